From an optimization exercise on the open Yosys and OpenROAD flow, aimed at small area, a short achievable clock period and few clock cycles per item; shortcuts taken in it are not production practice.
RTL that was checked went through simulation tests only; none was proved equivalent to the original.
Runs are listed by start time; runs that overlapped did not see each other's results, and the first one shown may already differ from the original design.
The series may have gaps, and a smaller design here may also do less where the tests do not look.
Only the layout flow was run in runs 6 to 9, 14 and 16; the RTL was not checked for function there.
Power and IR drop assume default switching activity.

### flow/config.mk
export PLATFORM = sky130hd
export DESIGN_NAME = calendar_time_to_rtc_registers_unit
export DESIGN_NICKNAME = calendar_time_to_rtc_registers_unit
export VERILOG_FILES = /design/flow/design.v
export SDC_FILE = /design/flow/constraint.sdc
export NUM_CORES = 4
export LEC_CHECK = 0
export CAP_MARGIN = 20
export CORE_MARGIN = 2
export CORE_UTILIZATION = 40
export SLEW_MARGIN = 20
### flow/design.v
`timescale 1ns / 1ps
`default_nettype none
package ctrr_pkg;
    typedef struct packed {
        logic [11:0] year;
        logic [3:0]  month;
        logic [4:0]  day;
        logic [4:0]  hours;
        logic [5:0]  minutes;
        logic [5:0]  seconds;
    } t_in_item;
    typedef struct packed {
        logic [6:0] seconds_bcd;
        logic [6:0] minutes_bcd;
        logic [5:0] hours_bcd;
        logic [2:0] weekday_code;
        logic [5:0] date_bcd;
        logic [4:0] month_bcd;
        logic [7:0] year_bcd;
    } t_out_item;
    localparam logic [11:0] YEAR_BASE = 12'd2000;
    localparam logic [3:0] MONTH_FEB = 4'd2;
    localparam logic [7:0]  DIV10_MUL_SMALL = 8'd205;     
    localparam logic [12:0] DIV10_MUL_WIDE  = 13'd6554;   
    localparam logic [12:0] DIV100_MUL      = 13'd5243;   
    localparam logic [13:0] DIV7_MUL        = 14'd9363;   
endpackage
`default_nettype wire
`timescale 1ns / 1ps
`default_nettype none
module ctrr_bcd2 (
    input  wire logic [5:0] i_value,
    output logic      [2:0] o_tens,
    output logic      [3:0] o_ones
);
    logic [13:0] w_prod;
    logic [5:0]  w_rem;
    assign w_prod = i_value * ctrr_pkg::DIV10_MUL_SMALL;
    assign o_tens = w_prod[13:11];
    assign w_rem  = i_value - (6'({o_tens, 3'b000}) + 6'({o_tens, 1'b0}));
    assign o_ones = w_rem[3:0];
endmodule
`default_nettype wire
`timescale 1ns / 1ps
`default_nettype none
module calendar_time_to_rtc_registers_unit (
    input  wire logic                 i_clk,
    input  wire logic                 i_rst_n,
    input  wire logic                 i_in_valid,
    output logic                      o_in_stall,
    input  wire logic [37:0]          i_in_item,
    output logic                      o_out_valid,
    input  wire logic                 i_out_stall,
    output logic      [41:0]          o_out_item
);
    ctrr_pkg::t_in_item w_in;
    assign w_in = ctrr_pkg::t_in_item'(i_in_item);
    logic r_v1, r_v2, r_v3, r_v4, r_v5;
    logic w_rdy1, w_rdy2, w_rdy3, w_rdy4, w_rdy5;
    assign w_rdy5     = !r_v5 || !i_out_stall;
    assign w_rdy4     = !r_v4 || w_rdy5;
    assign w_rdy3     = !r_v3 || w_rdy4;
    assign w_rdy2     = !r_v2 || w_rdy3;
    assign w_rdy1     = !r_v1 || w_rdy2;
    assign o_in_stall = !w_rdy1;
    always_ff @(posedge i_clk) begin
        if (!i_rst_n) begin
            r_v1 <= 1'b0;
            r_v2 <= 1'b0;
            r_v3 <= 1'b0;
            r_v4 <= 1'b0;
            r_v5 <= 1'b0;
        end else begin
            if (w_rdy1) r_v1 <= i_in_valid;
            if (w_rdy2) r_v2 <= r_v1;
            if (w_rdy3) r_v3 <= r_v2;
            if (w_rdy4) r_v4 <= r_v3;
            if (w_rdy5) r_v5 <= r_v4;
        end
    end
    logic [2:0] w_sec_t, w_min_t, w_hr_t, w_day_t, w_mon_t;
    logic [3:0] w_sec_o, w_min_o, w_hr_o, w_day_o, w_mon_o;
    logic       w_early;
    logic [5:0] w_mterm;
    ctrr_pkg::t_out_item w_o1;
    ctrr_bcd2 u_bcd_sec (.i_value(w_in.seconds),      .o_tens(w_sec_t), .o_ones(w_sec_o));
    ctrr_bcd2 u_bcd_min (.i_value(w_in.minutes),      .o_tens(w_min_t), .o_ones(w_min_o));
    ctrr_bcd2 u_bcd_hr  (.i_value({1'b0, w_in.hours}), .o_tens(w_hr_t), .o_ones(w_hr_o));
    ctrr_bcd2 u_bcd_day (.i_value({1'b0, w_in.day}),   .o_tens(w_day_t), .o_ones(w_day_o));
    ctrr_bcd2 u_bcd_mon (.i_value({2'b00, w_in.month}), .o_tens(w_mon_t), .o_ones(w_mon_o));
    always_comb begin
        w_o1              = '0;
        w_o1.seconds_bcd  = {w_sec_t, w_sec_o};
        w_o1.minutes_bcd  = {w_min_t, w_min_o};
        w_o1.hours_bcd    = {w_hr_t[1:0], w_hr_o};
        w_o1.date_bcd     = {w_day_t[1:0], w_day_o};
        w_o1.month_bcd    = {w_mon_t[0], w_mon_o};
    end
    assign w_early = (w_in.month <= ctrr_pkg::MONTH_FEB);
    always_comb begin
        case (w_in.month)
            4'd0:    w_mterm = 6'd25;
            4'd1:    w_mterm = 6'd28;
            4'd2:    w_mterm = 6'd31;
            4'd3:    w_mterm = 6'd2;
            4'd4:    w_mterm = 6'd5;
            4'd5:    w_mterm = 6'd7;
            4'd6:    w_mterm = 6'd10;
            4'd7:    w_mterm = 6'd12;
            4'd8:    w_mterm = 6'd15;
            4'd9:    w_mterm = 6'd18;
            4'd10:   w_mterm = 6'd20;
            4'd11:   w_mterm = 6'd23;
            4'd12:   w_mterm = 6'd25;
            4'd13:   w_mterm = 6'd28;
            4'd14:   w_mterm = 6'd31;
            4'd15:   w_mterm = 6'd33;
            default: w_mterm = 6'd0;
        endcase
    end
    ctrr_pkg::t_out_item r_s1_o;
    logic [4:0]  r_s1_day;
    logic [5:0]  r_s1_mterm;
    logic [11:0] r_s1_yy;
    logic        r_s1_yneg;
    logic        r_s1_ylow;
    logic [11:0] r_s1_yd;
    always_ff @(posedge i_clk) begin
        if (w_rdy1) begin
            r_s1_o     <= w_o1;
            r_s1_day   <= w_in.day;
            r_s1_mterm <= w_mterm;
            r_s1_yy    <= w_in.year - {11'd0, w_early};
            r_s1_yneg  <= w_early && (w_in.year == 12'd0);
            r_s1_ylow  <= (w_in.year < ctrr_pkg::YEAR_BASE);
            r_s1_yd    <= w_in.year - ctrr_pkg::YEAR_BASE;
        end
    end
    logic [24:0] w_p100;
    logic [24:0] w_p10;
    assign w_p100 = r_s1_yy * ctrr_pkg::DIV100_MUL;
    assign w_p10  = r_s1_yd * ctrr_pkg::DIV10_MUL_WIDE;
    ctrr_pkg::t_out_item r_s2_o;
    logic [4:0]  r_s2_day;
    logic [5:0]  r_s2_mterm;
    logic [11:0] r_s2_yy;
    logic        r_s2_yneg;
    logic        r_s2_ylow;
    logic [11:0] r_s2_yd;
    logic [5:0]  r_s2_q100;
    logic [7:0]  r_s2_q10;
    always_ff @(posedge i_clk) begin
        if (w_rdy2) begin
            r_s2_o     <= r_s1_o;
            r_s2_day   <= r_s1_day;
            r_s2_mterm <= r_s1_mterm;
            r_s2_yy    <= r_s1_yy;
            r_s2_yneg  <= r_s1_yneg;
            r_s2_ylow  <= r_s1_ylow;
            r_s2_yd    <= r_s1_yd;
            r_s2_q100  <= w_p100[24:19];
            r_s2_q10   <= w_p10[23:16];
        end
    end
    logic [11:0] w_yrem;
    logic [12:0] w_sum;
    ctrr_pkg::t_out_item w_o3;
    assign w_yrem = r_s2_yd - (12'({r_s2_q10, 3'b000}) + 12'({r_s2_q10, 1'b0}));
    always_comb begin
        w_o3 = r_s2_o;
        w_o3.year_bcd = r_s2_ylow ? r_s2_yd[7:0] : {r_s2_q10[3:0], w_yrem[3:0]};
    end
    always_comb begin
        if (r_s2_yneg) begin
            w_sum = 13'(r_s2_day) + 13'(r_s2_mterm) - 13'd1;
        end else begin
            w_sum = 13'(r_s2_day) + 13'(r_s2_mterm) + 13'(r_s2_yy) + 13'(r_s2_yy[11:2])
                  - 13'(r_s2_q100) + 13'(r_s2_q100[5:2]);
        end
    end
    ctrr_pkg::t_out_item r_s3_o;
    logic [12:0] r_s3_sum;
    always_ff @(posedge i_clk) begin
        if (w_rdy3) begin
            r_s3_o   <= w_o3;
            r_s3_sum <= w_sum;
        end
    end
    logic [26:0] w_p7;
    assign w_p7 = r_s3_sum * ctrr_pkg::DIV7_MUL;
    ctrr_pkg::t_out_item r_s4_o;
    logic [12:0] r_s4_sum;
    logic [9:0]  r_s4_q7;
    always_ff @(posedge i_clk) begin
        if (w_rdy4) begin
            r_s4_o   <= r_s3_o;
            r_s4_sum <= r_s3_sum;
            r_s4_q7  <= w_p7[25:16];
        end
    end
    logic [12:0] w_r7;
    ctrr_pkg::t_out_item w_o5;
    assign w_r7 = r_s4_sum - (13'({r_s4_q7, 3'b000}) - 13'(r_s4_q7));
    always_comb begin
        w_o5 = r_s4_o;
        w_o5.weekday_code = w_r7[2:0] + 3'd1;
    end
    ctrr_pkg::t_out_item r_s5_o;
    always_ff @(posedge i_clk) begin
        if (w_rdy5) begin
            r_s5_o <= w_o5;
        end
    end
    assign o_out_valid = r_v5;
    assign o_out_item  = r_s5_o;
endmodule
`default_nettype wire
### flow/constraint.sdc
create_clock -name core_clock -period 6.0 [get_ports {i_clk}]
set_input_delay 1.2000 -clock core_clock [delete_from_list [all_inputs] [get_ports {i_clk}]]
set_output_delay 1.2000 -clock core_clock [all_outputs]
set_load 0.01 [all_outputs]
### flow/run.sh
#!/bin/bash
# synth_recipe.tcl (not shown) runs the flow's synth.tcl, then flattens the netlist and writes it again
# the make line also repeats each setting of config.mk as NAME=value (left out here)
make -C /OpenROAD-flow-scripts/flow DESIGN_CONFIG=/design/flow/config.mk WORK_HOME=/design/flow/orfs CLKGATE_MAP_FILE= SYNTH_SCRIPT=/design/flow/synth_recipe.tcl finish
==> out/results.ini, run 1 <==
[timing]
slew_headroom_pct=36.3
fin_hold_ws_ps=414
rsz0062_at_grt=no
period_needed_ps=5420
finClkSkew_ps=5.93
worst_pin_slew_ps=955
slew_violations=0
timing.fmax_mhz=184
finalSetupViolCount=0
min_period_over_period_pct=90.4
fin_setup_tns_ps=0
hold_viol=0
setup_slack_ps=576

[synth]
ys_ff_latch=286
syn_avg_cell_area_um2=12.7
synth_top_area_share_pct=42.0
synth-edff-count=281
synthAdderAreaFrac_pct=37.2
synth_xor_area_share_pct=3.97
synth.distinct_cells=60
synth_warnings=1
synth_ff_type=edfxtp_1
synth_top_area_cell=edfxtp_1
synth_area_mm2=0.0201
synthesis.nets=2131
synth-async-reset-ratio_pct=0
synth_mux_area_share_pct=0.655
synthTopCellsByArea=edfxtp_1 42%, ha_1 23%, fa_1 14%
synth_compound_area_share_pct=4.89
synthSimpleGateAreaFrac_pct=3.60
synthCells=1577
seq_area_frac_synth_pct=42.5
synth_comb_area_leader=adder cells

[final_layout]
final_common_cell=inv_1
nets=2248
drive_gt1_share_pct=5.18
layout_common_cells=375 x inv_1, 372 x ha_1, 281 x edfxtp_1
syn_to_final_growth_pct=14.0

[grt]
antenna_found_initial=4
grt_max_degree=69
grt_pass1_vias=12000
grt_overflow=0
gr-usage-all-layers_pct=14.0
grt_pass1_wl_um=59300

[worst_setup_path]
reg2reg_slack_ps=580
path_max_fanout=6
startpoint_type=flop
r2r-start=r_s1_yy[7]
cp.required_ps=6320
worstPathArrival_ps=5750
endpoint_kind=flop
path_class=flop to flop
r2r_end=r_s2_q100[5]
reg2reg_depth=18

[floorplan]
fp.dieH_um=228
io_pins=86
die-area_mm2=0.0520
rows=82
coreArea_mm2=0.0499
start_util_pct=40.2
fp.dieW_um=228

[clocking]
numClockSinks=286
ctsResizeCount=0
ctsHtreeMaxLevel=1
cts_hold_buf=0
cts_setup_buffers=0
cts-root-buf=clkbuf_16
cts_tree=built
clkLatencyLatePin_ps=570
clk_pin_slew_worst_paths_ps=60
numCtsBuffers=30
cts_buffer_depth=3

[worst_hold_path]
hold_end=r_s4_o[6]
hp-start=r_s3_o[6]
min_path_cells=0
min_path_type=flop to flop

[power_and_ir_drop]
ir_worst_vdd_mv=0.582
power.density_mw_per_mm2=544
p_leak_nw=10.8

[route]
via_per_inst=4.60
wire_per_inst_um=14.5
detail-route-antenna-nets=0
drc=0
vias=11000
drtIter0Drc=428
wl_um=34600
dr.pass1.iters=4

[placement]
dp_slack_ps=371
io_buffers=85
gp_congestion=0.841
hpwl_um=27700

[run]
maxCapViolCount=0

[outcome]
outcome=complete, no violations

-- flip-flops by register name (all words and copies together) (netlist names), 8 cells and up --
| signal | cells |
|---|---|
| r_s3_sum | 13 |
| r_s2_yy | 12 |
| r_s5_o | 42 |
| r_s2_yd | 8 |
| r_s4_o | 39 |
| r_s1_yd | 12 |
| r_s2_o | 31 |
| r_s1_yy | 12 |
| r_s1_o | 31 |
| r_s3_o | 39 |
-- cell families (layout without fill, tap and decap cells) --
family          after synthesis  in the layout
mux                          10             10
flops                       286            286
other cells                   0              1
compound gates              148            148
buf+inv                     384            525
simple gates                146            146
xor+xnor                     91             91
fa+ha+maj                   512            512
-- report_power, final --
part / switching, W / leakage (nW) / internal [W]
clock network: 0.000771 / 0.515 / 0.00118
registers: 0.000269 / 3.06 / 0.00307
logic: 0.00379 / 7.24 / 0.00336
-- metrics by stage --
stage | total power (W) | instance area [µm²] | cells | utilization [%]
after CTS | 0.0127 | 22900 | 2390 | 45.9
after global placement | 0.0104 | 21800 | 2333 | 43.7
after detailed placement | 0.0106 | 21800 | 2334 | 43.7
after floorplan | 0.00878 | 20100 | 1577 | -
final | 0.0124 | 22900 | 2391 | 45.9
after global routing | 0.0139 | 22900 | 2391 | 45.9
-- synthesized netlist by cell type, drive strengths merged, types with 4 or more instances --
master  count
o21a        9
mux2        5
clkbuf      7
xor2       30
inv       377
or2         9
a21oi      41
dfxtp       5
a31oi       6
a211oi      4
o31ai       8
o211ai      7
fa        140
o21bai      5
a21o       11
or3         7
o21ai      37
and3        5
nand3       8
nand2      43
edfxtp    281
xnor2      61
nand2b      4
nor2       37
ha        372
nor2b       7
nor3       11
-- final cells by class --
cell class	count	area (µm²)
flip-flops and latches	286	8540
inverters	377	1420
fillers	4554	27000
diodes	1	2.50
well taps	672	841
multi-input cells	907	10100
clock inverters	22	293
clock buffers	34	766
repair buffers	92	916
-- critical path, stage by stage, from the launching register on --
cell	delay [ps]
edfxtp_1	510
inv_1	120
fa_1	560
fa_1	440
fa_1	510
inv_1	50
fa_1	520
inv_1	60
fa_1	550
inv_1	50
ha_1	280
nand2_1	70
nor3_1	200
a21oi_1	140
a311oi_1	570
o21ai_2	120
a21boi_2	210
or4b_1	140
nand3_1	70
-- per-layer routing --
| layer | vias to the layer above | wire (µm) | part of all wire [%] | GRT usage (%) |
|---|---|---|---|---|
| li1 | 5551 | - | - | - |
| met1 | 5292 | 15500 | 45 | 17.6 |
| met4 | 6 | 845 | 2.4 | 3.94 |
| met3 | 52 | 991 | 2.9 | 2.03 |
| met2 | 86 | 17300 | 50 | 25.0 |
| met5 | - | 37 | 0.11 | 0 |
-- how the worst max path moves through the flow --
stage                        from      endpoint  slack [ps]  depth (start not counted)
floorplan              r_s1_yy[9]  r_s2_q100[5]        1050                         17
global placement    i_in_item[10]    r_s1_o[31]         450                         18
detailed placement  i_in_item[10]    r_s1_o[31]         370                         18
CTS                    r_s1_yy[7]  r_s2_q100[5]         530                         18
global route           r_s1_yy[9]  r_s2_q100[5]         230                         17
finish                 r_s1_yy[7]  r_s2_q100[5]         580                         18
Testbench counts, summed over its fixed seeds: cycles 16,040, items 16,000.
==> run 2: changes to the inputs <==
==> flow/design.v (replaced) <==
`timescale 1ns / 1ps
`default_nettype none
package ctrr_pkg;
    typedef struct packed {
        logic [11:0] year;
        logic [3:0]  month;
        logic [4:0]  day;
        logic [4:0]  hours;
        logic [5:0]  minutes;
        logic [5:0]  seconds;
    } t_in_item;
    typedef struct packed {
        logic [6:0] seconds_bcd;
        logic [6:0] minutes_bcd;
        logic [5:0] hours_bcd;
        logic [2:0] weekday_code;
        logic [5:0] date_bcd;
        logic [4:0] month_bcd;
        logic [7:0] year_bcd;
    } t_out_item;
    localparam logic [11:0] YEAR_BASE = 12'd2000;
    localparam logic [3:0] MONTH_FEB = 4'd2;
    localparam logic [7:0]  DIV10_MUL_SMALL = 8'd205;     
    localparam logic [12:0] DIV10_MUL_WIDE  = 13'd6554;   
    localparam logic [12:0] DIV100_MUL      = 13'd5243;   
    localparam logic [13:0] DIV7_MUL        = 14'd9363;   
endpackage
`default_nettype wire
`timescale 1ns / 1ps
`default_nettype none
module ctrr_bcd2 (
    input  wire logic [5:0] i_value,
    output logic      [2:0] o_tens,
    output logic      [3:0] o_ones
);
    logic [3:0] w_a, w_b, w_c;
    logic [3:0] w_ax, w_bx, w_cx;
    assign w_a  = {1'b0, i_value[5:3]};
    assign w_ax = (w_a >= 4'd5) ? 4'(w_a + 4'd3) : w_a;
    assign w_b  = {w_ax[2:0], i_value[2]};
    assign w_bx = (w_b >= 4'd5) ? 4'(w_b + 4'd3) : w_b;
    assign w_c  = {w_bx[2:0], i_value[1]};
    assign w_cx = (w_c >= 4'd5) ? 4'(w_c + 4'd3) : w_c;
    assign o_tens = {w_ax[3], w_bx[3], w_cx[3]};
    assign o_ones = {w_cx[2:0], i_value[0]};
endmodule
module ctrr_year (
    input  wire logic [11:0] i_y,
    output logic      [7:0]  o_yb
);
    logic [2:0] w_m5;
    logic [3:0] w_tens, w_lowhi;
    logic       w_ylow;
    logic [5:0] w_ns;
    assign w_ns = 6'(i_y[4:1]) + 6'(i_y[8:5]) + 6'(i_y[11:9]);
    logic [5:0] w_tab1_i;
    logic w_tab1_new_n10, w_tab1_new_n11, w_tab1_new_n12, w_tab1_new_n13, w_tab1_new_n14, w_tab1_new_n15, w_tab1_new_n16, w_tab1_new_n17, w_tab1_new_n18, w_tab1_new_n19, w_tab1_new_n20, w_tab1_new_n21, w_tab1_new_n22, w_tab1_new_n23, w_tab1_new_n24, w_tab1_new_n25, w_tab1_new_n26, w_tab1_new_n27, w_tab1_new_n28, w_tab1_new_n29, w_tab1_new_n30, w_tab1_new_n31, w_tab1_new_n32, w_tab1_new_n33, w_tab1_new_n34, w_tab1_new_n35, w_tab1_new_n37, w_tab1_new_n38, w_tab1_new_n39, w_tab1_new_n40, w_tab1_new_n41, w_tab1_new_n42, w_tab1_new_n43, w_tab1_new_n44, w_tab1_new_n45, w_tab1_new_n46, w_tab1_new_n47, w_tab1_new_n48, w_tab1_new_n49, w_tab1_new_n50, w_tab1_new_n51, w_tab1_new_n53, w_tab1_new_n54, w_tab1_new_n55, w_tab1_new_n56, w_tab1_new_n57, w_tab1_new_n58, w_tab1_new_n59, w_tab1_new_n60, w_tab1_new_n61, w_tab1_new_n62, w_tab1_new_n63, w_tab1_new_n64;
    assign w_tab1_i = w_ns;
    assign w_tab1_new_n10 = ~w_tab1_i[2] & w_tab1_i[0];
    assign w_tab1_new_n11 = w_tab1_i[4] & w_tab1_new_n10;
    assign w_tab1_new_n12 = w_tab1_i[2] & ~w_tab1_i[0];
    assign w_tab1_new_n13 = w_tab1_i[4] & ~w_tab1_new_n12;
    assign w_tab1_new_n14 = ~w_tab1_new_n10 & ~w_tab1_new_n13;
    assign w_tab1_new_n15 = ~w_tab1_i[5] & ~w_tab1_new_n14;
    assign w_tab1_new_n16 = ~w_tab1_new_n11 & w_tab1_new_n15;
    assign w_tab1_new_n17 = w_tab1_i[5] & ~w_tab1_i[4];
    assign w_tab1_new_n18 = w_tab1_new_n12 & w_tab1_new_n17;
    assign w_tab1_new_n19 = ~w_tab1_new_n16 & ~w_tab1_new_n18;
    assign w_tab1_new_n20 = w_tab1_i[3] & ~w_tab1_i[1];
    assign w_tab1_new_n21 = ~w_tab1_new_n19 & w_tab1_new_n20;
    assign w_tab1_new_n22 = ~w_tab1_i[3] & w_tab1_i[1];
    assign w_tab1_new_n23 = ~w_tab1_i[5] & w_tab1_i[4];
    assign w_tab1_new_n24 = w_tab1_new_n10 & w_tab1_new_n23;
    assign w_tab1_new_n25 = ~w_tab1_new_n10 & ~w_tab1_new_n12;
    assign w_tab1_new_n26 = w_tab1_new_n17 & w_tab1_new_n25;
    assign w_tab1_new_n27 = ~w_tab1_new_n24 & ~w_tab1_new_n26;
    assign w_tab1_new_n28 = w_tab1_new_n22 & ~w_tab1_new_n27;
    assign w_tab1_new_n29 = ~w_tab1_i[3] & ~w_tab1_i[1];
    assign w_tab1_new_n30 = w_tab1_i[3] & w_tab1_i[1];
    assign w_tab1_new_n31 = ~w_tab1_new_n29 & ~w_tab1_new_n30;
    assign w_tab1_new_n32 = ~w_tab1_i[4] & w_tab1_new_n12;
    assign w_tab1_new_n33 = ~w_tab1_i[5] & w_tab1_new_n32;
    assign w_tab1_new_n34 = ~w_tab1_new_n31 & w_tab1_new_n33;
    assign w_tab1_new_n35 = ~w_tab1_new_n28 & ~w_tab1_new_n34;
    assign w_m5[2] = w_tab1_new_n21 | ~w_tab1_new_n35;
    assign w_tab1_new_n37 = w_tab1_i[5] & ~w_tab1_new_n32;
    assign w_tab1_new_n38 = ~w_tab1_new_n11 & w_tab1_new_n22;
    assign w_tab1_new_n39 = ~w_tab1_new_n37 & w_tab1_new_n38;
    assign w_tab1_new_n40 = ~w_tab1_new_n33 & w_tab1_new_n39;
    assign w_tab1_new_n41 = ~w_tab1_i[2] & w_tab1_new_n17;
    assign w_tab1_new_n42 = ~w_tab1_new_n24 & ~w_tab1_new_n41;
    assign w_tab1_new_n43 = ~w_tab1_new_n31 & ~w_tab1_new_n42;
    assign w_tab1_new_n44 = ~w_tab1_i[5] & ~w_tab1_i[1];
    assign w_tab1_new_n45 = w_tab1_i[3] & w_tab1_new_n44;
    assign w_tab1_new_n46 = ~w_tab1_new_n13 & w_tab1_new_n45;
    assign w_tab1_new_n47 = ~w_tab1_new_n10 & w_tab1_new_n46;
    assign w_tab1_new_n48 = w_tab1_i[0] & w_tab1_new_n29;
    assign w_tab1_new_n49 = w_tab1_new_n17 & w_tab1_new_n48;
    assign w_tab1_new_n50 = ~w_tab1_new_n47 & ~w_tab1_new_n49;
    assign w_tab1_new_n51 = ~w_tab1_new_n43 & w_tab1_new_n50;
    assign w_m5[1] = w_tab1_new_n40 | ~w_tab1_new_n51;
    assign w_tab1_new_n53 = w_tab1_new_n32 & ~w_tab1_new_n44;
    assign w_tab1_new_n54 = ~w_tab1_new_n16 & ~w_tab1_new_n53;
    assign w_tab1_new_n55 = ~w_tab1_i[3] & ~w_tab1_new_n54;
    assign w_tab1_new_n56 = w_tab1_i[4] & w_tab1_new_n46;
    assign w_tab1_new_n57 = ~w_tab1_new_n55 & ~w_tab1_new_n56;
    assign w_tab1_new_n58 = w_tab1_i[1] & w_tab1_new_n23;
    assign w_tab1_new_n59 = ~w_tab1_new_n46 & ~w_tab1_new_n58;
    assign w_tab1_new_n60 = w_tab1_new_n25 & ~w_tab1_new_n59;
    assign w_tab1_new_n61 = ~w_tab1_new_n22 & ~w_tab1_new_n45;
    assign w_tab1_new_n62 = ~w_tab1_i[4] & w_tab1_new_n10;
    assign w_tab1_new_n63 = w_tab1_new_n61 & w_tab1_new_n62;
    assign w_tab1_new_n64 = ~w_tab1_new_n60 & ~w_tab1_new_n63;
    assign w_m5[0] = ~w_tab1_new_n57 | ~w_tab1_new_n64;
    logic [6:0] w_tab2_i;
    logic w_tab2_new_n12, w_tab2_new_n13, w_tab2_new_n14, w_tab2_new_n15, w_tab2_new_n16, w_tab2_new_n17, w_tab2_new_n18, w_tab2_new_n19, w_tab2_new_n20, w_tab2_new_n21, w_tab2_new_n22, w_tab2_new_n23, w_tab2_new_n24, w_tab2_new_n25, w_tab2_new_n26, w_tab2_new_n27, w_tab2_new_n28, w_tab2_new_n29, w_tab2_new_n30, w_tab2_new_n31, w_tab2_new_n32, w_tab2_new_n33, w_tab2_new_n34, w_tab2_new_n35, w_tab2_new_n36, w_tab2_new_n37, w_tab2_new_n38, w_tab2_new_n39, w_tab2_new_n40, w_tab2_new_n41, w_tab2_new_n42, w_tab2_new_n43, w_tab2_new_n44, w_tab2_new_n45, w_tab2_new_n46, w_tab2_new_n47, w_tab2_new_n48, w_tab2_new_n49, w_tab2_new_n50, w_tab2_new_n51, w_tab2_new_n52, w_tab2_new_n53, w_tab2_new_n54, w_tab2_new_n55, w_tab2_new_n56, w_tab2_new_n57, w_tab2_new_n58, w_tab2_new_n59, w_tab2_new_n60, w_tab2_new_n61, w_tab2_new_n62, w_tab2_new_n63, w_tab2_new_n65, w_tab2_new_n66, w_tab2_new_n67, w_tab2_new_n68, w_tab2_new_n69, w_tab2_new_n70, w_tab2_new_n71, w_tab2_new_n72, w_tab2_new_n73, w_tab2_new_n74, w_tab2_new_n75, w_tab2_new_n76, w_tab2_new_n77, w_tab2_new_n78, w_tab2_new_n80, w_tab2_new_n81, w_tab2_new_n82, w_tab2_new_n83;
    assign w_tab2_i = {w_m5, i_y[4:1]};
    assign w_tab2_new_n12 = ~w_tab2_i[4] & w_tab2_i[0];
    assign w_tab2_new_n13 = w_tab2_i[5] & ~w_tab2_i[1];
    assign w_tab2_new_n14 = ~w_tab2_i[6] & w_tab2_new_n13;
    assign w_tab2_new_n15 = ~w_tab2_i[5] & w_tab2_i[1];
    assign w_tab2_new_n16 = ~w_tab2_i[6] & w_tab2_i[2];
    assign w_tab2_new_n17 = ~w_tab2_new_n15 & w_tab2_new_n16;
    assign w_tab2_new_n18 = ~w_tab2_new_n14 & ~w_tab2_new_n17;
    assign w_tab2_new_n19 = w_tab2_new_n12 & w_tab2_new_n18;
    assign w_tab2_new_n20 = ~w_tab2_new_n13 & ~w_tab2_new_n15;
    assign w_tab2_new_n21 = ~w_tab2_i[6] & w_tab2_new_n20;
    assign w_tab2_new_n22 = ~w_tab2_new_n12 & ~w_tab2_new_n21;
    assign w_tab2_new_n23 = ~w_tab2_new_n19 & ~w_tab2_new_n22;
    assign w_tab2_new_n24 = ~w_tab2_i[3] & ~w_tab2_new_n23;
    assign w_tab2_new_n25 = ~w_tab2_i[2] & w_tab2_new_n12;
    assign w_tab2_new_n26 = ~w_tab2_i[6] & w_tab2_new_n15;
    assign w_tab2_new_n27 = w_tab2_i[4] & ~w_tab2_i[0];
    assign w_tab2_new_n28 = w_tab2_i[2] & w_tab2_new_n27;
    assign w_tab2_new_n29 = w_tab2_new_n26 & ~w_tab2_new_n28;
    assign w_tab2_new_n30 = ~w_tab2_new_n25 & w_tab2_new_n29;
    assign w_tab2_new_n31 = w_tab2_i[2] & ~w_tab2_i[0];
    assign w_tab2_new_n32 = ~w_tab2_i[2] & w_tab2_i[0];
    assign w_tab2_new_n33 = w_tab2_i[4] & ~w_tab2_new_n32;
    assign w_tab2_new_n34 = ~w_tab2_new_n31 & ~w_tab2_new_n33;
    assign w_tab2_new_n35 = w_tab2_new_n14 & ~w_tab2_new_n34;
    assign w_tab2_new_n36 = w_tab2_i[3] & ~w_tab2_new_n35;
    assign w_tab2_new_n37 = ~w_tab2_new_n30 & w_tab2_new_n36;
    assign w_tab2_new_n38 = ~w_tab2_new_n24 & ~w_tab2_new_n37;
    assign w_tab2_new_n39 = w_tab2_i[3] & w_tab2_i[1];
    assign w_tab2_new_n40 = w_tab2_new_n12 & w_tab2_new_n39;
    assign w_tab2_new_n41 = ~w_tab2_i[4] & ~w_tab2_i[0];
    assign w_tab2_new_n42 = w_tab2_i[4] & w_tab2_i[0];
    assign w_tab2_new_n43 = ~w_tab2_new_n41 & ~w_tab2_new_n42;
    assign w_tab2_new_n44 = ~w_tab2_i[3] & ~w_tab2_new_n43;
    assign w_tab2_new_n45 = ~w_tab2_new_n40 & ~w_tab2_new_n44;
    assign w_tab2_new_n46 = ~w_tab2_i[6] & ~w_tab2_i[2];
    assign w_tab2_new_n47 = ~w_tab2_new_n45 & w_tab2_new_n46;
    assign w_tab2_new_n48 = w_tab2_i[5] & w_tab2_new_n47;
    assign w_tab2_new_n49 = ~w_tab2_i[5] & ~w_tab2_i[4];
    assign w_tab2_new_n50 = ~w_tab2_new_n31 & w_tab2_new_n49;
    assign w_tab2_new_n51 = ~w_tab2_i[3] & ~w_tab2_i[1];
    assign w_tab2_new_n52 = ~w_tab2_new_n39 & ~w_tab2_new_n51;
    assign w_tab2_new_n53 = ~w_tab2_i[6] & ~w_tab2_new_n32;
    assign w_tab2_new_n54 = w_tab2_new_n52 & ~w_tab2_new_n53;
    assign w_tab2_new_n55 = w_tab2_new_n50 & w_tab2_new_n54;
    assign w_tab2_new_n56 = w_tab2_i[2] & w_tab2_new_n41;
    assign w_tab2_new_n57 = ~w_tab2_new_n52 & w_tab2_new_n56;
    assign w_tab2_new_n58 = ~w_tab2_i[3] & w_tab2_new_n27;
    assign w_tab2_new_n59 = w_tab2_new_n16 & w_tab2_new_n58;
    assign w_tab2_new_n60 = ~w_tab2_new_n57 & ~w_tab2_new_n59;
    assign w_tab2_new_n61 = ~w_tab2_i[5] & ~w_tab2_new_n60;
    assign w_tab2_new_n62 = ~w_tab2_new_n55 & ~w_tab2_new_n61;
    assign w_tab2_new_n63 = ~w_tab2_new_n48 & w_tab2_new_n62;
    assign w_tens[3] = w_tab2_new_n38 | ~w_tab2_new_n63;
    assign w_tab2_new_n65 = w_tab2_new_n15 & w_tab2_new_n46;
    assign w_tab2_new_n66 = ~w_tab2_new_n17 & ~w_tab2_new_n65;
    assign w_tab2_new_n67 = w_tab2_new_n27 & ~w_tab2_new_n66;
    assign w_tab2_new_n68 = w_tab2_new_n14 & ~w_tab2_new_n33;
    assign w_tab2_new_n69 = ~w_tab2_new_n25 & w_tab2_new_n68;
    assign w_tab2_new_n70 = ~w_tab2_new_n31 & w_tab2_new_n69;
    assign w_tab2_new_n71 = ~w_tab2_new_n32 & w_tab2_new_n50;
    assign w_tab2_new_n72 = w_tab2_i[6] & ~w_tab2_new_n71;
    assign w_tab2_new_n73 = w_tab2_i[2] & ~w_tab2_new_n43;
    assign w_tab2_new_n74 = ~w_tab2_i[6] & ~w_tab2_new_n25;
    assign w_tab2_new_n75 = ~w_tab2_new_n73 & w_tab2_new_n74;
    assign w_tab2_new_n76 = ~w_tab2_new_n72 & ~w_tab2_new_n75;
    assign w_tab2_new_n77 = ~w_tab2_new_n14 & w_tab2_new_n76;
    assign w_tab2_new_n78 = ~w_tab2_new_n70 & ~w_tab2_new_n77;
    assign w_tens[2] = w_tab2_new_n67 | ~w_tab2_new_n78;
    assign w_tab2_new_n80 = w_tab2_new_n21 & w_tab2_new_n27;
    assign w_tab2_new_n81 = w_tab2_i[6] & ~w_tab2_new_n49;
    assign w_tab2_new_n82 = ~w_tab2_new_n20 & ~w_tab2_new_n81;
    assign w_tab2_new_n83 = ~w_tab2_new_n27 & w_tab2_new_n82;
    assign w_tens[1] = w_tab2_new_n80 | w_tab2_new_n83;
    assign w_tens[0] = w_tab2_new_n43 & ~w_tab2_new_n81;
    assign w_ylow  = (i_y < 12'd2000);
    assign w_lowhi = i_y[7:4] + 4'd3;
    assign o_yb    = w_ylow ? {w_lowhi, i_y[3:0]} : {w_tens, w_m5, i_y[0]};
endmodule
module ctrr_ypart (
    input  wire logic [11:0] i_y,
    output logic      [2:0]  o_h,
    output logic      [2:0]  o_k,
    output logic             o_leap
);
    logic [5:0] w_s;
    logic [1:0] w_code;
    logic       w_nl;
    assign w_s = 6'(i_y[7:4]) + {1'b0, i_y[8], 4'b0000} + (i_y[9] ? 6'd7 : 6'd0)
               + (i_y[10] ? 6'd14 : 6'd0) + (i_y[11] ? 6'd3 : 6'd0);
    logic [5:0] w_tab3_i;
    logic w_tab3_new_n10, w_tab3_new_n11, w_tab3_new_n12, w_tab3_new_n13, w_tab3_new_n14, w_tab3_new_n15, w_tab3_new_n16, w_tab3_new_n17, w_tab3_new_n18, w_tab3_new_n19, w_tab3_new_n20, w_tab3_new_n21, w_tab3_new_n22, w_tab3_new_n23, w_tab3_new_n24, w_tab3_new_n25, w_tab3_new_n26, w_tab3_new_n27, w_tab3_new_n28, w_tab3_new_n29, w_tab3_new_n30, w_tab3_new_n31, w_tab3_new_n32, w_tab3_new_n33, w_tab3_new_n34, w_tab3_new_n35, w_tab3_new_n36, w_tab3_new_n37, w_tab3_new_n38, w_tab3_new_n40, w_tab3_new_n41, w_tab3_new_n42, w_tab3_new_n43, w_tab3_new_n44, w_tab3_new_n45, w_tab3_new_n46, w_tab3_new_n47, w_tab3_new_n48, w_tab3_new_n49, w_tab3_new_n50, w_tab3_new_n51, w_tab3_new_n52, w_tab3_new_n53, w_tab3_new_n54, w_tab3_new_n55, w_tab3_new_n56, w_tab3_new_n57, w_tab3_new_n58, w_tab3_new_n59, w_tab3_new_n60, w_tab3_new_n61, w_tab3_new_n62, w_tab3_new_n63, w_tab3_new_n64, w_tab3_new_n65, w_tab3_new_n67, w_tab3_new_n68, w_tab3_new_n69, w_tab3_new_n70, w_tab3_new_n71, w_tab3_new_n72, w_tab3_new_n73, w_tab3_new_n74, w_tab3_new_n75, w_tab3_new_n76, w_tab3_new_n77, w_tab3_new_n78;
    assign w_tab3_i = w_s;
    assign w_tab3_new_n10 = ~w_tab3_i[5] & ~w_tab3_i[0];
    assign w_tab3_new_n11 = w_tab3_i[2] & ~w_tab3_i[1];
    assign w_tab3_new_n12 = ~w_tab3_i[4] & w_tab3_new_n11;
    assign w_tab3_new_n13 = w_tab3_i[2] & w_tab3_i[1];
    assign w_tab3_new_n14 = ~w_tab3_i[2] & ~w_tab3_i[1];
    assign w_tab3_new_n15 = ~w_tab3_new_n13 & ~w_tab3_new_n14;
    assign w_tab3_new_n16 = ~w_tab3_i[3] & ~w_tab3_new_n15;
    assign w_tab3_new_n17 = ~w_tab3_new_n12 & ~w_tab3_new_n16;
    assign w_tab3_new_n18 = w_tab3_new_n10 & ~w_tab3_new_n17;
    assign w_tab3_new_n19 = ~w_tab3_i[2] & w_tab3_i[1];
    assign w_tab3_new_n20 = ~w_tab3_i[4] & w_tab3_new_n19;
    assign w_tab3_new_n21 = w_tab3_i[3] & w_tab3_new_n20;
    assign w_tab3_new_n22 = ~w_tab3_i[1] & w_tab3_i[0];
    assign w_tab3_new_n23 = ~w_tab3_i[5] & ~w_tab3_new_n22;
    assign w_tab3_new_n24 = w_tab3_i[3] & ~w_tab3_new_n23;
    assign w_tab3_new_n25 = w_tab3_new_n15 & ~w_tab3_new_n24;
    assign w_tab3_new_n26 = w_tab3_i[4] & ~w_tab3_new_n25;
    assign w_tab3_new_n27 = ~w_tab3_new_n21 & ~w_tab3_new_n26;
    assign w_tab3_new_n28 = ~w_tab3_i[3] & w_tab3_new_n12;
    assign w_tab3_new_n29 = w_tab3_i[5] & w_tab3_i[0];
    assign w_tab3_new_n30 = w_tab3_i[3] & ~w_tab3_new_n11;
    assign w_tab3_new_n31 = ~w_tab3_new_n20 & ~w_tab3_new_n30;
    assign w_tab3_new_n32 = w_tab3_new_n29 & ~w_tab3_new_n31;
    assign w_tab3_new_n33 = w_tab3_i[4] & ~w_tab3_i[3];
    assign w_tab3_new_n34 = ~w_tab3_i[0] & w_tab3_new_n33;
    assign w_tab3_new_n35 = ~w_tab3_i[2] & w_tab3_new_n34;
    assign w_tab3_new_n36 = ~w_tab3_new_n32 & ~w_tab3_new_n35;
    assign w_tab3_new_n37 = ~w_tab3_new_n28 & w_tab3_new_n36;
    assign w_tab3_new_n38 = w_tab3_new_n27 & w_tab3_new_n37;
    assign o_h[2] = ~w_tab3_new_n18 & w_tab3_new_n38;
    assign w_tab3_new_n40 = ~w_tab3_i[5] & w_tab3_i[0];
    assign w_tab3_new_n41 = ~w_tab3_i[3] & w_tab3_new_n40;
    assign w_tab3_new_n42 = ~w_tab3_i[4] & w_tab3_new_n29;
    assign w_tab3_new_n43 = w_tab3_i[3] & w_tab3_new_n42;
    assign w_tab3_new_n44 = ~w_tab3_new_n41 & ~w_tab3_new_n43;
    assign w_tab3_new_n45 = ~w_tab3_new_n15 & ~w_tab3_new_n44;
    assign w_tab3_new_n46 = w_tab3_new_n21 & ~w_tab3_new_n29;
    assign w_tab3_new_n47 = ~w_tab3_i[0] & ~w_tab3_new_n14;
    assign w_tab3_new_n48 = ~w_tab3_new_n22 & w_tab3_new_n33;
    assign w_tab3_new_n49 = ~w_tab3_new_n47 & w_tab3_new_n48;
    assign w_tab3_new_n50 = ~w_tab3_new_n46 & ~w_tab3_new_n49;
    assign w_tab3_new_n51 = ~w_tab3_new_n45 & w_tab3_new_n50;
    assign w_tab3_new_n52 = w_tab3_i[3] & w_tab3_new_n10;
    assign w_tab3_new_n53 = ~w_tab3_i[3] & w_tab3_new_n29;
    assign w_tab3_new_n54 = ~w_tab3_new_n52 & ~w_tab3_new_n53;
    assign w_tab3_new_n55 = w_tab3_new_n19 & ~w_tab3_new_n54;
    assign w_tab3_new_n56 = w_tab3_i[4] & w_tab3_new_n10;
    assign w_tab3_new_n57 = w_tab3_new_n13 & w_tab3_new_n56;
    assign w_tab3_new_n58 = ~w_tab3_new_n33 & w_tab3_new_n40;
    assign w_tab3_new_n59 = w_tab3_new_n11 & w_tab3_new_n58;
    assign w_tab3_new_n60 = ~w_tab3_new_n57 & ~w_tab3_new_n59;
    assign w_tab3_new_n61 = ~w_tab3_new_n55 & w_tab3_new_n60;
    assign w_tab3_new_n62 = ~w_tab3_i[5] & ~w_tab3_new_n28;
    assign w_tab3_new_n63 = ~w_tab3_new_n17 & ~w_tab3_new_n62;
    assign w_tab3_new_n64 = ~w_tab3_i[0] & w_tab3_new_n63;
    assign w_tab3_new_n65 = w_tab3_new_n61 & ~w_tab3_new_n64;
    assign o_h[1] = ~w_tab3_new_n51 | ~w_tab3_new_n65;
    assign w_tab3_new_n67 = ~w_tab3_i[3] & w_tab3_i[1];
    assign w_tab3_new_n68 = w_tab3_i[4] & ~w_tab3_new_n67;
    assign w_tab3_new_n69 = w_tab3_new_n10 & ~w_tab3_new_n68;
    assign w_tab3_new_n70 = w_tab3_i[3] & w_tab3_new_n40;
    assign w_tab3_new_n71 = w_tab3_i[4] & w_tab3_new_n70;
    assign w_tab3_new_n72 = ~w_tab3_new_n69 & ~w_tab3_new_n71;
    assign w_tab3_new_n73 = ~w_tab3_new_n14 & ~w_tab3_new_n72;
    assign w_tab3_new_n74 = w_tab3_i[2] & w_tab3_new_n34;
    assign w_tab3_new_n75 = ~w_tab3_new_n73 & ~w_tab3_new_n74;
    assign w_tab3_new_n76 = w_tab3_new_n54 & ~w_tab3_new_n56;
    assign w_tab3_new_n77 = w_tab3_new_n14 & ~w_tab3_new_n76;
    assign w_tab3_new_n78 = ~w_tab3_new_n42 & ~w_tab3_new_n77;
    assign o_h[0] = ~w_tab3_new_n75 | ~w_tab3_new_n78;
    logic [5:0] w_tab4_i;
    logic w_tab4_new_n9, w_tab4_new_n10, w_tab4_new_n11, w_tab4_new_n12, w_tab4_new_n13, w_tab4_new_n14, w_tab4_new_n15, w_tab4_new_n16, w_tab4_new_n17, w_tab4_new_n18, w_tab4_new_n19, w_tab4_new_n20, w_tab4_new_n21, w_tab4_new_n22, w_tab4_new_n23, w_tab4_new_n24, w_tab4_new_n25, w_tab4_new_n27, w_tab4_new_n28, w_tab4_new_n29, w_tab4_new_n30, w_tab4_new_n31, w_tab4_new_n32, w_tab4_new_n33, w_tab4_new_n34;
    assign w_tab4_i = w_s;
    assign w_tab4_new_n9 = ~w_tab4_i[5] & ~w_tab4_i[0];
    assign w_tab4_new_n10 = ~w_tab4_i[3] & w_tab4_new_n9;
    assign w_tab4_new_n11 = w_tab4_i[1] & w_tab4_new_n10;
    assign w_tab4_new_n12 = ~w_tab4_i[2] & w_tab4_new_n11;
    assign w_tab4_new_n13 = w_tab4_i[4] & w_tab4_new_n12;
    assign w_tab4_new_n14 = ~w_tab4_i[4] & ~w_tab4_i[2];
    assign w_tab4_new_n15 = w_tab4_i[5] & w_tab4_i[0];
    assign w_tab4_new_n16 = w_tab4_new_n14 & w_tab4_new_n15;
    assign w_tab4_new_n17 = w_tab4_i[3] & w_tab4_i[1];
    assign w_tab4_new_n18 = w_tab4_new_n16 & w_tab4_new_n17;
    assign w_tab4_new_n19 = ~w_tab4_i[3] & ~w_tab4_new_n15;
    assign w_tab4_new_n20 = w_tab4_i[2] & ~w_tab4_i[1];
    assign w_tab4_new_n21 = w_tab4_i[3] & ~w_tab4_new_n9;
    assign w_tab4_new_n22 = w_tab4_new_n20 & ~w_tab4_new_n21;
    assign w_tab4_new_n23 = ~w_tab4_new_n19 & w_tab4_new_n22;
    assign w_tab4_new_n24 = ~w_tab4_i[4] & w_tab4_new_n23;
    assign w_tab4_new_n25 = ~w_tab4_new_n18 & ~w_tab4_new_n24;
    assign w_code[1] = w_tab4_new_n13 | ~w_tab4_new_n25;
    assign w_tab4_new_n27 = w_tab4_i[4] & w_tab4_i[2];
    assign w_tab4_new_n28 = ~w_tab4_new_n14 & ~w_tab4_new_n27;
    assign w_tab4_new_n29 = w_tab4_new_n10 & w_tab4_new_n28;
    assign w_tab4_new_n30 = ~w_tab4_i[5] & w_tab4_i[3];
    assign w_tab4_new_n31 = w_tab4_new_n27 & w_tab4_new_n30;
    assign w_tab4_new_n32 = w_tab4_i[0] & w_tab4_new_n31;
    assign w_tab4_new_n33 = ~w_tab4_new_n29 & ~w_tab4_new_n32;
    assign w_tab4_new_n34 = w_tab4_i[1] & ~w_tab4_new_n33;
    assign w_code[0] = w_tab4_new_n18 | w_tab4_new_n34;
    logic [2:0] w_k0, w_k1, w_k2, w_k3;
    logic [3:0] w_tab5_i;
    logic w_tab5_new_n8, w_tab5_new_n9, w_tab5_new_n10, w_tab5_new_n11, w_tab5_new_n12, w_tab5_new_n13, w_tab5_new_n15, w_tab5_new_n16, w_tab5_new_n17, w_tab5_new_n18, w_tab5_new_n20;
    assign w_tab5_i = i_y[3:0];
    assign w_tab5_new_n8 = w_tab5_i[2] & ~w_tab5_i[1];
    assign w_tab5_new_n9 = ~w_tab5_i[3] & ~w_tab5_new_n8;
    assign w_tab5_new_n10 = ~w_tab5_i[2] & w_tab5_i[1];
    assign w_tab5_new_n11 = w_tab5_i[0] & ~w_tab5_new_n8;
    assign w_tab5_new_n12 = w_tab5_i[3] & ~w_tab5_new_n11;
    assign w_tab5_new_n13 = ~w_tab5_new_n10 & w_tab5_new_n12;
    assign w_k0[2] = ~w_tab5_new_n9 & ~w_tab5_new_n13;
    assign w_tab5_new_n15 = ~w_tab5_new_n8 & ~w_tab5_new_n10;
    assign w_tab5_new_n16 = ~w_tab5_i[0] & ~w_tab5_new_n9;
    assign w_tab5_new_n17 = w_tab5_new_n15 & ~w_tab5_new_n16;
    assign w_tab5_new_n18 = ~w_tab5_new_n15 & w_tab5_new_n16;
    assign w_k0[1] = ~w_tab5_new_n17 & ~w_tab5_new_n18;
    assign w_tab5_new_n20 = w_tab5_i[0] & w_tab5_new_n9;
    assign w_k0[0] = w_tab5_new_n16 | w_tab5_new_n20;
    logic [3:0] w_tab6_i;
    logic w_tab6_new_n8, w_tab6_new_n9, w_tab6_new_n10, w_tab6_new_n11, w_tab6_new_n12, w_tab6_new_n14, w_tab6_new_n15, w_tab6_new_n16, w_tab6_new_n18;
    assign w_tab6_i = i_y[3:0];
    assign w_tab6_new_n8 = w_tab6_i[3] & ~w_tab6_i[2];
    assign w_tab6_new_n9 = w_tab6_i[1] & w_tab6_new_n8;
    assign w_tab6_new_n10 = ~w_tab6_i[3] & w_tab6_i[2];
    assign w_tab6_new_n11 = w_tab6_i[1] & w_tab6_i[0];
    assign w_tab6_new_n12 = w_tab6_new_n10 & ~w_tab6_new_n11;
    assign w_k1[2] = w_tab6_new_n9 | w_tab6_new_n12;
    assign w_tab6_new_n14 = w_tab6_i[0] & w_tab6_new_n10;
    assign w_tab6_new_n15 = ~w_tab6_i[1] & ~w_tab6_new_n8;
    assign w_tab6_new_n16 = ~w_tab6_new_n9 & ~w_tab6_new_n15;
    assign w_k1[1] = ~w_tab6_new_n14 & w_tab6_new_n16;
    assign w_tab6_new_n18 = w_tab6_i[1] & w_tab6_new_n10;
    assign w_k1[0] = w_tab6_i[0] & ~w_tab6_new_n18;
    logic [3:0] w_tab7_i;
    logic w_tab7_new_n8, w_tab7_new_n9, w_tab7_new_n10, w_tab7_new_n11, w_tab7_new_n13, w_tab7_new_n14, w_tab7_new_n15, w_tab7_new_n16, w_tab7_new_n18;
    assign w_tab7_i = i_y[3:0];
    assign w_tab7_new_n8 = w_tab7_i[2] & ~w_tab7_i[1];
    assign w_tab7_new_n9 = ~w_tab7_i[3] & w_tab7_new_n8;
    assign w_tab7_new_n10 = ~w_tab7_i[2] & w_tab7_i[1];
    assign w_tab7_new_n11 = w_tab7_i[3] & w_tab7_new_n10;
    assign w_k2[2] = w_tab7_new_n9 | w_tab7_new_n11;
    assign w_tab7_new_n13 = w_tab7_i[0] & w_tab7_new_n9;
    assign w_tab7_new_n14 = ~w_tab7_i[3] & ~w_tab7_new_n10;
    assign w_tab7_new_n15 = ~w_tab7_new_n8 & ~w_tab7_new_n11;
    assign w_tab7_new_n16 = ~w_tab7_new_n14 & w_tab7_new_n15;
    assign w_k2[1] = w_tab7_new_n13 | w_tab7_new_n16;
    assign w_tab7_new_n18 = ~w_tab7_i[0] & ~w_tab7_new_n9;
    assign w_k2[0] = ~w_tab7_new_n13 & ~w_tab7_new_n18;
    logic [3:0] w_tab8_i;
    logic w_tab8_new_n8, w_tab8_new_n9, w_tab8_new_n10, w_tab8_new_n11, w_tab8_new_n12, w_tab8_new_n14, w_tab8_new_n15, w_tab8_new_n16, w_tab8_new_n17, w_tab8_new_n18, w_tab8_new_n19, w_tab8_new_n21, w_tab8_new_n22, w_tab8_new_n23;
    assign w_tab8_i = i_y[3:0];
    assign w_tab8_new_n8 = ~w_tab8_i[3] & w_tab8_i[2];
    assign w_tab8_new_n9 = ~w_tab8_i[1] & w_tab8_new_n8;
    assign w_tab8_new_n10 = w_tab8_i[3] & ~w_tab8_i[2];
    assign w_tab8_new_n11 = ~w_tab8_i[1] & ~w_tab8_i[0];
    assign w_tab8_new_n12 = w_tab8_new_n10 & ~w_tab8_new_n11;
    assign w_k3[2] = w_tab8_new_n9 | w_tab8_new_n12;
    assign w_tab8_new_n14 = ~w_tab8_i[0] & w_tab8_new_n10;
    assign w_tab8_new_n15 = ~w_tab8_new_n8 & ~w_tab8_new_n14;
    assign w_tab8_new_n16 = w_tab8_i[1] & w_tab8_new_n15;
    assign w_tab8_new_n17 = w_tab8_i[0] & w_tab8_new_n8;
    assign w_tab8_new_n18 = ~w_tab8_new_n14 & ~w_tab8_new_n17;
    assign w_tab8_new_n19 = ~w_tab8_i[1] & ~w_tab8_new_n18;
    assign w_k3[1] = w_tab8_new_n16 | w_tab8_new_n19;
    assign w_tab8_new_n21 = ~w_tab8_new_n9 & ~w_tab8_new_n10;
    assign w_tab8_new_n22 = w_tab8_i[0] & w_tab8_new_n21;
    assign w_tab8_new_n23 = ~w_tab8_i[0] & ~w_tab8_new_n21;
    assign w_k3[0] = w_tab8_new_n22 | w_tab8_new_n23;
    always_comb begin
        case (w_code)
            2'd0:    o_k = w_k0;
            2'd1:    o_k = w_k1;
            2'd2:    o_k = w_k2;
            default: o_k = w_k3;
        endcase
    end
    assign w_nl   = (w_code != 2'd0) && (w_code == i_y[3:2]);
    assign o_leap = (i_y[1:0] == 2'd0) && (i_y != 12'd0) && !w_nl;
endmodule
module ctrr_dm (
    input  wire logic [4:0] i_d,
    input  wire logic [3:0] i_m,
    output logic      [2:0] o_r,
    output logic            o_early
);
    logic [2:0] w_mt, w_d7;
    logic [3:0] w_s;
    logic [3:0] w_tab9_i;
    logic w_tab9_new_n8, w_tab9_new_n9, w_tab9_new_n10, w_tab9_new_n11, w_tab9_new_n12, w_tab9_new_n14, w_tab9_new_n15, w_tab9_new_n16, w_tab9_new_n17, w_tab9_new_n18, w_tab9_new_n19, w_tab9_new_n21, w_tab9_new_n22, w_tab9_new_n23, w_tab9_new_n24, w_tab9_new_n25;
    assign w_tab9_i = i_m;
    assign w_tab9_new_n8 = ~w_tab9_i[1] & w_tab9_i[0];
    assign w_tab9_new_n9 = ~w_tab9_i[3] & ~w_tab9_i[1];
    assign w_tab9_new_n10 = ~w_tab9_i[2] & ~w_tab9_new_n9;
    assign w_tab9_new_n11 = ~w_tab9_new_n8 & w_tab9_new_n10;
    assign w_tab9_new_n12 = w_tab9_new_n8 & ~w_tab9_new_n10;
    assign w_mt[2] = ~w_tab9_new_n11 & ~w_tab9_new_n12;
    assign w_tab9_new_n14 = ~w_tab9_i[3] & ~w_tab9_i[2];
    assign w_tab9_new_n15 = ~w_tab9_i[0] & ~w_tab9_new_n14;
    assign w_tab9_new_n16 = w_tab9_i[3] & w_tab9_i[2];
    assign w_tab9_new_n17 = ~w_tab9_i[1] & ~w_tab9_new_n16;
    assign w_tab9_new_n18 = w_tab9_new_n15 & ~w_tab9_new_n17;
    assign w_tab9_new_n19 = ~w_tab9_i[1] & ~w_tab9_new_n15;
    assign w_mt[1] = ~w_tab9_new_n18 & ~w_tab9_new_n19;
    assign w_tab9_new_n21 = w_tab9_i[3] & ~w_tab9_i[0];
    assign w_tab9_new_n22 = w_tab9_new_n10 & ~w_tab9_new_n21;
    assign w_tab9_new_n23 = ~w_tab9_i[3] & ~w_tab9_i[0];
    assign w_tab9_new_n24 = w_tab9_i[2] & ~w_tab9_i[1];
    assign w_tab9_new_n25 = ~w_tab9_new_n23 & w_tab9_new_n24;
    assign w_mt[0] = w_tab9_new_n22 | w_tab9_new_n25;
    logic [4:0] w_tab10_i;
    logic w_tab10_new_n9, w_tab10_new_n10, w_tab10_new_n11, w_tab10_new_n12, w_tab10_new_n13, w_tab10_new_n14, w_tab10_new_n15, w_tab10_new_n16, w_tab10_new_n17, w_tab10_new_n18, w_tab10_new_n20, w_tab10_new_n21, w_tab10_new_n22, w_tab10_new_n23, w_tab10_new_n24, w_tab10_new_n26, w_tab10_new_n27, w_tab10_new_n28, w_tab10_new_n29;
    assign w_tab10_i = i_d;
    assign w_tab10_new_n9 = ~w_tab10_i[4] & ~w_tab10_i[1];
    assign w_tab10_new_n10 = w_tab10_i[3] & w_tab10_i[0];
    assign w_tab10_new_n11 = ~w_tab10_new_n9 & w_tab10_new_n10;
    assign w_tab10_new_n12 = w_tab10_i[4] & w_tab10_i[1];
    assign w_tab10_new_n13 = ~w_tab10_i[2] & ~w_tab10_new_n12;
    assign w_tab10_new_n14 = ~w_tab10_new_n11 & w_tab10_new_n13;
    assign w_tab10_new_n15 = w_tab10_i[2] & ~w_tab10_new_n9;
    assign w_tab10_new_n16 = ~w_tab10_i[3] & ~w_tab10_i[0];
    assign w_tab10_new_n17 = ~w_tab10_new_n12 & w_tab10_new_n16;
    assign w_tab10_new_n18 = w_tab10_new_n15 & ~w_tab10_new_n17;
    assign w_d7[2] = ~w_tab10_new_n14 & ~w_tab10_new_n18;
    assign w_tab10_new_n20 = ~w_tab10_new_n9 & ~w_tab10_new_n12;
    assign w_tab10_new_n21 = ~w_tab10_new_n10 & ~w_tab10_new_n15;
    assign w_tab10_new_n22 = ~w_tab10_new_n16 & ~w_tab10_new_n21;
    assign w_tab10_new_n23 = ~w_tab10_new_n20 & w_tab10_new_n22;
    assign w_tab10_new_n24 = w_tab10_new_n20 & ~w_tab10_new_n22;
    assign w_d7[1] = w_tab10_new_n23 | w_tab10_new_n24;
    assign w_tab10_new_n26 = w_tab10_i[2] & w_tab10_new_n12;
    assign w_tab10_new_n27 = w_tab10_new_n16 & ~w_tab10_new_n26;
    assign w_tab10_new_n28 = ~w_tab10_new_n22 & ~w_tab10_new_n27;
    assign w_tab10_new_n29 = w_tab10_new_n10 & w_tab10_new_n15;
    assign w_d7[0] = w_tab10_new_n28 | w_tab10_new_n29;
    logic [5:0] w_tab11_i;
    logic w_tab11_new_n10, w_tab11_new_n11, w_tab11_new_n12, w_tab11_new_n13, w_tab11_new_n14, w_tab11_new_n15, w_tab11_new_n16, w_tab11_new_n17, w_tab11_new_n18, w_tab11_new_n19, w_tab11_new_n20, w_tab11_new_n21, w_tab11_new_n22, w_tab11_new_n23, w_tab11_new_n24, w_tab11_new_n25, w_tab11_new_n26, w_tab11_new_n28, w_tab11_new_n29, w_tab11_new_n30, w_tab11_new_n31, w_tab11_new_n32, w_tab11_new_n33, w_tab11_new_n34, w_tab11_new_n35, w_tab11_new_n36, w_tab11_new_n37, w_tab11_new_n38, w_tab11_new_n39, w_tab11_new_n41, w_tab11_new_n42, w_tab11_new_n43, w_tab11_new_n44, w_tab11_new_n45, w_tab11_new_n46, w_tab11_new_n47, w_tab11_new_n48, w_tab11_new_n49;
    assign w_tab11_i = {w_mt, w_d7};
    assign w_tab11_new_n10 = ~w_tab11_i[4] & ~w_tab11_i[1];
    assign w_tab11_new_n11 = w_tab11_i[4] & w_tab11_i[1];
    assign w_tab11_new_n12 = w_tab11_i[3] & w_tab11_i[0];
    assign w_tab11_new_n13 = ~w_tab11_new_n11 & ~w_tab11_new_n12;
    assign w_tab11_new_n14 = ~w_tab11_i[5] & ~w_tab11_i[2];
    assign w_tab11_new_n15 = ~w_tab11_new_n13 & w_tab11_new_n14;
    assign w_tab11_new_n16 = ~w_tab11_new_n10 & w_tab11_new_n15;
    assign w_tab11_new_n17 = ~w_tab11_i[3] & ~w_tab11_i[0];
    assign w_tab11_new_n18 = ~w_tab11_new_n11 & w_tab11_new_n17;
    assign w_tab11_new_n19 = ~w_tab11_new_n10 & ~w_tab11_new_n18;
    assign w_tab11_new_n20 = w_tab11_i[5] & w_tab11_i[2];
    assign w_tab11_new_n21 = w_tab11_new_n11 & w_tab11_new_n12;
    assign w_tab11_new_n22 = w_tab11_new_n20 & ~w_tab11_new_n21;
    assign w_tab11_new_n23 = w_tab11_new_n19 & w_tab11_new_n22;
    assign w_tab11_new_n24 = ~w_tab11_new_n16 & ~w_tab11_new_n23;
    assign w_tab11_new_n25 = ~w_tab11_new_n19 & ~w_tab11_new_n20;
    assign w_tab11_new_n26 = ~w_tab11_new_n14 & w_tab11_new_n25;
    assign o_r[2] = ~w_tab11_new_n24 | w_tab11_new_n26;
    assign w_tab11_new_n28 = w_tab11_new_n11 & ~w_tab11_new_n20;
    assign w_tab11_new_n29 = ~w_tab11_new_n10 & ~w_tab11_new_n28;
    assign w_tab11_new_n30 = ~w_tab11_new_n12 & ~w_tab11_new_n20;
    assign w_tab11_new_n31 = ~w_tab11_new_n17 & ~w_tab11_new_n30;
    assign w_tab11_new_n32 = ~w_tab11_new_n29 & w_tab11_new_n31;
    assign w_tab11_new_n33 = ~w_tab11_new_n12 & ~w_tab11_new_n17;
    assign w_tab11_new_n34 = w_tab11_new_n11 & ~w_tab11_new_n14;
    assign w_tab11_new_n35 = w_tab11_new_n33 & w_tab11_new_n34;
    assign w_tab11_new_n36 = ~w_tab11_new_n14 & ~w_tab11_new_n17;
    assign w_tab11_new_n37 = ~w_tab11_new_n10 & w_tab11_new_n13;
    assign w_tab11_new_n38 = ~w_tab11_new_n36 & w_tab11_new_n37;
    assign w_tab11_new_n39 = ~w_tab11_new_n35 & ~w_tab11_new_n38;
    assign o_r[1] = w_tab11_new_n32 | ~w_tab11_new_n39;
    assign w_tab11_new_n41 = ~w_tab11_new_n10 & ~w_tab11_new_n14;
    assign w_tab11_new_n42 = ~w_tab11_new_n20 & ~w_tab11_new_n41;
    assign w_tab11_new_n43 = w_tab11_new_n33 & w_tab11_new_n42;
    assign w_tab11_new_n44 = ~w_tab11_new_n20 & ~w_tab11_new_n34;
    assign w_tab11_new_n45 = w_tab11_new_n17 & ~w_tab11_new_n44;
    assign w_tab11_new_n46 = ~w_tab11_new_n43 & ~w_tab11_new_n45;
    assign w_tab11_new_n47 = w_tab11_new_n11 & w_tab11_new_n20;
    assign w_tab11_new_n48 = w_tab11_new_n12 & ~w_tab11_new_n42;
    assign w_tab11_new_n49 = ~w_tab11_new_n47 & w_tab11_new_n48;
    assign o_r[0] = ~w_tab11_new_n46 | w_tab11_new_n49;
    assign o_early = (i_m <= 4'd2);
endmodule
module ctrr_wdfin (
    input  wire logic [2:0] i_dm,
    input  wire logic [2:0] i_y,
    input  wire logic       i_lp,
    output logic      [2:0] o_wd
);
    logic [6:0] w_tab12_i;
    logic w_tab12_new_n11, w_tab12_new_n12, w_tab12_new_n13, w_tab12_new_n14, w_tab12_new_n15, w_tab12_new_n16, w_tab12_new_n17, w_tab12_new_n18, w_tab12_new_n19, w_tab12_new_n20, w_tab12_new_n21, w_tab12_new_n22, w_tab12_new_n23, w_tab12_new_n24, w_tab12_new_n25, w_tab12_new_n26, w_tab12_new_n27, w_tab12_new_n28, w_tab12_new_n29, w_tab12_new_n30, w_tab12_new_n31, w_tab12_new_n32, w_tab12_new_n33, w_tab12_new_n34, w_tab12_new_n35, w_tab12_new_n36, w_tab12_new_n37, w_tab12_new_n38, w_tab12_new_n39, w_tab12_new_n40, w_tab12_new_n41, w_tab12_new_n42, w_tab12_new_n43, w_tab12_new_n44, w_tab12_new_n45, w_tab12_new_n46, w_tab12_new_n47, w_tab12_new_n48, w_tab12_new_n49, w_tab12_new_n50, w_tab12_new_n51, w_tab12_new_n52, w_tab12_new_n54, w_tab12_new_n55, w_tab12_new_n56, w_tab12_new_n57, w_tab12_new_n58, w_tab12_new_n59, w_tab12_new_n60, w_tab12_new_n61, w_tab12_new_n62, w_tab12_new_n63, w_tab12_new_n64, w_tab12_new_n65, w_tab12_new_n66, w_tab12_new_n67, w_tab12_new_n69, w_tab12_new_n70, w_tab12_new_n71, w_tab12_new_n72, w_tab12_new_n73, w_tab12_new_n74, w_tab12_new_n75, w_tab12_new_n76, w_tab12_new_n77;
    assign w_tab12_i = {i_dm, i_y, i_lp};
    assign w_tab12_new_n11 = ~w_tab12_i[6] & ~w_tab12_i[3];
    assign w_tab12_new_n12 = ~w_tab12_i[5] & ~w_tab12_i[2];
    assign w_tab12_new_n13 = w_tab12_i[1] & ~w_tab12_i[0];
    assign w_tab12_new_n14 = w_tab12_i[4] & w_tab12_new_n13;
    assign w_tab12_new_n15 = ~w_tab12_new_n12 & w_tab12_new_n14;
    assign w_tab12_new_n16 = ~w_tab12_new_n11 & w_tab12_new_n15;
    assign w_tab12_new_n17 = w_tab12_i[6] & w_tab12_i[3];
    assign w_tab12_new_n18 = ~w_tab12_i[1] & w_tab12_i[0];
    assign w_tab12_new_n19 = ~w_tab12_i[4] & w_tab12_new_n18;
    assign w_tab12_new_n20 = ~w_tab12_new_n17 & w_tab12_new_n19;
    assign w_tab12_new_n21 = w_tab12_i[5] & w_tab12_i[2];
    assign w_tab12_new_n22 = ~w_tab12_new_n17 & ~w_tab12_new_n21;
    assign w_tab12_new_n23 = ~w_tab12_new_n11 & ~w_tab12_new_n22;
    assign w_tab12_new_n24 = ~w_tab12_new_n20 & w_tab12_new_n23;
    assign w_tab12_new_n25 = ~w_tab12_new_n16 & ~w_tab12_new_n24;
    assign w_tab12_new_n26 = ~w_tab12_i[4] & ~w_tab12_new_n13;
    assign w_tab12_new_n27 = ~w_tab12_new_n18 & ~w_tab12_new_n26;
    assign w_tab12_new_n28 = ~w_tab12_new_n19 & ~w_tab12_new_n27;
    assign w_tab12_new_n29 = ~w_tab12_i[2] & w_tab12_new_n28;
    assign w_tab12_new_n30 = w_tab12_new_n17 & w_tab12_new_n18;
    assign w_tab12_new_n31 = ~w_tab12_new_n12 & w_tab12_new_n17;
    assign w_tab12_new_n32 = ~w_tab12_i[5] & w_tab12_new_n26;
    assign w_tab12_new_n33 = w_tab12_new_n31 & ~w_tab12_new_n32;
    assign w_tab12_new_n34 = ~w_tab12_new_n30 & ~w_tab12_new_n33;
    assign w_tab12_new_n35 = ~w_tab12_new_n29 & ~w_tab12_new_n34;
    assign w_tab12_new_n36 = ~w_tab12_new_n25 & ~w_tab12_new_n35;
    assign w_tab12_new_n37 = w_tab12_new_n12 & ~w_tab12_new_n17;
    assign w_tab12_new_n38 = ~w_tab12_new_n11 & ~w_tab12_new_n37;
    assign w_tab12_new_n39 = ~w_tab12_i[2] & w_tab12_new_n11;
    assign w_tab12_new_n40 = w_tab12_new_n19 & ~w_tab12_new_n39;
    assign w_tab12_new_n41 = ~w_tab12_new_n38 & w_tab12_new_n40;
    assign w_tab12_new_n42 = ~w_tab12_new_n36 & ~w_tab12_new_n41;
    assign w_tab12_new_n43 = ~w_tab12_new_n12 & ~w_tab12_new_n21;
    assign w_tab12_new_n44 = w_tab12_new_n30 & w_tab12_new_n43;
    assign w_tab12_new_n45 = w_tab12_new_n13 & w_tab12_new_n21;
    assign w_tab12_new_n46 = w_tab12_new_n11 & ~w_tab12_new_n15;
    assign w_tab12_new_n47 = ~w_tab12_new_n45 & w_tab12_new_n46;
    assign w_tab12_new_n48 = ~w_tab12_new_n44 & ~w_tab12_new_n47;
    assign w_tab12_new_n49 = ~w_tab12_new_n13 & w_tab12_new_n21;
    assign w_tab12_new_n50 = w_tab12_new_n12 & ~w_tab12_new_n27;
    assign w_tab12_new_n51 = ~w_tab12_new_n49 & ~w_tab12_new_n50;
    assign w_tab12_new_n52 = ~w_tab12_new_n48 & w_tab12_new_n51;
    assign o_wd[2] = w_tab12_new_n42 & ~w_tab12_new_n52;
    assign w_tab12_new_n54 = w_tab12_new_n17 & w_tab12_new_n27;
    assign w_tab12_new_n55 = ~w_tab12_new_n14 & ~w_tab12_new_n54;
    assign w_tab12_new_n56 = ~w_tab12_new_n20 & w_tab12_new_n55;
    assign w_tab12_new_n57 = w_tab12_new_n43 & ~w_tab12_new_n56;
    assign w_tab12_new_n58 = w_tab12_new_n28 & ~w_tab12_new_n43;
    assign w_tab12_new_n59 = ~w_tab12_new_n39 & w_tab12_new_n58;
    assign w_tab12_new_n60 = w_tab12_new_n11 & ~w_tab12_new_n18;
    assign w_tab12_new_n61 = ~w_tab12_new_n14 & w_tab12_new_n60;
    assign w_tab12_new_n62 = ~w_tab12_new_n30 & ~w_tab12_new_n61;
    assign w_tab12_new_n63 = w_tab12_new_n21 & ~w_tab12_new_n62;
    assign w_tab12_new_n64 = ~w_tab12_new_n14 & w_tab12_new_n27;
    assign w_tab12_new_n65 = w_tab12_new_n37 & w_tab12_new_n64;
    assign w_tab12_new_n66 = ~w_tab12_new_n63 & ~w_tab12_new_n65;
    assign w_tab12_new_n67 = ~w_tab12_new_n59 & w_tab12_new_n66;
    assign o_wd[1] = ~w_tab12_new_n57 & w_tab12_new_n67;
    assign w_tab12_new_n69 = ~w_tab12_i[5] & w_tab12_new_n39;
    assign w_tab12_new_n70 = ~w_tab12_new_n31 & ~w_tab12_new_n69;
    assign w_tab12_new_n71 = w_tab12_new_n19 & ~w_tab12_new_n70;
    assign w_tab12_new_n72 = w_tab12_new_n14 & ~w_tab12_new_n38;
    assign w_tab12_new_n73 = ~w_tab12_new_n71 & ~w_tab12_new_n72;
    assign w_tab12_new_n74 = ~w_tab12_new_n23 & ~w_tab12_new_n69;
    assign w_tab12_new_n75 = w_tab12_new_n28 & w_tab12_new_n74;
    assign w_tab12_new_n76 = w_tab12_new_n23 & w_tab12_new_n64;
    assign w_tab12_new_n77 = ~w_tab12_new_n75 & ~w_tab12_new_n76;
    assign o_wd[0] = w_tab12_new_n73 & w_tab12_new_n77;
endmodule
`default_nettype wire
`timescale 1ns / 1ps
`default_nettype none
module calendar_time_to_rtc_registers_unit (
    input  wire logic                 i_clk,
    input  wire logic                 i_rst_n,
    input  wire logic                 i_in_valid,
    output logic                      o_in_stall,
    input  wire logic [37:0]          i_in_item,
    output logic                      o_out_valid,
    input  wire logic                 i_out_stall,
    output logic      [41:0]          o_out_item
);
    ctrr_pkg::t_in_item  w_in;
    ctrr_pkg::t_out_item w_o;
    assign w_in = ctrr_pkg::t_in_item'(i_in_item);
    logic r_v;
    assign o_in_stall  = r_v && i_out_stall;
    assign o_out_valid = r_v;
    always_ff @(posedge i_clk) begin
        if (!i_rst_n) r_v <= 1'b0;
        else          r_v <= i_in_valid || (r_v && i_out_stall);
    end
    logic [7:0] w_yb;
    logic [2:0] w_h, w_k, w_dm;
    logic [3:0] w_hk;
    logic [2:0] w_yr;
    logic       w_leap, w_early;
    ctrr_year  u_year  (.i_y(w_in.year), .o_yb(w_yb));
    ctrr_ypart u_ypart (.i_y(w_in.year), .o_h(w_h), .o_k(w_k), .o_leap(w_leap));
    ctrr_dm    u_dm    (.i_d(w_in.day), .i_m(w_in.month), .o_r(w_dm), .o_early(w_early));
    assign w_hk = 4'(w_h) + 4'(w_k);
    assign w_yr = w_hk[2:0] + {2'b00, w_hk[3]};
    logic [5:0] r_sec, r_min;
    logic [4:0] r_hr, r_day;
    logic [3:0] r_mon;
    logic [7:0] r_yb;
    logic [2:0] r_yr, r_dm;
    logic       r_lp;
    always_ff @(posedge i_clk) begin
        if (i_in_valid && !o_in_stall) begin
            r_sec  <= w_in.seconds;
            r_min  <= w_in.minutes;
            r_hr   <= w_in.hours;
            r_day  <= w_in.day;
            r_mon  <= w_in.month;
            r_yb   <= w_yb;
            r_yr   <= w_yr;
            r_dm   <= w_dm;
            r_lp   <= w_early && w_leap;
        end
    end
    logic [2:0] w_sec_t, w_min_t, w_hr_t, w_day_t, w_mon_t;
    logic [3:0] w_sec_o, w_min_o, w_hr_o, w_day_o, w_mon_o;
    logic [2:0] w_wd;
    ctrr_bcd2 u_bcd_sec (.i_value(r_sec),          .o_tens(w_sec_t), .o_ones(w_sec_o));
    ctrr_bcd2 u_bcd_min (.i_value(r_min),          .o_tens(w_min_t), .o_ones(w_min_o));
    ctrr_bcd2 u_bcd_hr  (.i_value({1'b0, r_hr}),   .o_tens(w_hr_t),  .o_ones(w_hr_o));
    ctrr_bcd2 u_bcd_day (.i_value({1'b0, r_day}),  .o_tens(w_day_t), .o_ones(w_day_o));
    ctrr_bcd2 u_bcd_mon (.i_value({2'b00, r_mon}), .o_tens(w_mon_t), .o_ones(w_mon_o));
    ctrr_wdfin u_wdfin (.i_dm(r_dm), .i_y(r_yr), .i_lp(r_lp), .o_wd(w_wd));
    always_comb begin
        w_o              = '0;
        w_o.seconds_bcd  = {w_sec_t, w_sec_o};
        w_o.minutes_bcd  = {w_min_t, w_min_o};
        w_o.hours_bcd    = {w_hr_t[1:0], w_hr_o};
        w_o.date_bcd     = {w_day_t[1:0], w_day_o};
        w_o.month_bcd    = {w_mon_t[0], w_mon_o};
        w_o.weekday_code = w_wd;
        w_o.year_bcd     = r_yb;
    end
    assign o_out_item = w_o;
endmodule
`default_nettype wire
==> flow/flow/run.sh (new file) <==
#!/bin/bash
# Layout flow: the standard synthesis; then the combinational logic is
# mapped again by ABC (registers, their names and cell types are kept as the
# standard synthesis made them): the cones that drive the outputs with one
# delay target, the rest with another; then the standard layout from
# floorplan to finish, with the settings in params.sh.
set -euo pipefail
F=$(pwd)/flow
R=orfs/results/$FLOW_PLATFORM/calendar_time_to_rtc_registers_unit/base
LIB=$FLOW_HOME/platforms/$FLOW_PLATFORM/lib/sky130_fd_sc_hd__tt_025C_1v80.lib
D_OUT=1200
D_IN=2000
FINISH_ARGS=()
[ -f $F/params.sh ] && source $F/params.sh

bash standard.sh synth > synth.log 2>&1

cp $R/1_2_yosys.v std_1_2_yosys.v
python3 $F/mkcells.py $LIB std_1_2_yosys.v cells.v > mkcells.log 2>&1
sed "s/@D@/$D_OUT/" $F/map.abc.in > map_out.abc
sed "s/@D@/$D_IN/" $F/map.abc.in > map_in.abc
FF=$(grep -o "sky130_fd_sc_hd__[a-z0-9_]*df[a-z0-9_]*" std_1_2_yosys.v | sort -u | sed 's/^/:-/' | tr -d '\n')
ABC="abc -liberty $LIB $(cat $F/du.txt) -constr $F/abc.constr"
yosys -l resynth.log -p "read_verilog cells.v; read_verilog std_1_2_yosys.v; hierarchy -top $FLOW_TOP; flatten; techmap; opt -fast -purge; select -set outc o:o_out_item o:o_in_stall %u o:o_out_valid %u %ci*$FF; select -set outg @outc t:\$_* %i; $ABC -script map_out.abc @outg; select -clear; $ABC -script map_in.abc; opt_clean -purge; hilomap -singleton -hicell sky130_fd_sc_hd__conb_1 HI -locell sky130_fd_sc_hd__conb_1 LO; insbuf -buf sky130_fd_sc_hd__buf_4 A X; splitnets; opt_clean -purge; hierarchy -top $FLOW_TOP; stat -liberty $LIB; write_verilog -noattr -noexpr -nohex -nodec -selected resynth.v" > /dev/null 2>&1
python3 $F/checkregs.py std_1_2_yosys.v resynth.v > checkregs.log 2>&1
cp resynth.v $R/1_2_yosys.v
rm -f $R/1_synth.odb $R/1_synth.sdc
bash standard.sh "${FINISH_ARGS[@]}" finish > finish.log 2>&1
==> flow/flow/abc.constr (new file) <==
set_driving_cell sky130_fd_sc_hd__buf_1
set_load 5
==> flow/flow/checkregs.py (new file) <==
#!/usr/bin/env python3
"""Fails unless two netlists hold the same register instances (name and cell type)."""
import re, sys
def regs(p):
    r = {}
    for cell, name in re.findall(r'^\s*(sky130_fd_sc_hd__\w*df\w*)\s+(\S+)\s*\(', open(p).read(), re.M):
        r[name] = cell
    return r
a, b = regs(sys.argv[1]), regs(sys.argv[2])
print(len(a), "registers in", sys.argv[1], len(b), "in", sys.argv[2])
if a != b:
    print("MISMATCH", set(a.items()) ^ set(b.items()))
    sys.exit(1)
print("same registers")
==> flow/flow/du.txt (new file) <==
 -dont_use sky130_fd_sc_hd__probe_p_8 -dont_use sky130_fd_sc_hd__probec_p_8 -dont_use sky130_fd_sc_hd__lpflow_bleeder_1 -dont_use sky130_fd_sc_hd__lpflow_clkbufkapwr_1 -dont_use sky130_fd_sc_hd__lpflow_clkbufkapwr_16 -dont_use sky130_fd_sc_hd__lpflow_clkbufkapwr_2 -dont_use sky130_fd_sc_hd__lpflow_clkbufkapwr_4 -dont_use sky130_fd_sc_hd__lpflow_clkbufkapwr_8 -dont_use sky130_fd_sc_hd__lpflow_clkinvkapwr_1 -dont_use sky130_fd_sc_hd__lpflow_clkinvkapwr_16 -dont_use sky130_fd_sc_hd__lpflow_clkinvkapwr_2 -dont_use sky130_fd_sc_hd__lpflow_clkinvkapwr_4 -dont_use sky130_fd_sc_hd__lpflow_clkinvkapwr_8 -dont_use sky130_fd_sc_hd__lpflow_decapkapwr_12 -dont_use sky130_fd_sc_hd__lpflow_decapkapwr_3 -dont_use sky130_fd_sc_hd__lpflow_decapkapwr_4 -dont_use sky130_fd_sc_hd__lpflow_decapkapwr_6 -dont_use sky130_fd_sc_hd__lpflow_decapkapwr_8 -dont_use sky130_fd_sc_hd__lpflow_inputiso0n_1 -dont_use sky130_fd_sc_hd__lpflow_inputiso0p_1 -dont_use sky130_fd_sc_hd__lpflow_inputiso1n_1 -dont_use sky130_fd_sc_hd__lpflow_inputiso1p_1 -dont_use sky130_fd_sc_hd__lpflow_inputisolatch_1 -dont_use sky130_fd_sc_hd__lpflow_isobufsrc_1 -dont_use sky130_fd_sc_hd__lpflow_isobufsrc_16 -dont_use sky130_fd_sc_hd__lpflow_isobufsrc_2 -dont_use sky130_fd_sc_hd__lpflow_isobufsrc_4 -dont_use sky130_fd_sc_hd__lpflow_isobufsrc_8 -dont_use sky130_fd_sc_hd__lpflow_isobufsrckapwr_16 -dont_use sky130_fd_sc_hd__lpflow_lsbuf_lh_hl_isowell_tap_1 -dont_use sky130_fd_sc_hd__lpflow_lsbuf_lh_hl_isowell_tap_2 -dont_use sky130_fd_sc_hd__lpflow_lsbuf_lh_hl_isowell_tap_4 -dont_use sky130_fd_sc_hd__lpflow_lsbuf_lh_isowell_4 -dont_use sky130_fd_sc_hd__lpflow_lsbuf_lh_isowell_tap_1 -dont_use sky130_fd_sc_hd__lpflow_lsbuf_lh_isowell_tap_2 -dont_use sky130_fd_sc_hd__lpflow_lsbuf_lh_isowell_tap_4
==> flow/flow/map.abc.in (new file) <==
strash
dch -f
if -K 6
mfs2
strash
dch -f
map -D @D@
topo
==> flow/flow/mkcells.py (new file) <==
#!/usr/bin/env python3
"""Writes a Verilog model of the liberty's cells used by a netlist: combinational
cells as assigns (from the liberty functions), sequential and function-less cells
as blackboxes. usage: mkcells.py LIB NETLIST OUT"""
import re, sys
lib, net, out = sys.argv[1:4]
used = set(re.findall(r'^\s*(sky130_fd_sc_hd__\w+)\s', open(net).read(), re.M))
text = open(lib).read()
cells = {}
for part in re.split(r'\n\s*cell\s*\(', text)[1:]:
    name = part.split(')')[0].strip().strip('"')
    cells[name] = part
def body_pins(part):
    pins = []
    for m in re.finditer(r'\n\s*pin\s*\(\s*"?(\w+)"?\s*\)\s*\{', part):
        start = m.end(); depth = 1; i = start
        while depth:
            if part[i] == '{': depth += 1
            elif part[i] == '}': depth -= 1
            i += 1
        blk = part[start:i]
        d = re.search(r'direction\s*:\s*"?(\w+)"?', blk)
        f = re.search(r'\n\s*function\s*:\s*"([^"]*)"', blk)
        pins.append((m.group(1), d.group(1) if d else None, f.group(1) if f else None))
    return pins
def vexpr(f):
    f = f.replace('!', '~').replace('+', '|').replace('*', '&')
    f = re.sub(r'\)\s+\(', ')&(', f)
    return f
L = []
for c in sorted(used):
    part = cells[c]
    pins = [p for p in body_pins(part) if p[1] in ('input', 'output')]
    seq = bool(re.search(r'\n\s*(ff|latch|statetable)\s*\(', part))
    outs = [p for p in pins if p[1] == 'output']
    if any(p[2] is None for p in outs):
        seq = True
    ports = ", ".join(p[0] for p in pins)
    if seq:
        L.append("(* blackbox *)")
    L.append(f"module {c} ({ports});")
    for p in pins:
        L.append(f"  {p[1]} {p[0]};")
    if not seq:
        for p in outs:
            L.append(f"  assign {p[0]} = {vexpr(p[2])};")
    L.append("endmodule")
open(out, "w").write("\n".join(L) + "\n")
==> flow/flow/params.sh (new file) <==
FINISH_ARGS=(BUFFER_PORTS_ARGS="-buffer_cell sky130_fd_sc_hd__buf_2" SETUP_SLACK_MARGIN=2.6)
==> flow/standard.sh (new file) <==
#!/bin/bash
# synth_recipe.tcl (not shown) runs the flow's synth.tcl, then flattens the netlist and writes it again
# the make line also repeats each setting of config.mk as NAME=value (left out here)
make -C /OpenROAD-flow-scripts/flow DESIGN_CONFIG=/design/flow/config.mk WORK_HOME=/design/flow/orfs CLKGATE_MAP_FILE= SYNTH_SCRIPT=/design/flow/synth_recipe.tcl "${@:-finish}"
removed: flow/run.sh
==> run 2 against run 1 <==
- clock skew barely moved
- clock-buffer cell count fell by 28
- worst setup slack gained 1700 ps
- non-clock buffer count increased by 46
- sequential cell count down 244
- worst hold slack improved by 240 ps
- die area shrank 78%
- clock power fell by 89%
- combinational power decreased by 87%
- critical path type is now input pin to flop
- synthesized cell count down 57%
- design area down 71%
==> out/results.ini, run 2 <==
[outcome]
outcome=complete, no violations

[floorplan]
coreArea_mm2=0.0104  ; -79%
start_util_pct=41.3  ; +1.0 points
fp.dieH_um=107  ; -53%
rows=37  ; -55%
io_pins=86  ; unchanged
fp.dieW_um=107  ; -53%
die-area_mm2=0.0115  ; -78%

[timing]
worst_pin_slew_ps=1070  ; +112 ps
fin_hold_ws_ps=656  ; +242 ps
rsz0062_at_grt=yes
min_period_over_period_pct=61.9  ; -29 points
slew_violations=0  ; unchanged
finalSetupViolCount=0  ; unchanged
hold_viol=0  ; unchanged
slew_headroom_pct=28.2  ; -8.1 points
period_needed_ps=3710  ; -1710 ps
fin_setup_tns_ps=0  ; unchanged
finClkSkew_ps=6.25  ; +0.324 ps
timing.fmax_mhz=269  ; +46%

[clocking]
clkLatencyLatePin_ps=290  ; -280 ps
cts_buffer_depth=2  ; -1
ctsHtreeMaxLevel=2  ; +1
numClockSinks=42  ; -85%
cts_tree=built
cts_hold_buf=0  ; unchanged
numCtsBuffers=5  ; -83%
cts-root-buf=clkbuf_8
clk_pin_slew_worst_paths_ps=80  ; +20 ps

[placement]
gp_congestion=0.924  ; +9.9%
hpwl_um=9400  ; -66%
io_buffers=85  ; unchanged
dp.cells=887  ; -62%

[worst_hold_path]
min_path_cells=2  ; +2
hold_end=r_v
hp-start=r_v
min_path_type=flop to flop

[worst_setup_path]
r2r_end=r_day[4]
reg2reg_slack_ps=4370  ; +3790 ps
worstPathArrival_ps=3850  ; -1900 ps
startpoint_type=input pin
reg2reg_depth=3  ; -15
cp.required_ps=6130  ; -190 ps
path_max_fanout=6  ; unchanged
endpoint_kind=flop
path_class=input pin to flop
r2r-start=r_v

[route]
drtIter0Drc=446  ; +4.2%
vias=5392  ; -51%
wl_um=14200  ; -59%
dr.pass1.iters=5  ; +1
via_per_inst=5.68  ; +24%
detail-route-antenna-nets=0  ; unchanged
drc=0  ; unchanged
wire_per_inst_um=14.9  ; +3.1%

[final_layout]
largest_reg_flops=8  ; -81%
diodes=0  ; -1
num-fill-cells=873  ; -81%
drive_gt1_share_pct=39.6  ; +34 points
reg_top3=r_yb (8), r_min (6), r_sec (6)
layout_common_cells=98 x nand2_1, 82 x clkinv_1, 75 x buf_2
regMostFlops=r_yb
syn_to_final_growth_pct=54.6
nets=854  ; -62%
stdcell_count=949  ; -60%
final_common_cell=nand2_1

[power_and_ir_drop]
ir_worst_vdd_mv=0.101  ; -83%
power_w=0.00153  ; -88%
p_leak_nw=2.60  ; -76%
power.density_mw_per_mm2=231  ; -57%

[synth]
syn_avg_cell_area_um2=6.38  ; -50%
synth_warnings=2  ; +1
synthesis.nets=713  ; -67%
synth_area_mm2=0.00428  ; -79%
synthCells=671  ; -57%

[run]
maxCapViolCount=0  ; unchanged

[grt]
antenna_found_initial=0  ; -4
grt_pass1_vias=4965  ; -59%
grt_overflow=0  ; unchanged
grt_max_degree=42  ; -39%
gr-usage-all-layers_pct=23.2  ; +9.3 points
grt_pass1_wl_um=22200  ; -63%

==> run 2: where the power goes <==
group          internal [W]  total, W  switching, W
logic              0.000379  0.000928      0.000548
clock network      0.000124  0.000217     0.0000926
registers          0.000364  0.000386     0.0000223
total              0.000867   0.00153      0.000663
==> run 2: metrics by stage <==
stage          setup slack (ps)  util [%]  cell area [µm²]
2_1_floorplan              2360         -             4520
3_3_place_gp               1480      49.0             5080
3_5_place_dp               1510      49.0             5080
4_1_cts                    2390      57.7             5990
5_1_grt                    2150      63.8             6610
6_report                   2290      63.8             6610
==> run 2: how the worst max path moves through the flow <==
stage,end,start,cells past startpoint
2_1_floorplan,r_yr[0],i_in_item[31],19
3_3_place_gp,r_yb[6],i_in_item[31],20
3_5_place_dp,r_yb[6],i_in_item[31],20
4_1_cts,r_yb[6],i_in_item[27],18
5_1_grt,r_yr[2],i_in_item[37],19
6_report,r_yb[7],i_in_item[32],20
==> run 2: routing by layer <==
layer / up-vias / global-route usage (%) / wire (µm)
met5: - / 0 / 0
li1: 2632 / - / -
met1: 2486 / 29.2 / 5900
met2: 231 / 41.0 / 7050
met4: 0 / 8.06 / 336
met3: 43 / 2.91 / 887
==> run 2: final cells by class <==
cell class	count	area [µm²]	share of cell area, %
well taps	136	170	2.57
clock buffers	6	72.6	1.10
inverters	109	533	8.06
clock inverters	2	37.5	0.568
repair buffers	138	1030	15.6
multi-input cells	516	3520	53.2
flip-flops and latches	42	1250	18.9
==> run 2: critical path, cell delays in order <==
cell	delay, ps
buf_12	120
nand2_8	80
clkinv_2	60
or2_4	250
o21ai_4	150
nand3_2	110
nand3_4	100
nand2_4	80
nor2_4	260
nor2_4	60
o21ai_2	170
o32a_4	180
o211ai_1	90
buf_4	190
buf_6	140
o21ai_2	50
a31oi_1	50
a211oi_1	180
o211ai_1	120
a32oi_1	170
==> run 2: repair_timing <==
action / 4_1_cts / 5_1_grt
setup buffers: 34 / 17
setup endpoints to repair: 10 / 11
endpoints found under the hold margin: 0 / 0
cloned: 1 / 1
pin swaps: 49 / 56
resized for setup: 139 / 105
Testbench counts for the RTL of run 2, summed over its fixed seeds: cycles 16,008, items 16,000.
==> run 3: changes to the inputs <==
==> flow/flow/params.sh (replaced) <==
FINISH_ARGS=(BUFFER_PORTS_ARGS="-buffer_cell sky130_fd_sc_hd__buf_2" SETUP_SLACK_MARGIN=2.0)
==> run 3 against run 2 <==
- clock power fell by 14%
- fmax shrank 4.4%
- combinational power decreased by 21%
- clock-buffer cell count stayed put
- clock skew grew 6.0 ps
- non-clock buffer count down 24
- global-route usage fell by 3.0 points
- via count down 5.4%
- critical endpoint is now r_yr[1]
==> out/results.ini, run 3 <==
[synth]
synth_warnings=2  ; unchanged
synth_area_mm2=0.00428  ; unchanged
syn_avg_cell_area_um2=6.38  ; unchanged
synthCells=671  ; unchanged
synthesis.nets=713  ; unchanged

[worst_setup_path]
cp_num_buf_inv=5  ; +1
startpoint_type=input pin
path_max_fanout=9  ; +3
worstPathArrival_ps=3930  ; +80 ps
endpoint_kind=flop
path_class=input pin to flop
path_cells=clkbuf_4, clkinvlp_4, nand2_1, nand2_1, xnor2_1, a22oi_2, buf_4, nor2_2, clkinv_1, nor2_2, nand3_2, o31ai_4, a22o_4, o21ai_0, a31oi_1, o21bai_2, buf_4, nand3_1, o2bb2ai_1, a21oi_1
critPathMaxStageDelay_ps=230  ; -30 ps
cp_slowest_cell=a31oi_1
crit_cells=20  ; unchanged
crit_family=compound AO/OA/AOI/OAI gates
reg2reg_depth=3  ; unchanged
cp.required_ps=6040  ; -90 ps

[final_layout]
reg_top3=r_yb (8), r_min (6), r_sec (6)
syn_to_final_growth_pct=30.7
final_common_cell=nand2_1
largest_reg_flops=8  ; unchanged
nets=831  ; -2.7%
diodes=0  ; unchanged
fin_area_mm2=0.00559  ; -15%
regMostFlops=r_yb
layout_common_cells=120 x nand2_1, 92 x clkinv_1, 84 x nor2_1
num-fill-cells=1008  ; +15%
drive_gt1_share_pct=26.6  ; -13 points

[route]
detail-route-antenna-nets=0  ; unchanged
dr.pass1.iters=5  ; unchanged
wire_per_inst_um=13.7  ; -8.3%
via_per_inst=5.51  ; -3.0%
wl_um=12700  ; -11%
drtIter0Drc=290  ; -35%
drc=0  ; unchanged
vias=5102  ; -5.4%

[worst_hold_path]
min_path_type=flop to flop
min_path_cells=2  ; unchanged

[floorplan]
coreArea_mm2=0.0104  ; unchanged
start_util_pct=41.3  ; unchanged
die-area_mm2=0.0115  ; unchanged
rows=37  ; unchanged
fp.dieH_um=107  ; unchanged
fp.dieW_um=107  ; unchanged
io_pins=86  ; unchanged

[run]
maxCapViolCount=0  ; unchanged

[placement]
gp_congestion=0.975  ; +5.5%
place_area_mm2=0.00487  ; -4.1%
io_buffers=85  ; unchanged
hpwl_um=9220  ; -1.9%

[timing]
fin_setup_tns_ps=0  ; unchanged
timing.fmax_mhz=257  ; -4.4%
hold_viol=0  ; unchanged
finalSetupViolCount=0  ; unchanged
rsz0062_at_grt=yes
slew_violations=0  ; unchanged
slew_headroom_pct=34.3  ; +6.1 points
min_period_over_period_pct=64.7  ; +2.9 points
worst_pin_slew_ps=961  ; -106 ps
period_needed_ps=3880  ; +171 ps
finClkSkew_ps=12.3  ; +6.03 ps

[grt]
antenna_found_initial=0  ; unchanged
grt_pass1_wl_um=19400  ; -13%
grt_max_degree=23  ; -45%
gr-usage-all-layers_pct=20.2  ; -3.0 points
grt_pass1_vias=4406  ; -11%
grt_overflow=0  ; unchanged

[clocking]
ctsHtreeMaxLevel=2  ; unchanged
cts_hold_buf=0  ; unchanged
numCtsBuffers=5  ; unchanged
cts_tree=built
cts-root-buf=clkbuf_8
clkLatencyLatePin_ps=300  ; about the same
cts_buffer_depth=2  ; unchanged
numClockSinks=42  ; unchanged
clk_pin_slew_worst_paths_ps=90  ; about the same

[power_and_ir_drop]
p_leak_nw=2.25  ; -13%
power.density_mw_per_mm2=234  ; +0.98%
ir_worst_vdd_mv=0.0997  ; -1.4%

[outcome]
outcome=complete, no violations

-- run 3: area by class of cell --
cell class / count / area (µm²) / area share, %
Multi-Input combinational cell: 517 / 2950 / 52.8
Sequential cell: 42 / 1250 / 22.4
Timing Repair Buffer: 114 / 683 / 12.2
Inverter: 109 / 440 / 7.88
Tap cell: 136 / 170 / 3.04
Clock buffer: 6 / 82.6 / 1.48
Clock inverter: 2 / 12.5 / 0.224
-- run 3: what timing repair did --
item                                    in CTS  in global routing
setup buffers                                9                 19
pin swaps                                    5                 13
cloned                                       1                  1
endpoints found under the setup margin       8                  8
resized for setup                           33                 89
-- run 3: metal layers --
layer	global-route usage, %	vias to the layer above	wire length (µm)
met5	0	-	0
met3	2.42	16	746
met1	26.2	2331	5610
li1	-	2589	-
met4	5.95	0	206
met2	35.3	166	6120
-- run 3: worst reg2reg max path, stage by stage (launching register included) --
cell and delay [ps]:
dfxtp_1 310, and2_2 210, nor2_4 540, buf_16 240
-- run 3: stage by stage --
| stage | utilization (%) | worst slack [ps] | instances | hold slack [ps] | power (W) |
|---|---|---|---|---|---|
| 6_report | 53.9 | 2120 | 926 | 654 | 0.00131 |
| 5_1_grt | 53.9 | 1960 | 926 | 682 | 0.00140 |
| 4_1_cts | 49.7 | 2010 | 906 | 658 | 0.00120 |
| 3_5_place_dp | 47.0 | 1010 | 888 | 636 | 0.000969 |
| 3_3_place_gp | 46.7 | 1030 | 887 | 631 | 0.000958 |
| 2_1_floorplan | - | 2030 | 671 | 693 | 0.000810 |
-- run 3: path summary, 6_finish.rpt --
check                           slack [ps]      end     startpoint
worst max-delay path                  2120  r_yr[1]  i_in_item[37]
worst min-delay path                   650      r_v            r_v
worst max register to register        4390  r_yb[0]            r_v
worst min register to register         650      r_v            r_v
-- run 3: power by group --
group          switching [W]  internal (W)
Combinational       0.000445      0.000290
Sequential         0.0000219      0.000364
Clock              0.0000935     0.0000924
Total               0.000560      0.000746
==> run 4: changes to the inputs <==
--- a/flow/flow/run.sh
+++ b/flow/flow/run.sh
@@ -10,6 +10,7 @@
 LIB=$FLOW_HOME/platforms/$FLOW_PLATFORM/lib/sky130_fd_sc_hd__tt_025C_1v80.lib
 D_OUT=1200
 D_IN=2000
+SIZE=0
 FINISH_ARGS=()
 [ -f $F/params.sh ] && source $F/params.sh
 
@@ -17,8 +18,13 @@
 
 cp $R/1_2_yosys.v std_1_2_yosys.v
 python3 $F/mkcells.py $LIB std_1_2_yosys.v cells.v > mkcells.log 2>&1
-sed "s/@D@/$D_OUT/" $F/map.abc.in > map_out.abc
-sed "s/@D@/$D_IN/" $F/map.abc.in > map_in.abc
+mkscript() {  # delay target, output file
+  local sz=""
+  [ "$SIZE" = 1 ] && sz="buffer -p\nupsize -D $1\ndnsize -D $1"
+  sed -e "s/@D@/$1/" -e "s/@SIZE@/$sz/" $F/map.abc.in > $2
+}
+mkscript $D_OUT map_out.abc
+mkscript $D_IN map_in.abc
 FF=$(grep -o "sky130_fd_sc_hd__[a-z0-9_]*df[a-z0-9_]*" std_1_2_yosys.v | sort -u | sed 's/^/:-/' | tr -d '\n')
 ABC="abc -liberty $LIB $(cat $F/du.txt) -constr $F/abc.constr"
 yosys -l resynth.log -p "read_verilog cells.v; read_verilog std_1_2_yosys.v; hierarchy -top $FLOW_TOP; flatten; techmap; opt -fast -purge; select -set outc o:o_out_item o:o_in_stall %u o:o_out_valid %u %ci*$FF; select -set outg @outc t:\$_* %i; $ABC -script map_out.abc @outg; select -clear; $ABC -script map_in.abc; opt_clean -purge; hilomap -singleton -hicell sky130_fd_sc_hd__conb_1 HI -locell sky130_fd_sc_hd__conb_1 LO; insbuf -buf sky130_fd_sc_hd__buf_4 A X; splitnets; opt_clean -purge; hierarchy -top $FLOW_TOP; stat -liberty $LIB; write_verilog -noattr -noexpr -nohex -nodec -selected resynth.v" > /dev/null 2>&1
==> flow/flow/map.abc.in (replaced) <==
strash
dch -f
if -K 6
mfs2
strash
dch -f
map -D @D@
topo
@SIZE@
==> flow/flow/params.sh (replaced) <==
SIZE=1
FINISH_ARGS=(BUFFER_PORTS_ARGS="-buffer_cell sky130_fd_sc_hd__buf_2")
==> run 4 against run 3 <==
- combinational power shrank 15%
- sequential power is essentially flat
- routed wire length shrank 4.4%
- synthesized cell count grew 1.6%
- global-route usage shrank 0.47 points
- clock skew shrank 10 ps
- worst hold slack gained 59 ps
==> out/results.ini, run 4 <==
[route]
met2WireLength_um=5820  ; -4.8%
wl_um=12100  ; -4.4%
drtIter0Drc=375  ; +29%
wl_met1_um=5170  ; -7.9%
dr.pass1.iters=7  ; +2
detail-route-antenna-nets=0  ; unchanged
via_per_inst=5.55  ; +0.69%
dr.max_layer_used=met4
met3WireLength_um=881  ; +18%
wire_per_inst_um=13.5  ; -1.7%
drc=0  ; unchanged
vias=4993  ; -2.1%

[grt]
grt_max_degree=27  ; +17%
grt_overflow=0  ; unchanged
grt_pass1_wl_um=19500  ; +0.25%
antenna_found_initial=0  ; unchanged
grt_pass1_vias=4500  ; +2.1%
gr-usage-all-layers_pct=19.8  ; -0.47 points

[worst_setup_path]
worstPathArrival_ps=3990  ; +60 ps
reg2reg_depth=3  ; unchanged
startpoint=i_in_item[28]
r2r_end=r_sec[2]
path_max_fanout=11  ; +2
endpoint_kind=flop
path_class=input pin to flop
startpoint_type=input pin
cp.required_ps=6020  ; -20 ps
r2r-start=r_v
reg2reg_slack_ps=4490  ; +100 ps
endpoint=r_yb[7]

[floorplan]
start_util_pct=41.3  ; +0.052 points
coreArea_mm2=0.0109  ; +5.5%
fp.dieH_um=110  ; +2.7%
die-area_mm2=0.0122  ; +5.4%
rows=38  ; +2.7%
fp.dieW_um=110  ; +2.7%
io_pins=86  ; unchanged

[timing]
finalSetupViolCount=0  ; unchanged
worst_pin_slew_ps=841  ; -120 ps
fin_setup_tns_ps=0  ; unchanged
timing.fmax_mhz=252  ; -2.2%
rsz0062_at_grt=no
hold_viol=0  ; unchanged
finClkSkew_ps=1.96  ; -10.3 ps
period_needed_ps=3970  ; +86.3 ps
slew_violations=0  ; unchanged
slew_headroom_pct=42.5  ; +8.2 points
setup_slack_ps=2030  ; -86.3 ps
min_period_over_period_pct=66.2  ; +1.4 points

[clocking]
cts_tree=built
cts_buffer_depth=2  ; unchanged
ctsResizeCount=0  ; -100%
cts_setup_buffers=0  ; -9
clkLatencyLatePin_ps=280  ; -20 ps
cts-root-buf=clkbuf_16
ctsHtreeMaxLevel=2  ; unchanged
numClockSinks=42  ; unchanged
clk_pin_slew_worst_paths_ps=60  ; -30 ps
cts_hold_buf=0  ; unchanged
numCtsBuffers=5  ; unchanged

[final_layout]
largest_reg_flops=8  ; unchanged
fin_area_mm2=0.00521  ; -6.8%
regMostFlops=r_yb
syn_to_final_growth_pct=15.3
nets=801  ; -3.6%
drive_gt1_share_pct=19.5  ; -7.1 points
num-fill-cells=1135  ; +13%
layout_common_cells=122 x nand2_1, 94 x inv_1, 94 x nor2_1
diodes=0  ; unchanged
final_util_pct=47.6  ; -6.3 points
reg_top3=r_yb (8), r_min (6), r_sec (6)
final_common_cell=nand2_1

[outcome]
outcome=complete, no violations

[synth]
synth_area_mm2=0.00452  ; +5.6%
synthCells=682  ; +1.6%
syn_avg_cell_area_um2=6.62  ; +3.9%
synth_warnings=2  ; unchanged
synthesis.nets=724  ; +1.5%

[power_and_ir_drop]
power.density_mw_per_mm2=252  ; +8.0%
p_leak_nw=2.42  ; +7.4%
ir_worst_vdd_mv=0.172  ; +73%

[placement]
gp_congestion=0.934  ; -4.2%
dp_slack_ps=1780  ; +776 ps
hpwl_um=9600  ; +4.1%
place_area_mm2=0.00504  ; +3.5%
io_buffers=85  ; unchanged

[run]
maxCapViolCount=0  ; unchanged

[worst_hold_path]
min_path_type=flop to flop

[run 4: cell type report]
cell class                 instances  area [µm²]  share of cell area [%]
tap                              140         175                    3.36
clock inverter                     2        37.5                   0.720
timing repair buffer              86         445                    8.55
inverter                         109         412                    7.90
sequential                        42        1250                    24.0
multi-input combinational        515        2760                    53.0
clock buffer                       6         129                    2.47
[run 4: worst min-delay path by stage]
stage / start / to / slack (ps) / cells past startpoint
after floorplan: r_v / r_v / 730 / 2
after global placement: r_v / r_v / 670 / 2
after detailed placement: r_v / r_v / 700 / 2
after CTS: r_v / r_v / 720 / 2
after global routing: r_v / r_v / 760 / 2
final: r_v / r_v / 710 / 2
[run 4: routing by layer]
| metal | vias to the layer above | track usage, % |
|---|---|---|
| li1 | 2489 | - |
| met1 | 2296 | 23.6 |
| met2 | 188 | 36.2 |
| met3 | 20 | 3.00 |
| met4 | 0 | 6.25 |
| met5 | - | 0 |
[run 4: per-stage QoR]
stage	total power, W	hold slack, ps	instances
after floorplan	0.000858	728	682
after global placement	0.000999	669	891
after detailed placement	0.00101	698	892
after CTS	0.00132	718	900
after global routing	0.00142	758	900
final	0.00131	714	900
[run 4: power by group]
group	internal [W]	total (W)	leakage [nW]	switching, W
clock	0.000196	0.000305	0.0771	0.000109
sequential	0.000364	0.000385	0.406	0.0000208
combinational	0.000223	0.000625	1.93	0.000402
[run 4: worst max-delay path, cell delays in order]
cell and delay (ps):
buf_2 180, nor2_1 250, or2_1 170, nand3_1 100, nand2_1 100, xor2_1 670, nand2_1 170, o32a_1 340
o211ai_2 170, inv_1 180, a21oi_1 160, a21oi_1 80, o211ai_1 160, a32oi_1 80
==> run 5: changes to the inputs <==
==> flow/flow/params.sh (replaced) <==
SIZE=1
FINISH_ARGS=(BUFFER_PORTS_ARGS="-buffer_cell sky130_fd_sc_hd__buf_2" SETUP_SLACK_MARGIN=1.6)
==> run 5 against run 4 <==
- combinational power about the same
- cell count unchanged
- sequential cell count did not move
- still clean on timing, DRC and antenna
- die area did not move
- design area did not move
- clock-buffer cell count stayed put
- utilization unchanged
- worst hold slack is the same
- first-iteration DRC count unchanged
- worst setup slack is the same
- synthesized cell count unchanged
- fmax is the same
==> out/results.ini, run 5 <==
[worst_setup_path]
path_max_fanout=11  ; unchanged
critPathMaxStageDelay_ps=670  ; about the same
crit_cells=14  ; unchanged
cp_slowest_cell=xor2_1
cp_num_buf_inv=2  ; unchanged
reg2reg_depth=3  ; unchanged
startpoint_type=input pin
endpoint_kind=flop
cp.required_ps=6020  ; about the same
path_class=input pin to flop
r2r-start=r_v
crit_family=compound AO/OA/AOI/OAI gates
reg2reg_slack_ps=4490  ; about the same
worstPathArrival_ps=3990  ; about the same
r2r_end=r_sec[2]
path_cells=buf_2, nor2_1, or2_1, nand3_1, nand2_1, xor2_1, nand2_1, o32a_1, o211ai_2, inv_1, a21oi_1, a21oi_1, o211ai_1, a32oi_1

[placement]
place_area_mm2=0.00504  ; unchanged
gp_congestion=0.934  ; unchanged
dp_slack_ps=1780  ; unchanged
io_buffers=85  ; unchanged
dp.cells=892  ; unchanged
hpwl_um=9600  ; unchanged

[clocking]
cts_tree=built
ctsHtreeMaxLevel=2  ; unchanged
numCtsBuffers=5  ; unchanged
ctsResizeCount=0  ; unchanged
cts-root-buf=clkbuf_16
cts_buffer_depth=2  ; unchanged
clkLatencyLatePin_ps=280  ; about the same
cts_hold_buf=0  ; unchanged
numClockSinks=42  ; unchanged
cts_setup_buffers=0  ; unchanged
clk_pin_slew_worst_paths_ps=60  ; about the same

[timing]
timing.fmax_mhz=252  ; unchanged
hold_viol=0  ; unchanged
period_needed_ps=3970  ; unchanged
finClkSkew_ps=1.96  ; unchanged
slew_headroom_pct=42.5  ; unchanged
finalSetupViolCount=0  ; unchanged
setup_slack_ps=2030  ; unchanged
min_period_over_period_pct=66.2  ; unchanged
fin_setup_tns_ps=0  ; unchanged
worst_pin_slew_ps=841  ; unchanged
rsz0062_at_grt=no
slew_violations=0  ; unchanged

[synth]
synth_warnings=2  ; unchanged
synthesis.nets=724  ; unchanged
syn_avg_cell_area_um2=6.62  ; unchanged
synth_area_mm2=0.00452  ; unchanged
synthCells=682  ; unchanged

[run]
maxCapViolCount=0  ; unchanged

[route]
detail-route-antenna-nets=0  ; unchanged
drc=0  ; unchanged
drtIter0Drc=375  ; unchanged
via_per_inst=5.55  ; unchanged
wl_um=12100  ; unchanged
vias=4993  ; unchanged
dr.pass1.iters=7  ; unchanged
wire_per_inst_um=13.5  ; unchanged

[power_and_ir_drop]
combPwrFrac_pct=47.5  ; about the same
ir_worst_vdd_mv=0.172  ; unchanged
switchingPower_w=0.000532  ; unchanged
power.density_mw_per_mm2=252  ; unchanged
switching_share_pct=40.4  ; unchanged
p_int_w=0.000783  ; unchanged
power.share.clock_pct=23.2  ; about the same
p_leak_nw=2.42  ; unchanged
p_seq_share_pct=29.3  ; about the same

[final_layout]
regArea_mm2=0.00125  ; unchanged
reg_top3=r_yb (8), r_min (6), r_sec (6)
nets=801  ; unchanged
layout_common_cells=122 x nand2_1, 94 x inv_1, 94 x nor2_1
multi_input_area_mm2=0.00276  ; unchanged
drive_gt1_share_pct=19.5  ; unchanged
final_common_cell=nand2_1
syn_to_final_growth_pct=15.3  ; unchanged
stdcell_count=900  ; unchanged
largest_reg_flops=8  ; unchanged
num-fill-cells=1135  ; unchanged
fin_area_mm2=0.00521  ; unchanged
diodes=0  ; unchanged
regMostFlops=r_yb

[grt]
grt_pass1_vias=4500  ; unchanged
grt_overflow=0  ; unchanged
grt_pass1_wl_um=19500  ; unchanged
gr-usage-all-layers_pct=19.8  ; unchanged
grt_max_degree=27  ; unchanged
antenna_found_initial=0  ; unchanged

[floorplan]
start_util_pct=41.3  ; unchanged
die-area_mm2=0.0122  ; unchanged
fp.dieW_um=110  ; unchanged
coreArea_mm2=0.0109  ; unchanged
io_pins=86  ; unchanged
fp.dieH_um=110  ; unchanged
rows=38  ; unchanged

[worst_hold_path]
min_path_type=flop to flop
min_path_cells=2  ; unchanged
hold_end=r_v
hp-start=r_v

[outcome]
outcome=complete, no violations

-- run 5: worst max-delay path by stage --
stage	startpoint	end	slack [ps]
finish	i_in_item[28]	r_yb[7]	2030
CTS	i_in_item[28]	r_yb[7]	2080
global placement	i_in_item[30]	r_yr[1]	1780
floorplan	i_in_item[28]	r_yb[6]	2300
detailed placement	i_in_item[28]	r_yb[7]	1780
global route	i_in_item[30]	r_yr[1]	1640
-- run 5: metrics by stage --
| step | total power (W) | hold WS [ps] | util, % |
|---|---|---|---|
| 6_report | 0.00131 | 714 | 47.6 |
| 5_1_grt | 0.00142 | 758 | 47.6 |
| 4_1_cts | 0.00132 | 718 | 47.6 |
| 3_5_place_dp | 0.00101 | 698 | 46.1 |
| 3_3_place_gp | 0.000999 | 669 | 45.9 |
| 2_1_floorplan | 0.000858 | 728 | - |
-- run 5: layout make-up --
type	instances	area share, %
Multi-Input combinational cell	515	53.0
Sequential cell	42	24.0
Timing Repair Buffer	86	8.55
Inverter	109	7.90
Tap cell	140	3.36
Clock buffer	6	2.47
Clock inverter	2	0.720
-- run 5: power by group through the flow --
stage	clock network [W]	logic [W]	registers, W
5_1_grt	0.000326	0.000705	0.000389
6_report	0.000305	0.000625	0.000385
4_1_cts	0.000315	0.000620	0.000385
2_1_floorplan	0	0.000468	0.000390
3_3_place_gp	0	0.000610	0.000390
3_5_place_dp	0	0.000618	0.000391
-- run 5: worst register-to-register path, delay by kind of cell (launching register included) --
family,cells,cell delay (ps)
buffers and inverters,1,250
flip-flops,1,310
AND/OR/NAND/NOR,2,640
-- run 5: metal layers --
layer	wire, µm	track usage, %	part of all wire [%]
met1	5170	23.6	43
met2	5820	36.2	48
met3	881	3.00	7.3
met4	248	6.25	2.0
met5	0	0	0
==> run 6: changes to the inputs <==
==> flow/design.v (replaced) <==
`timescale 1ns / 1ps
`default_nettype none
package ctrr_pkg;
    typedef struct packed {
        logic [11:0] year;
        logic [3:0]  month;
        logic [4:0]  day;
        logic [4:0]  hours;
        logic [5:0]  minutes;
        logic [5:0]  seconds;
    } t_in_item;
    typedef struct packed {
        logic [6:0] seconds_bcd;
        logic [6:0] minutes_bcd;
        logic [5:0] hours_bcd;
        logic [2:0] weekday_code;
        logic [5:0] date_bcd;
        logic [4:0] month_bcd;
        logic [7:0] year_bcd;
    } t_out_item;
    localparam logic [11:0] YEAR_BASE = 12'd2000;
    localparam logic [3:0] MONTH_FEB = 4'd2;
    localparam logic [7:0]  DIV10_MUL_SMALL = 8'd205;     
    localparam logic [12:0] DIV10_MUL_WIDE  = 13'd6554;   
    localparam logic [12:0] DIV100_MUL      = 13'd5243;   
    localparam logic [13:0] DIV7_MUL        = 14'd9363;   
endpackage
`default_nettype wire
`timescale 1ns / 1ps
`default_nettype none
module ctrr_bcd2 (
    input  wire logic [5:0] i_value,
    output logic      [2:0] o_tens,
    output logic      [3:0] o_ones
);
    logic [3:0] w_a, w_b, w_c;
    logic [3:0] w_ax, w_bx, w_cx;
    assign w_a  = {1'b0, i_value[5:3]};
    assign w_ax = (w_a >= 4'd5) ? 4'(w_a + 4'd3) : w_a;
    assign w_b  = {w_ax[2:0], i_value[2]};
    assign w_bx = (w_b >= 4'd5) ? 4'(w_b + 4'd3) : w_b;
    assign w_c  = {w_bx[2:0], i_value[1]};
    assign w_cx = (w_c >= 4'd5) ? 4'(w_c + 4'd3) : w_c;
    assign o_tens = {w_ax[3], w_bx[3], w_cx[3]};
    assign o_ones = {w_cx[2:0], i_value[0]};
endmodule
module ctrr_year_a (
    input  wire logic [11:0] i_y,
    output logic      [2:0]  o_m5,
    output logic             o_ylow
);
    logic [5:0] w_ns;
    assign w_ns   = 6'(i_y[4:1]) + 6'(i_y[8:5]) + 6'(i_y[11:9]);
    assign o_ylow = (i_y < 12'd2000);
    logic [5:0] w_tab3_i;
    logic w_tab3_new_n10, w_tab3_new_n11, w_tab3_new_n12, w_tab3_new_n13, w_tab3_new_n14, w_tab3_new_n15, w_tab3_new_n16, w_tab3_new_n17, w_tab3_new_n18, w_tab3_new_n19, w_tab3_new_n20, w_tab3_new_n21, w_tab3_new_n22, w_tab3_new_n23, w_tab3_new_n24, w_tab3_new_n25, w_tab3_new_n26, w_tab3_new_n27, w_tab3_new_n28, w_tab3_new_n29, w_tab3_new_n30, w_tab3_new_n31, w_tab3_new_n32, w_tab3_new_n33, w_tab3_new_n34, w_tab3_new_n35, w_tab3_new_n37, w_tab3_new_n38, w_tab3_new_n39, w_tab3_new_n40, w_tab3_new_n41, w_tab3_new_n42, w_tab3_new_n43, w_tab3_new_n44, w_tab3_new_n45, w_tab3_new_n46, w_tab3_new_n47, w_tab3_new_n48, w_tab3_new_n49, w_tab3_new_n50, w_tab3_new_n51, w_tab3_new_n53, w_tab3_new_n54, w_tab3_new_n55, w_tab3_new_n56, w_tab3_new_n57, w_tab3_new_n58, w_tab3_new_n59, w_tab3_new_n60, w_tab3_new_n61, w_tab3_new_n62, w_tab3_new_n63, w_tab3_new_n64;
    assign w_tab3_i = w_ns;
    assign w_tab3_new_n10 = ~w_tab3_i[2] & w_tab3_i[0];
    assign w_tab3_new_n11 = w_tab3_i[4] & w_tab3_new_n10;
    assign w_tab3_new_n12 = w_tab3_i[2] & ~w_tab3_i[0];
    assign w_tab3_new_n13 = w_tab3_i[4] & ~w_tab3_new_n12;
    assign w_tab3_new_n14 = ~w_tab3_new_n10 & ~w_tab3_new_n13;
    assign w_tab3_new_n15 = ~w_tab3_i[5] & ~w_tab3_new_n14;
    assign w_tab3_new_n16 = ~w_tab3_new_n11 & w_tab3_new_n15;
    assign w_tab3_new_n17 = w_tab3_i[5] & ~w_tab3_i[4];
    assign w_tab3_new_n18 = w_tab3_new_n12 & w_tab3_new_n17;
    assign w_tab3_new_n19 = ~w_tab3_new_n16 & ~w_tab3_new_n18;
    assign w_tab3_new_n20 = w_tab3_i[3] & ~w_tab3_i[1];
    assign w_tab3_new_n21 = ~w_tab3_new_n19 & w_tab3_new_n20;
    assign w_tab3_new_n22 = ~w_tab3_i[3] & w_tab3_i[1];
    assign w_tab3_new_n23 = ~w_tab3_i[5] & w_tab3_i[4];
    assign w_tab3_new_n24 = w_tab3_new_n10 & w_tab3_new_n23;
    assign w_tab3_new_n25 = ~w_tab3_new_n10 & ~w_tab3_new_n12;
    assign w_tab3_new_n26 = w_tab3_new_n17 & w_tab3_new_n25;
    assign w_tab3_new_n27 = ~w_tab3_new_n24 & ~w_tab3_new_n26;
    assign w_tab3_new_n28 = w_tab3_new_n22 & ~w_tab3_new_n27;
    assign w_tab3_new_n29 = ~w_tab3_i[3] & ~w_tab3_i[1];
    assign w_tab3_new_n30 = w_tab3_i[3] & w_tab3_i[1];
    assign w_tab3_new_n31 = ~w_tab3_new_n29 & ~w_tab3_new_n30;
    assign w_tab3_new_n32 = ~w_tab3_i[4] & w_tab3_new_n12;
    assign w_tab3_new_n33 = ~w_tab3_i[5] & w_tab3_new_n32;
    assign w_tab3_new_n34 = ~w_tab3_new_n31 & w_tab3_new_n33;
    assign w_tab3_new_n35 = ~w_tab3_new_n28 & ~w_tab3_new_n34;
    assign o_m5[2] = w_tab3_new_n21 | ~w_tab3_new_n35;
    assign w_tab3_new_n37 = w_tab3_i[5] & ~w_tab3_new_n32;
    assign w_tab3_new_n38 = ~w_tab3_new_n11 & w_tab3_new_n22;
    assign w_tab3_new_n39 = ~w_tab3_new_n37 & w_tab3_new_n38;
    assign w_tab3_new_n40 = ~w_tab3_new_n33 & w_tab3_new_n39;
    assign w_tab3_new_n41 = ~w_tab3_i[2] & w_tab3_new_n17;
    assign w_tab3_new_n42 = ~w_tab3_new_n24 & ~w_tab3_new_n41;
    assign w_tab3_new_n43 = ~w_tab3_new_n31 & ~w_tab3_new_n42;
    assign w_tab3_new_n44 = ~w_tab3_i[5] & ~w_tab3_i[1];
    assign w_tab3_new_n45 = w_tab3_i[3] & w_tab3_new_n44;
    assign w_tab3_new_n46 = ~w_tab3_new_n13 & w_tab3_new_n45;
    assign w_tab3_new_n47 = ~w_tab3_new_n10 & w_tab3_new_n46;
    assign w_tab3_new_n48 = w_tab3_i[0] & w_tab3_new_n29;
    assign w_tab3_new_n49 = w_tab3_new_n17 & w_tab3_new_n48;
    assign w_tab3_new_n50 = ~w_tab3_new_n47 & ~w_tab3_new_n49;
    assign w_tab3_new_n51 = ~w_tab3_new_n43 & w_tab3_new_n50;
    assign o_m5[1] = w_tab3_new_n40 | ~w_tab3_new_n51;
    assign w_tab3_new_n53 = w_tab3_new_n32 & ~w_tab3_new_n44;
    assign w_tab3_new_n54 = ~w_tab3_new_n16 & ~w_tab3_new_n53;
    assign w_tab3_new_n55 = ~w_tab3_i[3] & ~w_tab3_new_n54;
    assign w_tab3_new_n56 = w_tab3_i[4] & w_tab3_new_n46;
    assign w_tab3_new_n57 = ~w_tab3_new_n55 & ~w_tab3_new_n56;
    assign w_tab3_new_n58 = w_tab3_i[1] & w_tab3_new_n23;
    assign w_tab3_new_n59 = ~w_tab3_new_n46 & ~w_tab3_new_n58;
    assign w_tab3_new_n60 = w_tab3_new_n25 & ~w_tab3_new_n59;
    assign w_tab3_new_n61 = ~w_tab3_new_n22 & ~w_tab3_new_n45;
    assign w_tab3_new_n62 = ~w_tab3_i[4] & w_tab3_new_n10;
    assign w_tab3_new_n63 = w_tab3_new_n61 & w_tab3_new_n62;
    assign w_tab3_new_n64 = ~w_tab3_new_n60 & ~w_tab3_new_n63;
    assign o_m5[0] = ~w_tab3_new_n57 | ~w_tab3_new_n64;
endmodule
module ctrr_year_b (
    input  wire logic [2:0] i_m5,
    input  wire logic       i_ylow,
    input  wire logic [7:0] i_y,
    output logic      [7:0] o_yb
);
    logic [3:0] w_tens, w_lowhi;
    logic [6:0] w_tab4_i;
    logic w_tab4_new_n12, w_tab4_new_n13, w_tab4_new_n14, w_tab4_new_n15, w_tab4_new_n16, w_tab4_new_n17, w_tab4_new_n18, w_tab4_new_n19, w_tab4_new_n20, w_tab4_new_n21, w_tab4_new_n22, w_tab4_new_n23, w_tab4_new_n24, w_tab4_new_n25, w_tab4_new_n26, w_tab4_new_n27, w_tab4_new_n28, w_tab4_new_n29, w_tab4_new_n30, w_tab4_new_n31, w_tab4_new_n32, w_tab4_new_n33, w_tab4_new_n34, w_tab4_new_n35, w_tab4_new_n36, w_tab4_new_n37, w_tab4_new_n38, w_tab4_new_n39, w_tab4_new_n40, w_tab4_new_n41, w_tab4_new_n42, w_tab4_new_n43, w_tab4_new_n44, w_tab4_new_n45, w_tab4_new_n46, w_tab4_new_n47, w_tab4_new_n48, w_tab4_new_n49, w_tab4_new_n50, w_tab4_new_n51, w_tab4_new_n52, w_tab4_new_n53, w_tab4_new_n54, w_tab4_new_n55, w_tab4_new_n56, w_tab4_new_n57, w_tab4_new_n58, w_tab4_new_n59, w_tab4_new_n60, w_tab4_new_n61, w_tab4_new_n62, w_tab4_new_n63, w_tab4_new_n65, w_tab4_new_n66, w_tab4_new_n67, w_tab4_new_n68, w_tab4_new_n69, w_tab4_new_n70, w_tab4_new_n71, w_tab4_new_n72, w_tab4_new_n73, w_tab4_new_n74, w_tab4_new_n75, w_tab4_new_n76, w_tab4_new_n77, w_tab4_new_n78, w_tab4_new_n80, w_tab4_new_n81, w_tab4_new_n82, w_tab4_new_n83;
    assign w_tab4_i = {i_m5, i_y[4:1]};
    assign w_tab4_new_n12 = ~w_tab4_i[4] & w_tab4_i[0];
    assign w_tab4_new_n13 = w_tab4_i[5] & ~w_tab4_i[1];
    assign w_tab4_new_n14 = ~w_tab4_i[6] & w_tab4_new_n13;
    assign w_tab4_new_n15 = ~w_tab4_i[5] & w_tab4_i[1];
    assign w_tab4_new_n16 = ~w_tab4_i[6] & w_tab4_i[2];
    assign w_tab4_new_n17 = ~w_tab4_new_n15 & w_tab4_new_n16;
    assign w_tab4_new_n18 = ~w_tab4_new_n14 & ~w_tab4_new_n17;
    assign w_tab4_new_n19 = w_tab4_new_n12 & w_tab4_new_n18;
    assign w_tab4_new_n20 = ~w_tab4_new_n13 & ~w_tab4_new_n15;
    assign w_tab4_new_n21 = ~w_tab4_i[6] & w_tab4_new_n20;
    assign w_tab4_new_n22 = ~w_tab4_new_n12 & ~w_tab4_new_n21;
    assign w_tab4_new_n23 = ~w_tab4_new_n19 & ~w_tab4_new_n22;
    assign w_tab4_new_n24 = ~w_tab4_i[3] & ~w_tab4_new_n23;
    assign w_tab4_new_n25 = ~w_tab4_i[2] & w_tab4_new_n12;
    assign w_tab4_new_n26 = ~w_tab4_i[6] & w_tab4_new_n15;
    assign w_tab4_new_n27 = w_tab4_i[4] & ~w_tab4_i[0];
    assign w_tab4_new_n28 = w_tab4_i[2] & w_tab4_new_n27;
    assign w_tab4_new_n29 = w_tab4_new_n26 & ~w_tab4_new_n28;
    assign w_tab4_new_n30 = ~w_tab4_new_n25 & w_tab4_new_n29;
    assign w_tab4_new_n31 = w_tab4_i[2] & ~w_tab4_i[0];
    assign w_tab4_new_n32 = ~w_tab4_i[2] & w_tab4_i[0];
    assign w_tab4_new_n33 = w_tab4_i[4] & ~w_tab4_new_n32;
    assign w_tab4_new_n34 = ~w_tab4_new_n31 & ~w_tab4_new_n33;
    assign w_tab4_new_n35 = w_tab4_new_n14 & ~w_tab4_new_n34;
    assign w_tab4_new_n36 = w_tab4_i[3] & ~w_tab4_new_n35;
    assign w_tab4_new_n37 = ~w_tab4_new_n30 & w_tab4_new_n36;
    assign w_tab4_new_n38 = ~w_tab4_new_n24 & ~w_tab4_new_n37;
    assign w_tab4_new_n39 = w_tab4_i[3] & w_tab4_i[1];
    assign w_tab4_new_n40 = w_tab4_new_n12 & w_tab4_new_n39;
    assign w_tab4_new_n41 = ~w_tab4_i[4] & ~w_tab4_i[0];
    assign w_tab4_new_n42 = w_tab4_i[4] & w_tab4_i[0];
    assign w_tab4_new_n43 = ~w_tab4_new_n41 & ~w_tab4_new_n42;
    assign w_tab4_new_n44 = ~w_tab4_i[3] & ~w_tab4_new_n43;
    assign w_tab4_new_n45 = ~w_tab4_new_n40 & ~w_tab4_new_n44;
    assign w_tab4_new_n46 = ~w_tab4_i[6] & ~w_tab4_i[2];
    assign w_tab4_new_n47 = ~w_tab4_new_n45 & w_tab4_new_n46;
    assign w_tab4_new_n48 = w_tab4_i[5] & w_tab4_new_n47;
    assign w_tab4_new_n49 = ~w_tab4_i[5] & ~w_tab4_i[4];
    assign w_tab4_new_n50 = ~w_tab4_new_n31 & w_tab4_new_n49;
    assign w_tab4_new_n51 = ~w_tab4_i[3] & ~w_tab4_i[1];
    assign w_tab4_new_n52 = ~w_tab4_new_n39 & ~w_tab4_new_n51;
    assign w_tab4_new_n53 = ~w_tab4_i[6] & ~w_tab4_new_n32;
    assign w_tab4_new_n54 = w_tab4_new_n52 & ~w_tab4_new_n53;
    assign w_tab4_new_n55 = w_tab4_new_n50 & w_tab4_new_n54;
    assign w_tab4_new_n56 = w_tab4_i[2] & w_tab4_new_n41;
    assign w_tab4_new_n57 = ~w_tab4_new_n52 & w_tab4_new_n56;
    assign w_tab4_new_n58 = ~w_tab4_i[3] & w_tab4_new_n27;
    assign w_tab4_new_n59 = w_tab4_new_n16 & w_tab4_new_n58;
    assign w_tab4_new_n60 = ~w_tab4_new_n57 & ~w_tab4_new_n59;
    assign w_tab4_new_n61 = ~w_tab4_i[5] & ~w_tab4_new_n60;
    assign w_tab4_new_n62 = ~w_tab4_new_n55 & ~w_tab4_new_n61;
    assign w_tab4_new_n63 = ~w_tab4_new_n48 & w_tab4_new_n62;
    assign w_tens[3] = w_tab4_new_n38 | ~w_tab4_new_n63;
    assign w_tab4_new_n65 = w_tab4_new_n15 & w_tab4_new_n46;
    assign w_tab4_new_n66 = ~w_tab4_new_n17 & ~w_tab4_new_n65;
    assign w_tab4_new_n67 = w_tab4_new_n27 & ~w_tab4_new_n66;
    assign w_tab4_new_n68 = w_tab4_new_n14 & ~w_tab4_new_n33;
    assign w_tab4_new_n69 = ~w_tab4_new_n25 & w_tab4_new_n68;
    assign w_tab4_new_n70 = ~w_tab4_new_n31 & w_tab4_new_n69;
    assign w_tab4_new_n71 = ~w_tab4_new_n32 & w_tab4_new_n50;
    assign w_tab4_new_n72 = w_tab4_i[6] & ~w_tab4_new_n71;
    assign w_tab4_new_n73 = w_tab4_i[2] & ~w_tab4_new_n43;
    assign w_tab4_new_n74 = ~w_tab4_i[6] & ~w_tab4_new_n25;
    assign w_tab4_new_n75 = ~w_tab4_new_n73 & w_tab4_new_n74;
    assign w_tab4_new_n76 = ~w_tab4_new_n72 & ~w_tab4_new_n75;
    assign w_tab4_new_n77 = ~w_tab4_new_n14 & w_tab4_new_n76;
    assign w_tab4_new_n78 = ~w_tab4_new_n70 & ~w_tab4_new_n77;
    assign w_tens[2] = w_tab4_new_n67 | ~w_tab4_new_n78;
    assign w_tab4_new_n80 = w_tab4_new_n21 & w_tab4_new_n27;
    assign w_tab4_new_n81 = w_tab4_i[6] & ~w_tab4_new_n49;
    assign w_tab4_new_n82 = ~w_tab4_new_n20 & ~w_tab4_new_n81;
    assign w_tab4_new_n83 = ~w_tab4_new_n27 & w_tab4_new_n82;
    assign w_tens[1] = w_tab4_new_n80 | w_tab4_new_n83;
    assign w_tens[0] = w_tab4_new_n43 & ~w_tab4_new_n81;
    assign w_lowhi = i_y[7:4] + 4'd3;
    assign o_yb    = i_ylow ? {w_lowhi, i_y[3:0]} : {w_tens, i_m5, i_y[0]};
endmodule
module ctrr_ypart (
    input  wire logic [11:0] i_y,
    output logic      [2:0]  o_h,
    output logic      [2:0]  o_k,
    output logic             o_leap
);
    logic [5:0] w_s;
    logic [1:0] w_code;
    logic       w_nl;
    assign w_s = 6'(i_y[7:4]) + {1'b0, i_y[8], 4'b0000} + (i_y[9] ? 6'd7 : 6'd0)
               + (i_y[10] ? 6'd14 : 6'd0) + (i_y[11] ? 6'd3 : 6'd0);
    logic [5:0] w_tab5_i;
    logic w_tab5_new_n10, w_tab5_new_n11, w_tab5_new_n12, w_tab5_new_n13, w_tab5_new_n14, w_tab5_new_n15, w_tab5_new_n16, w_tab5_new_n17, w_tab5_new_n18, w_tab5_new_n19, w_tab5_new_n20, w_tab5_new_n21, w_tab5_new_n22, w_tab5_new_n23, w_tab5_new_n24, w_tab5_new_n25, w_tab5_new_n26, w_tab5_new_n27, w_tab5_new_n28, w_tab5_new_n29, w_tab5_new_n30, w_tab5_new_n31, w_tab5_new_n32, w_tab5_new_n33, w_tab5_new_n34, w_tab5_new_n35, w_tab5_new_n36, w_tab5_new_n37, w_tab5_new_n38, w_tab5_new_n40, w_tab5_new_n41, w_tab5_new_n42, w_tab5_new_n43, w_tab5_new_n44, w_tab5_new_n45, w_tab5_new_n46, w_tab5_new_n47, w_tab5_new_n48, w_tab5_new_n49, w_tab5_new_n50, w_tab5_new_n51, w_tab5_new_n52, w_tab5_new_n53, w_tab5_new_n54, w_tab5_new_n55, w_tab5_new_n56, w_tab5_new_n57, w_tab5_new_n58, w_tab5_new_n59, w_tab5_new_n60, w_tab5_new_n61, w_tab5_new_n62, w_tab5_new_n63, w_tab5_new_n64, w_tab5_new_n65, w_tab5_new_n67, w_tab5_new_n68, w_tab5_new_n69, w_tab5_new_n70, w_tab5_new_n71, w_tab5_new_n72, w_tab5_new_n73, w_tab5_new_n74, w_tab5_new_n75, w_tab5_new_n76, w_tab5_new_n77, w_tab5_new_n78;
    assign w_tab5_i = w_s;
    assign w_tab5_new_n10 = ~w_tab5_i[5] & ~w_tab5_i[0];
    assign w_tab5_new_n11 = w_tab5_i[2] & ~w_tab5_i[1];
    assign w_tab5_new_n12 = ~w_tab5_i[4] & w_tab5_new_n11;
    assign w_tab5_new_n13 = w_tab5_i[2] & w_tab5_i[1];
    assign w_tab5_new_n14 = ~w_tab5_i[2] & ~w_tab5_i[1];
    assign w_tab5_new_n15 = ~w_tab5_new_n13 & ~w_tab5_new_n14;
    assign w_tab5_new_n16 = ~w_tab5_i[3] & ~w_tab5_new_n15;
    assign w_tab5_new_n17 = ~w_tab5_new_n12 & ~w_tab5_new_n16;
    assign w_tab5_new_n18 = w_tab5_new_n10 & ~w_tab5_new_n17;
    assign w_tab5_new_n19 = ~w_tab5_i[2] & w_tab5_i[1];
    assign w_tab5_new_n20 = ~w_tab5_i[4] & w_tab5_new_n19;
    assign w_tab5_new_n21 = w_tab5_i[3] & w_tab5_new_n20;
    assign w_tab5_new_n22 = ~w_tab5_i[1] & w_tab5_i[0];
    assign w_tab5_new_n23 = ~w_tab5_i[5] & ~w_tab5_new_n22;
    assign w_tab5_new_n24 = w_tab5_i[3] & ~w_tab5_new_n23;
    assign w_tab5_new_n25 = w_tab5_new_n15 & ~w_tab5_new_n24;
    assign w_tab5_new_n26 = w_tab5_i[4] & ~w_tab5_new_n25;
    assign w_tab5_new_n27 = ~w_tab5_new_n21 & ~w_tab5_new_n26;
    assign w_tab5_new_n28 = ~w_tab5_i[3] & w_tab5_new_n12;
    assign w_tab5_new_n29 = w_tab5_i[5] & w_tab5_i[0];
    assign w_tab5_new_n30 = w_tab5_i[3] & ~w_tab5_new_n11;
    assign w_tab5_new_n31 = ~w_tab5_new_n20 & ~w_tab5_new_n30;
    assign w_tab5_new_n32 = w_tab5_new_n29 & ~w_tab5_new_n31;
    assign w_tab5_new_n33 = w_tab5_i[4] & ~w_tab5_i[3];
    assign w_tab5_new_n34 = ~w_tab5_i[0] & w_tab5_new_n33;
    assign w_tab5_new_n35 = ~w_tab5_i[2] & w_tab5_new_n34;
    assign w_tab5_new_n36 = ~w_tab5_new_n32 & ~w_tab5_new_n35;
    assign w_tab5_new_n37 = ~w_tab5_new_n28 & w_tab5_new_n36;
    assign w_tab5_new_n38 = w_tab5_new_n27 & w_tab5_new_n37;
    assign o_h[2] = ~w_tab5_new_n18 & w_tab5_new_n38;
    assign w_tab5_new_n40 = ~w_tab5_i[5] & w_tab5_i[0];
    assign w_tab5_new_n41 = ~w_tab5_i[3] & w_tab5_new_n40;
    assign w_tab5_new_n42 = ~w_tab5_i[4] & w_tab5_new_n29;
    assign w_tab5_new_n43 = w_tab5_i[3] & w_tab5_new_n42;
    assign w_tab5_new_n44 = ~w_tab5_new_n41 & ~w_tab5_new_n43;
    assign w_tab5_new_n45 = ~w_tab5_new_n15 & ~w_tab5_new_n44;
    assign w_tab5_new_n46 = w_tab5_new_n21 & ~w_tab5_new_n29;
    assign w_tab5_new_n47 = ~w_tab5_i[0] & ~w_tab5_new_n14;
    assign w_tab5_new_n48 = ~w_tab5_new_n22 & w_tab5_new_n33;
    assign w_tab5_new_n49 = ~w_tab5_new_n47 & w_tab5_new_n48;
    assign w_tab5_new_n50 = ~w_tab5_new_n46 & ~w_tab5_new_n49;
    assign w_tab5_new_n51 = ~w_tab5_new_n45 & w_tab5_new_n50;
    assign w_tab5_new_n52 = w_tab5_i[3] & w_tab5_new_n10;
    assign w_tab5_new_n53 = ~w_tab5_i[3] & w_tab5_new_n29;
    assign w_tab5_new_n54 = ~w_tab5_new_n52 & ~w_tab5_new_n53;
    assign w_tab5_new_n55 = w_tab5_new_n19 & ~w_tab5_new_n54;
    assign w_tab5_new_n56 = w_tab5_i[4] & w_tab5_new_n10;
    assign w_tab5_new_n57 = w_tab5_new_n13 & w_tab5_new_n56;
    assign w_tab5_new_n58 = ~w_tab5_new_n33 & w_tab5_new_n40;
    assign w_tab5_new_n59 = w_tab5_new_n11 & w_tab5_new_n58;
    assign w_tab5_new_n60 = ~w_tab5_new_n57 & ~w_tab5_new_n59;
    assign w_tab5_new_n61 = ~w_tab5_new_n55 & w_tab5_new_n60;
    assign w_tab5_new_n62 = ~w_tab5_i[5] & ~w_tab5_new_n28;
    assign w_tab5_new_n63 = ~w_tab5_new_n17 & ~w_tab5_new_n62;
    assign w_tab5_new_n64 = ~w_tab5_i[0] & w_tab5_new_n63;
    assign w_tab5_new_n65 = w_tab5_new_n61 & ~w_tab5_new_n64;
    assign o_h[1] = ~w_tab5_new_n51 | ~w_tab5_new_n65;
    assign w_tab5_new_n67 = ~w_tab5_i[3] & w_tab5_i[1];
    assign w_tab5_new_n68 = w_tab5_i[4] & ~w_tab5_new_n67;
    assign w_tab5_new_n69 = w_tab5_new_n10 & ~w_tab5_new_n68;
    assign w_tab5_new_n70 = w_tab5_i[3] & w_tab5_new_n40;
    assign w_tab5_new_n71 = w_tab5_i[4] & w_tab5_new_n70;
    assign w_tab5_new_n72 = ~w_tab5_new_n69 & ~w_tab5_new_n71;
    assign w_tab5_new_n73 = ~w_tab5_new_n14 & ~w_tab5_new_n72;
    assign w_tab5_new_n74 = w_tab5_i[2] & w_tab5_new_n34;
    assign w_tab5_new_n75 = ~w_tab5_new_n73 & ~w_tab5_new_n74;
    assign w_tab5_new_n76 = w_tab5_new_n54 & ~w_tab5_new_n56;
    assign w_tab5_new_n77 = w_tab5_new_n14 & ~w_tab5_new_n76;
    assign w_tab5_new_n78 = ~w_tab5_new_n42 & ~w_tab5_new_n77;
    assign o_h[0] = ~w_tab5_new_n75 | ~w_tab5_new_n78;
    logic [5:0] w_tab6_i;
    logic w_tab6_new_n9, w_tab6_new_n10, w_tab6_new_n11, w_tab6_new_n12, w_tab6_new_n13, w_tab6_new_n14, w_tab6_new_n15, w_tab6_new_n16, w_tab6_new_n17, w_tab6_new_n18, w_tab6_new_n19, w_tab6_new_n20, w_tab6_new_n21, w_tab6_new_n22, w_tab6_new_n23, w_tab6_new_n24, w_tab6_new_n25, w_tab6_new_n27, w_tab6_new_n28, w_tab6_new_n29, w_tab6_new_n30, w_tab6_new_n31, w_tab6_new_n32, w_tab6_new_n33, w_tab6_new_n34;
    assign w_tab6_i = w_s;
    assign w_tab6_new_n9 = ~w_tab6_i[5] & ~w_tab6_i[0];
    assign w_tab6_new_n10 = ~w_tab6_i[3] & w_tab6_new_n9;
    assign w_tab6_new_n11 = w_tab6_i[1] & w_tab6_new_n10;
    assign w_tab6_new_n12 = ~w_tab6_i[2] & w_tab6_new_n11;
    assign w_tab6_new_n13 = w_tab6_i[4] & w_tab6_new_n12;
    assign w_tab6_new_n14 = ~w_tab6_i[4] & ~w_tab6_i[2];
    assign w_tab6_new_n15 = w_tab6_i[5] & w_tab6_i[0];
    assign w_tab6_new_n16 = w_tab6_new_n14 & w_tab6_new_n15;
    assign w_tab6_new_n17 = w_tab6_i[3] & w_tab6_i[1];
    assign w_tab6_new_n18 = w_tab6_new_n16 & w_tab6_new_n17;
    assign w_tab6_new_n19 = ~w_tab6_i[3] & ~w_tab6_new_n15;
    assign w_tab6_new_n20 = w_tab6_i[2] & ~w_tab6_i[1];
    assign w_tab6_new_n21 = w_tab6_i[3] & ~w_tab6_new_n9;
    assign w_tab6_new_n22 = w_tab6_new_n20 & ~w_tab6_new_n21;
    assign w_tab6_new_n23 = ~w_tab6_new_n19 & w_tab6_new_n22;
    assign w_tab6_new_n24 = ~w_tab6_i[4] & w_tab6_new_n23;
    assign w_tab6_new_n25 = ~w_tab6_new_n18 & ~w_tab6_new_n24;
    assign w_code[1] = w_tab6_new_n13 | ~w_tab6_new_n25;
    assign w_tab6_new_n27 = w_tab6_i[4] & w_tab6_i[2];
    assign w_tab6_new_n28 = ~w_tab6_new_n14 & ~w_tab6_new_n27;
    assign w_tab6_new_n29 = w_tab6_new_n10 & w_tab6_new_n28;
    assign w_tab6_new_n30 = ~w_tab6_i[5] & w_tab6_i[3];
    assign w_tab6_new_n31 = w_tab6_new_n27 & w_tab6_new_n30;
    assign w_tab6_new_n32 = w_tab6_i[0] & w_tab6_new_n31;
    assign w_tab6_new_n33 = ~w_tab6_new_n29 & ~w_tab6_new_n32;
    assign w_tab6_new_n34 = w_tab6_i[1] & ~w_tab6_new_n33;
    assign w_code[0] = w_tab6_new_n18 | w_tab6_new_n34;
    logic [2:0] w_k0, w_k1, w_k2, w_k3;
    logic [3:0] w_tab7_i;
    logic w_tab7_new_n8, w_tab7_new_n9, w_tab7_new_n10, w_tab7_new_n11, w_tab7_new_n12, w_tab7_new_n13, w_tab7_new_n15, w_tab7_new_n16, w_tab7_new_n17, w_tab7_new_n18, w_tab7_new_n20;
    assign w_tab7_i = i_y[3:0];
    assign w_tab7_new_n8 = w_tab7_i[2] & ~w_tab7_i[1];
    assign w_tab7_new_n9 = ~w_tab7_i[3] & ~w_tab7_new_n8;
    assign w_tab7_new_n10 = ~w_tab7_i[2] & w_tab7_i[1];
    assign w_tab7_new_n11 = w_tab7_i[0] & ~w_tab7_new_n8;
    assign w_tab7_new_n12 = w_tab7_i[3] & ~w_tab7_new_n11;
    assign w_tab7_new_n13 = ~w_tab7_new_n10 & w_tab7_new_n12;
    assign w_k0[2] = ~w_tab7_new_n9 & ~w_tab7_new_n13;
    assign w_tab7_new_n15 = ~w_tab7_new_n8 & ~w_tab7_new_n10;
    assign w_tab7_new_n16 = ~w_tab7_i[0] & ~w_tab7_new_n9;
    assign w_tab7_new_n17 = w_tab7_new_n15 & ~w_tab7_new_n16;
    assign w_tab7_new_n18 = ~w_tab7_new_n15 & w_tab7_new_n16;
    assign w_k0[1] = ~w_tab7_new_n17 & ~w_tab7_new_n18;
    assign w_tab7_new_n20 = w_tab7_i[0] & w_tab7_new_n9;
    assign w_k0[0] = w_tab7_new_n16 | w_tab7_new_n20;
    logic [3:0] w_tab8_i;
    logic w_tab8_new_n8, w_tab8_new_n9, w_tab8_new_n10, w_tab8_new_n11, w_tab8_new_n12, w_tab8_new_n14, w_tab8_new_n15, w_tab8_new_n16, w_tab8_new_n18;
    assign w_tab8_i = i_y[3:0];
    assign w_tab8_new_n8 = w_tab8_i[3] & ~w_tab8_i[2];
    assign w_tab8_new_n9 = w_tab8_i[1] & w_tab8_new_n8;
    assign w_tab8_new_n10 = ~w_tab8_i[3] & w_tab8_i[2];
    assign w_tab8_new_n11 = w_tab8_i[1] & w_tab8_i[0];
    assign w_tab8_new_n12 = w_tab8_new_n10 & ~w_tab8_new_n11;
    assign w_k1[2] = w_tab8_new_n9 | w_tab8_new_n12;
    assign w_tab8_new_n14 = w_tab8_i[0] & w_tab8_new_n10;
    assign w_tab8_new_n15 = ~w_tab8_i[1] & ~w_tab8_new_n8;
    assign w_tab8_new_n16 = ~w_tab8_new_n9 & ~w_tab8_new_n15;
    assign w_k1[1] = ~w_tab8_new_n14 & w_tab8_new_n16;
    assign w_tab8_new_n18 = w_tab8_i[1] & w_tab8_new_n10;
    assign w_k1[0] = w_tab8_i[0] & ~w_tab8_new_n18;
    logic [3:0] w_tab9_i;
    logic w_tab9_new_n8, w_tab9_new_n9, w_tab9_new_n10, w_tab9_new_n11, w_tab9_new_n13, w_tab9_new_n14, w_tab9_new_n15, w_tab9_new_n16, w_tab9_new_n18;
    assign w_tab9_i = i_y[3:0];
    assign w_tab9_new_n8 = w_tab9_i[2] & ~w_tab9_i[1];
    assign w_tab9_new_n9 = ~w_tab9_i[3] & w_tab9_new_n8;
    assign w_tab9_new_n10 = ~w_tab9_i[2] & w_tab9_i[1];
    assign w_tab9_new_n11 = w_tab9_i[3] & w_tab9_new_n10;
    assign w_k2[2] = w_tab9_new_n9 | w_tab9_new_n11;
    assign w_tab9_new_n13 = w_tab9_i[0] & w_tab9_new_n9;
    assign w_tab9_new_n14 = ~w_tab9_i[3] & ~w_tab9_new_n10;
    assign w_tab9_new_n15 = ~w_tab9_new_n8 & ~w_tab9_new_n11;
    assign w_tab9_new_n16 = ~w_tab9_new_n14 & w_tab9_new_n15;
    assign w_k2[1] = w_tab9_new_n13 | w_tab9_new_n16;
    assign w_tab9_new_n18 = ~w_tab9_i[0] & ~w_tab9_new_n9;
    assign w_k2[0] = ~w_tab9_new_n13 & ~w_tab9_new_n18;
    logic [3:0] w_tab10_i;
    logic w_tab10_new_n8, w_tab10_new_n9, w_tab10_new_n10, w_tab10_new_n11, w_tab10_new_n12, w_tab10_new_n14, w_tab10_new_n15, w_tab10_new_n16, w_tab10_new_n17, w_tab10_new_n18, w_tab10_new_n19, w_tab10_new_n21, w_tab10_new_n22, w_tab10_new_n23;
    assign w_tab10_i = i_y[3:0];
    assign w_tab10_new_n8 = ~w_tab10_i[3] & w_tab10_i[2];
    assign w_tab10_new_n9 = ~w_tab10_i[1] & w_tab10_new_n8;
    assign w_tab10_new_n10 = w_tab10_i[3] & ~w_tab10_i[2];
    assign w_tab10_new_n11 = ~w_tab10_i[1] & ~w_tab10_i[0];
    assign w_tab10_new_n12 = w_tab10_new_n10 & ~w_tab10_new_n11;
    assign w_k3[2] = w_tab10_new_n9 | w_tab10_new_n12;
    assign w_tab10_new_n14 = ~w_tab10_i[0] & w_tab10_new_n10;
    assign w_tab10_new_n15 = ~w_tab10_new_n8 & ~w_tab10_new_n14;
    assign w_tab10_new_n16 = w_tab10_i[1] & w_tab10_new_n15;
    assign w_tab10_new_n17 = w_tab10_i[0] & w_tab10_new_n8;
    assign w_tab10_new_n18 = ~w_tab10_new_n14 & ~w_tab10_new_n17;
    assign w_tab10_new_n19 = ~w_tab10_i[1] & ~w_tab10_new_n18;
    assign w_k3[1] = w_tab10_new_n16 | w_tab10_new_n19;
    assign w_tab10_new_n21 = ~w_tab10_new_n9 & ~w_tab10_new_n10;
    assign w_tab10_new_n22 = w_tab10_i[0] & w_tab10_new_n21;
    assign w_tab10_new_n23 = ~w_tab10_i[0] & ~w_tab10_new_n21;
    assign w_k3[0] = w_tab10_new_n22 | w_tab10_new_n23;
    always_comb begin
        case (w_code)
            2'd0:    o_k = w_k0;
            2'd1:    o_k = w_k1;
            2'd2:    o_k = w_k2;
            default: o_k = w_k3;
        endcase
    end
    assign w_nl   = (w_code != 2'd0) && (w_code == i_y[3:2]);
    assign o_leap = (i_y[1:0] == 2'd0) && (i_y != 12'd0) && !w_nl;
endmodule
module ctrr_dm (
    input  wire logic [4:0] i_d,
    input  wire logic [3:0] i_m,
    output logic      [2:0] o_r,
    output logic            o_early
);
    logic [2:0] w_mt, w_d7;
    logic [3:0] w_s;
    logic [3:0] w_tab11_i;
    logic w_tab11_new_n8, w_tab11_new_n9, w_tab11_new_n10, w_tab11_new_n11, w_tab11_new_n12, w_tab11_new_n14, w_tab11_new_n15, w_tab11_new_n16, w_tab11_new_n17, w_tab11_new_n18, w_tab11_new_n19, w_tab11_new_n21, w_tab11_new_n22, w_tab11_new_n23, w_tab11_new_n24, w_tab11_new_n25;
    assign w_tab11_i = i_m;
    assign w_tab11_new_n8 = ~w_tab11_i[1] & w_tab11_i[0];
    assign w_tab11_new_n9 = ~w_tab11_i[3] & ~w_tab11_i[1];
    assign w_tab11_new_n10 = ~w_tab11_i[2] & ~w_tab11_new_n9;
    assign w_tab11_new_n11 = ~w_tab11_new_n8 & w_tab11_new_n10;
    assign w_tab11_new_n12 = w_tab11_new_n8 & ~w_tab11_new_n10;
    assign w_mt[2] = ~w_tab11_new_n11 & ~w_tab11_new_n12;
    assign w_tab11_new_n14 = ~w_tab11_i[3] & ~w_tab11_i[2];
    assign w_tab11_new_n15 = ~w_tab11_i[0] & ~w_tab11_new_n14;
    assign w_tab11_new_n16 = w_tab11_i[3] & w_tab11_i[2];
    assign w_tab11_new_n17 = ~w_tab11_i[1] & ~w_tab11_new_n16;
    assign w_tab11_new_n18 = w_tab11_new_n15 & ~w_tab11_new_n17;
    assign w_tab11_new_n19 = ~w_tab11_i[1] & ~w_tab11_new_n15;
    assign w_mt[1] = ~w_tab11_new_n18 & ~w_tab11_new_n19;
    assign w_tab11_new_n21 = w_tab11_i[3] & ~w_tab11_i[0];
    assign w_tab11_new_n22 = w_tab11_new_n10 & ~w_tab11_new_n21;
    assign w_tab11_new_n23 = ~w_tab11_i[3] & ~w_tab11_i[0];
    assign w_tab11_new_n24 = w_tab11_i[2] & ~w_tab11_i[1];
    assign w_tab11_new_n25 = ~w_tab11_new_n23 & w_tab11_new_n24;
    assign w_mt[0] = w_tab11_new_n22 | w_tab11_new_n25;
    logic [4:0] w_tab12_i;
    logic w_tab12_new_n9, w_tab12_new_n10, w_tab12_new_n11, w_tab12_new_n12, w_tab12_new_n13, w_tab12_new_n14, w_tab12_new_n15, w_tab12_new_n16, w_tab12_new_n17, w_tab12_new_n18, w_tab12_new_n20, w_tab12_new_n21, w_tab12_new_n22, w_tab12_new_n23, w_tab12_new_n24, w_tab12_new_n26, w_tab12_new_n27, w_tab12_new_n28, w_tab12_new_n29;
    assign w_tab12_i = i_d;
    assign w_tab12_new_n9 = ~w_tab12_i[4] & ~w_tab12_i[1];
    assign w_tab12_new_n10 = w_tab12_i[3] & w_tab12_i[0];
    assign w_tab12_new_n11 = ~w_tab12_new_n9 & w_tab12_new_n10;
    assign w_tab12_new_n12 = w_tab12_i[4] & w_tab12_i[1];
    assign w_tab12_new_n13 = ~w_tab12_i[2] & ~w_tab12_new_n12;
    assign w_tab12_new_n14 = ~w_tab12_new_n11 & w_tab12_new_n13;
    assign w_tab12_new_n15 = w_tab12_i[2] & ~w_tab12_new_n9;
    assign w_tab12_new_n16 = ~w_tab12_i[3] & ~w_tab12_i[0];
    assign w_tab12_new_n17 = ~w_tab12_new_n12 & w_tab12_new_n16;
    assign w_tab12_new_n18 = w_tab12_new_n15 & ~w_tab12_new_n17;
    assign w_d7[2] = ~w_tab12_new_n14 & ~w_tab12_new_n18;
    assign w_tab12_new_n20 = ~w_tab12_new_n9 & ~w_tab12_new_n12;
    assign w_tab12_new_n21 = ~w_tab12_new_n10 & ~w_tab12_new_n15;
    assign w_tab12_new_n22 = ~w_tab12_new_n16 & ~w_tab12_new_n21;
    assign w_tab12_new_n23 = ~w_tab12_new_n20 & w_tab12_new_n22;
    assign w_tab12_new_n24 = w_tab12_new_n20 & ~w_tab12_new_n22;
    assign w_d7[1] = w_tab12_new_n23 | w_tab12_new_n24;
    assign w_tab12_new_n26 = w_tab12_i[2] & w_tab12_new_n12;
    assign w_tab12_new_n27 = w_tab12_new_n16 & ~w_tab12_new_n26;
    assign w_tab12_new_n28 = ~w_tab12_new_n22 & ~w_tab12_new_n27;
    assign w_tab12_new_n29 = w_tab12_new_n10 & w_tab12_new_n15;
    assign w_d7[0] = w_tab12_new_n28 | w_tab12_new_n29;
    logic [5:0] w_tab13_i;
    logic w_tab13_new_n10, w_tab13_new_n11, w_tab13_new_n12, w_tab13_new_n13, w_tab13_new_n14, w_tab13_new_n15, w_tab13_new_n16, w_tab13_new_n17, w_tab13_new_n18, w_tab13_new_n19, w_tab13_new_n20, w_tab13_new_n21, w_tab13_new_n22, w_tab13_new_n23, w_tab13_new_n24, w_tab13_new_n25, w_tab13_new_n26, w_tab13_new_n28, w_tab13_new_n29, w_tab13_new_n30, w_tab13_new_n31, w_tab13_new_n32, w_tab13_new_n33, w_tab13_new_n34, w_tab13_new_n35, w_tab13_new_n36, w_tab13_new_n37, w_tab13_new_n38, w_tab13_new_n39, w_tab13_new_n41, w_tab13_new_n42, w_tab13_new_n43, w_tab13_new_n44, w_tab13_new_n45, w_tab13_new_n46, w_tab13_new_n47, w_tab13_new_n48, w_tab13_new_n49;
    assign w_tab13_i = {w_mt, w_d7};
    assign w_tab13_new_n10 = ~w_tab13_i[4] & ~w_tab13_i[1];
    assign w_tab13_new_n11 = w_tab13_i[4] & w_tab13_i[1];
    assign w_tab13_new_n12 = w_tab13_i[3] & w_tab13_i[0];
    assign w_tab13_new_n13 = ~w_tab13_new_n11 & ~w_tab13_new_n12;
    assign w_tab13_new_n14 = ~w_tab13_i[5] & ~w_tab13_i[2];
    assign w_tab13_new_n15 = ~w_tab13_new_n13 & w_tab13_new_n14;
    assign w_tab13_new_n16 = ~w_tab13_new_n10 & w_tab13_new_n15;
    assign w_tab13_new_n17 = ~w_tab13_i[3] & ~w_tab13_i[0];
    assign w_tab13_new_n18 = ~w_tab13_new_n11 & w_tab13_new_n17;
    assign w_tab13_new_n19 = ~w_tab13_new_n10 & ~w_tab13_new_n18;
    assign w_tab13_new_n20 = w_tab13_i[5] & w_tab13_i[2];
    assign w_tab13_new_n21 = w_tab13_new_n11 & w_tab13_new_n12;
    assign w_tab13_new_n22 = w_tab13_new_n20 & ~w_tab13_new_n21;
    assign w_tab13_new_n23 = w_tab13_new_n19 & w_tab13_new_n22;
    assign w_tab13_new_n24 = ~w_tab13_new_n16 & ~w_tab13_new_n23;
    assign w_tab13_new_n25 = ~w_tab13_new_n19 & ~w_tab13_new_n20;
    assign w_tab13_new_n26 = ~w_tab13_new_n14 & w_tab13_new_n25;
    assign o_r[2] = ~w_tab13_new_n24 | w_tab13_new_n26;
    assign w_tab13_new_n28 = w_tab13_new_n11 & ~w_tab13_new_n20;
    assign w_tab13_new_n29 = ~w_tab13_new_n10 & ~w_tab13_new_n28;
    assign w_tab13_new_n30 = ~w_tab13_new_n12 & ~w_tab13_new_n20;
    assign w_tab13_new_n31 = ~w_tab13_new_n17 & ~w_tab13_new_n30;
    assign w_tab13_new_n32 = ~w_tab13_new_n29 & w_tab13_new_n31;
    assign w_tab13_new_n33 = ~w_tab13_new_n12 & ~w_tab13_new_n17;
    assign w_tab13_new_n34 = w_tab13_new_n11 & ~w_tab13_new_n14;
    assign w_tab13_new_n35 = w_tab13_new_n33 & w_tab13_new_n34;
    assign w_tab13_new_n36 = ~w_tab13_new_n14 & ~w_tab13_new_n17;
    assign w_tab13_new_n37 = ~w_tab13_new_n10 & w_tab13_new_n13;
    assign w_tab13_new_n38 = ~w_tab13_new_n36 & w_tab13_new_n37;
    assign w_tab13_new_n39 = ~w_tab13_new_n35 & ~w_tab13_new_n38;
    assign o_r[1] = w_tab13_new_n32 | ~w_tab13_new_n39;
    assign w_tab13_new_n41 = ~w_tab13_new_n10 & ~w_tab13_new_n14;
    assign w_tab13_new_n42 = ~w_tab13_new_n20 & ~w_tab13_new_n41;
    assign w_tab13_new_n43 = w_tab13_new_n33 & w_tab13_new_n42;
    assign w_tab13_new_n44 = ~w_tab13_new_n20 & ~w_tab13_new_n34;
    assign w_tab13_new_n45 = w_tab13_new_n17 & ~w_tab13_new_n44;
    assign w_tab13_new_n46 = ~w_tab13_new_n43 & ~w_tab13_new_n45;
    assign w_tab13_new_n47 = w_tab13_new_n11 & w_tab13_new_n20;
    assign w_tab13_new_n48 = w_tab13_new_n12 & ~w_tab13_new_n42;
    assign w_tab13_new_n49 = ~w_tab13_new_n47 & w_tab13_new_n48;
    assign o_r[0] = ~w_tab13_new_n46 | w_tab13_new_n49;
    assign o_early = (i_m <= 4'd2);
endmodule
module ctrr_wdfin (
    input  wire logic [2:0] i_dm,
    input  wire logic [2:0] i_h,
    input  wire logic [2:0] i_k,
    input  wire logic       i_lp,
    output logic      [2:0] o_wd
);
    logic [2:0] w_a, w_t;
    logic [3:0] w_ab;
    logic w_fs0, w_fc0;
    logic w_fs1, w_fc1;
    logic w_fs2, w_fc2;
    logic w_fs3, w_fc3;
    logic w_fs4, w_fc4;
    logic w_fs5, w_fc5;
    assign w_fs0 = i_dm[0] ^ i_h[0] ^ i_k[0];
    assign w_fc0 = (i_dm[0] & i_h[0]) | (i_dm[0] & i_k[0]) | (i_h[0] & i_k[0]);
    assign w_fs1 = i_dm[1] ^ i_h[1] ^ i_k[1];
    assign w_fc1 = (i_dm[1] & i_h[1]) | (i_dm[1] & i_k[1]) | (i_h[1] & i_k[1]);
    assign w_fs2 = i_lp ^ w_fc0 ^ w_fs1;
    assign w_fc2 = (i_lp & w_fc0) | (i_lp & w_fs1) | (w_fc0 & w_fs1);
    assign w_fs3 = i_dm[2] ^ i_h[2] ^ i_k[2];
    assign w_fc3 = (i_dm[2] & i_h[2]) | (i_dm[2] & i_k[2]) | (i_h[2] & i_k[2]);
    assign w_fs4 = i_lp ^ w_fc1 ^ w_fs3;
    assign w_fc4 = (i_lp & w_fc1) | (i_lp & w_fs3) | (w_fc1 & w_fs3);
    assign w_fs5 = w_fs0 ^ w_fc3 ^ w_fc4;
    assign w_fc5 = (w_fs0 & w_fc3) | (w_fs0 & w_fc4) | (w_fc3 & w_fc4);
    assign w_a = {w_fc2, w_fs2, w_fs5};
    logic [5:0] w_tab14_i;
    logic w_tab14_new_n10, w_tab14_new_n11, w_tab14_new_n12, w_tab14_new_n13, w_tab14_new_n14, w_tab14_new_n15, w_tab14_new_n16, w_tab14_new_n17, w_tab14_new_n18, w_tab14_new_n19, w_tab14_new_n20, w_tab14_new_n21, w_tab14_new_n22, w_tab14_new_n23, w_tab14_new_n24, w_tab14_new_n25, w_tab14_new_n26, w_tab14_new_n28, w_tab14_new_n29, w_tab14_new_n30, w_tab14_new_n31, w_tab14_new_n32, w_tab14_new_n33, w_tab14_new_n34, w_tab14_new_n35, w_tab14_new_n36, w_tab14_new_n37, w_tab14_new_n38, w_tab14_new_n39, w_tab14_new_n41, w_tab14_new_n42, w_tab14_new_n43, w_tab14_new_n44, w_tab14_new_n45, w_tab14_new_n46, w_tab14_new_n47, w_tab14_new_n48, w_tab14_new_n49, w_tab14_new_n50;
    assign w_tab14_i = {w_fs4, w_fc5, 1'b0, w_a};
    assign w_tab14_new_n10 = ~w_tab14_i[5] & ~w_tab14_i[2];
    assign w_tab14_new_n11 = w_tab14_i[5] & w_tab14_i[2];
    assign w_tab14_new_n12 = ~w_tab14_new_n10 & ~w_tab14_new_n11;
    assign w_tab14_new_n13 = w_tab14_i[4] & w_tab14_i[1];
    assign w_tab14_new_n14 = ~w_tab14_i[4] & ~w_tab14_i[1];
    assign w_tab14_new_n15 = w_tab14_i[3] & w_tab14_i[0];
    assign w_tab14_new_n16 = ~w_tab14_new_n14 & w_tab14_new_n15;
    assign w_tab14_new_n17 = ~w_tab14_new_n13 & ~w_tab14_new_n16;
    assign w_tab14_new_n18 = w_tab14_new_n12 & ~w_tab14_new_n17;
    assign w_tab14_new_n19 = ~w_tab14_i[3] & ~w_tab14_i[0];
    assign w_tab14_new_n20 = ~w_tab14_new_n14 & ~w_tab14_new_n19;
    assign w_tab14_new_n21 = w_tab14_new_n11 & ~w_tab14_new_n13;
    assign w_tab14_new_n22 = ~w_tab14_new_n20 & w_tab14_new_n21;
    assign w_tab14_new_n23 = ~w_tab14_new_n18 & ~w_tab14_new_n22;
    assign w_tab14_new_n24 = w_tab14_new_n14 & w_tab14_new_n19;
    assign w_tab14_new_n25 = w_tab14_new_n10 & w_tab14_new_n17;
    assign w_tab14_new_n26 = ~w_tab14_new_n24 & w_tab14_new_n25;
    assign o_wd[2] = w_tab14_new_n23 & ~w_tab14_new_n26;
    assign w_tab14_new_n28 = ~w_tab14_new_n11 & ~w_tab14_new_n15;
    assign w_tab14_new_n29 = ~w_tab14_new_n13 & w_tab14_new_n20;
    assign w_tab14_new_n30 = ~w_tab14_new_n28 & w_tab14_new_n29;
    assign w_tab14_new_n31 = ~w_tab14_new_n10 & w_tab14_new_n24;
    assign w_tab14_new_n32 = ~w_tab14_new_n30 & ~w_tab14_new_n31;
    assign w_tab14_new_n33 = ~w_tab14_new_n10 & ~w_tab14_new_n19;
    assign w_tab14_new_n34 = w_tab14_new_n13 & ~w_tab14_new_n15;
    assign w_tab14_new_n35 = ~w_tab14_new_n33 & w_tab14_new_n34;
    assign w_tab14_new_n36 = ~w_tab14_new_n15 & ~w_tab14_new_n19;
    assign w_tab14_new_n37 = ~w_tab14_new_n11 & w_tab14_new_n14;
    assign w_tab14_new_n38 = w_tab14_new_n36 & w_tab14_new_n37;
    assign w_tab14_new_n39 = ~w_tab14_new_n35 & ~w_tab14_new_n38;
    assign o_wd[1] = w_tab14_new_n32 & w_tab14_new_n39;
    assign w_tab14_new_n41 = ~w_tab14_new_n11 & ~w_tab14_new_n13;
    assign w_tab14_new_n42 = w_tab14_new_n36 & ~w_tab14_new_n41;
    assign w_tab14_new_n43 = w_tab14_new_n19 & w_tab14_new_n41;
    assign w_tab14_new_n44 = ~w_tab14_new_n42 & ~w_tab14_new_n43;
    assign w_tab14_new_n45 = ~w_tab14_new_n10 & ~w_tab14_new_n44;
    assign w_tab14_new_n46 = w_tab14_new_n14 & ~w_tab14_new_n15;
    assign w_tab14_new_n47 = w_tab14_new_n10 & ~w_tab14_new_n46;
    assign w_tab14_new_n48 = ~w_tab14_new_n36 & w_tab14_new_n47;
    assign w_tab14_new_n49 = w_tab14_new_n15 & w_tab14_new_n37;
    assign w_tab14_new_n50 = ~w_tab14_new_n48 & ~w_tab14_new_n49;
    assign o_wd[0] = ~w_tab14_new_n45 & w_tab14_new_n50;
endmodule
`default_nettype wire
`timescale 1ns / 1ps
`default_nettype none
module calendar_time_to_rtc_registers_unit (
    input  wire logic                 i_clk,
    input  wire logic                 i_rst_n,
    input  wire logic                 i_in_valid,
    output logic                      o_in_stall,
    input  wire logic [37:0]          i_in_item,
    output logic                      o_out_valid,
    input  wire logic                 i_out_stall,
    output logic      [41:0]          o_out_item
);
    ctrr_pkg::t_in_item  w_in;
    ctrr_pkg::t_out_item w_o;
    assign w_in = ctrr_pkg::t_in_item'(i_in_item);
    logic r_v;
    assign o_in_stall  = r_v && i_out_stall;
    assign o_out_valid = r_v;
    always_ff @(posedge i_clk) begin
        if (!i_rst_n) r_v <= 1'b0;
        else          r_v <= i_in_valid || (r_v && i_out_stall);
    end
    logic [2:0] w_m5;
    logic       w_ylow;
    logic [2:0] w_h, w_k, w_dm;
    logic       w_leap, w_early;
    ctrr_year_a u_year_a (.i_y(w_in.year), .o_m5(w_m5), .o_ylow(w_ylow));
    ctrr_ypart u_ypart (.i_y(w_in.year), .o_h(w_h), .o_k(w_k), .o_leap(w_leap));
    ctrr_dm    u_dm    (.i_d(w_in.day), .i_m(w_in.month), .o_r(w_dm), .o_early(w_early));
    logic [5:0] r_sec, r_min;
    logic [4:0] r_hr, r_day;
    logic [3:0] r_mon;
    logic [7:0] r_y;
    logic [2:0] r_m5;
    logic       r_ylow;
    logic [2:0] r_h, r_k, r_dm;
    logic       r_lp;
    always_ff @(posedge i_clk) begin
        if (i_in_valid && !o_in_stall) begin
            r_sec  <= w_in.seconds;
            r_min  <= w_in.minutes;
            r_hr   <= w_in.hours;
            r_day  <= w_in.day;
            r_mon  <= w_in.month;
            r_y    <= w_in.year[7:0];
            r_m5   <= w_m5;
            r_ylow <= w_ylow;
            r_h    <= w_h;
            r_k    <= w_k;
            r_dm   <= w_dm;
            r_lp   <= w_early && w_leap;
        end
    end
    logic [2:0] w_sec_t, w_min_t, w_hr_t, w_day_t, w_mon_t;
    logic [3:0] w_sec_o, w_min_o, w_hr_o, w_day_o, w_mon_o;
    logic [2:0] w_wd;
    logic [7:0] w_yb;
    ctrr_year_b u_year_b (.i_m5(r_m5), .i_ylow(r_ylow), .i_y(r_y), .o_yb(w_yb));
    ctrr_bcd2 u_bcd_sec (.i_value(r_sec),          .o_tens(w_sec_t), .o_ones(w_sec_o));
    ctrr_bcd2 u_bcd_min (.i_value(r_min),          .o_tens(w_min_t), .o_ones(w_min_o));
    ctrr_bcd2 u_bcd_hr  (.i_value({1'b0, r_hr}),   .o_tens(w_hr_t),  .o_ones(w_hr_o));
    ctrr_bcd2 u_bcd_day (.i_value({1'b0, r_day}),  .o_tens(w_day_t), .o_ones(w_day_o));
    ctrr_bcd2 u_bcd_mon (.i_value({2'b00, r_mon}), .o_tens(w_mon_t), .o_ones(w_mon_o));
    ctrr_wdfin u_wdfin (.i_dm(r_dm), .i_h(r_h), .i_k(r_k), .i_lp(r_lp), .o_wd(w_wd));
    always_comb begin
        w_o              = '0;
        w_o.seconds_bcd  = {w_sec_t, w_sec_o};
        w_o.minutes_bcd  = {w_min_t, w_min_o};
        w_o.hours_bcd    = {w_hr_t[1:0], w_hr_o};
        w_o.date_bcd     = {w_day_t[1:0], w_day_o};
        w_o.month_bcd    = {w_mon_t[0], w_mon_o};
        w_o.weekday_code = w_wd;
        w_o.year_bcd     = w_yb;
    end
    assign o_out_item = w_o;
endmodule
`default_nettype wire
==> flow/flow/params.sh (replaced) <==
SIZE=1
D_OUT=1400
D_IN=2000
FINISH_ARGS=(BUFFER_PORTS_ARGS="-buffer_cell sky130_fd_sc_hd__buf_2")
==> run 6 against run 5 <==
- still clean
- clock power shrank 7.5%
- cell count shrank 0.11%
- fmax grew 7.2%
- non-clock buffer count is the same
- sequential share of layout area grew 3.6 points
- largest power group unchanged
==> out/results.ini, run 6 <==
[synth]
synthesis.nets=718  ; -0.83%
syn_avg_cell_area_um2=6.82  ; +3.0%
synth_warnings=2  ; unchanged
synthCells=676  ; -0.88%
synth_area_mm2=0.00461  ; +2.1%

[power_and_ir_drop]
p_leak_nw=2.41  ; -0.18%
switching_share_pct=39.3  ; -1.2 points
switchingPower_w=0.000523  ; -1.6%
ir_worst_vdd_mv=0.145  ; -16%
combPwrFrac_pct=45.2  ; -2.3 points
p_int_w=0.000810  ; +3.4%
power.share.clock_pct=21.2  ; -2.0 points
p_seq_share_pct=33.6  ; +4.3 points
power.density_mw_per_mm2=252  ; -0.21%

[worst_setup_path]
path_class=input pin to flop
path_max_fanout=13  ; +2
startpoint=i_in_item[36]
r2r-start=r_v
endpoint_kind=flop
cp.required_ps=6020  ; about the same
worstPathArrival_ps=3720  ; -270 ps
startpoint_type=input pin

[timing]
setup_slack_ps=2300  ; +268 ps
slew_violations=0  ; unchanged
fin_hold_ws_ps=672  ; -41.9 ps
timing.fmax_mhz=270  ; +7.2%
finClkSkew_ps=3.57  ; +1.61 ps
worst_pin_slew_ps=575  ; -266 ps
min_period_over_period_pct=61.7  ; -4.5 points
period_needed_ps=3700  ; -268 ps
hold_viol=0  ; unchanged
slew_headroom_pct=61.3  ; +19 points
fin_setup_tns_ps=0  ; unchanged
finalSetupViolCount=0  ; unchanged
rsz0062_at_grt=no

[clocking]
cts-root-buf=clkbuf_16
numCtsBuffers=5  ; unchanged
ctsResizeCount=0  ; unchanged
cts_setup_buffers=0  ; unchanged
cts_buffer_depth=2  ; unchanged
ctsHtreeMaxLevel=2  ; unchanged
clk_pin_slew_worst_paths_ps=60  ; about the same
cts_hold_buf=0  ; unchanged
numClockSinks=49  ; +17%
cts_tree=built
clkLatencyLatePin_ps=290  ; about the same

[worst_hold_path]
min_path_type=flop to flop
hp-start=r_v

[route]
drc=0  ; unchanged
detail-route-antenna-nets=0  ; unchanged
wire_per_inst_um=12.6  ; -6.3%
via_per_inst=5.37  ; -3.2%
wl_um=11300  ; -6.4%
vias=4830  ; -3.3%
drtIter0Drc=264  ; -30%
dr.pass1.iters=5  ; -2

[outcome]
outcome=complete, no violations

[run]
maxCapViolCount=0  ; unchanged

[floorplan]
coreArea_mm2=0.0113  ; +3.5%
fp.dieW_um=111  ; +0.99%
rows=39  ; +2.6%
fp.dieH_um=111  ; +0.99%
die-area_mm2=0.0124  ; +2.0%
io_pins=86  ; unchanged
start_util_pct=40.7  ; -0.58 points

[grt]
grt_max_degree=42  ; +56%
grt_pass1_wl_um=19700  ; +1.1%
grt_pass1_vias=4534  ; +0.76%
grt_overflow=0  ; unchanged
gr-usage-all-layers_pct=18.5  ; -1.3 points
antenna_found_initial=1  ; +1

[final_layout]
regMostFlops=r_y
num-fill-cells=1122  ; -1.1%
final_common_cell=nor2_1
fin_area_mm2=0.00529  ; +1.6%
layout_common_cells=108 x nor2_1, 104 x nand2_1, 99 x inv_1
drive_gt1_share_pct=17.1  ; -2.4 points
syn_to_final_growth_pct=14.8
nets=796  ; -0.62%
largest_reg_flops=8  ; unchanged
reg_top3=r_y (8), r_min (6), r_sec (6)
stdcell_count=899  ; -0.11%

[placement]
dp_slack_ps=2000  ; +220 ps
gp_congestion=0.925  ; -1.0%
dp.cells=890  ; -0.22%
hpwl_um=8990  ; -6.3%
place_area_mm2=0.00514  ; +1.9%
io_buffers=85  ; unchanged

run 6: path summary, 6_finish.rpt:
check / slack (ps) / to / depth (start not counted)
setup / recovery: 2300 / r_k[1] / 18
hold / removal: 670 / r_v / 2
setup reg to reg: 4370 / r_dm[1] / 3
hold reg to reg: 670 / r_v / 2
run 6: power groups by stage:
stage               sequential (W)  combinational [W]  clock [W]
finish                    0.000448           0.000603   0.000282
global route              0.000453           0.000682   0.000305
CTS                       0.000448           0.000600   0.000293
detailed placement        0.000455           0.000598          0
global placement          0.000455           0.000584          0
floorplan                 0.000444           0.000460          0
run 6: layout make-up:
| class | count | area (µm²) | area share, % |
|---|---|---|---|
| multi-input cells | 500 | 2650 | 50.0 |
| flip-flops and latches | 49 | 1460 | 27.6 |
| repair buffers | 86 | 433 | 8.18 |
| inverters | 112 | 420 | 7.94 |
| well taps | 143 | 179 | 3.38 |
| clock buffers | 6 | 139 | 2.62 |
| clock inverters | 2 | 13.8 | 0.260 |
| diodes | 1 | 2.50 | 0.0473 |
run 6: routing by layer:
metal,wire [µm],global-route usage [%],up-vias
met5,0,0,-
met4,185,5.02,0
met3,651,2.72,15
met2,5380,33.1,155
met1,5130,23.4,2177
li1,-,-,2483
run 6: per-stage QoR:
stage / total power (W) / utilization, %
2_1_floorplan: 0.000903 / -
3_3_place_gp: 0.00104 / 45.4
3_5_place_dp: 0.00105 / 45.4
4_1_cts: 0.00134 / 46.7
5_1_grt: 0.00144 / 46.8
6_report: 0.00133 / 46.8
run 6: critical path, cell delays in order:
cell and delay [ps]:
buf_2 230, nor2_1 140, a32oi_1 200, nand4_1 120, nor2_2 220, inv_2 100
nor2_4 110, nand2_1 60, o21ai_0 70, a21oi_1 90, o221ai_1 290, nand3_1 190
nand2_2 150, inv_2 80, nand2_2 90, inv_2 50, a221oi_2 200, o2111ai_1 140
==> run 7: changes to the inputs <==
--- a/flow/design.v
+++ b/flow/design.v
@@ -495,77 +495,81 @@
 endmodule
 module ctrr_wdfin (
     input  wire logic [2:0] i_dm,
-    input  wire logic [2:0] i_h,
-    input  wire logic [2:0] i_k,
+    input  wire logic [2:0] i_y,
     input  wire logic       i_lp,
     output logic      [2:0] o_wd
 );
-    logic [2:0] w_a, w_t;
-    logic [3:0] w_ab;
-    logic w_fs0, w_fc0;
-    logic w_fs1, w_fc1;
-    logic w_fs2, w_fc2;
-    logic w_fs3, w_fc3;
-    logic w_fs4, w_fc4;
-    logic w_fs5, w_fc5;
-    assign w_fs0 = i_dm[0] ^ i_h[0] ^ i_k[0];
-    assign w_fc0 = (i_dm[0] & i_h[0]) | (i_dm[0] & i_k[0]) | (i_h[0] & i_k[0]);
-    assign w_fs1 = i_dm[1] ^ i_h[1] ^ i_k[1];
-    assign w_fc1 = (i_dm[1] & i_h[1]) | (i_dm[1] & i_k[1]) | (i_h[1] & i_k[1]);
-    assign w_fs2 = i_lp ^ w_fc0 ^ w_fs1;
-    assign w_fc2 = (i_lp & w_fc0) | (i_lp & w_fs1) | (w_fc0 & w_fs1);
-    assign w_fs3 = i_dm[2] ^ i_h[2] ^ i_k[2];
-    assign w_fc3 = (i_dm[2] & i_h[2]) | (i_dm[2] & i_k[2]) | (i_h[2] & i_k[2]);
-    assign w_fs4 = i_lp ^ w_fc1 ^ w_fs3;
-    assign w_fc4 = (i_lp & w_fc1) | (i_lp & w_fs3) | (w_fc1 & w_fs3);
-    assign w_fs5 = w_fs0 ^ w_fc3 ^ w_fc4;
-    assign w_fc5 = (w_fs0 & w_fc3) | (w_fs0 & w_fc4) | (w_fc3 & w_fc4);
-    assign w_a = {w_fc2, w_fs2, w_fs5};
-    logic [5:0] w_tab14_i;
-    logic w_tab14_new_n10, w_tab14_new_n11, w_tab14_new_n12, w_tab14_new_n13, w_tab14_new_n14, w_tab14_new_n15, w_tab14_new_n16, w_tab14_new_n17, w_tab14_new_n18, w_tab14_new_n19, w_tab14_new_n20, w_tab14_new_n21, w_tab14_new_n22, w_tab14_new_n23, w_tab14_new_n24, w_tab14_new_n25, w_tab14_new_n26, w_tab14_new_n28, w_tab14_new_n29, w_tab14_new_n30, w_tab14_new_n31, w_tab14_new_n32, w_tab14_new_n33, w_tab14_new_n34, w_tab14_new_n35, w_tab14_new_n36, w_tab14_new_n37, w_tab14_new_n38, w_tab14_new_n39, w_tab14_new_n41, w_tab14_new_n42, w_tab14_new_n43, w_tab14_new_n44, w_tab14_new_n45, w_tab14_new_n46, w_tab14_new_n47, w_tab14_new_n48, w_tab14_new_n49, w_tab14_new_n50;
-    assign w_tab14_i = {w_fs4, w_fc5, 1'b0, w_a};
-    assign w_tab14_new_n10 = ~w_tab14_i[5] & ~w_tab14_i[2];
-    assign w_tab14_new_n11 = w_tab14_i[5] & w_tab14_i[2];
-    assign w_tab14_new_n12 = ~w_tab14_new_n10 & ~w_tab14_new_n11;
-    assign w_tab14_new_n13 = w_tab14_i[4] & w_tab14_i[1];
-    assign w_tab14_new_n14 = ~w_tab14_i[4] & ~w_tab14_i[1];
-    assign w_tab14_new_n15 = w_tab14_i[3] & w_tab14_i[0];
-    assign w_tab14_new_n16 = ~w_tab14_new_n14 & w_tab14_new_n15;
-    assign w_tab14_new_n17 = ~w_tab14_new_n13 & ~w_tab14_new_n16;
-    assign w_tab14_new_n18 = w_tab14_new_n12 & ~w_tab14_new_n17;
-    assign w_tab14_new_n19 = ~w_tab14_i[3] & ~w_tab14_i[0];
-    assign w_tab14_new_n20 = ~w_tab14_new_n14 & ~w_tab14_new_n19;
-    assign w_tab14_new_n21 = w_tab14_new_n11 & ~w_tab14_new_n13;
-    assign w_tab14_new_n22 = ~w_tab14_new_n20 & w_tab14_new_n21;
-    assign w_tab14_new_n23 = ~w_tab14_new_n18 & ~w_tab14_new_n22;
-    assign w_tab14_new_n24 = w_tab14_new_n14 & w_tab14_new_n19;
-    assign w_tab14_new_n25 = w_tab14_new_n10 & w_tab14_new_n17;
-    assign w_tab14_new_n26 = ~w_tab14_new_n24 & w_tab14_new_n25;
-    assign o_wd[2] = w_tab14_new_n23 & ~w_tab14_new_n26;
-    assign w_tab14_new_n28 = ~w_tab14_new_n11 & ~w_tab14_new_n15;
-    assign w_tab14_new_n29 = ~w_tab14_new_n13 & w_tab14_new_n20;
-    assign w_tab14_new_n30 = ~w_tab14_new_n28 & w_tab14_new_n29;
-    assign w_tab14_new_n31 = ~w_tab14_new_n10 & w_tab14_new_n24;
-    assign w_tab14_new_n32 = ~w_tab14_new_n30 & ~w_tab14_new_n31;
-    assign w_tab14_new_n33 = ~w_tab14_new_n10 & ~w_tab14_new_n19;
-    assign w_tab14_new_n34 = w_tab14_new_n13 & ~w_tab14_new_n15;
-    assign w_tab14_new_n35 = ~w_tab14_new_n33 & w_tab14_new_n34;
-    assign w_tab14_new_n36 = ~w_tab14_new_n15 & ~w_tab14_new_n19;
-    assign w_tab14_new_n37 = ~w_tab14_new_n11 & w_tab14_new_n14;
-    assign w_tab14_new_n38 = w_tab14_new_n36 & w_tab14_new_n37;
-    assign w_tab14_new_n39 = ~w_tab14_new_n35 & ~w_tab14_new_n38;
-    assign o_wd[1] = w_tab14_new_n32 & w_tab14_new_n39;
-    assign w_tab14_new_n41 = ~w_tab14_new_n11 & ~w_tab14_new_n13;
-    assign w_tab14_new_n42 = w_tab14_new_n36 & ~w_tab14_new_n41;
-    assign w_tab14_new_n43 = w_tab14_new_n19 & w_tab14_new_n41;
-    assign w_tab14_new_n44 = ~w_tab14_new_n42 & ~w_tab14_new_n43;
-    assign w_tab14_new_n45 = ~w_tab14_new_n10 & ~w_tab14_new_n44;
-    assign w_tab14_new_n46 = w_tab14_new_n14 & ~w_tab14_new_n15;
-    assign w_tab14_new_n47 = w_tab14_new_n10 & ~w_tab14_new_n46;
-    assign w_tab14_new_n48 = ~w_tab14_new_n36 & w_tab14_new_n47;
-    assign w_tab14_new_n49 = w_tab14_new_n15 & w_tab14_new_n37;
-    assign w_tab14_new_n50 = ~w_tab14_new_n48 & ~w_tab14_new_n49;
-    assign o_wd[0] = ~w_tab14_new_n45 & w_tab14_new_n50;
+    logic [6:0] w_tab14_i;
+    logic w_tab14_new_n11, w_tab14_new_n12, w_tab14_new_n13, w_tab14_new_n14, w_tab14_new_n15, w_tab14_new_n16, w_tab14_new_n17, w_tab14_new_n18, w_tab14_new_n19, w_tab14_new_n20, w_tab14_new_n21, w_tab14_new_n22, w_tab14_new_n23, w_tab14_new_n24, w_tab14_new_n25, w_tab14_new_n26, w_tab14_new_n27, w_tab14_new_n28, w_tab14_new_n29, w_tab14_new_n30, w_tab14_new_n31, w_tab14_new_n32, w_tab14_new_n33, w_tab14_new_n34, w_tab14_new_n35, w_tab14_new_n36, w_tab14_new_n37, w_tab14_new_n38, w_tab14_new_n39, w_tab14_new_n40, w_tab14_new_n41, w_tab14_new_n42, w_tab14_new_n43, w_tab14_new_n44, w_tab14_new_n45, w_tab14_new_n46, w_tab14_new_n47, w_tab14_new_n48, w_tab14_new_n49, w_tab14_new_n50, w_tab14_new_n51, w_tab14_new_n52, w_tab14_new_n54, w_tab14_new_n55, w_tab14_new_n56, w_tab14_new_n57, w_tab14_new_n58, w_tab14_new_n59, w_tab14_new_n60, w_tab14_new_n61, w_tab14_new_n62, w_tab14_new_n63, w_tab14_new_n64, w_tab14_new_n65, w_tab14_new_n66, w_tab14_new_n67, w_tab14_new_n69, w_tab14_new_n70, w_tab14_new_n71, w_tab14_new_n72, w_tab14_new_n73, w_tab14_new_n74, w_tab14_new_n75, w_tab14_new_n76, w_tab14_new_n77;
+    assign w_tab14_i = {i_dm, i_y, i_lp};
+    assign w_tab14_new_n11 = ~w_tab14_i[6] & ~w_tab14_i[3];
+    assign w_tab14_new_n12 = ~w_tab14_i[5] & ~w_tab14_i[2];
+    assign w_tab14_new_n13 = w_tab14_i[1] & ~w_tab14_i[0];
+    assign w_tab14_new_n14 = w_tab14_i[4] & w_tab14_new_n13;
+    assign w_tab14_new_n15 = ~w_tab14_new_n12 & w_tab14_new_n14;
+    assign w_tab14_new_n16 = ~w_tab14_new_n11 & w_tab14_new_n15;
+    assign w_tab14_new_n17 = w_tab14_i[6] & w_tab14_i[3];
+    assign w_tab14_new_n18 = ~w_tab14_i[1] & w_tab14_i[0];
+    assign w_tab14_new_n19 = ~w_tab14_i[4] & w_tab14_new_n18;
+    assign w_tab14_new_n20 = ~w_tab14_new_n17 & w_tab14_new_n19;
+    assign w_tab14_new_n21 = w_tab14_i[5] & w_tab14_i[2];
+    assign w_tab14_new_n22 = ~w_tab14_new_n17 & ~w_tab14_new_n21;
+    assign w_tab14_new_n23 = ~w_tab14_new_n11 & ~w_tab14_new_n22;
+    assign w_tab14_new_n24 = ~w_tab14_new_n20 & w_tab14_new_n23;
+    assign w_tab14_new_n25 = ~w_tab14_new_n16 & ~w_tab14_new_n24;
+    assign w_tab14_new_n26 = ~w_tab14_i[4] & ~w_tab14_new_n13;
+    assign w_tab14_new_n27 = ~w_tab14_new_n18 & ~w_tab14_new_n26;
+    assign w_tab14_new_n28 = ~w_tab14_new_n19 & ~w_tab14_new_n27;
+    assign w_tab14_new_n29 = ~w_tab14_i[2] & w_tab14_new_n28;
+    assign w_tab14_new_n30 = w_tab14_new_n17 & w_tab14_new_n18;
+    assign w_tab14_new_n31 = ~w_tab14_new_n12 & w_tab14_new_n17;
+    assign w_tab14_new_n32 = ~w_tab14_i[5] & w_tab14_new_n26;
+    assign w_tab14_new_n33 = w_tab14_new_n31 & ~w_tab14_new_n32;
+    assign w_tab14_new_n34 = ~w_tab14_new_n30 & ~w_tab14_new_n33;
+    assign w_tab14_new_n35 = ~w_tab14_new_n29 & ~w_tab14_new_n34;
+    assign w_tab14_new_n36 = ~w_tab14_new_n25 & ~w_tab14_new_n35;
+    assign w_tab14_new_n37 = w_tab14_new_n12 & ~w_tab14_new_n17;
+    assign w_tab14_new_n38 = ~w_tab14_new_n11 & ~w_tab14_new_n37;
+    assign w_tab14_new_n39 = ~w_tab14_i[2] & w_tab14_new_n11;
+    assign w_tab14_new_n40 = w_tab14_new_n19 & ~w_tab14_new_n39;
+    assign w_tab14_new_n41 = ~w_tab14_new_n38 & w_tab14_new_n40;
+    assign w_tab14_new_n42 = ~w_tab14_new_n36 & ~w_tab14_new_n41;
+    assign w_tab14_new_n43 = ~w_tab14_new_n12 & ~w_tab14_new_n21;
+    assign w_tab14_new_n44 = w_tab14_new_n30 & w_tab14_new_n43;
+    assign w_tab14_new_n45 = w_tab14_new_n13 & w_tab14_new_n21;
+    assign w_tab14_new_n46 = w_tab14_new_n11 & ~w_tab14_new_n15;
+    assign w_tab14_new_n47 = ~w_tab14_new_n45 & w_tab14_new_n46;
+    assign w_tab14_new_n48 = ~w_tab14_new_n44 & ~w_tab14_new_n47;
+    assign w_tab14_new_n49 = ~w_tab14_new_n13 & w_tab14_new_n21;
+    assign w_tab14_new_n50 = w_tab14_new_n12 & ~w_tab14_new_n27;
+    assign w_tab14_new_n51 = ~w_tab14_new_n49 & ~w_tab14_new_n50;
+    assign w_tab14_new_n52 = ~w_tab14_new_n48 & w_tab14_new_n51;
+    assign o_wd[2] = w_tab14_new_n42 & ~w_tab14_new_n52;
+    assign w_tab14_new_n54 = w_tab14_new_n17 & w_tab14_new_n27;
+    assign w_tab14_new_n55 = ~w_tab14_new_n14 & ~w_tab14_new_n54;
+    assign w_tab14_new_n56 = ~w_tab14_new_n20 & w_tab14_new_n55;
+    assign w_tab14_new_n57 = w_tab14_new_n43 & ~w_tab14_new_n56;
+    assign w_tab14_new_n58 = w_tab14_new_n28 & ~w_tab14_new_n43;
+    assign w_tab14_new_n59 = ~w_tab14_new_n39 & w_tab14_new_n58;
+    assign w_tab14_new_n60 = w_tab14_new_n11 & ~w_tab14_new_n18;
+    assign w_tab14_new_n61 = ~w_tab14_new_n14 & w_tab14_new_n60;
+    assign w_tab14_new_n62 = ~w_tab14_new_n30 & ~w_tab14_new_n61;
+    assign w_tab14_new_n63 = w_tab14_new_n21 & ~w_tab14_new_n62;
+    assign w_tab14_new_n64 = ~w_tab14_new_n14 & w_tab14_new_n27;
+    assign w_tab14_new_n65 = w_tab14_new_n37 & w_tab14_new_n64;
+    assign w_tab14_new_n66 = ~w_tab14_new_n63 & ~w_tab14_new_n65;
+    assign w_tab14_new_n67 = ~w_tab14_new_n59 & w_tab14_new_n66;
+    assign o_wd[1] = ~w_tab14_new_n57 & w_tab14_new_n67;
+    assign w_tab14_new_n69 = ~w_tab14_i[5] & w_tab14_new_n39;
+    assign w_tab14_new_n70 = ~w_tab14_new_n31 & ~w_tab14_new_n69;
+    assign w_tab14_new_n71 = w_tab14_new_n19 & ~w_tab14_new_n70;
+    assign w_tab14_new_n72 = w_tab14_new_n14 & ~w_tab14_new_n38;
+    assign w_tab14_new_n73 = ~w_tab14_new_n71 & ~w_tab14_new_n72;
+    assign w_tab14_new_n74 = ~w_tab14_new_n23 & ~w_tab14_new_n69;
+    assign w_tab14_new_n75 = w_tab14_new_n28 & w_tab14_new_n74;
+    assign w_tab14_new_n76 = w_tab14_new_n23 & w_tab14_new_n64;
+    assign w_tab14_new_n77 = ~w_tab14_new_n75 & ~w_tab14_new_n76;
+    assign o_wd[0] = w_tab14_new_n73 & w_tab14_new_n77;
 endmodule
 `default_nettype wire
 `timescale 1ns / 1ps
@@ -593,17 +597,21 @@
     logic [2:0] w_m5;
     logic       w_ylow;
     logic [2:0] w_h, w_k, w_dm;
+    logic [3:0] w_hk;
+    logic [2:0] w_yr;
     logic       w_leap, w_early;
     ctrr_year_a u_year_a (.i_y(w_in.year), .o_m5(w_m5), .o_ylow(w_ylow));
     ctrr_ypart u_ypart (.i_y(w_in.year), .o_h(w_h), .o_k(w_k), .o_leap(w_leap));
     ctrr_dm    u_dm    (.i_d(w_in.day), .i_m(w_in.month), .o_r(w_dm), .o_early(w_early));
+    assign w_hk = 4'(w_h) + 4'(w_k);
+    assign w_yr = w_hk[2:0] + {2'b00, w_hk[3]};
     logic [5:0] r_sec, r_min;
     logic [4:0] r_hr, r_day;
     logic [3:0] r_mon;
     logic [7:0] r_y;
     logic [2:0] r_m5;
     logic       r_ylow;
-    logic [2:0] r_h, r_k, r_dm;
+    logic [2:0] r_yr, r_dm;
     logic       r_lp;
     always_ff @(posedge i_clk) begin
         if (i_in_valid && !o_in_stall) begin
@@ -615,8 +623,7 @@
             r_y    <= w_in.year[7:0];
             r_m5   <= w_m5;
             r_ylow <= w_ylow;
-            r_h    <= w_h;
-            r_k    <= w_k;
+            r_yr   <= w_yr;
             r_dm   <= w_dm;
             r_lp   <= w_early && w_leap;
         end
@@ -631,7 +638,7 @@
     ctrr_bcd2 u_bcd_hr  (.i_value({1'b0, r_hr}),   .o_tens(w_hr_t),  .o_ones(w_hr_o));
     ctrr_bcd2 u_bcd_day (.i_value({1'b0, r_day}),  .o_tens(w_day_t), .o_ones(w_day_o));
     ctrr_bcd2 u_bcd_mon (.i_value({2'b00, r_mon}), .o_tens(w_mon_t), .o_ones(w_mon_o));
-    ctrr_wdfin u_wdfin (.i_dm(r_dm), .i_h(r_h), .i_k(r_k), .i_lp(r_lp), .o_wd(w_wd));
+    ctrr_wdfin u_wdfin (.i_dm(r_dm), .i_y(r_yr), .i_lp(r_lp), .o_wd(w_wd));
     always_comb begin
         w_o              = '0;
         w_o.seconds_bcd  = {w_sec_t, w_sec_o};
==> flow/flow/params.sh (replaced) <==
SIZE=1
D_OUT=1200
D_IN=2000
FINISH_ARGS=(BUFFER_PORTS_ARGS="-buffer_cell sky130_fd_sc_hd__buf_2")
==> run 7 against run 6 <==
- still clean on timing, DRC and antenna
- die area is 2.5% lower
- global-route usage increased by 0.14 points
- sequential power is 5.6% lower
- worst setup slack got worse by 190 ps
- sequential cell count fell by 3
- critical path depth unchanged
- design area down 3.6%
- critical path type unchanged
- largest cell class unchanged
- highest routed layer unchanged
==> out/results.ini, run 7 <==
[outcome]
outcome=complete, no violations

[timing]
worst_pin_slew_ps=469  ; -106 ps
rsz0062_at_grt=no
finalSetupViolCount=0  ; unchanged
fin_setup_tns_ps=0  ; unchanged
fin_hold_ws_ps=703  ; +31.3 ps
min_period_over_period_pct=64.9  ; +3.2 points
finClkSkew_ps=11.8  ; +8.22 ps
slew_headroom_pct=68.7  ; +7.4 points
timing.fmax_mhz=257  ; -4.9%
slew_violations=0  ; unchanged
period_needed_ps=3890  ; +189 ps
hold_viol=0  ; unchanged

[route]
vias=4790  ; -0.83%
drtIter0Drc=376  ; +42%
wl_um=11300  ; about the same
drc=0  ; unchanged
detail-route-antenna-nets=0  ; unchanged
dr.pass1.iters=7  ; +2
wire_per_inst_um=12.7  ; +0.23%
via_per_inst=5.34  ; -0.61%

[placement]
place_area_mm2=0.00501  ; -2.6%
io_buffers=85  ; unchanged
gp_congestion=0.882  ; -4.6%
dp.cells=888  ; -0.22%
hpwl_um=9050  ; +0.57%

[synth]
syn_avg_cell_area_um2=6.63  ; -2.8%
synth_area_mm2=0.00449  ; -2.6%
synthesis.nets=720  ; +0.28%
synth_warnings=2  ; unchanged
synthCells=678  ; +0.30%

[clocking]
ctsHtreeMaxLevel=2  ; unchanged
cts_tree=built
numClockSinks=46  ; -6.1%
clkLatencyLatePin_ps=300  ; about the same
cts_setup_buffers=0  ; unchanged
cts-root-buf=clkbuf_8
cts_hold_buf=0  ; unchanged
cts_buffer_depth=2  ; unchanged
numCtsBuffers=5  ; unchanged
clk_pin_slew_worst_paths_ps=100  ; +40 ps
ctsResizeCount=0  ; unchanged

[worst_setup_path]
path_max_fanout=10  ; -3
crit_family=simple AND/OR/NAND/NOR gates
path_cells=buf_2, nor2_1, o21ai_1, xor2_1, inv_1, o21ai_1, and2_1, nand2_2, o21ai_2, nand2_2, o41ai_2, nand2_1, o21ai_0, o21ai_1, nand3b_2, inv_2, nor3_1, nor4_2
endpoint_kind=flop
r2r_end=r_y[6]
path_class=input pin to flop
crit_top_cell=o21ai_1
worstPathArrival_ps=3950  ; +230 ps
startpoint_type=input pin
critPathMaxStageDelay_ps=370  ; +80 ps
cp_num_buf_inv=3  ; -1
r2r-start=r_v
cp.required_ps=6060  ; +40 ps
cp_slowest_cell=and2_1
reg2reg_slack_ps=4370  ; about the same
reg2reg_depth=3  ; unchanged

[final_layout]
reg_top3=r_y (8), r_min (6), r_sec (6)
regMostFlops=r_y
nets=797  ; +0.13%
final_common_cell=nor2_1
fin_area_mm2=0.00510  ; -3.6%
stdcell_count=897  ; -0.22%
drive_gt1_share_pct=16.7  ; -0.42 points
largest_reg_flops=8  ; unchanged
layout_common_cells=121 x nor2_1, 105 x inv_1, 100 x nand2_1
syn_to_final_growth_pct=13.6

[grt]
grt_max_degree=38  ; -9.5%
gr-usage-all-layers_pct=18.6  ; +0.14 points
antenna_found_initial=1  ; unchanged
grt_pass1_wl_um=18500  ; -6.2%
grt_pass1_vias=4210  ; -7.1%
grt_overflow=0  ; unchanged

[power_and_ir_drop]
combPwrFrac_pct=47.1  ; +1.9 points
p_int_w=0.000674  ; -17%
power.density_mw_per_mm2=230  ; -8.7%
switching_share_pct=42.5  ; +3.2 points
ir_worst_vdd_mv=0.108  ; -25%
p_seq_share_pct=36.1  ; +2.5 points
power.share.clock_pct=16.7  ; -4.5 points
power_w=0.00117  ; -12%
p_leak_nw=2.37  ; -1.7%
switchingPower_w=0.000498  ; -4.8%

[floorplan]
io_pins=86  ; unchanged
fp.dieW_um=110  ; -1.2%
rows=38  ; -2.6%
coreArea_mm2=0.0109  ; -3.8%
fp.dieH_um=110  ; -1.2%
start_util_pct=41.3  ; +0.54 points
die-area_mm2=0.0121  ; -2.5%

[run]
maxCapViolCount=0  ; unchanged

[worst_hold_path]
hp-start=r_v
min_path_type=flop to flop
hold_end=r_v
min_path_cells=2  ; unchanged

## run 7: final cells by class
class	instances	area (µm²)
repair buffers	86	433
clock inverters	3	25.0
multi-input cells	505	2610
flip-flops and latches	46	1370
clock buffers	5	68.8
diodes	1	2.50
well taps	140	175
fillers	1104	5790
inverters	111	417
## run 7: per-layer routing
metal	track usage (%)	up-vias	part of all wire [%]
li1	-	2463	-
met1	24.1	2157	45
met2	32.5	158	47
met3	2.00	12	6.3
met4	5.88	0	1.6
met5	0	-	0
## run 7: worst max-delay path by stage
| stage | from | endpoint | slack (ps) | cells past startpoint |
|---|---|---|---|---|
| 2_1_floorplan | i_out_stall | r_day[0] | 2250 | 2 |
| 3_3_place_gp | i_in_item[36] | r_yr[2] | 1960 | 19 |
| 3_5_place_dp | i_in_item[32] | r_yr[2] | 1830 | 18 |
| 4_1_cts | i_in_item[32] | r_yr[2] | 2160 | 18 |
| 5_1_grt | i_in_item[32] | r_yr[2] | 1680 | 18 |
| 6_report | i_in_item[32] | r_yr[1] | 2110 | 18 |
## run 7: per-stage QoR
| step | util, % | setup slack (ps) |
|---|---|---|
| 6_report | 46.9 | 2110 |
| 5_1_grt | 46.9 | 1680 |
| 4_1_cts | 46.8 | 2160 |
| 3_5_place_dp | 46.0 | 1830 |
| 3_3_place_gp | 46.0 | 1960 |
| 2_1_floorplan | - | 2250 |
## run 7: worst reg2reg max path, cell delays in order, from the launching register on
cell	delay [ps]
dfxtp_1	320
and2_1	190
nor2_4	270
buf_4	470
## run 7: power by group through the flow
| stage | sequential, W | combinational (W) | clock [W] |
|---|---|---|---|
| 3_3_place_gp | 0.000430 | 0.000535 | 0 |
| 5_1_grt | 0.000429 | 0.000627 | 0.000218 |
| 4_1_cts | 0.000424 | 0.000546 | 0.000204 |
| 2_1_floorplan | 0.000422 | 0.000411 | 0 |
| 3_5_place_dp | 0.000431 | 0.000544 | 0 |
| 6_report | 0.000423 | 0.000553 | 0.000196 |
==> run 8: changes to the inputs <==
--- a/flow/design.v
+++ b/flow/design.v
@@ -392,6 +392,222 @@
     assign w_nl   = (w_code != 2'd0) && (w_code == i_y[3:2]);
     assign o_leap = (i_y[1:0] == 2'd0) && (i_y != 12'd0) && !w_nl;
 endmodule
+module ctrr_ypart_e (
+    input  wire logic [11:0] i_y,
+    input  wire logic        i_early,
+    output logic      [2:0]  o_h,
+    output logic             o_c1,
+    output logic             o_lp
+);
+    logic [5:0] w_s;
+    logic [1:0] w_code;
+    logic       w_nl;
+    assign w_s  = 6'(i_y[7:4]) + {1'b0, i_y[8], 4'b0000} + (i_y[9] ? 6'd7 : 6'd0)
+                + (i_y[10] ? 6'd14 : 6'd0) + (i_y[11] ? 6'd3 : 6'd0);
+    logic [5:0] w_tab11_i;
+    logic w_tab11_new_n10, w_tab11_new_n11, w_tab11_new_n12, w_tab11_new_n13, w_tab11_new_n14, w_tab11_new_n15, w_tab11_new_n16, w_tab11_new_n17, w_tab11_new_n18, w_tab11_new_n19, w_tab11_new_n20, w_tab11_new_n21, w_tab11_new_n22, w_tab11_new_n23, w_tab11_new_n24, w_tab11_new_n25, w_tab11_new_n26, w_tab11_new_n27, w_tab11_new_n28, w_tab11_new_n29, w_tab11_new_n30, w_tab11_new_n31, w_tab11_new_n32, w_tab11_new_n33, w_tab11_new_n34, w_tab11_new_n35, w_tab11_new_n36, w_tab11_new_n37, w_tab11_new_n38, w_tab11_new_n40, w_tab11_new_n41, w_tab11_new_n42, w_tab11_new_n43, w_tab11_new_n44, w_tab11_new_n45, w_tab11_new_n46, w_tab11_new_n47, w_tab11_new_n48, w_tab11_new_n49, w_tab11_new_n50, w_tab11_new_n51, w_tab11_new_n52, w_tab11_new_n53, w_tab11_new_n54, w_tab11_new_n55, w_tab11_new_n56, w_tab11_new_n57, w_tab11_new_n58, w_tab11_new_n59, w_tab11_new_n60, w_tab11_new_n61, w_tab11_new_n62, w_tab11_new_n63, w_tab11_new_n64, w_tab11_new_n65, w_tab11_new_n67, w_tab11_new_n68, w_tab11_new_n69, w_tab11_new_n70, w_tab11_new_n71, w_tab11_new_n72, w_tab11_new_n73, w_tab11_new_n74, w_tab11_new_n75, w_tab11_new_n76, w_tab11_new_n77, w_tab11_new_n78;
+    assign w_tab11_i = w_s;
+    assign w_tab11_new_n10 = ~w_tab11_i[5] & ~w_tab11_i[0];
+    assign w_tab11_new_n11 = w_tab11_i[2] & ~w_tab11_i[1];
+    assign w_tab11_new_n12 = ~w_tab11_i[4] & w_tab11_new_n11;
+    assign w_tab11_new_n13 = w_tab11_i[2] & w_tab11_i[1];
+    assign w_tab11_new_n14 = ~w_tab11_i[2] & ~w_tab11_i[1];
+    assign w_tab11_new_n15 = ~w_tab11_new_n13 & ~w_tab11_new_n14;
+    assign w_tab11_new_n16 = ~w_tab11_i[3] & ~w_tab11_new_n15;
+    assign w_tab11_new_n17 = ~w_tab11_new_n12 & ~w_tab11_new_n16;
+    assign w_tab11_new_n18 = w_tab11_new_n10 & ~w_tab11_new_n17;
+    assign w_tab11_new_n19 = ~w_tab11_i[2] & w_tab11_i[1];
+    assign w_tab11_new_n20 = ~w_tab11_i[4] & w_tab11_new_n19;
+    assign w_tab11_new_n21 = w_tab11_i[3] & w_tab11_new_n20;
+    assign w_tab11_new_n22 = ~w_tab11_i[1] & w_tab11_i[0];
+    assign w_tab11_new_n23 = ~w_tab11_i[5] & ~w_tab11_new_n22;
+    assign w_tab11_new_n24 = w_tab11_i[3] & ~w_tab11_new_n23;
+    assign w_tab11_new_n25 = w_tab11_new_n15 & ~w_tab11_new_n24;
+    assign w_tab11_new_n26 = w_tab11_i[4] & ~w_tab11_new_n25;
+    assign w_tab11_new_n27 = ~w_tab11_new_n21 & ~w_tab11_new_n26;
+    assign w_tab11_new_n28 = ~w_tab11_i[3] & w_tab11_new_n12;
+    assign w_tab11_new_n29 = w_tab11_i[5] & w_tab11_i[0];
+    assign w_tab11_new_n30 = w_tab11_i[3] & ~w_tab11_new_n11;
+    assign w_tab11_new_n31 = ~w_tab11_new_n20 & ~w_tab11_new_n30;
+    assign w_tab11_new_n32 = w_tab11_new_n29 & ~w_tab11_new_n31;
+    assign w_tab11_new_n33 = w_tab11_i[4] & ~w_tab11_i[3];
+    assign w_tab11_new_n34 = ~w_tab11_i[0] & w_tab11_new_n33;
+    assign w_tab11_new_n35 = ~w_tab11_i[2] & w_tab11_new_n34;
+    assign w_tab11_new_n36 = ~w_tab11_new_n32 & ~w_tab11_new_n35;
+    assign w_tab11_new_n37 = ~w_tab11_new_n28 & w_tab11_new_n36;
+    assign w_tab11_new_n38 = w_tab11_new_n27 & w_tab11_new_n37;
+    assign o_h[2] = ~w_tab11_new_n18 & w_tab11_new_n38;
+    assign w_tab11_new_n40 = ~w_tab11_i[5] & w_tab11_i[0];
+    assign w_tab11_new_n41 = ~w_tab11_i[3] & w_tab11_new_n40;
+    assign w_tab11_new_n42 = ~w_tab11_i[4] & w_tab11_new_n29;
+    assign w_tab11_new_n43 = w_tab11_i[3] & w_tab11_new_n42;
+    assign w_tab11_new_n44 = ~w_tab11_new_n41 & ~w_tab11_new_n43;
+    assign w_tab11_new_n45 = ~w_tab11_new_n15 & ~w_tab11_new_n44;
+    assign w_tab11_new_n46 = w_tab11_new_n21 & ~w_tab11_new_n29;
+    assign w_tab11_new_n47 = ~w_tab11_i[0] & ~w_tab11_new_n14;
+    assign w_tab11_new_n48 = ~w_tab11_new_n22 & w_tab11_new_n33;
+    assign w_tab11_new_n49 = ~w_tab11_new_n47 & w_tab11_new_n48;
+    assign w_tab11_new_n50 = ~w_tab11_new_n46 & ~w_tab11_new_n49;
+    assign w_tab11_new_n51 = ~w_tab11_new_n45 & w_tab11_new_n50;
+    assign w_tab11_new_n52 = w_tab11_i[3] & w_tab11_new_n10;
+    assign w_tab11_new_n53 = ~w_tab11_i[3] & w_tab11_new_n29;
+    assign w_tab11_new_n54 = ~w_tab11_new_n52 & ~w_tab11_new_n53;
+    assign w_tab11_new_n55 = w_tab11_new_n19 & ~w_tab11_new_n54;
+    assign w_tab11_new_n56 = w_tab11_i[4] & w_tab11_new_n10;
+    assign w_tab11_new_n57 = w_tab11_new_n13 & w_tab11_new_n56;
+    assign w_tab11_new_n58 = ~w_tab11_new_n33 & w_tab11_new_n40;
+    assign w_tab11_new_n59 = w_tab11_new_n11 & w_tab11_new_n58;
+    assign w_tab11_new_n60 = ~w_tab11_new_n57 & ~w_tab11_new_n59;
+    assign w_tab11_new_n61 = ~w_tab11_new_n55 & w_tab11_new_n60;
+    assign w_tab11_new_n62 = ~w_tab11_i[5] & ~w_tab11_new_n28;
+    assign w_tab11_new_n63 = ~w_tab11_new_n17 & ~w_tab11_new_n62;
+    assign w_tab11_new_n64 = ~w_tab11_i[0] & w_tab11_new_n63;
+    assign w_tab11_new_n65 = w_tab11_new_n61 & ~w_tab11_new_n64;
+    assign o_h[1] = ~w_tab11_new_n51 | ~w_tab11_new_n65;
+    assign w_tab11_new_n67 = ~w_tab11_i[3] & w_tab11_i[1];
+    assign w_tab11_new_n68 = w_tab11_i[4] & ~w_tab11_new_n67;
+    assign w_tab11_new_n69 = w_tab11_new_n10 & ~w_tab11_new_n68;
+    assign w_tab11_new_n70 = w_tab11_i[3] & w_tab11_new_n40;
+    assign w_tab11_new_n71 = w_tab11_i[4] & w_tab11_new_n70;
+    assign w_tab11_new_n72 = ~w_tab11_new_n69 & ~w_tab11_new_n71;
+    assign w_tab11_new_n73 = ~w_tab11_new_n14 & ~w_tab11_new_n72;
+    assign w_tab11_new_n74 = w_tab11_i[2] & w_tab11_new_n34;
+    assign w_tab11_new_n75 = ~w_tab11_new_n73 & ~w_tab11_new_n74;
+    assign w_tab11_new_n76 = w_tab11_new_n54 & ~w_tab11_new_n56;
+    assign w_tab11_new_n77 = w_tab11_new_n14 & ~w_tab11_new_n76;
+    assign w_tab11_new_n78 = ~w_tab11_new_n42 & ~w_tab11_new_n77;
+    assign o_h[0] = ~w_tab11_new_n75 | ~w_tab11_new_n78;
+    logic [5:0] w_tab12_i;
+    logic w_tab12_new_n9, w_tab12_new_n10, w_tab12_new_n11, w_tab12_new_n12, w_tab12_new_n13, w_tab12_new_n14, w_tab12_new_n15, w_tab12_new_n16, w_tab12_new_n17, w_tab12_new_n18, w_tab12_new_n19, w_tab12_new_n20, w_tab12_new_n21, w_tab12_new_n22, w_tab12_new_n23, w_tab12_new_n24, w_tab12_new_n25, w_tab12_new_n27, w_tab12_new_n28, w_tab12_new_n29, w_tab12_new_n30, w_tab12_new_n31, w_tab12_new_n32, w_tab12_new_n33, w_tab12_new_n34;
+    assign w_tab12_i = w_s;
+    assign w_tab12_new_n9 = ~w_tab12_i[5] & ~w_tab12_i[0];
+    assign w_tab12_new_n10 = ~w_tab12_i[3] & w_tab12_new_n9;
+    assign w_tab12_new_n11 = w_tab12_i[1] & w_tab12_new_n10;
+    assign w_tab12_new_n12 = ~w_tab12_i[2] & w_tab12_new_n11;
+    assign w_tab12_new_n13 = w_tab12_i[4] & w_tab12_new_n12;
+    assign w_tab12_new_n14 = ~w_tab12_i[4] & ~w_tab12_i[2];
+    assign w_tab12_new_n15 = w_tab12_i[5] & w_tab12_i[0];
+    assign w_tab12_new_n16 = w_tab12_new_n14 & w_tab12_new_n15;
+    assign w_tab12_new_n17 = w_tab12_i[3] & w_tab12_i[1];
+    assign w_tab12_new_n18 = w_tab12_new_n16 & w_tab12_new_n17;
+    assign w_tab12_new_n19 = ~w_tab12_i[3] & ~w_tab12_new_n15;
+    assign w_tab12_new_n20 = w_tab12_i[2] & ~w_tab12_i[1];
+    assign w_tab12_new_n21 = w_tab12_i[3] & ~w_tab12_new_n9;
+    assign w_tab12_new_n22 = w_tab12_new_n20 & ~w_tab12_new_n21;
+    assign w_tab12_new_n23 = ~w_tab12_new_n19 & w_tab12_new_n22;
+    assign w_tab12_new_n24 = ~w_tab12_i[4] & w_tab12_new_n23;
+    assign w_tab12_new_n25 = ~w_tab12_new_n18 & ~w_tab12_new_n24;
+    assign w_code[1] = w_tab12_new_n13 | ~w_tab12_new_n25;
+    assign w_tab12_new_n27 = w_tab12_i[4] & w_tab12_i[2];
+    assign w_tab12_new_n28 = ~w_tab12_new_n14 & ~w_tab12_new_n27;
+    assign w_tab12_new_n29 = w_tab12_new_n10 & w_tab12_new_n28;
+    assign w_tab12_new_n30 = ~w_tab12_i[5] & w_tab12_i[3];
+    assign w_tab12_new_n31 = w_tab12_new_n27 & w_tab12_new_n30;
+    assign w_tab12_new_n32 = w_tab12_i[0] & w_tab12_new_n31;
+    assign w_tab12_new_n33 = ~w_tab12_new_n29 & ~w_tab12_new_n32;
+    assign w_tab12_new_n34 = w_tab12_i[1] & ~w_tab12_new_n33;
+    assign w_code[0] = w_tab12_new_n18 | w_tab12_new_n34;
+    assign o_c1 = (w_code != 2'd0) && (i_y[3:2] >= w_code);
+    assign w_nl = (w_code != 2'd0) && (w_code == i_y[3:2]);
+    assign o_lp = i_early && (i_y[1:0] == 2'd0) && (i_y != 12'd0) && !w_nl;
+endmodule
+module ctrr_wdfin_e (
+    input  wire logic [2:0] i_dm,
+    input  wire logic [2:0] i_h,
+    input  wire logic [3:0] i_yl,
+    input  wire logic       i_c1,
+    input  wire logic       i_lp,
+    output logic      [2:0] o_wd
+);
+    logic [2:0] w_l, w_a;
+    logic [3:0] w_tab13_i;
+    logic w_tab13_new_n8, w_tab13_new_n9, w_tab13_new_n10, w_tab13_new_n11, w_tab13_new_n12, w_tab13_new_n13, w_tab13_new_n15, w_tab13_new_n16, w_tab13_new_n17, w_tab13_new_n18, w_tab13_new_n20;
+    assign w_tab13_i = i_yl;
+    assign w_tab13_new_n8 = w_tab13_i[2] & ~w_tab13_i[1];
+    assign w_tab13_new_n9 = ~w_tab13_i[3] & ~w_tab13_new_n8;
+    assign w_tab13_new_n10 = ~w_tab13_i[2] & w_tab13_i[1];
+    assign w_tab13_new_n11 = w_tab13_i[0] & ~w_tab13_new_n8;
+    assign w_tab13_new_n12 = w_tab13_i[3] & ~w_tab13_new_n11;
+    assign w_tab13_new_n13 = ~w_tab13_new_n10 & w_tab13_new_n12;
+    assign w_l[2] = ~w_tab13_new_n9 & ~w_tab13_new_n13;
+    assign w_tab13_new_n15 = ~w_tab13_new_n8 & ~w_tab13_new_n10;
+    assign w_tab13_new_n16 = ~w_tab13_i[0] & ~w_tab13_new_n9;
+    assign w_tab13_new_n17 = w_tab13_new_n15 & ~w_tab13_new_n16;
+    assign w_tab13_new_n18 = ~w_tab13_new_n15 & w_tab13_new_n16;
+    assign w_l[1] = ~w_tab13_new_n17 & ~w_tab13_new_n18;
+    assign w_tab13_new_n20 = w_tab13_i[0] & w_tab13_new_n9;
+    assign w_l[0] = w_tab13_new_n16 | w_tab13_new_n20;
+    logic w_fs0, w_fc0;
+    logic w_fs1, w_fc1;
+    logic w_fs2, w_fc2;
+    logic w_fs3, w_fc3;
+    logic w_fs4, w_fc4;
+    logic w_fs5, w_fc5;
+    logic w_fs6, w_fc6;
+    logic w_fs7, w_fc7;
+    assign w_fs0 = i_dm[0] ^ i_h[0] ^ w_l[0];
+    assign w_fc0 = (i_dm[0] & i_h[0]) | (i_dm[0] & w_l[0]) | (i_h[0] & w_l[0]);
+    assign w_fs1 = i_dm[1] ^ i_h[1] ^ i_c1;
+    assign w_fc1 = (i_dm[1] & i_h[1]) | (i_dm[1] & i_c1) | (i_h[1] & i_c1);
+    assign w_fs2 = i_lp ^ w_l[1] ^ w_fs1;
+    assign w_fc2 = (i_lp & w_l[1]) | (i_lp & w_fs1) | (w_l[1] & w_fs1);
+    assign w_fs3 = i_dm[2] ^ i_h[2] ^ i_c1;
+    assign w_fc3 = (i_dm[2] & i_h[2]) | (i_dm[2] & i_c1) | (i_h[2] & i_c1);
+    assign w_fs4 = i_lp ^ w_l[2] ^ w_fc1;
+    assign w_fc4 = (i_lp & w_l[2]) | (i_lp & w_fc1) | (w_l[2] & w_fc1);
+    assign w_fs5 = w_fs3 ^ w_fc2 ^ w_fs4;
+    assign w_fc5 = (w_fs3 & w_fc2) | (w_fs3 & w_fs4) | (w_fc2 & w_fs4);
+    assign w_fs6 = w_fc3 ^ w_fs0 ^ w_fc4;
+    assign w_fc6 = (w_fc3 & w_fs0) | (w_fc3 & w_fc4) | (w_fs0 & w_fc4);
+    assign w_fs7 = w_fc0 ^ w_fs2 ^ w_fc6;
+    assign w_fc7 = (w_fc0 & w_fs2) | (w_fc0 & w_fc6) | (w_fs2 & w_fc6);
+    assign w_a = {w_fs5, w_fs7, w_fc5};
+    logic [5:0] w_tab14_i;
+    logic w_tab14_new_n10, w_tab14_new_n11, w_tab14_new_n12, w_tab14_new_n13, w_tab14_new_n14, w_tab14_new_n15, w_tab14_new_n16, w_tab14_new_n17, w_tab14_new_n18, w_tab14_new_n19, w_tab14_new_n20, w_tab14_new_n21, w_tab14_new_n22, w_tab14_new_n23, w_tab14_new_n24, w_tab14_new_n25, w_tab14_new_n26, w_tab14_new_n28, w_tab14_new_n29, w_tab14_new_n30, w_tab14_new_n31, w_tab14_new_n32, w_tab14_new_n33, w_tab14_new_n34, w_tab14_new_n35, w_tab14_new_n36, w_tab14_new_n37, w_tab14_new_n38, w_tab14_new_n39, w_tab14_new_n41, w_tab14_new_n42, w_tab14_new_n43, w_tab14_new_n44, w_tab14_new_n45, w_tab14_new_n46, w_tab14_new_n47, w_tab14_new_n48, w_tab14_new_n49, w_tab14_new_n50;
+    assign w_tab14_i = {w_fc7, 1'b0, w_fs6, w_a};
+    assign w_tab14_new_n10 = ~w_tab14_i[5] & ~w_tab14_i[2];
+    assign w_tab14_new_n11 = w_tab14_i[5] & w_tab14_i[2];
+    assign w_tab14_new_n12 = ~w_tab14_new_n10 & ~w_tab14_new_n11;
+    assign w_tab14_new_n13 = w_tab14_i[4] & w_tab14_i[1];
+    assign w_tab14_new_n14 = ~w_tab14_i[4] & ~w_tab14_i[1];
+    assign w_tab14_new_n15 = w_tab14_i[3] & w_tab14_i[0];
+    assign w_tab14_new_n16 = ~w_tab14_new_n14 & w_tab14_new_n15;
+    assign w_tab14_new_n17 = ~w_tab14_new_n13 & ~w_tab14_new_n16;
+    assign w_tab14_new_n18 = w_tab14_new_n12 & ~w_tab14_new_n17;
+    assign w_tab14_new_n19 = ~w_tab14_i[3] & ~w_tab14_i[0];
+    assign w_tab14_new_n20 = ~w_tab14_new_n14 & ~w_tab14_new_n19;
+    assign w_tab14_new_n21 = w_tab14_new_n11 & ~w_tab14_new_n13;
+    assign w_tab14_new_n22 = ~w_tab14_new_n20 & w_tab14_new_n21;
+    assign w_tab14_new_n23 = ~w_tab14_new_n18 & ~w_tab14_new_n22;
+    assign w_tab14_new_n24 = w_tab14_new_n14 & w_tab14_new_n19;
+    assign w_tab14_new_n25 = w_tab14_new_n10 & w_tab14_new_n17;
+    assign w_tab14_new_n26 = ~w_tab14_new_n24 & w_tab14_new_n25;
+    assign o_wd[2] = w_tab14_new_n23 & ~w_tab14_new_n26;
+    assign w_tab14_new_n28 = ~w_tab14_new_n11 & ~w_tab14_new_n15;
+    assign w_tab14_new_n29 = ~w_tab14_new_n13 & w_tab14_new_n20;
+    assign w_tab14_new_n30 = ~w_tab14_new_n28 & w_tab14_new_n29;
+    assign w_tab14_new_n31 = ~w_tab14_new_n10 & w_tab14_new_n24;
+    assign w_tab14_new_n32 = ~w_tab14_new_n30 & ~w_tab14_new_n31;
+    assign w_tab14_new_n33 = ~w_tab14_new_n10 & ~w_tab14_new_n19;
+    assign w_tab14_new_n34 = w_tab14_new_n13 & ~w_tab14_new_n15;
+    assign w_tab14_new_n35 = ~w_tab14_new_n33 & w_tab14_new_n34;
+    assign w_tab14_new_n36 = ~w_tab14_new_n15 & ~w_tab14_new_n19;
+    assign w_tab14_new_n37 = ~w_tab14_new_n11 & w_tab14_new_n14;
+    assign w_tab14_new_n38 = w_tab14_new_n36 & w_tab14_new_n37;
+    assign w_tab14_new_n39 = ~w_tab14_new_n35 & ~w_tab14_new_n38;
+    assign o_wd[1] = w_tab14_new_n32 & w_tab14_new_n39;
+    assign w_tab14_new_n41 = ~w_tab14_new_n11 & ~w_tab14_new_n13;
+    assign w_tab14_new_n42 = w_tab14_new_n36 & ~w_tab14_new_n41;
+    assign w_tab14_new_n43 = w_tab14_new_n19 & w_tab14_new_n41;
+    assign w_tab14_new_n44 = ~w_tab14_new_n42 & ~w_tab14_new_n43;
+    assign w_tab14_new_n45 = ~w_tab14_new_n10 & ~w_tab14_new_n44;
+    assign w_tab14_new_n46 = w_tab14_new_n14 & ~w_tab14_new_n15;
+    assign w_tab14_new_n47 = w_tab14_new_n10 & ~w_tab14_new_n46;
+    assign w_tab14_new_n48 = ~w_tab14_new_n36 & w_tab14_new_n47;
+    assign w_tab14_new_n49 = w_tab14_new_n15 & w_tab14_new_n37;
+    assign w_tab14_new_n50 = ~w_tab14_new_n48 & ~w_tab14_new_n49;
+    assign o_wd[0] = ~w_tab14_new_n45 & w_tab14_new_n50;
+endmodule
 module ctrr_dm (
     input  wire logic [4:0] i_d,
     input  wire logic [3:0] i_m,
@@ -400,176 +616,172 @@
 );
     logic [2:0] w_mt, w_d7;
     logic [3:0] w_s;
-    logic [3:0] w_tab11_i;
-    logic w_tab11_new_n8, w_tab11_new_n9, w_tab11_new_n10, w_tab11_new_n11, w_tab11_new_n12, w_tab11_new_n14, w_tab11_new_n15, w_tab11_new_n16, w_tab11_new_n17, w_tab11_new_n18, w_tab11_new_n19, w_tab11_new_n21, w_tab11_new_n22, w_tab11_new_n23, w_tab11_new_n24, w_tab11_new_n25;
-    assign w_tab11_i = i_m;
-    assign w_tab11_new_n8 = ~w_tab11_i[1] & w_tab11_i[0];
-    assign w_tab11_new_n9 = ~w_tab11_i[3] & ~w_tab11_i[1];
-    assign w_tab11_new_n10 = ~w_tab11_i[2] & ~w_tab11_new_n9;
-    assign w_tab11_new_n11 = ~w_tab11_new_n8 & w_tab11_new_n10;
-    assign w_tab11_new_n12 = w_tab11_new_n8 & ~w_tab11_new_n10;
-    assign w_mt[2] = ~w_tab11_new_n11 & ~w_tab11_new_n12;
-    assign w_tab11_new_n14 = ~w_tab11_i[3] & ~w_tab11_i[2];
-    assign w_tab11_new_n15 = ~w_tab11_i[0] & ~w_tab11_new_n14;
-    assign w_tab11_new_n16 = w_tab11_i[3] & w_tab11_i[2];
-    assign w_tab11_new_n17 = ~w_tab11_i[1] & ~w_tab11_new_n16;
-    assign w_tab11_new_n18 = w_tab11_new_n15 & ~w_tab11_new_n17;
-    assign w_tab11_new_n19 = ~w_tab11_i[1] & ~w_tab11_new_n15;
-    assign w_mt[1] = ~w_tab11_new_n18 & ~w_tab11_new_n19;
-    assign w_tab11_new_n21 = w_tab11_i[3] & ~w_tab11_i[0];
-    assign w_tab11_new_n22 = w_tab11_new_n10 & ~w_tab11_new_n21;
-    assign w_tab11_new_n23 = ~w_tab11_i[3] & ~w_tab11_i[0];
-    assign w_tab11_new_n24 = w_tab11_i[2] & ~w_tab11_i[1];
-    assign w_tab11_new_n25 = ~w_tab11_new_n23 & w_tab11_new_n24;
-    assign w_mt[0] = w_tab11_new_n22 | w_tab11_new_n25;
-    logic [4:0] w_tab12_i;
-    logic w_tab12_new_n9, w_tab12_new_n10, w_tab12_new_n11, w_tab12_new_n12, w_tab12_new_n13, w_tab12_new_n14, w_tab12_new_n15, w_tab12_new_n16, w_tab12_new_n17, w_tab12_new_n18, w_tab12_new_n20, w_tab12_new_n21, w_tab12_new_n22, w_tab12_new_n23, w_tab12_new_n24, w_tab12_new_n26, w_tab12_new_n27, w_tab12_new_n28, w_tab12_new_n29;
-    assign w_tab12_i = i_d;
-    assign w_tab12_new_n9 = ~w_tab12_i[4] & ~w_tab12_i[1];
-    assign w_tab12_new_n10 = w_tab12_i[3] & w_tab12_i[0];
-    assign w_tab12_new_n11 = ~w_tab12_new_n9 & w_tab12_new_n10;
-    assign w_tab12_new_n12 = w_tab12_i[4] & w_tab12_i[1];
-    assign w_tab12_new_n13 = ~w_tab12_i[2] & ~w_tab12_new_n12;
-    assign w_tab12_new_n14 = ~w_tab12_new_n11 & w_tab12_new_n13;
-    assign w_tab12_new_n15 = w_tab12_i[2] & ~w_tab12_new_n9;
-    assign w_tab12_new_n16 = ~w_tab12_i[3] & ~w_tab12_i[0];
-    assign w_tab12_new_n17 = ~w_tab12_new_n12 & w_tab12_new_n16;
-    assign w_tab12_new_n18 = w_tab12_new_n15 & ~w_tab12_new_n17;
-    assign w_d7[2] = ~w_tab12_new_n14 & ~w_tab12_new_n18;
-    assign w_tab12_new_n20 = ~w_tab12_new_n9 & ~w_tab12_new_n12;
-    assign w_tab12_new_n21 = ~w_tab12_new_n10 & ~w_tab12_new_n15;
-    assign w_tab12_new_n22 = ~w_tab12_new_n16 & ~w_tab12_new_n21;
-    assign w_tab12_new_n23 = ~w_tab12_new_n20 & w_tab12_new_n22;
-    assign w_tab12_new_n24 = w_tab12_new_n20 & ~w_tab12_new_n22;
-    assign w_d7[1] = w_tab12_new_n23 | w_tab12_new_n24;
-    assign w_tab12_new_n26 = w_tab12_i[2] & w_tab12_new_n12;
-    assign w_tab12_new_n27 = w_tab12_new_n16 & ~w_tab12_new_n26;
-    assign w_tab12_new_n28 = ~w_tab12_new_n22 & ~w_tab12_new_n27;
-    assign w_tab12_new_n29 = w_tab12_new_n10 & w_tab12_new_n15;
-    assign w_d7[0] = w_tab12_new_n28 | w_tab12_new_n29;
-    logic [5:0] w_tab13_i;
-    logic w_tab13_new_n10, w_tab13_new_n11, w_tab13_new_n12, w_tab13_new_n13, w_tab13_new_n14, w_tab13_new_n15, w_tab13_new_n16, w_tab13_new_n17, w_tab13_new_n18, w_tab13_new_n19, w_tab13_new_n20, w_tab13_new_n21, w_tab13_new_n22, w_tab13_new_n23, w_tab13_new_n24, w_tab13_new_n25, w_tab13_new_n26, w_tab13_new_n28, w_tab13_new_n29, w_tab13_new_n30, w_tab13_new_n31, w_tab13_new_n32, w_tab13_new_n33, w_tab13_new_n34, w_tab13_new_n35, w_tab13_new_n36, w_tab13_new_n37, w_tab13_new_n38, w_tab13_new_n39, w_tab13_new_n41, w_tab13_new_n42, w_tab13_new_n43, w_tab13_new_n44, w_tab13_new_n45, w_tab13_new_n46, w_tab13_new_n47, w_tab13_new_n48, w_tab13_new_n49;
-    assign w_tab13_i = {w_mt, w_d7};
-    assign w_tab13_new_n10 = ~w_tab13_i[4] & ~w_tab13_i[1];
-    assign w_tab13_new_n11 = w_tab13_i[4] & w_tab13_i[1];
-    assign w_tab13_new_n12 = w_tab13_i[3] & w_tab13_i[0];
-    assign w_tab13_new_n13 = ~w_tab13_new_n11 & ~w_tab13_new_n12;
-    assign w_tab13_new_n14 = ~w_tab13_i[5] & ~w_tab13_i[2];
-    assign w_tab13_new_n15 = ~w_tab13_new_n13 & w_tab13_new_n14;
-    assign w_tab13_new_n16 = ~w_tab13_new_n10 & w_tab13_new_n15;
-    assign w_tab13_new_n17 = ~w_tab13_i[3] & ~w_tab13_i[0];
-    assign w_tab13_new_n18 = ~w_tab13_new_n11 & w_tab13_new_n17;
-    assign w_tab13_new_n19 = ~w_tab13_new_n10 & ~w_tab13_new_n18;
-    assign w_tab13_new_n20 = w_tab13_i[5] & w_tab13_i[2];
-    assign w_tab13_new_n21 = w_tab13_new_n11 & w_tab13_new_n12;
-    assign w_tab13_new_n22 = w_tab13_new_n20 & ~w_tab13_new_n21;
-    assign w_tab13_new_n23 = w_tab13_new_n19 & w_tab13_new_n22;
-    assign w_tab13_new_n24 = ~w_tab13_new_n16 & ~w_tab13_new_n23;
-    assign w_tab13_new_n25 = ~w_tab13_new_n19 & ~w_tab13_new_n20;
-    assign w_tab13_new_n26 = ~w_tab13_new_n14 & w_tab13_new_n25;
-    assign o_r[2] = ~w_tab13_new_n24 | w_tab13_new_n26;
-    assign w_tab13_new_n28 = w_tab13_new_n11 & ~w_tab13_new_n20;
-    assign w_tab13_new_n29 = ~w_tab13_new_n10 & ~w_tab13_new_n28;
-    assign w_tab13_new_n30 = ~w_tab13_new_n12 & ~w_tab13_new_n20;
-    assign w_tab13_new_n31 = ~w_tab13_new_n17 & ~w_tab13_new_n30;
-    assign w_tab13_new_n32 = ~w_tab13_new_n29 & w_tab13_new_n31;
-    assign w_tab13_new_n33 = ~w_tab13_new_n12 & ~w_tab13_new_n17;
-    assign w_tab13_new_n34 = w_tab13_new_n11 & ~w_tab13_new_n14;
-    assign w_tab13_new_n35 = w_tab13_new_n33 & w_tab13_new_n34;
-    assign w_tab13_new_n36 = ~w_tab13_new_n14 & ~w_tab13_new_n17;
-    assign w_tab13_new_n37 = ~w_tab13_new_n10 & w_tab13_new_n13;
-    assign w_tab13_new_n38 = ~w_tab13_new_n36 & w_tab13_new_n37;
-    assign w_tab13_new_n39 = ~w_tab13_new_n35 & ~w_tab13_new_n38;
-    assign o_r[1] = w_tab13_new_n32 | ~w_tab13_new_n39;
-    assign w_tab13_new_n41 = ~w_tab13_new_n10 & ~w_tab13_new_n14;
-    assign w_tab13_new_n42 = ~w_tab13_new_n20 & ~w_tab13_new_n41;
-    assign w_tab13_new_n43 = w_tab13_new_n33 & w_tab13_new_n42;
-    assign w_tab13_new_n44 = ~w_tab13_new_n20 & ~w_tab13_new_n34;
-    assign w_tab13_new_n45 = w_tab13_new_n17 & ~w_tab13_new_n44;
-    assign w_tab13_new_n46 = ~w_tab13_new_n43 & ~w_tab13_new_n45;
-    assign w_tab13_new_n47 = w_tab13_new_n11 & w_tab13_new_n20;
-    assign w_tab13_new_n48 = w_tab13_new_n12 & ~w_tab13_new_n42;
-    assign w_tab13_new_n49 = ~w_tab13_new_n47 & w_tab13_new_n48;
-    assign o_r[0] = ~w_tab13_new_n46 | w_tab13_new_n49;
+    logic [3:0] w_tab15_i;
+    logic w_tab15_new_n8, w_tab15_new_n9, w_tab15_new_n10, w_tab15_new_n11, w_tab15_new_n12, w_tab15_new_n14, w_tab15_new_n15, w_tab15_new_n16, w_tab15_new_n17, w_tab15_new_n18, w_tab15_new_n19, w_tab15_new_n21, w_tab15_new_n22, w_tab15_new_n23, w_tab15_new_n24, w_tab15_new_n25;
+    assign w_tab15_i = i_m;
+    assign w_tab15_new_n8 = ~w_tab15_i[1] & w_tab15_i[0];
+    assign w_tab15_new_n9 = ~w_tab15_i[3] & ~w_tab15_i[1];
+    assign w_tab15_new_n10 = ~w_tab15_i[2] & ~w_tab15_new_n9;
+    assign w_tab15_new_n11 = ~w_tab15_new_n8 & w_tab15_new_n10;
+    assign w_tab15_new_n12 = w_tab15_new_n8 & ~w_tab15_new_n10;
+    assign w_mt[2] = ~w_tab15_new_n11 & ~w_tab15_new_n12;
+    assign w_tab15_new_n14 = ~w_tab15_i[3] & ~w_tab15_i[2];
+    assign w_tab15_new_n15 = ~w_tab15_i[0] & ~w_tab15_new_n14;
+    assign w_tab15_new_n16 = w_tab15_i[3] & w_tab15_i[2];
+    assign w_tab15_new_n17 = ~w_tab15_i[1] & ~w_tab15_new_n16;
+    assign w_tab15_new_n18 = w_tab15_new_n15 & ~w_tab15_new_n17;
+    assign w_tab15_new_n19 = ~w_tab15_i[1] & ~w_tab15_new_n15;
+    assign w_mt[1] = ~w_tab15_new_n18 & ~w_tab15_new_n19;
+    assign w_tab15_new_n21 = w_tab15_i[3] & ~w_tab15_i[0];
+    assign w_tab15_new_n22 = w_tab15_new_n10 & ~w_tab15_new_n21;
+    assign w_tab15_new_n23 = ~w_tab15_i[3] & ~w_tab15_i[0];
+    assign w_tab15_new_n24 = w_tab15_i[2] & ~w_tab15_i[1];
+    assign w_tab15_new_n25 = ~w_tab15_new_n23 & w_tab15_new_n24;
+    assign w_mt[0] = w_tab15_new_n22 | w_tab15_new_n25;
+    logic [4:0] w_tab16_i;
+    logic w_tab16_new_n9, w_tab16_new_n10, w_tab16_new_n11, w_tab16_new_n12, w_tab16_new_n13, w_tab16_new_n14, w_tab16_new_n15, w_tab16_new_n16, w_tab16_new_n17, w_tab16_new_n18, w_tab16_new_n20, w_tab16_new_n21, w_tab16_new_n22, w_tab16_new_n23, w_tab16_new_n24, w_tab16_new_n26, w_tab16_new_n27, w_tab16_new_n28, w_tab16_new_n29;
+    assign w_tab16_i = i_d;
+    assign w_tab16_new_n9 = ~w_tab16_i[4] & ~w_tab16_i[1];
+    assign w_tab16_new_n10 = w_tab16_i[3] & w_tab16_i[0];
+    assign w_tab16_new_n11 = ~w_tab16_new_n9 & w_tab16_new_n10;
+    assign w_tab16_new_n12 = w_tab16_i[4] & w_tab16_i[1];
+    assign w_tab16_new_n13 = ~w_tab16_i[2] & ~w_tab16_new_n12;
+    assign w_tab16_new_n14 = ~w_tab16_new_n11 & w_tab16_new_n13;
+    assign w_tab16_new_n15 = w_tab16_i[2] & ~w_tab16_new_n9;
+    assign w_tab16_new_n16 = ~w_tab16_i[3] & ~w_tab16_i[0];
+    assign w_tab16_new_n17 = ~w_tab16_new_n12 & w_tab16_new_n16;
+    assign w_tab16_new_n18 = w_tab16_new_n15 & ~w_tab16_new_n17;
+    assign w_d7[2] = ~w_tab16_new_n14 & ~w_tab16_new_n18;
+    assign w_tab16_new_n20 = ~w_tab16_new_n9 & ~w_tab16_new_n12;
+    assign w_tab16_new_n21 = ~w_tab16_new_n10 & ~w_tab16_new_n15;
+    assign w_tab16_new_n22 = ~w_tab16_new_n16 & ~w_tab16_new_n21;
+    assign w_tab16_new_n23 = ~w_tab16_new_n20 & w_tab16_new_n22;
+    assign w_tab16_new_n24 = w_tab16_new_n20 & ~w_tab16_new_n22;
+    assign w_d7[1] = w_tab16_new_n23 | w_tab16_new_n24;
+    assign w_tab16_new_n26 = w_tab16_i[2] & w_tab16_new_n12;
+    assign w_tab16_new_n27 = w_tab16_new_n16 & ~w_tab16_new_n26;
+    assign w_tab16_new_n28 = ~w_tab16_new_n22 & ~w_tab16_new_n27;
+    assign w_tab16_new_n29 = w_tab16_new_n10 & w_tab16_new_n15;
+    assign w_d7[0] = w_tab16_new_n28 | w_tab16_new_n29;
+    logic [5:0] w_tab17_i;
+    logic w_tab17_new_n10, w_tab17_new_n11, w_tab17_new_n12, w_tab17_new_n13, w_tab17_new_n14, w_tab17_new_n15, w_tab17_new_n16, w_tab17_new_n17, w_tab17_new_n18, w_tab17_new_n19, w_tab17_new_n20, w_tab17_new_n21, w_tab17_new_n22, w_tab17_new_n23, w_tab17_new_n24, w_tab17_new_n25, w_tab17_new_n26, w_tab17_new_n28, w_tab17_new_n29, w_tab17_new_n30, w_tab17_new_n31, w_tab17_new_n32, w_tab17_new_n33, w_tab17_new_n34, w_tab17_new_n35, w_tab17_new_n36, w_tab17_new_n37, w_tab17_new_n38, w_tab17_new_n39, w_tab17_new_n41, w_tab17_new_n42, w_tab17_new_n43, w_tab17_new_n44, w_tab17_new_n45, w_tab17_new_n46, w_tab17_new_n47, w_tab17_new_n48, w_tab17_new_n49;
+    assign w_tab17_i = {w_mt, w_d7};
+    assign w_tab17_new_n10 = ~w_tab17_i[4] & ~w_tab17_i[1];
+    assign w_tab17_new_n11 = w_tab17_i[4] & w_tab17_i[1];
+    assign w_tab17_new_n12 = w_tab17_i[3] & w_tab17_i[0];
+    assign w_tab17_new_n13 = ~w_tab17_new_n11 & ~w_tab17_new_n12;
+    assign w_tab17_new_n14 = ~w_tab17_i[5] & ~w_tab17_i[2];
+    assign w_tab17_new_n15 = ~w_tab17_new_n13 & w_tab17_new_n14;
+    assign w_tab17_new_n16 = ~w_tab17_new_n10 & w_tab17_new_n15;
+    assign w_tab17_new_n17 = ~w_tab17_i[3] & ~w_tab17_i[0];
+    assign w_tab17_new_n18 = ~w_tab17_new_n11 & w_tab17_new_n17;
+    assign w_tab17_new_n19 = ~w_tab17_new_n10 & ~w_tab17_new_n18;
+    assign w_tab17_new_n20 = w_tab17_i[5] & w_tab17_i[2];
+    assign w_tab17_new_n21 = w_tab17_new_n11 & w_tab17_new_n12;
+    assign w_tab17_new_n22 = w_tab17_new_n20 & ~w_tab17_new_n21;
+    assign w_tab17_new_n23 = w_tab17_new_n19 & w_tab17_new_n22;
+    assign w_tab17_new_n24 = ~w_tab17_new_n16 & ~w_tab17_new_n23;
+    assign w_tab17_new_n25 = ~w_tab17_new_n19 & ~w_tab17_new_n20;
+    assign w_tab17_new_n26 = ~w_tab17_new_n14 & w_tab17_new_n25;
+    assign o_r[2] = ~w_tab17_new_n24 | w_tab17_new_n26;
+    assign w_tab17_new_n28 = w_tab17_new_n11 & ~w_tab17_new_n20;
+    assign w_tab17_new_n29 = ~w_tab17_new_n10 & ~w_tab17_new_n28;
+    assign w_tab17_new_n30 = ~w_tab17_new_n12 & ~w_tab17_new_n20;
+    assign w_tab17_new_n31 = ~w_tab17_new_n17 & ~w_tab17_new_n30;
+    assign w_tab17_new_n32 = ~w_tab17_new_n29 & w_tab17_new_n31;
+    assign w_tab17_new_n33 = ~w_tab17_new_n12 & ~w_tab17_new_n17;
+    assign w_tab17_new_n34 = w_tab17_new_n11 & ~w_tab17_new_n14;
+    assign w_tab17_new_n35 = w_tab17_new_n33 & w_tab17_new_n34;
+    assign w_tab17_new_n36 = ~w_tab17_new_n14 & ~w_tab17_new_n17;
+    assign w_tab17_new_n37 = ~w_tab17_new_n10 & w_tab17_new_n13;
+    assign w_tab17_new_n38 = ~w_tab17_new_n36 & w_tab17_new_n37;
+    assign w_tab17_new_n39 = ~w_tab17_new_n35 & ~w_tab17_new_n38;
+    assign o_r[1] = w_tab17_new_n32 | ~w_tab17_new_n39;
+    assign w_tab17_new_n41 = ~w_tab17_new_n10 & ~w_tab17_new_n14;
+    assign w_tab17_new_n42 = ~w_tab17_new_n20 & ~w_tab17_new_n41;
+    assign w_tab17_new_n43 = w_tab17_new_n33 & w_tab17_new_n42;
+    assign w_tab17_new_n44 = ~w_tab17_new_n20 & ~w_tab17_new_n34;
+    assign w_tab17_new_n45 = w_tab17_new_n17 & ~w_tab17_new_n44;
+    assign w_tab17_new_n46 = ~w_tab17_new_n43 & ~w_tab17_new_n45;
+    assign w_tab17_new_n47 = w_tab17_new_n11 & w_tab17_new_n20;
+    assign w_tab17_new_n48 = w_tab17_new_n12 & ~w_tab17_new_n42;
+    assign w_tab17_new_n49 = ~w_tab17_new_n47 & w_tab17_new_n48;
+    assign o_r[0] = ~w_tab17_new_n46 | w_tab17_new_n49;
     assign o_early = (i_m <= 4'd2);
 endmodule
 module ctrr_wdfin (
     input  wire logic [2:0] i_dm,
-    input  wire logic [2:0] i_y,
+    input  wire logic [2:0] i_h,
+    input  wire logic [2:0] i_k,
     input  wire logic       i_lp,
     output logic      [2:0] o_wd
 );
-    logic [6:0] w_tab14_i;
-    logic w_tab14_new_n11, w_tab14_new_n12, w_tab14_new_n13, w_tab14_new_n14, w_tab14_new_n15, w_tab14_new_n16, w_tab14_new_n17, w_tab14_new_n18, w_tab14_new_n19, w_tab14_new_n20, w_tab14_new_n21, w_tab14_new_n22, w_tab14_new_n23, w_tab14_new_n24, w_tab14_new_n25, w_tab14_new_n26, w_tab14_new_n27, w_tab14_new_n28, w_tab14_new_n29, w_tab14_new_n30, w_tab14_new_n31, w_tab14_new_n32, w_tab14_new_n33, w_tab14_new_n34, w_tab14_new_n35, w_tab14_new_n36, w_tab14_new_n37, w_tab14_new_n38, w_tab14_new_n39, w_tab14_new_n40, w_tab14_new_n41, w_tab14_new_n42, w_tab14_new_n43, w_tab14_new_n44, w_tab14_new_n45, w_tab14_new_n46, w_tab14_new_n47, w_tab14_new_n48, w_tab14_new_n49, w_tab14_new_n50, w_tab14_new_n51, w_tab14_new_n52, w_tab14_new_n54, w_tab14_new_n55, w_tab14_new_n56, w_tab14_new_n57, w_tab14_new_n58, w_tab14_new_n59, w_tab14_new_n60, w_tab14_new_n61, w_tab14_new_n62, w_tab14_new_n63, w_tab14_new_n64, w_tab14_new_n65, w_tab14_new_n66, w_tab14_new_n67, w_tab14_new_n69, w_tab14_new_n70, w_tab14_new_n71, w_tab14_new_n72, w_tab14_new_n73, w_tab14_new_n74, w_tab14_new_n75, w_tab14_new_n76, w_tab14_new_n77;
-    assign w_tab14_i = {i_dm, i_y, i_lp};
-    assign w_tab14_new_n11 = ~w_tab14_i[6] & ~w_tab14_i[3];
-    assign w_tab14_new_n12 = ~w_tab14_i[5] & ~w_tab14_i[2];
-    assign w_tab14_new_n13 = w_tab14_i[1] & ~w_tab14_i[0];
-    assign w_tab14_new_n14 = w_tab14_i[4] & w_tab14_new_n13;
-    assign w_tab14_new_n15 = ~w_tab14_new_n12 & w_tab14_new_n14;
-    assign w_tab14_new_n16 = ~w_tab14_new_n11 & w_tab14_new_n15;
-    assign w_tab14_new_n17 = w_tab14_i[6] & w_tab14_i[3];
-    assign w_tab14_new_n18 = ~w_tab14_i[1] & w_tab14_i[0];
-    assign w_tab14_new_n19 = ~w_tab14_i[4] & w_tab14_new_n18;
-    assign w_tab14_new_n20 = ~w_tab14_new_n17 & w_tab14_new_n19;
-    assign w_tab14_new_n21 = w_tab14_i[5] & w_tab14_i[2];
-    assign w_tab14_new_n22 = ~w_tab14_new_n17 & ~w_tab14_new_n21;
-    assign w_tab14_new_n23 = ~w_tab14_new_n11 & ~w_tab14_new_n22;
-    assign w_tab14_new_n24 = ~w_tab14_new_n20 & w_tab14_new_n23;
-    assign w_tab14_new_n25 = ~w_tab14_new_n16 & ~w_tab14_new_n24;
-    assign w_tab14_new_n26 = ~w_tab14_i[4] & ~w_tab14_new_n13;
-    assign w_tab14_new_n27 = ~w_tab14_new_n18 & ~w_tab14_new_n26;
-    assign w_tab14_new_n28 = ~w_tab14_new_n19 & ~w_tab14_new_n27;
-    assign w_tab14_new_n29 = ~w_tab14_i[2] & w_tab14_new_n28;
-    assign w_tab14_new_n30 = w_tab14_new_n17 & w_tab14_new_n18;
-    assign w_tab14_new_n31 = ~w_tab14_new_n12 & w_tab14_new_n17;
-    assign w_tab14_new_n32 = ~w_tab14_i[5] & w_tab14_new_n26;
-    assign w_tab14_new_n33 = w_tab14_new_n31 & ~w_tab14_new_n32;
-    assign w_tab14_new_n34 = ~w_tab14_new_n30 & ~w_tab14_new_n33;
-    assign w_tab14_new_n35 = ~w_tab14_new_n29 & ~w_tab14_new_n34;
-    assign w_tab14_new_n36 = ~w_tab14_new_n25 & ~w_tab14_new_n35;
-    assign w_tab14_new_n37 = w_tab14_new_n12 & ~w_tab14_new_n17;
-    assign w_tab14_new_n38 = ~w_tab14_new_n11 & ~w_tab14_new_n37;
-    assign w_tab14_new_n39 = ~w_tab14_i[2] & w_tab14_new_n11;
-    assign w_tab14_new_n40 = w_tab14_new_n19 & ~w_tab14_new_n39;
-    assign w_tab14_new_n41 = ~w_tab14_new_n38 & w_tab14_new_n40;
-    assign w_tab14_new_n42 = ~w_tab14_new_n36 & ~w_tab14_new_n41;
-    assign w_tab14_new_n43 = ~w_tab14_new_n12 & ~w_tab14_new_n21;
-    assign w_tab14_new_n44 = w_tab14_new_n30 & w_tab14_new_n43;
-    assign w_tab14_new_n45 = w_tab14_new_n13 & w_tab14_new_n21;
-    assign w_tab14_new_n46 = w_tab14_new_n11 & ~w_tab14_new_n15;
-    assign w_tab14_new_n47 = ~w_tab14_new_n45 & w_tab14_new_n46;
-    assign w_tab14_new_n48 = ~w_tab14_new_n44 & ~w_tab14_new_n47;
-    assign w_tab14_new_n49 = ~w_tab14_new_n13 & w_tab14_new_n21;
-    assign w_tab14_new_n50 = w_tab14_new_n12 & ~w_tab14_new_n27;
-    assign w_tab14_new_n51 = ~w_tab14_new_n49 & ~w_tab14_new_n50;
-    assign w_tab14_new_n52 = ~w_tab14_new_n48 & w_tab14_new_n51;
-    assign o_wd[2] = w_tab14_new_n42 & ~w_tab14_new_n52;
-    assign w_tab14_new_n54 = w_tab14_new_n17 & w_tab14_new_n27;
-    assign w_tab14_new_n55 = ~w_tab14_new_n14 & ~w_tab14_new_n54;
-    assign w_tab14_new_n56 = ~w_tab14_new_n20 & w_tab14_new_n55;
-    assign w_tab14_new_n57 = w_tab14_new_n43 & ~w_tab14_new_n56;
-    assign w_tab14_new_n58 = w_tab14_new_n28 & ~w_tab14_new_n43;
-    assign w_tab14_new_n59 = ~w_tab14_new_n39 & w_tab14_new_n58;
-    assign w_tab14_new_n60 = w_tab14_new_n11 & ~w_tab14_new_n18;
-    assign w_tab14_new_n61 = ~w_tab14_new_n14 & w_tab14_new_n60;
-    assign w_tab14_new_n62 = ~w_tab14_new_n30 & ~w_tab14_new_n61;
-    assign w_tab14_new_n63 = w_tab14_new_n21 & ~w_tab14_new_n62;
-    assign w_tab14_new_n64 = ~w_tab14_new_n14 & w_tab14_new_n27;
-    assign w_tab14_new_n65 = w_tab14_new_n37 & w_tab14_new_n64;
-    assign w_tab14_new_n66 = ~w_tab14_new_n63 & ~w_tab14_new_n65;
-    assign w_tab14_new_n67 = ~w_tab14_new_n59 & w_tab14_new_n66;
-    assign o_wd[1] = ~w_tab14_new_n57 & w_tab14_new_n67;
-    assign w_tab14_new_n69 = ~w_tab14_i[5] & w_tab14_new_n39;
-    assign w_tab14_new_n70 = ~w_tab14_new_n31 & ~w_tab14_new_n69;
-    assign w_tab14_new_n71 = w_tab14_new_n19 & ~w_tab14_new_n70;
-    assign w_tab14_new_n72 = w_tab14_new_n14 & ~w_tab14_new_n38;
-    assign w_tab14_new_n73 = ~w_tab14_new_n71 & ~w_tab14_new_n72;
-    assign w_tab14_new_n74 = ~w_tab14_new_n23 & ~w_tab14_new_n69;
-    assign w_tab14_new_n75 = w_tab14_new_n28 & w_tab14_new_n74;
-    assign w_tab14_new_n76 = w_tab14_new_n23 & w_tab14_new_n64;
-    assign w_tab14_new_n77 = ~w_tab14_new_n75 & ~w_tab14_new_n76;
-    assign o_wd[0] = w_tab14_new_n73 & w_tab14_new_n77;
+    logic [2:0] w_a, w_t;
+    logic [3:0] w_ab;
+    logic w_fs0, w_fc0;
+    logic w_fs1, w_fc1;
+    logic w_fs2, w_fc2;
+    logic w_fs3, w_fc3;
+    logic w_fs4, w_fc4;
+    logic w_fs5, w_fc5;
+    assign w_fs0 = i_dm[0] ^ i_h[0] ^ i_k[0];
+    assign w_fc0 = (i_dm[0] & i_h[0]) | (i_dm[0] & i_k[0]) | (i_h[0] & i_k[0]);
+    assign w_fs1 = i_dm[1] ^ i_h[1] ^ i_k[1];
+    assign w_fc1 = (i_dm[1] & i_h[1]) | (i_dm[1] & i_k[1]) | (i_h[1] & i_k[1]);
+    assign w_fs2 = i_lp ^ w_fc0 ^ w_fs1;
+    assign w_fc2 = (i_lp & w_fc0) | (i_lp & w_fs1) | (w_fc0 & w_fs1);
+    assign w_fs3 = i_dm[2] ^ i_h[2] ^ i_k[2];
+    assign w_fc3 = (i_dm[2] & i_h[2]) | (i_dm[2] & i_k[2]) | (i_h[2] & i_k[2]);
+    assign w_fs4 = i_lp ^ w_fc1 ^ w_fs3;
+    assign w_fc4 = (i_lp & w_fc1) | (i_lp & w_fs3) | (w_fc1 & w_fs3);
+    assign w_fs5 = w_fs0 ^ w_fc3 ^ w_fc4;
+    assign w_fc5 = (w_fs0 & w_fc3) | (w_fs0 & w_fc4) | (w_fc3 & w_fc4);
+    assign w_a = {w_fc2, w_fs2, w_fs5};
+    logic [5:0] w_tab18_i;
+    logic w_tab18_new_n10, w_tab18_new_n11, w_tab18_new_n12, w_tab18_new_n13, w_tab18_new_n14, w_tab18_new_n15, w_tab18_new_n16, w_tab18_new_n17, w_tab18_new_n18, w_tab18_new_n19, w_tab18_new_n20, w_tab18_new_n21, w_tab18_new_n22, w_tab18_new_n23, w_tab18_new_n24, w_tab18_new_n25, w_tab18_new_n26, w_tab18_new_n28, w_tab18_new_n29, w_tab18_new_n30, w_tab18_new_n31, w_tab18_new_n32, w_tab18_new_n33, w_tab18_new_n34, w_tab18_new_n35, w_tab18_new_n36, w_tab18_new_n37, w_tab18_new_n38, w_tab18_new_n39, w_tab18_new_n41, w_tab18_new_n42, w_tab18_new_n43, w_tab18_new_n44, w_tab18_new_n45, w_tab18_new_n46, w_tab18_new_n47, w_tab18_new_n48, w_tab18_new_n49, w_tab18_new_n50;
+    assign w_tab18_i = {w_fs4, w_fc5, 1'b0, w_a};
+    assign w_tab18_new_n10 = ~w_tab18_i[5] & ~w_tab18_i[2];
+    assign w_tab18_new_n11 = w_tab18_i[5] & w_tab18_i[2];
+    assign w_tab18_new_n12 = ~w_tab18_new_n10 & ~w_tab18_new_n11;
+    assign w_tab18_new_n13 = w_tab18_i[4] & w_tab18_i[1];
+    assign w_tab18_new_n14 = ~w_tab18_i[4] & ~w_tab18_i[1];
+    assign w_tab18_new_n15 = w_tab18_i[3] & w_tab18_i[0];
+    assign w_tab18_new_n16 = ~w_tab18_new_n14 & w_tab18_new_n15;
+    assign w_tab18_new_n17 = ~w_tab18_new_n13 & ~w_tab18_new_n16;
+    assign w_tab18_new_n18 = w_tab18_new_n12 & ~w_tab18_new_n17;
+    assign w_tab18_new_n19 = ~w_tab18_i[3] & ~w_tab18_i[0];
+    assign w_tab18_new_n20 = ~w_tab18_new_n14 & ~w_tab18_new_n19;
+    assign w_tab18_new_n21 = w_tab18_new_n11 & ~w_tab18_new_n13;
+    assign w_tab18_new_n22 = ~w_tab18_new_n20 & w_tab18_new_n21;
+    assign w_tab18_new_n23 = ~w_tab18_new_n18 & ~w_tab18_new_n22;
+    assign w_tab18_new_n24 = w_tab18_new_n14 & w_tab18_new_n19;
+    assign w_tab18_new_n25 = w_tab18_new_n10 & w_tab18_new_n17;
+    assign w_tab18_new_n26 = ~w_tab18_new_n24 & w_tab18_new_n25;
+    assign o_wd[2] = w_tab18_new_n23 & ~w_tab18_new_n26;
+    assign w_tab18_new_n28 = ~w_tab18_new_n11 & ~w_tab18_new_n15;
+    assign w_tab18_new_n29 = ~w_tab18_new_n13 & w_tab18_new_n20;
+    assign w_tab18_new_n30 = ~w_tab18_new_n28 & w_tab18_new_n29;
+    assign w_tab18_new_n31 = ~w_tab18_new_n10 & w_tab18_new_n24;
+    assign w_tab18_new_n32 = ~w_tab18_new_n30 & ~w_tab18_new_n31;
+    assign w_tab18_new_n33 = ~w_tab18_new_n10 & ~w_tab18_new_n19;
+    assign w_tab18_new_n34 = w_tab18_new_n13 & ~w_tab18_new_n15;
+    assign w_tab18_new_n35 = ~w_tab18_new_n33 & w_tab18_new_n34;
+    assign w_tab18_new_n36 = ~w_tab18_new_n15 & ~w_tab18_new_n19;
+    assign w_tab18_new_n37 = ~w_tab18_new_n11 & w_tab18_new_n14;
+    assign w_tab18_new_n38 = w_tab18_new_n36 & w_tab18_new_n37;
+    assign w_tab18_new_n39 = ~w_tab18_new_n35 & ~w_tab18_new_n38;
+    assign o_wd[1] = w_tab18_new_n32 & w_tab18_new_n39;
+    assign w_tab18_new_n41 = ~w_tab18_new_n11 & ~w_tab18_new_n13;
+    assign w_tab18_new_n42 = w_tab18_new_n36 & ~w_tab18_new_n41;
+    assign w_tab18_new_n43 = w_tab18_new_n19 & w_tab18_new_n41;
+    assign w_tab18_new_n44 = ~w_tab18_new_n42 & ~w_tab18_new_n43;
+    assign w_tab18_new_n45 = ~w_tab18_new_n10 & ~w_tab18_new_n44;
+    assign w_tab18_new_n46 = w_tab18_new_n14 & ~w_tab18_new_n15;
+    assign w_tab18_new_n47 = w_tab18_new_n10 & ~w_tab18_new_n46;
+    assign w_tab18_new_n48 = ~w_tab18_new_n36 & w_tab18_new_n47;
+    assign w_tab18_new_n49 = w_tab18_new_n15 & w_tab18_new_n37;
+    assign w_tab18_new_n50 = ~w_tab18_new_n48 & ~w_tab18_new_n49;
+    assign o_wd[0] = ~w_tab18_new_n45 & w_tab18_new_n50;
 endmodule
 `default_nettype wire
 `timescale 1ns / 1ps
@@ -596,23 +808,19 @@
     end
     logic [2:0] w_m5;
     logic       w_ylow;
-    logic [2:0] w_h, w_k, w_dm;
-    logic [3:0] w_hk;
-    logic [2:0] w_yr;
-    logic       w_leap, w_early;
+    logic [2:0] w_h, w_dm;
+    logic       w_c1, w_lp, w_early;
     ctrr_year_a u_year_a (.i_y(w_in.year), .o_m5(w_m5), .o_ylow(w_ylow));
-    ctrr_ypart u_ypart (.i_y(w_in.year), .o_h(w_h), .o_k(w_k), .o_leap(w_leap));
     ctrr_dm    u_dm    (.i_d(w_in.day), .i_m(w_in.month), .o_r(w_dm), .o_early(w_early));
-    assign w_hk = 4'(w_h) + 4'(w_k);
-    assign w_yr = w_hk[2:0] + {2'b00, w_hk[3]};
+    ctrr_ypart_e u_ypart_e (.i_y(w_in.year), .i_early(w_early), .o_h(w_h), .o_c1(w_c1), .o_lp(w_lp));
     logic [5:0] r_sec, r_min;
     logic [4:0] r_hr, r_day;
     logic [3:0] r_mon;
     logic [7:0] r_y;
     logic [2:0] r_m5;
     logic       r_ylow;
-    logic [2:0] r_yr, r_dm;
-    logic       r_lp;
+    logic [2:0] r_h, r_dm;
+    logic       r_c1, r_lp;
     always_ff @(posedge i_clk) begin
         if (i_in_valid && !o_in_stall) begin
             r_sec  <= w_in.seconds;
@@ -623,9 +831,10 @@
             r_y    <= w_in.year[7:0];
             r_m5   <= w_m5;
             r_ylow <= w_ylow;
-            r_yr   <= w_yr;
+            r_h    <= w_h;
             r_dm   <= w_dm;
-            r_lp   <= w_early && w_leap;
+            r_c1   <= w_c1;
+            r_lp   <= w_lp;
         end
     end
     logic [2:0] w_sec_t, w_min_t, w_hr_t, w_day_t, w_mon_t;
@@ -638,7 +847,7 @@
     ctrr_bcd2 u_bcd_hr  (.i_value({1'b0, r_hr}),   .o_tens(w_hr_t),  .o_ones(w_hr_o));
     ctrr_bcd2 u_bcd_day (.i_value({1'b0, r_day}),  .o_tens(w_day_t), .o_ones(w_day_o));
     ctrr_bcd2 u_bcd_mon (.i_value({2'b00, r_mon}), .o_tens(w_mon_t), .o_ones(w_mon_o));
-    ctrr_wdfin u_wdfin (.i_dm(r_dm), .i_y(r_yr), .i_lp(r_lp), .o_wd(w_wd));
+    ctrr_wdfin_e u_wdfin_e (.i_dm(r_dm), .i_h(r_h), .i_yl(r_y[3:0]), .i_c1(r_c1), .i_lp(r_lp), .o_wd(w_wd));
     always_comb begin
         w_o              = '0;
         w_o.seconds_bcd  = {w_sec_t, w_sec_o};
==> flow/flow/params.sh (replaced) <==
SIZE=1
D_OUT=1400
D_IN=2000
FINISH_ARGS=(BUFFER_PORTS_ARGS="-buffer_cell sky130_fd_sc_hd__buf_2")
==> run 8 against run 7 <==
- clock power is 8% higher
- worst hold slack worse by 18 ps
- worst setup slack better by 86 ps
- fmax up 2.3%
- critical path type is now flop to output pin
==> out/results.ini, run 8 <==
[clocking]
ctsResizeCount=0  ; unchanged
clkLatencyLatePin_ps=320  ; +20 ps
cts_buffer_depth=2  ; unchanged
cts_tree=built
cts-root-buf=clkbuf_8
clk_pin_slew_worst_paths_ps=100  ; about the same
cts_setup_buffers=0  ; unchanged
numCtsBuffers=5  ; unchanged
numClockSinks=47  ; +2.2%
ctsHtreeMaxLevel=2  ; unchanged
cts_hold_buf=0  ; unchanged

[worst_setup_path]
path_max_fanout=5  ; -5
cp_num_buf_inv=3  ; unchanged
startpoint=r_y[1]
crit_top_cell=nand2_1
r2r-start=r_v
path_cells=inv_2, nand2_2, nand2_2, nand2_2, nand3_1, nand2_1, nand2_1, inv_2, nor3_2, nor2_1, nand2_1, nand2_1, nand2_1, nand2_1, o21ai_1, nand2_1, o21ai_1, buf_2
worstPathArrival_ps=2610  ; -1340 ps
startpoint_type=flop
endpoint_kind=output pin
cp_slowest_cell=edfxtp_1
critPathMaxStageDelay_ps=460  ; +90 ps
cp.required_ps=4800  ; -1260 ps
crit_family=simple AND/OR/NAND/NOR gates
path_class=flop to output pin

[final_layout]
drive_gt1_share_pct=17.8  ; +1.1 points
diodes=0  ; -1
regMostFlops=r_y
reg_top3=r_y (8), r_min (6), r_sec (6)
num-fill-cells=1052  ; -4.7%
layout_common_cells=109 x nand2_1, 109 x nor2_1, 95 x inv_1
stdcell_count=861  ; -4.0%
largest_reg_flops=8  ; unchanged
syn_to_final_growth_pct=15.1
nets=766  ; -3.9%

[timing]
slew_violations=0  ; unchanged
finalSetupViolCount=0  ; unchanged
hold_viol=0  ; unchanged
slew_headroom_pct=49.5  ; -19 points
rsz0062_at_grt=no
setup_slack_ps=2190  ; +85.7 ps
worst_pin_slew_ps=756  ; +286 ps
finClkSkew_ps=11.4  ; -0.426 ps
period_needed_ps=3810  ; -85.7 ps
min_period_over_period_pct=63.4  ; -1.4 points
timing.fmax_mhz=263  ; +2.3%
fin_setup_tns_ps=0  ; unchanged

[floorplan]
die-area_mm2=0.0116  ; -4.4%
io_pins=86  ; unchanged
start_util_pct=41.4  ; +0.11 points
rows=37  ; -2.6%
fp.dieW_um=108  ; -2.2%
fp.dieH_um=108  ; -2.2%
coreArea_mm2=0.0104  ; -4.8%

[route]
detail-route-antenna-nets=0  ; unchanged
vias=4528  ; -5.5%
wl_um=11200  ; -1.1%
drtIter0Drc=354  ; -5.9%
dr.pass1.iters=5  ; -2
wire_per_inst_um=13.0  ; +3.1%
via_per_inst=5.26  ; -1.5%
drc=0  ; unchanged

[synth]
synthCells=640  ; -5.6%
synthesis.nets=682  ; -5.3%
syn_avg_cell_area_um2=6.70  ; +1.2%
synth_warnings=1  ; -1
synth_area_mm2=0.00429  ; -4.5%

[grt]
grt_pass1_vias=4106  ; -2.5%
grt_pass1_wl_um=18100  ; -2.1%
grt_max_degree=31  ; -18%
grt_overflow=0  ; unchanged
antenna_found_initial=0  ; -1
gr-usage-all-layers_pct=19.4  ; +0.73 points

[placement]
hpwl_um=8970  ; -0.81%
dp_slack_ps=2200  ; +375 ps
dp.cells=853  ; -3.9%
io_buffers=85  ; unchanged
gp_congestion=0.948  ; +7.5%

[worst_hold_path]
hp-start=r_v
min_path_type=flop to flop

[power_and_ir_drop]
p_leak_nw=2.31  ; -2.4%
power.density_mw_per_mm2=246  ; +7.1%
ir_worst_vdd_mv=0.193  ; +78%

[outcome]
outcome=complete, no violations

[run]
maxCapViolCount=0  ; unchanged

[run 8: changes by cell type in the layout (fill, tap and decap cells not counted), moves of 7 or more]
cell,change
nor2_1,-12
inv_1,-10
nand2_1,+9
a31oi_1,-7
o22ai_1,-7
[run 8: layout make-up]
class / instances / area [µm²] / area share (%)
multi-input cells: 480 / 2450 / 49.6
flip-flops and latches: 47 / 1400 / 28.4
repair buffers: 86 / 433 / 8.77
inverters: 104 / 390 / 7.90
well taps: 136 / 170 / 3.45
clock buffers: 5 / 68.8 / 1.39
clock inverters: 3 / 27.5 / 0.557
[run 8: per-stage QoR]
stage | util [%] | total power (W) | hold slack [ps] | cell area, µm²
CTS | 47.6 | 0.00122 | 695 | 4940
detailed placement | 46.7 | 0.00101 | 669 | 4840
global route | 47.6 | 0.00131 | 746 | 4940
global placement | 46.7 | 0.00100 | 657 | 4840
floorplan | - | 0.000849 | 713 | 4290
finish | 47.6 | 0.00121 | 685 | 4940
[run 8: worst min-delay path: stages (launching register included)]
cell	delay, ps
dfxtp_1	340
and2_1	200
o21a_1	120
[run 8: final timing paths]
| check | to | slack [ps] | depth (start not counted) |
|---|---|---|---|
| min reg2reg | r_v | 690 | 2 |
| max | o_out_item[20] | 2190 | 18 |
| max reg2reg | r_y[5] | 4240 | 3 |
| min | r_v | 690 | 2 |
[run 8: power by group]
group          leakage [nW]  switching (W)  internal (W)
clock network        0.0467       0.000124     0.0000865
registers             0.456      0.0000241      0.000398
logic                  1.81       0.000372      0.000210
[run 8: routing by layer]
| layer | global-route usage (%) | share of wire, % | vias to the layer above |
|---|---|---|---|
| met4 | 7.14 | 2.1 | 0 |
| met3 | 2.60 | 5.4 | 19 |
| li1 | - | - | 2345 |
| met5 | 0 | 0 | - |
| met1 | 24.7 | 45 | 2028 |
| met2 | 33.3 | 48 | 136 |
==> run 9: changes to the inputs <==
--- a/flow/config.mk
+++ b/flow/config.mk
@@ -7,5 +7,6 @@
 export LEC_CHECK = 0
 export CAP_MARGIN = 20
 export CORE_MARGIN = 2
-export CORE_UTILIZATION = 40
+export CORE_UTILIZATION = 60
+export CTS_BUF_LIST = sky130_fd_sc_hd__clkbuf_4 sky130_fd_sc_hd__clkbuf_8
 export SLEW_MARGIN = 20
==> run 9 against run 8 <==
- synthesized area unchanged
- critical path type unchanged
- utilization increased by 24 points
- fmax decreased by 0.82%
- largest power group unchanged
- largest cell class unchanged
==> out/results.ini, run 9 <==
[worst_hold_path]
min_path_type=flop to flop
hp-start=r_v
min_path_cells=2  ; unchanged
hold_end=r_v

[worst_setup_path]
worstPathArrival_ps=2640  ; +30 ps
path_cells=inv_1, o21ai_0, nand2_1, nand2_1, nand2_1, a21oi_1, nor2_1, nand2_1, nand2_1, nand2_1, nand2_1, o21ai_1, nand2_1, o21ai_1, buf_2
cp_slowest_cell=edfxtp_1
cp_num_buf_inv=2  ; -1
r2r_end=r_y[2]
path_class=flop to output pin
reg2reg_slack_ps=4510  ; +270 ps
startpoint_type=flop
path_max_fanout=4  ; -1
r2r-start=r_v
reg2reg_depth=3  ; unchanged
cp.required_ps=4800  ; about the same
critPathMaxStageDelay_ps=400  ; -60 ps
endpoint_kind=output pin
crit_family=compound AO/OA/AOI/OAI gates
crit_top_cell=nand2_1

[placement]
gp_congestion=0.974  ; +2.7%
dp.cells=813  ; -4.7%
hpwl_um=8630  ; -3.9%
io_buffers=85  ; unchanged

[timing]
rsz0062_at_grt=no
slew_headroom_pct=40.9  ; -8.6 points
min_period_over_period_pct=64.0  ; +0.52 points
finClkSkew_ps=10.8  ; -0.566 ps
finalSetupViolCount=0  ; unchanged
period_needed_ps=3840  ; +31.4 ps
timing.fmax_mhz=261  ; -0.82%
slew_violations=0  ; unchanged
worst_pin_slew_ps=885  ; +129 ps
hold_viol=0  ; unchanged
fin_hold_ws_ps=679  ; -6.58 ps
fin_setup_tns_ps=0  ; unchanged

[final_layout]
syn_to_final_growth_pct=13.9
num-fill-cells=581  ; -45%
regMostFlops=r_y
stdcell_count=821  ; -4.6%
largest_reg_flops=8  ; unchanged
layout_common_cells=109 x nand2_1, 109 x nor2_1, 95 x inv_1
nets=766  ; unchanged
diodes=0  ; unchanged
drive_gt1_share_pct=17.8  ; unchanged
final_util_pct=71.1  ; +24 points
reg_top3=r_y (8), r_min (6), r_sec (6)

[route]
wire_per_inst_um=13.1  ; +0.51%
detail-route-antenna-nets=0  ; unchanged
wl_um=10800  ; -4.2%
via_per_inst=5.66  ; +7.7%
vias=4650  ; +2.7%
drc=0  ; unchanged
drtIter0Drc=288  ; -19%
dr.pass1.iters=6  ; +1

[clocking]
numClockSinks=47  ; unchanged
cts_buffer_depth=2  ; unchanged
cts_tree=built
ctsHtreeMaxLevel=2  ; unchanged
clk_pin_slew_worst_paths_ps=100  ; about the same
cts_hold_buf=0  ; unchanged
cts_setup_buffers=0  ; unchanged
cts-root-buf=clkbuf_8
ctsResizeCount=0  ; unchanged
numCtsBuffers=5  ; unchanged
clkLatencyLatePin_ps=310  ; about the same

[floorplan]
rows=30  ; -19%
start_util_pct=62.5  ; +21 points
fp.dieH_um=88.6  ; -18%
coreArea_mm2=0.00687  ; -34%
fp.dieW_um=88.6  ; -18%
io_pins=86  ; unchanged
die-area_mm2=0.00784  ; -32%

[grt]
grt_pass1_vias=4134  ; +0.68%
grt_max_degree=47  ; +52%
grt_pass1_wl_um=17400  ; -3.6%
gr-usage-all-layers_pct=27.4  ; +8.1 points
grt_overflow=0  ; unchanged
antenna_found_initial=0  ; unchanged

[synth]
synth_area_mm2=0.00429  ; unchanged
synth_warnings=1  ; unchanged
syn_avg_cell_area_um2=6.70  ; unchanged
synthCells=640  ; unchanged
synthesis.nets=682  ; unchanged

[outcome]
outcome=complete, no violations

[power_and_ir_drop]
p_leak_nw=2.31  ; about the same
power.density_mw_per_mm2=247  ; +0.40%
ir_worst_vdd_mv=0.147  ; -24%

[run]
maxCapViolCount=0  ; unchanged

==> run 9: layout make-up <==
class / instances / area (µm²) / area share (%)
multi-input combinational: 480 / 2450 / 50.1
clock inverter: 3 / 25.0 / 0.512
clock buffer: 5 / 68.8 / 1.41
timing repair buffer: 86 / 433 / 8.86
sequential: 47 / 1400 / 28.7
inverter: 104 / 390 / 7.99
tap: 96 / 120 / 2.46
==> run 9: worst max path at each step <==
| stage | from | depth (start not counted) | to |
|---|---|---|---|
| finish | r_c1 | 15 | o_out_item[20] |
| global route | r_c1 | 14 | o_out_item[21] |
| CTS | r_y[1] | 15 | o_out_item[21] |
| detailed placement | i_in_item[36] | 15 | r_lp |
| global placement | i_in_item[31] | 11 | r_h[2] |
| floorplan | i_out_stall | 2 | r_c1 |
==> run 9: report_power, final <==
group	total [W]	internal, W	switching (W)
clock network	0.000202	0.0000850	0.000117
logic	0.000581	0.000209	0.000372
registers	0.000424	0.000399	0.0000251
==> run 9: worst reg2reg max path, stage by stage (launching register included) <==
cell	delay, ps
dfxtp_1	320
and2_1	190
nor2_4	100
buf_4	480
==> run 9: per-layer routing <==
layer	track usage [%]	vias up	share of wire, %
li1	-	2353	-
met1	33.7	2103	42
met2	51.3	176	50
met3	2.71	18	6.2
met4	7.02	0	1.6
met5	0	-	0
==> run 9: through the flow <==
step	cell area (µm²)	setup slack [ps]	total power, W
floorplan	4290	2210	0.000849
global placement	4790	2330	0.000983
detailed placement	4790	2240	0.00100
CTS	4890	2180	0.00120
global route	4890	1890	0.00130
finish	4890	2160	0.00121
==> run 10: too many edits to list; what changed since run 9 <==
flow/design.v: 863 -> 963 lines; modules unchanged: 5
  ctrr_wdfin_e: edited, 97 -> 134 lines
  ctrr_dm: edited, 101 -> 164 lines
  ctrr_wdfin: edited, 74 -> 74 lines
  calendar_time_to_rtc_registers_unit: edited, 74 -> 74 lines
==> module ctrr_wdfin_e as of run 10 <==
module ctrr_wdfin_e (
    input  wire logic [2:0] i_dm,
    input  wire logic [2:0] i_h,
    input  wire logic       i_c1,
    input  wire logic       i_lp,
    output logic      [2:0] o_wd
);
    logic [7:0] w_tab13_i;
    logic w_tab13_new_n12, w_tab13_new_n13, w_tab13_new_n14, w_tab13_new_n15, w_tab13_new_n16, w_tab13_new_n17, w_tab13_new_n18, w_tab13_new_n19, w_tab13_new_n20, w_tab13_new_n21, w_tab13_new_n22, w_tab13_new_n23, w_tab13_new_n24, w_tab13_new_n25, w_tab13_new_n26, w_tab13_new_n27, w_tab13_new_n28, w_tab13_new_n29, w_tab13_new_n30, w_tab13_new_n31, w_tab13_new_n32, w_tab13_new_n33, w_tab13_new_n34, w_tab13_new_n35, w_tab13_new_n36, w_tab13_new_n37, w_tab13_new_n38, w_tab13_new_n39, w_tab13_new_n40, w_tab13_new_n41, w_tab13_new_n42, w_tab13_new_n43, w_tab13_new_n44, w_tab13_new_n45, w_tab13_new_n46, w_tab13_new_n47, w_tab13_new_n48, w_tab13_new_n49, w_tab13_new_n50, w_tab13_new_n51, w_tab13_new_n52, w_tab13_new_n53, w_tab13_new_n54, w_tab13_new_n55, w_tab13_new_n56, w_tab13_new_n57, w_tab13_new_n58, w_tab13_new_n59, w_tab13_new_n60, w_tab13_new_n61, w_tab13_new_n62, w_tab13_new_n63, w_tab13_new_n64, w_tab13_new_n65, w_tab13_new_n66, w_tab13_new_n67, w_tab13_new_n68, w_tab13_new_n69, w_tab13_new_n70, w_tab13_new_n71, w_tab13_new_n72, w_tab13_new_n73, w_tab13_new_n74, w_tab13_new_n75, w_tab13_new_n77, w_tab13_new_n78, w_tab13_new_n79, w_tab13_new_n80, w_tab13_new_n81, w_tab13_new_n82, w_tab13_new_n83, w_tab13_new_n84, w_tab13_new_n85, w_tab13_new_n86, w_tab13_new_n87, w_tab13_new_n88, w_tab13_new_n89, w_tab13_new_n90, w_tab13_new_n91, w_tab13_new_n92, w_tab13_new_n93, w_tab13_new_n94, w_tab13_new_n95, w_tab13_new_n96, w_tab13_new_n97, w_tab13_new_n98, w_tab13_new_n99, w_tab13_new_n100, w_tab13_new_n101, w_tab13_new_n102, w_tab13_new_n103, w_tab13_new_n104, w_tab13_new_n105, w_tab13_new_n106, w_tab13_new_n107, w_tab13_new_n108, w_tab13_new_n109, w_tab13_new_n110, w_tab13_new_n112, w_tab13_new_n113, w_tab13_new_n114, w_tab13_new_n115, w_tab13_new_n116, w_tab13_new_n117, w_tab13_new_n118, w_tab13_new_n119, w_tab13_new_n120, w_tab13_new_n121, w_tab13_new_n122, w_tab13_new_n123, w_tab13_new_n124, w_tab13_new_n125, w_tab13_new_n126, w_tab13_new_n127, w_tab13_new_n128, w_tab13_new_n129, w_tab13_new_n130, w_tab13_new_n131, w_tab13_new_n132, w_tab13_new_n133;
    assign w_tab13_i = {i_dm, i_h, i_c1, i_lp};
    assign w_tab13_new_n12 = w_tab13_i[6] & w_tab13_i[3];
    assign w_tab13_new_n13 = ~w_tab13_i[5] & w_tab13_i[1];
    assign w_tab13_new_n14 = w_tab13_new_n12 & ~w_tab13_new_n13;
    assign w_tab13_new_n15 = w_tab13_i[5] & ~w_tab13_i[1];
    assign w_tab13_new_n16 = ~w_tab13_i[6] & ~w_tab13_i[3];
    assign w_tab13_new_n17 = ~w_tab13_new_n15 & w_tab13_new_n16;
    assign w_tab13_new_n18 = ~w_tab13_i[7] & ~w_tab13_i[4];
    assign w_tab13_new_n19 = w_tab13_i[2] & ~w_tab13_i[0];
    assign w_tab13_new_n20 = ~w_tab13_i[2] & w_tab13_i[0];
    assign w_tab13_new_n21 = ~w_tab13_new_n19 & ~w_tab13_new_n20;
    assign w_tab13_new_n22 = w_tab13_new_n18 & w_tab13_new_n21;
    assign w_tab13_new_n23 = w_tab13_i[7] & w_tab13_i[4];
    assign w_tab13_new_n24 = w_tab13_new_n20 & w_tab13_new_n23;
    assign w_tab13_new_n25 = ~w_tab13_new_n22 & ~w_tab13_new_n24;
    assign w_tab13_new_n26 = ~w_tab13_new_n17 & ~w_tab13_new_n25;
    assign w_tab13_new_n27 = ~w_tab13_new_n13 & ~w_tab13_new_n16;
    assign w_tab13_new_n28 = w_tab13_new_n19 & w_tab13_new_n23;
    assign w_tab13_new_n29 = ~w_tab13_new_n12 & w_tab13_new_n28;
    assign w_tab13_new_n30 = ~w_tab13_new_n27 & w_tab13_new_n29;
    assign w_tab13_new_n31 = ~w_tab13_new_n26 & ~w_tab13_new_n30;
    assign w_tab13_new_n32 = ~w_tab13_new_n14 & ~w_tab13_new_n31;
    assign w_tab13_new_n33 = w_tab13_new_n18 & w_tab13_new_n19;
    assign w_tab13_new_n34 = ~w_tab13_new_n20 & w_tab13_new_n23;
    assign w_tab13_new_n35 = ~w_tab13_new_n33 & ~w_tab13_new_n34;
    assign w_tab13_new_n36 = w_tab13_new_n16 & ~w_tab13_new_n35;
    assign w_tab13_new_n37 = ~w_tab13_new_n12 & ~w_tab13_new_n16;
    assign w_tab13_new_n38 = w_tab13_i[0] & w_tab13_new_n18;
    assign w_tab13_new_n39 = ~w_tab13_i[1] & ~w_tab13_new_n38;
    assign w_tab13_new_n40 = w_tab13_new_n37 & ~w_tab13_new_n39;
    assign w_tab13_new_n41 = ~w_tab13_new_n36 & ~w_tab13_new_n40;
    assign w_tab13_new_n42 = ~w_tab13_i[1] & ~w_tab13_new_n41;
    assign w_tab13_new_n43 = ~w_tab13_i[6] & ~w_tab13_new_n27;
    assign w_tab13_new_n44 = w_tab13_new_n18 & w_tab13_new_n20;
    assign w_tab13_new_n45 = w_tab13_i[5] & w_tab13_i[1];
    assign w_tab13_new_n46 = ~w_tab13_i[5] & w_tab13_i[3];
    assign w_tab13_new_n47 = ~w_tab13_new_n45 & ~w_tab13_new_n46;
    assign w_tab13_new_n48 = w_tab13_new_n44 & ~w_tab13_new_n47;
    assign w_tab13_new_n49 = ~w_tab13_new_n43 & w_tab13_new_n48;
    assign w_tab13_new_n50 = ~w_tab13_i[0] & w_tab13_new_n18;
    assign w_tab13_new_n51 = ~w_tab13_new_n19 & w_tab13_new_n23;
    assign w_tab13_new_n52 = ~w_tab13_new_n50 & ~w_tab13_new_n51;
    assign w_tab13_new_n53 = w_tab13_new_n40 & ~w_tab13_new_n52;
    assign w_tab13_new_n54 = ~w_tab13_new_n49 & ~w_tab13_new_n53;
    assign w_tab13_new_n55 = ~w_tab13_new_n42 & w_tab13_new_n54;
    assign w_tab13_new_n56 = ~w_tab13_new_n32 & w_tab13_new_n55;
    assign w_tab13_new_n57 = ~w_tab13_new_n18 & ~w_tab13_new_n23;
    assign w_tab13_new_n58 = ~w_tab13_new_n13 & ~w_tab13_new_n20;
    assign w_tab13_new_n59 = ~w_tab13_new_n15 & ~w_tab13_new_n19;
    assign w_tab13_new_n60 = ~w_tab13_new_n58 & w_tab13_new_n59;
    assign w_tab13_new_n61 = w_tab13_new_n12 & ~w_tab13_new_n60;
    assign w_tab13_new_n62 = w_tab13_new_n16 & w_tab13_new_n60;
    assign w_tab13_new_n63 = w_tab13_new_n15 & w_tab13_new_n19;
    assign w_tab13_new_n64 = ~w_tab13_new_n16 & w_tab13_new_n63;
    assign w_tab13_new_n65 = ~w_tab13_new_n62 & ~w_tab13_new_n64;
    assign w_tab13_new_n66 = ~w_tab13_new_n61 & w_tab13_new_n65;
    assign w_tab13_new_n67 = w_tab13_new_n57 & ~w_tab13_new_n66;
    assign w_tab13_new_n68 = w_tab13_new_n21 & w_tab13_new_n23;
    assign w_tab13_new_n69 = ~w_tab13_new_n33 & ~w_tab13_new_n68;
    assign w_tab13_new_n70 = ~w_tab13_new_n13 & ~w_tab13_new_n15;
    assign w_tab13_new_n71 = ~w_tab13_i[6] & ~w_tab13_i[5];
    assign w_tab13_new_n72 = w_tab13_i[3] & ~w_tab13_new_n71;
    assign w_tab13_new_n73 = w_tab13_new_n70 & ~w_tab13_new_n72;
    assign w_tab13_new_n74 = ~w_tab13_new_n69 & w_tab13_new_n73;
    assign w_tab13_new_n75 = ~w_tab13_new_n67 & ~w_tab13_new_n74;
    assign o_wd[2] = w_tab13_new_n56 & w_tab13_new_n75;
    assign w_tab13_new_n77 = w_tab13_i[0] & w_tab13_new_n23;
    assign w_tab13_new_n78 = w_tab13_new_n45 & w_tab13_new_n77;
    assign w_tab13_new_n79 = w_tab13_i[1] & ~w_tab13_new_n69;
    assign w_tab13_new_n80 = ~w_tab13_i[5] & w_tab13_new_n50;
    assign w_tab13_new_n81 = w_tab13_new_n25 & ~w_tab13_new_n80;
    assign w_tab13_new_n82 = ~w_tab13_i[1] & ~w_tab13_new_n81;
    assign w_tab13_new_n83 = ~w_tab13_new_n79 & ~w_tab13_new_n82;
    assign w_tab13_new_n84 = ~w_tab13_new_n78 & w_tab13_new_n83;
    assign w_tab13_new_n85 = w_tab13_new_n12 & ~w_tab13_new_n84;
    assign w_tab13_new_n86 = ~w_tab13_new_n21 & ~w_tab13_new_n70;
    assign w_tab13_new_n87 = ~w_tab13_new_n58 & ~w_tab13_new_n86;
    assign w_tab13_new_n88 = ~w_tab13_new_n23 & w_tab13_new_n87;
    assign w_tab13_new_n89 = ~w_tab13_new_n13 & w_tab13_new_n28;
    assign w_tab13_new_n90 = w_tab13_new_n15 & w_tab13_new_n34;
    assign w_tab13_new_n91 = ~w_tab13_new_n89 & ~w_tab13_new_n90;
    assign w_tab13_new_n92 = w_tab13_new_n13 & w_tab13_new_n20;
    assign w_tab13_new_n93 = ~w_tab13_new_n18 & w_tab13_new_n92;
    assign w_tab13_new_n94 = ~w_tab13_new_n63 & ~w_tab13_new_n93;
    assign w_tab13_new_n95 = w_tab13_new_n91 & w_tab13_new_n94;
    assign w_tab13_new_n96 = ~w_tab13_new_n88 & w_tab13_new_n95;
    assign w_tab13_new_n97 = w_tab13_new_n37 & ~w_tab13_new_n96;
    assign w_tab13_new_n98 = w_tab13_new_n16 & ~w_tab13_new_n23;
    assign w_tab13_new_n99 = ~w_tab13_new_n59 & ~w_tab13_new_n86;
    assign w_tab13_new_n100 = w_tab13_new_n98 & w_tab13_new_n99;
    assign w_tab13_new_n101 = ~w_tab13_new_n97 & ~w_tab13_new_n100;
    assign w_tab13_new_n102 = w_tab13_new_n58 & ~w_tab13_new_n59;
    assign w_tab13_new_n103 = ~w_tab13_new_n60 & ~w_tab13_new_n102;
    assign w_tab13_new_n104 = ~w_tab13_new_n12 & w_tab13_new_n18;
    assign w_tab13_new_n105 = ~w_tab13_new_n37 & ~w_tab13_new_n104;
    assign w_tab13_new_n106 = w_tab13_new_n103 & w_tab13_new_n105;
    assign w_tab13_new_n107 = w_tab13_new_n16 & w_tab13_new_n18;
    assign w_tab13_new_n108 = w_tab13_new_n92 & w_tab13_new_n107;
    assign w_tab13_new_n109 = ~w_tab13_new_n106 & ~w_tab13_new_n108;
    assign w_tab13_new_n110 = w_tab13_new_n101 & w_tab13_new_n109;
    assign o_wd[1] = ~w_tab13_new_n85 & w_tab13_new_n110;
    assign w_tab13_new_n112 = ~w_tab13_new_n12 & w_tab13_new_n57;
    assign w_tab13_new_n113 = w_tab13_new_n103 & w_tab13_new_n112;
    assign w_tab13_new_n114 = w_tab13_new_n15 & ~w_tab13_new_n16;
    assign w_tab13_new_n115 = w_tab13_new_n44 & w_tab13_new_n114;
    assign w_tab13_new_n116 = ~w_tab13_new_n113 & ~w_tab13_new_n115;
    assign w_tab13_new_n117 = w_tab13_new_n87 & w_tab13_new_n107;
    assign w_tab13_new_n118 = w_tab13_new_n63 & w_tab13_new_n98;
    assign w_tab13_new_n119 = ~w_tab13_new_n117 & ~w_tab13_new_n118;
    assign w_tab13_new_n120 = w_tab13_new_n116 & w_tab13_new_n119;
    assign w_tab13_new_n121 = ~w_tab13_new_n18 & w_tab13_new_n99;
    assign w_tab13_new_n122 = w_tab13_new_n12 & w_tab13_new_n121;
    assign w_tab13_new_n123 = w_tab13_new_n120 & ~w_tab13_new_n122;
    assign w_tab13_new_n124 = ~w_tab13_new_n16 & ~w_tab13_new_n25;
    assign w_tab13_new_n125 = ~w_tab13_new_n28 & ~w_tab13_new_n124;
    assign w_tab13_new_n126 = w_tab13_new_n70 & ~w_tab13_new_n125;
    assign w_tab13_new_n127 = ~w_tab13_new_n17 & ~w_tab13_new_n70;
    assign w_tab13_new_n128 = ~w_tab13_new_n69 & w_tab13_new_n127;
    assign w_tab13_new_n129 = ~w_tab13_new_n16 & w_tab13_new_n23;
    assign w_tab13_new_n130 = w_tab13_new_n92 & ~w_tab13_new_n129;
    assign w_tab13_new_n131 = ~w_tab13_new_n104 & w_tab13_new_n130;
    assign w_tab13_new_n132 = ~w_tab13_new_n128 & ~w_tab13_new_n131;
    assign w_tab13_new_n133 = ~w_tab13_new_n126 & w_tab13_new_n132;
    assign o_wd[0] = w_tab13_new_n123 & w_tab13_new_n133;
endmodule
==> module ctrr_dm as of run 10 <==
module ctrr_dm (
    input  wire logic [4:0] i_d,
    input  wire logic [3:0] i_m,
    input  wire logic [3:0] i_yl,
    output logic      [2:0] o_r,
    output logic            o_early
);
    logic [2:0] w_mt, w_d7;
    logic [3:0] w_s;
    logic [3:0] w_tab14_i;
    logic w_tab14_new_n8, w_tab14_new_n9, w_tab14_new_n10, w_tab14_new_n11, w_tab14_new_n12, w_tab14_new_n14, w_tab14_new_n15, w_tab14_new_n16, w_tab14_new_n17, w_tab14_new_n18, w_tab14_new_n19, w_tab14_new_n21, w_tab14_new_n22, w_tab14_new_n23, w_tab14_new_n24, w_tab14_new_n25;
    assign w_tab14_i = i_m;
    assign w_tab14_new_n8 = ~w_tab14_i[1] & w_tab14_i[0];
    assign w_tab14_new_n9 = ~w_tab14_i[3] & ~w_tab14_i[1];
    assign w_tab14_new_n10 = ~w_tab14_i[2] & ~w_tab14_new_n9;
    assign w_tab14_new_n11 = ~w_tab14_new_n8 & w_tab14_new_n10;
    assign w_tab14_new_n12 = w_tab14_new_n8 & ~w_tab14_new_n10;
    assign w_mt[2] = ~w_tab14_new_n11 & ~w_tab14_new_n12;
    assign w_tab14_new_n14 = ~w_tab14_i[3] & ~w_tab14_i[2];
    assign w_tab14_new_n15 = ~w_tab14_i[0] & ~w_tab14_new_n14;
    assign w_tab14_new_n16 = w_tab14_i[3] & w_tab14_i[2];
    assign w_tab14_new_n17 = ~w_tab14_i[1] & ~w_tab14_new_n16;
    assign w_tab14_new_n18 = w_tab14_new_n15 & ~w_tab14_new_n17;
    assign w_tab14_new_n19 = ~w_tab14_i[1] & ~w_tab14_new_n15;
    assign w_mt[1] = ~w_tab14_new_n18 & ~w_tab14_new_n19;
    assign w_tab14_new_n21 = w_tab14_i[3] & ~w_tab14_i[0];
    assign w_tab14_new_n22 = w_tab14_new_n10 & ~w_tab14_new_n21;
    assign w_tab14_new_n23 = ~w_tab14_i[3] & ~w_tab14_i[0];
    assign w_tab14_new_n24 = w_tab14_i[2] & ~w_tab14_i[1];
    assign w_tab14_new_n25 = ~w_tab14_new_n23 & w_tab14_new_n24;
    assign w_mt[0] = w_tab14_new_n22 | w_tab14_new_n25;
    logic [4:0] w_tab15_i;
    logic w_tab15_new_n9, w_tab15_new_n10, w_tab15_new_n11, w_tab15_new_n12, w_tab15_new_n13, w_tab15_new_n14, w_tab15_new_n15, w_tab15_new_n16, w_tab15_new_n17, w_tab15_new_n18, w_tab15_new_n20, w_tab15_new_n21, w_tab15_new_n22, w_tab15_new_n23, w_tab15_new_n24, w_tab15_new_n26, w_tab15_new_n27, w_tab15_new_n28, w_tab15_new_n29;
    assign w_tab15_i = i_d;
    assign w_tab15_new_n9 = ~w_tab15_i[4] & ~w_tab15_i[1];
    assign w_tab15_new_n10 = w_tab15_i[3] & w_tab15_i[0];
    assign w_tab15_new_n11 = ~w_tab15_new_n9 & w_tab15_new_n10;
    assign w_tab15_new_n12 = w_tab15_i[4] & w_tab15_i[1];
    assign w_tab15_new_n13 = ~w_tab15_i[2] & ~w_tab15_new_n12;
    assign w_tab15_new_n14 = ~w_tab15_new_n11 & w_tab15_new_n13;
    assign w_tab15_new_n15 = w_tab15_i[2] & ~w_tab15_new_n9;
    assign w_tab15_new_n16 = ~w_tab15_i[3] & ~w_tab15_i[0];
    assign w_tab15_new_n17 = ~w_tab15_new_n12 & w_tab15_new_n16;
    assign w_tab15_new_n18 = w_tab15_new_n15 & ~w_tab15_new_n17;
    assign w_d7[2] = ~w_tab15_new_n14 & ~w_tab15_new_n18;
    assign w_tab15_new_n20 = ~w_tab15_new_n9 & ~w_tab15_new_n12;
    assign w_tab15_new_n21 = ~w_tab15_new_n10 & ~w_tab15_new_n15;
    assign w_tab15_new_n22 = ~w_tab15_new_n16 & ~w_tab15_new_n21;
    assign w_tab15_new_n23 = ~w_tab15_new_n20 & w_tab15_new_n22;
    assign w_tab15_new_n24 = w_tab15_new_n20 & ~w_tab15_new_n22;
    assign w_d7[1] = w_tab15_new_n23 | w_tab15_new_n24;
    assign w_tab15_new_n26 = w_tab15_i[2] & w_tab15_new_n12;
    assign w_tab15_new_n27 = w_tab15_new_n16 & ~w_tab15_new_n26;
    assign w_tab15_new_n28 = ~w_tab15_new_n22 & ~w_tab15_new_n27;
    assign w_tab15_new_n29 = w_tab15_new_n10 & w_tab15_new_n15;
    assign w_d7[0] = w_tab15_new_n28 | w_tab15_new_n29;
    logic [2:0] w_r0, w_l;
    logic [5:0] w_tab16_i;
    logic w_tab16_new_n10, w_tab16_new_n11, w_tab16_new_n12, w_tab16_new_n13, w_tab16_new_n14, w_tab16_new_n15, w_tab16_new_n16, w_tab16_new_n17, w_tab16_new_n18, w_tab16_new_n19, w_tab16_new_n20, w_tab16_new_n21, w_tab16_new_n22, w_tab16_new_n23, w_tab16_new_n24, w_tab16_new_n25, w_tab16_new_n26, w_tab16_new_n28, w_tab16_new_n29, w_tab16_new_n30, w_tab16_new_n31, w_tab16_new_n32, w_tab16_new_n33, w_tab16_new_n34, w_tab16_new_n35, w_tab16_new_n36, w_tab16_new_n37, w_tab16_new_n38, w_tab16_new_n39, w_tab16_new_n41, w_tab16_new_n42, w_tab16_new_n43, w_tab16_new_n44, w_tab16_new_n45, w_tab16_new_n46, w_tab16_new_n47, w_tab16_new_n48, w_tab16_new_n49;
    assign w_tab16_i = {w_mt, w_d7};
    assign w_tab16_new_n10 = ~w_tab16_i[4] & ~w_tab16_i[1];
    assign w_tab16_new_n11 = w_tab16_i[4] & w_tab16_i[1];
    assign w_tab16_new_n12 = w_tab16_i[3] & w_tab16_i[0];
    assign w_tab16_new_n13 = ~w_tab16_new_n11 & ~w_tab16_new_n12;
    assign w_tab16_new_n14 = ~w_tab16_i[5] & ~w_tab16_i[2];
    assign w_tab16_new_n15 = ~w_tab16_new_n13 & w_tab16_new_n14;
    assign w_tab16_new_n16 = ~w_tab16_new_n10 & w_tab16_new_n15;
    assign w_tab16_new_n17 = ~w_tab16_i[3] & ~w_tab16_i[0];
    assign w_tab16_new_n18 = ~w_tab16_new_n11 & w_tab16_new_n17;
    assign w_tab16_new_n19 = ~w_tab16_new_n10 & ~w_tab16_new_n18;
    assign w_tab16_new_n20 = w_tab16_i[5] & w_tab16_i[2];
    assign w_tab16_new_n21 = w_tab16_new_n11 & w_tab16_new_n12;
    assign w_tab16_new_n22 = w_tab16_new_n20 & ~w_tab16_new_n21;
    assign w_tab16_new_n23 = w_tab16_new_n19 & w_tab16_new_n22;
    assign w_tab16_new_n24 = ~w_tab16_new_n16 & ~w_tab16_new_n23;
    assign w_tab16_new_n25 = ~w_tab16_new_n19 & ~w_tab16_new_n20;
    assign w_tab16_new_n26 = ~w_tab16_new_n14 & w_tab16_new_n25;
    assign w_r0[2] = ~w_tab16_new_n24 | w_tab16_new_n26;
    assign w_tab16_new_n28 = w_tab16_new_n11 & ~w_tab16_new_n20;
    assign w_tab16_new_n29 = ~w_tab16_new_n10 & ~w_tab16_new_n28;
    assign w_tab16_new_n30 = ~w_tab16_new_n12 & ~w_tab16_new_n20;
    assign w_tab16_new_n31 = ~w_tab16_new_n17 & ~w_tab16_new_n30;
    assign w_tab16_new_n32 = ~w_tab16_new_n29 & w_tab16_new_n31;
    assign w_tab16_new_n33 = ~w_tab16_new_n12 & ~w_tab16_new_n17;
    assign w_tab16_new_n34 = w_tab16_new_n11 & ~w_tab16_new_n14;
    assign w_tab16_new_n35 = w_tab16_new_n33 & w_tab16_new_n34;
    assign w_tab16_new_n36 = ~w_tab16_new_n14 & ~w_tab16_new_n17;
    assign w_tab16_new_n37 = ~w_tab16_new_n10 & w_tab16_new_n13;
    assign w_tab16_new_n38 = ~w_tab16_new_n36 & w_tab16_new_n37;
    assign w_tab16_new_n39 = ~w_tab16_new_n35 & ~w_tab16_new_n38;
    assign w_r0[1] = w_tab16_new_n32 | ~w_tab16_new_n39;
    assign w_tab16_new_n41 = ~w_tab16_new_n10 & ~w_tab16_new_n14;
    assign w_tab16_new_n42 = ~w_tab16_new_n20 & ~w_tab16_new_n41;
    assign w_tab16_new_n43 = w_tab16_new_n33 & w_tab16_new_n42;
    assign w_tab16_new_n44 = ~w_tab16_new_n20 & ~w_tab16_new_n34;
    assign w_tab16_new_n45 = w_tab16_new_n17 & ~w_tab16_new_n44;
    assign w_tab16_new_n46 = ~w_tab16_new_n43 & ~w_tab16_new_n45;
    assign w_tab16_new_n47 = w_tab16_new_n11 & w_tab16_new_n20;
    assign w_tab16_new_n48 = w_tab16_new_n12 & ~w_tab16_new_n42;
    assign w_tab16_new_n49 = ~w_tab16_new_n47 & w_tab16_new_n48;
    assign w_r0[0] = ~w_tab16_new_n46 | w_tab16_new_n49;
    logic [3:0] w_tab17_i;
    logic w_tab17_new_n8, w_tab17_new_n9, w_tab17_new_n10, w_tab17_new_n11, w_tab17_new_n12, w_tab17_new_n13, w_tab17_new_n15, w_tab17_new_n16, w_tab17_new_n17, w_tab17_new_n18, w_tab17_new_n20;
    assign w_tab17_i = i_yl;
    assign w_tab17_new_n8 = w_tab17_i[2] & ~w_tab17_i[1];
    assign w_tab17_new_n9 = ~w_tab17_i[3] & ~w_tab17_new_n8;
    assign w_tab17_new_n10 = ~w_tab17_i[2] & w_tab17_i[1];
    assign w_tab17_new_n11 = w_tab17_i[0] & ~w_tab17_new_n8;
    assign w_tab17_new_n12 = w_tab17_i[3] & ~w_tab17_new_n11;
    assign w_tab17_new_n13 = ~w_tab17_new_n10 & w_tab17_new_n12;
    assign w_l[2] = ~w_tab17_new_n9 & ~w_tab17_new_n13;
    assign w_tab17_new_n15 = ~w_tab17_new_n8 & ~w_tab17_new_n10;
    assign w_tab17_new_n16 = ~w_tab17_i[0] & ~w_tab17_new_n9;
    assign w_tab17_new_n17 = w_tab17_new_n15 & ~w_tab17_new_n16;
    assign w_tab17_new_n18 = ~w_tab17_new_n15 & w_tab17_new_n16;
    assign w_l[1] = ~w_tab17_new_n17 & ~w_tab17_new_n18;
    assign w_tab17_new_n20 = w_tab17_i[0] & w_tab17_new_n9;
    assign w_l[0] = w_tab17_new_n16 | w_tab17_new_n20;
    logic [5:0] w_tab18_i;
    logic w_tab18_new_n10, w_tab18_new_n11, w_tab18_new_n12, w_tab18_new_n13, w_tab18_new_n14, w_tab18_new_n15, w_tab18_new_n16, w_tab18_new_n17, w_tab18_new_n18, w_tab18_new_n19, w_tab18_new_n20, w_tab18_new_n21, w_tab18_new_n22, w_tab18_new_n23, w_tab18_new_n24, w_tab18_new_n25, w_tab18_new_n26, w_tab18_new_n28, w_tab18_new_n29, w_tab18_new_n30, w_tab18_new_n31, w_tab18_new_n32, w_tab18_new_n33, w_tab18_new_n34, w_tab18_new_n35, w_tab18_new_n36, w_tab18_new_n37, w_tab18_new_n38, w_tab18_new_n39, w_tab18_new_n41, w_tab18_new_n42, w_tab18_new_n43, w_tab18_new_n44, w_tab18_new_n45, w_tab18_new_n46, w_tab18_new_n47, w_tab18_new_n48, w_tab18_new_n49;
    assign w_tab18_i = {w_r0, w_l};
    assign w_tab18_new_n10 = ~w_tab18_i[4] & ~w_tab18_i[1];
    assign w_tab18_new_n11 = w_tab18_i[4] & w_tab18_i[1];
    assign w_tab18_new_n12 = w_tab18_i[3] & w_tab18_i[0];
    assign w_tab18_new_n13 = ~w_tab18_new_n11 & ~w_tab18_new_n12;
    assign w_tab18_new_n14 = ~w_tab18_i[5] & ~w_tab18_i[2];
    assign w_tab18_new_n15 = ~w_tab18_new_n13 & w_tab18_new_n14;
    assign w_tab18_new_n16 = ~w_tab18_new_n10 & w_tab18_new_n15;
    assign w_tab18_new_n17 = ~w_tab18_i[3] & ~w_tab18_i[0];
    assign w_tab18_new_n18 = ~w_tab18_new_n11 & w_tab18_new_n17;
    assign w_tab18_new_n19 = ~w_tab18_new_n10 & ~w_tab18_new_n18;
    assign w_tab18_new_n20 = w_tab18_i[5] & w_tab18_i[2];
    assign w_tab18_new_n21 = w_tab18_new_n11 & w_tab18_new_n12;
    assign w_tab18_new_n22 = w_tab18_new_n20 & ~w_tab18_new_n21;
    assign w_tab18_new_n23 = w_tab18_new_n19 & w_tab18_new_n22;
    assign w_tab18_new_n24 = ~w_tab18_new_n16 & ~w_tab18_new_n23;
    assign w_tab18_new_n25 = ~w_tab18_new_n19 & ~w_tab18_new_n20;
    assign w_tab18_new_n26 = ~w_tab18_new_n14 & w_tab18_new_n25;
    assign o_r[2] = ~w_tab18_new_n24 | w_tab18_new_n26;
    assign w_tab18_new_n28 = w_tab18_new_n11 & ~w_tab18_new_n20;
    assign w_tab18_new_n29 = ~w_tab18_new_n10 & ~w_tab18_new_n28;
    assign w_tab18_new_n30 = ~w_tab18_new_n12 & ~w_tab18_new_n20;
    assign w_tab18_new_n31 = ~w_tab18_new_n17 & ~w_tab18_new_n30;
    assign w_tab18_new_n32 = ~w_tab18_new_n29 & w_tab18_new_n31;
    assign w_tab18_new_n33 = ~w_tab18_new_n12 & ~w_tab18_new_n17;
    assign w_tab18_new_n34 = w_tab18_new_n11 & ~w_tab18_new_n14;
    assign w_tab18_new_n35 = w_tab18_new_n33 & w_tab18_new_n34;
    assign w_tab18_new_n36 = ~w_tab18_new_n14 & ~w_tab18_new_n17;
    assign w_tab18_new_n37 = ~w_tab18_new_n10 & w_tab18_new_n13;
    assign w_tab18_new_n38 = ~w_tab18_new_n36 & w_tab18_new_n37;
    assign w_tab18_new_n39 = ~w_tab18_new_n35 & ~w_tab18_new_n38;
    assign o_r[1] = w_tab18_new_n32 | ~w_tab18_new_n39;
    assign w_tab18_new_n41 = ~w_tab18_new_n10 & ~w_tab18_new_n14;
    assign w_tab18_new_n42 = ~w_tab18_new_n20 & ~w_tab18_new_n41;
    assign w_tab18_new_n43 = w_tab18_new_n33 & w_tab18_new_n42;
    assign w_tab18_new_n44 = ~w_tab18_new_n20 & ~w_tab18_new_n34;
    assign w_tab18_new_n45 = w_tab18_new_n17 & ~w_tab18_new_n44;
    assign w_tab18_new_n46 = ~w_tab18_new_n43 & ~w_tab18_new_n45;
    assign w_tab18_new_n47 = w_tab18_new_n11 & w_tab18_new_n20;
    assign w_tab18_new_n48 = w_tab18_new_n12 & ~w_tab18_new_n42;
    assign w_tab18_new_n49 = ~w_tab18_new_n47 & w_tab18_new_n48;
    assign o_r[0] = ~w_tab18_new_n46 | w_tab18_new_n49;
    assign o_early = (i_m <= 4'd2);
endmodule
==> module ctrr_wdfin as of run 10 <==
module ctrr_wdfin (
    input  wire logic [2:0] i_dm,
    input  wire logic [2:0] i_h,
    input  wire logic [2:0] i_k,
    input  wire logic       i_lp,
    output logic      [2:0] o_wd
);
    logic [2:0] w_a, w_t;
    logic [3:0] w_ab;
    logic w_fs0, w_fc0;
    logic w_fs1, w_fc1;
    logic w_fs2, w_fc2;
    logic w_fs3, w_fc3;
    logic w_fs4, w_fc4;
    logic w_fs5, w_fc5;
    assign w_fs0 = i_dm[0] ^ i_h[0] ^ i_k[0];
    assign w_fc0 = (i_dm[0] & i_h[0]) | (i_dm[0] & i_k[0]) | (i_h[0] & i_k[0]);
    assign w_fs1 = i_dm[1] ^ i_h[1] ^ i_k[1];
    assign w_fc1 = (i_dm[1] & i_h[1]) | (i_dm[1] & i_k[1]) | (i_h[1] & i_k[1]);
    assign w_fs2 = i_lp ^ w_fc0 ^ w_fs1;
    assign w_fc2 = (i_lp & w_fc0) | (i_lp & w_fs1) | (w_fc0 & w_fs1);
    assign w_fs3 = i_dm[2] ^ i_h[2] ^ i_k[2];
    assign w_fc3 = (i_dm[2] & i_h[2]) | (i_dm[2] & i_k[2]) | (i_h[2] & i_k[2]);
    assign w_fs4 = i_lp ^ w_fc1 ^ w_fs3;
    assign w_fc4 = (i_lp & w_fc1) | (i_lp & w_fs3) | (w_fc1 & w_fs3);
    assign w_fs5 = w_fs0 ^ w_fc3 ^ w_fc4;
    assign w_fc5 = (w_fs0 & w_fc3) | (w_fs0 & w_fc4) | (w_fc3 & w_fc4);
    assign w_a = {w_fc2, w_fs2, w_fs5};
    logic [5:0] w_tab19_i;
    logic w_tab19_new_n10, w_tab19_new_n11, w_tab19_new_n12, w_tab19_new_n13, w_tab19_new_n14, w_tab19_new_n15, w_tab19_new_n16, w_tab19_new_n17, w_tab19_new_n18, w_tab19_new_n19, w_tab19_new_n20, w_tab19_new_n21, w_tab19_new_n22, w_tab19_new_n23, w_tab19_new_n24, w_tab19_new_n25, w_tab19_new_n26, w_tab19_new_n28, w_tab19_new_n29, w_tab19_new_n30, w_tab19_new_n31, w_tab19_new_n32, w_tab19_new_n33, w_tab19_new_n34, w_tab19_new_n35, w_tab19_new_n36, w_tab19_new_n37, w_tab19_new_n38, w_tab19_new_n39, w_tab19_new_n41, w_tab19_new_n42, w_tab19_new_n43, w_tab19_new_n44, w_tab19_new_n45, w_tab19_new_n46, w_tab19_new_n47, w_tab19_new_n48, w_tab19_new_n49, w_tab19_new_n50;
    assign w_tab19_i = {w_fs4, w_fc5, 1'b0, w_a};
    assign w_tab19_new_n10 = ~w_tab19_i[5] & ~w_tab19_i[2];
    assign w_tab19_new_n11 = w_tab19_i[5] & w_tab19_i[2];
    assign w_tab19_new_n12 = ~w_tab19_new_n10 & ~w_tab19_new_n11;
    assign w_tab19_new_n13 = w_tab19_i[4] & w_tab19_i[1];
    assign w_tab19_new_n14 = ~w_tab19_i[4] & ~w_tab19_i[1];
    assign w_tab19_new_n15 = w_tab19_i[3] & w_tab19_i[0];
    assign w_tab19_new_n16 = ~w_tab19_new_n14 & w_tab19_new_n15;
    assign w_tab19_new_n17 = ~w_tab19_new_n13 & ~w_tab19_new_n16;
    assign w_tab19_new_n18 = w_tab19_new_n12 & ~w_tab19_new_n17;
    assign w_tab19_new_n19 = ~w_tab19_i[3] & ~w_tab19_i[0];
    assign w_tab19_new_n20 = ~w_tab19_new_n14 & ~w_tab19_new_n19;
    assign w_tab19_new_n21 = w_tab19_new_n11 & ~w_tab19_new_n13;
    assign w_tab19_new_n22 = ~w_tab19_new_n20 & w_tab19_new_n21;
    assign w_tab19_new_n23 = ~w_tab19_new_n18 & ~w_tab19_new_n22;
    assign w_tab19_new_n24 = w_tab19_new_n14 & w_tab19_new_n19;
    assign w_tab19_new_n25 = w_tab19_new_n10 & w_tab19_new_n17;
    assign w_tab19_new_n26 = ~w_tab19_new_n24 & w_tab19_new_n25;
    assign o_wd[2] = w_tab19_new_n23 & ~w_tab19_new_n26;
    assign w_tab19_new_n28 = ~w_tab19_new_n11 & ~w_tab19_new_n15;
    assign w_tab19_new_n29 = ~w_tab19_new_n13 & w_tab19_new_n20;
    assign w_tab19_new_n30 = ~w_tab19_new_n28 & w_tab19_new_n29;
    assign w_tab19_new_n31 = ~w_tab19_new_n10 & w_tab19_new_n24;
    assign w_tab19_new_n32 = ~w_tab19_new_n30 & ~w_tab19_new_n31;
    assign w_tab19_new_n33 = ~w_tab19_new_n10 & ~w_tab19_new_n19;
    assign w_tab19_new_n34 = w_tab19_new_n13 & ~w_tab19_new_n15;
    assign w_tab19_new_n35 = ~w_tab19_new_n33 & w_tab19_new_n34;
    assign w_tab19_new_n36 = ~w_tab19_new_n15 & ~w_tab19_new_n19;
    assign w_tab19_new_n37 = ~w_tab19_new_n11 & w_tab19_new_n14;
    assign w_tab19_new_n38 = w_tab19_new_n36 & w_tab19_new_n37;
    assign w_tab19_new_n39 = ~w_tab19_new_n35 & ~w_tab19_new_n38;
    assign o_wd[1] = w_tab19_new_n32 & w_tab19_new_n39;
    assign w_tab19_new_n41 = ~w_tab19_new_n11 & ~w_tab19_new_n13;
    assign w_tab19_new_n42 = w_tab19_new_n36 & ~w_tab19_new_n41;
    assign w_tab19_new_n43 = w_tab19_new_n19 & w_tab19_new_n41;
    assign w_tab19_new_n44 = ~w_tab19_new_n42 & ~w_tab19_new_n43;
    assign w_tab19_new_n45 = ~w_tab19_new_n10 & ~w_tab19_new_n44;
    assign w_tab19_new_n46 = w_tab19_new_n14 & ~w_tab19_new_n15;
    assign w_tab19_new_n47 = w_tab19_new_n10 & ~w_tab19_new_n46;
    assign w_tab19_new_n48 = ~w_tab19_new_n36 & w_tab19_new_n47;
    assign w_tab19_new_n49 = w_tab19_new_n15 & w_tab19_new_n37;
    assign w_tab19_new_n50 = ~w_tab19_new_n48 & ~w_tab19_new_n49;
    assign o_wd[0] = ~w_tab19_new_n45 & w_tab19_new_n50;
endmodule
==> module calendar_time_to_rtc_registers_unit, changes in run 10 <==
@@ -23,7 +23,7 @@
     logic [2:0] w_h, w_dm;
     logic       w_c1, w_lp, w_early;
     ctrr_year_a u_year_a (.i_y(w_in.year), .o_m5(w_m5), .o_ylow(w_ylow));
-    ctrr_dm    u_dm    (.i_d(w_in.day), .i_m(w_in.month), .o_r(w_dm), .o_early(w_early));
+    ctrr_dm    u_dm    (.i_d(w_in.day), .i_m(w_in.month), .i_yl(w_in.year[3:0]), .o_r(w_dm), .o_early(w_early));
     ctrr_ypart_e u_ypart_e (.i_y(w_in.year), .i_early(w_early), .o_h(w_h), .o_c1(w_c1), .o_lp(w_lp));
     logic [5:0] r_sec, r_min;
     logic [4:0] r_hr, r_day;
@@ -59,7 +59,7 @@
     ctrr_bcd2 u_bcd_hr  (.i_value({1'b0, r_hr}),   .o_tens(w_hr_t),  .o_ones(w_hr_o));
     ctrr_bcd2 u_bcd_day (.i_value({1'b0, r_day}),  .o_tens(w_day_t), .o_ones(w_day_o));
     ctrr_bcd2 u_bcd_mon (.i_value({2'b00, r_mon}), .o_tens(w_mon_t), .o_ones(w_mon_o));
-    ctrr_wdfin_e u_wdfin_e (.i_dm(r_dm), .i_h(r_h), .i_yl(r_y[3:0]), .i_c1(r_c1), .i_lp(r_lp), .o_wd(w_wd));
+    ctrr_wdfin_e u_wdfin_e (.i_dm(r_dm), .i_h(r_h), .i_c1(r_c1), .i_lp(r_lp), .o_wd(w_wd));
     always_comb begin
         w_o              = '0;
         w_o.seconds_bcd  = {w_sec_t, w_sec_o};
==> flow/flow/params.sh (replaced) <==
SIZE=1
D_OUT=1200
D_IN=2000
FINISH_ARGS=(BUFFER_PORTS_ARGS="-buffer_cell sky130_fd_sc_hd__buf_2")
--- a/flow/config.mk
+++ b/flow/config.mk
@@ -7,6 +7,5 @@
 export LEC_CHECK = 0
 export CAP_MARGIN = 20
 export CORE_MARGIN = 2
-export CORE_UTILIZATION = 60
-export CTS_BUF_LIST = sky130_fd_sc_hd__clkbuf_4 sky130_fd_sc_hd__clkbuf_8
+export CORE_UTILIZATION = 40
 export SLEW_MARGIN = 20
==> run 10 against run 9 <==
- still clean on timing, DRC and antenna
- sequential cell count unchanged
- utilization down 24 points
- routed wire length is 7.6% higher
- sequential power up 3%
- global-route usage is 8.4 points lower
- first-iteration DRC count up 54%
- clock skew grew 3.4 ps
- cell count up 8.8%
- combinational power is 6.2% lower
- largest power group unchanged
==> out/results.ini, run 10 <==
[timing]
min_period_over_period_pct=59.9  ; -4.0 points
period_needed_ps=3600  ; -242 ps
slew_violations=0  ; unchanged
hold_viol=0  ; unchanged
timing.fmax_mhz=278  ; +6.7%
slew_headroom_pct=56.1  ; +15 points
finalSetupViolCount=0  ; unchanged
finClkSkew_ps=14.2  ; +3.37 ps
worst_pin_slew_ps=656  ; -228 ps
fin_setup_tns_ps=0  ; unchanged
rsz0062_at_grt=no

[floorplan]
start_util_pct=41.0  ; -21 points
io_pins=86  ; unchanged
rows=38  ; +27%
fp.dieW_um=109  ; +23%
coreArea_mm2=0.0108  ; +58%
fp.dieH_um=109  ; +23%
die-area_mm2=0.0120  ; +52%

[clocking]
clkLatencyLatePin_ps=310  ; about the same
cts_hold_buf=0  ; unchanged
numClockSinks=47  ; unchanged
cts-root-buf=clkbuf_8
ctsHtreeMaxLevel=2  ; unchanged
cts_tree=built
cts_buffer_depth=2  ; unchanged
cts_setup_buffers=0  ; unchanged
numCtsBuffers=5  ; unchanged
ctsResizeCount=0  ; unchanged
clk_pin_slew_worst_paths_ps=100  ; about the same

[final_layout]
final_common_cell=nor2_1
layout_common_cells=122 x nor2_1, 120 x inv_1, 105 x nand2_1
regArea_mm2=0.00140  ; unchanged
largest_reg_flops=8  ; unchanged
drive_gt1_share_pct=15.0  ; -2.8 points
multi_input_area_mm2=0.00252  ; +2.8%
reg_top3=r_y (8), r_min (6), r_sec (6)
stdcell_count=893  ; +8.8%
diodes=0  ; unchanged
nets=794  ; +3.7%
syn_to_final_growth_pct=14.5
regMostFlops=r_y
num-fill-cells=1105  ; +90%
fin_area_mm2=0.00508  ; +4.0%

[worst_setup_path]
path_class=input pin to flop
worstPathArrival_ps=3650  ; +1010 ps
endpoint_kind=flop
cp.required_ps=6050  ; +1250 ps
r2r-start=r_v
startpoint=i_in_item[31]
startpoint_type=input pin
path_max_fanout=11  ; +7

[grt]
grt_max_degree=40  ; -15%
gr-usage-all-layers_pct=19.1  ; -8.4 points
grt_overflow=0  ; unchanged
antenna_found_initial=0  ; unchanged
grt_pass1_vias=4308  ; +4.2%
grt_pass1_wl_um=18800  ; +7.8%

[placement]
place_area_mm2=0.00499  ; +4.1%
gp_congestion=0.934  ; -4.0%
hpwl_um=9150  ; +6.1%
io_buffers=85  ; unchanged
dp.cells=885  ; +8.9%

[worst_hold_path]
hp-start=r_v
min_path_type=flop to flop

[synth]
synth_warnings=1  ; unchanged
synthesis.nets=713  ; +4.5%
synthCells=671  ; +4.8%
syn_avg_cell_area_um2=6.62  ; -1.3%
synth_area_mm2=0.00444  ; +3.5%

[power_and_ir_drop]
power.density_mw_per_mm2=233  ; -5.7%
p_leak_nw=2.40  ; +4.0%
ir_worst_vdd_mv=0.113  ; -24%

[route]
wire_per_inst_um=13.0  ; -1.1%
detail-route-antenna-nets=0  ; unchanged
drtIter0Drc=443  ; +54%
wl_um=11600  ; +7.6%
via_per_inst=5.51  ; -2.8%
vias=4917  ; +5.7%
drc=0  ; unchanged
dr.pass1.iters=5  ; -1

[outcome]
outcome=complete, no violations

[run]
maxCapViolCount=0  ; unchanged

==> run 10: report_power, final <==
group          total [W]  switching, W  internal (W)
clock network   0.000204      0.000117     0.0000864
registers       0.000435     0.0000332      0.000402
logic           0.000545      0.000349      0.000195
==> run 10: critical path: stages <==
cell and delay [ps]:
buf_2 140, inv_1 110, nor2_2 60, nand2_1 60, a21oi_1 50, a31oi_1 160
nand3_1 120, nor2_1 210, o22ai_1 120, nand2_1 290, inv_1 190, nor2_1 250
inv_1 90, nor2_1 110, a41oi_1 60, o22ai_1 160, a22oi_2 90, nor2_1 100
a21oi_1 70
==> run 10: layout make-up <==
type,instances,area share [%]
clock buffer,5,1.35
clock inverter,3,0.541
inverter,123,9.08
multi-input combinational,489,49.5
sequential,47,27.6
tap,140,3.45
timing repair buffer,86,8.52
==> run 10: path summary, 6_finish.rpt <==
kind,slack (ps),cells after the start,endpoint
min,710,2,r_v
max reg2reg,4330,3,r_dm[0]
max,2400,19,r_lp
min reg2reg,710,2,r_v
==> run 10: routing by layer <==
layer  share of wire, %  GRT usage, %  vias to the layer above
met4                1.6          5.79                        0
met5                  0             0                        -
li1                   -             -                     2447
met1                 43          24.3                     2251
met3                7.3          2.61                       18
met2                 48          33.4                      201
==> run 10: metrics by stage <==
| stage | power, W | hold slack [ps] | setup slack (ps) | util, % |
|---|---|---|---|---|
| floorplan | 0.000831 | 728 | 2210 | - |
| global placement | 0.000970 | 658 | 2240 | 46.0 |
| detailed placement | 0.000978 | 682 | 2180 | 46.0 |
| CTS | 0.00118 | 711 | 2490 | 46.9 |
| global route | 0.00128 | 767 | 2090 | 46.9 |
| finish | 0.00118 | 712 | 2400 | 46.9 |
Testbench counts for the RTL of run 10, summed over its fixed seeds: cycles 16,008, items 16,000.
==> run 11: changes to the inputs <==
==> flow/flow/params.sh (replaced) <==
SIZE=1
D_OUT=1200
D_IN=2000
FINISH_ARGS=(BUFFER_PORTS_ARGS="-buffer_cell sky130_fd_sc_hd__buf_2" SETUP_SLACK_MARGIN=2.8)
==> run 11 against run 10 <==
- largest power group unchanged
- via count grew 5.6%
- power grew 18%
- worst hold slack lost 4.3 ps
- clock skew shrank 2.8 ps
- combinational power grew 32%
- register-to-register slack is essentially flat
- sequential share of layout area shrank 4.7 points
==> out/results.ini, run 11 <==
[worst_hold_path]
min_path_cells=2  ; unchanged
hp-start=r_v
min_path_type=flop to flop

[floorplan]
fp.dieH_um=109  ; unchanged
die-area_mm2=0.0120  ; unchanged
io_pins=86  ; unchanged
start_util_pct=41.0  ; unchanged
rows=38  ; unchanged
fp.dieW_um=109  ; unchanged
coreArea_mm2=0.0108  ; unchanged

[worst_setup_path]
startpoint=i_in_item[36]
reg2reg_slack_ps=4340  ; about the same
reg2reg_depth=3  ; unchanged
endpoint=r_h[1]
r2r-start=r_v
cp.required_ps=6030  ; -20 ps
path_max_fanout=7  ; -4
endpoint_kind=flop
r2r_end=r_dm[0]
worstPathArrival_ps=3320  ; -330 ps
startpoint_type=input pin
path_class=input pin to flop

[timing]
period_needed_ps=3300  ; -298 ps
hold_viol=0  ; unchanged
worst_pin_slew_ps=499  ; -157 ps
slew_headroom_pct=66.7  ; +11 points
fin_setup_tns_ps=0  ; unchanged
timing.fmax_mhz=303  ; +9.0%
fin_hold_ws_ps=707  ; -4.27 ps
finClkSkew_ps=11.3  ; -2.84 ps
min_period_over_period_pct=55.0  ; -5.0 points
rsz0062_at_grt=yes
finalSetupViolCount=0  ; unchanged
slew_violations=0  ; unchanged

[power_and_ir_drop]
ir_worst_vdd_mv=0.0934  ; -17%
p_leak_nw=2.77  ; +15%
power_w=0.00140  ; +18%
power.density_mw_per_mm2=228  ; -2.1%

[synth]
synth_area_mm2=0.00444  ; unchanged
syn_avg_cell_area_um2=6.62  ; unchanged
synth_warnings=1  ; unchanged
synthCells=671  ; unchanged
synthesis.nets=713  ; unchanged

[run]
maxCapViolCount=0  ; unchanged

[clocking]
ctsHtreeMaxLevel=2  ; unchanged
cts_buffer_depth=2  ; unchanged
numCtsBuffers=5  ; unchanged
cts-root-buf=clkbuf_8
clkLatencyLatePin_ps=300  ; about the same
clk_pin_slew_worst_paths_ps=100  ; about the same
cts_tree=built
numClockSinks=47  ; unchanged

[outcome]
outcome=complete, no violations

[route]
met2WireLength_um=6690  ; +21%
drc=0  ; unchanged
dr.max_layer_used=met4
wl_met1_um=5570  ; +11%
wire_per_inst_um=14.1  ; +8.6%
detail-route-antenna-nets=0  ; unchanged
met3WireLength_um=892  ; +5.2%
vias=5194  ; +5.6%
via_per_inst=5.48  ; -0.39%
drtIter0Drc=398  ; -10%
dr.pass1.iters=5  ; unchanged
wl_um=13300  ; +15%

[final_layout]
layout_common_cells=97 x inv_1, 94 x nand2_1, 93 x nor2_1
diodes=0  ; unchanged
final_util_pct=56.5  ; +9.6 points
drive_gt1_share_pct=33.3  ; +18 points
final_common_cell=inv_1
largest_reg_flops=8  ; unchanged
reg_top3=r_y (8), r_min (6), r_sec (6)
regMostFlops=r_y
syn_to_final_growth_pct=37.8
nets=848  ; +6.8%
num-fill-cells=1018  ; -7.9%

[placement]
io_buffers=85  ; unchanged
gp_congestion=0.947  ; +1.3%
hpwl_um=9300  ; +1.6%

[grt]
grt_pass1_wl_um=18900  ; +0.44%
grt_overflow=0  ; unchanged
gr-usage-all-layers_pct=19.3  ; +0.20 points
grt_pass1_vias=4281  ; -0.63%
antenna_found_initial=0  ; unchanged
grt_max_degree=40  ; unchanged

## run 11: cell types whose count changed in the layout (fill, tap and decap cells not counted), sizes merged
| cell | delta |
|---|---|
| inv | -2 |
| buf | +54 |
| bufinv | +1 |
| clkinv | +1 |
## run 11: power breakdown
part	switching (W)	internal, W
sequential	0.0000334	0.000402
combinational	0.000431	0.000291
clock	0.000113	0.000126
## run 11: layout make-up
cell class | count | area (µm²) | share of cell area (%)
clock buffers | 5 | 68.8 | 1.12
inverters | 123 | 497 | 8.12
clock inverters | 3 | 46.3 | 0.756
repair buffers | 140 | 916 | 15.0
well taps | 140 | 175 | 2.86
flip-flops and latches | 47 | 1400 | 22.9
multi-input cells | 489 | 3020 | 49.3
## run 11: routing by layer
layer	vias up	GRT usage, %
met4	0	4.07
met3	27	2.31
met5	-	0
met1	2379	24.5
li1	2560	-
met2	228	34.9
## run 11: repair_timing
action,4_1_cts,5_1_grt
pin swaps,7,39
hold buffers,0,0
setup buffers,12,42
setup endpoints to repair,12,17
resized for setup,32,145
hold endpoints to repair,0,0
## run 11: worst max-delay path: stages
cell      delay (ps)
buf_12           120
clkinv_8          50
nand2_4           40
o31ai_2          210
nand2_1          130
nand3_4          130
nand2_4           70
a21oi_4          160
o21ai_2           80
or2_4            280
nand2_8          100
inv_8             50
nand2_8           70
buf_6            100
a221oi_2          50
o31ai_1          290
o221ai_1         180
## run 11: worst min-delay path by stage
stage	to	slack (ps)
2_1_floorplan	r_v	750
3_3_place_gp	r_v	660
3_5_place_dp	r_v	690
4_1_cts	r_v	710
5_1_grt	r_v	770
6_report	r_v	710
## run 11: through the flow
stage | worst slack (ps) | cells | instance area [µm²]
final | 2700 | 947 | 6120
after global routing | 2600 | 947 | 6120
after CTS | 2770 | 905 | 5320
after detailed placement | 2050 | 885 | 5010
after global placement | 2150 | 885 | 5010
after floorplan | 2800 | 671 | 4480
==> run 12: changes to the inputs <==
==> flow/flow/params.sh (replaced) <==
SIZE=0
D_OUT=1200
D_IN=2000
FINISH_ARGS=(BUFFER_PORTS_ARGS="-buffer_cell sky130_fd_sc_hd__buf_2" SETUP_SLACK_MARGIN=2.5)
==> run 12 against run 11 <==
- die area down 1.4%
- design area down 10%
- non-clock buffer count down 30
- cell count down 3.2%
- power down 9.5%
- clock-buffer cell count unchanged
- routed wire length down 8.5%
- sequential cell count unchanged
- worst setup slack worse by 95 ps
- critical path depth down 9
- critical endpoint is now o_out_item[7]
- largest power group unchanged
==> out/results.ini, run 12 <==
[outcome]
outcome=complete, no violations

[timing]
rsz0062_at_grt=no
worst_pin_slew_ps=588  ; +89.2 ps
fin_setup_tns_ps=0  ; unchanged
min_period_over_period_pct=56.5  ; +1.6 points
slew_headroom_pct=60.8  ; -5.9 points
finalSetupViolCount=0  ; unchanged
slew_violations=0  ; unchanged
period_needed_ps=3390  ; +95.0 ps
hold_viol=0  ; unchanged
timing.fmax_mhz=295  ; -2.8%
finClkSkew_ps=7.82  ; -3.51 ps

[worst_setup_path]
cp.required_ps=4800  ; -1230 ps
crit_family=compound AO/OA/AOI/OAI gates
cp_slowest_cell=edfxtp_1
crit_top_cell=nor2_1
critPathMaxStageDelay_ps=510  ; +220 ps
worstPathArrival_ps=2190  ; -1130 ps
path_class=flop to output pin
endpoint_kind=output pin
path_cells=clkinv_1, nor2_1, nor2_1, a32o_1, o21ai_0, o2111ai_1, a32oi_1, buf_2
reg2reg_depth=3  ; unchanged
cp_num_buf_inv=2  ; -2
path_max_fanout=7  ; unchanged
reg2reg_slack_ps=4500  ; +160 ps
startpoint_type=flop
crit_cells=8  ; -9

[clocking]
clkLatencyLatePin_ps=300  ; about the same
numCtsBuffers=5  ; unchanged
numClockSinks=47  ; unchanged
cts_hold_buf=0  ; unchanged
cts_buffer_depth=2  ; unchanged
ctsHtreeMaxLevel=2  ; unchanged
clk_pin_slew_worst_paths_ps=90  ; about the same
cts_tree=built
cts-root-buf=clkbuf_8

[final_layout]
final_util_pct=51.2  ; -5.2 points
layout_common_cells=106 x nor2_1, 102 x clkinv_1, 99 x nand2_1
reg_top3=r_y (8), r_min (6), r_sec (6)
syn_to_final_growth_pct=25.8
stdcell_count=917  ; -3.2%
regArea_mm2=0.00140  ; unchanged
diodes=0  ; unchanged
final_common_cell=nor2_1
largest_reg_flops=8  ; unchanged
num-fill-cells=1088  ; +6.9%
regMostFlops=r_y
drive_gt1_share_pct=25.0  ; -8.4 points
multi_input_area_mm2=0.00273  ; -9.4%
nets=818  ; -3.5%
fin_area_mm2=0.00551  ; -10%

[route]
wl_um=12200  ; -8.5%
dr.pass1.iters=5  ; unchanged
via_per_inst=5.48  ; -0.13%
drtIter0Drc=311  ; -22%
drc=0  ; unchanged
wire_per_inst_um=13.3  ; -5.6%
detail-route-antenna-nets=0  ; unchanged
vias=5023  ; -3.3%

[floorplan]
fp.dieW_um=109  ; -0.71%
fp.dieH_um=109  ; -0.71%
die-area_mm2=0.0118  ; -1.4%
rows=38  ; unchanged
io_pins=86  ; unchanged
start_util_pct=40.7  ; -0.24 points
coreArea_mm2=0.0107  ; -0.88%

[grt]
grt_pass1_wl_um=19400  ; +2.8%
gr-usage-all-layers_pct=19.8  ; +0.56 points
grt_overflow=0  ; unchanged
antenna_found_initial=0  ; unchanged
grt_pass1_vias=4433  ; +3.6%
grt_max_degree=47  ; +18%

[placement]
dp.cells=885  ; unchanged
place_area_mm2=0.00495  ; -1.3%
io_buffers=85  ; unchanged
hpwl_um=9110  ; -2.0%
gp_congestion=0.945  ; -0.17%

[synth]
syn_avg_cell_area_um2=6.58  ; -0.58%
synthesis.nets=707  ; -0.84%
synth_warnings=1  ; unchanged
synth_area_mm2=0.00438  ; -1.5%
synthCells=665  ; -0.89%

[power_and_ir_drop]
power.density_mw_per_mm2=229  ; +0.59%
ir_worst_vdd_mv=0.0999  ; +6.9%
p_leak_nw=2.19  ; -21%
power_w=0.00126  ; -9.5%

[run]
maxCapViolCount=0  ; unchanged

[worst_hold_path]
min_path_cells=2  ; unchanged
min_path_type=flop to flop

==> run 12: tightest hold or removal path, cell delays in order, from the launching register on <==
cell	delay, ps
dfxtp_1	340
and2_2	180
o21a_1	130
==> run 12: power breakdown <==
group          leakage (nW)  internal [W]  switching [W]  total (W)
combinational          1.69      0.000238       0.000387   0.000624
clock                0.0467     0.0000863       0.000113   0.000199
sequential            0.455      0.000402      0.0000372   0.000439
==> run 12: final timing paths <==
kind               start            end
hold reg to reg      r_v            r_v
hold / removal       r_v            r_v
setup reg to reg     r_v        r_dm[1]
setup / recovery  r_y[4]  o_out_item[7]
==> run 12: layer usage <==
metal | up-vias | global-route usage, % | part of all wire [%]
li1 | 2511 | - | -
met1 | 2287 | 25.1 | 43
met4 | 0 | 5.13 | 1.3
met2 | 212 | 34.8 | 48
met3 | 13 | 3.44 | 7.6
met5 | - | 0 | 0
==> run 12: cell type report <==
class	instances	share of cell area (%)
Clock buffer	5	1.25
Multi-Input combinational cell	489	49.7
Inverter	123	8.73
Clock inverter	3	0.500
Timing Repair Buffer	110	11.2
Tap cell	140	3.18
Sequential cell	47	25.5
==> run 12: timing repair <==
item | 4_1_cts | 5_1_grt
pin swaps | 5 | 15
setup endpoints to repair | 9 | 13
hold endpoints to repair | 0 | 0
gates cloned | 0 | 0
gates resized for setup | 20 | 77
setup buffers | 6 | 18
==> run 12: stage by stage <==
step / setup WS (ps) / hold WS, ps
4_1_cts: 2480 / 690
3_3_place_gp: 2000 / 621
3_5_place_dp: 1880 / 666
5_1_grt: 2460 / 716
6_report: 2610 / 679
2_1_floorplan: 2520 / 703
==> run 13: changes to the inputs <==
==> flow/flow/params.sh (replaced) <==
SIZE=1
D_OUT=1200
D_IN=2000
FINISH_ARGS=(BUFFER_PORTS_ARGS="-buffer_cell sky130_fd_sc_hd__buf_2" SETUP_SLACK_MARGIN=2.5)
==> run 13 against run 12 <==
- power is 3.5% lower
- highest routed layer unchanged
- sequential cell count unchanged
- largest cell class unchanged
- clock-buffer cell count is 2 higher
- die area rose by 1.4%
==> out/results.ini, run 13 <==
[grt]
antenna_found_initial=0  ; unchanged
gr-usage-all-layers_pct=19.0  ; -0.79 points
grt_overflow=0  ; unchanged
grt_pass1_wl_um=18900  ; -2.7%
grt_max_degree=41  ; -13%
grt_pass1_vias=4381  ; -1.2%

[synth]
synthesis.nets=713  ; +0.85%
syn_avg_cell_area_um2=6.62  ; +0.58%
synth_warnings=1  ; unchanged
synth_area_mm2=0.00444  ; +1.5%
synthCells=671  ; +0.90%

[final_layout]
syn_to_final_growth_pct=19.8
largest_reg_flops=8  ; unchanged
regMostFlops=r_y
reg_top3=r_y (8), r_min (6), r_sec (6)
num-fill-cells=1108  ; +1.8%
multi_input_area_mm2=0.00265  ; -2.9%
layout_common_cells=116 x inv_1, 109 x nor2_1, 102 x nand2_1
final_common_cell=inv_1
drive_gt1_share_pct=20.3  ; -4.7 points
nets=806  ; -1.5%
diodes=0  ; unchanged
regArea_mm2=0.00140  ; unchanged

[floorplan]
start_util_pct=41.0  ; +0.24 points
die-area_mm2=0.0120  ; +1.4%
rows=38  ; unchanged
coreArea_mm2=0.0108  ; +0.89%
fp.dieH_um=109  ; +0.71%
fp.dieW_um=109  ; +0.71%
io_pins=86  ; unchanged

[power_and_ir_drop]
power.density_mw_per_mm2=229  ; about the same
p_leak_nw=2.48  ; +13%
power_w=0.00122  ; -3.5%
ir_worst_vdd_mv=0.0927  ; -7.2%

[worst_hold_path]
min_path_type=flop to flop

[route]
drc=0  ; unchanged
detail-route-antenna-nets=0  ; unchanged
wire_per_inst_um=13.0  ; -2.4%
wl_um=11700  ; -3.7%
drtIter0Drc=396  ; +27%
vias=4946  ; -1.5%
dr.pass1.iters=5  ; unchanged
via_per_inst=5.47  ; -0.23%

[worst_setup_path]
endpoint_kind=output pin
startpoint_type=flop
cp.required_ps=4800  ; about the same
path_class=flop to output pin
path_max_fanout=8  ; +1
reg2reg_slack_ps=4360  ; -140 ps
worstPathArrival_ps=2120  ; -70 ps

[timing]
rsz0062_at_grt=yes
worst_pin_slew_ps=523  ; -65.6 ps
hold_viol=0  ; unchanged
slew_headroom_pct=65.1  ; +4.4 points
finalSetupViolCount=0  ; unchanged
slew_violations=0  ; unchanged
period_needed_ps=3320  ; -67.6 ps
fin_setup_tns_ps=0  ; unchanged
finClkSkew_ps=7.79  ; -0.0273 ps
timing.fmax_mhz=301  ; +2.0%
min_period_over_period_pct=55.4  ; -1.1 points

[clocking]
cts_tree=built
cts_hold_buf=0  ; unchanged
clkLatencyLatePin_ps=290  ; about the same
numClockSinks=47  ; unchanged
numCtsBuffers=5  ; unchanged
ctsHtreeMaxLevel=2  ; unchanged
cts-root-buf=clkbuf_8
clk_pin_slew_worst_paths_ps=90  ; about the same
cts_buffer_depth=2  ; unchanged

[placement]
gp_congestion=0.920  ; -2.6%
hpwl_um=9120  ; about the same
io_buffers=85  ; unchanged

[run]
maxCapViolCount=0  ; unchanged

[outcome]
outcome=complete, no violations

[run 13: final cells by class]
class | instances | share of cell area [%]
well taps | 140 | 3.29
clock buffers | 7 | 1.62
repair buffers | 98 | 9.93
inverters | 123 | 8.75
clock inverters | 1 | 0.165
flip-flops and latches | 47 | 26.3
multi-input cells | 489 | 49.9
[run 13: what timing repair did]
item	4_1_cts	5_1_grt
gates resized for setup	2	39
pin swaps	0	7
setup endpoints to repair	2	11
setup buffers	0	12
[run 13: worst paths after layout]
path / to / cells after the start / start
max: o_out_item[21] / 7 / r_dm[2]
min reg2reg: r_v / 2 / r_v
min: r_v / 2 / r_v
max reg2reg: r_h[2] / 3 / r_v
[run 13: report_power, final]
part	total, W	switching [W]	internal, W
combinational	0.000584	0.000366	0.000218
sequential	0.000437	0.0000350	0.000402
clock	0.000199	0.000104	0.0000945
[run 13: stage by stage]
stage                     hold WS, ps  cells  worst slack [ps]  area, µm²  util (%)
after floorplan                   746    671              2750       4440         -
after detailed placement          682    885              2080       4990      46.0
final                             709    905              2680       5320      49.1
after CTS                         704    893              2480       5090      47.0
after global routing              753    905              2400       5320      49.1
after global placement            656    885              2180       4990      46.0
[run 13: routing by layer]
layer  vias to the layer above  track usage, %  wire length [µm]
li1                       2477               -                 -
met1                      2275            25.2              5310
met2                       183            33.2              5490
met3                        11            2.43               839
met4                         0            4.07               106
met5                         -               0                 0
[run 13: critical path, stage by stage (launching register included)]
cell and delay, ps:
edfxtp_1 490, nor2_4 240, inv_1 140, o22ai_1 270, inv_1 120, o311ai_1 330, a2111oi_2 90, buf_2 150
==> run 14: changes to the inputs <==
==> flow/design.v: back to that of run 8 <==
==> flow/flow/params.sh (replaced) <==
SIZE=1
D_OUT=1400
D_IN=2000
FINISH_ARGS=(BUFFER_PORTS_ARGS="-buffer_cell sky130_fd_sc_hd__buf_2" SETUP_SLACK_MARGIN=2.5)
==> run 14 against run 13 <==
- still clean
- worst hold slack got worse by 11 ps
- synthesized area decreased by 3.4%
- sequential share of layout area increased by 0.075 points
- design area decreased by 0.28%
- highest routed layer unchanged
==> out/results.ini, run 14 <==
[outcome]
outcome=complete, no violations

[final_layout]
drive_gt1_share_pct=25.4  ; +5.1 points
num-fill-cells=1041  ; -6.0%
layout_common_cells=102 x nor2_1, 97 x nand2_1, 95 x inv_1
reg_top3=r_y (8), r_min (6), r_sec (6)
final_common_cell=nor2_1
largest_reg_flops=8  ; unchanged
regMostFlops=r_y
nets=786  ; -2.5%
stdcell_count=881  ; -2.7%
syn_to_final_growth_pct=23.6
regArea_mm2=0.00140  ; unchanged
multi_input_area_mm2=0.00266  ; +0.19%
diodes=0  ; unchanged

[placement]
dp.cells=853  ; -3.6%
io_buffers=85  ; unchanged
gp_congestion=0.880  ; -4.4%
dp_slack_ps=2210  ; +127 ps
hpwl_um=9040  ; -0.93%

[route]
wire_per_inst_um=13.3  ; +2.8%
wl_um=11700  ; about the same
via_per_inst=5.34  ; -2.3%
drtIter0Drc=313  ; -21%
drc=0  ; unchanged
detail-route-antenna-nets=0  ; unchanged
dr.pass1.iters=5  ; unchanged
vias=4704  ; -4.9%

[grt]
antenna_found_initial=0  ; unchanged
grt_max_degree=35  ; -15%
gr-usage-all-layers_pct=20.1  ; +1.0 points
grt_pass1_wl_um=19100  ; +1.3%
grt_overflow=0  ; unchanged
grt_pass1_vias=4292  ; -2.0%

[power_and_ir_drop]
p_leak_nw=2.47  ; -0.50%
power.density_mw_per_mm2=253  ; +10%
ir_worst_vdd_mv=0.158  ; +71%

[timing]
finClkSkew_ps=10.8  ; +3.05 ps
setup_slack_ps=2180  ; -491 ps
timing.fmax_mhz=262  ; -13%
slew_headroom_pct=67.0  ; +1.9 points
period_needed_ps=3820  ; +491 ps
rsz0062_at_grt=yes
min_period_over_period_pct=63.6  ; +8.2 points
fin_setup_tns_ps=0  ; unchanged
finalSetupViolCount=0  ; unchanged
hold_viol=0  ; unchanged
worst_pin_slew_ps=487  ; -36.1 ps
slew_violations=0  ; unchanged

[synth]
syn_avg_cell_area_um2=6.70  ; +1.3%
synth_warnings=1  ; unchanged
synthCells=640  ; -4.6%
synth_area_mm2=0.00429  ; -3.4%
synthesis.nets=682  ; -4.3%

[floorplan]
coreArea_mm2=0.0104  ; -4.3%
io_pins=86  ; unchanged
die-area_mm2=0.0116  ; -3.3%
fp.dieW_um=108  ; -1.6%
fp.dieH_um=108  ; -1.6%
rows=37  ; -2.6%
start_util_pct=41.4  ; +0.41 points

[clocking]
cts_hold_buf=0  ; unchanged
cts-root-buf=clkbuf_8
numClockSinks=47  ; unchanged
cts_buffer_depth=2  ; unchanged
numCtsBuffers=5  ; unchanged
clk_pin_slew_worst_paths_ps=100  ; about the same
clkLatencyLatePin_ps=310  ; +20 ps
cts_tree=built
ctsHtreeMaxLevel=2  ; unchanged

[worst_setup_path]
endpoint_kind=output pin
startpoint_type=flop
cp.required_ps=4800  ; about the same
path_max_fanout=5  ; -3
path_class=flop to output pin
worstPathArrival_ps=2620  ; +500 ps

[run]
maxCapViolCount=0  ; unchanged

[worst_hold_path]
min_path_type=flop to flop

==> run 14: repair_timing <==
item,4_1_cts,5_1_grt
setup endpoints to repair,3,12
pin swaps,6,14
resized for setup,16,42
setup buffers,14,6
==> run 14: power by group <==
group / switching (W) / internal [W]
clock: 0.000122 / 0.0000867
sequential: 0.0000229 / 0.000398
combinational: 0.000439 / 0.000272
==> run 14: worst paths after layout <==
| path | from | to | slack [ps] | cells past startpoint |
|---|---|---|---|---|
| setup / recovery | r_y[2] | o_out_item[21] | 2180 | 14 |
| hold / removal | r_v | r_v | 700 | 2 |
| setup reg to reg | r_v | r_ylow | 4300 | 3 |
| hold reg to reg | r_v | r_v | 700 | 2 |
==> run 14: per-stage QoR <==
step	power [W]	util, %	hold slack [ps]	cell area, µm²
2_1_floorplan	0.000849	-	731	4290
3_3_place_gp	0.000999	46.7	666	4840
3_5_place_dp	0.00101	46.7	678	4840
4_1_cts	0.00127	49.1	705	5090
5_1_grt	0.00145	51.1	737	5300
6_report	0.00134	51.1	698	5300
==> run 14: worst max-delay path, stage by stage (launching register included) <==
cell and delay [ps]:
edfxtp_1 510, inv_2 120, nor2_2 40, o211ai_1 220
nand2_2 140, nor2_4 150, nor3_4 50, buf_4 150
o211ai_4 240, nand2_2 110, nand2_4 110, nand2_2 70
o21ai_2 130, o211a_1 140, buf_2 120
==> run 14: final cells by class <==
cell class                 count  area share, %
clock inverter                 3          0.495
inverter                     104           7.41
clock buffer                   5           1.30
tap                          136           3.21
sequential                    47           26.4
multi-input combinational    480           50.1
timing repair buffer         106           11.0
==> run 14: metal layers <==
metal  GRT usage [%]  up-vias  part of all wire, %
met1            25.5     2168                   43
li1                -     2379                    -
met4            4.76        0                 0.84
met3            3.87       10                  6.4
met5               0        -                    0
met2            35.0      147                   50
==> run 15: changes to the inputs <==
==> flow/design.v: back to that of run 10 <==
==> flow/flow/params.sh (replaced) <==
SIZE=1
D_OUT=1400
D_IN=2200
FINISH_ARGS=(BUFFER_PORTS_ARGS="-buffer_cell sky130_fd_sc_hd__buf_2" SETUP_SLACK_MARGIN=2.5)
==> run 15 against run 14 <==
- worst setup slack better by 440 ps
- worst hold slack better by 13 ps
- design area up 1.8%
- sequential share of layout area decreased by 0.47 points
- cell count increased by 3.6%
- clock skew fell by 4.7 ps
- still clean on timing, DRC and antenna
- first-iteration DRC count up 36%
- utilization fell by 1.1 points
- global-route usage down 0.35 points
- combinational power down 17%
==> out/results.ini, run 15 <==
[grt]
grt_pass1_vias=4247  ; -1.0%
gr-usage-all-layers_pct=19.7  ; -0.35 points
grt_max_degree=43  ; +23%
grt_overflow=0  ; unchanged
antenna_found_initial=0  ; unchanged
grt_pass1_wl_um=19100  ; -0.11%

[floorplan]
start_util_pct=40.7  ; -0.66 points
fp.dieH_um=109  ; +1.2%
die-area_mm2=0.0118  ; +2.3%
fp.dieW_um=109  ; +1.2%
io_pins=86  ; unchanged
rows=38  ; +2.7%
coreArea_mm2=0.0108  ; +4.1%

[synth]
synthesis.nets=714  ; +4.7%
synth_area_mm2=0.00439  ; +2.4%
synth_warnings=1  ; unchanged
synthCells=672  ; +5.0%
syn_avg_cell_area_um2=6.54  ; -2.5%

[timing]
rsz0062_at_grt=yes
hold_viol=0  ; unchanged
finClkSkew_ps=6.11  ; -4.73 ps
min_period_over_period_pct=56.3  ; -7.3 points
slew_violations=0  ; unchanged
period_needed_ps=3380  ; -441 ps
fin_hold_ws_ps=711  ; +12.7 ps
worst_pin_slew_ps=615  ; +128 ps
fin_setup_tns_ps=0  ; unchanged
slew_headroom_pct=58.9  ; -8.2 points
timing.fmax_mhz=296  ; +13%
finalSetupViolCount=0  ; unchanged

[clocking]
numCtsBuffers=5  ; unchanged
cts-root-buf=clkbuf_8
ctsHtreeMaxLevel=2  ; unchanged
cts_hold_buf=0  ; unchanged
clk_pin_slew_worst_paths_ps=90  ; about the same
cts_buffer_depth=2  ; unchanged
clkLatencyLatePin_ps=300  ; about the same
numClockSinks=47  ; unchanged
cts_tree=built

[power_and_ir_drop]
p_leak_nw=2.44  ; -1.1%
ir_worst_vdd_mv=0.103  ; -35%
power_w=0.00127  ; -5.5%
power.density_mw_per_mm2=235  ; -7.2%

[route]
detail-route-antenna-nets=0  ; unchanged
dr.pass1.iters=5  ; unchanged
via_per_inst=5.45  ; +2.1%
wl_um=12200  ; +3.6%
drtIter0Drc=427  ; +36%
drc=0  ; unchanged
wire_per_inst_um=13.3  ; about the same
vias=4977  ; +5.8%

[worst_setup_path]
endpoint_kind=flop
startpoint_type=input pin
worstPathArrival_ps=3420  ; +800 ps
cp.required_ps=6050  ; +1250 ps
path_class=input pin to flop
path_max_fanout=7  ; +2

[final_layout]
drive_gt1_share_pct=23.3  ; -2.1 points
diodes=0  ; unchanged
reg_top3=r_y (8), r_min (6), r_sec (6)
num-fill-cells=1093  ; +5.0%
largest_reg_flops=8  ; unchanged
stdcell_count=913  ; +3.6%
syn_to_final_growth_pct=22.9
regMostFlops=r_y
final_util_pct=50.0  ; -1.1 points
regArea_mm2=0.00140  ; unchanged
multi_input_area_mm2=0.00266  ; about the same
layout_common_cells=108 x inv_1, 108 x nor2_1, 86 x nand2_1
nets=814  ; +3.6%

[placement]
io_buffers=85  ; unchanged
gp_congestion=0.918  ; +4.3%
dp.cells=887  ; +4.0%
hpwl_um=9190  ; +1.6%

[run]
maxCapViolCount=0  ; unchanged

[outcome]
outcome=complete, no violations

[worst_hold_path]
min_path_type=flop to flop

## run 15: cell count changes in the layout (fill, tap and decap cells not counted), sizes merged, moves of 4 or more
cell / delta
o32ai: -4
o21ai: -5
buf: -4
nand4: +4
nand2: -24
a31oi: +8
o2111ai: +4
o21a: +4
inv: +17
o311ai: -4
o22ai: +4
nor2: +18
## run 15: through the flow
step,setup slack (ps),area (µm²)
after detailed placement,2070,4950
after global placement,2110,4950
after CTS,2500,5070
after floorplan,2660,4400
final,2620,5400
after global routing,2410,5400
## run 15: path summary, 6_finish.rpt
check	from	to	slack, ps	cells after the start
setup reg to reg	r_v	r_sec[1]	4410	3
setup / recovery	i_in_item[37]	r_lp	2620	20
hold reg to reg	r_v	r_v	710	2
hold / removal	r_v	r_v	710	2
## run 15: metal layers
layer	vias up	routed length [µm]	track usage, %
li1	2501	-	-
met1	2251	5240	24.2
met2	199	5910	35.2
met3	26	813	3.65
met4	0	211	5.31
met5	-	0	0
## run 15: where the power goes
| part | switching (W) | internal [W] |
|---|---|---|
| Sequential | 0.0000329 | 0.000401 |
| Combinational | 0.000372 | 0.000219 |
| Clock | 0.000114 | 0.000126 |
| Total | 0.000520 | 0.000746 |
## run 15: timing repair
action	in CTS	in global routing
setup buffers	0	18
gates cloned	0	0
setup endpoints to repair	3	17
pin swaps	1	16
resized for setup	8	73
## run 15: area by class of cell
cell class	instances	area share [%]
Clock buffer	5	1.27
Sequential cell	47	26.0
Tap cell	140	3.24
Multi-Input combinational cell	490	49.2
Timing Repair Buffer	104	10.7
Inverter	124	8.74
Clock inverter	3	0.881
## run 15: worst max-delay path: stages
cell and delay, ps:
clkbuf_4 160, inv_2 90, o31ai_2 250, nand2_1 80
o211ai_1 80, nor2_1 80, nor2_1 130, inv_2 70
nand2_1 50, o21ai_0 90, nand2_2 170, clkinvlp_4 170
nor2_4 130, inv_1 70, nor2_2 90, a41oi_2 40
o22ai_2 160, a22oi_2 90, nor2_1 110, a41oi_1 100
Testbench counts for the RTL of run 15, summed over its fixed seeds: cycles 16,008, items 16,000.
==> run 16: changes to the inputs <==
--- a/flow/design.v
+++ b/flow/design.v
@@ -477,38 +477,34 @@
     assign w_tab11_new_n77 = w_tab11_new_n14 & ~w_tab11_new_n76;
     assign w_tab11_new_n78 = ~w_tab11_new_n42 & ~w_tab11_new_n77;
     assign o_h[0] = ~w_tab11_new_n75 | ~w_tab11_new_n78;
+    logic [2:0] w_e;
     logic [5:0] w_tab12_i;
-    logic w_tab12_new_n9, w_tab12_new_n10, w_tab12_new_n11, w_tab12_new_n12, w_tab12_new_n13, w_tab12_new_n14, w_tab12_new_n15, w_tab12_new_n16, w_tab12_new_n17, w_tab12_new_n18, w_tab12_new_n19, w_tab12_new_n20, w_tab12_new_n21, w_tab12_new_n22, w_tab12_new_n23, w_tab12_new_n24, w_tab12_new_n25, w_tab12_new_n27, w_tab12_new_n28, w_tab12_new_n29, w_tab12_new_n30, w_tab12_new_n31, w_tab12_new_n32, w_tab12_new_n33, w_tab12_new_n34;
+    logic w_tab12_new_n10, w_tab12_new_n11, w_tab12_new_n12, w_tab12_new_n13, w_tab12_new_n14, w_tab12_new_n15, w_tab12_new_n16, w_tab12_new_n17, w_tab12_new_n18, w_tab12_new_n20, w_tab12_new_n21, w_tab12_new_n22, w_tab12_new_n23, w_tab12_new_n24, w_tab12_new_n25, w_tab12_new_n27, w_tab12_new_n28, w_tab12_new_n29, w_tab12_new_n30;
     assign w_tab12_i = w_s;
-    assign w_tab12_new_n9 = ~w_tab12_i[5] & ~w_tab12_i[0];
-    assign w_tab12_new_n10 = ~w_tab12_i[3] & w_tab12_new_n9;
-    assign w_tab12_new_n11 = w_tab12_i[1] & w_tab12_new_n10;
-    assign w_tab12_new_n12 = ~w_tab12_i[2] & w_tab12_new_n11;
-    assign w_tab12_new_n13 = w_tab12_i[4] & w_tab12_new_n12;
-    assign w_tab12_new_n14 = ~w_tab12_i[4] & ~w_tab12_i[2];
-    assign w_tab12_new_n15 = w_tab12_i[5] & w_tab12_i[0];
+    assign w_tab12_new_n10 = ~w_tab12_i[3] & ~w_tab12_i[0];
+    assign w_tab12_new_n11 = ~w_tab12_i[5] & w_tab12_i[1];
+    assign w_tab12_new_n12 = w_tab12_i[4] & w_tab12_new_n11;
+    assign w_tab12_new_n13 = w_tab12_new_n10 & w_tab12_new_n12;
+    assign w_tab12_new_n14 = w_tab12_i[5] & w_tab12_i[1];
+    assign w_tab12_new_n15 = w_tab12_i[3] & w_tab12_i[0];
     assign w_tab12_new_n16 = w_tab12_new_n14 & w_tab12_new_n15;
-    assign w_tab12_new_n17 = w_tab12_i[3] & w_tab12_i[1];
-    assign w_tab12_new_n18 = w_tab12_new_n16 & w_tab12_new_n17;
-    assign w_tab12_new_n19 = ~w_tab12_i[3] & ~w_tab12_new_n15;
-    assign w_tab12_new_n20 = w_tab12_i[2] & ~w_tab12_i[1];
-    assign w_tab12_new_n21 = w_tab12_i[3] & ~w_tab12_new_n9;
-    assign w_tab12_new_n22 = w_tab12_new_n20 & ~w_tab12_new_n21;
-    assign w_tab12_new_n23 = ~w_tab12_new_n19 & w_tab12_new_n22;
-    assign w_tab12_new_n24 = ~w_tab12_i[4] & w_tab12_new_n23;
-    assign w_tab12_new_n25 = ~w_tab12_new_n18 & ~w_tab12_new_n24;
-    assign w_code[1] = w_tab12_new_n13 | ~w_tab12_new_n25;
-    assign w_tab12_new_n27 = w_tab12_i[4] & w_tab12_i[2];
-    assign w_tab12_new_n28 = ~w_tab12_new_n14 & ~w_tab12_new_n27;
-    assign w_tab12_new_n29 = w_tab12_new_n10 & w_tab12_new_n28;
-    assign w_tab12_new_n30 = ~w_tab12_i[5] & w_tab12_i[3];
-    assign w_tab12_new_n31 = w_tab12_new_n27 & w_tab12_new_n30;
-    assign w_tab12_new_n32 = w_tab12_i[0] & w_tab12_new_n31;
-    assign w_tab12_new_n33 = ~w_tab12_new_n29 & ~w_tab12_new_n32;
-    assign w_tab12_new_n34 = w_tab12_i[1] & ~w_tab12_new_n33;
-    assign w_code[0] = w_tab12_new_n18 | w_tab12_new_n34;
-    assign o_c1 = (w_code != 2'd0) && (i_y[3:2] >= w_code);
-    assign w_nl = (w_code != 2'd0) && (w_code == i_y[3:2]);
+    assign w_tab12_new_n17 = ~w_tab12_i[4] & w_tab12_new_n16;
+    assign w_tab12_new_n18 = ~w_tab12_new_n13 & ~w_tab12_new_n17;
+    assign w_e[2] = ~w_tab12_i[2] & ~w_tab12_new_n18;
+    assign w_tab12_new_n20 = ~w_tab12_i[4] & w_tab12_i[2];
+    assign w_tab12_new_n21 = ~w_tab12_i[5] & w_tab12_i[0];
+    assign w_tab12_new_n22 = ~w_tab12_new_n10 & ~w_tab12_new_n21;
+    assign w_tab12_new_n23 = w_tab12_i[5] & w_tab12_i[3];
+    assign w_tab12_new_n24 = ~w_tab12_i[1] & ~w_tab12_new_n23;
+    assign w_tab12_new_n25 = w_tab12_new_n22 & w_tab12_new_n24;
+    assign w_e[1] = w_tab12_new_n20 & w_tab12_new_n25;
+    assign w_tab12_new_n27 = w_tab12_new_n10 & w_tab12_new_n11;
+    assign w_tab12_new_n28 = w_tab12_new_n20 & w_tab12_new_n27;
+    assign w_tab12_new_n29 = w_tab12_i[2] & w_tab12_new_n15;
+    assign w_tab12_new_n30 = w_tab12_new_n12 & w_tab12_new_n29;
+    assign w_e[0] = w_tab12_new_n28 | w_tab12_new_n30;
+    assign o_c1 = (w_e[0] && (i_y[3:2] != 2'd0)) || (w_e[1] && i_y[3]) || (w_e[2] && (i_y[3:2] == 2'd3));
+    assign w_nl = (w_e[0] && (i_y[3:2] == 2'd1)) || (w_e[1] && (i_y[3:2] == 2'd2)) || (w_e[2] && (i_y[3:2] == 2'd3));
     assign o_lp = i_early && (i_y[1:0] == 2'd0) && (i_y != 12'd0) && !w_nl;
 endmodule
 module ctrr_wdfin_e (
==> flow/flow/params.sh (replaced) <==
SIZE=1
D_OUT=1200
D_IN=2000
FINISH_ARGS=(BUFFER_PORTS_ARGS="-buffer_cell sky130_fd_sc_hd__buf_2" SETUP_SLACK_MARGIN=2.5)
==> run 16 against run 15 <==
- sequential cell count is the same
- cell count grew 2.4%
- worst setup slack lost 98 ps
- sequential power grew 2%
- non-clock buffer count grew 2
- critical endpoint is now o_out_item[21]
- clock-buffer cell count grew 1
- critical path depth shrank 12
- clock skew shrank 3.1 ps
- worst hold slack lost 21 ps
- power grew 5.5%
- sequential share of layout area shrank 0.74 points
==> out/results.ini, run 16 <==
[timing]
finalSetupViolCount=0  ; unchanged
fin_setup_tns_ps=0  ; unchanged
timing.fmax_mhz=288  ; -2.8%
finClkSkew_ps=3.00  ; -3.11 ps
worst_pin_slew_ps=638  ; +23.6 ps
hold_viol=0  ; unchanged
min_period_over_period_pct=57.9  ; +1.6 points
slew_violations=0  ; unchanged
rsz0062_at_grt=yes
slew_headroom_pct=57.4  ; -1.5 points
period_needed_ps=3470  ; +97.6 ps

[route]
wl_met1_um=5560  ; +6.2%
dr.max_layer_used=met4
wire_per_inst_um=13.4  ; +0.71%
dr.pass1.iters=5  ; unchanged
met3WireLength_um=785  ; -3.4%
drtIter0Drc=379  ; -11%
wl_um=12600  ; +3.1%
detail-route-antenna-nets=0  ; unchanged
via_per_inst=5.49  ; +0.73%
met2WireLength_um=5980  ; +1.2%
drc=0  ; unchanged
vias=5134  ; +3.2%

[run]
maxCapViolCount=0  ; unchanged

[final_layout]
final_util_pct=49.1  ; -0.94 points
drive_gt1_share_pct=21.5  ; -1.8 points
syn_to_final_growth_pct=20.9
reg_top3=r_y (8), r_min (6), r_sec (6)
diodes=0  ; unchanged
final_common_cell=nor2_1
regMostFlops=r_y
largest_reg_flops=8  ; unchanged
nets=833  ; +2.3%
layout_common_cells=115 x nor2_1, 110 x nand2_1, 105 x inv_1

[floorplan]
rows=39  ; +2.6%
fp.dieH_um=111  ; +2.2%
coreArea_mm2=0.0113  ; +4.9%
io_pins=86  ; unchanged
start_util_pct=40.6  ; -0.11 points
fp.dieW_um=111  ; +2.2%
die-area_mm2=0.0124  ; +4.4%

[worst_setup_path]
endpoint_kind=output pin
cp_num_buf_inv=3  ; -2
reg2reg_depth=3  ; unchanged
startpoint_type=flop
critPathMaxStageDelay_ps=480  ; +230 ps
crit_family=compound AO/OA/AOI/OAI gates
r2r_end=r_day[4]
r2r-start=r_v
path_class=flop to output pin
path_max_fanout=7  ; unchanged
worstPathArrival_ps=2270  ; -1150 ps
cp.required_ps=4800  ; -1250 ps
path_cells=nor2_4, o21ai_4, buf_4, buf_4, o21ai_0, a211oi_1, a2111oi_2, buf_2
cp_slowest_cell=edfxtp_1
crit_top_cell=buf_4
reg2reg_slack_ps=4520  ; +110 ps

[synth]
synth_warnings=1  ; unchanged
syn_avg_cell_area_um2=6.64  ; +1.6%
synth_area_mm2=0.00460  ; +4.6%
synthCells=692  ; +3.0%
synthesis.nets=734  ; +2.8%

[clocking]
cts_tree=built
cts_hold_buf=0  ; unchanged
clk_pin_slew_worst_paths_ps=60  ; -30 ps
cts-root-buf=clkbuf_16
numCtsBuffers=5  ; unchanged
numClockSinks=47  ; unchanged
ctsHtreeMaxLevel=2  ; unchanged
cts_buffer_depth=2  ; unchanged
clkLatencyLatePin_ps=280  ; -20 ps

[worst_hold_path]
hp-start=r_v
min_path_cells=2  ; unchanged
hold_end=r_v
min_path_type=flop to flop

[power_and_ir_drop]
power.density_mw_per_mm2=240  ; +2.5%
ir_worst_vdd_mv=0.169  ; +64%
p_leak_nw=2.52  ; +3.4%

[grt]
grt_pass1_vias=4630  ; +9.0%
grt_pass1_wl_um=20800  ; +8.7%
gr-usage-all-layers_pct=19.8  ; +0.055 points
grt_overflow=0  ; unchanged
antenna_found_initial=0  ; unchanged
grt_max_degree=47  ; +9.3%

[placement]
gp_congestion=0.883  ; -3.8%
hpwl_um=9570  ; +4.1%
io_buffers=85  ; unchanged

[outcome]
outcome=complete, no violations

[run 16: report_power, final]
part	leakage, nW	total [W]	switching, W	internal, W
logic	2.00	0.000626	0.000392	0.000234
clock network	0.0669	0.000268	0.000114	0.000154
registers	0.455	0.000442	0.0000393	0.000402
total	2.52	0.00134	0.000546	0.000790
[run 16: stage by stage]
| stage | hold slack (ps) | worst slack [ps] | power (W) | instances | instance area [µm²] |
|---|---|---|---|---|---|
| after floorplan | 746 | 2680 | 0.000850 | 692 | 4600 |
| after global placement | 663 | 2220 | 0.00100 | 907 | 5130 |
| after detailed placement | 672 | 2170 | 0.00100 | 907 | 5130 |
| after CTS | 691 | 2490 | 0.00128 | 917 | 5290 |
| after global routing | 718 | 2400 | 0.00144 | 935 | 5560 |
| final | 689 | 2530 | 0.00134 | 935 | 5560 |
[run 16: worst max path at each step]
stage | from | to | slack [ps] | depth (start not counted)
4_1_cts | r_lp | o_out_item[21] | 2490 | 7
5_1_grt | r_lp | o_out_item[20] | 2400 | 10
6_report | r_h[0] | o_out_item[21] | 2530 | 8
2_1_floorplan | i_in_item[37] | r_h[1] | 2680 | 16
3_3_place_gp | i_in_item[31] | r_h[1] | 2220 | 18
3_5_place_dp | i_in_item[31] | r_h[1] | 2170 | 18
[run 16: worst min-delay path: cells and delay by family (launching register included)]
family	cells	cell delay (ps)
and+or+nand+nor	1	200
DFF	1	320
AOI/OAI and AO/OA	1	140
[run 16: timing repair]
item                                    CTS  global route
pin swaps                                 0            11
gates cloned                              0             0
gates resized for setup                   2            40
endpoints found under the setup margin    3            13
setup buffers                             2            18
[run 16: area by class of cell]
type                       count  area [µm²]
fill                        1111        5760
multi-input combinational    514        2810
sequential                    47        1400
timing repair buffer         106         584
inverter                     117         444
tap                          143         179
clock buffer                   6         129
clock inverter                 2        12.5
[run 16: metal layers]
metal,global-route usage [%],vias up
li1,-,2575
met1,26.2,2330
met2,33.1,207
met3,2.95,22
met4,6.42,0
met5,0,-
==> run 17: changes to the inputs <==
==> flow/design.v: back to that of run 10 <==
==> flow/flow/params.sh (replaced) <==
SIZE=1
D_OUT=1200
D_IN=2000
FINISH_ARGS=(BUFFER_PORTS_ARGS="-buffer_cell sky130_fd_sc_hd__buf_2" SETUP_SLACK_MARGIN=2.7 TNS_END_PERCENT=10)
==> run 17 against run 16 <==
- sequential cell count stayed put
- power is 7.2% lower
- largest cell class unchanged
- largest power group unchanged
- highest routed layer unchanged
- clock power is 26% lower
==> out/results.ini, run 17 <==
[clocking]
cts_tree=built
clkLatencyLatePin_ps=290  ; about the same
cts-root-buf=clkbuf_8
numClockSinks=47  ; unchanged
clk_pin_slew_worst_paths_ps=90  ; +30 ps
cts_buffer_depth=2  ; unchanged
ctsHtreeMaxLevel=2  ; unchanged
numCtsBuffers=5  ; unchanged

[worst_setup_path]
path_class=flop to output pin
startpoint_type=flop
endpoint_kind=output pin
path_cells=inv_1, nor2_1, nor2_1, a221oi_1, o21ai_0, o2111ai_1, a32oi_1, buf_2
critPathMaxStageDelay_ps=520  ; +40 ps
worstPathArrival_ps=2120  ; -150 ps
crit_family=compound AO/OA/AOI/OAI gates
path_max_fanout=7  ; unchanged
crit_top_cell=nor2_1
cp.required_ps=4800  ; about the same
cp_slowest_cell=edfxtp_1
cp_num_buf_inv=2  ; -1

[grt]
grt_max_degree=41  ; -13%
grt_overflow=0  ; unchanged
gr-usage-all-layers_pct=19.2  ; -0.57 points
antenna_found_initial=0  ; unchanged
grt_pass1_wl_um=19000  ; -8.5%
grt_pass1_vias=4381  ; -5.4%

[timing]
fin_hold_ws_ps=710  ; +20.9 ps
finClkSkew_ps=7.99  ; +5.00 ps
min_period_over_period_pct=55.3  ; -2.6 points
period_needed_ps=3320  ; -155 ps
timing.fmax_mhz=301  ; +4.7%
fin_setup_tns_ps=0  ; unchanged
hold_viol=0  ; unchanged
worst_pin_slew_ps=525  ; -113 ps
rsz0062_at_grt=yes
slew_violations=0  ; unchanged
finalSetupViolCount=0  ; unchanged
slew_headroom_pct=65.0  ; +7.6 points

[final_layout]
largest_reg_flops=8  ; unchanged
final_common_cell=inv_1
diodes=0  ; unchanged
syn_to_final_growth_pct=22.7
fin_area_mm2=0.00545  ; -2.0%
num-fill-cells=1110  ; -0.090%
nets=812  ; -2.5%
drive_gt1_share_pct=23.2  ; +1.8 points
reg_top3=r_y (8), r_min (6), r_sec (6)
regMostFlops=r_y
final_util_pct=50.2  ; +1.2 points
layout_common_cells=110 x inv_1, 107 x nor2_1, 99 x nand2_1

[route]
dr.pass1.iters=5  ; unchanged
detail-route-antenna-nets=0  ; unchanged
dr.max_layer_used=met4
wl_met1_um=5410  ; -2.8%
vias=4958  ; -3.4%
met2WireLength_um=5680  ; -4.9%
met3WireLength_um=776  ; -1.1%
wire_per_inst_um=13.2  ; -1.9%
drtIter0Drc=427  ; +13%
wl_um=12000  ; -4.4%
drc=0  ; unchanged
via_per_inst=5.44  ; -0.88%

[placement]
hpwl_um=9120  ; -4.6%
io_buffers=85  ; unchanged
gp_congestion=0.920  ; +4.3%
place_area_mm2=0.00499  ; -2.8%

[worst_hold_path]
min_path_type=flop to flop

[floorplan]
die-area_mm2=0.0120  ; -3.3%
fp.dieH_um=109  ; -1.7%
io_pins=86  ; unchanged
coreArea_mm2=0.0108  ; -4.2%
start_util_pct=41.0  ; +0.36 points
rows=38  ; -2.6%
fp.dieW_um=109  ; -1.7%

[synth]
syn_avg_cell_area_um2=6.62  ; -0.38%
synth_warnings=1  ; unchanged
synthesis.nets=713  ; -2.9%
synth_area_mm2=0.00444  ; -3.4%
synthCells=671  ; -3.0%

[power_and_ir_drop]
ir_worst_vdd_mv=0.0929  ; -45%
p_leak_nw=2.53  ; +0.28%
power.density_mw_per_mm2=228  ; -5.3%

[run]
maxCapViolCount=0  ; unchanged

[outcome]
outcome=complete, no violations

[run 17: metrics by stage]
| step | power (W) | setup WS, ps | std cells |
|---|---|---|---|
| floorplan | 0.000830 | 2750 | 671 |
| global placement | 0.000970 | 2180 | 885 |
| detailed placement | 0.000977 | 2080 | 885 |
| CTS | 0.00119 | 2680 | 895 |
| global route | 0.00134 | 2520 | 911 |
| finish | 0.00124 | 2680 | 911 |
[run 17: routing by layer]
metal,global-route usage (%),vias up
li1,-,2479
met5,0,-
met2,33.4,168
met3,2.43,15
met4,4.07,0
met1,25.5,2296
[run 17: worst paths after layout]
check / end / slack, ps / from / depth (start not counted)
setup / recovery: o_out_item[7] / 2680 / r_y[4] / 8
hold / removal: r_v / 710 / r_v / 2
setup reg to reg: r_dm[1] / 4350 / r_v / 3
hold reg to reg: r_v / 710 / r_v / 2
[run 17: final cells by class]
| cell class | count | area, µm² | area share (%) |
|---|---|---|---|
| clock buffers | 7 | 86.3 | 1.59 |
| flip-flops and latches | 47 | 1400 | 25.7 |
| multi-input cells | 489 | 2720 | 49.9 |
| inverters | 123 | 469 | 8.61 |
| well taps | 140 | 175 | 3.22 |
| clock inverters | 1 | 8.76 | 0.161 |
| repair buffers | 104 | 586 | 10.8 |
[run 17: report_power, final]
part	switching, W	total (W)	internal, W
Sequential	0.0000358	0.000438	0.000402
Clock	0.000104	0.000199	0.0000945
Combinational	0.000375	0.000604	0.000229
Total	0.000515	0.00124	0.000726
[run 17: worst min-delay path, cell delays in order (launching register included)]
cell and delay [ps]:
dfxtp_1 340, and2_1 210, o21a_1 140
[run 17: what timing repair did]
action                                  in CTS  in global routing
endpoints found under the setup margin       9                 15
pin swaps                                    2                 20
gates resized for setup                     15                 60
setup buffers                                2                 16
hold buffers                                 0                  0
Testbench counts for the RTL of run 17, summed over its fixed seeds: cycles 16,008, items 16,000.
==> run 18: changes to the inputs <==
==> flow/flow/params.sh (replaced) <==
SIZE=1
D_OUT=1200
D_IN=2000
FINISH_ARGS=(BUFFER_PORTS_ARGS="-buffer_cell sky130_fd_sc_hd__buf_2" SETUP_SLACK_MARGIN=2.5 TNS_END_PERCENT=20)
==> run 18 against run 17 <==
- still clean on timing, DRC and antenna
- worst hold slack lost 0.91 ps
- routed wire length shrank 2.5%
- via count shrank 0.75%
- clock power is essentially flat
- sequential cell count is the same
- synthesized cell count is the same
- die area is the same
- register-to-register slack is essentially flat
- fmax shrank 1.9%
- non-clock buffer count shrank 10
- synthesized area is the same
- highest routed layer unchanged
==> out/results.ini, run 18 <==
[worst_setup_path]
r2r-start=r_v
startpoint_type=flop
r2r_end=r_h[2]
path_max_fanout=7  ; unchanged
critPathMaxStageDelay_ps=480  ; -40 ps
cp.required_ps=4800  ; about the same
crit_family=compound AO/OA/AOI/OAI gates
endpoint_kind=output pin
startpoint=r_h[2]
crit_cells=8  ; unchanged
reg2reg_depth=3  ; unchanged
crit_top_cell=nand2_1
endpoint=o_out_item[21]
worstPathArrival_ps=2180  ; +60 ps
path_cells=nand2_1, inv_1, a22oi_1, o22ai_1, nand2_1, o311ai_1, a2111oi_2, buf_2
reg2reg_slack_ps=4360  ; about the same
cp_num_buf_inv=2  ; unchanged
cp_slowest_cell=edfxtp_1
path_class=flop to output pin

[timing]
rsz0062_at_grt=yes
finClkSkew_ps=8.01  ; +0.0155 ps
timing.fmax_mhz=296  ; -1.9%
slew_headroom_pct=65.1  ; +0.13 points
fin_setup_tns_ps=0  ; unchanged
finalSetupViolCount=0  ; unchanged
worst_pin_slew_ps=523  ; -1.91 ps
hold_viol=0  ; unchanged
min_period_over_period_pct=56.4  ; +1.1 points
slew_violations=0  ; unchanged
period_needed_ps=3380  ; +63.4 ps

[route]
drtIter0Drc=416  ; -2.6%
wl_um=11700  ; -2.5%
drc=0  ; unchanged
detail-route-antenna-nets=0  ; unchanged
via_per_inst=5.46  ; +0.36%
dr.pass1.iters=6  ; +1
wire_per_inst_um=13.0  ; -1.4%
vias=4921  ; -0.75%

[final_layout]
nets=802  ; -1.2%
regArea_mm2=0.00140  ; unchanged
multi_input_area_mm2=0.00264  ; -3.0%
syn_to_final_growth_pct=18.8
diodes=0  ; unchanged
drive_gt1_share_pct=19.3  ; -3.9 points
layout_common_cells=116 x inv_1, 110 x nor2_1, 103 x nand2_1
reg_top3=r_y (8), r_min (6), r_sec (6)
regMostFlops=r_y
largest_reg_flops=8  ; unchanged
final_common_cell=inv_1
stdcell_count=901  ; -1.1%
num-fill-cells=1112  ; +0.18%
final_util_pct=48.6  ; -1.6 points

[synth]
syn_avg_cell_area_um2=6.62  ; unchanged
synthesis.nets=713  ; unchanged
synthCells=671  ; unchanged
synth_area_mm2=0.00444  ; unchanged
synth_warnings=1  ; unchanged

[floorplan]
coreArea_mm2=0.0108  ; unchanged
fp.dieW_um=109  ; unchanged
rows=38  ; unchanged
fp.dieH_um=109  ; unchanged
start_util_pct=41.0  ; unchanged
die-area_mm2=0.0120  ; unchanged
io_pins=86  ; unchanged

[clocking]
numCtsBuffers=5  ; unchanged
clk_pin_slew_worst_paths_ps=90  ; about the same
numClockSinks=47  ; unchanged
cts_tree=built
ctsHtreeMaxLevel=2  ; unchanged
cts_buffer_depth=2  ; unchanged
cts-root-buf=clkbuf_8
clkLatencyLatePin_ps=290  ; about the same

[run]
maxCapViolCount=0  ; unchanged

[power_and_ir_drop]
ir_worst_vdd_mv=0.0927  ; -0.21%
p_leak_nw=2.46  ; -2.8%
power_w=0.00121  ; -2.2%
power.density_mw_per_mm2=230  ; +0.96%

[outcome]
outcome=complete, no violations

[grt]
antenna_found_initial=0  ; unchanged
grt_pass1_wl_um=18900  ; -0.62%
grt_overflow=0  ; unchanged
gr-usage-all-layers_pct=19.0  ; -0.16 points
grt_pass1_vias=4381  ; unchanged
grt_max_degree=41  ; unchanged

[placement]
io_buffers=85  ; unchanged
hpwl_um=9120  ; unchanged
dp.cells=885  ; unchanged
gp_congestion=0.920  ; unchanged

[worst_hold_path]
min_path_type=flop to flop

-- run 18: changes by cell type in the layout (fill, tap and decap cells not counted), sizes merged --
cell,change
inv,-1
clkbuf,+2
buf,-12
clkinvlp,+1
-- run 18: layer usage --
layer | track usage, % | up-vias | wire (µm)
li1 | - | 2469 | -
met4 | 4.07 | 0 | 97
met2 | 33.2 | 186 | 5470
met5 | 0 | - | 0
met3 | 2.43 | 7 | 800
met1 | 25.2 | 2259 | 5340
-- run 18: how the worst min path moves through the flow --
stage | from | endpoint | slack (ps) | cells past startpoint
4_1_cts | r_v | r_v | 700 | 2
2_1_floorplan | r_v | r_v | 750 | 2
6_report | r_v | r_v | 710 | 2
3_3_place_gp | r_v | r_v | 660 | 2
3_5_place_dp | r_v | r_v | 680 | 2
5_1_grt | r_v | r_v | 750 | 2
-- run 18: worst reg2reg max path, cell delays in order, from the launching register on --
cell and delay (ps):
dfxtp_1 320, and2_1 200, nor2_4 250, buf_4 500
-- run 18: power by group --
group	internal (W)	switching (W)
logic	0.000214	0.000363
clock network	0.0000946	0.000104
registers	0.000402	0.0000353
total	0.000710	0.000502
-- run 18: area by class of cell --
cell class,count,share of cell area (%)
Timing Repair Buffer,94,9.44
Clock buffer,7,1.64
Clock inverter,1,0.166
Multi-Input combinational cell,489,50.0
Sequential cell,47,26.6
Tap cell,140,3.32
Inverter,123,8.83
-- run 18: what timing repair did --
item	4_1_cts	5_1_grt
hold buffers	0	0
cloned	0	0
pin swaps	0	7
setup buffers	0	8
setup endpoints to repair	2	11
gates resized for setup	2	35
-- run 18: stage by stage --
step	hold WS [ps]	setup WS, ps	instance area (µm²)
2_1_floorplan	746	2750	4440
3_3_place_gp	656	2180	4990
3_5_place_dp	682	2080	4990
4_1_cts	704	2480	5090
5_1_grt	753	2420	5270
6_report	709	2620	5270
==> run 19: changes to the inputs <==
==> flow/flow/params.sh (replaced) <==
SIZE=1
D_OUT=1200
D_IN=2000
FINISH_ARGS=(BUFFER_PORTS_ARGS="-buffer_cell sky130_fd_sc_hd__buf_2" SETUP_SLACK_MARGIN=2.5)
--- a/flow/config.mk
+++ b/flow/config.mk
@@ -7,5 +7,6 @@
 export LEC_CHECK = 0
 export CAP_MARGIN = 20
 export CORE_MARGIN = 2
-export CORE_UTILIZATION = 40
+export CORE_UTILIZATION = 55
+export PLACE_DENSITY = 0.75
 export SLEW_MARGIN = 20
==> run 19 against run 18 <==
- via count shrank 0.41%
- clock-buffer cell count shrank 2
- design area shrank 0.45%
- global-route usage grew 5.8 points
- non-clock buffer count shrank 3
- synthesized area is the same
- critical endpoint is now r_dm[2]
- largest cell class unchanged
- clock power is essentially flat
- power grew 0.38%
- still clean
- worst setup slack lost 80 ps
- sequential cell count is the same
- first-iteration DRC count shrank 11%
==> out/results.ini, run 19 <==
[outcome]
outcome=complete, no violations

[clocking]
cts-root-buf=clkbuf_8
ctsHtreeMaxLevel=2  ; unchanged
clkLatencyLatePin_ps=320  ; +30 ps
clk_pin_slew_worst_paths_ps=90  ; about the same
numCtsBuffers=5  ; unchanged
numClockSinks=47  ; unchanged
cts_hold_buf=0  ; unchanged
cts_buffer_depth=2  ; unchanged
cts_tree=built

[final_layout]
layout_common_cells=114 x inv_1, 111 x nor2_1, 101 x nand2_1
regMostFlops=r_y
reg_top3=r_y (8), r_min (6), r_sec (6)
stdcell_count=860  ; -4.6%
nets=799  ; -0.37%
syn_to_final_growth_pct=18.2
diodes=0  ; unchanged
largest_reg_flops=8  ; unchanged
drive_gt1_share_pct=20.4  ; +1.1 points
final_common_cell=inv_1

[power_and_ir_drop]
power.share.clock_pct=16.5  ; about the same
combPwrFrac_pct=47.6  ; about the same
power_w=0.00122  ; +0.38%
switchingPower_w=0.000519  ; +3.3%
p_leak_nw=2.45  ; -0.41%
switching_share_pct=42.6  ; +1.2 points
p_seq_share_pct=35.9  ; -0.2 points
p_int_w=0.000698  ; -1.7%
power.density_mw_per_mm2=232  ; +0.83%
ir_worst_vdd_mv=0.140  ; +51%

[timing]
timing.fmax_mhz=289  ; -2.3%
finClkSkew_ps=10.9  ; +2.91 ps
slew_headroom_pct=64.5  ; -0.64 points
period_needed_ps=3460  ; +79.7 ps
fin_setup_tns_ps=0  ; unchanged
finalSetupViolCount=0  ; unchanged
hold_viol=0  ; unchanged
min_period_over_period_pct=57.7  ; +1.3 points
worst_pin_slew_ps=532  ; +9.53 ps
slew_violations=0  ; unchanged
rsz0062_at_grt=yes

[synth]
synth_area_mm2=0.00444  ; unchanged
synthesis.nets=713  ; unchanged
synth_warnings=1  ; unchanged
synthCells=671  ; unchanged
syn_avg_cell_area_um2=6.62  ; unchanged

[floorplan]
fp.dieW_um=93.9  ; -14%
coreArea_mm2=0.00777  ; -28%
start_util_pct=57.2  ; +16 points
rows=32  ; -16%
fp.dieH_um=93.9  ; -14%
die-area_mm2=0.00881  ; -26%
io_pins=86  ; unchanged

[run]
maxCapViolCount=0  ; unchanged

[worst_setup_path]
path_max_fanout=6  ; -1
reg2reg_slack_ps=4440  ; +80 ps
path_class=input pin to flop
r2r-start=r_v
endpoint=r_dm[2]
cp_num_buf_inv=4  ; +2
crit_cells=16  ; +8
r2r_end=r_dm[1]
critPathMaxStageDelay_ps=340  ; -140 ps
path_cells=buf_2, nor2_1, inv_1, a21oi_2, nor2_1, a31oi_4, inv_1, nor2_1, inv_1, a21oi_1, a221oi_2, or2_2, nand2_1, o21ai_0, o21ai_0, o311ai_0
crit_family=compound AO/OA/AOI/OAI gates
reg2reg_depth=3  ; unchanged
cp_slowest_cell=or2_2
startpoint_type=input pin
startpoint=i_in_item[18]
endpoint_kind=flop
worstPathArrival_ps=3500  ; +1320 ps
cp.required_ps=6040  ; +1240 ps

[worst_hold_path]
min_path_type=flop to flop

[route]
drtIter0Drc=372  ; -11%
wire_per_inst_um=13.2  ; +1.4%
detail-route-antenna-nets=0  ; unchanged
vias=4901  ; -0.41%
wl_um=11300  ; -3.3%
drc=0  ; unchanged
dr.pass1.iters=6  ; unchanged
via_per_inst=5.70  ; +4.3%

[grt]
grt_pass1_wl_um=18100  ; -4.1%
grt_max_degree=43  ; +4.9%
grt_pass1_vias=4263  ; -2.7%
grt_overflow=0  ; unchanged
gr-usage-all-layers_pct=24.8  ; +5.8 points
antenna_found_initial=0  ; unchanged

[placement]
hpwl_um=8570  ; -6.1%
io_buffers=85  ; unchanged
gp_congestion=0.948  ; +3.0%
dp.cells=847  ; -4.3%

run 19: repair_timing:
action / CTS / global route
gates resized for setup: 1 / 47
endpoints found under the setup margin: 2 / 10
hold endpoints to repair: 0 / 0
setup buffers: 0 / 5
pin swaps: 1 / 11
run 19: power by group through the flow:
| stage | Sequential [W] | Clock (W) | Combinational (W) |
|---|---|---|---|
| 2_1_floorplan | 0.000430 | 0 | 0.000401 |
| 3_3_place_gp | 0.000440 | 0 | 0.000521 |
| 3_5_place_dp | 0.000442 | 0 | 0.000530 |
| 4_1_cts | 0.000434 | 0.000202 | 0.000533 |
| 5_1_grt | 0.000441 | 0.000218 | 0.000648 |
| 6_report | 0.000437 | 0.000200 | 0.000579 |
run 19: area by class of cell:
class	instances	area [µm²]
clock buffers	5	68.8
clock inverters	3	23.8
fillers	652	2520
inverters	123	468
multi-input cells	489	2690
flip-flops and latches	47	1400
well taps	102	128
repair buffers	91	475
run 19: worst reg2reg max path, delay by kind of cell, from the launching register on:
family        cells  cell delay, ps
buf+inv           1             490
flops             1             310
simple gates      2             390
run 19: routing by layer:
metal	wire [µm]	vias to the layer above	share of wire, %	global-route usage [%]
li1	-	2460	-	-
met1	4750	2177	42	31.7
met2	5420	240	48	43.3
met3	953	24	8.4	4.01
met4	195	0	1.7	6.88
met5	0	-	0	0
run 19: worst min path at each step:
stage	start	end	slack [ps]	cells past startpoint
after global routing	r_v	r_v	750	2
after floorplan	r_v	r_v	750	2
after detailed placement	r_v	r_v	700	2
final	r_v	r_v	720	2
after CTS	r_v	r_v	720	2
after global placement	r_v	r_v	660	2
run 19: stage by stage:
step                setup WS, ps  instance area [µm²]  hold slack (ps)  util [%]
detailed placement          2160                 4940              697      63.6
CTS                         2510                 5030              722      64.8
floorplan                   2750                 4440              746         -
global placement            2240                 4940              659      63.6
finish                      2540                 5250              715      67.6
global route                2370                 5250              752      67.6
==> run 20: changes to the inputs <==
--- a/flow/config.mk
+++ b/flow/config.mk
@@ -7,6 +7,7 @@
 export LEC_CHECK = 0
 export CAP_MARGIN = 20
 export CORE_MARGIN = 2
-export CORE_UTILIZATION = 55
-export PLACE_DENSITY = 0.75
+export CORE_UTILIZATION = 40
+export CTS_CLUSTER_DIAMETER = 100
+export CTS_CLUSTER_SIZE = 40
 export SLEW_MARGIN = 20
==> run 20 against run 19 <==
- still clean
- global-route usage is 5.8 points lower
- worst setup slack improved by 140 ps
- clock-buffer cell count is 2 higher
- worst hold slack got worse by 6.3 ps
- non-clock buffer count increased by 7
- clock power is essentially flat
- critical path depth down 9
- largest cell class unchanged
- highest routed layer unchanged
==> out/results.ini, run 20 <==
[clocking]
cts_buffer_depth=2  ; unchanged
clkLatencyLatePin_ps=290  ; -30 ps
cts_hold_buf=0  ; unchanged
cts-root-buf=clkbuf_8
ctsHtreeMaxLevel=2  ; unchanged
cts_tree=built
numCtsBuffers=5  ; unchanged
numClockSinks=47  ; unchanged
clk_pin_slew_worst_paths_ps=90  ; about the same

[synth]
synth_area_mm2=0.00444  ; unchanged
synthesis.nets=713  ; unchanged
syn_avg_cell_area_um2=6.62  ; unchanged
synthCells=671  ; unchanged
synth_warnings=1  ; unchanged

[worst_setup_path]
startpoint_type=flop
r2r-start=r_v
crit_family=compound AO/OA/AOI/OAI gates
crit_top_cell=inv_1
worstPathArrival_ps=2120  ; -1380 ps
critPathMaxStageDelay_ps=490  ; +150 ps
path_cells=nor2_4, inv_1, o22ai_1, inv_1, o311ai_1, a2111oi_2, buf_2
startpoint=r_dm[2]
cp.required_ps=4800  ; -1240 ps
crit_cells=7  ; -9
r2r_end=r_h[2]
reg2reg_depth=3  ; unchanged
endpoint=o_out_item[21]
path_max_fanout=8  ; +2
reg2reg_slack_ps=4360  ; -80 ps
path_class=flop to output pin
cp_slowest_cell=edfxtp_1
endpoint_kind=output pin
cp_num_buf_inv=3  ; -1

[placement]
gp_congestion=0.920  ; -2.9%
place_area_mm2=0.00499  ; +0.96%
dp.cells=885  ; +4.5%
hpwl_um=9120  ; +6.5%
io_buffers=85  ; unchanged

[timing]
hold_viol=0  ; unchanged
min_period_over_period_pct=55.4  ; -2.3 points
worst_pin_slew_ps=523  ; -9.58 ps
fin_setup_tns_ps=0  ; unchanged
finClkSkew_ps=7.79  ; -3.12 ps
rsz0062_at_grt=yes
slew_violations=0  ; unchanged
timing.fmax_mhz=301  ; +4.1%
slew_headroom_pct=65.1  ; +0.64 points
period_needed_ps=3320  ; -136 ps
finalSetupViolCount=0  ; unchanged

[power_and_ir_drop]
power.density_mw_per_mm2=229  ; -1.1%
combPwrFrac_pct=47.9  ; +0.3 points
p_leak_nw=2.48  ; +1.3%
p_seq_share_pct=35.8  ; about the same
switchingPower_w=0.000505  ; -2.7%
ir_worst_vdd_mv=0.0927  ; -34%
switching_share_pct=41.4  ; -1.2 points
power.share.clock_pct=16.3  ; -0.2 points
p_int_w=0.000714  ; +2.3%
power_w=0.00122  ; +0.15%

[final_layout]
final_util_pct=49.1  ; -19 points
layout_common_cells=116 x inv_1, 109 x nor2_1, 102 x nand2_1
fin_area_mm2=0.00532  ; +1.3%
regArea_mm2=0.00140  ; unchanged
syn_to_final_growth_pct=19.8
reg_top3=r_y (8), r_min (6), r_sec (6)
regMostFlops=r_y
largest_reg_flops=8  ; unchanged
num-fill-cells=1108  ; +70%
diodes=0  ; unchanged
stdcell_count=905  ; +5.2%
final_common_cell=inv_1
drive_gt1_share_pct=20.3  ; -0.19 points
nets=806  ; +0.88%
multi_input_area_mm2=0.00265  ; -1.2%

[floorplan]
fp.dieW_um=109  ; +17%
die-area_mm2=0.0120  ; +36%
fp.dieH_um=109  ; +17%
rows=38  ; +19%
coreArea_mm2=0.0108  ; +40%
start_util_pct=41.0  ; -16 points
io_pins=86  ; unchanged

[route]
drtIter0Drc=396  ; +6.5%
drc=0  ; unchanged
detail-route-antenna-nets=0  ; unchanged
vias=4946  ; +0.92%
wl_um=11700  ; +3.7%
dr.pass1.iters=5  ; -1
via_per_inst=5.47  ; -4.1%
wire_per_inst_um=13.0  ; -1.4%

[grt]
met2_usage_pct=33.2  ; -10 points
antenna_found_initial=0  ; unchanged
met1_usage_pct=25.2  ; -6.5 points
grt_max_degree=41  ; -4.7%
grt_pass1_wl_um=18900  ; +4.3%
grtUsageMet3_pct=2.43  ; -1.6 points
gr-usage-all-layers_pct=19.0  ; -5.8 points
grt_overflow=0  ; unchanged
gr-max-usage-layer=met2
grt_pass1_vias=4381  ; +2.8%

[outcome]
outcome=complete, no violations

[run]
maxCapViolCount=0  ; unchanged

[worst_hold_path]
min_path_type=flop to flop
min_path_cells=2  ; unchanged

-- run 20: changes by cell type in the layout (fill, tap and decap cells not counted), moves of 2 or more --
cell / delta
buf_4: +7
a21oi_2: -3
a21oi_1: +3
nor2_1: -2
o22ai_2: -2
o22ai_1: +2
clkinvlp_4: -2
nand2_4: -2
nor2_2: +2
inv_1: +2
-- run 20: power groups by stage --
stage               clock network [W]  logic [W]  registers (W)
detailed placement                  0   0.000535       0.000442
global route                 0.000216   0.000658       0.000442
global placement                    0   0.000529       0.000441
finish                       0.000199   0.000584       0.000437
CTS                          0.000205   0.000539       0.000435
floorplan                           0   0.000401       0.000430
-- run 20: worst min path at each step --
stage          slack (ps)  endpoint  startpoint
2_1_floorplan         750       r_v         r_v
3_3_place_gp          660       r_v         r_v
3_5_place_dp          680       r_v         r_v
4_1_cts               700       r_v         r_v
5_1_grt               750       r_v         r_v
6_report              710       r_v         r_v
-- run 20: area by class of cell --
| type | count | area share, % |
|---|---|---|
| multi-input cells | 489 | 49.9 |
| flip-flops and latches | 47 | 26.3 |
| repair buffers | 98 | 9.93 |
| inverters | 123 | 8.75 |
| well taps | 140 | 3.29 |
| clock buffers | 7 | 1.62 |
| clock inverters | 1 | 0.165 |
-- run 20: layer usage --
metal  up-vias  part of all wire (%)
met4         0                  0.90
li1       2477                     -
met5         -                     0
met1      2275                    45
met3        11                   7.1
met2       183                    47
-- run 20: tightest hold or removal path, delay by kind of cell (launching register included) --
family           cells  cell delay (ps)
flip-flops           1              340
AND/OR/NAND/NOR      1              210
AO/OA/AOI/OAI        1              140
-- run 20: what timing repair did --
action,4_1_cts,5_1_grt
endpoints found under the setup margin,2,11
pin swaps,0,7
setup buffers,0,12
gates resized for setup,2,39
gates cloned,0,0
-- run 20: through the flow --
step | hold WS [ps] | setup slack [ps]
6_report | 709 | 2680
5_1_grt | 753 | 2400
3_5_place_dp | 682 | 2080
4_1_cts | 704 | 2480
2_1_floorplan | 746 | 2750
3_3_place_gp | 656 | 2180
==> run 21: changes to the inputs <==
==> flow/flow/params.sh (replaced) <==
SIZE=1
D_OUT=1200
D_IN=2000
FINISH_ARGS=(BUFFER_PORTS_ARGS="-buffer_cell sky130_fd_sc_hd__buf_2" SETUP_SLACK_MARGIN=2.5 POST_GLOBAL_PLACE_TCL=$F/post_gp.tcl)
==> flow/flow/post_gp.tcl (new file) <==
# After port buffering: the output ports' buffers as the smallest buffer
# (each drives only its port); later repair steps may still resize them.
foreach inst [get_cells output*] {
  replace_cell [get_full_name $inst] sky130_fd_sc_hd__buf_1
}
--- a/flow/config.mk
+++ b/flow/config.mk
@@ -8,6 +8,4 @@
 export CAP_MARGIN = 20
 export CORE_MARGIN = 2
 export CORE_UTILIZATION = 40
-export CTS_CLUSTER_DIAMETER = 100
-export CTS_CLUSTER_SIZE = 40
 export SLEW_MARGIN = 20
==> run 21 against run 20 <==
- fmax shrank 0.13%
- design area shrank 1.4%
- first-iteration DRC count grew 5.8%
- clock skew shrank 0.96 ps
- via count shrank 1.1%
- die area is the same
- sequential power is essentially flat
- power shrank 1.5%
- clock power shrank 5%
- critical path depth grew 3
- worst setup slack lost 4.2 ps
- routed wire length shrank 0.72%
- critical path type unchanged
- highest routed layer unchanged
==> out/results.ini, run 21 <==
[final_layout]
final_common_cell=inv_1
regMostFlops=r_y
diodes=0  ; unchanged
nets=805  ; -0.12%
largest_reg_flops=8  ; unchanged
fin_area_mm2=0.00525  ; -1.4%
layout_common_cells=115 x inv_1, 110 x nor2_1, 102 x nand2_1
reg_top3=r_y (8), r_min (6), r_sec (6)
syn_to_final_growth_pct=18.1
drive_gt1_share_pct=14.7  ; -5.6 points

[worst_setup_path]
r2r-start=r_v
cp.required_ps=4800  ; about the same
path_cells=inv_2, nand2_2, nand2_2, inv_1, a21oi_2, inv_1, o211ai_1, o311ai_1, a2111oi_2, buf_2
worstPathArrival_ps=2130  ; about the same
cp_slowest_cell=edfxtp_1
critPathMaxStageDelay_ps=470  ; -20 ps
reg2reg_slack_ps=4350  ; about the same
endpoint=o_out_item[21]
reg2reg_depth=3  ; unchanged
startpoint=r_lp
startpoint_type=flop
path_class=flop to output pin
r2r_end=r_dm[0]
path_max_fanout=7  ; -1
endpoint_kind=output pin

[timing]
slew_headroom_pct=64.5  ; -0.62 points
timing.fmax_mhz=300  ; -0.13%
finClkSkew_ps=6.83  ; -0.963 ps
worst_pin_slew_ps=532  ; +9.31 ps
fin_hold_ws_ps=719  ; +10.1 ps
slew_violations=0  ; unchanged
period_needed_ps=3330  ; +4.18 ps
rsz0062_at_grt=yes
fin_setup_tns_ps=0  ; unchanged
hold_viol=0  ; unchanged
finalSetupViolCount=0  ; unchanged
min_period_over_period_pct=55.5  ; +0.070 points

[floorplan]
coreArea_mm2=0.0108  ; unchanged
io_pins=86  ; unchanged
rows=38  ; unchanged
start_util_pct=41.0  ; unchanged
fp.dieH_um=109  ; unchanged
die-area_mm2=0.0120  ; unchanged
fp.dieW_um=109  ; unchanged

[grt]
grt_max_degree=41  ; unchanged
grt_pass1_wl_um=18500  ; -2.2%
gr-usage-all-layers_pct=18.6  ; -0.39 points
antenna_found_initial=0  ; unchanged
grt_pass1_vias=4296  ; -1.9%
grt_overflow=0  ; unchanged

[placement]
hpwl_um=9000  ; -1.3%
place_area_mm2=0.00493  ; -1.1%
io_buffers=85  ; unchanged

[route]
wire_per_inst_um=12.9  ; -0.61%
dr.pass1.iters=5  ; unchanged
drc=0  ; unchanged
drtIter0Drc=419  ; +5.8%
detail-route-antenna-nets=0  ; unchanged
via_per_inst=5.41  ; -0.94%
wl_um=11700  ; -0.72%
vias=4894  ; -1.1%

[clocking]
cts_buffer_depth=2  ; unchanged
numCtsBuffers=5  ; unchanged
ctsHtreeMaxLevel=2  ; unchanged
clkLatencyLatePin_ps=300  ; about the same
clk_pin_slew_worst_paths_ps=90  ; about the same
cts_tree=built
numClockSinks=47  ; unchanged
cts-root-buf=clkbuf_8

[synth]
synth_warnings=1  ; unchanged
synthesis.nets=713  ; unchanged
synthCells=671  ; unchanged
synth_area_mm2=0.00444  ; unchanged
syn_avg_cell_area_um2=6.62  ; unchanged

[outcome]
outcome=complete, no violations

[power_and_ir_drop]
power.density_mw_per_mm2=229  ; about the same
p_leak_nw=2.35  ; -5.3%
ir_worst_vdd_mv=0.0984  ; +6.1%

[worst_hold_path]
min_path_type=flop to flop
hp-start=r_v

[run]
maxCapViolCount=0  ; unchanged

==> run 21: worst max-delay path: cells and delay by family (launching register included) <==
family	cells	cell delay, ps
compound gates	4	680
flops	1	470
simple gates	2	260
buf+inv	4	430
==> run 21: stage by stage <==
step	total power (W)	setup WS [ps]	std cells	utilization, %
after global routing	0.00130	2450	904	48.4
after detailed placement	0.000966	2100	885	45.5
after CTS	0.00116	2480	893	46.4
after global placement	0.000970	2180	885	46.0
after floorplan	0.000830	2750	671	-
final	0.00120	2670	904	48.4
==> run 21: how the worst min path moves through the flow <==
| stage | depth (start not counted) | end |
|---|---|---|
| after CTS | 2 | r_v |
| after global routing | 2 | r_v |
| final | 2 | r_v |
| after floorplan | 2 | r_v |
| after global placement | 2 | r_v |
| after detailed placement | 2 | r_v |
==> run 21: cell type report <==
type / instances / area, µm²
clock buffers: 5 / 68.8
fillers: 1105 / 5590
flip-flops and latches: 47 / 1400
well taps: 140 / 175
clock inverters: 3 / 18.8
repair buffers: 97 / 465
inverters: 123 / 465
multi-input cells: 489 / 2650
==> run 21: routing by layer <==
metal	wire [µm]	vias up	GRT usage, %
met4	140	0	4.07
met3	810	14	2.67
met5	0	-	0
met1	5240	2231	24.5
met2	5470	178	32.4
li1	-	2471	-
==> run 21: repair_timing <==
| item | in CTS | in global routing |
|---|---|---|
| hold buffers | 0 | 0 |
| endpoints found under the setup margin | 2 | 10 |
| resized for setup | 2 | 42 |
| pin swaps | 0 | 7 |
| endpoints found under the hold margin | 0 | 0 |
| setup buffers | 0 | 11 |
==> run 21: report_power, final <==
group          total, W  internal (W)  switching, W
sequential     0.000437      0.000402     0.0000348
clock          0.000189     0.0000821      0.000107
combinational  0.000575      0.000209      0.000367
==> run 22: changes to the inputs <==
==> flow/flow/params.sh (replaced) <==
SIZE=1
D_OUT=1200
D_IN=2000
FINISH_ARGS=(BUFFER_PORTS_ARGS="-buffer_cell sky130_fd_sc_hd__buf_2" SETUP_SLACK_MARGIN=2.6)
removed: flow/flow/post_gp.tcl
==> run 22 against run 21 <==
- still clean
- synthesized cell count did not move
- combinational power rose by 8.5%
- first-iteration DRC count fell by 2.6%
- routed wire length rose by 4.1%
- largest power group unchanged
==> out/results.ini, run 22 <==
[outcome]
outcome=complete, no violations

[worst_setup_path]
critPathMaxStageDelay_ps=320  ; -150 ps
path_class=input pin to flop
startpoint_type=input pin
endpoint_kind=flop
r2r_end=r_dm[1]
path_cells=buf_2, nor2_1, inv_1, a21oi_2, nor2_1, a31oi_4, inv_1, nor2_2, inv_1, a21oi_2, a221oi_2, or2_2, nand2_1, o21ai_0, o21ai_1, o311ai_2
worstPathArrival_ps=3320  ; +1190 ps
path_max_fanout=5  ; -2
cp.required_ps=6020  ; +1220 ps
r2r-start=r_v
cp_slowest_cell=or2_2
reg2reg_depth=3  ; unchanged
endpoint=r_dm[2]
crit_top_cell=inv_1
reg2reg_slack_ps=4360  ; about the same
startpoint=i_in_item[18]

[final_layout]
fin_area_mm2=0.00555  ; +5.7%
reg_top3=r_y (8), r_min (6), r_sec (6)
nets=816  ; +1.4%
largest_reg_flops=8  ; unchanged
syn_to_final_growth_pct=24.9
drive_gt1_share_pct=24.4  ; +9.7 points
final_common_cell=inv_1
regMostFlops=r_y
diodes=0  ; unchanged
final_util_pct=51.2  ; +2.8 points
layout_common_cells=109 x inv_1, 104 x nor2_1, 99 x nand2_1
num-fill-cells=1085  ; -1.8%

[timing]
finalSetupViolCount=0  ; unchanged
fin_setup_tns_ps=0  ; unchanged
slew_headroom_pct=65.0  ; +0.46 points
fin_hold_ws_ps=709  ; -10.2 ps
finClkSkew_ps=7.74  ; +0.909 ps
rsz0062_at_grt=yes
hold_viol=0  ; unchanged
period_needed_ps=3290  ; -35.6 ps
worst_pin_slew_ps=525  ; -6.91 ps
setup_slack_ps=2710  ; +35.6 ps
timing.fmax_mhz=304  ; +1.1%
slew_violations=0  ; unchanged
min_period_over_period_pct=54.9  ; -0.59 points

[route]
detail-route-antenna-nets=0  ; unchanged
drtIter0Drc=408  ; -2.6%
via_per_inst=5.46  ; +0.78%
drc=0  ; unchanged
vias=4992  ; +2.0%
wire_per_inst_um=13.3  ; +2.8%
dr.pass1.iters=5  ; unchanged
wl_um=12100  ; +4.1%

[placement]
hpwl_um=9120  ; +1.3%
place_area_mm2=0.00499  ; +1.1%
dp_slack_ps=2080  ; -16.0 ps
io_buffers=85  ; unchanged
gp_congestion=0.920

[clocking]
numClockSinks=47  ; unchanged
cts_hold_buf=0  ; unchanged
cts-root-buf=clkbuf_8
clk_pin_slew_worst_paths_ps=90  ; about the same
ctsHtreeMaxLevel=2  ; unchanged
clkLatencyLatePin_ps=290  ; about the same
numCtsBuffers=5  ; unchanged
cts_buffer_depth=2  ; unchanged
cts_tree=built

[synth]
synthCells=671  ; unchanged
syn_avg_cell_area_um2=6.62  ; unchanged
synth_warnings=1  ; unchanged
synthesis.nets=713  ; unchanged
synth_area_mm2=0.00444  ; unchanged

[grt]
gr-usage-all-layers_pct=19.0  ; +0.41 points
grt_max_degree=41  ; unchanged
grt_overflow=0  ; unchanged
grt_pass1_vias=4380  ; +2.0%
grt_pass1_wl_um=18900  ; +2.3%
antenna_found_initial=0  ; unchanged

[floorplan]
coreArea_mm2=0.0108  ; unchanged
fp.dieH_um=109  ; unchanged
io_pins=86  ; unchanged
fp.dieW_um=109  ; unchanged
rows=38  ; unchanged
die-area_mm2=0.0120  ; unchanged
start_util_pct=41.0  ; unchanged

[power_and_ir_drop]
ir_worst_vdd_mv=0.0927  ; -5.8%
switchingPower_w=0.000526  ; +3.3%
power.share.clock_pct=15.7  ; about the same
switching_share_pct=41.7  ; -0.68 points
combPwrFrac_pct=49.5  ; +1.6 points
p_seq_share_pct=34.8  ; -1.6 points
power.density_mw_per_mm2=228  ; -0.65%
p_int_w=0.000736  ; +6.3%
p_leak_nw=2.56  ; +9.0%

[run]
maxCapViolCount=0  ; unchanged

[worst_hold_path]
min_path_type=flop to flop

[run 22: worst min-delay path by stage]
stage               from   to  cells past startpoint
detailed placement   r_v  r_v                      2
global placement     r_v  r_v                      2
CTS                  r_v  r_v                      2
global route         r_v  r_v                      2
floorplan            r_v  r_v                      2
finish               r_v  r_v                      2
[run 22: layer usage]
layer / GRT usage, % / up-vias / routed length [µm]
met5: 0 / - / 0
met4: 4.07 / 0 / 118
met3: 2.43 / 13 / 848
met2: 33.3 / 180 / 5760
met1: 25.1 / 2310 / 5410
li1: - / 2489 / -
[run 22: critical path, delay by kind of cell]
kind            cells  cell delay, ps
buf+inv             4             420
simple gates        5             760
compound gates      7             930
[run 22: area by class of cell]
class / count / area [µm²] / share of cell area, %
Clock inverter: 1 / 8.76 / 0.158
Clock buffer: 7 / 86.3 / 1.56
Tap cell: 140 / 175 / 3.16
Timing Repair Buffer: 108 / 623 / 11.2
Multi-Input combinational cell: 489 / 2770 / 50.0
Inverter: 123 / 480 / 8.66
Sequential cell: 47 / 1400 / 25.3
[run 22: power groups by stage]
stage / sequential (W) / combinational [W] / clock (W)
global route: 0.000444 / 0.000699 / 0.000216
global placement: 0.000441 / 0.000529 / 0
detailed placement: 0.000442 / 0.000535 / 0
finish: 0.000439 / 0.000624 / 0.000198
CTS: 0.000435 / 0.000540 / 0.000205
floorplan: 0.000430 / 0.000401 / 0
[run 22: metrics by stage]
stage	cells	total power, W
final	915	0.00126
after global routing	915	0.00136
after CTS	893	0.00118
after detailed placement	885	0.000977
after global placement	885	0.000970
after floorplan	671	0.000830
[run 22: timing repair]
item                                    CTS  global route
endpoints found under the setup margin    6            14
pin swaps                                 0            25
setup buffers                             0            22
resized for setup                         5            89
hold endpoints to repair                  0             0
==> run 23: changes to the inputs <==
==> flow/flow/params.sh (replaced) <==
SIZE=1
D_OUT=1200
D_IN=2000
FINISH_ARGS=(BUFFER_PORTS_ARGS="-buffer_cell sky130_fd_sc_hd__buf_1" SETUP_SLACK_MARGIN=2.5)
==> run 23 against run 22 <==
- still clean
- worst hold slack improved by 37 ps
- synthesized area unchanged
- design area down 4.9%
- sequential share of layout area is 1.3 points higher
- combinational power is 8.0% lower
- register-to-register slack lost 50 ps
- critical path depth down 9
- cell count is 0.98% lower
- synthesized cell count is the same
- sequential cell count stayed put
- fmax is 2.4% lower
- die area unchanged
- critical path type is now flop to output pin
- critical endpoint is now o_out_item[21]
- largest cell class unchanged
- highest routed layer unchanged
==> out/results.ini, run 23 <==
[worst_setup_path]
critPathMaxStageDelay_ps=490  ; +170 ps
endpoint_kind=output pin
cp_slowest_cell=edfxtp_1
startpoint_type=flop
path_cells=nor2_4, inv_1, o22ai_1, inv_1, o311ai_1, a2111oi_2, buf_2
worstPathArrival_ps=2170  ; -1150 ps
crit_top_cell=inv_1
cp.required_ps=4800  ; -1220 ps
path_max_fanout=8  ; +3
path_class=flop to output pin

[grt]
grt_pass1_wl_um=18700  ; -0.88%
grt_max_degree=38  ; -7.3%
grt_overflow=0  ; unchanged
gr-usage-all-layers_pct=19.0  ; -0.073 points
grt_pass1_vias=4301  ; -1.8%
antenna_found_initial=0  ; unchanged

[timing]
finClkSkew_ps=4.91  ; -2.83 ps
worst_pin_slew_ps=483  ; -42.7 ps
fin_hold_ws_ps=746  ; +37.4 ps
timing.fmax_mhz=296  ; -2.4%
period_needed_ps=3370  ; +79.6 ps
slew_violations=0  ; unchanged
min_period_over_period_pct=56.2  ; +1.3 points
hold_viol=0  ; unchanged
slew_headroom_pct=67.8  ; +2.8 points
fin_setup_tns_ps=0  ; unchanged
rsz0062_at_grt=yes
finalSetupViolCount=0  ; unchanged

[final_layout]
diodes=0  ; unchanged
syn_to_final_growth_pct=18.8
layout_common_cells=116 x inv_1, 111 x nor2_1, 102 x nand2_1
final_common_cell=inv_1
reg_top3=r_y (8), r_min (6), r_sec (6)
regMostFlops=r_y
stdcell_count=906  ; -0.98%
drive_gt1_share_pct=10.4  ; -14 points
largest_reg_flops=8  ; unchanged
nets=807  ; -1.1%
num-fill-cells=1106  ; +1.9%

[outcome]
outcome=complete, no violations

[clocking]
cts_buffer_depth=2  ; unchanged
numClockSinks=47  ; unchanged
cts_tree=built
cts_hold_buf=0  ; unchanged
cts-root-buf=clkbuf_8
clk_pin_slew_worst_paths_ps=90  ; about the same
ctsHtreeMaxLevel=2  ; unchanged
numCtsBuffers=5  ; unchanged
clkLatencyLatePin_ps=300  ; about the same

[route]
via_per_inst=5.45  ; -0.18%
drtIter0Drc=374  ; -8.3%
drc=0  ; unchanged
detail-route-antenna-nets=0  ; unchanged
dr.max_layer_used=met4
wire_per_inst_um=13.2  ; -0.52%
met3WireLength_um=771  ; -9.1%
met2WireLength_um=5680  ; -1.4%
dr.pass1.iters=7  ; +2
vias=4934  ; -1.2%
wl_um=12000  ; -1.5%
wl_met1_um=5400  ; about the same

[power_and_ir_drop]
power.density_mw_per_mm2=243  ; +6.7%
power_w=0.00128  ; +1.4%
power.share.clock_pct=21.1  ; +5.4 points
p_seq_share_pct=34.1  ; -0.7 points
ir_worst_vdd_mv=0.0944  ; +1.9%
p_int_w=0.000773  ; +5.1%
switching_share_pct=39.6  ; -2.1 points
p_leak_nw=2.29  ; -10%
combPwrFrac_pct=44.8  ; -4.7 points
switchingPower_w=0.000506  ; -3.6%

[synth]
synthCells=671  ; unchanged
synthesis.nets=713  ; unchanged
syn_avg_cell_area_um2=6.62  ; unchanged
synth_area_mm2=0.00444  ; unchanged
synth_warnings=1  ; unchanged

[floorplan]
start_util_pct=41.0  ; unchanged
fp.dieW_um=109  ; unchanged
io_pins=86  ; unchanged
coreArea_mm2=0.0108  ; unchanged
rows=38  ; unchanged
die-area_mm2=0.0120  ; unchanged
fp.dieH_um=109  ; unchanged

[placement]
hpwl_um=9070  ; -0.60%
io_buffers=85  ; unchanged
gp_congestion=0.910  ; -1.1%
dp.cells=885  ; unchanged

[run]
maxCapViolCount=0  ; unchanged

[worst_hold_path]
min_path_type=flop to flop

run 23: stage by stage:
| step | instance area, µm² | util [%] | worst slack (ps) |
|---|---|---|---|
| floorplan | 4440 | - | 2750 |
| global placement | 4880 | 45.0 | 2040 |
| detailed placement | 4880 | 45.0 | 1980 |
| CTS | 5030 | 46.4 | 2500 |
| global route | 5270 | 48.6 | 2470 |
| finish | 5270 | 48.6 | 2630 |
run 23: worst max-delay path, delay by kind of cell, from the launching register on:
kind            cells  cell delay (ps)
compound gates      3              710
flops               1              490
buf+inv             3              420
simple gates        1              250
run 23: worst paths after layout:
check	start	end	slack (ps)	cells past startpoint
max reg2reg	r_v	r_day[4]	4310	3
min	r_v	r_v	750	2
min reg2reg	r_v	r_v	750	2
max	r_dm[2]	o_out_item[21]	2630	7
run 23: timing repair:
item,in CTS,in global routing
setup buffers,1,12
gates cloned,0,0
endpoints found under the setup margin,4,12
pin swaps,1,6
gates resized for setup,3,51
run 23: final cells by class:
cell class | instances | area, µm² | share of cell area (%)
multi-input cells | 489 | 2660 | 50.5
flip-flops and latches | 47 | 1400 | 26.6
inverters | 123 | 462 | 8.75
repair buffers | 99 | 442 | 8.37
well taps | 140 | 175 | 3.32
clock buffers | 6 | 72.6 | 1.38
clock inverters | 2 | 60.1 | 1.14
run 23: routing by layer:
layer | track usage, % | vias to the layer above
met4 | 4.34 | 0
met1 | 25.0 | 2276
met2 | 33.1 | 177
met5 | 0 | -
met3 | 2.43 | 10
li1 | - | 2471
run 23: power by group through the flow:
stage | clock network (W) | logic (W) | registers (W)
floorplan | 0 | 0.000401 | 0.000430
global placement | 0 | 0.000515 | 0.000442
detailed placement | 0 | 0.000521 | 0.000442
CTS | 0.000276 | 0.000527 | 0.000435
global route | 0.000289 | 0.000644 | 0.000442
finish | 0.000270 | 0.000574 | 0.000436
==> run 24: changes to the inputs <==
--- a/flow/design.v
+++ b/flow/design.v
@@ -199,199 +199,6 @@
     assign w_lowhi = i_y[7:4] + 4'd3;
     assign o_yb    = i_ylow ? {w_lowhi, i_y[3:0]} : {w_tens, i_m5, i_y[0]};
 endmodule
-module ctrr_ypart (
-    input  wire logic [11:0] i_y,
-    output logic      [2:0]  o_h,
-    output logic      [2:0]  o_k,
-    output logic             o_leap
-);
-    logic [5:0] w_s;
-    logic [1:0] w_code;
-    logic       w_nl;
-    assign w_s = 6'(i_y[7:4]) + {1'b0, i_y[8], 4'b0000} + (i_y[9] ? 6'd7 : 6'd0)
-               + (i_y[10] ? 6'd14 : 6'd0) + (i_y[11] ? 6'd3 : 6'd0);
-    logic [5:0] w_tab5_i;
-    logic w_tab5_new_n10, w_tab5_new_n11, w_tab5_new_n12, w_tab5_new_n13, w_tab5_new_n14, w_tab5_new_n15, w_tab5_new_n16, w_tab5_new_n17, w_tab5_new_n18, w_tab5_new_n19, w_tab5_new_n20, w_tab5_new_n21, w_tab5_new_n22, w_tab5_new_n23, w_tab5_new_n24, w_tab5_new_n25, w_tab5_new_n26, w_tab5_new_n27, w_tab5_new_n28, w_tab5_new_n29, w_tab5_new_n30, w_tab5_new_n31, w_tab5_new_n32, w_tab5_new_n33, w_tab5_new_n34, w_tab5_new_n35, w_tab5_new_n36, w_tab5_new_n37, w_tab5_new_n38, w_tab5_new_n40, w_tab5_new_n41, w_tab5_new_n42, w_tab5_new_n43, w_tab5_new_n44, w_tab5_new_n45, w_tab5_new_n46, w_tab5_new_n47, w_tab5_new_n48, w_tab5_new_n49, w_tab5_new_n50, w_tab5_new_n51, w_tab5_new_n52, w_tab5_new_n53, w_tab5_new_n54, w_tab5_new_n55, w_tab5_new_n56, w_tab5_new_n57, w_tab5_new_n58, w_tab5_new_n59, w_tab5_new_n60, w_tab5_new_n61, w_tab5_new_n62, w_tab5_new_n63, w_tab5_new_n64, w_tab5_new_n65, w_tab5_new_n67, w_tab5_new_n68, w_tab5_new_n69, w_tab5_new_n70, w_tab5_new_n71, w_tab5_new_n72, w_tab5_new_n73, w_tab5_new_n74, w_tab5_new_n75, w_tab5_new_n76, w_tab5_new_n77, w_tab5_new_n78;
-    assign w_tab5_i = w_s;
-    assign w_tab5_new_n10 = ~w_tab5_i[5] & ~w_tab5_i[0];
-    assign w_tab5_new_n11 = w_tab5_i[2] & ~w_tab5_i[1];
-    assign w_tab5_new_n12 = ~w_tab5_i[4] & w_tab5_new_n11;
-    assign w_tab5_new_n13 = w_tab5_i[2] & w_tab5_i[1];
-    assign w_tab5_new_n14 = ~w_tab5_i[2] & ~w_tab5_i[1];
-    assign w_tab5_new_n15 = ~w_tab5_new_n13 & ~w_tab5_new_n14;
-    assign w_tab5_new_n16 = ~w_tab5_i[3] & ~w_tab5_new_n15;
-    assign w_tab5_new_n17 = ~w_tab5_new_n12 & ~w_tab5_new_n16;
-    assign w_tab5_new_n18 = w_tab5_new_n10 & ~w_tab5_new_n17;
-    assign w_tab5_new_n19 = ~w_tab5_i[2] & w_tab5_i[1];
-    assign w_tab5_new_n20 = ~w_tab5_i[4] & w_tab5_new_n19;
-    assign w_tab5_new_n21 = w_tab5_i[3] & w_tab5_new_n20;
-    assign w_tab5_new_n22 = ~w_tab5_i[1] & w_tab5_i[0];
-    assign w_tab5_new_n23 = ~w_tab5_i[5] & ~w_tab5_new_n22;
-    assign w_tab5_new_n24 = w_tab5_i[3] & ~w_tab5_new_n23;
-    assign w_tab5_new_n25 = w_tab5_new_n15 & ~w_tab5_new_n24;
-    assign w_tab5_new_n26 = w_tab5_i[4] & ~w_tab5_new_n25;
-    assign w_tab5_new_n27 = ~w_tab5_new_n21 & ~w_tab5_new_n26;
-    assign w_tab5_new_n28 = ~w_tab5_i[3] & w_tab5_new_n12;
-    assign w_tab5_new_n29 = w_tab5_i[5] & w_tab5_i[0];
-    assign w_tab5_new_n30 = w_tab5_i[3] & ~w_tab5_new_n11;
-    assign w_tab5_new_n31 = ~w_tab5_new_n20 & ~w_tab5_new_n30;
-    assign w_tab5_new_n32 = w_tab5_new_n29 & ~w_tab5_new_n31;
-    assign w_tab5_new_n33 = w_tab5_i[4] & ~w_tab5_i[3];
-    assign w_tab5_new_n34 = ~w_tab5_i[0] & w_tab5_new_n33;
-    assign w_tab5_new_n35 = ~w_tab5_i[2] & w_tab5_new_n34;
-    assign w_tab5_new_n36 = ~w_tab5_new_n32 & ~w_tab5_new_n35;
-    assign w_tab5_new_n37 = ~w_tab5_new_n28 & w_tab5_new_n36;
-    assign w_tab5_new_n38 = w_tab5_new_n27 & w_tab5_new_n37;
-    assign o_h[2] = ~w_tab5_new_n18 & w_tab5_new_n38;
-    assign w_tab5_new_n40 = ~w_tab5_i[5] & w_tab5_i[0];
-    assign w_tab5_new_n41 = ~w_tab5_i[3] & w_tab5_new_n40;
-    assign w_tab5_new_n42 = ~w_tab5_i[4] & w_tab5_new_n29;
-    assign w_tab5_new_n43 = w_tab5_i[3] & w_tab5_new_n42;
-    assign w_tab5_new_n44 = ~w_tab5_new_n41 & ~w_tab5_new_n43;
-    assign w_tab5_new_n45 = ~w_tab5_new_n15 & ~w_tab5_new_n44;
-    assign w_tab5_new_n46 = w_tab5_new_n21 & ~w_tab5_new_n29;
-    assign w_tab5_new_n47 = ~w_tab5_i[0] & ~w_tab5_new_n14;
-    assign w_tab5_new_n48 = ~w_tab5_new_n22 & w_tab5_new_n33;
-    assign w_tab5_new_n49 = ~w_tab5_new_n47 & w_tab5_new_n48;
-    assign w_tab5_new_n50 = ~w_tab5_new_n46 & ~w_tab5_new_n49;
-    assign w_tab5_new_n51 = ~w_tab5_new_n45 & w_tab5_new_n50;
-    assign w_tab5_new_n52 = w_tab5_i[3] & w_tab5_new_n10;
-    assign w_tab5_new_n53 = ~w_tab5_i[3] & w_tab5_new_n29;
-    assign w_tab5_new_n54 = ~w_tab5_new_n52 & ~w_tab5_new_n53;
-    assign w_tab5_new_n55 = w_tab5_new_n19 & ~w_tab5_new_n54;
-    assign w_tab5_new_n56 = w_tab5_i[4] & w_tab5_new_n10;
-    assign w_tab5_new_n57 = w_tab5_new_n13 & w_tab5_new_n56;
-    assign w_tab5_new_n58 = ~w_tab5_new_n33 & w_tab5_new_n40;
-    assign w_tab5_new_n59 = w_tab5_new_n11 & w_tab5_new_n58;
-    assign w_tab5_new_n60 = ~w_tab5_new_n57 & ~w_tab5_new_n59;
-    assign w_tab5_new_n61 = ~w_tab5_new_n55 & w_tab5_new_n60;
-    assign w_tab5_new_n62 = ~w_tab5_i[5] & ~w_tab5_new_n28;
-    assign w_tab5_new_n63 = ~w_tab5_new_n17 & ~w_tab5_new_n62;
-    assign w_tab5_new_n64 = ~w_tab5_i[0] & w_tab5_new_n63;
-    assign w_tab5_new_n65 = w_tab5_new_n61 & ~w_tab5_new_n64;
-    assign o_h[1] = ~w_tab5_new_n51 | ~w_tab5_new_n65;
-    assign w_tab5_new_n67 = ~w_tab5_i[3] & w_tab5_i[1];
-    assign w_tab5_new_n68 = w_tab5_i[4] & ~w_tab5_new_n67;
-    assign w_tab5_new_n69 = w_tab5_new_n10 & ~w_tab5_new_n68;
-    assign w_tab5_new_n70 = w_tab5_i[3] & w_tab5_new_n40;
-    assign w_tab5_new_n71 = w_tab5_i[4] & w_tab5_new_n70;
-    assign w_tab5_new_n72 = ~w_tab5_new_n69 & ~w_tab5_new_n71;
-    assign w_tab5_new_n73 = ~w_tab5_new_n14 & ~w_tab5_new_n72;
-    assign w_tab5_new_n74 = w_tab5_i[2] & w_tab5_new_n34;
-    assign w_tab5_new_n75 = ~w_tab5_new_n73 & ~w_tab5_new_n74;
-    assign w_tab5_new_n76 = w_tab5_new_n54 & ~w_tab5_new_n56;
-    assign w_tab5_new_n77 = w_tab5_new_n14 & ~w_tab5_new_n76;
-    assign w_tab5_new_n78 = ~w_tab5_new_n42 & ~w_tab5_new_n77;
-    assign o_h[0] = ~w_tab5_new_n75 | ~w_tab5_new_n78;
-    logic [5:0] w_tab6_i;
-    logic w_tab6_new_n9, w_tab6_new_n10, w_tab6_new_n11, w_tab6_new_n12, w_tab6_new_n13, w_tab6_new_n14, w_tab6_new_n15, w_tab6_new_n16, w_tab6_new_n17, w_tab6_new_n18, w_tab6_new_n19, w_tab6_new_n20, w_tab6_new_n21, w_tab6_new_n22, w_tab6_new_n23, w_tab6_new_n24, w_tab6_new_n25, w_tab6_new_n27, w_tab6_new_n28, w_tab6_new_n29, w_tab6_new_n30, w_tab6_new_n31, w_tab6_new_n32, w_tab6_new_n33, w_tab6_new_n34;
-    assign w_tab6_i = w_s;
-    assign w_tab6_new_n9 = ~w_tab6_i[5] & ~w_tab6_i[0];
-    assign w_tab6_new_n10 = ~w_tab6_i[3] & w_tab6_new_n9;
-    assign w_tab6_new_n11 = w_tab6_i[1] & w_tab6_new_n10;
-    assign w_tab6_new_n12 = ~w_tab6_i[2] & w_tab6_new_n11;
-    assign w_tab6_new_n13 = w_tab6_i[4] & w_tab6_new_n12;
-    assign w_tab6_new_n14 = ~w_tab6_i[4] & ~w_tab6_i[2];
-    assign w_tab6_new_n15 = w_tab6_i[5] & w_tab6_i[0];
-    assign w_tab6_new_n16 = w_tab6_new_n14 & w_tab6_new_n15;
-    assign w_tab6_new_n17 = w_tab6_i[3] & w_tab6_i[1];
-    assign w_tab6_new_n18 = w_tab6_new_n16 & w_tab6_new_n17;
-    assign w_tab6_new_n19 = ~w_tab6_i[3] & ~w_tab6_new_n15;
-    assign w_tab6_new_n20 = w_tab6_i[2] & ~w_tab6_i[1];
-    assign w_tab6_new_n21 = w_tab6_i[3] & ~w_tab6_new_n9;
-    assign w_tab6_new_n22 = w_tab6_new_n20 & ~w_tab6_new_n21;
-    assign w_tab6_new_n23 = ~w_tab6_new_n19 & w_tab6_new_n22;
-    assign w_tab6_new_n24 = ~w_tab6_i[4] & w_tab6_new_n23;
-    assign w_tab6_new_n25 = ~w_tab6_new_n18 & ~w_tab6_new_n24;
-    assign w_code[1] = w_tab6_new_n13 | ~w_tab6_new_n25;
-    assign w_tab6_new_n27 = w_tab6_i[4] & w_tab6_i[2];
-    assign w_tab6_new_n28 = ~w_tab6_new_n14 & ~w_tab6_new_n27;
-    assign w_tab6_new_n29 = w_tab6_new_n10 & w_tab6_new_n28;
-    assign w_tab6_new_n30 = ~w_tab6_i[5] & w_tab6_i[3];
-    assign w_tab6_new_n31 = w_tab6_new_n27 & w_tab6_new_n30;
-    assign w_tab6_new_n32 = w_tab6_i[0] & w_tab6_new_n31;
-    assign w_tab6_new_n33 = ~w_tab6_new_n29 & ~w_tab6_new_n32;
-    assign w_tab6_new_n34 = w_tab6_i[1] & ~w_tab6_new_n33;
-    assign w_code[0] = w_tab6_new_n18 | w_tab6_new_n34;
-    logic [2:0] w_k0, w_k1, w_k2, w_k3;
-    logic [3:0] w_tab7_i;
-    logic w_tab7_new_n8, w_tab7_new_n9, w_tab7_new_n10, w_tab7_new_n11, w_tab7_new_n12, w_tab7_new_n13, w_tab7_new_n15, w_tab7_new_n16, w_tab7_new_n17, w_tab7_new_n18, w_tab7_new_n20;
-    assign w_tab7_i = i_y[3:0];
-    assign w_tab7_new_n8 = w_tab7_i[2] & ~w_tab7_i[1];
-    assign w_tab7_new_n9 = ~w_tab7_i[3] & ~w_tab7_new_n8;
-    assign w_tab7_new_n10 = ~w_tab7_i[2] & w_tab7_i[1];
-    assign w_tab7_new_n11 = w_tab7_i[0] & ~w_tab7_new_n8;
-    assign w_tab7_new_n12 = w_tab7_i[3] & ~w_tab7_new_n11;
-    assign w_tab7_new_n13 = ~w_tab7_new_n10 & w_tab7_new_n12;
-    assign w_k0[2] = ~w_tab7_new_n9 & ~w_tab7_new_n13;
-    assign w_tab7_new_n15 = ~w_tab7_new_n8 & ~w_tab7_new_n10;
-    assign w_tab7_new_n16 = ~w_tab7_i[0] & ~w_tab7_new_n9;
-    assign w_tab7_new_n17 = w_tab7_new_n15 & ~w_tab7_new_n16;
-    assign w_tab7_new_n18 = ~w_tab7_new_n15 & w_tab7_new_n16;
-    assign w_k0[1] = ~w_tab7_new_n17 & ~w_tab7_new_n18;
-    assign w_tab7_new_n20 = w_tab7_i[0] & w_tab7_new_n9;
-    assign w_k0[0] = w_tab7_new_n16 | w_tab7_new_n20;
-    logic [3:0] w_tab8_i;
-    logic w_tab8_new_n8, w_tab8_new_n9, w_tab8_new_n10, w_tab8_new_n11, w_tab8_new_n12, w_tab8_new_n14, w_tab8_new_n15, w_tab8_new_n16, w_tab8_new_n18;
-    assign w_tab8_i = i_y[3:0];
-    assign w_tab8_new_n8 = w_tab8_i[3] & ~w_tab8_i[2];
-    assign w_tab8_new_n9 = w_tab8_i[1] & w_tab8_new_n8;
-    assign w_tab8_new_n10 = ~w_tab8_i[3] & w_tab8_i[2];
-    assign w_tab8_new_n11 = w_tab8_i[1] & w_tab8_i[0];
-    assign w_tab8_new_n12 = w_tab8_new_n10 & ~w_tab8_new_n11;
-    assign w_k1[2] = w_tab8_new_n9 | w_tab8_new_n12;
-    assign w_tab8_new_n14 = w_tab8_i[0] & w_tab8_new_n10;
-    assign w_tab8_new_n15 = ~w_tab8_i[1] & ~w_tab8_new_n8;
-    assign w_tab8_new_n16 = ~w_tab8_new_n9 & ~w_tab8_new_n15;
-    assign w_k1[1] = ~w_tab8_new_n14 & w_tab8_new_n16;
-    assign w_tab8_new_n18 = w_tab8_i[1] & w_tab8_new_n10;
-    assign w_k1[0] = w_tab8_i[0] & ~w_tab8_new_n18;
-    logic [3:0] w_tab9_i;
-    logic w_tab9_new_n8, w_tab9_new_n9, w_tab9_new_n10, w_tab9_new_n11, w_tab9_new_n13, w_tab9_new_n14, w_tab9_new_n15, w_tab9_new_n16, w_tab9_new_n18;
-    assign w_tab9_i = i_y[3:0];
-    assign w_tab9_new_n8 = w_tab9_i[2] & ~w_tab9_i[1];
-    assign w_tab9_new_n9 = ~w_tab9_i[3] & w_tab9_new_n8;
-    assign w_tab9_new_n10 = ~w_tab9_i[2] & w_tab9_i[1];
-    assign w_tab9_new_n11 = w_tab9_i[3] & w_tab9_new_n10;
-    assign w_k2[2] = w_tab9_new_n9 | w_tab9_new_n11;
-    assign w_tab9_new_n13 = w_tab9_i[0] & w_tab9_new_n9;
-    assign w_tab9_new_n14 = ~w_tab9_i[3] & ~w_tab9_new_n10;
-    assign w_tab9_new_n15 = ~w_tab9_new_n8 & ~w_tab9_new_n11;
-    assign w_tab9_new_n16 = ~w_tab9_new_n14 & w_tab9_new_n15;
-    assign w_k2[1] = w_tab9_new_n13 | w_tab9_new_n16;
-    assign w_tab9_new_n18 = ~w_tab9_i[0] & ~w_tab9_new_n9;
-    assign w_k2[0] = ~w_tab9_new_n13 & ~w_tab9_new_n18;
-    logic [3:0] w_tab10_i;
-    logic w_tab10_new_n8, w_tab10_new_n9, w_tab10_new_n10, w_tab10_new_n11, w_tab10_new_n12, w_tab10_new_n14, w_tab10_new_n15, w_tab10_new_n16, w_tab10_new_n17, w_tab10_new_n18, w_tab10_new_n19, w_tab10_new_n21, w_tab10_new_n22, w_tab10_new_n23;
-    assign w_tab10_i = i_y[3:0];
-    assign w_tab10_new_n8 = ~w_tab10_i[3] & w_tab10_i[2];
-    assign w_tab10_new_n9 = ~w_tab10_i[1] & w_tab10_new_n8;
-    assign w_tab10_new_n10 = w_tab10_i[3] & ~w_tab10_i[2];
-    assign w_tab10_new_n11 = ~w_tab10_i[1] & ~w_tab10_i[0];
-    assign w_tab10_new_n12 = w_tab10_new_n10 & ~w_tab10_new_n11;
-    assign w_k3[2] = w_tab10_new_n9 | w_tab10_new_n12;
-    assign w_tab10_new_n14 = ~w_tab10_i[0] & w_tab10_new_n10;
-    assign w_tab10_new_n15 = ~w_tab10_new_n8 & ~w_tab10_new_n14;
-    assign w_tab10_new_n16 = w_tab10_i[1] & w_tab10_new_n15;
-    assign w_tab10_new_n17 = w_tab10_i[0] & w_tab10_new_n8;
-    assign w_tab10_new_n18 = ~w_tab10_new_n14 & ~w_tab10_new_n17;
-    assign w_tab10_new_n19 = ~w_tab10_i[1] & ~w_tab10_new_n18;
-    assign w_k3[1] = w_tab10_new_n16 | w_tab10_new_n19;
-    assign w_tab10_new_n21 = ~w_tab10_new_n9 & ~w_tab10_new_n10;
-    assign w_tab10_new_n22 = w_tab10_i[0] & w_tab10_new_n21;
-    assign w_tab10_new_n23 = ~w_tab10_i[0] & ~w_tab10_new_n21;
-    assign w_k3[0] = w_tab10_new_n22 | w_tab10_new_n23;
-    always_comb begin
-        case (w_code)
-            2'd0:    o_k = w_k0;
-            2'd1:    o_k = w_k1;
-            2'd2:    o_k = w_k2;
-            default: o_k = w_k3;
-        endcase
-    end
-    assign w_nl   = (w_code != 2'd0) && (w_code == i_y[3:2]);
-    assign o_leap = (i_y[1:0] == 2'd0) && (i_y != 12'd0) && !w_nl;
-endmodule
 module ctrr_ypart_e (
     input  wire logic [11:0] i_y,
     input  wire logic        i_early,
@@ -809,80 +616,6 @@
     assign o_r[0] = ~w_tab18_new_n46 | w_tab18_new_n49;
     assign o_early = (i_m <= 4'd2);
 endmodule
-module ctrr_wdfin (
-    input  wire logic [2:0] i_dm,
-    input  wire logic [2:0] i_h,
-    input  wire logic [2:0] i_k,
-    input  wire logic       i_lp,
-    output logic      [2:0] o_wd
-);
-    logic [2:0] w_a, w_t;
-    logic [3:0] w_ab;
-    logic w_fs0, w_fc0;
-    logic w_fs1, w_fc1;
-    logic w_fs2, w_fc2;
-    logic w_fs3, w_fc3;
-    logic w_fs4, w_fc4;
-    logic w_fs5, w_fc5;
-    assign w_fs0 = i_dm[0] ^ i_h[0] ^ i_k[0];
-    assign w_fc0 = (i_dm[0] & i_h[0]) | (i_dm[0] & i_k[0]) | (i_h[0] & i_k[0]);
-    assign w_fs1 = i_dm[1] ^ i_h[1] ^ i_k[1];
-    assign w_fc1 = (i_dm[1] & i_h[1]) | (i_dm[1] & i_k[1]) | (i_h[1] & i_k[1]);
-    assign w_fs2 = i_lp ^ w_fc0 ^ w_fs1;
-    assign w_fc2 = (i_lp & w_fc0) | (i_lp & w_fs1) | (w_fc0 & w_fs1);
-    assign w_fs3 = i_dm[2] ^ i_h[2] ^ i_k[2];
-    assign w_fc3 = (i_dm[2] & i_h[2]) | (i_dm[2] & i_k[2]) | (i_h[2] & i_k[2]);
-    assign w_fs4 = i_lp ^ w_fc1 ^ w_fs3;
-    assign w_fc4 = (i_lp & w_fc1) | (i_lp & w_fs3) | (w_fc1 & w_fs3);
-    assign w_fs5 = w_fs0 ^ w_fc3 ^ w_fc4;
-    assign w_fc5 = (w_fs0 & w_fc3) | (w_fs0 & w_fc4) | (w_fc3 & w_fc4);
-    assign w_a = {w_fc2, w_fs2, w_fs5};
-    logic [5:0] w_tab19_i;
-    logic w_tab19_new_n10, w_tab19_new_n11, w_tab19_new_n12, w_tab19_new_n13, w_tab19_new_n14, w_tab19_new_n15, w_tab19_new_n16, w_tab19_new_n17, w_tab19_new_n18, w_tab19_new_n19, w_tab19_new_n20, w_tab19_new_n21, w_tab19_new_n22, w_tab19_new_n23, w_tab19_new_n24, w_tab19_new_n25, w_tab19_new_n26, w_tab19_new_n28, w_tab19_new_n29, w_tab19_new_n30, w_tab19_new_n31, w_tab19_new_n32, w_tab19_new_n33, w_tab19_new_n34, w_tab19_new_n35, w_tab19_new_n36, w_tab19_new_n37, w_tab19_new_n38, w_tab19_new_n39, w_tab19_new_n41, w_tab19_new_n42, w_tab19_new_n43, w_tab19_new_n44, w_tab19_new_n45, w_tab19_new_n46, w_tab19_new_n47, w_tab19_new_n48, w_tab19_new_n49, w_tab19_new_n50;
-    assign w_tab19_i = {w_fs4, w_fc5, 1'b0, w_a};
-    assign w_tab19_new_n10 = ~w_tab19_i[5] & ~w_tab19_i[2];
-    assign w_tab19_new_n11 = w_tab19_i[5] & w_tab19_i[2];
-    assign w_tab19_new_n12 = ~w_tab19_new_n10 & ~w_tab19_new_n11;
-    assign w_tab19_new_n13 = w_tab19_i[4] & w_tab19_i[1];
-    assign w_tab19_new_n14 = ~w_tab19_i[4] & ~w_tab19_i[1];
-    assign w_tab19_new_n15 = w_tab19_i[3] & w_tab19_i[0];
-    assign w_tab19_new_n16 = ~w_tab19_new_n14 & w_tab19_new_n15;
-    assign w_tab19_new_n17 = ~w_tab19_new_n13 & ~w_tab19_new_n16;
-    assign w_tab19_new_n18 = w_tab19_new_n12 & ~w_tab19_new_n17;
-    assign w_tab19_new_n19 = ~w_tab19_i[3] & ~w_tab19_i[0];
-    assign w_tab19_new_n20 = ~w_tab19_new_n14 & ~w_tab19_new_n19;
-    assign w_tab19_new_n21 = w_tab19_new_n11 & ~w_tab19_new_n13;
-    assign w_tab19_new_n22 = ~w_tab19_new_n20 & w_tab19_new_n21;
-    assign w_tab19_new_n23 = ~w_tab19_new_n18 & ~w_tab19_new_n22;
-    assign w_tab19_new_n24 = w_tab19_new_n14 & w_tab19_new_n19;
-    assign w_tab19_new_n25 = w_tab19_new_n10 & w_tab19_new_n17;
-    assign w_tab19_new_n26 = ~w_tab19_new_n24 & w_tab19_new_n25;
-    assign o_wd[2] = w_tab19_new_n23 & ~w_tab19_new_n26;
-    assign w_tab19_new_n28 = ~w_tab19_new_n11 & ~w_tab19_new_n15;
-    assign w_tab19_new_n29 = ~w_tab19_new_n13 & w_tab19_new_n20;
-    assign w_tab19_new_n30 = ~w_tab19_new_n28 & w_tab19_new_n29;
-    assign w_tab19_new_n31 = ~w_tab19_new_n10 & w_tab19_new_n24;
-    assign w_tab19_new_n32 = ~w_tab19_new_n30 & ~w_tab19_new_n31;
-    assign w_tab19_new_n33 = ~w_tab19_new_n10 & ~w_tab19_new_n19;
-    assign w_tab19_new_n34 = w_tab19_new_n13 & ~w_tab19_new_n15;
-    assign w_tab19_new_n35 = ~w_tab19_new_n33 & w_tab19_new_n34;
-    assign w_tab19_new_n36 = ~w_tab19_new_n15 & ~w_tab19_new_n19;
-    assign w_tab19_new_n37 = ~w_tab19_new_n11 & w_tab19_new_n14;
-    assign w_tab19_new_n38 = w_tab19_new_n36 & w_tab19_new_n37;
-    assign w_tab19_new_n39 = ~w_tab19_new_n35 & ~w_tab19_new_n38;
-    assign o_wd[1] = w_tab19_new_n32 & w_tab19_new_n39;
-    assign w_tab19_new_n41 = ~w_tab19_new_n11 & ~w_tab19_new_n13;
-    assign w_tab19_new_n42 = w_tab19_new_n36 & ~w_tab19_new_n41;
-    assign w_tab19_new_n43 = w_tab19_new_n19 & w_tab19_new_n41;
-    assign w_tab19_new_n44 = ~w_tab19_new_n42 & ~w_tab19_new_n43;
-    assign w_tab19_new_n45 = ~w_tab19_new_n10 & ~w_tab19_new_n44;
-    assign w_tab19_new_n46 = w_tab19_new_n14 & ~w_tab19_new_n15;
-    assign w_tab19_new_n47 = w_tab19_new_n10 & ~w_tab19_new_n46;
-    assign w_tab19_new_n48 = ~w_tab19_new_n36 & w_tab19_new_n47;
-    assign w_tab19_new_n49 = w_tab19_new_n15 & w_tab19_new_n37;
-    assign w_tab19_new_n50 = ~w_tab19_new_n48 & ~w_tab19_new_n49;
-    assign o_wd[0] = ~w_tab19_new_n45 & w_tab19_new_n50;
-endmodule
 `default_nettype wire
 `timescale 1ns / 1ps
 `default_nettype none
--- a/flow/flow/run.sh
+++ b/flow/flow/run.sh
@@ -1,9 +1,17 @@
 #!/bin/bash
-# Layout flow: the standard synthesis; then the combinational logic is
-# mapped again by ABC (registers, their names and cell types are kept as the
-# standard synthesis made them): the cones that drive the outputs with one
-# delay target, the rest with another; then the standard layout from
-# floorplan to finish, with the settings in params.sh.
+# Layout flow.
+# 1. the standard synthesis (standard.sh synth), unchanged.
+# 2. The combinational logic of that netlist is mapped again by ABC (yosys):
+#    the cones that drive the outputs with one delay target, the rest (the
+#    logic in front of the registers) with another; mkcells.py turns the
+#    liberty's combinational cells into logic for this. The registers, their
+#    names and cell types stay as the standard synthesis made them
+#    (checkregs.py fails the flow otherwise).
+# 3. the standard layout from floorplan to finish, with the settings in
+#    params.sh: port buffers of buf_2 (post_gp.tcl then makes the output
+#    ports' buffers buf_1) and a setup slack margin for the repair steps.
+# Each tool's output goes to a log here: synth.log, mkcells.log, resynth.log,
+# checkregs.log, finish.log.
 set -euo pipefail
 F=$(pwd)/flow
 R=orfs/results/$FLOW_PLATFORM/calendar_time_to_rtc_registers_unit/base
==> flow/flow/params.sh (replaced) <==
SIZE=1
D_OUT=1200
D_IN=2000
FINISH_ARGS=(BUFFER_PORTS_ARGS="-buffer_cell sky130_fd_sc_hd__buf_2" SETUP_SLACK_MARGIN=2.5 POST_GLOBAL_PLACE_TCL=$F/post_gp.tcl)
==> flow/flow/post_gp.tcl (new file) <==
# After port buffering: the output ports' buffers as the smallest buffer
# (each drives only its port); later repair steps may still resize them.
foreach inst [get_cells output*] {
  replace_cell [get_full_name $inst] sky130_fd_sc_hd__buf_1
}
==> run 24 against run 23 <==
- design area rose by 4.0%
- combinational power rose by 5.1%
- routed wire length rose by 1.9%
- sequential cell count did not move
- sequential power barely moved
- via count rose by 3.1%
- critical path type unchanged
- largest cell class unchanged
- largest power group unchanged
==> out/results.ini, run 24 <==
[synth]
syn_avg_cell_area_um2=6.64  ; +0.39%
synth_area_mm2=0.00454  ; +2.3%
synthCells=684  ; +1.9%
synth_warnings=1  ; unchanged
synthesis.nets=726  ; +1.8%

[clocking]
clkLatencyLatePin_ps=280  ; -20 ps
cts_tree=built
cts-root-buf=clkbuf_16
numCtsBuffers=5  ; unchanged
cts_hold_buf=0  ; unchanged
numClockSinks=47  ; unchanged
clk_pin_slew_worst_paths_ps=70  ; -20 ps
ctsHtreeMaxLevel=2  ; unchanged
cts_buffer_depth=2  ; unchanged

[route]
met2WireLength_um=5870  ; +3.4%
wl_um=12200  ; +1.9%
wl_met1_um=5460  ; +0.98%
wire_per_inst_um=13.3  ; +0.54%
via_per_inst=5.54  ; +1.8%
vias=5088  ; +3.1%
met3WireLength_um=748  ; -3.0%
drtIter0Drc=343  ; -8.3%
dr.max_layer_used=met4
dr.pass1.iters=8  ; +1
drc=0  ; unchanged
detail-route-antenna-nets=0  ; unchanged

[final_layout]
syn_to_final_growth_pct=20.7
layout_common_cells=104 x nor2_1, 102 x inv_1, 98 x nand2_1
drive_gt1_share_pct=16.5  ; +6.0 points
nets=819  ; +1.5%
stdcell_count=918  ; +1.3%
largest_reg_flops=8  ; unchanged
regMostFlops=r_y
diodes=0  ; unchanged
final_common_cell=nor2_1
reg_top3=r_y (8), r_min (6), r_sec (6)

[grt]
grt_pass1_vias=4519  ; +5.1%
grt_overflow=0  ; unchanged
grt_pass1_wl_um=20000  ; +6.8%
gr-usage-all-layers_pct=18.8  ; -0.22 points
grt_max_degree=47  ; +24%
antenna_found_initial=0  ; unchanged

[worst_setup_path]
endpoint_kind=output pin
cp.required_ps=4800  ; about the same
reg2reg_depth=3  ; unchanged
path_max_fanout=8  ; unchanged
reg2reg_slack_ps=4500  ; +190 ps
startpoint=r_h[1]
endpoint=o_out_item[21]
path_class=flop to output pin
startpoint_type=flop
r2r_end=r_dm[2]
r2r-start=r_v
worstPathArrival_ps=2200  ; +30 ps

[timing]
timing.fmax_mhz=295  ; -0.65%
slew_violations=0  ; unchanged
fin_setup_tns_ps=0  ; unchanged
rsz0062_at_grt=yes
slew_headroom_pct=58.5  ; -9.4 points
finClkSkew_ps=6.86  ; +1.95 ps
period_needed_ps=3400  ; +21.9 ps
finalSetupViolCount=0  ; unchanged
min_period_over_period_pct=56.6  ; +0.37 points
hold_viol=0  ; unchanged
worst_pin_slew_ps=621  ; +139 ps

[floorplan]
start_util_pct=41.4  ; +0.41 points
io_pins=86  ; unchanged
die-area_mm2=0.0122  ; +2.3%
fp.dieH_um=111  ; +1.1%
fp.dieW_um=111  ; +1.1%
rows=38  ; unchanged
coreArea_mm2=0.0110  ; +1.3%

[power_and_ir_drop]
power.density_mw_per_mm2=247  ; +1.9%
power_w=0.00136  ; +6.0%
ir_worst_vdd_mv=0.129  ; +36%
p_leak_nw=2.35  ; +2.5%

[outcome]
outcome=complete, no violations

[run]
maxCapViolCount=0  ; unchanged

[placement]
hpwl_um=9230  ; +1.8%
io_buffers=85  ; unchanged
dp.cells=899  ; +1.6%

[worst_hold_path]
min_path_type=flop to flop

-- run 24: metrics by stage --
| step | setup WS (ps) | area (µm²) | utilization, % | hold slack (ps) |
|---|---|---|---|---|
| after CTS | 2520 | 5210 | 47.5 | 707 |
| final | 2600 | 5490 | 49.9 | 705 |
| after global routing | 2420 | 5490 | 49.9 | 753 |
| after global placement | 2190 | 5090 | 46.4 | 655 |
| after detailed placement | 2110 | 5040 | 45.9 | 691 |
| after floorplan | 2650 | 4550 | - | 746 |
-- run 24: worst max-delay path, stage by stage, from the launching register on --
cell,delay [ps]
edfxtp_1,460
nor2_1,460
inv_1,210
nand2_1,110
o21ai_0,70
a22oi_1,140
a21oi_1,100
nor3_1,190
buf_1,180
-- run 24: what timing repair did --
item	in CTS	in global routing
endpoints found under the hold margin	0	0
setup buffers	0	11
pin swaps	0	8
setup endpoints to repair	1	13
gates cloned	0	0
gates resized for setup	2	61
-- run 24: worst min path at each step --
stage / from / to / slack, ps / cells after the start
6_report: r_v / r_v / 710 / 2
5_1_grt: r_v / r_v / 750 / 2
4_1_cts: r_v / r_v / 710 / 2
3_5_place_dp: r_v / r_v / 690 / 2
3_3_place_gp: r_v / r_v / 650 / 2
2_1_floorplan: r_v / r_v / 750 / 2
-- run 24: layout make-up --
class                      count  area [µm²]
fill                        1129        5500
multi-input combinational    508        2810
sequential                    47        1400
timing repair buffer          97         468
inverter                     118         455
tap                          140         175
clock buffer                   5         125
clock inverter                 3        46.3
-- run 24: per-layer routing --
metal,vias to the layer above,track usage [%]
met3,10,2.96
met2,196,33.3
met1,2344,24.1
li1,2538,-
met4,0,3.92
met5,-,0
-- run 24: power breakdown --
part	internal [W]	switching, W	total [W]
clock network	0.000198	0.000118	0.000315
registers	0.000402	0.0000358	0.000438
logic	0.000208	0.000395	0.000603
Testbench counts for the RTL of run 24, summed over its fixed seeds: cycles 16,008, items 16,000.
==> run 25: changes to the inputs <==
==> flow/flow/post_gp.tcl (replaced) <==
# After port buffering: the output ports' buffers, and the input ports'
# buffers that drive at most two pins, as the smallest buffer; later repair
# steps may still resize them.
foreach inst [get_cells output*] {
  replace_cell [get_full_name $inst] sky130_fd_sc_hd__buf_1
}
foreach inst [get_cells input*] {
  set pin [get_pins -of_objects $inst -filter "direction == output"]
  set net [get_nets -of_objects $pin]
  set loads [llength [get_pins -of_objects $net -filter "direction == input"]]
  if {$loads <= 2} {
    replace_cell [get_full_name $inst] sky130_fd_sc_hd__buf_1
  }
}
==> run 25 against run 24 <==
- still clean on timing, DRC and antenna
- critical path depth is 7 higher
- non-clock buffer count stayed put
- design area is 0.64% lower
- synthesized area stayed put
- synthesized cell count stayed put
- clock-buffer cell count stayed put
- sequential cell count stayed put
- fmax is 1.6% lower
- register-to-register slack hardly changed
- sequential share of layout area is 0.16 points higher
- critical endpoint is now r_lp
==> out/results.ini, run 25 <==
[clocking]
numCtsBuffers=5  ; unchanged
cts_tree=built
clkLatencyLatePin_ps=290  ; about the same
cts_buffer_depth=2  ; unchanged
cts-root-buf=clkbuf_16
clk_pin_slew_worst_paths_ps=70  ; about the same
ctsHtreeMaxLevel=2  ; unchanged
numClockSinks=47  ; unchanged

[timing]
period_needed_ps=3450  ; +53.8 ps
rsz0062_at_grt=yes
worst_pin_slew_ps=600  ; -21.5 ps
min_period_over_period_pct=57.5  ; +0.90 points
slew_violations=0  ; unchanged
timing.fmax_mhz=290  ; -1.6%
finClkSkew_ps=7.75  ; +0.891 ps
slew_headroom_pct=60.0  ; +1.6 points
hold_viol=0  ; unchanged
finalSetupViolCount=0  ; unchanged
fin_setup_tns_ps=0  ; unchanged

[worst_setup_path]
cp_slowest_cell=or4_4
critPathMaxStageDelay_ps=580  ; +120 ps
r2r-start=r_v
crit_top_cell=nor2_2
reg2reg_slack_ps=4510  ; about the same
worstPathArrival_ps=3470  ; +1270 ps
r2r_end=r_h[1]
path_cells=clkbuf_4, inv_4, nor2_2, o21ai_0, nand2_1, nor2_2, nand2_2, inv_1, or4_4, nand2_8, a31oi_2, a2111oi_2, a221oi_2, a21oi_2, a41oi_2
reg2reg_depth=3  ; unchanged
cp.required_ps=6020  ; +1220 ps
startpoint_type=input pin
endpoint_kind=flop
path_max_fanout=8  ; unchanged
path_class=input pin to flop

[worst_hold_path]
min_path_cells=2  ; unchanged
hp-start=r_v
min_path_type=flop to flop
hold_end=r_v

[power_and_ir_drop]
p_leak_nw=2.30  ; -2.2%
power_w=0.00136  ; +0.16%
ir_worst_vdd_mv=0.123  ; -4.3%
power.density_mw_per_mm2=249  ; +0.80%

[final_layout]
drive_gt1_share_pct=13.9  ; -2.6 points
stdcell_count=918  ; unchanged
regMostFlops=r_y
syn_to_final_growth_pct=19.9
final_common_cell=inv_1
diodes=0  ; unchanged
layout_common_cells=104 x inv_1, 103 x nor2_1, 99 x nand2_1
num-fill-cells=1110  ; -1.7%
reg_top3=r_y (8), r_min (6), r_sec (6)
final_util_pct=49.6  ; -0.32 points
largest_reg_flops=8  ; unchanged
nets=819  ; unchanged

[route]
wire_per_inst_um=13.2  ; -0.12%
wl_um=12200  ; -0.12%
vias=5019  ; -1.4%
via_per_inst=5.47  ; -1.4%
drc=0  ; unchanged
drtIter0Drc=443  ; +29%
dr.pass1.iters=5  ; -3
detail-route-antenna-nets=0  ; unchanged

[floorplan]
io_pins=86  ; unchanged
fp.dieW_um=111  ; unchanged
fp.dieH_um=111  ; unchanged
coreArea_mm2=0.0110  ; unchanged
start_util_pct=41.4  ; unchanged
rows=38  ; unchanged
die-area_mm2=0.0122  ; unchanged

[run]
maxCapViolCount=0  ; unchanged

[synth]
synth_area_mm2=0.00454  ; unchanged
syn_avg_cell_area_um2=6.64  ; unchanged
synth_warnings=1  ; unchanged
synthCells=684  ; unchanged
synthesis.nets=726  ; unchanged

[placement]
dp.cells=899  ; unchanged
hpwl_um=9190  ; -0.43%
io_buffers=85  ; unchanged

[grt]
grt_overflow=0  ; unchanged
antenna_found_initial=0  ; unchanged
gr-usage-all-layers_pct=18.8  ; about the same
grt_max_degree=47  ; unchanged
grt_pass1_wl_um=19900  ; -0.28%
grt_pass1_vias=4535  ; +0.35%

[outcome]
outcome=complete, no violations

## run 25: layer usage
layer | part of all wire (%) | GRT usage [%] | vias up | wire length, µm
met4 | 1.2 | 5.08 | 0 | 142
met5 | 0 | 0 | - | 0
met3 | 5.3 | 2.74 | 12 | 646
met2 | 48 | 32.8 | 167 | 5870
met1 | 45 | 24.1 | 2310 | 5500
li1 | - | - | 2530 | -
## run 25: where the power goes
group / internal [W] / total [W] / switching [W] / leakage [nW]
Clock: 0.000198 / 0.000319 / 0.000121 / 0.0804
Sequential: 0.000402 / 0.000438 / 0.0000360 / 0.455
Combinational: 0.000208 / 0.000602 / 0.000394 / 1.76
Total: 0.000808 / 0.00136 / 0.000550 / 2.30
## run 25: how the worst max path moves through the flow
stage               cells after the start        endpoint  slack [ps]          start
global route                           18            r_lp        2440  i_in_item[35]
finish                                 15            r_lp        2550  i_in_item[32]
floorplan                              14            r_lp        2650  i_in_item[32]
global placement                       15            r_lp        2190  i_in_item[32]
detailed placement                     15            r_lp        2100  i_in_item[32]
CTS                                    11  o_out_item[19]        2520        r_dm[0]
## run 25: what timing repair did
action | CTS | global route
hold buffers | 0 | 0
endpoints found under the setup margin | 1 | 12
gates resized for setup | 3 | 53
pin swaps | 0 | 8
setup buffers | 0 | 11
## run 25: worst max-delay path, delay by kind of cell
kind                   cells  cell delay [ps]
AOI/OAI and AO/OA          6              870
buffers and inverters      3              360
and+or+nand+nor            6             1050
## run 25: area by class of cell
class | instances | area (µm²) | area share (%)
multi-input combinational | 508 | 2800 | 51.4
sequential | 47 | 1400 | 25.7
inverter | 118 | 455 | 8.36
timing repair buffer | 97 | 445 | 8.17
tap | 140 | 175 | 3.21
clock buffer | 5 | 125 | 2.30
clock inverter | 3 | 46.3 | 0.849
## run 25: per-stage QoR
step	hold slack [ps]	worst slack, ps	instance area (µm²)
after floorplan	746	2650	4550
after global placement	655	2190	5090
after detailed placement	691	2100	5010
after CTS	711	2520	5200
after global routing	747	2440	5450
final	705	2550	5450

re-timing with driven ports:
The results above use ideal ports. As a check the final layouts listed here were re-extracted and re-timed, cells and wires unchanged. Step 1 (the two cells are an assumption about what drives the block):
set clk [get_ports {i_clk}]
set_driving_cell -lib_cell sky130_fd_sc_hd__clkbuf_16 $clk
set_driving_cell -lib_cell sky130_fd_sc_hd__buf_2 [delete_from_list [all_inputs] $clk]
Step 2, shift: input delay + t, output delay - t, t = (earliest + latest rising clock arrival at the registers) / 2. This alone moves slack from input paths to output paths. Three values: no drivers, after step 1, after step 2; two values: the first two.
| run | t (ns) | slack for setup (ns) | hold WS [ns] | cell pins on the clock port's net |
|---|---|---|---|---|
| run 1 | 0.614 | 0.576 / 0.576 / 0.376 | 0.414 / 0.414 / 0.414 | 1 |
| run 2 | 0.319 | 2.287 / 2.223 / 1.905 | 0.656 / 0.656 / 0.656 | 1 |
| run 3 | 0.321 | 2.116 / 2.119 / 1.798 | 0.654 / 0.654 / 0.654 | 1 |
| run 4 | 0.319 | 2.030 / 2.038 / 1.719 | 0.714 / 0.714 / 0.714 | 1 |
| run 5 | 0.319 | 2.030 / 2.038 / 1.719 | 0.714 / 0.714 / 0.714 | 1 |
| run 6 | 0.321 | 2.298 / 2.313 / 1.993 | 0.672 / 0.672 / 0.672 | 1 |
| run 7 | 0.325 | 2.108 / 2.113 / 1.788 | 0.703 / 0.703 / 0.703 | 1 |
| run 8 | 0.345 | 2.194 / 2.162 / 2.169 | 0.685 / 0.685 / 0.685 | 1 |
| run 9 | 0.330 | 2.163 / 2.136 / 2.150 | 0.679 / 0.679 / 0.679 | 1 |
| run 10 | 0.332 | 2.405 / 2.414 / 2.082 | 0.712 / 0.712 / 0.712 | 1 |
| run 11 | 0.330 | 2.703 / 2.679 / 2.349 | 0.707 / 0.707 / 0.707 | 1 |
| run 12 | 0.331 | 2.608 / 2.573 / 2.351 | 0.679 / 0.679 / 0.679 | 1 |
| run 13 | 0.322 | 2.675 / 2.643 / 2.354 | 0.709 / 0.709 / 0.709 | 1 |
| run 14 | 0.334 | 2.184 / 2.154 / 2.362 | 0.698 / 0.698 / 0.698 | 1 |
| run 15 | 0.333 | 2.624 / 2.595 / 2.301 | 0.711 / 0.711 / 0.711 | 1 |
| run 16 | 0.324 | 2.527 / 2.485 / 2.349 | 0.689 / 0.689 / 0.689 | 1 |
| run 17 | 0.321 | 2.682 / 2.651 / 2.383 | 0.710 / 0.710 / 0.710 | 1 |
| run 18 | 0.322 | 2.619 / 2.586 / 2.342 | 0.709 / 0.709 / 0.709 | 1 |
| run 19 | 0.341 | 2.539 / 2.550 / 2.209 | 0.715 / 0.715 / 0.715 | 1 |
| run 20 | 0.322 | 2.675 / 2.643 / 2.354 | 0.709 / 0.709 / 0.709 | 1 |
| run 21 | 0.323 | 2.671 / 2.643 / 2.359 | 0.719 / 0.719 / 0.719 | 1 |
| run 22 | 0.322 | 2.707 / 2.679 / 2.386 | 0.709 / 0.709 / 0.709 | 1 |
| run 23 | 0.324 | 2.627 / 2.597 / 2.375 | 0.746 / 0.746 / 0.746 | 1 |
| run 24 | 0.317 | 2.605 / 2.567 / 2.321 | 0.705 / 0.705 / 0.705 | 1 |
| run 25 | 0.323 | 2.551 / 2.566 / 2.243 | 0.705 / 0.705 / 0.705 | 1 |
After both steps every run listed still meets setup and hold. The setup slack of run 2, which loses most, moves by -0.064 ns with the drivers and by -0.382 ns with both steps.
